Source: an optimization exercise on an open RTL-to-GDS flow (aim: small area). Production flows keep margins and buffers that such runs may drop. At most, simulation tests tie the RTL to the original design; equivalence was not proved. The runs stand in the order in which they began. Some may have run side by side, so a run need not build on the results above it, and the first need not be the original design. The series may have gaps, and a smaller design here may also do less where the tests do not look. Function not checked in runs 3 to 5, 8, 15 and 18: the RTL went through the layout flow alone. Power figures rest on the tool's default switching activity, not on a simulated workload.

<file path="flow/run.sh">
#!/bin/bash
# synth_recipe.tcl (not shown) runs the flow's synth.tcl, then flattens the netlist and writes it again
# the make line also repeats each setting of config.mk as NAME=value (left out here)
make -C /OpenROAD-flow-scripts/flow DESIGN_CONFIG=/design/flow/config.mk WORK_HOME=/design/flow/orfs CLKGATE_MAP_FILE= SYNTH_SCRIPT=/design/flow/synth_recipe.tcl finish
</file>
<file path="flow/design.v">
`timescale 1ns/1ps
package wallacePkg;
	localparam int rowCount = 13;
	localparam int rowWidth = 26;
	localparam int rowShift = 2;
	localparam int productWidth = 48;
	localparam int firstLayerRows = 9;
	localparam int earlyRows = 6;
	localparam int thirdLayerRows = 4;
	localparam int fourthLayerRows = 3;
	localparam int pipeDepth = 3;
	function automatic logic [productWidth-1:0] alignRow(input logic [rowWidth-1:0] row, input int index);
		logic [productWidth-1:0] extended;
		extended = {{(productWidth - rowWidth){row[rowWidth-1]}}, row};
		alignRow = extended << (rowShift * index);
	endfunction
	function automatic logic [productWidth-1:0] csaSum(input logic [productWidth-1:0] a,
			input logic [productWidth-1:0] b, input logic [productWidth-1:0] c);
		csaSum = a ^ b ^ c;
	endfunction
	function automatic logic [productWidth-1:0] csaCarry(input logic [productWidth-1:0] a,
			input logic [productWidth-1:0] b, input logic [productWidth-1:0] c);
		logic [productWidth-1:0] majority;
		majority = (a & b) | (a & c) | (b & c);
		csaCarry = majority << 1;
	endfunction
endpackage
`timescale 1ns/1ps
module earlyReducer
(
	input logic clk,
	input logic rstN,
	input logic [wallacePkg::rowCount*wallacePkg::rowWidth-1:0] rows,
	input logic inValid,
	output logic [wallacePkg::earlyRows*wallacePkg::productWidth-1:0] earlyRowsQ,
	output logic earlyValid
);
	localparam int W = wallacePkg::productWidth;
	localparam int RW = wallacePkg::rowWidth;
	localparam int N = wallacePkg::rowCount;
	localparam int L1 = wallacePkg::firstLayerRows;
	localparam int L2 = wallacePkg::earlyRows;
	logic [N*W-1:0] aligned;
	logic [L1*W-1:0] layer1;
	logic [L2*W-1:0] layer2;
	genvar k;
	genvar g;
	generate
		for (k = 0; k < N; k++) begin : genAlign
			assign aligned[k*W +: W] = wallacePkg::alignRow(rows[k*RW +: RW], k);
		end
	endgenerate
	generate
		for (g = 0; g < N / 3; g++) begin : genLayer1
			assign layer1[(2*g)*W +: W] = wallacePkg::csaSum(
				aligned[(3*g)*W +: W],
				aligned[(3*g+1)*W +: W],
				aligned[(3*g+2)*W +: W]
			);
			assign layer1[(2*g+1)*W +: W] = wallacePkg::csaCarry(
				aligned[(3*g)*W +: W],
				aligned[(3*g+1)*W +: W],
				aligned[(3*g+2)*W +: W]
			);
		end
		for (k = 3 * (N / 3); k < N; k++) begin : genPass1
			assign layer1[(k - N / 3)*W +: W] = aligned[k*W +: W];
		end
	endgenerate
	generate
		for (g = 0; g < L1 / 3; g++) begin : genLayer2
			assign layer2[(2*g)*W +: W] = wallacePkg::csaSum(
				layer1[(3*g)*W +: W],
				layer1[(3*g+1)*W +: W],
				layer1[(3*g+2)*W +: W]
			);
			assign layer2[(2*g+1)*W +: W] = wallacePkg::csaCarry(
				layer1[(3*g)*W +: W],
				layer1[(3*g+1)*W +: W],
				layer1[(3*g+2)*W +: W]
			);
		end
	endgenerate
	always_ff @(posedge clk) begin
		earlyRowsQ <= layer2;
	end
	always_ff @(posedge clk or negedge rstN) begin
		if (!rstN) begin
			earlyValid <= 1'b0;
		end else begin
			earlyValid <= inValid;
		end
	end
endmodule
`timescale 1ns/1ps
module lateReducer
(
	input logic clk,
	input logic rstN,
	input logic [wallacePkg::earlyRows*wallacePkg::productWidth-1:0] earlyRowsQ,
	input logic earlyValid,
	output logic [wallacePkg::productWidth-1:0] sumQ,
	output logic [wallacePkg::productWidth-1:0] carryQ,
	output logic pairValid
);
	localparam int W = wallacePkg::productWidth;
	localparam int L2 = wallacePkg::earlyRows;
	localparam int L3 = wallacePkg::thirdLayerRows;
	localparam int L4 = wallacePkg::fourthLayerRows;
	logic [L3*W-1:0] layer3;
	logic [L4*W-1:0] layer4;
	logic [W-1:0] pairSum;
	logic [W-1:0] pairCarry;
	genvar g;
	genvar k;
	generate
		for (g = 0; g < L2 / 3; g++) begin : genLayer3
			assign layer3[(2*g)*W +: W] = wallacePkg::csaSum(
				earlyRowsQ[(3*g)*W +: W],
				earlyRowsQ[(3*g+1)*W +: W],
				earlyRowsQ[(3*g+2)*W +: W]
			);
			assign layer3[(2*g+1)*W +: W] = wallacePkg::csaCarry(
				earlyRowsQ[(3*g)*W +: W],
				earlyRowsQ[(3*g+1)*W +: W],
				earlyRowsQ[(3*g+2)*W +: W]
			);
		end
	endgenerate
	generate
		for (g = 0; g < L3 / 3; g++) begin : genLayer4
			assign layer4[(2*g)*W +: W] = wallacePkg::csaSum(
				layer3[(3*g)*W +: W],
				layer3[(3*g+1)*W +: W],
				layer3[(3*g+2)*W +: W]
			);
			assign layer4[(2*g+1)*W +: W] = wallacePkg::csaCarry(
				layer3[(3*g)*W +: W],
				layer3[(3*g+1)*W +: W],
				layer3[(3*g+2)*W +: W]
			);
		end
		for (k = 3 * (L3 / 3); k < L3; k++) begin : genPass4
			assign layer4[(k - L3 / 3)*W +: W] = layer3[k*W +: W];
		end
	endgenerate
	assign pairSum = wallacePkg::csaSum(layer4[0 +: W], layer4[W +: W], layer4[2*W +: W]);
	assign pairCarry = wallacePkg::csaCarry(layer4[0 +: W], layer4[W +: W], layer4[2*W +: W]);
	always_ff @(posedge clk) begin
		sumQ <= pairSum;
		carryQ <= pairCarry;
	end
	always_ff @(posedge clk or negedge rstN) begin
		if (!rstN) begin
			pairValid <= 1'b0;
		end else begin
			pairValid <= earlyValid;
		end
	end
endmodule
`timescale 1ns/1ps
module finalAdder
(
	input logic clk,
	input logic rstN,
	input logic [wallacePkg::productWidth-1:0] sumQ,
	input logic [wallacePkg::productWidth-1:0] carryQ,
	input logic pairValid,
	output logic [wallacePkg::productWidth-1:0] product,
	output logic outValid
);
	logic [wallacePkg::productWidth-1:0] fullSum;
	assign fullSum = sumQ + carryQ;
	always_ff @(posedge clk) begin
		product <= fullSum;
	end
	always_ff @(posedge clk or negedge rstN) begin
		if (!rstN) begin
			outValid <= 1'b0;
		end else begin
			outValid <= pairValid;
		end
	end
endmodule
`timescale 1ns/1ps
module wallaceTree
(
	input logic clk,
	input logic rstN,
	input logic [337:0] rows,
	input logic inValid,
	output logic [47:0] product,
	output logic outValid
);
	logic [wallacePkg::earlyRows*wallacePkg::productWidth-1:0] earlyRowsQ;
	logic earlyValid;
	logic [wallacePkg::productWidth-1:0] sumQ;
	logic [wallacePkg::productWidth-1:0] carryQ;
	logic pairValid;
	earlyReducer uEarly (
		.clk(clk),
		.rstN(rstN),
		.rows(rows),
		.inValid(inValid),
		.earlyRowsQ(earlyRowsQ),
		.earlyValid(earlyValid)
	);
	lateReducer uLate (
		.clk(clk),
		.rstN(rstN),
		.earlyRowsQ(earlyRowsQ),
		.earlyValid(earlyValid),
		.sumQ(sumQ),
		.carryQ(carryQ),
		.pairValid(pairValid)
	);
	finalAdder uFinal (
		.clk(clk),
		.rstN(rstN),
		.sumQ(sumQ),
		.carryQ(carryQ),
		.pairValid(pairValid),
		.product(product),
		.outValid(outValid)
	);
endmodule
</file>
<file path="flow/constraint.sdc">
create_clock -name core_clock -period 3.0 [get_ports {clk}]
set_input_delay 0.6000 -clock core_clock [delete_from_list [all_inputs] [get_ports {clk}]]
set_output_delay 0.6000 -clock core_clock [all_outputs]
set_load 0.01 [all_outputs]
</file>
<file path="flow/config.mk">
export PLATFORM = sky130hd
export DESIGN_NAME = wallaceTree
export DESIGN_NICKNAME = wallaceTree
export VERILOG_FILES = /design/flow/design.v
export SDC_FILE = /design/flow/constraint.sdc
export NUM_CORES = 4
export LEC_CHECK = 0
export CAP_MARGIN = 20
export CORE_MARGIN = 2
export CORE_UTILIZATION = 40
export SLEW_MARGIN = 20
</file>
==> impl_metrics.json, run 1 <==
{
  "num_rows": 75,
  "cp-endpoint": "uFinal.product[31]",
  "cp.required_ps": 3460,
  "power.leakage_nw": 10.1,
  "grt_pass1_vias": 11600,
  "worstSetupPathType": "flip-flop to flip-flop",
  "nets": 2456,
  "finalSetupViolations": 0,
  "firstDrtPassIters": 4,
  "grt.total_usage": 0.161,
  "tns_ps": 0,
  "antenna_left": 0,
  "drv_cap": 0,
  "place.gp.congestion": 0.865,
  "wl_per_cell_microns": 14.6,
  "p_per_area_nw_per_um2": 983,
  "synth_compound_area_frac": 0.0526,
  "core-area_sq_um": 41700,
  "synth_mux_area_frac": 0,
  "remaining_drc_errors": 0,
  "die_width_microns": 209,
  "path_clk_slew_ps": 60,
  "cts_sinks": 330,
  "synthArstFlopShare": 0.00909,
  "synth-seq-area-share": 0.394,
  "post_cts_buffers": 0,
  "synth_cell_types": 61,
  "skew_ps": 20.4,
  "startpoint_type": "flip-flop",
  "synth_seq_cells": 330,
  "worst_pin_slew_ps": 522,
  "cp.arrival_ps": 3170,
  "post_cts_resized": 0,
  "finalHoldViolCount": 0,
  "p_total_mw": 22.2,
  "postCtsHoldBufs": 0,
  "hold_ws_ps": 251,
  "grt_start_max_net_pins": 14,
  "rsz0062_at_grt": "false",
  "r2r_setup_slack_ps": 290,
  "dieArea_sq_um": 43600,
  "yosys_warnings": 3,
  "slew_violations": 0,
  "ctsHtreeMaxLevel": 2,
  "synth_fa_ha_area_frac": 0.431,
  "final_layout_size_suffix_gt1_frac": 0.0446,
  "dp_hpwl_mm": 28.6,
  "slew_headroom": 0.649,
  "cts_tree": "done",
  "status": "finished clean",
  "hp-class": "input port to async pin",
  "finalCritPeriodShare": 0.904,
  "wirelength_mm": 33.4,
  "syn_inst": 1302,
  "grt_pass1_wl_mm": 56.0,
  "io_buffers": 387,
  "ys.flop_type": "dfxtp_1",
  "antenna_found_initial": 1,
  "ir_drop_mv": 0.378,
  "worstReg2RegEnd": "uFinal.product[31]",
  "grt.overflow.total": 0,
  "reg2regPathDepth": 9,
  "worst_setup_path_end_kind": "flip-flop",
  "dp_cells": 2219,
  "max_freq_mhz": 369,
  "synth_edf_count": 0,
  "min_period_ps": 2710,
  "synth_xor_area_frac": 0.0240,
  "die_h_microns": 209,
  "n_antenna_cell": 0,
  "avgSynthCellArea_sq_um": 12.9,
  "viasPerCell": 4.43,
  "dr_total_vias": 10100,
  "cts_max_path_buffers": 3,
  "postLayoutCoreUtil": 0.543,
  "cp_max_fo": 3,
  "r2r_start": "uLate.sumQ[7]",
  "startpoint": "uLate.sumQ[7]",
  "io_pins": 390,
  "numCtsBuffers": 38,
  "final_cell_count_no_fill": 2287,
  "drtIter0Drc": 270,
  "area_growth_pct": 34.8,
  "start_util": 0.403,
  "synth-simple-area-share": 0.0319,
  "clk_latency_ps": 530,
  "cts-root-buf": "clkbuf_16",
  "synth_comb_area_leader": "adder cells",
  "netlist_area_sq_um": 16800
}
[cell type report]
cell class	count	area, sq um
fillers	3606	19000
multi-input cells	680	9060
flip-flops and latches	330	6620
repair buffers	393	3920
clock buffers	53	1130
inverters	277	1040
well taps	539	674
clock inverters	15	184
[power by group]
group	switching [mW]	total, mW	internal, mW
registers	0.580	6.71	6.13
clock network	1.76	4.73	2.98
logic	5.82	10.8	4.98
total	8.15	22.2	14.1
[metrics by stage]
step           worst slack, ps  cell area, sq um
6_report                   288             22600
4_1_cts                    265             22600
2_1_floorplan              649             16800
3_3_place_gp               292             21300
3_5_place_dp               285             21300
5_1_grt                   67.0             22600
[Yosys cell counts (all sizes together), types with 2 or more instances]
library cell / count / area [sq um]
nor3: 7 / 35.0
nor2: 21 / 81.3
o2111ai: 2 / 17.5
o21ai: 22 / 114
nor4b: 3 / 26.3
a22oi: 2 / 15.0
a211oi: 5 / 42.5
a21oi: 40 / 204
dfrtp: 3 / 75.1
xor2: 24 / 210
o211ai: 9 / 72.6
clkbuf: 4 / 16.3
o21a: 6 / 46.3
nor2b: 3 / 18.8
nor3b: 2 / 15.0
nand4: 8 / 50.1
fa: 306 / 6130
a31oi: 4 / 25.0
o311ai: 2 / 17.5
and2: 3 / 18.8
xnor2: 22 / 193
o211a: 2 / 20.0
buf: 11 / 55.1
o31ai: 2 / 15.0
a21o: 12 / 90.1
a21boi: 2 / 15.0
a2111oi: 2 / 23.8
o21bai: 7 / 63.8
and3: 3 / 18.8
nand2: 36 / 138
nand3: 17 / 85.1
inv: 277 / 1040
dfxtp: 327 / 6550
ha: 89 / 1110
nor4: 3 / 18.8
[critical path: stages, from the launching register on]
cell,delay (ps)
dfxtp_1,300
ha_1,230
fa_1,440
a211oi_2,260
o211ai_2,160
nand3_1,140
nand3_1,210
a41o_1,370
nor4b_1,360
a311o_1,190
[routing by layer]
layer | global-route usage | wire, microns
met5 | 0 | 9
met2 | 0.288 | 17200
met1 | 0.189 | 13200
met4 | 0.0461 | 775
met3 | 0.0422 | 2280
[placed cells by master (no fill, tap or decap), types with 3 or more instances in the layout]
master	instances
a21oi_1	39
xor2_1	24
nand3_1	17
a21o_1	12
clkbuf_8	6
o21bai_1	6
dfxtp_1	327
nor4b_1	3
o21ai_1	4
bufinv_16	4
nor2b_1	3
o21a_1	5
and2_1	3
nor4_1	3
nor3_1	7
clkdlybuf4s50_1	387
inv_1	277
nand2_1	35
dfrtp_1	3
nor2_1	20
o211ai_1	8
fa_1	306
xnor2_1	22
clkbuf_1	6
nand4_1	8
and3_1	3
o21ai_0	17
clkbuf_16	41
buf_4	6
a31oi_1	4
a211oi_1	4
clkinv_2	8
ha_1	89
[how the worst min path moves through the flow]
stage	start	endpoint	slack (ps)	depth (start not counted)
floorplan	rstN	uEarly.earlyValid	300	0
global placement	uEarly.earlyRowsQ[2]	uLate.sumQ[2]	310	0
detailed placement	uLate.sumQ[5]	uFinal.product[5]	310	0
CTS	rstN	uLate.pairValid	220	1
global route	rstN	uLate.pairValid	240	1
finish	rstN	uLate.pairValid	250	1
[state kept, by name (all words and copies together) (netlist names)]
register           cells
uLate.sumQ            48
uFinal.outValid        1
uEarly.earlyValid      1
uLate.pairValid        1
uFinal.product        48
uEarly.earlyRowsQ    190
uLate.carryQ          41
[logic make-up (layout without fill, tap and decap cells)]
kind of cell	count (synthesis)	after routing
adder cells (fa/ha/maj)	395	395
flip-flops	330	330
buffers and inverters	292	738
AO/OA/AOI/OAI	130	130
AND/OR/NAND/NOR	109	109
XOR/XNOR	46	46
==> run 2: changes to the inputs <==
==> flow/design.v (replaced) <==
`timescale 1ns/1ps
package wallacePkg;
	localparam int rowCount = 13;
	localparam int rowWidth = 26;
	localparam int rowShift = 2;
	localparam int productWidth = 48;
	localparam int pipeDepth = 3;
endpackage
`timescale 1ns/1ps
module fullAdder (input logic a, input logic b, input logic c, output logic s, output logic co);
	assign s = a ^ b ^ c;
	assign co = (a & b) | (a & c) | (b & c);
endmodule
module halfAdder (input logic a, input logic b, output logic s, output logic co);
	assign s = a ^ b;
	assign co = a & b;
endmodule
module earlyReducer
(
	input logic clk,
	input logic rstN,
	input logic [337:0] rows,
	input logic inValid,
	output logic [8:0] lowQ,
	output logic [38:0] pairAQ,
	output logic [38:0] pairBQ,
	output logic carryQ,
	output logic earlyValid
);
	logic w1, w2, w3, w4, w5, w6, w7, w8, w9, w10, w11, w12, w13, w14, w15, w16, w17, w18, w19, w20, w21, w22, w23, w24, w25, w26, w27, w28, w29, w30, w31, w32, w33, w34, w35, w36, w37, w38, w39, w40, w41, w42, w43, w44, w45, w46, w47, w48, w49, w50, w51, w52, w53, w54, w55, w56, w57, w58, w59, w60, w61, w62, w63, w64, w65, w66, w67, w68, w69, w70, w71, w72, w73, w74, w75, w76, w77, w78, w79, w80, w81, w82, w83, w84, w85, w86, w87, w88, w89, w90, w91, w92, w93, w94, w95, w96, w97, w98, w99, w100, w101, w102, w103, w104, w105, w106, w107, w108, w109, w110, w111, w112, w113, w114, w115, w116, w117, w118, w119, w120, w121, w122, w123, w124, w125, w126, w127, w128, w129, w130, w131, w132, w133, w134, w135, w136, w137, w138, w139, w140, w141, w142, w143, w144, w145, w146, w147, w148, w149, w150, w151, w152, w153, w154, w155, w156, w157, w158, w159, w160, w161, w162, w163, w164, w165, w166, w167, w168, w169, w170, w171, w172, w173, w174, w175, w176, w177, w178, w179, w180, w181, w182, w183, w184, w185, w186, w187, w188, w189, w190, w191, w192, w193, w194, w195, w196, w197, w198, w199, w200, w201, w202, w203, w204, w205, w206, w207, w208, w209, w210, w211, w212, w213, w214, w215, w216, w217, w218, w219, w220, w221, w222, w223, w224, w225, w226, w227, w228, w229, w230, w231, w232, w233, w234, w235, w236, w237, w238, w239, w240, w241, w242, w243, w244, w245, w246, w247, w248, w249, w250, w251, w252, w253, w254, w255, w256, w257, w258, w259, w260, w261, w262, w263, w264, w265, w266, w267, w268, w269, w270, w271, w272, w273, w274, w275, w276, w277, w278, w279, w280, w281, w282, w283, w284, w285, w286, w287, w288, w289, w290, w291, w292, w293, w294, w295, w296, w297, w298, w299, w300, w301, w302, w303, w304, w305, w306, w307, w308, w309, w310, w311, w312, w313, w314, w315, w316, w317, w318, w319, w320, w321, w322, w323, w324, w325, w326, w327, w328, w329, w330, w331, w332, w333, w334, w335, w336, w337, w338, w339, w340, w341, w342, w343, w344, w345, w346, w347, w348, w349, w350, w351, w352, w353, w354, w355, w356, w357, w358, w359, w360, w361, w362, w363, w364, w365, w366, w367, w368, w369, w370, w371, w372, w373, w374, w375, w376, w377, w378, w379, w380, w381, w382, w383, w384, w385, w386, w387, w388, w389, w390, w391, w392, w393, w394, w395, w396, w397, w398, w399, w400, w401, w402, w403, w404, w405, w406, w407, w408, w409, w410, w411, w412, w413, w414, w415, w416, w417, w418, w419, w420, w421, w422, w423, w424, w425, w426, w427, w428, w429, w430, w431, w432, w433, w434, w435, w436, w437, w438, w439, w440, w441, w442, w443, w444, w445, w446, w447, w448, w449, w450, w451, w452, w453, w454, w455, w456, w457, w458, w459, w460, w461, w462, w463, w464, w465, w466, w467, w468, w469, w470, w471, w472, w473, w474, w475, w476, w477, w478, w479, w480, w481, w482, w483, w484, w485, w486, w487, w488, w489, w490, w491, w492, w493, w494, w495, w496, w497, w498, w499, w500, w501, w502, w503, w504, w505, w506, w507, w508, w509, w510, w511, w512, w513, w514, w515, w516, w517, w518, w519, w520, w521, w522, w523, w524, w525, w526, w527, w528, w529, w530, w531, w532, w533, w534, w535, w536, w537, w538, w539, w540, w541, w542, w543, w544, w545, w546, w547, w548, w549, w550, w551, w552, w553, w554, w555, w556, w557, w558, w559, w560, w561;
	halfAdder uw1 (.a(rows[18]), .b(rows[42]), .s(w1), .co(w2));
	fullAdder uw3 (.a(rows[19]), .b(rows[43]), .c(rows[67]), .s(w3), .co(w4));
	fullAdder uw5 (.a(rows[20]), .b(rows[44]), .c(rows[68]), .s(w5), .co(w6));
	halfAdder uw7 (.a(rows[92]), .b(rows[116]), .s(w7), .co(w8));
	fullAdder uw9 (.a(rows[21]), .b(rows[45]), .c(rows[69]), .s(w9), .co(w10));
	fullAdder uw11 (.a(rows[93]), .b(rows[117]), .c(rows[141]), .s(w11), .co(w12));
	fullAdder uw13 (.a(rows[22]), .b(rows[46]), .c(rows[70]), .s(w13), .co(w14));
	fullAdder uw15 (.a(rows[94]), .b(rows[118]), .c(rows[142]), .s(w15), .co(w16));
	halfAdder uw17 (.a(rows[166]), .b(rows[190]), .s(w17), .co(w18));
	fullAdder uw19 (.a(rows[23]), .b(rows[47]), .c(rows[71]), .s(w19), .co(w20));
	fullAdder uw21 (.a(rows[95]), .b(rows[119]), .c(rows[143]), .s(w21), .co(w22));
	fullAdder uw23 (.a(rows[167]), .b(rows[191]), .c(rows[215]), .s(w23), .co(w24));
	fullAdder uw25 (.a(rows[24]), .b(rows[48]), .c(rows[72]), .s(w25), .co(w26));
	fullAdder uw27 (.a(rows[96]), .b(rows[120]), .c(rows[144]), .s(w27), .co(w28));
	fullAdder uw29 (.a(rows[168]), .b(rows[192]), .c(rows[216]), .s(w29), .co(w30));
	halfAdder uw31 (.a(rows[240]), .b(rows[264]), .s(w31), .co(w32));
	fullAdder uw33 (.a(rows[25]), .b(rows[49]), .c(rows[73]), .s(w33), .co(w34));
	fullAdder uw35 (.a(rows[97]), .b(rows[121]), .c(rows[145]), .s(w35), .co(w36));
	fullAdder uw37 (.a(rows[169]), .b(rows[193]), .c(rows[217]), .s(w37), .co(w38));
	fullAdder uw39 (.a(rows[241]), .b(rows[265]), .c(rows[289]), .s(w39), .co(w40));
	fullAdder uw41 (.a(rows[25]), .b(rows[50]), .c(rows[74]), .s(w41), .co(w42));
	fullAdder uw43 (.a(rows[98]), .b(rows[122]), .c(rows[146]), .s(w43), .co(w44));
	fullAdder uw45 (.a(rows[170]), .b(rows[194]), .c(rows[218]), .s(w45), .co(w46));
	fullAdder uw47 (.a(rows[242]), .b(rows[266]), .c(rows[290]), .s(w47), .co(w48));
	fullAdder uw49 (.a(rows[75]), .b(rows[99]), .c(rows[123]), .s(w49), .co(w50));
	fullAdder uw51 (.a(rows[147]), .b(rows[171]), .c(rows[195]), .s(w51), .co(w52));
	fullAdder uw53 (.a(rows[219]), .b(rows[243]), .c(rows[267]), .s(w53), .co(w54));
	fullAdder uw55 (.a(rows[291]), .b(rows[315]), .c(~rows[25]), .s(w55), .co(w56));
	assign w57 = ~(rows[76] ^ rows[100]);
	assign w58 = rows[76] | rows[100];
	fullAdder uw59 (.a(rows[124]), .b(rows[148]), .c(rows[172]), .s(w59), .co(w60));
	fullAdder uw61 (.a(rows[196]), .b(rows[220]), .c(rows[244]), .s(w61), .co(w62));
	halfAdder uw63 (.a(rows[268]), .b(rows[292]), .s(w63), .co(w64));
	fullAdder uw65 (.a(rows[101]), .b(rows[125]), .c(rows[149]), .s(w65), .co(w66));
	fullAdder uw67 (.a(rows[173]), .b(rows[197]), .c(rows[221]), .s(w67), .co(w68));
	fullAdder uw69 (.a(rows[245]), .b(rows[269]), .c(rows[293]), .s(w69), .co(w70));
	assign w71 = ~(rows[102] ^ rows[126]);
	assign w72 = rows[102] | rows[126];
	fullAdder uw73 (.a(rows[150]), .b(rows[174]), .c(rows[198]), .s(w73), .co(w74));
	halfAdder uw75 (.a(rows[222]), .b(rows[246]), .s(w75), .co(w76));
	fullAdder uw77 (.a(rows[127]), .b(rows[151]), .c(rows[175]), .s(w77), .co(w78));
	fullAdder uw79 (.a(rows[199]), .b(rows[223]), .c(rows[247]), .s(w79), .co(w80));
	assign w81 = ~(rows[128] ^ rows[152]);
	assign w82 = rows[128] | rows[152];
	halfAdder uw83 (.a(rows[176]), .b(rows[200]), .s(w83), .co(w84));
	fullAdder uw85 (.a(rows[153]), .b(rows[177]), .c(rows[201]), .s(w85), .co(w86));
	halfAdder uw87 (.a(1'b1), .b(rows[154]), .s(w87), .co(w88));
	halfAdder uw89 (.a(rows[12]), .b(rows[36]), .s(w89), .co(w90));
	fullAdder uw91 (.a(rows[13]), .b(rows[37]), .c(rows[61]), .s(w91), .co(w92));
	fullAdder uw93 (.a(rows[14]), .b(rows[38]), .c(rows[62]), .s(w93), .co(w94));
	halfAdder uw95 (.a(rows[86]), .b(rows[110]), .s(w95), .co(w96));
	fullAdder uw97 (.a(rows[15]), .b(rows[39]), .c(rows[63]), .s(w97), .co(w98));
	fullAdder uw99 (.a(rows[87]), .b(rows[111]), .c(rows[135]), .s(w99), .co(w100));
	fullAdder uw101 (.a(rows[16]), .b(rows[40]), .c(rows[64]), .s(w101), .co(w102));
	fullAdder uw103 (.a(rows[88]), .b(rows[112]), .c(rows[136]), .s(w103), .co(w104));
	halfAdder uw105 (.a(rows[160]), .b(rows[184]), .s(w105), .co(w106));
	fullAdder uw107 (.a(rows[17]), .b(rows[41]), .c(rows[65]), .s(w107), .co(w108));
	fullAdder uw109 (.a(rows[89]), .b(rows[113]), .c(rows[137]), .s(w109), .co(w110));
	fullAdder uw111 (.a(rows[161]), .b(rows[185]), .c(rows[209]), .s(w111), .co(w112));
	fullAdder uw113 (.a(rows[66]), .b(rows[90]), .c(rows[114]), .s(w113), .co(w114));
	fullAdder uw115 (.a(rows[138]), .b(rows[162]), .c(rows[186]), .s(w115), .co(w116));
	fullAdder uw117 (.a(rows[210]), .b(rows[234]), .c(w1), .s(w117), .co(w118));
	fullAdder uw119 (.a(rows[91]), .b(rows[115]), .c(rows[139]), .s(w119), .co(w120));
	fullAdder uw121 (.a(rows[163]), .b(rows[187]), .c(rows[211]), .s(w121), .co(w122));
	fullAdder uw123 (.a(rows[235]), .b(w2), .c(w3), .s(w123), .co(w124));
	fullAdder uw125 (.a(rows[140]), .b(rows[164]), .c(rows[188]), .s(w125), .co(w126));
	fullAdder uw127 (.a(rows[212]), .b(rows[236]), .c(rows[260]), .s(w127), .co(w128));
	fullAdder uw129 (.a(w7), .b(w4), .c(w5), .s(w129), .co(w130));
	fullAdder uw131 (.a(rows[165]), .b(rows[189]), .c(rows[213]), .s(w131), .co(w132));
	fullAdder uw133 (.a(rows[237]), .b(rows[261]), .c(w8), .s(w133), .co(w134));
	fullAdder uw135 (.a(w6), .b(w9), .c(w11), .s(w135), .co(w136));
	fullAdder uw137 (.a(rows[214]), .b(rows[238]), .c(rows[262]), .s(w137), .co(w138));
	fullAdder uw139 (.a(rows[286]), .b(w17), .c(w10), .s(w139), .co(w140));
	fullAdder uw141 (.a(w12), .b(w13), .c(w15), .s(w141), .co(w142));
	fullAdder uw143 (.a(rows[239]), .b(rows[263]), .c(rows[287]), .s(w143), .co(w144));
	fullAdder uw145 (.a(w18), .b(w14), .c(w16), .s(w145), .co(w146));
	fullAdder uw147 (.a(w19), .b(w21), .c(w23), .s(w147), .co(w148));
	fullAdder uw149 (.a(rows[288]), .b(rows[312]), .c(w31), .s(w149), .co(w150));
	fullAdder uw151 (.a(w20), .b(w22), .c(w24), .s(w151), .co(w152));
	fullAdder uw153 (.a(w25), .b(w27), .c(w29), .s(w153), .co(w154));
	fullAdder uw155 (.a(rows[313]), .b(w32), .c(w26), .s(w155), .co(w156));
	fullAdder uw157 (.a(w28), .b(w30), .c(w33), .s(w157), .co(w158));
	fullAdder uw159 (.a(w35), .b(w37), .c(w39), .s(w159), .co(w160));
	fullAdder uw161 (.a(rows[314]), .b(w34), .c(w36), .s(w161), .co(w162));
	fullAdder uw163 (.a(w38), .b(w40), .c(w41), .s(w163), .co(w164));
	fullAdder uw165 (.a(w43), .b(w45), .c(w47), .s(w165), .co(w166));
	fullAdder uw167 (.a(~rows[51]), .b(w42), .c(w44), .s(w167), .co(w168));
	fullAdder uw169 (.a(w46), .b(w48), .c(w49), .s(w169), .co(w170));
	fullAdder uw171 (.a(w51), .b(w53), .c(w55), .s(w171), .co(w172));
	fullAdder uw173 (.a(rows[316]), .b(w57), .c(w63), .s(w173), .co(w174));
	fullAdder uw175 (.a(w50), .b(w52), .c(w54), .s(w175), .co(w176));
	fullAdder uw177 (.a(w56), .b(w59), .c(w61), .s(w177), .co(w178));
	fullAdder uw179 (.a(rows[317]), .b(~rows[77]), .c(w58), .s(w179), .co(w180));
	fullAdder uw181 (.a(w64), .b(w60), .c(w62), .s(w181), .co(w182));
	fullAdder uw183 (.a(w65), .b(w67), .c(w69), .s(w183), .co(w184));
	fullAdder uw185 (.a(rows[270]), .b(rows[294]), .c(rows[318]), .s(w185), .co(w186));
	fullAdder uw187 (.a(w71), .b(w75), .c(w66), .s(w187), .co(w188));
	fullAdder uw189 (.a(w68), .b(w70), .c(w73), .s(w189), .co(w190));
	fullAdder uw191 (.a(rows[271]), .b(rows[295]), .c(rows[319]), .s(w191), .co(w192));
	fullAdder uw193 (.a(~rows[103]), .b(w72), .c(w76), .s(w193), .co(w194));
	fullAdder uw195 (.a(w74), .b(w77), .c(w79), .s(w195), .co(w196));
	fullAdder uw197 (.a(rows[224]), .b(rows[248]), .c(rows[272]), .s(w197), .co(w198));
	fullAdder uw199 (.a(rows[296]), .b(rows[320]), .c(w81), .s(w199), .co(w200));
	fullAdder uw201 (.a(w83), .b(w78), .c(w80), .s(w201), .co(w202));
	fullAdder uw203 (.a(rows[225]), .b(rows[249]), .c(rows[273]), .s(w203), .co(w204));
	fullAdder uw205 (.a(rows[297]), .b(rows[321]), .c(~rows[129]), .s(w205), .co(w206));
	fullAdder uw207 (.a(w82), .b(w84), .c(w85), .s(w207), .co(w208));
	fullAdder uw209 (.a(rows[178]), .b(rows[202]), .c(rows[226]), .s(w209), .co(w210));
	fullAdder uw211 (.a(rows[250]), .b(rows[274]), .c(rows[298]), .s(w211), .co(w212));
	fullAdder uw213 (.a(rows[322]), .b(w87), .c(w86), .s(w213), .co(w214));
	fullAdder uw215 (.a(rows[179]), .b(rows[203]), .c(rows[227]), .s(w215), .co(w216));
	fullAdder uw217 (.a(rows[251]), .b(rows[275]), .c(rows[299]), .s(w217), .co(w218));
	fullAdder uw219 (.a(rows[323]), .b(~rows[155]), .c(w88), .s(w219), .co(w220));
	assign w221 = ~(rows[180] ^ rows[204]);
	assign w222 = rows[180] | rows[204];
	fullAdder uw223 (.a(rows[228]), .b(rows[252]), .c(rows[276]), .s(w223), .co(w224));
	halfAdder uw225 (.a(rows[300]), .b(rows[324]), .s(w225), .co(w226));
	fullAdder uw227 (.a(rows[205]), .b(rows[229]), .c(rows[253]), .s(w227), .co(w228));
	fullAdder uw229 (.a(rows[277]), .b(rows[301]), .c(rows[325]), .s(w229), .co(w230));
	assign w231 = ~(rows[206] ^ rows[230]);
	assign w232 = rows[206] | rows[230];
	halfAdder uw233 (.a(rows[254]), .b(rows[278]), .s(w233), .co(w234));
	fullAdder uw235 (.a(rows[231]), .b(rows[255]), .c(rows[279]), .s(w235), .co(w236));
	halfAdder uw237 (.a(1'b1), .b(rows[232]), .s(w237), .co(w238));
	halfAdder uw239 (.a(rows[8]), .b(rows[32]), .s(w239), .co(w240));
	fullAdder uw241 (.a(rows[9]), .b(rows[33]), .c(rows[57]), .s(w241), .co(w242));
	fullAdder uw243 (.a(rows[10]), .b(rows[34]), .c(rows[58]), .s(w243), .co(w244));
	halfAdder uw245 (.a(rows[82]), .b(rows[106]), .s(w245), .co(w246));
	fullAdder uw247 (.a(rows[11]), .b(rows[35]), .c(rows[59]), .s(w247), .co(w248));
	fullAdder uw249 (.a(rows[83]), .b(rows[107]), .c(rows[131]), .s(w249), .co(w250));
	fullAdder uw251 (.a(rows[60]), .b(rows[84]), .c(rows[108]), .s(w251), .co(w252));
	fullAdder uw253 (.a(rows[132]), .b(rows[156]), .c(w89), .s(w253), .co(w254));
	fullAdder uw255 (.a(rows[85]), .b(rows[109]), .c(rows[133]), .s(w255), .co(w256));
	fullAdder uw257 (.a(rows[157]), .b(w90), .c(w91), .s(w257), .co(w258));
	fullAdder uw259 (.a(rows[134]), .b(rows[158]), .c(rows[182]), .s(w259), .co(w260));
	fullAdder uw261 (.a(w95), .b(w92), .c(w93), .s(w261), .co(w262));
	fullAdder uw263 (.a(rows[159]), .b(rows[183]), .c(w96), .s(w263), .co(w264));
	fullAdder uw265 (.a(w94), .b(w97), .c(w99), .s(w265), .co(w266));
	fullAdder uw267 (.a(rows[208]), .b(w105), .c(w98), .s(w267), .co(w268));
	fullAdder uw269 (.a(w100), .b(w101), .c(w103), .s(w269), .co(w270));
	fullAdder uw271 (.a(w106), .b(w102), .c(w104), .s(w271), .co(w272));
	fullAdder uw273 (.a(w107), .b(w109), .c(w111), .s(w273), .co(w274));
	fullAdder uw275 (.a(w108), .b(w110), .c(w112), .s(w275), .co(w276));
	fullAdder uw277 (.a(w113), .b(w115), .c(w117), .s(w277), .co(w278));
	fullAdder uw279 (.a(w114), .b(w116), .c(w119), .s(w279), .co(w280));
	fullAdder uw281 (.a(w121), .b(w118), .c(w123), .s(w281), .co(w282));
	fullAdder uw283 (.a(w120), .b(w122), .c(w125), .s(w283), .co(w284));
	fullAdder uw285 (.a(w127), .b(w124), .c(w129), .s(w285), .co(w286));
	fullAdder uw287 (.a(w126), .b(w128), .c(w131), .s(w287), .co(w288));
	fullAdder uw289 (.a(w133), .b(w130), .c(w135), .s(w289), .co(w290));
	fullAdder uw291 (.a(w132), .b(w137), .c(w134), .s(w291), .co(w292));
	fullAdder uw293 (.a(w139), .b(w136), .c(w141), .s(w293), .co(w294));
	fullAdder uw295 (.a(w138), .b(w143), .c(w140), .s(w295), .co(w296));
	fullAdder uw297 (.a(w142), .b(w145), .c(w147), .s(w297), .co(w298));
	fullAdder uw299 (.a(w144), .b(w149), .c(w146), .s(w299), .co(w300));
	fullAdder uw301 (.a(w148), .b(w151), .c(w153), .s(w301), .co(w302));
	fullAdder uw303 (.a(w150), .b(w152), .c(w155), .s(w303), .co(w304));
	fullAdder uw305 (.a(w154), .b(w157), .c(w159), .s(w305), .co(w306));
	fullAdder uw307 (.a(w156), .b(w158), .c(w160), .s(w307), .co(w308));
	fullAdder uw309 (.a(w161), .b(w163), .c(w165), .s(w309), .co(w310));
	fullAdder uw311 (.a(w162), .b(w164), .c(w166), .s(w311), .co(w312));
	fullAdder uw313 (.a(w167), .b(w169), .c(w171), .s(w313), .co(w314));
	fullAdder uw315 (.a(w173), .b(w168), .c(w170), .s(w315), .co(w316));
	fullAdder uw317 (.a(w172), .b(w175), .c(w177), .s(w317), .co(w318));
	fullAdder uw319 (.a(w174), .b(w179), .c(w176), .s(w319), .co(w320));
	fullAdder uw321 (.a(w178), .b(w181), .c(w183), .s(w321), .co(w322));
	fullAdder uw323 (.a(w185), .b(w180), .c(w182), .s(w323), .co(w324));
	fullAdder uw325 (.a(w187), .b(w184), .c(w189), .s(w325), .co(w326));
	fullAdder uw327 (.a(w186), .b(w191), .c(w193), .s(w327), .co(w328));
	fullAdder uw329 (.a(w188), .b(w190), .c(w195), .s(w329), .co(w330));
	fullAdder uw331 (.a(w192), .b(w197), .c(w194), .s(w331), .co(w332));
	fullAdder uw333 (.a(w199), .b(w196), .c(w201), .s(w333), .co(w334));
	fullAdder uw335 (.a(w198), .b(w203), .c(w205), .s(w335), .co(w336));
	fullAdder uw337 (.a(w200), .b(w202), .c(w207), .s(w337), .co(w338));
	fullAdder uw339 (.a(w204), .b(w206), .c(w209), .s(w339), .co(w340));
	fullAdder uw341 (.a(w211), .b(w208), .c(w213), .s(w341), .co(w342));
	fullAdder uw343 (.a(w210), .b(w212), .c(w215), .s(w343), .co(w344));
	fullAdder uw345 (.a(w217), .b(w219), .c(w214), .s(w345), .co(w346));
	fullAdder uw347 (.a(w221), .b(w225), .c(w216), .s(w347), .co(w348));
	fullAdder uw349 (.a(w218), .b(w223), .c(w220), .s(w349), .co(w350));
	fullAdder uw351 (.a(~rows[181]), .b(w222), .c(w226), .s(w351), .co(w352));
	fullAdder uw353 (.a(w224), .b(w227), .c(w229), .s(w353), .co(w354));
	fullAdder uw355 (.a(rows[302]), .b(rows[326]), .c(w231), .s(w355), .co(w356));
	fullAdder uw357 (.a(w233), .b(w228), .c(w230), .s(w357), .co(w358));
	fullAdder uw359 (.a(rows[303]), .b(rows[327]), .c(~rows[207]), .s(w359), .co(w360));
	fullAdder uw361 (.a(w232), .b(w234), .c(w235), .s(w361), .co(w362));
	fullAdder uw363 (.a(rows[256]), .b(rows[280]), .c(rows[304]), .s(w363), .co(w364));
	fullAdder uw365 (.a(rows[328]), .b(w237), .c(w236), .s(w365), .co(w366));
	fullAdder uw367 (.a(rows[257]), .b(rows[281]), .c(rows[305]), .s(w367), .co(w368));
	fullAdder uw369 (.a(rows[329]), .b(~rows[233]), .c(w238), .s(w369), .co(w370));
	assign w371 = ~(rows[258] ^ rows[282]);
	assign w372 = rows[258] | rows[282];
	halfAdder uw373 (.a(rows[306]), .b(rows[330]), .s(w373), .co(w374));
	fullAdder uw375 (.a(rows[283]), .b(rows[307]), .c(rows[331]), .s(w375), .co(w376));
	halfAdder uw377 (.a(1'b1), .b(rows[284]), .s(w377), .co(w378));
	halfAdder uw379 (.a(rows[6]), .b(rows[30]), .s(w379), .co(w380));
	fullAdder uw381 (.a(rows[7]), .b(rows[31]), .c(rows[55]), .s(w381), .co(w382));
	fullAdder uw383 (.a(rows[56]), .b(rows[80]), .c(rows[104]), .s(w383), .co(w384));
	fullAdder uw385 (.a(rows[81]), .b(rows[105]), .c(w240), .s(w385), .co(w386));
	fullAdder uw387 (.a(rows[130]), .b(w245), .c(w242), .s(w387), .co(w388));
	fullAdder uw389 (.a(w246), .b(w244), .c(w247), .s(w389), .co(w390));
	fullAdder uw391 (.a(w248), .b(w250), .c(w251), .s(w391), .co(w392));
	fullAdder uw393 (.a(w252), .b(w255), .c(w254), .s(w393), .co(w394));
	fullAdder uw395 (.a(w256), .b(w259), .c(w258), .s(w395), .co(w396));
	fullAdder uw397 (.a(w260), .b(w263), .c(w262), .s(w397), .co(w398));
	fullAdder uw399 (.a(w264), .b(w267), .c(w266), .s(w399), .co(w400));
	fullAdder uw401 (.a(w268), .b(w270), .c(w271), .s(w401), .co(w402));
	fullAdder uw403 (.a(w272), .b(w274), .c(w275), .s(w403), .co(w404));
	fullAdder uw405 (.a(w276), .b(w279), .c(w278), .s(w405), .co(w406));
	fullAdder uw407 (.a(w280), .b(w283), .c(w282), .s(w407), .co(w408));
	fullAdder uw409 (.a(w284), .b(w287), .c(w286), .s(w409), .co(w410));
	fullAdder uw411 (.a(w288), .b(w291), .c(w290), .s(w411), .co(w412));
	fullAdder uw413 (.a(w292), .b(w295), .c(w294), .s(w413), .co(w414));
	fullAdder uw415 (.a(w296), .b(w299), .c(w298), .s(w415), .co(w416));
	fullAdder uw417 (.a(w300), .b(w303), .c(w302), .s(w417), .co(w418));
	fullAdder uw419 (.a(w304), .b(w306), .c(w307), .s(w419), .co(w420));
	fullAdder uw421 (.a(w308), .b(w310), .c(w311), .s(w421), .co(w422));
	fullAdder uw423 (.a(w312), .b(w315), .c(w314), .s(w423), .co(w424));
	fullAdder uw425 (.a(w316), .b(w319), .c(w318), .s(w425), .co(w426));
	fullAdder uw427 (.a(w320), .b(w323), .c(w322), .s(w427), .co(w428));
	fullAdder uw429 (.a(w327), .b(w324), .c(w326), .s(w429), .co(w430));
	fullAdder uw431 (.a(w328), .b(w331), .c(w330), .s(w431), .co(w432));
	fullAdder uw433 (.a(w332), .b(w335), .c(w334), .s(w433), .co(w434));
	fullAdder uw435 (.a(w336), .b(w339), .c(w338), .s(w435), .co(w436));
	fullAdder uw437 (.a(w340), .b(w343), .c(w345), .s(w437), .co(w438));
	fullAdder uw439 (.a(w344), .b(w347), .c(w349), .s(w439), .co(w440));
	fullAdder uw441 (.a(w351), .b(w348), .c(w350), .s(w441), .co(w442));
	fullAdder uw443 (.a(w352), .b(w355), .c(w354), .s(w443), .co(w444));
	fullAdder uw445 (.a(w359), .b(w356), .c(w358), .s(w445), .co(w446));
	fullAdder uw447 (.a(w360), .b(w363), .c(w362), .s(w447), .co(w448));
	fullAdder uw449 (.a(w364), .b(w367), .c(w369), .s(w449), .co(w450));
	fullAdder uw451 (.a(w371), .b(w373), .c(w368), .s(w451), .co(w452));
	fullAdder uw453 (.a(~rows[259]), .b(w372), .c(w374), .s(w453), .co(w454));
	fullAdder uw455 (.a(rows[308]), .b(rows[332]), .c(w377), .s(w455), .co(w456));
	fullAdder uw457 (.a(rows[309]), .b(rows[333]), .c(~rows[285]), .s(w457), .co(w458));
	halfAdder uw459 (.a(1'b1), .b(rows[310]), .s(w459), .co(w460));
	halfAdder uw461 (.a(rows[4]), .b(rows[28]), .s(w461), .co(w462));
	fullAdder uw463 (.a(rows[5]), .b(rows[29]), .c(rows[53]), .s(w463), .co(w464));
	fullAdder uw465 (.a(rows[54]), .b(rows[78]), .c(w379), .s(w465), .co(w466));
	fullAdder uw467 (.a(rows[79]), .b(w380), .c(w381), .s(w467), .co(w468));
	fullAdder uw469 (.a(w239), .b(w382), .c(w383), .s(w469), .co(w470));
	fullAdder uw471 (.a(w384), .b(w241), .c(w385), .s(w471), .co(w472));
	fullAdder uw473 (.a(w243), .b(w386), .c(w387), .s(w473), .co(w474));
	fullAdder uw475 (.a(w249), .b(w388), .c(w389), .s(w475), .co(w476));
	fullAdder uw477 (.a(w253), .b(w390), .c(w391), .s(w477), .co(w478));
	fullAdder uw479 (.a(w392), .b(w257), .c(w393), .s(w479), .co(w480));
	fullAdder uw481 (.a(w261), .b(w394), .c(w395), .s(w481), .co(w482));
	fullAdder uw483 (.a(w265), .b(w396), .c(w397), .s(w483), .co(w484));
	fullAdder uw485 (.a(w269), .b(w398), .c(w399), .s(w485), .co(w486));
	fullAdder uw487 (.a(w273), .b(w400), .c(w401), .s(w487), .co(w488));
	fullAdder uw489 (.a(w277), .b(w402), .c(w403), .s(w489), .co(w490));
	fullAdder uw491 (.a(w404), .b(w281), .c(w405), .s(w491), .co(w492));
	fullAdder uw493 (.a(w285), .b(w406), .c(w407), .s(w493), .co(w494));
	fullAdder uw495 (.a(w289), .b(w408), .c(w409), .s(w495), .co(w496));
	fullAdder uw497 (.a(w293), .b(w410), .c(w411), .s(w497), .co(w498));
	fullAdder uw499 (.a(w297), .b(w412), .c(w413), .s(w499), .co(w500));
	fullAdder uw501 (.a(w301), .b(w414), .c(w415), .s(w501), .co(w502));
	fullAdder uw503 (.a(w305), .b(w416), .c(w417), .s(w503), .co(w504));
	fullAdder uw505 (.a(w309), .b(w418), .c(w419), .s(w505), .co(w506));
	fullAdder uw507 (.a(w313), .b(w420), .c(w421), .s(w507), .co(w508));
	fullAdder uw509 (.a(w317), .b(w422), .c(w423), .s(w509), .co(w510));
	fullAdder uw511 (.a(w321), .b(w424), .c(w425), .s(w511), .co(w512));
	fullAdder uw513 (.a(w325), .b(w426), .c(w427), .s(w513), .co(w514));
	fullAdder uw515 (.a(w329), .b(w428), .c(w429), .s(w515), .co(w516));
	fullAdder uw517 (.a(w333), .b(w430), .c(w431), .s(w517), .co(w518));
	fullAdder uw519 (.a(w337), .b(w432), .c(w433), .s(w519), .co(w520));
	fullAdder uw521 (.a(w341), .b(w434), .c(w435), .s(w521), .co(w522));
	fullAdder uw523 (.a(w342), .b(w436), .c(w437), .s(w523), .co(w524));
	fullAdder uw525 (.a(w346), .b(w439), .c(w438), .s(w525), .co(w526));
	fullAdder uw527 (.a(w353), .b(w440), .c(w441), .s(w527), .co(w528));
	fullAdder uw529 (.a(w357), .b(w442), .c(w443), .s(w529), .co(w530));
	fullAdder uw531 (.a(w361), .b(w444), .c(w445), .s(w531), .co(w532));
	fullAdder uw533 (.a(w365), .b(w446), .c(w447), .s(w533), .co(w534));
	fullAdder uw535 (.a(w366), .b(w449), .c(w448), .s(w535), .co(w536));
	fullAdder uw537 (.a(w370), .b(w451), .c(w450), .s(w537), .co(w538));
	fullAdder uw539 (.a(w375), .b(w453), .c(w452), .s(w539), .co(w540));
	fullAdder uw541 (.a(w376), .b(w454), .c(w455), .s(w541), .co(w542));
	fullAdder uw543 (.a(w378), .b(w457), .c(w456), .s(w543), .co(w544));
	fullAdder uw545 (.a(rows[334]), .b(w459), .c(w458), .s(w545), .co(w546));
	assign w547 = rows[335] ^ ~rows[311] ^ w460;
	halfAdder uw548 (.a(rows[2]), .b(rows[26]), .s(w548), .co(w549));
	fullAdder uw550 (.a(rows[3]), .b(rows[27]), .c(w549), .s(w550), .co(w551));
	fullAdder uw552 (.a(rows[52]), .b(w461), .c(w551), .s(w552), .co(w553));
	fullAdder uw554 (.a(w462), .b(w463), .c(w553), .s(w554), .co(w555));
	fullAdder uw556 (.a(w464), .b(w465), .c(w555), .s(w556), .co(w557));
	fullAdder uw558 (.a(w466), .b(w467), .c(w557), .s(w558), .co(w559));
	fullAdder uw560 (.a(w468), .b(w469), .c(w559), .s(w560), .co(w561));
	always_ff @(posedge clk) begin
		lowQ[0] <= rows[0];
		lowQ[1] <= rows[1];
		lowQ[2] <= w548;
		lowQ[3] <= w550;
		lowQ[4] <= w552;
		lowQ[5] <= w554;
		lowQ[6] <= w556;
		lowQ[7] <= w558;
		lowQ[8] <= w560;
		pairAQ[0] <= w470;
		pairBQ[0] <= w471;
		pairAQ[1] <= w472;
		pairBQ[1] <= w473;
		pairAQ[2] <= w474;
		pairBQ[2] <= w475;
		pairAQ[3] <= w476;
		pairBQ[3] <= w477;
		pairAQ[4] <= w478;
		pairBQ[4] <= w479;
		pairAQ[5] <= w480;
		pairBQ[5] <= w481;
		pairAQ[6] <= w482;
		pairBQ[6] <= w483;
		pairAQ[7] <= w484;
		pairBQ[7] <= w485;
		pairAQ[8] <= w486;
		pairBQ[8] <= w487;
		pairAQ[9] <= w488;
		pairBQ[9] <= w489;
		pairAQ[10] <= w490;
		pairBQ[10] <= w491;
		pairAQ[11] <= w492;
		pairBQ[11] <= w493;
		pairAQ[12] <= w494;
		pairBQ[12] <= w495;
		pairAQ[13] <= w496;
		pairBQ[13] <= w497;
		pairAQ[14] <= w498;
		pairBQ[14] <= w499;
		pairAQ[15] <= w500;
		pairBQ[15] <= w501;
		pairAQ[16] <= w502;
		pairBQ[16] <= w503;
		pairAQ[17] <= w504;
		pairBQ[17] <= w505;
		pairAQ[18] <= w506;
		pairBQ[18] <= w507;
		pairAQ[19] <= w508;
		pairBQ[19] <= w509;
		pairAQ[20] <= w510;
		pairBQ[20] <= w511;
		pairAQ[21] <= w512;
		pairBQ[21] <= w513;
		pairAQ[22] <= w514;
		pairBQ[22] <= w515;
		pairAQ[23] <= w516;
		pairBQ[23] <= w517;
		pairAQ[24] <= w518;
		pairBQ[24] <= w519;
		pairAQ[25] <= w520;
		pairBQ[25] <= w521;
		pairAQ[26] <= w522;
		pairBQ[26] <= w523;
		pairAQ[27] <= w524;
		pairBQ[27] <= w525;
		pairAQ[28] <= w526;
		pairBQ[28] <= w527;
		pairAQ[29] <= w528;
		pairBQ[29] <= w529;
		pairAQ[30] <= w530;
		pairBQ[30] <= w531;
		pairAQ[31] <= w532;
		pairBQ[31] <= w533;
		pairAQ[32] <= w534;
		pairBQ[32] <= w535;
		pairAQ[33] <= w536;
		pairBQ[33] <= w537;
		pairAQ[34] <= w538;
		pairBQ[34] <= w539;
		pairAQ[35] <= w540;
		pairBQ[35] <= w541;
		pairAQ[36] <= w542;
		pairBQ[36] <= w543;
		pairAQ[37] <= w544;
		pairBQ[37] <= w545;
		pairAQ[38] <= w546;
		pairBQ[38] <= w547;
		carryQ <= w561;
	end
	always_ff @(posedge clk or negedge rstN) begin
		if (!rstN) begin
			earlyValid <= 1'b0;
		end else begin
			earlyValid <= inValid;
		end
	end
endmodule
`timescale 1ns/1ps
module lateReducer
(
	input logic clk,
	input logic rstN,
	input logic [8:0] lowQ,
	input logic [38:0] pairAQ,
	input logic [38:0] pairBQ,
	input logic carryQ,
	input logic earlyValid,
	output logic [47:0] sumQ,
	output logic pairValid
);
	always_ff @(posedge clk) begin
		sumQ <= {pairAQ + pairBQ + 39'(carryQ), lowQ};
	end
	always_ff @(posedge clk or negedge rstN) begin
		if (!rstN) begin
			pairValid <= 1'b0;
		end else begin
			pairValid <= earlyValid;
		end
	end
endmodule
`timescale 1ns/1ps
module finalAdder
(
	input logic clk,
	input logic rstN,
	input logic [47:0] sumQ,
	input logic pairValid,
	output logic [47:0] product,
	output logic outValid
);
	always_ff @(posedge clk) begin
		product <= sumQ;
	end
	always_ff @(posedge clk or negedge rstN) begin
		if (!rstN) begin
			outValid <= 1'b0;
		end else begin
			outValid <= pairValid;
		end
	end
endmodule
`timescale 1ns/1ps
module wallaceTree
(
	input logic clk,
	input logic rstN,
	input logic [337:0] rows,
	input logic inValid,
	output logic [47:0] product,
	output logic outValid
);
	logic [8:0] lowQ;
	logic [38:0] pairAQ;
	logic [38:0] pairBQ;
	logic carryQ;
	logic earlyValid;
	logic [47:0] sumQ;
	logic pairValid;
	earlyReducer uEarly (
		.clk(clk),
		.rstN(rstN),
		.rows(rows),
		.inValid(inValid),
		.lowQ(lowQ),
		.pairAQ(pairAQ),
		.pairBQ(pairBQ),
		.carryQ(carryQ),
		.earlyValid(earlyValid)
	);
	lateReducer uLate (
		.clk(clk),
		.rstN(rstN),
		.lowQ(lowQ),
		.pairAQ(pairAQ),
		.pairBQ(pairBQ),
		.carryQ(carryQ),
		.earlyValid(earlyValid),
		.sumQ(sumQ),
		.pairValid(pairValid)
	);
	finalAdder uFinal (
		.clk(clk),
		.rstN(rstN),
		.sumQ(sumQ),
		.pairValid(pairValid),
		.product(product),
		.outValid(outValid)
	);
endmodule
==> flow/flow/run.sh (new file) <==
#!/bin/bash
# Standard layout with smaller port buffers and no CTS dummy loads.
export BUFFER_PORTS_ARGS="-buffer_cell sky130_fd_sc_hd__buf_1"
export CTS_ARGS="-sink_clustering_enable -repair_clock_nets -dont_use_dummy_load"
bash standard.sh > standard.log 2>&1
status=$?
tail -20 standard.log
exit $status
==> flow/standard.sh (new file) <==
#!/bin/bash
# synth_recipe.tcl (not shown) runs the flow's synth.tcl, then flattens the netlist and writes it again
# the make line also repeats each setting of config.mk as NAME=value (left out here)
make -C /OpenROAD-flow-scripts/flow DESIGN_CONFIG=/design/flow/config.mk WORK_HOME=/design/flow/orfs CLKGATE_MAP_FILE= SYNTH_SCRIPT=/design/flow/synth_recipe.tcl "${@:-finish}"
--- a/flow/config.mk
+++ b/flow/config.mk
@@ -9,3 +9,4 @@
 export CORE_MARGIN = 2
 export CORE_UTILIZATION = 40
 export SLEW_MARGIN = 20
+export SYNTH_HIERARCHICAL = 1
removed: flow/run.sh
==> impl_metrics.json, run 2 <==
{
  "dieArea_sq_um": 30100,
  "synth_edf_count": 0,
  "synth_top_area_frac": 0.443,
  "status": "finished clean",
  "max_freq_mhz": 345,
  "tns_ps": 0,
  "fin_ws_ps": 104,
  "finalSetupViolations": 0,
  "cpLargestDelayFamily": "compound AO/OA/AOI/OAI gates",
  "hp-class": "input port to flip-flop",
  "mostFrequentLayoutCells": "buf_1, fa_1, dfxtp_1",
  "numCtsBuffers": 17,
  "worst_setup_path_end_kind": "flip-flop",
  "antenna_left": 0,
  "wirelength_mm": 23.6,
  "startpoint": "uEarly.pairAQ[0]",
  "drtIter0Drc": 190,
  "worstSetupPathType": "flip-flop to flip-flop",
  "max_stage_delay_ps": 460,
  "worstReg2RegEnd": "uLate.sumQ[44]",
  "dp_hpwl_mm": 21.1,
  "cts_tree": "done",
  "r2r_setup_slack_ps": 100,
  "wl_per_cell_microns": 14.7,
  "skew_ps": 18.5,
  "reg_top3": "uFinal.product (48), uLate.sumQ (48)",
  "avgSynthCellArea_sq_um": 14.1,
  "postLayoutCoreUtil": 0.488,
  "path_clk_slew_ps": 70,
  "viasPerCell": 4.62,
  "cts-root-buf": "clkbuf_16",
  "power.switching_mw": 5.51,
  "internal-power_mw": 8.13,
  "drv_cap": 0,
  "synthArstFlopShare": 0.0160,
  "firstDrtPassIters": 4,
  "antenna_found_initial": 1,
  "crit_buf_inv": 1,
  "ctsHtreeMaxLevel": 4,
  "finalCritPeriodShare": 0.965,
  "slew_violations": 0,
  "clk_latency_ps": 430,
  "layout_commonest_cell": "buf_1",
  "pwr-share-clk": 0.132,
  "cp.required_ps": 3340,
  "start_util": 0.403,
  "num_rows": 62,
  "slowest_stage": "fa_1",
  "yosys_warnings": 9,
  "ir_drop_mv": 0.457,
  "nets": 1879,
  "area_growth_pct": 21.1,
  "cts_max_path_buffers": 2,
  "synth_seq_cells": 187,
  "r2r_start": "uEarly.pairAQ[0]",
  "min_period_ps": 2900,
  "grt_pass1_vias": 8436,
  "io_buffers": 387,
  "yosys-top-cells-area": "fa_1, dfxtp_1, ha_1, xnor2_1, a21oi_1",
  "ys.flop_type": "dfxtp_1",
  "syn_inst": 817,
  "final_layout_size_suffix_gt1_frac": 0.0419,
  "netlist_area_sq_um": 11500,
  "rsz0062_at_grt": "false",
  "dr_total_vias": 7402,
  "worstPathCellList": "fa_1 -> buf_4 -> a211oi_2 -> o21ai_1 -> and2_4 -> a221o_1 -> a31oi_4 -> o21ai_2 -> a41oi_2 -> xnor2_1",
  "power.leakage_nw": 5.53,
  "grt.total_usage": 0.169,
  "synth_common_cells": "fa_1, dfxtp_1, ha_1",
  "p_seq_frac": 0.303,
  "place.gp.congestion": 0.793,
  "synth-seq-area-share": 0.327,
  "die_h_microns": 173,
  "cp.arrival_ps": 3230,
  "io_pins": 390,
  "cp-endpoint": "uLate.sumQ[44]",
  "cp_max_fo": 4,
  "grt_start_max_net_pins": 19,
  "startpoint_type": "flip-flop",
  "die_width_microns": 173,
  "pwr-share-comb": 0.565,
  "cts_sinks": 187,
  "core-area_sq_um": 28500,
  "yosysMostFrequentCell": "fa_1",
  "pre_cts_slack_ps": -265,
  "finalHoldViolCount": 0,
  "path_depth": 10,
  "synth_top_area_cell": "fa_1",
  "p_per_area_nw_per_um2": 981,
  "p_total_mw": 13.6,
  "swShare": 0.404,
  "hold_ws_ps": 263,
  "grt.overflow.total": 0,
  "fill_cells": 2608,
  "reg2regPathDepth": 10,
  "remaining_drc_errors": 0,
  "grt_pass1_wl_mm": 40.2,
  "synth_cell_types": 49,
  "post_cts_buffers": 0
}
## run 2: how the worst min path moves through the flow
stage	from	end	slack (ps)	cells past startpoint
after detailed placement	uLate.sumQ[8]	uFinal.product[8]	310	0
after floorplan	rstN	uEarly.earlyValid	300	0
after global routing	rows[0]	uEarly.lowQ[0]	260	1
final	rows[0]	uEarly.lowQ[0]	260	1
after global placement	uLate.sumQ[6]	uFinal.product[6]	310	0
after CTS	rows[0]	uEarly.lowQ[0]	260	1
## run 2: layer usage
metal,GRT usage,up-vias,wire length [microns]
met1,0.208,3631,9650
li1,-,3472,-
met4,0.0505,0,463
met2,0.302,276,12100
met3,0.0311,23,1350
met5,0,-,0
## run 2: modules after synthesis, one instance, submodules excluded, excerpt
module        times used  flip-flops and latches  cells
earlyReducer           1                      89    132
finalAdder             1                      49     49
fullAdder            252                       0      1
halfAdder             22                       0      1
lateReducer            1                      49    362
## run 2: repair_timing
item,4_1_cts,5_1_grt
gates resized for setup,0,2
setup endpoints to repair,0,3
hold buffers,1,0
hold endpoints to repair,3,0
## run 2: cell families (layout without fill, tap and decap cells)
family,Yosys count,in the layout,synth area share
xor+xnor,37,37,0.0294
flops,187,187,0.327
simple gates,97,97,0.0381
buf+inv,55,452,0.0186
other cells,1,5,0.000327
fa+ha+maj,319,319,0.514
compound gates,121,121,0.0727
## run 2: area by class of cell
class / count / area [sq um] / share of cell area
multi-input combinational: 578 / 7570 / 0.545
sequential: 187 / 3760 / 0.270
timing repair buffer: 395 / 1520 / 0.109
tap: 384 / 480 / 0.0345
clock buffer: 17 / 425 / 0.0306
inverter: 40 / 150 / 0.0108
antenna: 1 / 2.50 / 0.000180
## run 2: power groups by stage
stage	Clock (mW)	Combinational [mW]	Sequential, mW
2_1_floorplan	0	5.36	4.25
3_3_place_gp	0	7.64	4.19
3_5_place_dp	0	7.76	4.20
4_1_cts	1.86	7.81	4.15
5_1_grt	1.95	8.85	4.25
6_report	1.81	7.71	4.12
## run 2: metrics by stage
| step | area (sq um) | instances |
|---|---|---|
| after global placement | 13500 | 1583 |
| after detailed placement | 13500 | 1583 |
| after global routing | 13900 | 1602 |
| after floorplan | 11500 | 820 |
| after CTS | 13900 | 1601 |
| final | 13900 | 1602 |
==> run 3: changes to the inputs <==
==> flow/design.v (replaced) <==
`timescale 1ns/1ps
package wallacePkg;
	localparam int rowCount = 13;
	localparam int rowWidth = 26;
	localparam int rowShift = 2;
	localparam int productWidth = 48;
	localparam int pipeDepth = 3;
endpackage
`timescale 1ns/1ps
module fullAdder (input logic a, input logic b, input logic c, output logic s, output logic co);
	assign s = a ^ b ^ c;
	assign co = (a & b) | (a & c) | (b & c);
endmodule
module halfAdder (input logic a, input logic b, output logic s, output logic co);
	assign s = a ^ b;
	assign co = a & b;
endmodule
module earlyReducer
(
	input logic clk,
	input logic rstN,
	input logic [337:0] rows,
	input logic inValid,
	output logic [8:0] lowQ,
	output logic [38:0] pairAQ,
	output logic [38:0] pairBQ,
	output logic carryQ,
	output logic earlyValid
);
	logic w1, w2, w3, w4, w5, w6, w7, w8, w9, w10, w11, w12, w13, w14, w15, w16, w17, w18, w19, w20, w21, w22, w23, w24, w25, w26, w27, w28, w29, w30, w31, w32, w33, w34, w35, w36, w37, w38, w39, w40, w41, w42, w43, w44, w45, w46, w47, w48, w49, w50, w51, w52, w53, w54, w55, w56, w57, w58, w59, w60, w61, w62, w63, w64, w65, w66, w67, w68, w69, w70, w71, w72, w73, w74, w75, w76, w77, w78, w79, w80, w81, w82, w83, w84, w85, w86, w87, w88, w89, w90, w91, w92, w93, w94, w95, w96, w97, w98, w99, w100, w101, w102, w103, w104, w105, w106, w107, w108, w109, w110, w111, w112, w113, w114, w115, w116, w117, w118, w119, w120, w121, w122, w123, w124, w125, w126, w127, w128, w129, w130, w131, w132, w133, w134, w135, w136, w137, w138, w139, w140, w141, w142, w143, w144, w145, w146, w147, w148, w149, w150, w151, w152, w153, w154, w155, w156, w157, w158, w159, w160, w161, w162, w163, w164, w165, w166, w167, w168, w169, w170, w171, w172, w173, w174, w175, w176, w177, w178, w179, w180, w181, w182, w183, w184, w185, w186, w187, w188, w189, w190, w191, w192, w193, w194, w195, w196, w197, w198, w199, w200, w201, w202, w203, w204, w205, w206, w207, w208, w209, w210, w211, w212, w213, w214, w215, w216, w217, w218, w219, w220, w221, w222, w223, w224, w225, w226, w227, w228, w229, w230, w231, w232, w233, w234, w235, w236, w237, w238, w239, w240, w241, w242, w243, w244, w245, w246, w247, w248, w249, w250, w251, w252, w253, w254, w255, w256, w257, w258, w259, w260, w261, w262, w263, w264, w265, w266, w267, w268, w269, w270, w271, w272, w273, w274, w275, w276, w277, w278, w279, w280, w281, w282, w283, w284, w285, w286, w287, w288, w289, w290, w291, w292, w293, w294, w295, w296, w297, w298, w299, w300, w301, w302, w303, w304, w305, w306, w307, w308, w309, w310, w311, w312, w313, w314, w315, w316, w317, w318, w319, w320, w321, w322, w323, w324, w325, w326, w327, w328, w329, w330, w331, w332, w333, w334, w335, w336, w337, w338, w339, w340, w341, w342, w343, w344, w345, w346, w347, w348, w349, w350, w351, w352, w353, w354, w355, w356, w357, w358, w359, w360, w361, w362, w363, w364, w365, w366, w367, w368, w369, w370, w371, w372, w373, w374, w375, w376, w377, w378, w379, w380, w381, w382, w383, w384, w385, w386, w387, w388, w389, w390, w391, w392, w393, w394, w395, w396, w397, w398, w399, w400, w401, w402, w403, w404, w405, w406, w407, w408, w409, w410, w411, w412, w413, w414, w415, w416, w417, w418, w419, w420, w421, w422, w423, w424, w425, w426, w427, w428, w429, w430, w431, w432, w433, w434, w435, w436, w437, w438, w439, w440, w441, w442, w443, w444, w445, w446, w447, w448, w449, w450, w451, w452, w453, w454, w455, w456, w457, w458, w459, w460, w461, w462, w463, w464, w465, w466, w467, w468, w469, w470, w471, w472, w473, w474, w475, w476, w477, w478, w479, w480, w481, w482, w483, w484, w485, w486, w487, w488, w489, w490, w491, w492, w493, w494, w495, w496, w497, w498, w499, w500, w501, w502, w503, w504, w505, w506, w507, w508, w509, w510, w511, w512, w513, w514, w515, w516, w517, w518, w519, w520, w521, w522, w523, w524, w525, w526, w527, w528, w529, w530, w531, w532, w533, w534, w535, w536, w537, w538, w539, w540, w541, w542, w543, w544, w545, w546, w547, w548, w549, w550, w551, w552, w553, w554, w555, w556, w557;
	halfAdder uw1 (.a(rows[18]), .b(rows[42]), .s(w1), .co(w2));
	fullAdder uw3 (.a(rows[19]), .b(rows[43]), .c(rows[67]), .s(w3), .co(w4));
	fullAdder uw5 (.a(rows[20]), .b(rows[44]), .c(rows[68]), .s(w5), .co(w6));
	halfAdder uw7 (.a(rows[92]), .b(rows[116]), .s(w7), .co(w8));
	fullAdder uw9 (.a(rows[21]), .b(rows[45]), .c(rows[69]), .s(w9), .co(w10));
	fullAdder uw11 (.a(rows[93]), .b(rows[117]), .c(rows[141]), .s(w11), .co(w12));
	fullAdder uw13 (.a(rows[22]), .b(rows[46]), .c(rows[70]), .s(w13), .co(w14));
	fullAdder uw15 (.a(rows[94]), .b(rows[118]), .c(rows[142]), .s(w15), .co(w16));
	halfAdder uw17 (.a(rows[166]), .b(rows[190]), .s(w17), .co(w18));
	fullAdder uw19 (.a(rows[23]), .b(rows[47]), .c(rows[71]), .s(w19), .co(w20));
	fullAdder uw21 (.a(rows[95]), .b(rows[119]), .c(rows[143]), .s(w21), .co(w22));
	fullAdder uw23 (.a(rows[167]), .b(rows[191]), .c(rows[215]), .s(w23), .co(w24));
	fullAdder uw25 (.a(rows[24]), .b(rows[48]), .c(rows[72]), .s(w25), .co(w26));
	fullAdder uw27 (.a(rows[96]), .b(rows[120]), .c(rows[144]), .s(w27), .co(w28));
	fullAdder uw29 (.a(rows[168]), .b(rows[192]), .c(rows[216]), .s(w29), .co(w30));
	halfAdder uw31 (.a(rows[240]), .b(rows[264]), .s(w31), .co(w32));
	fullAdder uw33 (.a(rows[25]), .b(rows[49]), .c(rows[73]), .s(w33), .co(w34));
	fullAdder uw35 (.a(rows[97]), .b(rows[121]), .c(rows[145]), .s(w35), .co(w36));
	fullAdder uw37 (.a(rows[169]), .b(rows[193]), .c(rows[217]), .s(w37), .co(w38));
	fullAdder uw39 (.a(rows[241]), .b(rows[265]), .c(rows[289]), .s(w39), .co(w40));
	fullAdder uw41 (.a(rows[25]), .b(rows[50]), .c(rows[74]), .s(w41), .co(w42));
	fullAdder uw43 (.a(rows[98]), .b(rows[122]), .c(rows[146]), .s(w43), .co(w44));
	fullAdder uw45 (.a(rows[170]), .b(rows[194]), .c(rows[218]), .s(w45), .co(w46));
	fullAdder uw47 (.a(rows[242]), .b(rows[266]), .c(rows[290]), .s(w47), .co(w48));
	fullAdder uw49 (.a(rows[75]), .b(rows[99]), .c(rows[123]), .s(w49), .co(w50));
	fullAdder uw51 (.a(rows[147]), .b(rows[171]), .c(rows[195]), .s(w51), .co(w52));
	fullAdder uw53 (.a(rows[219]), .b(rows[243]), .c(rows[267]), .s(w53), .co(w54));
	fullAdder uw55 (.a(rows[291]), .b(rows[315]), .c(~rows[25]), .s(w55), .co(w56));
	assign w57 = ~(rows[76] ^ rows[100]);
	assign w58 = rows[76] | rows[100];
	fullAdder uw59 (.a(rows[124]), .b(rows[148]), .c(rows[172]), .s(w59), .co(w60));
	fullAdder uw61 (.a(rows[196]), .b(rows[220]), .c(rows[244]), .s(w61), .co(w62));
	halfAdder uw63 (.a(rows[268]), .b(rows[292]), .s(w63), .co(w64));
	fullAdder uw65 (.a(rows[101]), .b(rows[125]), .c(rows[149]), .s(w65), .co(w66));
	fullAdder uw67 (.a(rows[173]), .b(rows[197]), .c(rows[221]), .s(w67), .co(w68));
	fullAdder uw69 (.a(rows[245]), .b(rows[269]), .c(rows[293]), .s(w69), .co(w70));
	assign w71 = ~(rows[102] ^ rows[126]);
	assign w72 = rows[102] | rows[126];
	fullAdder uw73 (.a(rows[150]), .b(rows[174]), .c(rows[198]), .s(w73), .co(w74));
	halfAdder uw75 (.a(rows[222]), .b(rows[246]), .s(w75), .co(w76));
	fullAdder uw77 (.a(rows[127]), .b(rows[151]), .c(rows[175]), .s(w77), .co(w78));
	fullAdder uw79 (.a(rows[199]), .b(rows[223]), .c(rows[247]), .s(w79), .co(w80));
	assign w81 = ~(rows[128] ^ rows[152]);
	assign w82 = rows[128] | rows[152];
	halfAdder uw83 (.a(rows[176]), .b(rows[200]), .s(w83), .co(w84));
	fullAdder uw85 (.a(rows[153]), .b(rows[177]), .c(rows[201]), .s(w85), .co(w86));
	assign w87 = ~rows[154];
	halfAdder uw88 (.a(rows[12]), .b(rows[36]), .s(w88), .co(w89));
	fullAdder uw90 (.a(rows[13]), .b(rows[37]), .c(rows[61]), .s(w90), .co(w91));
	fullAdder uw92 (.a(rows[14]), .b(rows[38]), .c(rows[62]), .s(w92), .co(w93));
	halfAdder uw94 (.a(rows[86]), .b(rows[110]), .s(w94), .co(w95));
	fullAdder uw96 (.a(rows[15]), .b(rows[39]), .c(rows[63]), .s(w96), .co(w97));
	fullAdder uw98 (.a(rows[87]), .b(rows[111]), .c(rows[135]), .s(w98), .co(w99));
	fullAdder uw100 (.a(rows[16]), .b(rows[40]), .c(rows[64]), .s(w100), .co(w101));
	fullAdder uw102 (.a(rows[88]), .b(rows[112]), .c(rows[136]), .s(w102), .co(w103));
	halfAdder uw104 (.a(rows[160]), .b(rows[184]), .s(w104), .co(w105));
	fullAdder uw106 (.a(rows[17]), .b(rows[41]), .c(rows[65]), .s(w106), .co(w107));
	fullAdder uw108 (.a(rows[89]), .b(rows[113]), .c(rows[137]), .s(w108), .co(w109));
	fullAdder uw110 (.a(rows[161]), .b(rows[185]), .c(rows[209]), .s(w110), .co(w111));
	fullAdder uw112 (.a(rows[66]), .b(rows[90]), .c(rows[114]), .s(w112), .co(w113));
	fullAdder uw114 (.a(rows[138]), .b(rows[162]), .c(rows[186]), .s(w114), .co(w115));
	fullAdder uw116 (.a(rows[210]), .b(rows[234]), .c(w1), .s(w116), .co(w117));
	fullAdder uw118 (.a(rows[91]), .b(rows[115]), .c(rows[139]), .s(w118), .co(w119));
	fullAdder uw120 (.a(rows[163]), .b(rows[187]), .c(rows[211]), .s(w120), .co(w121));
	fullAdder uw122 (.a(rows[235]), .b(w2), .c(w3), .s(w122), .co(w123));
	fullAdder uw124 (.a(rows[140]), .b(rows[164]), .c(rows[188]), .s(w124), .co(w125));
	fullAdder uw126 (.a(rows[212]), .b(rows[236]), .c(rows[260]), .s(w126), .co(w127));
	fullAdder uw128 (.a(w7), .b(w4), .c(w5), .s(w128), .co(w129));
	fullAdder uw130 (.a(rows[165]), .b(rows[189]), .c(rows[213]), .s(w130), .co(w131));
	fullAdder uw132 (.a(rows[237]), .b(rows[261]), .c(w8), .s(w132), .co(w133));
	fullAdder uw134 (.a(w6), .b(w9), .c(w11), .s(w134), .co(w135));
	fullAdder uw136 (.a(rows[214]), .b(rows[238]), .c(rows[262]), .s(w136), .co(w137));
	fullAdder uw138 (.a(rows[286]), .b(w17), .c(w10), .s(w138), .co(w139));
	fullAdder uw140 (.a(w12), .b(w13), .c(w15), .s(w140), .co(w141));
	fullAdder uw142 (.a(rows[239]), .b(rows[263]), .c(rows[287]), .s(w142), .co(w143));
	fullAdder uw144 (.a(w18), .b(w14), .c(w16), .s(w144), .co(w145));
	fullAdder uw146 (.a(w19), .b(w21), .c(w23), .s(w146), .co(w147));
	fullAdder uw148 (.a(rows[288]), .b(rows[312]), .c(w31), .s(w148), .co(w149));
	fullAdder uw150 (.a(w20), .b(w22), .c(w24), .s(w150), .co(w151));
	fullAdder uw152 (.a(w25), .b(w27), .c(w29), .s(w152), .co(w153));
	fullAdder uw154 (.a(rows[313]), .b(w32), .c(w26), .s(w154), .co(w155));
	fullAdder uw156 (.a(w28), .b(w30), .c(w33), .s(w156), .co(w157));
	fullAdder uw158 (.a(w35), .b(w37), .c(w39), .s(w158), .co(w159));
	fullAdder uw160 (.a(rows[314]), .b(w34), .c(w36), .s(w160), .co(w161));
	fullAdder uw162 (.a(w38), .b(w40), .c(w41), .s(w162), .co(w163));
	fullAdder uw164 (.a(w43), .b(w45), .c(w47), .s(w164), .co(w165));
	fullAdder uw166 (.a(~rows[51]), .b(w42), .c(w44), .s(w166), .co(w167));
	fullAdder uw168 (.a(w46), .b(w48), .c(w49), .s(w168), .co(w169));
	fullAdder uw170 (.a(w51), .b(w53), .c(w55), .s(w170), .co(w171));
	fullAdder uw172 (.a(rows[316]), .b(w57), .c(w63), .s(w172), .co(w173));
	fullAdder uw174 (.a(w50), .b(w52), .c(w54), .s(w174), .co(w175));
	fullAdder uw176 (.a(w56), .b(w59), .c(w61), .s(w176), .co(w177));
	fullAdder uw178 (.a(rows[317]), .b(~rows[77]), .c(w58), .s(w178), .co(w179));
	fullAdder uw180 (.a(w64), .b(w60), .c(w62), .s(w180), .co(w181));
	fullAdder uw182 (.a(w65), .b(w67), .c(w69), .s(w182), .co(w183));
	fullAdder uw184 (.a(rows[270]), .b(rows[294]), .c(rows[318]), .s(w184), .co(w185));
	fullAdder uw186 (.a(w71), .b(w75), .c(w66), .s(w186), .co(w187));
	fullAdder uw188 (.a(w68), .b(w70), .c(w73), .s(w188), .co(w189));
	fullAdder uw190 (.a(rows[271]), .b(rows[295]), .c(rows[319]), .s(w190), .co(w191));
	fullAdder uw192 (.a(~rows[103]), .b(w72), .c(w76), .s(w192), .co(w193));
	fullAdder uw194 (.a(w74), .b(w77), .c(w79), .s(w194), .co(w195));
	fullAdder uw196 (.a(rows[224]), .b(rows[248]), .c(rows[272]), .s(w196), .co(w197));
	fullAdder uw198 (.a(rows[296]), .b(rows[320]), .c(w81), .s(w198), .co(w199));
	fullAdder uw200 (.a(w83), .b(w78), .c(w80), .s(w200), .co(w201));
	fullAdder uw202 (.a(rows[225]), .b(rows[249]), .c(rows[273]), .s(w202), .co(w203));
	fullAdder uw204 (.a(rows[297]), .b(rows[321]), .c(~rows[129]), .s(w204), .co(w205));
	fullAdder uw206 (.a(w82), .b(w84), .c(w85), .s(w206), .co(w207));
	fullAdder uw208 (.a(rows[178]), .b(rows[202]), .c(rows[226]), .s(w208), .co(w209));
	fullAdder uw210 (.a(rows[250]), .b(rows[274]), .c(rows[298]), .s(w210), .co(w211));
	fullAdder uw212 (.a(rows[322]), .b(w87), .c(w86), .s(w212), .co(w213));
	fullAdder uw214 (.a(rows[154]), .b(rows[179]), .c(rows[203]), .s(w214), .co(w215));
	fullAdder uw216 (.a(rows[227]), .b(rows[251]), .c(rows[275]), .s(w216), .co(w217));
	fullAdder uw218 (.a(rows[299]), .b(rows[323]), .c(~rows[155]), .s(w218), .co(w219));
	assign w220 = ~(rows[180] ^ rows[204]);
	assign w221 = rows[180] | rows[204];
	fullAdder uw222 (.a(rows[228]), .b(rows[252]), .c(rows[276]), .s(w222), .co(w223));
	halfAdder uw224 (.a(rows[300]), .b(rows[324]), .s(w224), .co(w225));
	fullAdder uw226 (.a(rows[205]), .b(rows[229]), .c(rows[253]), .s(w226), .co(w227));
	fullAdder uw228 (.a(rows[277]), .b(rows[301]), .c(rows[325]), .s(w228), .co(w229));
	assign w230 = ~(rows[206] ^ rows[230]);
	assign w231 = rows[206] | rows[230];
	halfAdder uw232 (.a(rows[254]), .b(rows[278]), .s(w232), .co(w233));
	fullAdder uw234 (.a(rows[231]), .b(rows[255]), .c(rows[279]), .s(w234), .co(w235));
	assign w236 = ~rows[232];
	halfAdder uw237 (.a(rows[8]), .b(rows[32]), .s(w237), .co(w238));
	fullAdder uw239 (.a(rows[9]), .b(rows[33]), .c(rows[57]), .s(w239), .co(w240));
	fullAdder uw241 (.a(rows[10]), .b(rows[34]), .c(rows[58]), .s(w241), .co(w242));
	halfAdder uw243 (.a(rows[82]), .b(rows[106]), .s(w243), .co(w244));
	fullAdder uw245 (.a(rows[11]), .b(rows[35]), .c(rows[59]), .s(w245), .co(w246));
	fullAdder uw247 (.a(rows[83]), .b(rows[107]), .c(rows[131]), .s(w247), .co(w248));
	fullAdder uw249 (.a(rows[60]), .b(rows[84]), .c(rows[108]), .s(w249), .co(w250));
	fullAdder uw251 (.a(rows[132]), .b(rows[156]), .c(w88), .s(w251), .co(w252));
	fullAdder uw253 (.a(rows[85]), .b(rows[109]), .c(rows[133]), .s(w253), .co(w254));
	fullAdder uw255 (.a(rows[157]), .b(w89), .c(w90), .s(w255), .co(w256));
	fullAdder uw257 (.a(rows[134]), .b(rows[158]), .c(rows[182]), .s(w257), .co(w258));
	fullAdder uw259 (.a(w94), .b(w91), .c(w92), .s(w259), .co(w260));
	fullAdder uw261 (.a(rows[159]), .b(rows[183]), .c(w95), .s(w261), .co(w262));
	fullAdder uw263 (.a(w93), .b(w96), .c(w98), .s(w263), .co(w264));
	fullAdder uw265 (.a(rows[208]), .b(w104), .c(w97), .s(w265), .co(w266));
	fullAdder uw267 (.a(w99), .b(w100), .c(w102), .s(w267), .co(w268));
	fullAdder uw269 (.a(w105), .b(w101), .c(w103), .s(w269), .co(w270));
	fullAdder uw271 (.a(w106), .b(w108), .c(w110), .s(w271), .co(w272));
	fullAdder uw273 (.a(w107), .b(w109), .c(w111), .s(w273), .co(w274));
	fullAdder uw275 (.a(w112), .b(w114), .c(w116), .s(w275), .co(w276));
	fullAdder uw277 (.a(w113), .b(w115), .c(w118), .s(w277), .co(w278));
	fullAdder uw279 (.a(w120), .b(w117), .c(w122), .s(w279), .co(w280));
	fullAdder uw281 (.a(w119), .b(w121), .c(w124), .s(w281), .co(w282));
	fullAdder uw283 (.a(w126), .b(w123), .c(w128), .s(w283), .co(w284));
	fullAdder uw285 (.a(w125), .b(w127), .c(w130), .s(w285), .co(w286));
	fullAdder uw287 (.a(w132), .b(w129), .c(w134), .s(w287), .co(w288));
	fullAdder uw289 (.a(w131), .b(w136), .c(w133), .s(w289), .co(w290));
	fullAdder uw291 (.a(w138), .b(w135), .c(w140), .s(w291), .co(w292));
	fullAdder uw293 (.a(w137), .b(w142), .c(w139), .s(w293), .co(w294));
	fullAdder uw295 (.a(w141), .b(w144), .c(w146), .s(w295), .co(w296));
	fullAdder uw297 (.a(w143), .b(w148), .c(w145), .s(w297), .co(w298));
	fullAdder uw299 (.a(w147), .b(w150), .c(w152), .s(w299), .co(w300));
	fullAdder uw301 (.a(w149), .b(w151), .c(w154), .s(w301), .co(w302));
	fullAdder uw303 (.a(w153), .b(w156), .c(w158), .s(w303), .co(w304));
	fullAdder uw305 (.a(w155), .b(w157), .c(w159), .s(w305), .co(w306));
	fullAdder uw307 (.a(w160), .b(w162), .c(w164), .s(w307), .co(w308));
	fullAdder uw309 (.a(w161), .b(w163), .c(w165), .s(w309), .co(w310));
	fullAdder uw311 (.a(w166), .b(w168), .c(w170), .s(w311), .co(w312));
	fullAdder uw313 (.a(w172), .b(w167), .c(w169), .s(w313), .co(w314));
	fullAdder uw315 (.a(w171), .b(w174), .c(w176), .s(w315), .co(w316));
	fullAdder uw317 (.a(w173), .b(w178), .c(w175), .s(w317), .co(w318));
	fullAdder uw319 (.a(w177), .b(w180), .c(w182), .s(w319), .co(w320));
	fullAdder uw321 (.a(w184), .b(w179), .c(w181), .s(w321), .co(w322));
	fullAdder uw323 (.a(w186), .b(w183), .c(w188), .s(w323), .co(w324));
	fullAdder uw325 (.a(w185), .b(w190), .c(w192), .s(w325), .co(w326));
	fullAdder uw327 (.a(w187), .b(w189), .c(w194), .s(w327), .co(w328));
	fullAdder uw329 (.a(w191), .b(w196), .c(w193), .s(w329), .co(w330));
	fullAdder uw331 (.a(w198), .b(w195), .c(w200), .s(w331), .co(w332));
	fullAdder uw333 (.a(w197), .b(w202), .c(w204), .s(w333), .co(w334));
	fullAdder uw335 (.a(w199), .b(w201), .c(w206), .s(w335), .co(w336));
	fullAdder uw337 (.a(w203), .b(w205), .c(w208), .s(w337), .co(w338));
	fullAdder uw339 (.a(w210), .b(w207), .c(w212), .s(w339), .co(w340));
	fullAdder uw341 (.a(w209), .b(w211), .c(w214), .s(w341), .co(w342));
	fullAdder uw343 (.a(w216), .b(w218), .c(w213), .s(w343), .co(w344));
	fullAdder uw345 (.a(w220), .b(w224), .c(w215), .s(w345), .co(w346));
	fullAdder uw347 (.a(w217), .b(w219), .c(w222), .s(w347), .co(w348));
	fullAdder uw349 (.a(~rows[181]), .b(w221), .c(w225), .s(w349), .co(w350));
	fullAdder uw351 (.a(w223), .b(w226), .c(w228), .s(w351), .co(w352));
	fullAdder uw353 (.a(rows[302]), .b(rows[326]), .c(w230), .s(w353), .co(w354));
	fullAdder uw355 (.a(w232), .b(w227), .c(w229), .s(w355), .co(w356));
	fullAdder uw357 (.a(rows[303]), .b(rows[327]), .c(~rows[207]), .s(w357), .co(w358));
	fullAdder uw359 (.a(w231), .b(w233), .c(w234), .s(w359), .co(w360));
	fullAdder uw361 (.a(rows[256]), .b(rows[280]), .c(rows[304]), .s(w361), .co(w362));
	fullAdder uw363 (.a(rows[328]), .b(w236), .c(w235), .s(w363), .co(w364));
	fullAdder uw365 (.a(rows[232]), .b(rows[257]), .c(rows[281]), .s(w365), .co(w366));
	fullAdder uw367 (.a(rows[305]), .b(rows[329]), .c(~rows[233]), .s(w367), .co(w368));
	assign w369 = ~(rows[258] ^ rows[282]);
	assign w370 = rows[258] | rows[282];
	halfAdder uw371 (.a(rows[306]), .b(rows[330]), .s(w371), .co(w372));
	fullAdder uw373 (.a(rows[283]), .b(rows[307]), .c(rows[331]), .s(w373), .co(w374));
	assign w375 = ~rows[284];
	halfAdder uw376 (.a(rows[6]), .b(rows[30]), .s(w376), .co(w377));
	fullAdder uw378 (.a(rows[7]), .b(rows[31]), .c(rows[55]), .s(w378), .co(w379));
	fullAdder uw380 (.a(rows[56]), .b(rows[80]), .c(rows[104]), .s(w380), .co(w381));
	fullAdder uw382 (.a(rows[81]), .b(rows[105]), .c(w238), .s(w382), .co(w383));
	fullAdder uw384 (.a(rows[130]), .b(w243), .c(w240), .s(w384), .co(w385));
	fullAdder uw386 (.a(w244), .b(w242), .c(w245), .s(w386), .co(w387));
	fullAdder uw388 (.a(w246), .b(w248), .c(w249), .s(w388), .co(w389));
	fullAdder uw390 (.a(w250), .b(w253), .c(w252), .s(w390), .co(w391));
	fullAdder uw392 (.a(w254), .b(w257), .c(w256), .s(w392), .co(w393));
	fullAdder uw394 (.a(w258), .b(w261), .c(w260), .s(w394), .co(w395));
	fullAdder uw396 (.a(w262), .b(w265), .c(w264), .s(w396), .co(w397));
	fullAdder uw398 (.a(w266), .b(w268), .c(w269), .s(w398), .co(w399));
	fullAdder uw400 (.a(w270), .b(w272), .c(w273), .s(w400), .co(w401));
	fullAdder uw402 (.a(w274), .b(w277), .c(w276), .s(w402), .co(w403));
	fullAdder uw404 (.a(w278), .b(w281), .c(w280), .s(w404), .co(w405));
	fullAdder uw406 (.a(w282), .b(w285), .c(w284), .s(w406), .co(w407));
	fullAdder uw408 (.a(w286), .b(w289), .c(w288), .s(w408), .co(w409));
	fullAdder uw410 (.a(w290), .b(w293), .c(w292), .s(w410), .co(w411));
	fullAdder uw412 (.a(w294), .b(w297), .c(w296), .s(w412), .co(w413));
	fullAdder uw414 (.a(w298), .b(w301), .c(w300), .s(w414), .co(w415));
	fullAdder uw416 (.a(w302), .b(w304), .c(w305), .s(w416), .co(w417));
	fullAdder uw418 (.a(w306), .b(w308), .c(w309), .s(w418), .co(w419));
	fullAdder uw420 (.a(w310), .b(w313), .c(w312), .s(w420), .co(w421));
	fullAdder uw422 (.a(w314), .b(w317), .c(w316), .s(w422), .co(w423));
	fullAdder uw424 (.a(w318), .b(w321), .c(w320), .s(w424), .co(w425));
	fullAdder uw426 (.a(w325), .b(w322), .c(w324), .s(w426), .co(w427));
	fullAdder uw428 (.a(w326), .b(w329), .c(w328), .s(w428), .co(w429));
	fullAdder uw430 (.a(w330), .b(w333), .c(w332), .s(w430), .co(w431));
	fullAdder uw432 (.a(w334), .b(w337), .c(w336), .s(w432), .co(w433));
	fullAdder uw434 (.a(w338), .b(w341), .c(w343), .s(w434), .co(w435));
	fullAdder uw436 (.a(w342), .b(w345), .c(w347), .s(w436), .co(w437));
	fullAdder uw438 (.a(w349), .b(w346), .c(w348), .s(w438), .co(w439));
	fullAdder uw440 (.a(w350), .b(w353), .c(w352), .s(w440), .co(w441));
	fullAdder uw442 (.a(w357), .b(w354), .c(w356), .s(w442), .co(w443));
	fullAdder uw444 (.a(w358), .b(w361), .c(w360), .s(w444), .co(w445));
	fullAdder uw446 (.a(w362), .b(w365), .c(w367), .s(w446), .co(w447));
	fullAdder uw448 (.a(w369), .b(w371), .c(w366), .s(w448), .co(w449));
	fullAdder uw450 (.a(~rows[259]), .b(w370), .c(w372), .s(w450), .co(w451));
	fullAdder uw452 (.a(rows[308]), .b(rows[332]), .c(w375), .s(w452), .co(w453));
	fullAdder uw454 (.a(rows[284]), .b(rows[309]), .c(rows[333]), .s(w454), .co(w455));
	assign w456 = ~rows[310];
	halfAdder uw457 (.a(rows[4]), .b(rows[28]), .s(w457), .co(w458));
	fullAdder uw459 (.a(rows[5]), .b(rows[29]), .c(rows[53]), .s(w459), .co(w460));
	fullAdder uw461 (.a(rows[54]), .b(rows[78]), .c(w376), .s(w461), .co(w462));
	fullAdder uw463 (.a(rows[79]), .b(w377), .c(w378), .s(w463), .co(w464));
	fullAdder uw465 (.a(w237), .b(w379), .c(w380), .s(w465), .co(w466));
	fullAdder uw467 (.a(w381), .b(w239), .c(w382), .s(w467), .co(w468));
	fullAdder uw469 (.a(w241), .b(w383), .c(w384), .s(w469), .co(w470));
	fullAdder uw471 (.a(w247), .b(w385), .c(w386), .s(w471), .co(w472));
	fullAdder uw473 (.a(w251), .b(w387), .c(w388), .s(w473), .co(w474));
	fullAdder uw475 (.a(w389), .b(w255), .c(w390), .s(w475), .co(w476));
	fullAdder uw477 (.a(w259), .b(w391), .c(w392), .s(w477), .co(w478));
	fullAdder uw479 (.a(w263), .b(w393), .c(w394), .s(w479), .co(w480));
	fullAdder uw481 (.a(w267), .b(w395), .c(w396), .s(w481), .co(w482));
	fullAdder uw483 (.a(w271), .b(w397), .c(w398), .s(w483), .co(w484));
	fullAdder uw485 (.a(w275), .b(w399), .c(w400), .s(w485), .co(w486));
	fullAdder uw487 (.a(w401), .b(w279), .c(w402), .s(w487), .co(w488));
	fullAdder uw489 (.a(w283), .b(w403), .c(w404), .s(w489), .co(w490));
	fullAdder uw491 (.a(w287), .b(w405), .c(w406), .s(w491), .co(w492));
	fullAdder uw493 (.a(w291), .b(w407), .c(w408), .s(w493), .co(w494));
	fullAdder uw495 (.a(w295), .b(w409), .c(w410), .s(w495), .co(w496));
	fullAdder uw497 (.a(w299), .b(w411), .c(w412), .s(w497), .co(w498));
	fullAdder uw499 (.a(w303), .b(w413), .c(w414), .s(w499), .co(w500));
	fullAdder uw501 (.a(w307), .b(w415), .c(w416), .s(w501), .co(w502));
	fullAdder uw503 (.a(w311), .b(w417), .c(w418), .s(w503), .co(w504));
	fullAdder uw505 (.a(w315), .b(w419), .c(w420), .s(w505), .co(w506));
	fullAdder uw507 (.a(w319), .b(w421), .c(w422), .s(w507), .co(w508));
	fullAdder uw509 (.a(w323), .b(w423), .c(w424), .s(w509), .co(w510));
	fullAdder uw511 (.a(w327), .b(w425), .c(w426), .s(w511), .co(w512));
	fullAdder uw513 (.a(w331), .b(w427), .c(w428), .s(w513), .co(w514));
	fullAdder uw515 (.a(w335), .b(w429), .c(w430), .s(w515), .co(w516));
	fullAdder uw517 (.a(w339), .b(w431), .c(w432), .s(w517), .co(w518));
	fullAdder uw519 (.a(w340), .b(w433), .c(w434), .s(w519), .co(w520));
	fullAdder uw521 (.a(w344), .b(w436), .c(w435), .s(w521), .co(w522));
	fullAdder uw523 (.a(w351), .b(w437), .c(w438), .s(w523), .co(w524));
	fullAdder uw525 (.a(w355), .b(w439), .c(w440), .s(w525), .co(w526));
	fullAdder uw527 (.a(w359), .b(w441), .c(w442), .s(w527), .co(w528));
	fullAdder uw529 (.a(w363), .b(w443), .c(w444), .s(w529), .co(w530));
	fullAdder uw531 (.a(w364), .b(w446), .c(w445), .s(w531), .co(w532));
	fullAdder uw533 (.a(w368), .b(w448), .c(w447), .s(w533), .co(w534));
	fullAdder uw535 (.a(w373), .b(w450), .c(w449), .s(w535), .co(w536));
	fullAdder uw537 (.a(w374), .b(w452), .c(w451), .s(w537), .co(w538));
	fullAdder uw539 (.a(~rows[285]), .b(w453), .c(w454), .s(w539), .co(w540));
	fullAdder uw541 (.a(rows[334]), .b(w456), .c(w455), .s(w541), .co(w542));
	assign w543 = rows[310] ^ rows[335] ^ ~rows[311];
	halfAdder uw544 (.a(rows[2]), .b(rows[26]), .s(w544), .co(w545));
	fullAdder uw546 (.a(rows[3]), .b(rows[27]), .c(w545), .s(w546), .co(w547));
	fullAdder uw548 (.a(rows[52]), .b(w457), .c(w547), .s(w548), .co(w549));
	fullAdder uw550 (.a(w458), .b(w459), .c(w549), .s(w550), .co(w551));
	fullAdder uw552 (.a(w460), .b(w461), .c(w551), .s(w552), .co(w553));
	fullAdder uw554 (.a(w462), .b(w463), .c(w553), .s(w554), .co(w555));
	fullAdder uw556 (.a(w464), .b(w465), .c(w555), .s(w556), .co(w557));
	always_ff @(posedge clk) begin
		lowQ[0] <= rows[0];
		lowQ[1] <= rows[1];
		lowQ[2] <= w544;
		lowQ[3] <= w546;
		lowQ[4] <= w548;
		lowQ[5] <= w550;
		lowQ[6] <= w552;
		lowQ[7] <= w554;
		lowQ[8] <= w556;
		pairAQ[0] <= w466;
		pairBQ[0] <= w467;
		pairAQ[1] <= w468;
		pairBQ[1] <= w469;
		pairAQ[2] <= w470;
		pairBQ[2] <= w471;
		pairAQ[3] <= w472;
		pairBQ[3] <= w473;
		pairAQ[4] <= w474;
		pairBQ[4] <= w475;
		pairAQ[5] <= w476;
		pairBQ[5] <= w477;
		pairAQ[6] <= w478;
		pairBQ[6] <= w479;
		pairAQ[7] <= w480;
		pairBQ[7] <= w481;
		pairAQ[8] <= w482;
		pairBQ[8] <= w483;
		pairAQ[9] <= w484;
		pairBQ[9] <= w485;
		pairAQ[10] <= w486;
		pairBQ[10] <= w487;
		pairAQ[11] <= w488;
		pairBQ[11] <= w489;
		pairAQ[12] <= w490;
		pairBQ[12] <= w491;
		pairAQ[13] <= w492;
		pairBQ[13] <= w493;
		pairAQ[14] <= w494;
		pairBQ[14] <= w495;
		pairAQ[15] <= w496;
		pairBQ[15] <= w497;
		pairAQ[16] <= w498;
		pairBQ[16] <= w499;
		pairAQ[17] <= w500;
		pairBQ[17] <= w501;
		pairAQ[18] <= w502;
		pairBQ[18] <= w503;
		pairAQ[19] <= w504;
		pairBQ[19] <= w505;
		pairAQ[20] <= w506;
		pairBQ[20] <= w507;
		pairAQ[21] <= w508;
		pairBQ[21] <= w509;
		pairAQ[22] <= w510;
		pairBQ[22] <= w511;
		pairAQ[23] <= w512;
		pairBQ[23] <= w513;
		pairAQ[24] <= w514;
		pairBQ[24] <= w515;
		pairAQ[25] <= w516;
		pairBQ[25] <= w517;
		pairAQ[26] <= w518;
		pairBQ[26] <= w519;
		pairAQ[27] <= w520;
		pairBQ[27] <= w521;
		pairAQ[28] <= w522;
		pairBQ[28] <= w523;
		pairAQ[29] <= w524;
		pairBQ[29] <= w525;
		pairAQ[30] <= w526;
		pairBQ[30] <= w527;
		pairAQ[31] <= w528;
		pairBQ[31] <= w529;
		pairAQ[32] <= w530;
		pairBQ[32] <= w531;
		pairAQ[33] <= w532;
		pairBQ[33] <= w533;
		pairAQ[34] <= w534;
		pairBQ[34] <= w535;
		pairAQ[35] <= w536;
		pairBQ[35] <= w537;
		pairAQ[36] <= w538;
		pairBQ[36] <= w539;
		pairAQ[37] <= w540;
		pairBQ[37] <= w541;
		pairAQ[38] <= w542;
		pairBQ[38] <= w543;
		carryQ <= w557;
	end
	always_ff @(posedge clk or negedge rstN) begin
		if (!rstN) begin
			earlyValid <= 1'b0;
		end else begin
			earlyValid <= inValid;
		end
	end
endmodule
`timescale 1ns/1ps
module lateReducer
(
	input logic clk,
	input logic rstN,
	input logic [8:0] lowQ,
	input logic [38:0] pairAQ,
	input logic [38:0] pairBQ,
	input logic carryQ,
	input logic earlyValid,
	output logic [47:0] sumQ,
	output logic pairValid
);
	logic [38:0] g, p;
	genvar i;
	generate
		for (i = 0; i < 39; i++) begin : genPg
			halfAdder uHa (.a(pairAQ[i]), .b(pairBQ[i]), .s(p[i]), .co(g[i]));
		end
	endgenerate
	logic G1, P1, G2, P2, G3, P3, G4, P4, G5, P5, G6, P6, G7, P7, G8, P8, G9, P9, G10, P10, G11, P11, G12, P12, G13, P13, G14, P14, G15, P15, G16, P16, G17, P17, G18, P18, G19, P19, G20, P20, G21, P21, G22, P22, G23, P23, G24, P24, G25, P25, G26, P26, G27, P27, G28, P28, G29, P29, G30, P30, G31, P31, G32, P32, G33, P33, G34, P34, G35, P35, G36, P36, G37, P37, G38, P38, G39, P39, G40, P40, G41, P41, G42, P42, G43, P43, G44, P44, G45, P45, G46, P46, G47, P47, G48, P48, G49, P49, G50, P50, G51, P51, G52, P52, G53, P53, G54, P54, G55, P55, G56, P56, G57, P57, G58, P58, G59, P59, G60, P60, G61, P61, G62, P62, G63, P63, G64, P64, G65, P65, G66, P66, G67, P67, G68, P68, G69, P69, G70, P70, G71, P71, G72, P72;
	assign G1 = g[0] | (p[0] & carryQ);
	assign P1 = p[0] & 1'b0;
	assign G2 = g[2] | (p[2] & g[1]);
	assign P2 = p[2] & p[1];
	assign G3 = g[4] | (p[4] & g[3]);
	assign P3 = p[4] & p[3];
	assign G4 = g[6] | (p[6] & g[5]);
	assign P4 = p[6] & p[5];
	assign G5 = g[8] | (p[8] & g[7]);
	assign P5 = p[8] & p[7];
	assign G6 = g[10] | (p[10] & g[9]);
	assign P6 = p[10] & p[9];
	assign G7 = g[12] | (p[12] & g[11]);
	assign P7 = p[12] & p[11];
	assign G8 = g[14] | (p[14] & g[13]);
	assign P8 = p[14] & p[13];
	assign G9 = g[16] | (p[16] & g[15]);
	assign P9 = p[16] & p[15];
	assign G10 = g[18] | (p[18] & g[17]);
	assign P10 = p[18] & p[17];
	assign G11 = g[20] | (p[20] & g[19]);
	assign P11 = p[20] & p[19];
	assign G12 = g[22] | (p[22] & g[21]);
	assign P12 = p[22] & p[21];
	assign G13 = g[24] | (p[24] & g[23]);
	assign P13 = p[24] & p[23];
	assign G14 = g[26] | (p[26] & g[25]);
	assign P14 = p[26] & p[25];
	assign G15 = g[28] | (p[28] & g[27]);
	assign P15 = p[28] & p[27];
	assign G16 = g[30] | (p[30] & g[29]);
	assign P16 = p[30] & p[29];
	assign G17 = g[32] | (p[32] & g[31]);
	assign P17 = p[32] & p[31];
	assign G18 = g[34] | (p[34] & g[33]);
	assign P18 = p[34] & p[33];
	assign G19 = g[36] | (p[36] & g[35]);
	assign P19 = p[36] & p[35];
	assign G20 = g[38] | (p[38] & g[37]);
	assign P20 = p[38] & p[37];
	assign G21 = G2 | (P2 & G1);
	assign P21 = P2 & P1;
	assign G22 = G4 | (P4 & G3);
	assign P22 = P4 & P3;
	assign G23 = G6 | (P6 & G5);
	assign P23 = P6 & P5;
	assign G24 = G8 | (P8 & G7);
	assign P24 = P8 & P7;
	assign G25 = G10 | (P10 & G9);
	assign P25 = P10 & P9;
	assign G26 = G12 | (P12 & G11);
	assign P26 = P12 & P11;
	assign G27 = G14 | (P14 & G13);
	assign P27 = P14 & P13;
	assign G28 = G16 | (P16 & G15);
	assign P28 = P16 & P15;
	assign G29 = G18 | (P18 & G17);
	assign P29 = P18 & P17;
	assign G30 = G20 | (P20 & G19);
	assign P30 = P20 & P19;
	assign G31 = G22 | (P22 & G21);
	assign P31 = P22 & P21;
	assign G32 = G24 | (P24 & G23);
	assign P32 = P24 & P23;
	assign G33 = G26 | (P26 & G25);
	assign P33 = P26 & P25;
	assign G34 = G28 | (P28 & G27);
	assign P34 = P28 & P27;
	assign G35 = G30 | (P30 & G29);
	assign P35 = P30 & P29;
	assign G36 = G32 | (P32 & G31);
	assign P36 = P32 & P31;
	assign G37 = G34 | (P34 & G33);
	assign P37 = P34 & P33;
	assign G38 = G37 | (P37 & G36);
	assign P38 = P37 & P36;
	assign G39 = G33 | (P33 & G36);
	assign P39 = P33 & P36;
	assign G40 = G35 | (P35 & G38);
	assign P40 = P35 & P38;
	assign G41 = G23 | (P23 & G31);
	assign P41 = P23 & P31;
	assign G42 = G25 | (P25 & G36);
	assign P42 = P25 & P36;
	assign G43 = G27 | (P27 & G39);
	assign P43 = P27 & P39;
	assign G44 = G29 | (P29 & G38);
	assign P44 = P29 & P38;
	assign G45 = G3 | (P3 & G21);
	assign P45 = P3 & P21;
	assign G46 = G5 | (P5 & G31);
	assign P46 = P5 & P31;
	assign G47 = G7 | (P7 & G41);
	assign P47 = P7 & P41;
	assign G48 = G9 | (P9 & G36);
	assign P48 = P9 & P36;
	assign G49 = G11 | (P11 & G42);
	assign P49 = P11 & P42;
	assign G50 = G13 | (P13 & G39);
	assign P50 = P13 & P39;
	assign G51 = G15 | (P15 & G43);
	assign P51 = P15 & P43;
	assign G52 = G17 | (P17 & G38);
	assign P52 = P17 & P38;
	assign G53 = G19 | (P19 & G44);
	assign P53 = P19 & P44;
	assign G54 = g[1] | (p[1] & G1);
	assign P54 = p[1] & P1;
	assign G55 = g[3] | (p[3] & G21);
	assign P55 = p[3] & P21;
	assign G56 = g[5] | (p[5] & G45);
	assign P56 = p[5] & P45;
	assign G57 = g[7] | (p[7] & G31);
	assign P57 = p[7] & P31;
	assign G58 = g[9] | (p[9] & G46);
	assign P58 = p[9] & P46;
	assign G59 = g[11] | (p[11] & G41);
	assign P59 = p[11] & P41;
	assign G60 = g[13] | (p[13] & G47);
	assign P60 = p[13] & P47;
	assign G61 = g[15] | (p[15] & G36);
	assign P61 = p[15] & P36;
	assign G62 = g[17] | (p[17] & G48);
	assign P62 = p[17] & P48;
	assign G63 = g[19] | (p[19] & G42);
	assign P63 = p[19] & P42;
	assign G64 = g[21] | (p[21] & G49);
	assign P64 = p[21] & P49;
	assign G65 = g[23] | (p[23] & G39);
	assign P65 = p[23] & P39;
	assign G66 = g[25] | (p[25] & G50);
	assign P66 = p[25] & P50;
	assign G67 = g[27] | (p[27] & G43);
	assign P67 = p[27] & P43;
	assign G68 = g[29] | (p[29] & G51);
	assign P68 = p[29] & P51;
	assign G69 = g[31] | (p[31] & G38);
	assign P69 = p[31] & P38;
	assign G70 = g[33] | (p[33] & G52);
	assign P70 = p[33] & P52;
	assign G71 = g[35] | (p[35] & G44);
	assign P71 = p[35] & P44;
	assign G72 = g[37] | (p[37] & G53);
	assign P72 = p[37] & P53;
	logic [38:0] carries;
	assign carries[0] = carryQ;
	assign carries[1] = G1;
	assign carries[2] = G54;
	assign carries[3] = G21;
	assign carries[4] = G55;
	assign carries[5] = G45;
	assign carries[6] = G56;
	assign carries[7] = G31;
	assign carries[8] = G57;
	assign carries[9] = G46;
	assign carries[10] = G58;
	assign carries[11] = G41;
	assign carries[12] = G59;
	assign carries[13] = G47;
	assign carries[14] = G60;
	assign carries[15] = G36;
	assign carries[16] = G61;
	assign carries[17] = G48;
	assign carries[18] = G62;
	assign carries[19] = G42;
	assign carries[20] = G63;
	assign carries[21] = G49;
	assign carries[22] = G64;
	assign carries[23] = G39;
	assign carries[24] = G65;
	assign carries[25] = G50;
	assign carries[26] = G66;
	assign carries[27] = G43;
	assign carries[28] = G67;
	assign carries[29] = G51;
	assign carries[30] = G68;
	assign carries[31] = G38;
	assign carries[32] = G69;
	assign carries[33] = G52;
	assign carries[34] = G70;
	assign carries[35] = G44;
	assign carries[36] = G71;
	assign carries[37] = G53;
	assign carries[38] = G72;
	always_ff @(posedge clk) begin
		sumQ <= {p ^ carries, lowQ};
	end
	always_ff @(posedge clk or negedge rstN) begin
		if (!rstN) begin
			pairValid <= 1'b0;
		end else begin
			pairValid <= earlyValid;
		end
	end
endmodule
`timescale 1ns/1ps
module finalAdder
(
	input logic clk,
	input logic rstN,
	input logic [47:0] sumQ,
	input logic pairValid,
	output logic [47:0] product,
	output logic outValid
);
	always_ff @(posedge clk) begin
		product <= sumQ;
	end
	always_ff @(posedge clk or negedge rstN) begin
		if (!rstN) begin
			outValid <= 1'b0;
		end else begin
			outValid <= pairValid;
		end
	end
endmodule
`timescale 1ns/1ps
module wallaceTree
(
	input logic clk,
	input logic rstN,
	input logic [337:0] rows,
	input logic inValid,
	output logic [47:0] product,
	output logic outValid
);
	logic [8:0] lowQ;
	logic [38:0] pairAQ;
	logic [38:0] pairBQ;
	logic carryQ;
	logic earlyValid;
	logic [47:0] sumQ;
	logic pairValid;
	earlyReducer uEarly (
		.clk(clk),
		.rstN(rstN),
		.rows(rows),
		.inValid(inValid),
		.lowQ(lowQ),
		.pairAQ(pairAQ),
		.pairBQ(pairBQ),
		.carryQ(carryQ),
		.earlyValid(earlyValid)
	);
	lateReducer uLate (
		.clk(clk),
		.rstN(rstN),
		.lowQ(lowQ),
		.pairAQ(pairAQ),
		.pairBQ(pairBQ),
		.carryQ(carryQ),
		.earlyValid(earlyValid),
		.sumQ(sumQ),
		.pairValid(pairValid)
	);
	finalAdder uFinal (
		.clk(clk),
		.rstN(rstN),
		.sumQ(sumQ),
		.pairValid(pairValid),
		.product(product),
		.outValid(outValid)
	);
endmodule
==> flow/flow/run.sh (replaced) <==
#!/bin/bash
# Standard layout with smaller port buffers and no CTS dummy loads.
export BUFFER_PORTS_ARGS="-buffer_cell sky130_fd_sc_hd__buf_1"
export CTS_ARGS="-sink_clustering_enable -repair_clock_nets -dont_use_dummy_load -buf_list {sky130_fd_sc_hd__clkbuf_4 sky130_fd_sc_hd__clkbuf_8} -sink_clustering_size 30 -sink_clustering_max_diameter 100"
bash standard.sh > standard.log 2>&1
status=$?
tail -20 standard.log
exit $status
==> impl_metrics.json, run 3 <==
{
  "status": "finished clean",
  "synth_top_area_cell": "fa_1",
  "finalSetupViolations": 0,
  "p_total_mw": 11.2,
  "power.leakage_nw": 5.24,
  "avgSynthCellArea_sq_um": 15.8,
  "synth_edf_count": 0,
  "place_area_sq_um": 12700,
  "cts-root-buf": "clkbuf_8",
  "p_per_area_nw_per_um2": 852,
  "dp_hpwl_mm": 17.7,
  "swShare": 0.365,
  "die_width_microns": 168,
  "synth_cell_types": 32,
  "slew_violations": 0,
  "worst_pin_slew_ps": 389,
  "startpoint_type": "input port",
  "final_area_sq_um": 13100,
  "yosys_warnings": 9,
  "drtIter0Drc": 134,
  "final_layout_size_suffix_gt1_frac": 0.0522,
  "worst_setup_path_end_kind": "flip-flop",
  "area_growth_pct": 21.2,
  "cts_tree": "done",
  "netlist_area_sq_um": 10800,
  "tns_ps": 0,
  "hold_ws_ps": 271,
  "ys.flop_type": "dfxtp_1",
  "antenna_left": 0,
  "synthArstFlopShare": 0.0160,
  "internal-power_mw": 7.08,
  "syn_inst": 685,
  "viasPerCell": 4.44,
  "wirelength_mm": 19.5,
  "synth-seq-area-share": 0.348,
  "grt_pass1_vias": 7172,
  "cp.arrival_ps": 3160,
  "grt.total_usage": 0.146,
  "max_freq_mhz": 352,
  "cp_max_fo": 3,
  "n_antenna_cell": 0,
  "slew_headroom": 0.738,
  "pwr-share-comb": 0.518,
  "skew_ps": 41.9,
  "num_rows": 60,
  "io_pins": 390,
  "die_h_microns": 168,
  "power.switching_mw": 4.07,
  "io_buffers": 387,
  "rsz0062_at_grt": "true",
  "cts_max_path_buffers": 2,
  "yosys-top-cells-area": "fa_1, dfxtp_1, ha_1, xnor2_1, inv_1",
  "worstSetupPathType": "input port to flip-flop",
  "ir_drop_mv": 0.261,
  "reg_top3": "uFinal.product (48), uLate.sumQ (48)",
  "dr_total_vias": 6368,
  "drv_cap": 0,
  "grt_start_max_net_pins": 21,
  "post_cts_buffers": 0,
  "start_util": 0.404,
  "clk_latency_ps": 450,
  "pwr-share-clk": 0.111,
  "dieArea_sq_um": 28300,
  "hp-class": "input port to flip-flop",
  "nets": 1771,
  "path_clk_slew_ps": 90,
  "synth_top_area_frac": 0.467,
  "finalHoldViolCount": 0,
  "remaining_drc_errors": 0,
  "core-area_sq_um": 26700,
  "p_seq_frac": 0.371,
  "fill_cells": 2431,
  "synth_common_cells": "fa_1, dfxtp_1, ha_1",
  "place.gp.congestion": 0.798,
  "min_period_ps": 2840,
  "grt.overflow.total": 0,
  "firstDrtPassIters": 4,
  "cp.required_ps": 3320,
  "antenna_found_initial": 1,
  "numCtsBuffers": 17,
  "mostFrequentLayoutCells": "buf_1, fa_1, dfxtp_1",
  "ctsHtreeMaxLevel": 4,
  "synth_seq_cells": 187,
  "cts_sinks": 187,
  "layout_commonest_cell": "buf_1",
  "finalCritPeriodShare": 0.947,
  "wl_per_cell_microns": 13.6,
  "yosysMostFrequentCell": "fa_1",
  "grt_pass1_wl_mm": 32.6
}
run 3: per-module statistics from Yosys, one instance, submodules excluded, a selection:
module        copies in the design  area, sq um  cells inside
halfAdder                       57         12.5             1
earlyReducer                     1         2030           135
fullAdder                      252         20.0             1
finalAdder                       1          986            49
lateReducer                      1         2020           192
run 3: routing by layer:
metal,track usage,vias to the layer above,share of wire
met5,0,-,0.00067
met4,0.0349,2,0.010
met3,0.0374,15,0.068
met2,0.268,229,0.54
met1,0.171,3117,0.38
li1,-,3005,-
run 3: layout make-up:
type                            count  area, sq um  share of cell area
Multi-Input combinational cell    456         7030               0.537
Sequential cell                   187         3760               0.287
Timing Repair Buffer              391         1490               0.113
Tap cell                          341          427              0.0326
Clock buffer                       17          234              0.0179
Inverter                           42          158              0.0120
run 3: power groups by stage:
stage               sequential, mW  combinational, mW  clock (mW)
global route                  4.26               6.84        1.42
detailed placement            4.18               5.77           0
global placement              4.17               5.66           0
floorplan                     4.24               3.94           0
CTS                           4.13               5.84        1.32
finish                        4.13               5.78        1.24
run 3: worst paths after layout:
check                                       from            endpoint  slack (ps)  depth (start not counted)
worst max register to register  uEarly.pairBQ[0]      uLate.sumQ[47]         180                         13
worst min-delay path                     rows[0]      uEarly.lowQ[0]         270                          1
worst max-delay path                    rows[25]   uEarly.pairBQ[21]         160                          7
worst min register to register    uLate.sumQ[13]  uFinal.product[13]         300                          0
max in group asynchronous                   rstN     uFinal.outValid        2340                          2
min in group asynchronous                   rstN     uLate.pairValid         510                          2
run 3: critical path, stage by stage:
cell	delay, ps
buf_1	220
inv_1	110
fa_1	410
fa_1	470
fa_1	440
fa_1	500
fa_1	400
run 3: logic make-up after synthesis:
family,after synthesis,share of synthesized area
xor gates and xnor gates,20,0.0175
and+or+nand+nor,51,0.0219
AOI/OAI and AO/OA,50,0.0343
adders and majority gates,335,0.564
DFF,187,0.348
buffers and inverters,42,0.0146
run 3: timing repair:
| item | in CTS | in global routing |
|---|---|---|
| setup endpoints to repair | 1 | 5 |
| hold buffers | 1 | 0 |
| gates resized for setup | 1 | 16 |
| pin swaps | 0 | 12 |
| hold endpoints to repair | 3 | 0 |
run 3: through the flow:
step,instances,setup WS (ps),util
detailed placement,1417,-333,0.477
floorplan,685,-20.1,-
finish,1434,160,0.490
global route,1434,-16.9,0.490
CTS,1435,33.3,0.486
global placement,1417,-274,0.477
==> run 4: changes to the inputs <==
==> flow/flow/run.sh (replaced) <==
#!/bin/bash
# Standard layout with smaller port buffers and no CTS dummy loads.
export BUFFER_PORTS_ARGS="-buffer_cell sky130_fd_sc_hd__buf_1"
export CTS_ARGS="-sink_clustering_enable -repair_clock_nets -dont_use_dummy_load"
bash standard.sh > standard.log 2>&1
status=$?
tail -20 standard.log
exit $status
==> impl_metrics.json, run 4 <==
{
  "max_freq_mhz": 349,
  "p_per_area_nw_per_um2": 883,
  "crit_buf_inv": 2,
  "viasPerCell": 4.46,
  "grt_pass1_wl_mm": 32.6,
  "power.leakage_nw": 5.32,
  "worstPathCellList": "buf_1 -> inv_1 -> fa_1 -> fa_1 -> fa_1 -> fa_1 -> fa_1",
  "worst_setup_path_end_kind": "flip-flop",
  "final_area_sq_um": 13300,
  "antenna_found_initial": 1,
  "path_clk_slew_ps": 70,
  "yosys_warnings": 9,
  "slowest_stage": "fa_1",
  "cts_sinks": 187,
  "cpLargestDelayFamily": "adder cells",
  "final_layout_size_suffix_gt1_frac": 0.0522,
  "fill_cells": 2411,
  "drtIter0Drc": 129,
  "num_rows": 60,
  "cts_tree": "done",
  "ir_drop_mv": 0.374,
  "hp-start": "rows[0]",
  "max_stage_delay_ps": 500,
  "io_pins": 390,
  "synth_seq_cells": 187,
  "netlist_area_sq_um": 10800,
  "avgSynthCellArea_sq_um": 15.8,
  "fin_ws_ps": 133,
  "synth_top_area_frac": 0.467,
  "synthArstFlopShare": 0.0160,
  "wl_per_cell_microns": 13.6,
  "cp.arrival_ps": 3160,
  "r2r_start": "uEarly.pairBQ[0]",
  "synth_cell_types": 32,
  "tns_ps": 0,
  "startpoint": "rows[25]",
  "slew_violations": 0,
  "dp_hpwl_mm": 17.7,
  "reg_top3": "uFinal.product (48), uLate.sumQ (48)",
  "die_width_microns": 168,
  "grt.total_usage": 0.146,
  "yosysMostFrequentCell": "fa_1",
  "synth_common_cells": "fa_1, dfxtp_1, ha_1",
  "slew_headroom": 0.741,
  "drv_cap": 0,
  "nets": 1771,
  "startpoint_type": "input port",
  "yosys-top-cells-area": "fa_1, dfxtp_1, ha_1, xnor2_1, inv_1",
  "n_antenna_cell": 0,
  "core-area_sq_um": 26700,
  "worstSetupPathType": "input port to flip-flop",
  "wirelength_mm": 19.6,
  "layout_commonest_cell": "buf_1",
  "skew_ps": 28.7,
  "finalHoldViolCount": 0,
  "hp-class": "input port to flip-flop",
  "grt_start_max_net_pins": 21,
  "place.gp.congestion": 0.798,
  "numCtsBuffers": 17,
  "pre_cts_slack_ps": -333,
  "place_area_sq_um": 12700,
  "min_period_ps": 2870,
  "ctsHtreeMaxLevel": 4,
  "finalSetupViolations": 0,
  "cp.required_ps": 3290,
  "firstDrtPassIters": 4,
  "start_util": 0.404,
  "grt.overflow.total": 0,
  "synth_top_area_cell": "fa_1",
  "io_buffers": 387,
  "grt_pass1_vias": 7174,
  "clk_latency_ps": 420,
  "antenna_left": 0,
  "critPathMostFrequentCell": "fa_1",
  "synth-seq-area-share": 0.348,
  "area_growth_pct": 23.0,
  "worst_pin_slew_ps": 384,
  "die_h_microns": 168,
  "status": "finished clean",
  "mostFrequentLayoutCells": "buf_1, fa_1, dfxtp_1",
  "syn_inst": 685,
  "cts-root-buf": "clkbuf_16",
  "dieArea_sq_um": 28300,
  "synth_edf_count": 0,
  "cp_max_fo": 3,
  "post_cts_buffers": 0,
  "remaining_drc_errors": 0,
  "finalCritPeriodShare": 0.956,
  "cts_max_path_buffers": 2,
  "ys.flop_type": "dfxtp_1",
  "dr_total_vias": 6392
}
run 4: per-stage QoR:
step | hold WS [ps] | power, mW | utilization | std cells
5_1_grt | 263 | 13.1 | 0.497 | 1434
2_1_floorplan | 304 | 8.18 | - | 685
4_1_cts | 263 | 11.9 | 0.493 | 1435
3_5_place_dp | 312 | 9.95 | 0.477 | 1417
6_report | 289 | 11.7 | 0.497 | 1434
3_3_place_gp | 310 | 9.83 | 0.477 | 1417
run 4: logic make-up after synthesis:
family          after synthesis  synth area share
fa+ha+maj                   335             0.564
flops                       187             0.348
simple gates                 51            0.0219
compound gates               50            0.0343
buf+inv                      42            0.0146
xor+xnor                     20            0.0175
run 4: final timing paths:
path / to / slack, ps / cells past startpoint
min reg2reg: uFinal.product[13] / 310 / 0
min: uEarly.lowQ[0] / 290 / 1
max in group asynchronous: uEarly.earlyValid / 2310 / 2
max: uEarly.pairBQ[21] / 130 / 7
max reg2reg: uLate.sumQ[47] / 190 / 13
min in group asynchronous: uFinal.outValid / 530 / 2
run 4: repair_timing:
item                                    CTS  global route
hold buffers                              1             0
hold endpoints to repair                  3             0
endpoints found under the setup margin    1             4
pin swaps                                 0            12
gates resized for setup                   1            16
run 4: per-layer routing:
layer / global-route usage / up-vias / part of all wire
met1: 0.171 / 3127 / 0.38
met5: 0 / - / 0.00066
li1: - / 3009 / -
met4: 0.0416 / 2 / 0.014
met2: 0.269 / 232 / 0.54
met3: 0.0329 / 22 / 0.066
run 4: Yosys stat by module (local to each module, per instance), excerpt:
module / times used / cells inside / flip-flops and latches / area (sq um)
finalAdder: 1 / 49 / 49 / 986
lateReducer: 1 / 192 / 49 / 2020
fullAdder: 252 / 1 / 0 / 20.0
earlyReducer: 1 / 135 / 89 / 2030
halfAdder: 57 / 1 / 0 / 12.5
run 4: where the power goes:
part / internal [mW] / switching, mW
combinational: 2.79 / 3.00
clock: 0.986 / 0.801
sequential: 3.80 / 0.344
run 4: final cells by class:
| cell class | count | area (sq um) | share of cell area |
|---|---|---|---|
| multi-input combinational | 456 | 7030 | 0.529 |
| timing repair buffer | 391 | 1490 | 0.112 |
| clock buffer | 17 | 425 | 0.0320 |
| sequential | 187 | 3760 | 0.283 |
| inverter | 42 | 158 | 0.0119 |
| tap | 341 | 427 | 0.0321 |
==> run 5: changes to the inputs <==
==> flow/flow/run.sh (replaced) <==
#!/bin/bash
# Standard layout with smaller port buffers and no CTS dummy loads.
export BUFFER_PORTS_ARGS="-buffer_cell sky130_fd_sc_hd__buf_1"
export CTS_ARGS="-sink_clustering_enable -repair_clock_nets -dont_use_dummy_load -buf_list {sky130_fd_sc_hd__clkbuf_4 sky130_fd_sc_hd__clkbuf_8} -sink_clustering_size 30 -sink_clustering_max_diameter 100"
bash standard.sh > standard.log 2>&1
status=$?
tail -20 standard.log
exit $status
--- a/flow/config.mk
+++ b/flow/config.mk
@@ -5,6 +5,7 @@
 export SDC_FILE = /design/flow/constraint.sdc
 export NUM_CORES = 4
 export LEC_CHECK = 0
+export ABC_AREA = 1
 export CAP_MARGIN = 20
 export CORE_MARGIN = 2
 export CORE_UTILIZATION = 40
==> impl_metrics.json, run 5 <==
{
  "nets": 1826,
  "cts_tree": "done",
  "worstReg2RegEnd": "uLate.sumQ[39]",
  "min_period_ps": 2860,
  "cts_sinks": 187,
  "skew_ps": 49.7,
  "ff_latch_area_sq_um": 3760,
  "final_cell_count_no_fill": 1489,
  "wirelength_mm": 20.9,
  "grt.overflow.total": 0,
  "dp_cells": 1471,
  "r2r_start": "uEarly.pairAQ[0]",
  "place_area_sq_um": 12900,
  "layout_commonest_cell": "buf_1",
  "critPathMostFrequentCell": "fa_1",
  "crit_buf_inv": 1,
  "remaining_drc_errors": 0,
  "synth_edf_count": 0,
  "hold_end": "uEarly.lowQ[0]",
  "slew_headroom": 0.838,
  "slew_violations": 0,
  "rsz0062_at_grt": "false",
  "r2r_setup_slack_ps": 790,
  "worst_pin_slew_ps": 241,
  "synth_top_area_cell": "fa_1",
  "drtIter0Drc": 123,
  "multi_input_area_sq_um": 6970,
  "antenna_left": 0,
  "tns_ps": 0,
  "io_buffers": 387,
  "syn_inst": 743,
  "n_antenna_cell": 0,
  "cp.required_ps": 3300,
  "synth_common_cells": "fa_1, dfxtp_1, ha_1",
  "pre_cts_slack_ps": -296,
  "area_growth_pct": 19.7,
  "status": "finished clean",
  "yosys-top-cells-area": "fa_1, dfxtp_1, ha_1, inv_1, nand2_1",
  "worstSetupPathType": "input port to flip-flop",
  "met2_length_mm": 10.9,
  "final_layout_size_suffix_gt1_frac": 0.0557,
  "numCtsBuffers": 17,
  "dp_hpwl_mm": 19.4,
  "ys.flop_type": "dfxtp_1",
  "core-area_sq_um": 27000,
  "wl_met1_mm": 8.31,
  "num_rows": 60,
  "finalHoldViolCount": 0,
  "mostFrequentLayoutCells": "buf_1, fa_1, dfxtp_1",
  "cpLargestDelayFamily": "adder cells",
  "fin_ws_ps": 139,
  "cts-root-buf": "clkbuf_8",
  "p_per_area_nw_per_um2": 850,
  "synth-seq-area-share": 0.343,
  "yosys_warnings": 9,
  "max_stage_delay_ps": 670,
  "wl_per_cell_microns": 14.1,
  "slowest_stage": "fa_1",
  "reg_top3": "uFinal.product (48), uLate.sumQ (48)",
  "synth_cell_types": 26,
  "finalSetupViolations": 0,
  "avgSynthCellArea_sq_um": 14.7,
  "worst_setup_path_end_kind": "flip-flop",
  "dieArea_sq_um": 28700,
  "cp_max_fo": 1,
  "worstPathCellList": "buf_1 -> fa_1 -> fa_1 -> fa_1 -> fa_1 -> fa_1",
  "place.gp.congestion": 0.814,
  "ir_drop_mv": 0.310,
  "postLayoutCoreUtil": 0.486,
  "final_area_sq_um": 13100,
  "clk_latency_ps": 460,
  "startpoint_type": "input port",
  "path_clk_slew_ps": 70,
  "grt_pass1_wl_mm": 34.1,
  "fill_cells": 2466,
  "grt_start_max_net_pins": 20,
  "wl_met3_mm": 1.41,
  "cts_max_path_buffers": 2,
  "reg2regPathDepth": 19,
  "p_total_mw": 11.1,
  "hold_ws_ps": 266,
  "post_cts_buffers": 0,
  "start_util": 0.406,
  "netlist_area_sq_um": 10900,
  "drv_cap": 0,
  "synth_seq_cells": 187,
  "max_freq_mhz": 350,
  "power.leakage_nw": 5.38,
  "startpoint": "rows[20]",
  "io_pins": 390,
  "hp-class": "input port to flip-flop",
  "grt_pass1_vias": 7230,
  "dr.max_layer_used": "met4",
  "grt.total_usage": 0.156,
  "hp-start": "rows[0]",
  "ctsHtreeMaxLevel": 4,
  "cp.arrival_ps": 3160,
  "viasPerCell": 4.34,
  "finalCritPeriodShare": 0.954,
  "synthArstFlopShare": 0.0160,
  "die_h_microns": 169,
  "holdPathStages": 1,
  "die_width_microns": 169,
  "dr_total_vias": 6457,
  "synth_top_area_frac": 0.461,
  "antenna_found_initial": 0,
  "firstDrtPassIters": 4,
  "yosysMostFrequentCell": "fa_1"
}
==> run 5: layer usage <==
metal  up-vias  GRT usage
met3        22     0.0441
li1       3085          -
met2       232      0.282
met1      3118      0.184
met5         -          0
met4         0     0.0386
==> run 5: cell type report <==
cell class                      instances  share of cell area
Multi-Input combinational cell        486               0.531
Clock buffer                           17              0.0178
Sequential cell                       187               0.287
Timing Repair Buffer                  388               0.112
Inverter                               70              0.0200
Tap cell                              341              0.0325
==> run 5: report_power, final <==
part,switching (mW),total (mW),internal (mW)
sequential,0.296,4.09,3.79
combinational,3.19,5.82,2.63
clock,0.741,1.24,0.502
==> run 5: how the worst max path moves through the flow <==
stage / slack (ps) / endpoint / depth (start not counted)
6_report: 140 / uEarly.pairBQ[12] / 6
5_1_grt: 110 / uEarly.pairBQ[21] / 7
4_1_cts: 170 / uEarly.pairBQ[11] / 6
3_5_place_dp: -300 / uEarly.pairBQ[11] / 6
3_3_place_gp: -270 / uEarly.pairBQ[11] / 6
2_1_floorplan: -20 / uEarly.lowQ[8] / 7
==> run 5: cells by family (layout without fill, tap and decap cells) <==
family | after synthesis | in the layout | synth area share
adder cells (fa/ha/maj) | 335 | 335 | 0.556
flip-flops | 187 | 187 | 0.343
AND/OR/NAND/NOR | 113 | 113 | 0.0497
buffers and inverters | 70 | 475 | 0.0240
AO/OA/AOI/OAI | 19 | 19 | 0.0122
XOR/XNOR | 19 | 19 | 0.0152
==> run 5: what timing repair did <==
item / 4_1_cts / 5_1_grt
hold buffers: 1 / 0
gates resized for setup: 0 / 0
endpoints found under the hold margin: 3 / 0
==> run 5: worst reg2reg max path: cells and delay by family (launching register included) <==
family,cells,cell delay (ps)
XOR/XNOR,1,120
AND/OR/NAND/NOR,14,950
adder cells (fa/ha/maj),3,660
buffers and inverters,1,90
flip-flops,1,310
==> run 5: per-module statistics from Yosys (local to each module, per instance), excerpt <==
module / times used / area, sq um / cells inside / flops+latches
halfAdder: 57 / 12.5 / 1 / 0
lateReducer: 1 / 2170 / 243 / 49
earlyReducer: 1 / 2040 / 142 / 89
fullAdder: 252 / 20.0 / 1 / 0
finalAdder: 1 / 986 / 49 / 49
==> run 6: changes to the inputs <==
--- a/flow/design.v
+++ b/flow/design.v
@@ -21,13 +21,13 @@
 	input logic rstN,
 	input logic [337:0] rows,
 	input logic inValid,
-	output logic [8:0] lowQ,
-	output logic [38:0] pairAQ,
-	output logic [38:0] pairBQ,
+	output logic [13:0] lowQ,
+	output logic [33:0] pairAQ,
+	output logic [33:0] pairBQ,
 	output logic carryQ,
 	output logic earlyValid
 );
-	logic w1, w2, w3, w4, w5, w6, w7, w8, w9, w10, w11, w12, w13, w14, w15, w16, w17, w18, w19, w20, w21, w22, w23, w24, w25, w26, w27, w28, w29, w30, w31, w32, w33, w34, w35, w36, w37, w38, w39, w40, w41, w42, w43, w44, w45, w46, w47, w48, w49, w50, w51, w52, w53, w54, w55, w56, w57, w58, w59, w60, w61, w62, w63, w64, w65, w66, w67, w68, w69, w70, w71, w72, w73, w74, w75, w76, w77, w78, w79, w80, w81, w82, w83, w84, w85, w86, w87, w88, w89, w90, w91, w92, w93, w94, w95, w96, w97, w98, w99, w100, w101, w102, w103, w104, w105, w106, w107, w108, w109, w110, w111, w112, w113, w114, w115, w116, w117, w118, w119, w120, w121, w122, w123, w124, w125, w126, w127, w128, w129, w130, w131, w132, w133, w134, w135, w136, w137, w138, w139, w140, w141, w142, w143, w144, w145, w146, w147, w148, w149, w150, w151, w152, w153, w154, w155, w156, w157, w158, w159, w160, w161, w162, w163, w164, w165, w166, w167, w168, w169, w170, w171, w172, w173, w174, w175, w176, w177, w178, w179, w180, w181, w182, w183, w184, w185, w186, w187, w188, w189, w190, w191, w192, w193, w194, w195, w196, w197, w198, w199, w200, w201, w202, w203, w204, w205, w206, w207, w208, w209, w210, w211, w212, w213, w214, w215, w216, w217, w218, w219, w220, w221, w222, w223, w224, w225, w226, w227, w228, w229, w230, w231, w232, w233, w234, w235, w236, w237, w238, w239, w240, w241, w242, w243, w244, w245, w246, w247, w248, w249, w250, w251, w252, w253, w254, w255, w256, w257, w258, w259, w260, w261, w262, w263, w264, w265, w266, w267, w268, w269, w270, w271, w272, w273, w274, w275, w276, w277, w278, w279, w280, w281, w282, w283, w284, w285, w286, w287, w288, w289, w290, w291, w292, w293, w294, w295, w296, w297, w298, w299, w300, w301, w302, w303, w304, w305, w306, w307, w308, w309, w310, w311, w312, w313, w314, w315, w316, w317, w318, w319, w320, w321, w322, w323, w324, w325, w326, w327, w328, w329, w330, w331, w332, w333, w334, w335, w336, w337, w338, w339, w340, w341, w342, w343, w344, w345, w346, w347, w348, w349, w350, w351, w352, w353, w354, w355, w356, w357, w358, w359, w360, w361, w362, w363, w364, w365, w366, w367, w368, w369, w370, w371, w372, w373, w374, w375, w376, w377, w378, w379, w380, w381, w382, w383, w384, w385, w386, w387, w388, w389, w390, w391, w392, w393, w394, w395, w396, w397, w398, w399, w400, w401, w402, w403, w404, w405, w406, w407, w408, w409, w410, w411, w412, w413, w414, w415, w416, w417, w418, w419, w420, w421, w422, w423, w424, w425, w426, w427, w428, w429, w430, w431, w432, w433, w434, w435, w436, w437, w438, w439, w440, w441, w442, w443, w444, w445, w446, w447, w448, w449, w450, w451, w452, w453, w454, w455, w456, w457, w458, w459, w460, w461, w462, w463, w464, w465, w466, w467, w468, w469, w470, w471, w472, w473, w474, w475, w476, w477, w478, w479, w480, w481, w482, w483, w484, w485, w486, w487, w488, w489, w490, w491, w492, w493, w494, w495, w496, w497, w498, w499, w500, w501, w502, w503, w504, w505, w506, w507, w508, w509, w510, w511, w512, w513, w514, w515, w516, w517, w518, w519, w520, w521, w522, w523, w524, w525, w526, w527, w528, w529, w530, w531, w532, w533, w534, w535, w536, w537, w538, w539, w540, w541, w542, w543, w544, w545, w546, w547, w548, w549, w550, w551, w552, w553, w554, w555, w556, w557;
+	logic w1, w2, w3, w4, w5, w6, w7, w8, w9, w10, w11, w12, w13, w14, w15, w16, w17, w18, w19, w20, w21, w22, w23, w24, w25, w26, w27, w28, w29, w30, w31, w32, w33, w34, w35, w36, w37, w38, w39, w40, w41, w42, w43, w44, w45, w46, w47, w48, w49, w50, w51, w52, w53, w54, w55, w56, w57, w58, w59, w60, w61, w62, w63, w64, w65, w66, w67, w68, w69, w70, w71, w72, w73, w74, w75, w76, w77, w78, w79, w80, w81, w82, w83, w84, w85, w86, w87, w88, w89, w90, w91, w92, w93, w94, w95, w96, w97, w98, w99, w100, w101, w102, w103, w104, w105, w106, w107, w108, w109, w110, w111, w112, w113, w114, w115, w116, w117, w118, w119, w120, w121, w122, w123, w124, w125, w126, w127, w128, w129, w130, w131, w132, w133, w134, w135, w136, w137, w138, w139, w140, w141, w142, w143, w144, w145, w146, w147, w148, w149, w150, w151, w152, w153, w154, w155, w156, w157, w158, w159, w160, w161, w162, w163, w164, w165, w166, w167, w168, w169, w170, w171, w172, w173, w174, w175, w176, w177, w178, w179, w180, w181, w182, w183, w184, w185, w186, w187, w188, w189, w190, w191, w192, w193, w194, w195, w196, w197, w198, w199, w200, w201, w202, w203, w204, w205, w206, w207, w208, w209, w210, w211, w212, w213, w214, w215, w216, w217, w218, w219, w220, w221, w222, w223, w224, w225, w226, w227, w228, w229, w230, w231, w232, w233, w234, w235, w236, w237, w238, w239, w240, w241, w242, w243, w244, w245, w246, w247, w248, w249, w250, w251, w252, w253, w254, w255, w256, w257, w258, w259, w260, w261, w262, w263, w264, w265, w266, w267, w268, w269, w270, w271, w272, w273, w274, w275, w276, w277, w278, w279, w280, w281, w282, w283, w284, w285, w286, w287, w288, w289, w290, w291, w292, w293, w294, w295, w296, w297, w298, w299, w300, w301, w302, w303, w304, w305, w306, w307, w308, w309, w310, w311, w312, w313, w314, w315, w316, w317, w318, w319, w320, w321, w322, w323, w324, w325, w326, w327, w328, w329, w330, w331, w332, w333, w334, w335, w336, w337, w338, w339, w340, w341, w342, w343, w344, w345, w346, w347, w348, w349, w350, w351, w352, w353, w354, w355, w356, w357, w358, w359, w360, w361, w362, w363, w364, w365, w366, w367, w368, w369, w370, w371, w372, w373, w374, w375, w376, w377, w378, w379, w380, w381, w382, w383, w384, w385, w386, w387, w388, w389, w390, w391, w392, w393, w394, w395, w396, w397, w398, w399, w400, w401, w402, w403, w404, w405, w406, w407, w408, w409, w410, w411, w412, w413, w414, w415, w416, w417, w418, w419, w420, w421, w422, w423, w424, w425, w426, w427, w428, w429, w430, w431, w432, w433, w434, w435, w436, w437, w438, w439, w440, w441, w442, w443, w444, w445, w446, w447, w448, w449, w450, w451, w452, w453, w454, w455, w456, w457, w458, w459, w460, w461, w462, w463, w464, w465, w466, w467, w468, w469, w470, w471, w472, w473, w474, w475, w476, w477, w478, w479, w480, w481, w482, w483, w484, w485, w486, w487, w488, w489, w490, w491, w492, w493, w494, w495, w496, w497, w498, w499, w500, w501, w502, w503, w504, w505, w506, w507, w508, w509, w510, w511, w512, w513, w514, w515, w516, w517, w518, w519, w520, w521, w522, w523, w524, w525, w526, w527, w528, w529, w530, w531, w532, w533, w534, w535, w536, w537, w538, w539, w540, w541, w542, w543, w544, w545, w546, w547, w548, w549, w550, w551, w552, w553, w554, w555, w556, w557, w558, w559, w560, w561, w562, w563, w564, w565, w566, w567, w568, w569, w570, w571, w572, w573, w574, w575, w576, w577, w578, w579, w580, w581, w582, w583, w584, w585, w586, w587, w588, w589, w590, w591;
 	halfAdder uw1 (.a(rows[18]), .b(rows[42]), .s(w1), .co(w2));
 	fullAdder uw3 (.a(rows[19]), .b(rows[43]), .c(rows[67]), .s(w3), .co(w4));
 	fullAdder uw5 (.a(rows[20]), .b(rows[44]), .c(rows[68]), .s(w5), .co(w6));
@@ -312,9 +312,38 @@
 	fullAdder uw546 (.a(rows[3]), .b(rows[27]), .c(w545), .s(w546), .co(w547));
 	fullAdder uw548 (.a(rows[52]), .b(w457), .c(w547), .s(w548), .co(w549));
 	fullAdder uw550 (.a(w458), .b(w459), .c(w549), .s(w550), .co(w551));
-	fullAdder uw552 (.a(w460), .b(w461), .c(w551), .s(w552), .co(w553));
-	fullAdder uw554 (.a(w462), .b(w463), .c(w553), .s(w554), .co(w555));
-	fullAdder uw556 (.a(w464), .b(w465), .c(w555), .s(w556), .co(w557));
+	halfAdder uw552 (.a(w460), .b(w461), .s(w552), .co(w553));
+	halfAdder uw554 (.a(w462), .b(w463), .s(w554), .co(w555));
+	halfAdder uw556 (.a(w464), .b(w465), .s(w556), .co(w557));
+	halfAdder uw558 (.a(w466), .b(w467), .s(w558), .co(w559));
+	halfAdder uw560 (.a(w468), .b(w469), .s(w560), .co(w561));
+	halfAdder uw562 (.a(w470), .b(w471), .s(w562), .co(w563));
+	halfAdder uw564 (.a(w472), .b(w473), .s(w564), .co(w565));
+	halfAdder uw566 (.a(w474), .b(w475), .s(w566), .co(w567));
+	assign w568 = w553 | (w552 & w551);
+	assign w569 = w557 | (w556 & w555);
+	assign w570 = w556 & w554;
+	assign w571 = w561 | (w560 & w559);
+	assign w572 = w560 & w558;
+	assign w573 = w565 | (w564 & w563);
+	assign w574 = w564 & w562;
+	assign w575 = w569 | (w570 & w568);
+	assign w576 = w573 | (w574 & w571);
+	assign w577 = w574 & w572;
+	assign w578 = w576 | (w577 & w575);
+	assign w579 = w571 | (w572 & w575);
+	assign w580 = w555 | (w554 & w568);
+	assign w581 = w559 | (w558 & w575);
+	assign w582 = w563 | (w562 & w579);
+	assign w583 = w567 | (w566 & w578);
+	assign w584 = w552 ^ w551;
+	assign w585 = w554 ^ w568;
+	assign w586 = w556 ^ w580;
+	assign w587 = w558 ^ w575;
+	assign w588 = w560 ^ w581;
+	assign w589 = w562 ^ w579;
+	assign w590 = w564 ^ w582;
+	assign w591 = w566 ^ w578;
 	always_ff @(posedge clk) begin
 		lowQ[0] <= rows[0];
 		lowQ[1] <= rows[1];
@@ -322,88 +351,83 @@
 		lowQ[3] <= w546;
 		lowQ[4] <= w548;
 		lowQ[5] <= w550;
-		lowQ[6] <= w552;
-		lowQ[7] <= w554;
-		lowQ[8] <= w556;
-		pairAQ[0] <= w466;
-		pairBQ[0] <= w467;
-		pairAQ[1] <= w468;
-		pairBQ[1] <= w469;
-		pairAQ[2] <= w470;
-		pairBQ[2] <= w471;
-		pairAQ[3] <= w472;
-		pairBQ[3] <= w473;
-		pairAQ[4] <= w474;
-		pairBQ[4] <= w475;
-		pairAQ[5] <= w476;
-		pairBQ[5] <= w477;
-		pairAQ[6] <= w478;
-		pairBQ[6] <= w479;
-		pairAQ[7] <= w480;
-		pairBQ[7] <= w481;
-		pairAQ[8] <= w482;
-		pairBQ[8] <= w483;
-		pairAQ[9] <= w484;
-		pairBQ[9] <= w485;
-		pairAQ[10] <= w486;
-		pairBQ[10] <= w487;
-		pairAQ[11] <= w488;
-		pairBQ[11] <= w489;
-		pairAQ[12] <= w490;
-		pairBQ[12] <= w491;
-		pairAQ[13] <= w492;
-		pairBQ[13] <= w493;
-		pairAQ[14] <= w494;
-		pairBQ[14] <= w495;
-		pairAQ[15] <= w496;
-		pairBQ[15] <= w497;
-		pairAQ[16] <= w498;
-		pairBQ[16] <= w499;
-		pairAQ[17] <= w500;
-		pairBQ[17] <= w501;
-		pairAQ[18] <= w502;
-		pairBQ[18] <= w503;
-		pairAQ[19] <= w504;
-		pairBQ[19] <= w505;
-		pairAQ[20] <= w506;
-		pairBQ[20] <= w507;
-		pairAQ[21] <= w508;
-		pairBQ[21] <= w509;
-		pairAQ[22] <= w510;
-		pairBQ[22] <= w511;
-		pairAQ[23] <= w512;
-		pairBQ[23] <= w513;
-		pairAQ[24] <= w514;
-		pairBQ[24] <= w515;
-		pairAQ[25] <= w516;
-		pairBQ[25] <= w517;
-		pairAQ[26] <= w518;
-		pairBQ[26] <= w519;
-		pairAQ[27] <= w520;
-		pairBQ[27] <= w521;
-		pairAQ[28] <= w522;
-		pairBQ[28] <= w523;
-		pairAQ[29] <= w524;
-		pairBQ[29] <= w525;
-		pairAQ[30] <= w526;
-		pairBQ[30] <= w527;
-		pairAQ[31] <= w528;
-		pairBQ[31] <= w529;
-		pairAQ[32] <= w530;
-		pairBQ[32] <= w531;
-		pairAQ[33] <= w532;
-		pairBQ[33] <= w533;
-		pairAQ[34] <= w534;
-		pairBQ[34] <= w535;
-		pairAQ[35] <= w536;
-		pairBQ[35] <= w537;
-		pairAQ[36] <= w538;
-		pairBQ[36] <= w539;
-		pairAQ[37] <= w540;
-		pairBQ[37] <= w541;
-		pairAQ[38] <= w542;
-		pairBQ[38] <= w543;
-		carryQ <= w557;
+		lowQ[6] <= w584;
+		lowQ[7] <= w585;
+		lowQ[8] <= w586;
+		lowQ[9] <= w587;
+		lowQ[10] <= w588;
+		lowQ[11] <= w589;
+		lowQ[12] <= w590;
+		lowQ[13] <= w591;
+		pairAQ[0] <= w476;
+		pairBQ[0] <= w477;
+		pairAQ[1] <= w478;
+		pairBQ[1] <= w479;
+		pairAQ[2] <= w480;
+		pairBQ[2] <= w481;
+		pairAQ[3] <= w482;
+		pairBQ[3] <= w483;
+		pairAQ[4] <= w484;
+		pairBQ[4] <= w485;
+		pairAQ[5] <= w486;
+		pairBQ[5] <= w487;
+		pairAQ[6] <= w488;
+		pairBQ[6] <= w489;
+		pairAQ[7] <= w490;
+		pairBQ[7] <= w491;
+		pairAQ[8] <= w492;
+		pairBQ[8] <= w493;
+		pairAQ[9] <= w494;
+		pairBQ[9] <= w495;
+		pairAQ[10] <= w496;
+		pairBQ[10] <= w497;
+		pairAQ[11] <= w498;
+		pairBQ[11] <= w499;
+		pairAQ[12] <= w500;
+		pairBQ[12] <= w501;
+		pairAQ[13] <= w502;
+		pairBQ[13] <= w503;
+		pairAQ[14] <= w504;
+		pairBQ[14] <= w505;
+		pairAQ[15] <= w506;
+		pairBQ[15] <= w507;
+		pairAQ[16] <= w508;
+		pairBQ[16] <= w509;
+		pairAQ[17] <= w510;
+		pairBQ[17] <= w511;
+		pairAQ[18] <= w512;
+		pairBQ[18] <= w513;
+		pairAQ[19] <= w514;
+		pairBQ[19] <= w515;
+		pairAQ[20] <= w516;
+		pairBQ[20] <= w517;
+		pairAQ[21] <= w518;
+		pairBQ[21] <= w519;
+		pairAQ[22] <= w520;
+		pairBQ[22] <= w521;
+		pairAQ[23] <= w522;
+		pairBQ[23] <= w523;
+		pairAQ[24] <= w524;
+		pairBQ[24] <= w525;
+		pairAQ[25] <= w526;
+		pairBQ[25] <= w527;
+		pairAQ[26] <= w528;
+		pairBQ[26] <= w529;
+		pairAQ[27] <= w530;
+		pairBQ[27] <= w531;
+		pairAQ[28] <= w532;
+		pairBQ[28] <= w533;
+		pairAQ[29] <= w534;
+		pairBQ[29] <= w535;
+		pairAQ[30] <= w536;
+		pairBQ[30] <= w537;
+		pairAQ[31] <= w538;
+		pairBQ[31] <= w539;
+		pairAQ[32] <= w540;
+		pairBQ[32] <= w541;
+		pairAQ[33] <= w542;
+		pairBQ[33] <= w543;
+		carryQ <= w583;
 	end
 	always_ff @(posedge clk or negedge rstN) begin
 		if (!rstN) begin
@@ -418,22 +442,22 @@
 (
 	input logic clk,
 	input logic rstN,
-	input logic [8:0] lowQ,
-	input logic [38:0] pairAQ,
-	input logic [38:0] pairBQ,
+	input logic [13:0] lowQ,
+	input logic [33:0] pairAQ,
+	input logic [33:0] pairBQ,
 	input logic carryQ,
 	input logic earlyValid,
 	output logic [47:0] sumQ,
 	output logic pairValid
 );
-	logic [38:0] g, p;
+	logic [33:0] g, p;
 	genvar i;
 	generate
-		for (i = 0; i < 39; i++) begin : genPg
+		for (i = 0; i < 34; i++) begin : genPg
 			halfAdder uHa (.a(pairAQ[i]), .b(pairBQ[i]), .s(p[i]), .co(g[i]));
 		end
 	endgenerate
-	logic G1, P1, G2, P2, G3, P3, G4, P4, G5, P5, G6, P6, G7, P7, G8, P8, G9, P9, G10, P10, G11, P11, G12, P12, G13, P13, G14, P14, G15, P15, G16, P16, G17, P17, G18, P18, G19, P19, G20, P20, G21, P21, G22, P22, G23, P23, G24, P24, G25, P25, G26, P26, G27, P27, G28, P28, G29, P29, G30, P30, G31, P31, G32, P32, G33, P33, G34, P34, G35, P35, G36, P36, G37, P37, G38, P38, G39, P39, G40, P40, G41, P41, G42, P42, G43, P43, G44, P44, G45, P45, G46, P46, G47, P47, G48, P48, G49, P49, G50, P50, G51, P51, G52, P52, G53, P53, G54, P54, G55, P55, G56, P56, G57, P57, G58, P58, G59, P59, G60, P60, G61, P61, G62, P62, G63, P63, G64, P64, G65, P65, G66, P66, G67, P67, G68, P68, G69, P69, G70, P70, G71, P71, G72, P72;
+	logic G1, P1, G2, P2, G3, P3, G4, P4, G5, P5, G6, P6, G7, P7, G8, P8, G9, P9, G10, P10, G11, P11, G12, P12, G13, P13, G14, P14, G15, P15, G16, P16, G17, P17, G18, P18, G19, P19, G20, P20, G21, P21, G22, P22, G23, P23, G24, P24, G25, P25, G26, P26, G27, P27, G28, P28, G29, P29, G30, P30, G31, P31, G32, P32, G33, P33, G34, P34, G35, P35, G36, P36, G37, P37, G38, P38, G39, P39, G40, P40, G41, P41, G42, P42, G43, P43, G44, P44, G45, P45, G46, P46, G47, P47, G48, P48, G49, P49, G50, P50, G51, P51, G52, P52, G53, P53, G54, P54, G55, P55, G56, P56, G57, P57, G58, P58, G59, P59, G60, P60, G61, P61;
 	assign G1 = g[0] | (p[0] & carryQ);
 	assign P1 = p[0] & 1'b0;
 	assign G2 = g[2] | (p[2] & g[1]);
@@ -468,156 +492,129 @@
 	assign P16 = p[30] & p[29];
 	assign G17 = g[32] | (p[32] & g[31]);
 	assign P17 = p[32] & p[31];
-	assign G18 = g[34] | (p[34] & g[33]);
-	assign P18 = p[34] & p[33];
-	assign G19 = g[36] | (p[36] & g[35]);
-	assign P19 = p[36] & p[35];
-	assign G20 = g[38] | (p[38] & g[37]);
-	assign P20 = p[38] & p[37];
-	assign G21 = G2 | (P2 & G1);
-	assign P21 = P2 & P1;
-	assign G22 = G4 | (P4 & G3);
-	assign P22 = P4 & P3;
-	assign G23 = G6 | (P6 & G5);
-	assign P23 = P6 & P5;
-	assign G24 = G8 | (P8 & G7);
-	assign P24 = P8 & P7;
-	assign G25 = G10 | (P10 & G9);
-	assign P25 = P10 & P9;
-	assign G26 = G12 | (P12 & G11);
-	assign P26 = P12 & P11;
-	assign G27 = G14 | (P14 & G13);
-	assign P27 = P14 & P13;
-	assign G28 = G16 | (P16 & G15);
-	assign P28 = P16 & P15;
-	assign G29 = G18 | (P18 & G17);
-	assign P29 = P18 & P17;
-	assign G30 = G20 | (P20 & G19);
-	assign P30 = P20 & P19;
-	assign G31 = G22 | (P22 & G21);
-	assign P31 = P22 & P21;
-	assign G32 = G24 | (P24 & G23);
-	assign P32 = P24 & P23;
-	assign G33 = G26 | (P26 & G25);
-	assign P33 = P26 & P25;
-	assign G34 = G28 | (P28 & G27);
-	assign P34 = P28 & P27;
-	assign G35 = G30 | (P30 & G29);
-	assign P35 = P30 & P29;
-	assign G36 = G32 | (P32 & G31);
-	assign P36 = P32 & P31;
-	assign G37 = G34 | (P34 & G33);
-	assign P37 = P34 & P33;
-	assign G38 = G37 | (P37 & G36);
-	assign P38 = P37 & P36;
-	assign G39 = G33 | (P33 & G36);
-	assign P39 = P33 & P36;
-	assign G40 = G35 | (P35 & G38);
-	assign P40 = P35 & P38;
-	assign G41 = G23 | (P23 & G31);
-	assign P41 = P23 & P31;
-	assign G42 = G25 | (P25 & G36);
-	assign P42 = P25 & P36;
-	assign G43 = G27 | (P27 & G39);
-	assign P43 = P27 & P39;
-	assign G44 = G29 | (P29 & G38);
-	assign P44 = P29 & P38;
-	assign G45 = G3 | (P3 & G21);
-	assign P45 = P3 & P21;
-	assign G46 = G5 | (P5 & G31);
-	assign P46 = P5 & P31;
-	assign G47 = G7 | (P7 & G41);
-	assign P47 = P7 & P41;
-	assign G48 = G9 | (P9 & G36);
-	assign P48 = P9 & P36;
-	assign G49 = G11 | (P11 & G42);
-	assign P49 = P11 & P42;
-	assign G50 = G13 | (P13 & G39);
-	assign P50 = P13 & P39;
-	assign G51 = G15 | (P15 & G43);
-	assign P51 = P15 & P43;
-	assign G52 = G17 | (P17 & G38);
-	assign P52 = P17 & P38;
-	assign G53 = G19 | (P19 & G44);
-	assign P53 = P19 & P44;
-	assign G54 = g[1] | (p[1] & G1);
-	assign P54 = p[1] & P1;
-	assign G55 = g[3] | (p[3] & G21);
-	assign P55 = p[3] & P21;
-	assign G56 = g[5] | (p[5] & G45);
-	assign P56 = p[5] & P45;
-	assign G57 = g[7] | (p[7] & G31);
-	assign P57 = p[7] & P31;
-	assign G58 = g[9] | (p[9] & G46);
-	assign P58 = p[9] & P46;
-	assign G59 = g[11] | (p[11] & G41);
-	assign P59 = p[11] & P41;
-	assign G60 = g[13] | (p[13] & G47);
-	assign P60 = p[13] & P47;
-	assign G61 = g[15] | (p[15] & G36);
-	assign P61 = p[15] & P36;
-	assign G62 = g[17] | (p[17] & G48);
-	assign P62 = p[17] & P48;
-	assign G63 = g[19] | (p[19] & G42);
-	assign P63 = p[19] & P42;
-	assign G64 = g[21] | (p[21] & G49);
-	assign P64 = p[21] & P49;
-	assign G65 = g[23] | (p[23] & G39);
-	assign P65 = p[23] & P39;
-	assign G66 = g[25] | (p[25] & G50);
-	assign P66 = p[25] & P50;
-	assign G67 = g[27] | (p[27] & G43);
-	assign P67 = p[27] & P43;
-	assign G68 = g[29] | (p[29] & G51);
-	assign P68 = p[29] & P51;
-	assign G69 = g[31] | (p[31] & G38);
-	assign P69 = p[31] & P38;
-	assign G70 = g[33] | (p[33] & G52);
-	assign P70 = p[33] & P52;
-	assign G71 = g[35] | (p[35] & G44);
-	assign P71 = p[35] & P44;
-	assign G72 = g[37] | (p[37] & G53);
-	assign P72 = p[37] & P53;
-	logic [38:0] carries;
+	assign G18 = G2 | (P2 & G1);
+	assign P18 = P2 & P1;
+	assign G19 = G4 | (P4 & G3);
+	assign P19 = P4 & P3;
+	assign G20 = G6 | (P6 & G5);
+	assign P20 = P6 & P5;
+	assign G21 = G8 | (P8 & G7);
+	assign P21 = P8 & P7;
+	assign G22 = G10 | (P10 & G9);
+	assign P22 = P10 & P9;
+	assign G23 = G12 | (P12 & G11);
+	assign P23 = P12 & P11;
+	assign G24 = G14 | (P14 & G13);
+	assign P24 = P14 & P13;
+	assign G25 = G16 | (P16 & G15);
+	assign P25 = P16 & P15;
+	assign G26 = G19 | (P19 & G18);
+	assign P26 = P19 & P18;
+	assign G27 = G21 | (P21 & G20);
+	assign P27 = P21 & P20;
+	assign G28 = G23 | (P23 & G22);
+	assign P28 = P23 & P22;
+	assign G29 = G25 | (P25 & G24);
+	assign P29 = P25 & P24;
+	assign G30 = G27 | (P27 & G26);
+	assign P30 = P27 & P26;
+	assign G31 = G29 | (P29 & G28);
+	assign P31 = P29 & P28;
+	assign G32 = G31 | (P31 & G30);
+	assign P32 = P31 & P30;
+	assign G33 = G28 | (P28 & G30);
+	assign P33 = P28 & P30;
+	assign G34 = G20 | (P20 & G26);
+	assign P34 = P20 & P26;
+	assign G35 = G22 | (P22 & G30);
+	assign P35 = P22 & P30;
+	assign G36 = G24 | (P24 & G33);
+	assign P36 = P24 & P33;
+	assign G37 = G3 | (P3 & G18);
+	assign P37 = P3 & P18;
+	assign G38 = G5 | (P5 & G26);
+	assign P38 = P5 & P26;
+	assign G39 = G7 | (P7 & G34);
+	assign P39 = P7 & P34;
+	assign G40 = G9 | (P9 & G30);
+	assign P40 = P9 & P30;
+	assign G41 = G11 | (P11 & G35);
+	assign P41 = P11 & P35;
+	assign G42 = G13 | (P13 & G33);
+	assign P42 = P13 & P33;
+	assign G43 = G15 | (P15 & G36);
+	assign P43 = P15 & P36;
+	assign G44 = G17 | (P17 & G32);
+	assign P44 = P17 & P32;
+	assign G45 = g[1] | (p[1] & G1);
+	assign P45 = p[1] & P1;
+	assign G46 = g[3] | (p[3] & G18);
+	assign P46 = p[3] & P18;
+	assign G47 = g[5] | (p[5] & G37);
+	assign P47 = p[5] & P37;
+	assign G48 = g[7] | (p[7] & G26);
+	assign P48 = p[7] & P26;
+	assign G49 = g[9] | (p[9] & G38);
+	assign P49 = p[9] & P38;
+	assign G50 = g[11] | (p[11] & G34);
+	assign P50 = p[11] & P34;
+	assign G51 = g[13] | (p[13] & G39);
+	assign P51 = p[13] & P39;
+	assign G52 = g[15] | (p[15] & G30);
+	assign P52 = p[15] & P30;
+	assign G53 = g[17] | (p[17] & G40);
+	assign P53 = p[17] & P40;
+	assign G54 = g[19] | (p[19] & G35);
+	assign P54 = p[19] & P35;
+	assign G55 = g[21] | (p[21] & G41);
+	assign P55 = p[21] & P41;
+	assign G56 = g[23] | (p[23] & G33);
+	assign P56 = p[23] & P33;
+	assign G57 = g[25] | (p[25] & G42);
+	assign P57 = p[25] & P42;
+	assign G58 = g[27] | (p[27] & G36);
+	assign P58 = p[27] & P36;
+	assign G59 = g[29] | (p[29] & G43);
+	assign P59 = p[29] & P43;
+	assign G60 = g[31] | (p[31] & G32);
+	assign P60 = p[31] & P32;
+	assign G61 = g[33] | (p[33] & G44);
+	assign P61 = p[33] & P44;
+	logic [33:0] carries;
 	assign carries[0] = carryQ;
 	assign carries[1] = G1;
-	assign carries[2] = G54;
-	assign carries[3] = G21;
-	assign carries[4] = G55;
-	assign carries[5] = G45;
-	assign carries[6] = G56;
-	assign carries[7] = G31;
-	assign carries[8] = G57;
-	assign carries[9] = G46;
-	assign carries[10] = G58;
-	assign carries[11] = G41;
-	assign carries[12] = G59;
-	assign carries[13] = G47;
-	assign carries[14] = G60;
-	assign carries[15] = G36;
-	assign carries[16] = G61;
-	assign carries[17] = G48;
-	assign carries[18] = G62;
-	assign carries[19] = G42;
-	assign carries[20] = G63;
-	assign carries[21] = G49;
-	assign carries[22] = G64;
-	assign carries[23] = G39;
-	assign carries[24] = G65;
-	assign carries[25] = G50;
-	assign carries[26] = G66;
-	assign carries[27] = G43;
-	assign carries[28] = G67;
-	assign carries[29] = G51;
-	assign carries[30] = G68;
-	assign carries[31] = G38;
-	assign carries[32] = G69;
-	assign carries[33] = G52;
-	assign carries[34] = G70;
-	assign carries[35] = G44;
-	assign carries[36] = G71;
-	assign carries[37] = G53;
-	assign carries[38] = G72;
+	assign carries[2] = G45;
+	assign carries[3] = G18;
+	assign carries[4] = G46;
+	assign carries[5] = G37;
+	assign carries[6] = G47;
+	assign carries[7] = G26;
+	assign carries[8] = G48;
+	assign carries[9] = G38;
+	assign carries[10] = G49;
+	assign carries[11] = G34;
+	assign carries[12] = G50;
+	assign carries[13] = G39;
+	assign carries[14] = G51;
+	assign carries[15] = G30;
+	assign carries[16] = G52;
+	assign carries[17] = G40;
+	assign carries[18] = G53;
+	assign carries[19] = G35;
+	assign carries[20] = G54;
+	assign carries[21] = G41;
+	assign carries[22] = G55;
+	assign carries[23] = G33;
+	assign carries[24] = G56;
+	assign carries[25] = G42;
+	assign carries[26] = G57;
+	assign carries[27] = G36;
+	assign carries[28] = G58;
+	assign carries[29] = G43;
+	assign carries[30] = G59;
+	assign carries[31] = G32;
+	assign carries[32] = G60;
+	assign carries[33] = G44;
 	always_ff @(posedge clk) begin
 		sumQ <= {p ^ carries, lowQ};
 	end
@@ -660,9 +657,9 @@
 	output logic [47:0] product,
 	output logic outValid
 );
-	logic [8:0] lowQ;
-	logic [38:0] pairAQ;
-	logic [38:0] pairBQ;
+	logic [13:0] lowQ;
+	logic [33:0] pairAQ;
+	logic [33:0] pairBQ;
 	logic carryQ;
 	logic earlyValid;
 	logic [47:0] sumQ;
--- a/flow/config.mk
+++ b/flow/config.mk
@@ -5,7 +5,6 @@
 export SDC_FILE = /design/flow/constraint.sdc
 export NUM_CORES = 4
 export LEC_CHECK = 0
-export ABC_AREA = 1
 export CAP_MARGIN = 20
 export CORE_MARGIN = 2
 export CORE_UTILIZATION = 40
==> impl_metrics.json, run 6 <==
{
  "cts_tree": "done",
  "antenna_left": 0,
  "pwr-share-comb": 0.530,
  "place_area_sq_um": 12700,
  "cp_max_fo": 3,
  "p_per_area_nw_per_um2": 856,
  "drtIter0Drc": 150,
  "synth_common_cells": "fa_1, dfxtp_1, ha_1",
  "worst_setup_path_end_kind": "flip-flop",
  "min_period_ps": 2840,
  "power.switching_mw": 4.09,
  "critPathMostFrequentCell": "fa_1",
  "yosysMostFrequentCell": "fa_1",
  "syn_inst": 693,
  "die_h_microns": 168,
  "finalHoldViolCount": 0,
  "reg2regPathDepth": 11,
  "ctsHtreeMaxLevel": 4,
  "core-area_sq_um": 26200,
  "multi_input_area_sq_um": 6960,
  "final_cell_count_no_fill": 1437,
  "yosys_warnings": 9,
  "grt_start_max_net_pins": 20,
  "synth_top_area_cell": "fa_1",
  "n_antenna_cell": 0,
  "firstDrtPassIters": 4,
  "synth_cell_types": 38,
  "num_rows": 59,
  "reg_top3": "uFinal.product (48), uLate.sumQ (48)",
  "dr_total_vias": 6392,
  "ys.flop_type": "dfxtp_1",
  "dp_cells": 1419,
  "p_total_mw": 11.1,
  "dp_hpwl_mm": 19.9,
  "hold_ws_ps": 281,
  "grt_pass1_vias": 7375,
  "antenna_found_initial": 0,
  "netlist_area_sq_um": 10700,
  "fill_cells": 2371,
  "numCtsBuffers": 17,
  "grt_pass1_wl_mm": 35.2,
  "startpoint_type": "input port",
  "power.leakage_nw": 5.21,
  "die_width_microns": 168,
  "status": "finished clean",
  "slowest_stage": "fa_1",
  "area_growth_pct": 20.6,
  "layout_commonest_cell": "buf_1",
  "synth-seq-area-share": 0.341,
  "pwr-share-clk": 0.108,
  "nets": 1782,
  "post_cts_buffers": 0,
  "worstPathCellList": "buf_1 -> fa_1 -> fa_1 -> fa_1 -> ha_1 -> a21oi_1 -> o21a_1 -> o31ai_1 -> ha_2 -> or2_4",
  "synth_top_area_frac": 0.465,
  "p_seq_frac": 0.362,
  "yosys-top-cells-area": "fa_1, dfxtp_1, ha_1, xnor2_1, inv_1",
  "cp.required_ps": 3340,
  "hold_end": "uEarly.earlyValid",
  "grt.total_usage": 0.164,
  "remaining_drc_errors": 0,
  "slew_headroom": 0.729,
  "place.gp.congestion": 0.855,
  "wl_per_cell_microns": 14.9,
  "finalCritPeriodShare": 0.946,
  "synth_edf_count": 0,
  "synthArstFlopShare": 0.0165,
  "ff_latch_area_sq_um": 3660,
  "worst_pin_slew_ps": 406,
  "r2r_setup_slack_ps": 310,
  "finalSetupViolations": 0,
  "hp-start": "inValid",
  "final_layout_size_suffix_gt1_frac": 0.0445,
  "viasPerCell": 4.45,
  "cts_sinks": 182,
  "internal-power_mw": 6.99,
  "mostFrequentLayoutCells": "buf_1, fa_1, dfxtp_1",
  "rsz0062_at_grt": "false",
  "start_util": 0.409,
  "io_pins": 390,
  "r2r_start": "uEarly.pairAQ[0]",
  "cts-root-buf": "clkbuf_8",
  "synth_seq_cells": 182,
  "slew_violations": 0,
  "cts_max_path_buffers": 2,
  "dieArea_sq_um": 28100,
  "ir_drop_mv": 0.332,
  "avgSynthCellArea_sq_um": 15.5,
  "final_area_sq_um": 12900,
  "skew_ps": 45.7,
  "pre_cts_slack_ps": -318,
  "fin_ws_ps": 161,
  "clk_latency_ps": 450,
  "max_freq_mhz": 352,
  "hp-class": "input port to flip-flop",
  "grt.overflow.total": 0,
  "drv_cap": 0,
  "cp.arrival_ps": 3180,
  "worstReg2RegEnd": "uLate.sumQ[36]",
  "wirelength_mm": 21.5,
  "swShare": 0.369,
  "holdPathStages": 1,
  "path_clk_slew_ps": 90,
  "max_stage_delay_ps": 500,
  "io_buffers": 387,
  "worstSetupPathType": "input port to flip-flop"
}
[run 6: critical path: cells and delay by family]
family | cells | cell delay [ps]
AOI/OAI and AO/OA | 3 | 400
and+or+nand+nor | 1 | 210
buffers and inverters | 1 | 100
adders and majority gates | 5 | 1870
[run 6: through the flow]
step                setup TNS (ps)   util
finish                           0  0.493
global placement             -5460  0.484
detailed placement           -6330  0.484
global route                     0  0.493
floorplan                     -244      -
CTS                              0  0.493
[run 6: Yosys stat by module, one instance, submodules excluded, excerpt]
module | flops+latches | copies in the design | area (sq um) | cells
fullAdder | 0 | 249 | 20.0 | 1
halfAdder | 0 | 60 | 12.5 | 1
lateReducer | 49 | 1 | 1900 | 181
earlyReducer | 84 | 1 | 2100 | 154
finalAdder | 49 | 1 | 986 | 49
[run 6: power by group through the flow]
stage / combinational [mW] / clock (mW) / sequential (mW)
after floorplan: 3.95 / 0 / 4.16
after global placement: 5.94 / 0 / 4.06
after detailed placement: 6.06 / 0 / 4.07
after CTS: 6.11 / 1.27 / 4.03
after global routing: 6.90 / 1.36 / 4.12
final: 5.87 / 1.20 / 4.00
[run 6: how the worst max path moves through the flow]
stage	startpoint	to
floorplan	rows[108]	uEarly.carryQ
global placement	rows[108]	uEarly.carryQ
detailed placement	rows[9]	uEarly.carryQ
CTS	uEarly.pairAQ[0]	uLate.sumQ[36]
global route	uEarly.pairAQ[0]	uLate.sumQ[36]
finish	rows[9]	uEarly.carryQ
[run 6: kinds of logic (layout without fill, tap and decap cells)]
| logic type | after synthesis | after routing | share of synthesized area |
|---|---|---|---|
| AND/OR/NAND/NOR | 56 | 56 | 0.0239 |
| flip-flops | 182 | 182 | 0.341 |
| adder cells (fa/ha/maj) | 337 | 337 | 0.568 |
| buffers and inverters | 43 | 452 | 0.0151 |
| XOR/XNOR | 21 | 21 | 0.0172 |
| AO/OA/AOI/OAI | 54 | 54 | 0.0350 |
[run 6: repair_timing]
action / 4_1_cts / 5_1_grt
endpoints found under the setup margin: 0 / 0
resized for setup: 0 / 0
hold buffers: 1 / 0
endpoints found under the hold margin: 3 / 0
[run 6: area by class of cell]
type,instances,area share
Tap cell,335,0.0324
Multi-Input combinational cell,468,0.539
Sequential cell,182,0.283
Timing Repair Buffer,392,0.115
Clock buffer,17,0.0181
Inverter,43,0.0125
[run 6: per-layer routing]
layer,global-route usage,vias up,share of wire,routed length [microns]
li1,-,3028,-,-
met1,0.192,3132,0.39,8300
met2,0.298,209,0.54,11500
met3,0.0433,23,0.064,1390
met4,0.0431,0,0.014,291
met5,0,-,0,0
==> run 7: changes to the inputs <==
==> flow/flow/run.sh (replaced) <==
#!/bin/bash
# Standard layout with smaller port buffers and no CTS dummy loads.
export BUFFER_PORTS_ARGS="-buffer_cell sky130_fd_sc_hd__buf_1"
export CTS_ARGS="-sink_clustering_enable -repair_clock_nets -dont_use_dummy_load -buf_list {sky130_fd_sc_hd__clkbuf_8} -sink_clustering_size 50 -sink_clustering_max_diameter 200"
bash standard.sh > standard.log 2>&1
status=$?
tail -20 standard.log
exit $status
==> impl_metrics.json, run 7 <==
{
  "avgSynthCellArea_sq_um": 15.5,
  "num_rows": 59,
  "grt_pass1_wl_mm": 35.2,
  "cp.required_ps": 3340,
  "finalHoldViolCount": 0,
  "p_per_area_nw_per_um2": 856,
  "grt.overflow.total": 0,
  "wirelength_mm": 21.5,
  "start_util": 0.409,
  "die_width_microns": 168,
  "slew_headroom": 0.729,
  "antenna_found_initial": 0,
  "drv_cap": 0,
  "rsz0062_at_grt": "false",
  "worst_setup_path_end_kind": "flip-flop",
  "r2r_start": "uEarly.pairAQ[0]",
  "path_clk_slew_ps": 90,
  "numCtsBuffers": 17,
  "hp-class": "input port to flip-flop",
  "synth_top_area_frac": 0.465,
  "worst_pin_slew_ps": 406,
  "yosysMostFrequentCell": "fa_1",
  "finalCritPeriodShare": 0.946,
  "cts_tree": "done",
  "cp_max_fo": 3,
  "worstSetupPathType": "input port to flip-flop",
  "pre_cts_slack_ps": -318,
  "place_area_sq_um": 12700,
  "yosys_warnings": 9,
  "finalSetupViolations": 0,
  "netlist_area_sq_um": 10700,
  "dieArea_sq_um": 28100,
  "skew_ps": 45.7,
  "clk_latency_ps": 450,
  "post_cts_buffers": 0,
  "synth_common_cells": "fa_1, dfxtp_1, ha_1",
  "viasPerCell": 4.45,
  "worstReg2RegEnd": "uLate.sumQ[36]",
  "startpoint_type": "input port",
  "wl_per_cell_microns": 14.9,
  "synth_cell_types": 38,
  "cts-root-buf": "clkbuf_8",
  "dp_hpwl_mm": 19.9,
  "synth_seq_cells": 182,
  "startpoint": "rows[9]",
  "reg2regPathDepth": 11,
  "fin_ws_ps": 161,
  "grt_pass1_vias": 7375,
  "cp-endpoint": "uEarly.carryQ",
  "firstDrtPassIters": 4,
  "die_h_microns": 168,
  "reg_top3": "uFinal.product (48), uLate.sumQ (48)",
  "antenna_left": 0,
  "cts_sinks": 182,
  "place.gp.congestion": 0.855,
  "ir_drop_mv": 0.332,
  "max_freq_mhz": 352,
  "layout_commonest_cell": "buf_1",
  "nets": 1782,
  "final_layout_size_suffix_gt1_frac": 0.0445,
  "status": "finished clean",
  "yosys-top-cells-area": "fa_1, dfxtp_1, ha_1, xnor2_1, inv_1",
  "final_area_sq_um": 12900,
  "cp.arrival_ps": 3180,
  "core-area_sq_um": 26200,
  "remaining_drc_errors": 0,
  "r2r_setup_slack_ps": 310,
  "synth_top_area_cell": "fa_1",
  "min_period_ps": 2840,
  "synth_edf_count": 0,
  "dr_total_vias": 6392,
  "slew_violations": 0,
  "area_growth_pct": 20.6,
  "ys.flop_type": "dfxtp_1",
  "grt.total_usage": 0.164,
  "io_pins": 390,
  "ctsHtreeMaxLevel": 4,
  "io_buffers": 387,
  "cts_max_path_buffers": 2,
  "grt_start_max_net_pins": 20,
  "power.leakage_nw": 5.21,
  "synthArstFlopShare": 0.0165,
  "syn_inst": 693,
  "n_antenna_cell": 0,
  "mostFrequentLayoutCells": "buf_1, fa_1, dfxtp_1",
  "drtIter0Drc": 150,
  "synth-seq-area-share": 0.341
}
==> run 7: cell counts after synthesis <==
No cell type changed its count.
==> run 7: layout make-up <==
class,count,area (sq um)
multi-input combinational,468,6960
clock buffer,17,234
timing repair buffer,392,1490
inverter,43,161
fill,2371,13300
sequential,182,3660
tap,335,419
==> run 7: worst min path at each step <==
stage / startpoint / to / slack, ps / cells after the start
6_report: inValid / uEarly.earlyValid / 280 / 1
5_1_grt: rows[0] / uEarly.lowQ[0] / 230 / 1
4_1_cts: inValid / uEarly.earlyValid / 240 / 1
3_5_place_dp: uLate.sumQ[14] / uFinal.product[14] / 310 / 0
3_3_place_gp: uEarly.lowQ[5] / uLate.sumQ[5] / 310 / 0
2_1_floorplan: rstN / uEarly.earlyValid / 300 / 0
==> run 7: critical path, stage by stage <==
cell and delay, ps:
buf_1 100, fa_1 440, fa_1 500, fa_1 420, ha_1 330, a21oi_1 200
o21a_1 130, o31ai_1 70, ha_2 180, or2_4 210
==> run 7: cell families after synthesis <==
family / after synthesis / synth area share
flip-flops: 182 / 0.341
buffers and inverters: 43 / 0.0151
adder cells (fa/ha/maj): 337 / 0.568
AND/OR/NAND/NOR: 56 / 0.0239
AO/OA/AOI/OAI: 54 / 0.0350
XOR/XNOR: 21 / 0.0172
==> run 7: repair_timing <==
action	CTS	global route
hold buffers	1	0
resized for setup	0	0
hold endpoints to repair	3	0
==> run 7: Yosys stat by module (local to each module, per instance), excerpt <==
module | cells inside | times used
halfAdder | 1 | 60
lateReducer | 181 | 1
earlyReducer | 154 | 1
finalAdder | 49 | 1
fullAdder | 1 | 249
==> run 7: metrics by stage <==
step            util  total power, mW  instances  hold WS (ps)  TNS (ps)
2_1_floorplan      -             8.11        693           304      -244
3_3_place_gp   0.484             10.0       1419           310     -5460
3_5_place_dp   0.484             10.1       1419           312     -6330
4_1_cts        0.493             11.4       1437           242         0
5_1_grt        0.493             12.4       1437           232         0
6_report       0.493             11.1       1437           281         0
==> run 7: power by group <==
group          switching, mW  internal, mW  leakage (nW)  total (mW)
Clock                  0.698         0.502         0.122        1.20
Combinational           3.10          2.77          3.55        5.87
Sequential             0.292          3.71          1.55        4.00
Total                   4.09          6.99          5.21        11.1
==> run 7: per-layer routing <==
metal / global-route usage / wire, microns / up-vias
li1: - / - / 3028
met1: 0.192 / 8300 / 3132
met2: 0.298 / 11500 / 209
met3: 0.0433 / 1390 / 23
met4: 0.0431 / 291 / 0
met5: 0 / 0 / -
==> run 8: changes to the inputs <==
==> flow/design.v (replaced) <==
`timescale 1ns/1ps
package wallacePkg;
	localparam int rowCount = 13;
	localparam int rowWidth = 26;
	localparam int rowShift = 2;
	localparam int productWidth = 48;
	localparam int pipeDepth = 3;
endpackage
`timescale 1ns/1ps
module fullAdder (input logic a, input logic b, input logic c, output logic s, output logic co);
	assign s = a ^ b ^ c;
	assign co = (a & b) | (a & c) | (b & c);
endmodule
module halfAdder (input logic a, input logic b, output logic s, output logic co);
	assign s = a ^ b;
	assign co = a & b;
endmodule
module earlyReducer
(
	input logic clk,
	input logic rstN,
	input logic [337:0] rows,
	input logic inValid,
	output logic [13:0] lowQ,
	output logic [67:0] pairQ,
	output logic carryQ,
	output logic earlyValid
);
	logic w1, w2, w3, w4, w5, w6, w7, w8, w9, w10, w11, w12, w13, w14, w15, w16, w17, w18, w19, w20, w21, w22, w23, w24, w25, w26, w27, w28, w29, w30, w31, w32, w33, w34, w35, w36, w37, w38, w39, w40, w41, w42, w43, w44, w45, w46, w47, w48, w49, w50, w51, w52, w53, w54, w55, w56, w57, w58, w59, w60, w61, w62, w63, w64, w65, w66, w67, w68, w69, w70, w71, w72, w73, w74, w75, w76, w77, w78, w79, w80, w81, w82, w83, w84, w85, w86, w87, w88, w89, w90, w91, w92, w93, w94, w95, w96, w97, w98, w99, w100, w101, w102, w103, w104, w105, w106, w107, w108, w109, w110, w111, w112, w113, w114, w115, w116, w117, w118, w119, w120, w121, w122, w123, w124, w125, w126, w127, w128, w129, w130, w131, w132, w133, w134, w135, w136, w137, w138, w139, w140, w141, w142, w143, w144, w145, w146, w147, w148, w149, w150, w151, w152, w153, w154, w155, w156, w157, w158, w159, w160, w161, w162, w163, w164, w165, w166, w167, w168, w169, w170, w171, w172, w173, w174, w175, w176, w177, w178, w179, w180, w181, w182, w183, w184, w185, w186, w187, w188, w189, w190, w191, w192, w193, w194, w195, w196, w197, w198, w199, w200, w201, w202, w203, w204, w205, w206, w207, w208, w209, w210, w211, w212, w213, w214, w215, w216, w217, w218, w219, w220, w221, w222, w223, w224, w225, w226, w227, w228, w229, w230, w231, w232, w233, w234, w235, w236, w237, w238, w239, w240, w241, w242, w243, w244, w245, w246, w247, w248, w249, w250, w251, w252, w253, w254, w255, w256, w257, w258, w259, w260, w261, w262, w263, w264, w265, w266, w267, w268, w269, w270, w271, w272, w273, w274, w275, w276, w277, w278, w279, w280, w281, w282, w283, w284, w285, w286, w287, w288, w289, w290, w291, w292, w293, w294, w295, w296, w297, w298, w299, w300, w301, w302, w303, w304, w305, w306, w307, w308, w309, w310, w311, w312, w313, w314, w315, w316, w317, w318, w319, w320, w321, w322, w323, w324, w325, w326, w327, w328, w329, w330, w331, w332, w333, w334, w335, w336, w337, w338, w339, w340, w341, w342, w343, w344, w345, w346, w347, w348, w349, w350, w351, w352, w353, w354, w355, w356, w357, w358, w359, w360, w361, w362, w363, w364, w365, w366, w367, w368, w369, w370, w371, w372, w373, w374, w375, w376, w377, w378, w379, w380, w381, w382, w383, w384, w385, w386, w387, w388, w389, w390, w391, w392, w393, w394, w395, w396, w397, w398, w399, w400, w401, w402, w403, w404, w405, w406, w407, w408, w409, w410, w411, w412, w413, w414, w415, w416, w417, w418, w419, w420, w421, w422, w423, w424, w425, w426, w427, w428, w429, w430, w431, w432, w433, w434, w435, w436, w437, w438, w439, w440, w441, w442, w443, w444, w445, w446, w447, w448, w449, w450, w451, w452, w453, w454, w455, w456, w457, w458, w459, w460, w461, w462, w463, w464, w465, w466, w467, w468, w469, w470, w471, w472, w473, w474, w475, w476, w477, w478, w479, w480, w481, w482, w483, w484, w485, w486, w487, w488, w489, w490, w491, w492, w493, w494, w495, w496, w497, w498, w499, w500, w501, w502, w503, w504, w505, w506, w507, w508, w509, w510, w511, w512, w513, w514, w515, w516, w517, w518, w519, w520, w521, w522, w523, w524, w525, w526, w527, w528, w529, w530, w531, w532, w533, w534, w535, w536, w537, w538, w539, w540, w541, w542, w543, w544, w545, w546, w547, w548, w549, w550, w551, w552, w553, w554, w555, w556, w557, w558, w559, w560, w561, w562, w563, w564, w565, w566, w567, w568, w569, w570, w571, w572, w573, w574, w575, w576, w577, w578, w579, w580, w581, w582, w583, w584, w585, w586, w587, w588, w589, w590, w591, w592, w593, w594, w595, w596, w597, w598;
	halfAdder uw1 (.a(rows[18]), .b(rows[42]), .s(w1), .co(w2));
	fullAdder uw3 (.a(rows[19]), .b(rows[43]), .c(rows[67]), .s(w3), .co(w4));
	fullAdder uw5 (.a(rows[20]), .b(rows[44]), .c(rows[68]), .s(w5), .co(w6));
	halfAdder uw7 (.a(rows[92]), .b(rows[116]), .s(w7), .co(w8));
	fullAdder uw9 (.a(rows[21]), .b(rows[45]), .c(rows[69]), .s(w9), .co(w10));
	fullAdder uw11 (.a(rows[93]), .b(rows[117]), .c(rows[141]), .s(w11), .co(w12));
	fullAdder uw13 (.a(rows[22]), .b(rows[46]), .c(rows[70]), .s(w13), .co(w14));
	fullAdder uw15 (.a(rows[94]), .b(rows[118]), .c(rows[142]), .s(w15), .co(w16));
	halfAdder uw17 (.a(rows[166]), .b(rows[190]), .s(w17), .co(w18));
	fullAdder uw19 (.a(rows[23]), .b(rows[47]), .c(rows[71]), .s(w19), .co(w20));
	fullAdder uw21 (.a(rows[95]), .b(rows[119]), .c(rows[143]), .s(w21), .co(w22));
	fullAdder uw23 (.a(rows[167]), .b(rows[191]), .c(rows[215]), .s(w23), .co(w24));
	fullAdder uw25 (.a(rows[24]), .b(rows[48]), .c(rows[72]), .s(w25), .co(w26));
	fullAdder uw27 (.a(rows[96]), .b(rows[120]), .c(rows[144]), .s(w27), .co(w28));
	fullAdder uw29 (.a(rows[168]), .b(rows[192]), .c(rows[216]), .s(w29), .co(w30));
	halfAdder uw31 (.a(rows[240]), .b(rows[264]), .s(w31), .co(w32));
	fullAdder uw33 (.a(rows[25]), .b(rows[49]), .c(rows[73]), .s(w33), .co(w34));
	fullAdder uw35 (.a(rows[97]), .b(rows[121]), .c(rows[145]), .s(w35), .co(w36));
	fullAdder uw37 (.a(rows[169]), .b(rows[193]), .c(rows[217]), .s(w37), .co(w38));
	fullAdder uw39 (.a(rows[241]), .b(rows[265]), .c(rows[289]), .s(w39), .co(w40));
	fullAdder uw41 (.a(rows[25]), .b(rows[50]), .c(rows[74]), .s(w41), .co(w42));
	fullAdder uw43 (.a(rows[98]), .b(rows[122]), .c(rows[146]), .s(w43), .co(w44));
	fullAdder uw45 (.a(rows[170]), .b(rows[194]), .c(rows[218]), .s(w45), .co(w46));
	fullAdder uw47 (.a(rows[242]), .b(rows[266]), .c(rows[290]), .s(w47), .co(w48));
	fullAdder uw49 (.a(rows[75]), .b(rows[99]), .c(rows[123]), .s(w49), .co(w50));
	fullAdder uw51 (.a(rows[147]), .b(rows[171]), .c(rows[195]), .s(w51), .co(w52));
	fullAdder uw53 (.a(rows[219]), .b(rows[243]), .c(rows[267]), .s(w53), .co(w54));
	assign w55 = ~rows[291];
	fullAdder uw56 (.a(rows[25]), .b(rows[51]), .c(w55), .s(w56), .co(w57));
	fullAdder uw58 (.a(rows[76]), .b(rows[100]), .c(rows[124]), .s(w58), .co(w59));
	fullAdder uw60 (.a(rows[148]), .b(rows[172]), .c(rows[196]), .s(w60), .co(w61));
	fullAdder uw62 (.a(rows[220]), .b(rows[244]), .c(rows[268]), .s(w62), .co(w63));
	fullAdder uw64 (.a(rows[101]), .b(rows[125]), .c(rows[149]), .s(w64), .co(w65));
	fullAdder uw66 (.a(rows[173]), .b(rows[197]), .c(rows[221]), .s(w66), .co(w67));
	fullAdder uw68 (.a(rows[245]), .b(rows[269]), .c(rows[293]), .s(w68), .co(w69));
	fullAdder uw70 (.a(rows[102]), .b(rows[126]), .c(rows[150]), .s(w70), .co(w71));
	fullAdder uw72 (.a(rows[174]), .b(rows[198]), .c(rows[222]), .s(w72), .co(w73));
	fullAdder uw74 (.a(rows[127]), .b(rows[151]), .c(rows[175]), .s(w74), .co(w75));
	fullAdder uw76 (.a(rows[199]), .b(rows[223]), .c(rows[247]), .s(w76), .co(w77));
	fullAdder uw78 (.a(rows[128]), .b(rows[152]), .c(rows[176]), .s(w78), .co(w79));
	fullAdder uw80 (.a(rows[153]), .b(rows[177]), .c(rows[201]), .s(w80), .co(w81));
	halfAdder uw82 (.a(rows[12]), .b(rows[36]), .s(w82), .co(w83));
	fullAdder uw84 (.a(rows[13]), .b(rows[37]), .c(rows[61]), .s(w84), .co(w85));
	fullAdder uw86 (.a(rows[14]), .b(rows[38]), .c(rows[62]), .s(w86), .co(w87));
	halfAdder uw88 (.a(rows[86]), .b(rows[110]), .s(w88), .co(w89));
	fullAdder uw90 (.a(rows[15]), .b(rows[39]), .c(rows[63]), .s(w90), .co(w91));
	fullAdder uw92 (.a(rows[87]), .b(rows[111]), .c(rows[135]), .s(w92), .co(w93));
	fullAdder uw94 (.a(rows[16]), .b(rows[40]), .c(rows[64]), .s(w94), .co(w95));
	fullAdder uw96 (.a(rows[88]), .b(rows[112]), .c(rows[136]), .s(w96), .co(w97));
	halfAdder uw98 (.a(rows[160]), .b(rows[184]), .s(w98), .co(w99));
	fullAdder uw100 (.a(rows[17]), .b(rows[41]), .c(rows[65]), .s(w100), .co(w101));
	fullAdder uw102 (.a(rows[89]), .b(rows[113]), .c(rows[137]), .s(w102), .co(w103));
	fullAdder uw104 (.a(rows[161]), .b(rows[185]), .c(rows[209]), .s(w104), .co(w105));
	fullAdder uw106 (.a(rows[66]), .b(rows[90]), .c(rows[114]), .s(w106), .co(w107));
	fullAdder uw108 (.a(rows[138]), .b(rows[162]), .c(rows[186]), .s(w108), .co(w109));
	fullAdder uw110 (.a(rows[210]), .b(rows[234]), .c(w1), .s(w110), .co(w111));
	fullAdder uw112 (.a(rows[91]), .b(rows[115]), .c(rows[139]), .s(w112), .co(w113));
	fullAdder uw114 (.a(rows[163]), .b(rows[187]), .c(rows[211]), .s(w114), .co(w115));
	fullAdder uw116 (.a(rows[235]), .b(w2), .c(w3), .s(w116), .co(w117));
	fullAdder uw118 (.a(rows[140]), .b(rows[164]), .c(rows[188]), .s(w118), .co(w119));
	fullAdder uw120 (.a(rows[212]), .b(rows[236]), .c(rows[260]), .s(w120), .co(w121));
	fullAdder uw122 (.a(w7), .b(w4), .c(w5), .s(w122), .co(w123));
	fullAdder uw124 (.a(rows[165]), .b(rows[189]), .c(rows[213]), .s(w124), .co(w125));
	fullAdder uw126 (.a(rows[237]), .b(rows[261]), .c(w8), .s(w126), .co(w127));
	fullAdder uw128 (.a(w6), .b(w9), .c(w11), .s(w128), .co(w129));
	fullAdder uw130 (.a(rows[214]), .b(rows[238]), .c(rows[262]), .s(w130), .co(w131));
	fullAdder uw132 (.a(rows[286]), .b(w17), .c(w10), .s(w132), .co(w133));
	fullAdder uw134 (.a(w12), .b(w13), .c(w15), .s(w134), .co(w135));
	fullAdder uw136 (.a(rows[239]), .b(rows[263]), .c(rows[287]), .s(w136), .co(w137));
	fullAdder uw138 (.a(w18), .b(w14), .c(w16), .s(w138), .co(w139));
	fullAdder uw140 (.a(w19), .b(w21), .c(w23), .s(w140), .co(w141));
	fullAdder uw142 (.a(rows[288]), .b(rows[312]), .c(w31), .s(w142), .co(w143));
	fullAdder uw144 (.a(w20), .b(w22), .c(w24), .s(w144), .co(w145));
	fullAdder uw146 (.a(w25), .b(w27), .c(w29), .s(w146), .co(w147));
	fullAdder uw148 (.a(rows[313]), .b(w32), .c(w26), .s(w148), .co(w149));
	fullAdder uw150 (.a(w28), .b(w30), .c(w33), .s(w150), .co(w151));
	fullAdder uw152 (.a(w35), .b(w37), .c(w39), .s(w152), .co(w153));
	fullAdder uw154 (.a(rows[314]), .b(w34), .c(w36), .s(w154), .co(w155));
	fullAdder uw156 (.a(w38), .b(w40), .c(w41), .s(w156), .co(w157));
	fullAdder uw158 (.a(w43), .b(w45), .c(w47), .s(w158), .co(w159));
	fullAdder uw160 (.a(rows[315]), .b(w42), .c(w44), .s(w160), .co(w161));
	fullAdder uw162 (.a(w46), .b(w48), .c(w49), .s(w162), .co(w163));
	assign w164 = ~w56;
	fullAdder uw165 (.a(w51), .b(w53), .c(w164), .s(w165), .co(w166));
	fullAdder uw167 (.a(rows[316]), .b(w50), .c(w52), .s(w167), .co(w168));
	fullAdder uw169 (.a(w54), .b(w58), .c(w60), .s(w169), .co(w170));
	assign w171 = ~w62;
	fullAdder uw172 (.a(rows[292]), .b(w57), .c(w171), .s(w172), .co(w173));
	assign w174 = ~rows[77];
	fullAdder uw175 (.a(rows[292]), .b(rows[317]), .c(w174), .s(w175), .co(w176));
	fullAdder uw177 (.a(w59), .b(w61), .c(w63), .s(w177), .co(w178));
	fullAdder uw179 (.a(w64), .b(w66), .c(w68), .s(w179), .co(w180));
	fullAdder uw181 (.a(rows[270]), .b(rows[294]), .c(rows[318]), .s(w181), .co(w182));
	fullAdder uw183 (.a(w65), .b(w67), .c(w69), .s(w183), .co(w184));
	assign w185 = ~rows[246];
	fullAdder uw186 (.a(w185), .b(w70), .c(w72), .s(w186), .co(w187));
	fullAdder uw188 (.a(rows[246]), .b(rows[271]), .c(rows[295]), .s(w188), .co(w189));
	fullAdder uw190 (.a(rows[319]), .b(w71), .c(w73), .s(w190), .co(w191));
	assign w192 = ~rows[103];
	fullAdder uw193 (.a(w192), .b(w74), .c(w76), .s(w193), .co(w194));
	fullAdder uw195 (.a(rows[224]), .b(rows[248]), .c(rows[272]), .s(w195), .co(w196));
	assign w197 = ~rows[200];
	fullAdder uw198 (.a(rows[296]), .b(rows[320]), .c(w197), .s(w198), .co(w199));
	fullAdder uw200 (.a(w75), .b(w77), .c(w78), .s(w200), .co(w201));
	fullAdder uw202 (.a(rows[200]), .b(rows[225]), .c(rows[249]), .s(w202), .co(w203));
	fullAdder uw204 (.a(rows[273]), .b(rows[297]), .c(rows[321]), .s(w204), .co(w205));
	assign w206 = ~rows[129];
	fullAdder uw207 (.a(w206), .b(w79), .c(w80), .s(w207), .co(w208));
	fullAdder uw209 (.a(rows[178]), .b(rows[202]), .c(rows[226]), .s(w209), .co(w210));
	fullAdder uw211 (.a(rows[250]), .b(rows[274]), .c(rows[298]), .s(w211), .co(w212));
	assign w213 = ~rows[154];
	fullAdder uw214 (.a(rows[322]), .b(w213), .c(w81), .s(w214), .co(w215));
	fullAdder uw216 (.a(rows[154]), .b(rows[179]), .c(rows[203]), .s(w216), .co(w217));
	fullAdder uw218 (.a(rows[227]), .b(rows[251]), .c(rows[275]), .s(w218), .co(w219));
	assign w220 = ~rows[155];
	fullAdder uw221 (.a(rows[299]), .b(rows[323]), .c(w220), .s(w221), .co(w222));
	fullAdder uw223 (.a(rows[180]), .b(rows[204]), .c(rows[228]), .s(w223), .co(w224));
	fullAdder uw225 (.a(rows[252]), .b(rows[276]), .c(rows[300]), .s(w225), .co(w226));
	fullAdder uw227 (.a(rows[205]), .b(rows[229]), .c(rows[253]), .s(w227), .co(w228));
	fullAdder uw229 (.a(rows[277]), .b(rows[301]), .c(rows[325]), .s(w229), .co(w230));
	fullAdder uw231 (.a(rows[206]), .b(rows[230]), .c(rows[254]), .s(w231), .co(w232));
	fullAdder uw233 (.a(rows[231]), .b(rows[255]), .c(rows[279]), .s(w233), .co(w234));
	halfAdder uw235 (.a(rows[8]), .b(rows[32]), .s(w235), .co(w236));
	fullAdder uw237 (.a(rows[9]), .b(rows[33]), .c(rows[57]), .s(w237), .co(w238));
	fullAdder uw239 (.a(rows[10]), .b(rows[34]), .c(rows[58]), .s(w239), .co(w240));
	halfAdder uw241 (.a(rows[82]), .b(rows[106]), .s(w241), .co(w242));
	fullAdder uw243 (.a(rows[11]), .b(rows[35]), .c(rows[59]), .s(w243), .co(w244));
	fullAdder uw245 (.a(rows[83]), .b(rows[107]), .c(rows[131]), .s(w245), .co(w246));
	fullAdder uw247 (.a(rows[60]), .b(rows[84]), .c(rows[108]), .s(w247), .co(w248));
	fullAdder uw249 (.a(rows[132]), .b(rows[156]), .c(w82), .s(w249), .co(w250));
	fullAdder uw251 (.a(rows[85]), .b(rows[109]), .c(rows[133]), .s(w251), .co(w252));
	fullAdder uw253 (.a(rows[157]), .b(w83), .c(w84), .s(w253), .co(w254));
	fullAdder uw255 (.a(rows[134]), .b(rows[158]), .c(rows[182]), .s(w255), .co(w256));
	fullAdder uw257 (.a(w88), .b(w85), .c(w86), .s(w257), .co(w258));
	fullAdder uw259 (.a(rows[159]), .b(rows[183]), .c(w89), .s(w259), .co(w260));
	fullAdder uw261 (.a(w87), .b(w90), .c(w92), .s(w261), .co(w262));
	fullAdder uw263 (.a(rows[208]), .b(w98), .c(w91), .s(w263), .co(w264));
	fullAdder uw265 (.a(w93), .b(w94), .c(w96), .s(w265), .co(w266));
	fullAdder uw267 (.a(w99), .b(w95), .c(w97), .s(w267), .co(w268));
	fullAdder uw269 (.a(w100), .b(w102), .c(w104), .s(w269), .co(w270));
	fullAdder uw271 (.a(w101), .b(w103), .c(w105), .s(w271), .co(w272));
	fullAdder uw273 (.a(w106), .b(w108), .c(w110), .s(w273), .co(w274));
	fullAdder uw275 (.a(w107), .b(w109), .c(w112), .s(w275), .co(w276));
	fullAdder uw277 (.a(w114), .b(w111), .c(w116), .s(w277), .co(w278));
	fullAdder uw279 (.a(w113), .b(w115), .c(w118), .s(w279), .co(w280));
	fullAdder uw281 (.a(w120), .b(w117), .c(w122), .s(w281), .co(w282));
	fullAdder uw283 (.a(w119), .b(w121), .c(w124), .s(w283), .co(w284));
	fullAdder uw285 (.a(w126), .b(w123), .c(w128), .s(w285), .co(w286));
	fullAdder uw287 (.a(w125), .b(w130), .c(w127), .s(w287), .co(w288));
	fullAdder uw289 (.a(w132), .b(w129), .c(w134), .s(w289), .co(w290));
	fullAdder uw291 (.a(w131), .b(w136), .c(w133), .s(w291), .co(w292));
	fullAdder uw293 (.a(w135), .b(w138), .c(w140), .s(w293), .co(w294));
	fullAdder uw295 (.a(w137), .b(w142), .c(w139), .s(w295), .co(w296));
	fullAdder uw297 (.a(w141), .b(w144), .c(w146), .s(w297), .co(w298));
	fullAdder uw299 (.a(w143), .b(w145), .c(w148), .s(w299), .co(w300));
	fullAdder uw301 (.a(w147), .b(w150), .c(w152), .s(w301), .co(w302));
	fullAdder uw303 (.a(w149), .b(w151), .c(w153), .s(w303), .co(w304));
	fullAdder uw305 (.a(w154), .b(w156), .c(w158), .s(w305), .co(w306));
	fullAdder uw307 (.a(w155), .b(w157), .c(w159), .s(w307), .co(w308));
	fullAdder uw309 (.a(w160), .b(w162), .c(w165), .s(w309), .co(w310));
	fullAdder uw311 (.a(w161), .b(w163), .c(w166), .s(w311), .co(w312));
	assign w313 = ~w172;
	fullAdder uw314 (.a(w167), .b(w169), .c(w313), .s(w314), .co(w315));
	fullAdder uw316 (.a(w175), .b(w168), .c(w170), .s(w316), .co(w317));
	assign w318 = ~w173;
	fullAdder uw319 (.a(w177), .b(w318), .c(w179), .s(w319), .co(w320));
	fullAdder uw321 (.a(w176), .b(w181), .c(w178), .s(w321), .co(w322));
	fullAdder uw323 (.a(w180), .b(w183), .c(w186), .s(w323), .co(w324));
	fullAdder uw325 (.a(w182), .b(w188), .c(w184), .s(w325), .co(w326));
	fullAdder uw327 (.a(w187), .b(w190), .c(w193), .s(w327), .co(w328));
	fullAdder uw329 (.a(w189), .b(w195), .c(w198), .s(w329), .co(w330));
	fullAdder uw331 (.a(w191), .b(w194), .c(w200), .s(w331), .co(w332));
	fullAdder uw333 (.a(w196), .b(w199), .c(w202), .s(w333), .co(w334));
	fullAdder uw335 (.a(w204), .b(w201), .c(w207), .s(w335), .co(w336));
	fullAdder uw337 (.a(w203), .b(w205), .c(w209), .s(w337), .co(w338));
	fullAdder uw339 (.a(w211), .b(w208), .c(w214), .s(w339), .co(w340));
	fullAdder uw341 (.a(w210), .b(w212), .c(w216), .s(w341), .co(w342));
	fullAdder uw343 (.a(w218), .b(w221), .c(w215), .s(w343), .co(w344));
	fullAdder uw345 (.a(w217), .b(w219), .c(w222), .s(w345), .co(w346));
	assign w347 = ~rows[324];
	fullAdder uw348 (.a(w347), .b(w223), .c(w225), .s(w348), .co(w349));
	fullAdder uw350 (.a(rows[324]), .b(w224), .c(w226), .s(w350), .co(w351));
	assign w352 = ~rows[181];
	fullAdder uw353 (.a(w352), .b(w227), .c(w229), .s(w353), .co(w354));
	assign w355 = ~rows[278];
	fullAdder uw356 (.a(rows[302]), .b(rows[326]), .c(w355), .s(w356), .co(w357));
	fullAdder uw358 (.a(w228), .b(w230), .c(w231), .s(w358), .co(w359));
	fullAdder uw360 (.a(rows[278]), .b(rows[303]), .c(rows[327]), .s(w360), .co(w361));
	assign w362 = ~rows[207];
	fullAdder uw363 (.a(w362), .b(w232), .c(w233), .s(w363), .co(w364));
	fullAdder uw365 (.a(rows[256]), .b(rows[280]), .c(rows[304]), .s(w365), .co(w366));
	assign w367 = ~rows[232];
	fullAdder uw368 (.a(rows[328]), .b(w367), .c(w234), .s(w368), .co(w369));
	fullAdder uw370 (.a(rows[232]), .b(rows[257]), .c(rows[281]), .s(w370), .co(w371));
	assign w372 = ~rows[233];
	fullAdder uw373 (.a(rows[305]), .b(rows[329]), .c(w372), .s(w373), .co(w374));
	fullAdder uw375 (.a(rows[258]), .b(rows[282]), .c(rows[306]), .s(w375), .co(w376));
	fullAdder uw377 (.a(rows[283]), .b(rows[307]), .c(rows[331]), .s(w377), .co(w378));
	halfAdder uw379 (.a(rows[6]), .b(rows[30]), .s(w379), .co(w380));
	fullAdder uw381 (.a(rows[7]), .b(rows[31]), .c(rows[55]), .s(w381), .co(w382));
	fullAdder uw383 (.a(rows[56]), .b(rows[80]), .c(rows[104]), .s(w383), .co(w384));
	fullAdder uw385 (.a(rows[81]), .b(rows[105]), .c(w236), .s(w385), .co(w386));
	fullAdder uw387 (.a(rows[130]), .b(w241), .c(w238), .s(w387), .co(w388));
	fullAdder uw389 (.a(w242), .b(w240), .c(w243), .s(w389), .co(w390));
	fullAdder uw391 (.a(w244), .b(w246), .c(w247), .s(w391), .co(w392));
	fullAdder uw393 (.a(w248), .b(w251), .c(w250), .s(w393), .co(w394));
	fullAdder uw395 (.a(w252), .b(w255), .c(w254), .s(w395), .co(w396));
	fullAdder uw397 (.a(w256), .b(w259), .c(w258), .s(w397), .co(w398));
	fullAdder uw399 (.a(w260), .b(w263), .c(w262), .s(w399), .co(w400));
	fullAdder uw401 (.a(w264), .b(w266), .c(w267), .s(w401), .co(w402));
	fullAdder uw403 (.a(w268), .b(w270), .c(w271), .s(w403), .co(w404));
	fullAdder uw405 (.a(w272), .b(w275), .c(w274), .s(w405), .co(w406));
	fullAdder uw407 (.a(w276), .b(w279), .c(w278), .s(w407), .co(w408));
	fullAdder uw409 (.a(w280), .b(w283), .c(w282), .s(w409), .co(w410));
	fullAdder uw411 (.a(w284), .b(w287), .c(w286), .s(w411), .co(w412));
	fullAdder uw413 (.a(w288), .b(w291), .c(w290), .s(w413), .co(w414));
	fullAdder uw415 (.a(w292), .b(w295), .c(w294), .s(w415), .co(w416));
	fullAdder uw417 (.a(w296), .b(w299), .c(w298), .s(w417), .co(w418));
	fullAdder uw419 (.a(w300), .b(w302), .c(w303), .s(w419), .co(w420));
	fullAdder uw421 (.a(w304), .b(w306), .c(w307), .s(w421), .co(w422));
	fullAdder uw423 (.a(w308), .b(w310), .c(w311), .s(w423), .co(w424));
	fullAdder uw425 (.a(w312), .b(w316), .c(w315), .s(w425), .co(w426));
	fullAdder uw427 (.a(w317), .b(w321), .c(w320), .s(w427), .co(w428));
	fullAdder uw429 (.a(w322), .b(w325), .c(w324), .s(w429), .co(w430));
	fullAdder uw431 (.a(w329), .b(w326), .c(w328), .s(w431), .co(w432));
	fullAdder uw433 (.a(w330), .b(w333), .c(w332), .s(w433), .co(w434));
	fullAdder uw435 (.a(w334), .b(w337), .c(w336), .s(w435), .co(w436));
	fullAdder uw437 (.a(w338), .b(w341), .c(w343), .s(w437), .co(w438));
	fullAdder uw439 (.a(w342), .b(w345), .c(w348), .s(w439), .co(w440));
	fullAdder uw441 (.a(w346), .b(w349), .c(w350), .s(w441), .co(w442));
	fullAdder uw443 (.a(w356), .b(w351), .c(w354), .s(w443), .co(w444));
	fullAdder uw445 (.a(w357), .b(w360), .c(w359), .s(w445), .co(w446));
	fullAdder uw447 (.a(w361), .b(w365), .c(w364), .s(w447), .co(w448));
	fullAdder uw449 (.a(w366), .b(w370), .c(w373), .s(w449), .co(w450));
	fullAdder uw451 (.a(w371), .b(w374), .c(w375), .s(w451), .co(w452));
	fullAdder uw453 (.a(rows[330]), .b(w376), .c(w377), .s(w453), .co(w454));
	assign w455 = ~rows[284];
	fullAdder uw456 (.a(rows[308]), .b(rows[332]), .c(w455), .s(w456), .co(w457));
	fullAdder uw458 (.a(rows[284]), .b(rows[309]), .c(rows[333]), .s(w458), .co(w459));
	halfAdder uw460 (.a(rows[4]), .b(rows[28]), .s(w460), .co(w461));
	fullAdder uw462 (.a(rows[5]), .b(rows[29]), .c(rows[53]), .s(w462), .co(w463));
	fullAdder uw464 (.a(rows[54]), .b(rows[78]), .c(w379), .s(w464), .co(w465));
	fullAdder uw466 (.a(rows[79]), .b(w380), .c(w381), .s(w466), .co(w467));
	fullAdder uw468 (.a(w235), .b(w382), .c(w383), .s(w468), .co(w469));
	fullAdder uw470 (.a(w384), .b(w237), .c(w385), .s(w470), .co(w471));
	fullAdder uw472 (.a(w239), .b(w386), .c(w387), .s(w472), .co(w473));
	fullAdder uw474 (.a(w245), .b(w388), .c(w389), .s(w474), .co(w475));
	fullAdder uw476 (.a(w249), .b(w390), .c(w391), .s(w476), .co(w477));
	fullAdder uw478 (.a(w392), .b(w253), .c(w393), .s(w478), .co(w479));
	fullAdder uw480 (.a(w257), .b(w394), .c(w395), .s(w480), .co(w481));
	fullAdder uw482 (.a(w261), .b(w396), .c(w397), .s(w482), .co(w483));
	fullAdder uw484 (.a(w265), .b(w398), .c(w399), .s(w484), .co(w485));
	fullAdder uw486 (.a(w269), .b(w400), .c(w401), .s(w486), .co(w487));
	fullAdder uw488 (.a(w273), .b(w402), .c(w403), .s(w488), .co(w489));
	fullAdder uw490 (.a(w404), .b(w277), .c(w405), .s(w490), .co(w491));
	fullAdder uw492 (.a(w281), .b(w406), .c(w407), .s(w492), .co(w493));
	fullAdder uw494 (.a(w285), .b(w408), .c(w409), .s(w494), .co(w495));
	fullAdder uw496 (.a(w289), .b(w410), .c(w411), .s(w496), .co(w497));
	fullAdder uw498 (.a(w293), .b(w412), .c(w413), .s(w498), .co(w499));
	fullAdder uw500 (.a(w297), .b(w414), .c(w415), .s(w500), .co(w501));
	fullAdder uw502 (.a(w301), .b(w416), .c(w417), .s(w502), .co(w503));
	fullAdder uw504 (.a(w305), .b(w418), .c(w419), .s(w504), .co(w505));
	fullAdder uw506 (.a(w309), .b(w420), .c(w421), .s(w506), .co(w507));
	fullAdder uw508 (.a(w314), .b(w422), .c(w423), .s(w508), .co(w509));
	fullAdder uw510 (.a(w319), .b(w424), .c(w425), .s(w510), .co(w511));
	fullAdder uw512 (.a(w323), .b(w426), .c(w427), .s(w512), .co(w513));
	fullAdder uw514 (.a(w327), .b(w428), .c(w429), .s(w514), .co(w515));
	fullAdder uw516 (.a(w331), .b(w430), .c(w431), .s(w516), .co(w517));
	fullAdder uw518 (.a(w335), .b(w432), .c(w433), .s(w518), .co(w519));
	fullAdder uw520 (.a(w339), .b(w434), .c(w435), .s(w520), .co(w521));
	fullAdder uw522 (.a(w340), .b(w436), .c(w437), .s(w522), .co(w523));
	fullAdder uw524 (.a(w344), .b(w439), .c(w438), .s(w524), .co(w525));
	fullAdder uw526 (.a(w353), .b(w440), .c(w441), .s(w526), .co(w527));
	fullAdder uw528 (.a(w358), .b(w442), .c(w443), .s(w528), .co(w529));
	fullAdder uw530 (.a(w363), .b(w444), .c(w445), .s(w530), .co(w531));
	fullAdder uw532 (.a(w368), .b(w446), .c(w447), .s(w532), .co(w533));
	fullAdder uw534 (.a(w369), .b(w449), .c(w448), .s(w534), .co(w535));
	assign w536 = ~rows[330];
	fullAdder uw537 (.a(w536), .b(w450), .c(w451), .s(w537), .co(w538));
	assign w539 = ~rows[259];
	fullAdder uw540 (.a(w539), .b(w452), .c(w453), .s(w540), .co(w541));
	fullAdder uw542 (.a(w378), .b(w456), .c(w454), .s(w542), .co(w543));
	assign w544 = ~rows[285];
	fullAdder uw545 (.a(w544), .b(w457), .c(w458), .s(w545), .co(w546));
	assign w547 = ~rows[310];
	fullAdder uw548 (.a(rows[334]), .b(w547), .c(w459), .s(w548), .co(w549));
	assign w550 = rows[310] ^ rows[311] ^ rows[335];
	halfAdder uw551 (.a(rows[2]), .b(rows[26]), .s(w551), .co(w552));
	fullAdder uw553 (.a(rows[3]), .b(rows[27]), .c(w552), .s(w553), .co(w554));
	fullAdder uw555 (.a(rows[52]), .b(w460), .c(w554), .s(w555), .co(w556));
	fullAdder uw557 (.a(w461), .b(w462), .c(w556), .s(w557), .co(w558));
	halfAdder uw559 (.a(w463), .b(w464), .s(w559), .co(w560));
	halfAdder uw561 (.a(w465), .b(w466), .s(w561), .co(w562));
	halfAdder uw563 (.a(w467), .b(w468), .s(w563), .co(w564));
	halfAdder uw565 (.a(w469), .b(w470), .s(w565), .co(w566));
	halfAdder uw567 (.a(w471), .b(w472), .s(w567), .co(w568));
	halfAdder uw569 (.a(w473), .b(w474), .s(w569), .co(w570));
	halfAdder uw571 (.a(w475), .b(w476), .s(w571), .co(w572));
	halfAdder uw573 (.a(w477), .b(w478), .s(w573), .co(w574));
	assign w575 = w560 | (w559 & w558);
	assign w576 = w564 | (w563 & w562);
	assign w577 = w563 & w561;
	assign w578 = w568 | (w567 & w566);
	assign w579 = w567 & w565;
	assign w580 = w572 | (w571 & w570);
	assign w581 = w571 & w569;
	assign w582 = w576 | (w577 & w575);
	assign w583 = w580 | (w581 & w578);
	assign w584 = w581 & w579;
	assign w585 = w583 | (w584 & w582);
	assign w586 = w578 | (w579 & w582);
	assign w587 = w562 | (w561 & w575);
	assign w588 = w566 | (w565 & w582);
	assign w589 = w570 | (w569 & w586);
	assign w590 = w574 | (w573 & w585);
	assign w591 = w559 ^ w558;
	assign w592 = w561 ^ w575;
	assign w593 = w563 ^ w587;
	assign w594 = w565 ^ w582;
	assign w595 = w567 ^ w588;
	assign w596 = w569 ^ w586;
	assign w597 = w571 ^ w589;
	assign w598 = w573 ^ w585;
	always_ff @(posedge clk) begin
		lowQ[0] <= rows[0];
		lowQ[1] <= rows[1];
		lowQ[2] <= w551;
		lowQ[3] <= w553;
		lowQ[4] <= w555;
		lowQ[5] <= w557;
		lowQ[6] <= w591;
		lowQ[7] <= w592;
		lowQ[8] <= w593;
		lowQ[9] <= w594;
		lowQ[10] <= w595;
		lowQ[11] <= w596;
		lowQ[12] <= w597;
		lowQ[13] <= w598;
		pairQ[0] <= w479;
		pairQ[1] <= w480;
		pairQ[2] <= w481;
		pairQ[3] <= w482;
		pairQ[4] <= w483;
		pairQ[5] <= w484;
		pairQ[6] <= w485;
		pairQ[7] <= w486;
		pairQ[8] <= w487;
		pairQ[9] <= w488;
		pairQ[10] <= w489;
		pairQ[11] <= w490;
		pairQ[12] <= w491;
		pairQ[13] <= w492;
		pairQ[14] <= w493;
		pairQ[15] <= w494;
		pairQ[16] <= w495;
		pairQ[17] <= w496;
		pairQ[18] <= w497;
		pairQ[19] <= w498;
		pairQ[20] <= w499;
		pairQ[21] <= w500;
		pairQ[22] <= w501;
		pairQ[23] <= w502;
		pairQ[24] <= w503;
		pairQ[25] <= w504;
		pairQ[26] <= w505;
		pairQ[27] <= w506;
		pairQ[28] <= w507;
		pairQ[29] <= w508;
		pairQ[30] <= w509;
		pairQ[31] <= w510;
		pairQ[32] <= w511;
		pairQ[33] <= w512;
		pairQ[34] <= w513;
		pairQ[35] <= w514;
		pairQ[36] <= w515;
		pairQ[37] <= w516;
		pairQ[38] <= w517;
		pairQ[39] <= w518;
		pairQ[40] <= w519;
		pairQ[41] <= w520;
		pairQ[42] <= w521;
		pairQ[43] <= w522;
		pairQ[44] <= w523;
		pairQ[45] <= w524;
		pairQ[46] <= w525;
		pairQ[47] <= w526;
		pairQ[48] <= w527;
		pairQ[49] <= w528;
		pairQ[50] <= w529;
		pairQ[51] <= w530;
		pairQ[52] <= w531;
		pairQ[53] <= w532;
		pairQ[54] <= w533;
		pairQ[55] <= w534;
		pairQ[56] <= w535;
		pairQ[57] <= w537;
		pairQ[58] <= w538;
		pairQ[59] <= w540;
		pairQ[60] <= w541;
		pairQ[61] <= w542;
		pairQ[62] <= w543;
		pairQ[63] <= w545;
		pairQ[64] <= w546;
		pairQ[65] <= w548;
		pairQ[66] <= w549;
		pairQ[67] <= w550;
		carryQ <= w590;
	end
	always_ff @(posedge clk or negedge rstN) begin
		if (!rstN) begin
			earlyValid <= 1'b0;
		end else begin
			earlyValid <= inValid;
		end
	end
endmodule
`timescale 1ns/1ps
module lateReducer
(
	input logic clk,
	input logic rstN,
	input logic [13:0] lowQ,
	input logic [67:0] pairQ,
	input logic carryQ,
	input logic earlyValid,
	output logic [47:0] sumQ,
	output logic pairValid
);
	logic l1, l2, l3, l4, l5, l6, l7, l8, l9, l10, l11, l12, l13, l14, l15, l16, l17, l18, l19, l20, l21, l22, l23, l24, l25, l26, l27, l28, l29, l30, l31, l32, l33, l34, l35, l36, l37, l38, l39, l40, l41, l42, l43, l44, l45, l46, l47, l48, l49, l50, l51, l52, l53, l54, l55, l56, l57, l58, l59, l60, l61, l62, l63, l64, l65, l66, l67, l68, l69, l70, l71, l72, l73, l74, l75, l76, l77, l78, l79, l80, l81, l82, l83, l84, l85, l86, l87, l88, l89, l90, l91, l92, l93, l94, l95, l96, l97, l98, l99, l100, l101, l102, l103, l104, l105, l106, l107, l108, l109, l110, l111, l112, l113, l114, l115, l116, l117, l118, l119, l120, l121, l122, l123, l124, l125, l126, l127, l128, l129, l130, l131, l132, l133, l134, l135, l136, l137, l138, l139, l140, l141, l142, l143, l144, l145, l146, l147, l148, l149, l150, l151, l152, l153, l154, l155, l156, l157, l158, l159, l160, l161, l162, l163, l164, l165, l166, l167, l168, l169, l170, l171, l172, l173, l174, l175, l176, l177, l178, l179, l180, l181, l182, l183, l184, l185, l186, l187, l188, l189, l190;
	halfAdder ul1 (.a(pairQ[0]), .b(pairQ[1]), .s(l1), .co(l2));
	halfAdder ul3 (.a(pairQ[2]), .b(pairQ[3]), .s(l3), .co(l4));
	halfAdder ul5 (.a(pairQ[4]), .b(pairQ[5]), .s(l5), .co(l6));
	halfAdder ul7 (.a(pairQ[6]), .b(pairQ[7]), .s(l7), .co(l8));
	halfAdder ul9 (.a(pairQ[8]), .b(pairQ[9]), .s(l9), .co(l10));
	halfAdder ul11 (.a(pairQ[10]), .b(pairQ[11]), .s(l11), .co(l12));
	halfAdder ul13 (.a(pairQ[12]), .b(pairQ[13]), .s(l13), .co(l14));
	halfAdder ul15 (.a(pairQ[14]), .b(pairQ[15]), .s(l15), .co(l16));
	halfAdder ul17 (.a(pairQ[16]), .b(pairQ[17]), .s(l17), .co(l18));
	halfAdder ul19 (.a(pairQ[18]), .b(pairQ[19]), .s(l19), .co(l20));
	halfAdder ul21 (.a(pairQ[20]), .b(pairQ[21]), .s(l21), .co(l22));
	halfAdder ul23 (.a(pairQ[22]), .b(pairQ[23]), .s(l23), .co(l24));
	halfAdder ul25 (.a(pairQ[24]), .b(pairQ[25]), .s(l25), .co(l26));
	halfAdder ul27 (.a(pairQ[26]), .b(pairQ[27]), .s(l27), .co(l28));
	halfAdder ul29 (.a(pairQ[28]), .b(pairQ[29]), .s(l29), .co(l30));
	halfAdder ul31 (.a(pairQ[30]), .b(pairQ[31]), .s(l31), .co(l32));
	halfAdder ul33 (.a(pairQ[32]), .b(pairQ[33]), .s(l33), .co(l34));
	halfAdder ul35 (.a(pairQ[34]), .b(pairQ[35]), .s(l35), .co(l36));
	halfAdder ul37 (.a(pairQ[36]), .b(pairQ[37]), .s(l37), .co(l38));
	halfAdder ul39 (.a(pairQ[38]), .b(pairQ[39]), .s(l39), .co(l40));
	halfAdder ul41 (.a(pairQ[40]), .b(pairQ[41]), .s(l41), .co(l42));
	halfAdder ul43 (.a(pairQ[42]), .b(pairQ[43]), .s(l43), .co(l44));
	halfAdder ul45 (.a(pairQ[44]), .b(pairQ[45]), .s(l45), .co(l46));
	halfAdder ul47 (.a(pairQ[46]), .b(pairQ[47]), .s(l47), .co(l48));
	halfAdder ul49 (.a(pairQ[48]), .b(pairQ[49]), .s(l49), .co(l50));
	halfAdder ul51 (.a(pairQ[50]), .b(pairQ[51]), .s(l51), .co(l52));
	halfAdder ul53 (.a(pairQ[52]), .b(pairQ[53]), .s(l53), .co(l54));
	halfAdder ul55 (.a(pairQ[54]), .b(pairQ[55]), .s(l55), .co(l56));
	halfAdder ul57 (.a(pairQ[56]), .b(pairQ[57]), .s(l57), .co(l58));
	halfAdder ul59 (.a(pairQ[58]), .b(pairQ[59]), .s(l59), .co(l60));
	halfAdder ul61 (.a(pairQ[60]), .b(pairQ[61]), .s(l61), .co(l62));
	halfAdder ul63 (.a(pairQ[62]), .b(pairQ[63]), .s(l63), .co(l64));
	halfAdder ul65 (.a(pairQ[64]), .b(pairQ[65]), .s(l65), .co(l66));
	assign l67 = pairQ[66] ^ ~pairQ[67];
	assign l68 = pairQ[66] & ~pairQ[67];
	assign l69 = l2 | (l1 & carryQ);
	assign l70 = l6 | (l5 & l4);
	assign l71 = l5 & l3;
	assign l72 = l10 | (l9 & l8);
	assign l73 = l9 & l7;
	assign l74 = l14 | (l13 & l12);
	assign l75 = l13 & l11;
	assign l76 = l18 | (l17 & l16);
	assign l77 = l17 & l15;
	assign l78 = l22 | (l21 & l20);
	assign l79 = l21 & l19;
	assign l80 = l26 | (l25 & l24);
	assign l81 = l25 & l23;
	assign l82 = l30 | (l29 & l28);
	assign l83 = l29 & l27;
	assign l84 = l34 | (l33 & l32);
	assign l85 = l33 & l31;
	assign l86 = l38 | (l37 & l36);
	assign l87 = l37 & l35;
	assign l88 = l42 | (l41 & l40);
	assign l89 = l41 & l39;
	assign l90 = l46 | (l45 & l44);
	assign l91 = l45 & l43;
	assign l92 = l50 | (l49 & l48);
	assign l93 = l49 & l47;
	assign l94 = l54 | (l53 & l52);
	assign l95 = l53 & l51;
	assign l96 = l58 | (l57 & l56);
	assign l97 = l57 & l55;
	assign l98 = l62 | (l61 & l60);
	assign l99 = l61 & l59;
	assign l100 = l66 | (l65 & l64);
	assign l101 = l65 & l63;
	assign l102 = l70 | (l71 & l69);
	assign l103 = l74 | (l75 & l72);
	assign l104 = l75 & l73;
	assign l105 = l78 | (l79 & l76);
	assign l106 = l79 & l77;
	assign l107 = l82 | (l83 & l80);
	assign l108 = l83 & l81;
	assign l109 = l86 | (l87 & l84);
	assign l110 = l87 & l85;
	assign l111 = l90 | (l91 & l88);
	assign l112 = l91 & l89;
	assign l113 = l94 | (l95 & l92);
	assign l114 = l95 & l93;
	assign l115 = l98 | (l99 & l96);
	assign l116 = l99 & l97;
	assign l117 = l103 | (l104 & l102);
	assign l118 = l107 | (l108 & l105);
	assign l119 = l108 & l106;
	assign l120 = l111 | (l112 & l109);
	assign l121 = l112 & l110;
	assign l122 = l115 | (l116 & l113);
	assign l123 = l116 & l114;
	assign l124 = l118 | (l119 & l117);
	assign l125 = l122 | (l123 & l120);
	assign l126 = l123 & l121;
	assign l127 = l125 | (l126 & l124);
	assign l128 = l120 | (l121 & l124);
	assign l129 = l105 | (l106 & l117);
	assign l130 = l109 | (l110 & l124);
	assign l131 = l113 | (l114 & l128);
	assign l132 = l72 | (l73 & l102);
	assign l133 = l76 | (l77 & l117);
	assign l134 = l80 | (l81 & l129);
	assign l135 = l84 | (l85 & l124);
	assign l136 = l88 | (l89 & l130);
	assign l137 = l92 | (l93 & l128);
	assign l138 = l96 | (l97 & l131);
	assign l139 = l100 | (l101 & l127);
	assign l140 = l4 | (l3 & l69);
	assign l141 = l8 | (l7 & l102);
	assign l142 = l12 | (l11 & l132);
	assign l143 = l16 | (l15 & l117);
	assign l144 = l20 | (l19 & l133);
	assign l145 = l24 | (l23 & l129);
	assign l146 = l28 | (l27 & l134);
	assign l147 = l32 | (l31 & l124);
	assign l148 = l36 | (l35 & l135);
	assign l149 = l40 | (l39 & l130);
	assign l150 = l44 | (l43 & l136);
	assign l151 = l48 | (l47 & l128);
	assign l152 = l52 | (l51 & l137);
	assign l153 = l56 | (l55 & l131);
	assign l154 = l60 | (l59 & l138);
	assign l155 = l64 | (l63 & l127);
	assign l156 = l68 | (l67 & l139);
	assign l157 = l1 ^ carryQ;
	assign l158 = l3 ^ l69;
	assign l159 = l5 ^ l140;
	assign l160 = l7 ^ l102;
	assign l161 = l9 ^ l141;
	assign l162 = l11 ^ l132;
	assign l163 = l13 ^ l142;
	assign l164 = l15 ^ l117;
	assign l165 = l17 ^ l143;
	assign l166 = l19 ^ l133;
	assign l167 = l21 ^ l144;
	assign l168 = l23 ^ l129;
	assign l169 = l25 ^ l145;
	assign l170 = l27 ^ l134;
	assign l171 = l29 ^ l146;
	assign l172 = l31 ^ l124;
	assign l173 = l33 ^ l147;
	assign l174 = l35 ^ l135;
	assign l175 = l37 ^ l148;
	assign l176 = l39 ^ l130;
	assign l177 = l41 ^ l149;
	assign l178 = l43 ^ l136;
	assign l179 = l45 ^ l150;
	assign l180 = l47 ^ l128;
	assign l181 = l49 ^ l151;
	assign l182 = l51 ^ l137;
	assign l183 = l53 ^ l152;
	assign l184 = l55 ^ l131;
	assign l185 = l57 ^ l153;
	assign l186 = l59 ^ l138;
	assign l187 = l61 ^ l154;
	assign l188 = l63 ^ l127;
	assign l189 = l65 ^ l155;
	assign l190 = l67 ^ l139;
	always_ff @(posedge clk) begin
		sumQ[13:0] <= lowQ;
		sumQ[14] <= l157;
		sumQ[15] <= l158;
		sumQ[16] <= l159;
		sumQ[17] <= l160;
		sumQ[18] <= l161;
		sumQ[19] <= l162;
		sumQ[20] <= l163;
		sumQ[21] <= l164;
		sumQ[22] <= l165;
		sumQ[23] <= l166;
		sumQ[24] <= l167;
		sumQ[25] <= l168;
		sumQ[26] <= l169;
		sumQ[27] <= l170;
		sumQ[28] <= l171;
		sumQ[29] <= l172;
		sumQ[30] <= l173;
		sumQ[31] <= l174;
		sumQ[32] <= l175;
		sumQ[33] <= l176;
		sumQ[34] <= l177;
		sumQ[35] <= l178;
		sumQ[36] <= l179;
		sumQ[37] <= l180;
		sumQ[38] <= l181;
		sumQ[39] <= l182;
		sumQ[40] <= l183;
		sumQ[41] <= l184;
		sumQ[42] <= l185;
		sumQ[43] <= l186;
		sumQ[44] <= l187;
		sumQ[45] <= l188;
		sumQ[46] <= l189;
		sumQ[47] <= l190;
	end
	always_ff @(posedge clk or negedge rstN) begin
		if (!rstN) begin
			pairValid <= 1'b0;
		end else begin
			pairValid <= earlyValid;
		end
	end
endmodule
`timescale 1ns/1ps
module finalAdder
(
	input logic clk,
	input logic rstN,
	input logic [47:0] sumQ,
	input logic pairValid,
	output logic [47:0] product,
	output logic outValid
);
	always_ff @(posedge clk) begin
		product <= sumQ;
	end
	always_ff @(posedge clk or negedge rstN) begin
		if (!rstN) begin
			outValid <= 1'b0;
		end else begin
			outValid <= pairValid;
		end
	end
endmodule
`timescale 1ns/1ps
module wallaceTree
(
	input logic clk,
	input logic rstN,
	input logic [337:0] rows,
	input logic inValid,
	output logic [47:0] product,
	output logic outValid
);
	logic [13:0] lowQ;
	logic [67:0] pairQ;
	logic carryQ;
	logic earlyValid;
	logic [47:0] sumQ;
	logic pairValid;
	earlyReducer uEarly (
		.clk(clk),
		.rstN(rstN),
		.rows(rows),
		.inValid(inValid),
		.lowQ(lowQ),
		.pairQ(pairQ),
		.carryQ(carryQ),
		.earlyValid(earlyValid)
	);
	lateReducer uLate (
		.clk(clk),
		.rstN(rstN),
		.lowQ(lowQ),
		.pairQ(pairQ),
		.carryQ(carryQ),
		.earlyValid(earlyValid),
		.sumQ(sumQ),
		.pairValid(pairValid)
	);
	finalAdder uFinal (
		.clk(clk),
		.rstN(rstN),
		.sumQ(sumQ),
		.pairValid(pairValid),
		.product(product),
		.outValid(outValid)
	);
endmodule
==> flow/flow/run.sh (replaced) <==
#!/bin/bash
# Standard layout with smaller port buffers and no CTS dummy loads.
export BUFFER_PORTS_ARGS="-buffer_cell sky130_fd_sc_hd__buf_1"
export CTS_ARGS="-sink_clustering_enable -repair_clock_nets -dont_use_dummy_load -buf_list {sky130_fd_sc_hd__clkbuf_4 sky130_fd_sc_hd__clkbuf_8} -sink_clustering_size 30 -sink_clustering_max_diameter 100"
bash standard.sh > standard.log 2>&1
status=$?
tail -20 standard.log
exit $status
--- a/flow/config.mk
+++ b/flow/config.mk
@@ -7,6 +7,6 @@
 export LEC_CHECK = 0
 export CAP_MARGIN = 20
 export CORE_MARGIN = 2
-export CORE_UTILIZATION = 40
+export CORE_UTILIZATION = 30
 export SLEW_MARGIN = 20
 export SYNTH_HIERARCHICAL = 1
==> impl_metrics.json, run 8 <==
{
  "cp.required_ps": 3340,
  "firstDrtPassIters": 4,
  "p_seq_frac": 0.350,
  "hold_ws_ps": 234,
  "synth_comb_area_leader": "adder cells",
  "layout_commonest_cell": "buf_1",
  "grt.total_usage": 0.130,
  "r2r_start": "uEarly.pairQ[1]",
  "n_antenna_cell": 0,
  "power.leakage_nw": 5.15,
  "cp.arrival_ps": 3210,
  "grt_start_max_net_pins": 20,
  "synth_common_cells": "fa_1, dfxtp_1, ha_1",
  "area_growth_pct": 23.7,
  "pwr-share-clk": 0.108,
  "numCtsBuffers": 17,
  "netlist_area_sq_um": 10600,
  "hp-class": "input port to flip-flop",
  "dr_total_vias": 6452,
  "avgSynthCellArea_sq_um": 15.8,
  "use_met3": 0.0324,
  "wl_per_cell_microns": 15.2,
  "synthArstFlopShare": 0.0165,
  "fill_cells": 3458,
  "power.switching_mw": 4.38,
  "num_rows": 69,
  "drtIter0Drc": 108,
  "synth-seq-area-share": 0.344,
  "synth_cell_types": 38,
  "largest_register": "uEarly.pairQ",
  "reg_top3": "uEarly.pairQ (68), uFinal.product (48), uLate.sumQ (48)",
  "p_total_mw": 11.6,
  "place.gp.congestion": 0.844,
  "antenna_left": 0,
  "io_pins": 390,
  "dieArea_sq_um": 37000,
  "cts_sinks": 182,
  "grt_util_met2": 0.235,
  "finalCritPeriodShare": 0.955,
  "syn_inst": 675,
  "finalHoldViolCount": 0,
  "max_freq_mhz": 349,
  "min_period_ps": 2860,
  "dp_hpwl_mm": 21.7,
  "holdPathStages": 1,
  "wirelength_mm": 23.6,
  "ff_latch_area_sq_um": 3660,
  "antenna_found_initial": 0,
  "synth_mux_area_frac": 0,
  "internal-power_mw": 7.22,
  "grt_pass1_wl_mm": 35.4,
  "worst_setup_path_end_kind": "flip-flop",
  "mostFrequentLayoutCells": "buf_1, fa_1, dfxtp_1",
  "io_buffers": 387,
  "postLayoutCoreUtil": 0.374,
  "ir_drop_mv": 0.499,
  "slew_violations": 0,
  "slew_headroom": 0.667,
  "reg2regPathDepth": 14,
  "start_util": 0.302,
  "worst_pin_slew_ps": 494,
  "viasPerCell": 4.15,
  "core-area_sq_um": 35200,
  "worstSetupPathType": "input port to flip-flop",
  "ctsHtreeMaxLevel": 4,
  "largest_reg_flops": 68,
  "synth_seq_cells": 182,
  "r2r_setup_slack_ps": 170,
  "swShare": 0.378,
  "place_area_sq_um": 12800,
  "final_layout_size_suffix_gt1_frac": 0.0676,
  "use_met1": 0.147,
  "clk_latency_ps": 460,
  "yosysMostFrequentCell": "fa_1",
  "hold_end": "uEarly.lowQ[1]",
  "synth_top_area_frac": 0.479,
  "synth_compound_area_frac": 0.0357,
  "synth_xor_area_frac": 0.0181,
  "dp_cells": 1535,
  "synth_fa_ha_area_frac": 0.568,
  "path_clk_slew_ps": 90,
  "final_cell_count_no_fill": 1556,
  "die_width_microns": 192,
  "cts_tree": "done",
  "grt.overflow.total": 0,
  "synth-simple-area-share": 0.0242,
  "pre_cts_slack_ps": -326,
  "skew_ps": 42.4,
  "fin_ws_ps": 135,
  "remaining_drc_errors": 0,
  "multi_input_area_sq_um": 7010,
  "top_usage_layer": "met2",
  "worstReg2RegEnd": "uLate.sumQ[36]",
  "pwr-share-comb": 0.542,
  "finalSetupViolations": 0,
  "tns_ps": 0,
  "cts-root-buf": "clkbuf_8",
  "yosys-top-cells-area": "fa_1, dfxtp_1, ha_1, xnor2_1, inv_1",
  "synth_edf_count": 0,
  "die_h_microns": 192,
  "yosys_warnings": 9,
  "status": "finished clean",
  "cp_max_fo": 3,
  "grt_pass1_vias": 7237,
  "nets": 1768,
  "p_per_area_nw_per_um2": 881,
  "final_area_sq_um": 13200,
  "ys.flop_type": "dfxtp_1",
  "startpoint_type": "input port",
  "drv_cap": 0,
  "cts_max_path_buffers": 2,
  "synth_top_area_cell": "fa_1",
  "hp-start": "rows[1]"
}
[run 8: changes by cell type in the layout (fill, tap and decap cells not counted), moves of 3 or more]
cell,before,now
buf_4,4,15
nor2_1,26,22
ha_1,86,70
inv_1,43,30
a21oi_1,14,17
o21bai_1,0,5
fa_2,12,18
nor2_2,0,3
[run 8: cell families (layout without fill, tap and decap cells)]
group,Yosys count,after routing
flip-flops,182,182
AND/OR/NAND/NOR,56,56
XOR/XNOR,22,22
AO/OA/AOI/OAI,54,54
adder cells (fa/ha/maj),330,330
buffers and inverters,31,451
[run 8: modules after synthesis, one instance, submodules excluded, excerpt]
module,flops+latches,cells,times used
earlyReducer,84,132,1
lateReducer,49,186,1
finalAdder,49,49,1
fullAdder,0,1,255
halfAdder,0,1,53
[run 8: how the worst max path moves through the flow]
| stage | from | endpoint | slack, ps | cells after the start |
|---|---|---|---|---|
| 2_1_floorplan | rows[108] | uEarly.carryQ | -140 | 9 |
| 3_3_place_gp | rows[108] | uEarly.carryQ | -340 | 10 |
| 3_5_place_dp | rows[108] | uEarly.carryQ | -330 | 10 |
| 4_1_cts | uEarly.pairQ[0] | uLate.sumQ[44] | 3 | 15 |
| 5_1_grt | uEarly.pairQ[1] | uLate.sumQ[44] | -0.1 | 15 |
| 6_report | rows[108] | uEarly.carryQ | 140 | 10 |
[run 8: what timing repair did]
action / 4_1_cts / 5_1_grt
setup endpoints to repair: 3 / 5
hold buffers: 1 / 0
setup buffers: 3 / 0
gates resized for setup: 6 / 5
pin swaps: 6 / 6
endpoints found under the hold margin: 3 / 0
[run 8: power groups by stage]
stage	clock (mW)	sequential (mW)	combinational [mW]
after CTS	1.34	4.09	6.45
after global placement	0	4.12	6.21
final	1.25	4.06	6.29
after global routing	1.43	4.18	7.31
after detailed placement	0	4.14	6.30
after floorplan	0	4.16	4.06
[run 8: layout make-up]
type                       count  share of cell area
timing repair buffer         403               0.120
clock buffer                  17              0.0178
multi-input combinational    462               0.532
inverter                      31             0.00884
tap                          461              0.0438
sequential                   182               0.278
[run 8: metal layers]
layer  routed length (microns)  vias to the layer above
li1                          -                     2998
met4                       546                        0
met1                      8750                     3154
met3                      1790                       30
met2                     12500                      270
met5                         0                        -
[run 8: worst max-delay path: stages]
cell     delay (ps)
buf_1            90
fa_1            560
fa_1            460
fa_1            580
ha_4            220
a21oi_2         110
o21a_1          120
o31ai_1          70
ha_2            180
or2_4           210
==> run 9: changes to the inputs <==
--- a/flow/design.v
+++ b/flow/design.v
@@ -22,11 +22,11 @@
 	input logic [337:0] rows,
 	input logic inValid,
 	output logic [13:0] lowQ,
-	output logic [67:0] pairQ,
+	output logic [64:0] pairQ,
 	output logic carryQ,
 	output logic earlyValid
 );
-	logic w1, w2, w3, w4, w5, w6, w7, w8, w9, w10, w11, w12, w13, w14, w15, w16, w17, w18, w19, w20, w21, w22, w23, w24, w25, w26, w27, w28, w29, w30, w31, w32, w33, w34, w35, w36, w37, w38, w39, w40, w41, w42, w43, w44, w45, w46, w47, w48, w49, w50, w51, w52, w53, w54, w55, w56, w57, w58, w59, w60, w61, w62, w63, w64, w65, w66, w67, w68, w69, w70, w71, w72, w73, w74, w75, w76, w77, w78, w79, w80, w81, w82, w83, w84, w85, w86, w87, w88, w89, w90, w91, w92, w93, w94, w95, w96, w97, w98, w99, w100, w101, w102, w103, w104, w105, w106, w107, w108, w109, w110, w111, w112, w113, w114, w115, w116, w117, w118, w119, w120, w121, w122, w123, w124, w125, w126, w127, w128, w129, w130, w131, w132, w133, w134, w135, w136, w137, w138, w139, w140, w141, w142, w143, w144, w145, w146, w147, w148, w149, w150, w151, w152, w153, w154, w155, w156, w157, w158, w159, w160, w161, w162, w163, w164, w165, w166, w167, w168, w169, w170, w171, w172, w173, w174, w175, w176, w177, w178, w179, w180, w181, w182, w183, w184, w185, w186, w187, w188, w189, w190, w191, w192, w193, w194, w195, w196, w197, w198, w199, w200, w201, w202, w203, w204, w205, w206, w207, w208, w209, w210, w211, w212, w213, w214, w215, w216, w217, w218, w219, w220, w221, w222, w223, w224, w225, w226, w227, w228, w229, w230, w231, w232, w233, w234, w235, w236, w237, w238, w239, w240, w241, w242, w243, w244, w245, w246, w247, w248, w249, w250, w251, w252, w253, w254, w255, w256, w257, w258, w259, w260, w261, w262, w263, w264, w265, w266, w267, w268, w269, w270, w271, w272, w273, w274, w275, w276, w277, w278, w279, w280, w281, w282, w283, w284, w285, w286, w287, w288, w289, w290, w291, w292, w293, w294, w295, w296, w297, w298, w299, w300, w301, w302, w303, w304, w305, w306, w307, w308, w309, w310, w311, w312, w313, w314, w315, w316, w317, w318, w319, w320, w321, w322, w323, w324, w325, w326, w327, w328, w329, w330, w331, w332, w333, w334, w335, w336, w337, w338, w339, w340, w341, w342, w343, w344, w345, w346, w347, w348, w349, w350, w351, w352, w353, w354, w355, w356, w357, w358, w359, w360, w361, w362, w363, w364, w365, w366, w367, w368, w369, w370, w371, w372, w373, w374, w375, w376, w377, w378, w379, w380, w381, w382, w383, w384, w385, w386, w387, w388, w389, w390, w391, w392, w393, w394, w395, w396, w397, w398, w399, w400, w401, w402, w403, w404, w405, w406, w407, w408, w409, w410, w411, w412, w413, w414, w415, w416, w417, w418, w419, w420, w421, w422, w423, w424, w425, w426, w427, w428, w429, w430, w431, w432, w433, w434, w435, w436, w437, w438, w439, w440, w441, w442, w443, w444, w445, w446, w447, w448, w449, w450, w451, w452, w453, w454, w455, w456, w457, w458, w459, w460, w461, w462, w463, w464, w465, w466, w467, w468, w469, w470, w471, w472, w473, w474, w475, w476, w477, w478, w479, w480, w481, w482, w483, w484, w485, w486, w487, w488, w489, w490, w491, w492, w493, w494, w495, w496, w497, w498, w499, w500, w501, w502, w503, w504, w505, w506, w507, w508, w509, w510, w511, w512, w513, w514, w515, w516, w517, w518, w519, w520, w521, w522, w523, w524, w525, w526, w527, w528, w529, w530, w531, w532, w533, w534, w535, w536, w537, w538, w539, w540, w541, w542, w543, w544, w545, w546, w547, w548, w549, w550, w551, w552, w553, w554, w555, w556, w557, w558, w559, w560, w561, w562, w563, w564, w565, w566, w567, w568, w569, w570, w571, w572, w573, w574, w575, w576, w577, w578, w579, w580, w581, w582, w583, w584, w585, w586, w587, w588, w589, w590, w591, w592, w593, w594, w595, w596, w597, w598;
+	logic w1, w2, w3, w4, w5, w6, w7, w8, w9, w10, w11, w12, w13, w14, w15, w16, w17, w18, w19, w20, w21, w22, w23, w24, w25, w26, w27, w28, w29, w30, w31, w32, w33, w34, w35, w36, w37, w38, w39, w40, w41, w42, w43, w44, w45, w46, w47, w48, w49, w50, w51, w52, w53, w54, w55, w56, w57, w58, w59, w60, w61, w62, w63, w64, w65, w66, w67, w68, w69, w70, w71, w72, w73, w74, w75, w76, w77, w78, w79, w80, w81, w82, w83, w84, w85, w86, w87, w88, w89, w90, w91, w92, w93, w94, w95, w96, w97, w98, w99, w100, w101, w102, w103, w104, w105, w106, w107, w108, w109, w110, w111, w112, w113, w114, w115, w116, w117, w118, w119, w120, w121, w122, w123, w124, w125, w126, w127, w128, w129, w130, w131, w132, w133, w134, w135, w136, w137, w138, w139, w140, w141, w142, w143, w144, w145, w146, w147, w148, w149, w150, w151, w152, w153, w154, w155, w156, w157, w158, w159, w160, w161, w162, w163, w164, w165, w166, w167, w168, w169, w170, w171, w172, w173, w174, w175, w176, w177, w178, w179, w180, w181, w182, w183, w184, w185, w186, w187, w188, w189, w190, w191, w192, w193, w194, w195, w196, w197, w198, w199, w200, w201, w202, w203, w204, w205, w206, w207, w208, w209, w210, w211, w212, w213, w214, w215, w216, w217, w218, w219, w220, w221, w222, w223, w224, w225, w226, w227, w228, w229, w230, w231, w232, w233, w234, w235, w236, w237, w238, w239, w240, w241, w242, w243, w244, w245, w246, w247, w248, w249, w250, w251, w252, w253, w254, w255, w256, w257, w258, w259, w260, w261, w262, w263, w264, w265, w266, w267, w268, w269, w270, w271, w272, w273, w274, w275, w276, w277, w278, w279, w280, w281, w282, w283, w284, w285, w286, w287, w288, w289, w290, w291, w292, w293, w294, w295, w296, w297, w298, w299, w300, w301, w302, w303, w304, w305, w306, w307, w308, w309, w310, w311, w312, w313, w314, w315, w316, w317, w318, w319, w320, w321, w322, w323, w324, w325, w326, w327, w328, w329, w330, w331, w332, w333, w334, w335, w336, w337, w338, w339, w340, w341, w342, w343, w344, w345, w346, w347, w348, w349, w350, w351, w352, w353, w354, w355, w356, w357, w358, w359, w360, w361, w362, w363, w364, w365, w366, w367, w368, w369, w370, w371, w372, w373, w374, w375, w376, w377, w378, w379, w380, w381, w382, w383, w384, w385, w386, w387, w388, w389, w390, w391, w392, w393, w394, w395, w396, w397, w398, w399, w400, w401, w402, w403, w404, w405, w406, w407, w408, w409, w410, w411, w412, w413, w414, w415, w416, w417, w418, w419, w420, w421, w422, w423, w424, w425, w426, w427, w428, w429, w430, w431, w432, w433, w434, w435, w436, w437, w438, w439, w440, w441, w442, w443, w444, w445, w446, w447, w448, w449, w450, w451, w452, w453, w454, w455, w456, w457, w458, w459, w460, w461, w462, w463, w464, w465, w466, w467, w468, w469, w470, w471, w472, w473, w474, w475, w476, w477, w478, w479, w480, w481, w482, w483, w484, w485, w486, w487, w488, w489, w490, w491, w492, w493, w494, w495, w496, w497, w498, w499, w500, w501, w502, w503, w504, w505, w506, w507, w508, w509, w510, w511, w512, w513, w514, w515, w516, w517, w518, w519, w520, w521, w522, w523, w524, w525, w526, w527, w528, w529, w530, w531, w532, w533, w534, w535, w536, w537, w538, w539, w540, w541, w542, w543, w544, w545, w546, w547, w548, w549, w550, w551, w552, w553, w554, w555, w556, w557, w558, w559, w560, w561, w562, w563, w564, w565, w566, w567, w568, w569, w570, w571, w572, w573, w574, w575, w576, w577, w578, w579, w580, w581, w582, w583, w584, w585, w586, w587, w588, w589, w590, w591, w592, w593, w594, w595, w596, w597, w598, w599, w600, w601, w602, w603, w604;
 	halfAdder uw1 (.a(rows[18]), .b(rows[42]), .s(w1), .co(w2));
 	fullAdder uw3 (.a(rows[19]), .b(rows[43]), .c(rows[67]), .s(w3), .co(w4));
 	fullAdder uw5 (.a(rows[20]), .b(rows[44]), .c(rows[68]), .s(w5), .co(w6));
@@ -350,6 +350,10 @@
 	assign w596 = w569 ^ w586;
 	assign w597 = w571 ^ w589;
 	assign w598 = w573 ^ w585;
+	halfAdder uw599 (.a(w545), .b(w543), .s(w599), .co(w600));
+	fullAdder uw601 (.a(w546), .b(w548), .c(w600), .s(w601), .co(w602));
+	assign w603 = w550 ^ w549 ^ w602;
+	assign w604 = ~w603;
 	always_ff @(posedge clk) begin
 		lowQ[0] <= rows[0];
 		lowQ[1] <= rows[1];
@@ -427,12 +431,9 @@
 		pairQ[59] <= w540;
 		pairQ[60] <= w541;
 		pairQ[61] <= w542;
-		pairQ[62] <= w543;
-		pairQ[63] <= w545;
-		pairQ[64] <= w546;
-		pairQ[65] <= w548;
-		pairQ[66] <= w549;
-		pairQ[67] <= w550;
+		pairQ[62] <= w599;
+		pairQ[63] <= w601;
+		pairQ[64] <= w604;
 		carryQ <= w590;
 	end
 	always_ff @(posedge clk or negedge rstN) begin
@@ -449,13 +450,13 @@
 	input logic clk,
 	input logic rstN,
 	input logic [13:0] lowQ,
-	input logic [67:0] pairQ,
+	input logic [64:0] pairQ,
 	input logic carryQ,
 	input logic earlyValid,
 	output logic [47:0] sumQ,
 	output logic pairValid
 );
-	logic l1, l2, l3, l4, l5, l6, l7, l8, l9, l10, l11, l12, l13, l14, l15, l16, l17, l18, l19, l20, l21, l22, l23, l24, l25, l26, l27, l28, l29, l30, l31, l32, l33, l34, l35, l36, l37, l38, l39, l40, l41, l42, l43, l44, l45, l46, l47, l48, l49, l50, l51, l52, l53, l54, l55, l56, l57, l58, l59, l60, l61, l62, l63, l64, l65, l66, l67, l68, l69, l70, l71, l72, l73, l74, l75, l76, l77, l78, l79, l80, l81, l82, l83, l84, l85, l86, l87, l88, l89, l90, l91, l92, l93, l94, l95, l96, l97, l98, l99, l100, l101, l102, l103, l104, l105, l106, l107, l108, l109, l110, l111, l112, l113, l114, l115, l116, l117, l118, l119, l120, l121, l122, l123, l124, l125, l126, l127, l128, l129, l130, l131, l132, l133, l134, l135, l136, l137, l138, l139, l140, l141, l142, l143, l144, l145, l146, l147, l148, l149, l150, l151, l152, l153, l154, l155, l156, l157, l158, l159, l160, l161, l162, l163, l164, l165, l166, l167, l168, l169, l170, l171, l172, l173, l174, l175, l176, l177, l178, l179, l180, l181, l182, l183, l184, l185, l186, l187, l188, l189, l190;
+	logic l1, l2, l3, l4, l5, l6, l7, l8, l9, l10, l11, l12, l13, l14, l15, l16, l17, l18, l19, l20, l21, l22, l23, l24, l25, l26, l27, l28, l29, l30, l31, l32, l33, l34, l35, l36, l37, l38, l39, l40, l41, l42, l43, l44, l45, l46, l47, l48, l49, l50, l51, l52, l53, l54, l55, l56, l57, l58, l59, l60, l61, l62, l63, l64, l65, l66, l67, l68, l69, l70, l71, l72, l73, l74, l75, l76, l77, l78, l79, l80, l81, l82, l83, l84, l85, l86, l87, l88, l89, l90, l91, l92, l93, l94, l95, l96, l97, l98, l99, l100, l101, l102, l103, l104, l105, l106, l107, l108, l109, l110, l111, l112, l113, l114, l115, l116, l117, l118, l119, l120, l121, l122, l123, l124, l125, l126, l127, l128, l129, l130, l131, l132, l133, l134, l135, l136, l137, l138, l139, l140, l141, l142, l143, l144, l145, l146, l147, l148, l149, l150, l151, l152, l153, l154, l155, l156, l157, l158, l159, l160, l161, l162, l163, l164, l165, l166, l167, l168, l169, l170, l171, l172, l173, l174, l175, l176, l177, l178, l179, l180, l181;
 	halfAdder ul1 (.a(pairQ[0]), .b(pairQ[1]), .s(l1), .co(l2));
 	halfAdder ul3 (.a(pairQ[2]), .b(pairQ[3]), .s(l3), .co(l4));
 	halfAdder ul5 (.a(pairQ[4]), .b(pairQ[5]), .s(l5), .co(l6));
@@ -487,168 +488,161 @@
 	halfAdder ul57 (.a(pairQ[56]), .b(pairQ[57]), .s(l57), .co(l58));
 	halfAdder ul59 (.a(pairQ[58]), .b(pairQ[59]), .s(l59), .co(l60));
 	halfAdder ul61 (.a(pairQ[60]), .b(pairQ[61]), .s(l61), .co(l62));
-	halfAdder ul63 (.a(pairQ[62]), .b(pairQ[63]), .s(l63), .co(l64));
-	halfAdder ul65 (.a(pairQ[64]), .b(pairQ[65]), .s(l65), .co(l66));
-	assign l67 = pairQ[66] ^ ~pairQ[67];
-	assign l68 = pairQ[66] & ~pairQ[67];
-	assign l69 = l2 | (l1 & carryQ);
-	assign l70 = l6 | (l5 & l4);
-	assign l71 = l5 & l3;
-	assign l72 = l10 | (l9 & l8);
-	assign l73 = l9 & l7;
-	assign l74 = l14 | (l13 & l12);
-	assign l75 = l13 & l11;
-	assign l76 = l18 | (l17 & l16);
-	assign l77 = l17 & l15;
-	assign l78 = l22 | (l21 & l20);
-	assign l79 = l21 & l19;
-	assign l80 = l26 | (l25 & l24);
-	assign l81 = l25 & l23;
-	assign l82 = l30 | (l29 & l28);
-	assign l83 = l29 & l27;
-	assign l84 = l34 | (l33 & l32);
-	assign l85 = l33 & l31;
-	assign l86 = l38 | (l37 & l36);
-	assign l87 = l37 & l35;
-	assign l88 = l42 | (l41 & l40);
-	assign l89 = l41 & l39;
-	assign l90 = l46 | (l45 & l44);
-	assign l91 = l45 & l43;
-	assign l92 = l50 | (l49 & l48);
-	assign l93 = l49 & l47;
-	assign l94 = l54 | (l53 & l52);
-	assign l95 = l53 & l51;
-	assign l96 = l58 | (l57 & l56);
-	assign l97 = l57 & l55;
-	assign l98 = l62 | (l61 & l60);
-	assign l99 = l61 & l59;
-	assign l100 = l66 | (l65 & l64);
-	assign l101 = l65 & l63;
-	assign l102 = l70 | (l71 & l69);
-	assign l103 = l74 | (l75 & l72);
-	assign l104 = l75 & l73;
-	assign l105 = l78 | (l79 & l76);
-	assign l106 = l79 & l77;
-	assign l107 = l82 | (l83 & l80);
-	assign l108 = l83 & l81;
-	assign l109 = l86 | (l87 & l84);
-	assign l110 = l87 & l85;
-	assign l111 = l90 | (l91 & l88);
-	assign l112 = l91 & l89;
-	assign l113 = l94 | (l95 & l92);
-	assign l114 = l95 & l93;
-	assign l115 = l98 | (l99 & l96);
-	assign l116 = l99 & l97;
-	assign l117 = l103 | (l104 & l102);
-	assign l118 = l107 | (l108 & l105);
-	assign l119 = l108 & l106;
-	assign l120 = l111 | (l112 & l109);
-	assign l121 = l112 & l110;
-	assign l122 = l115 | (l116 & l113);
-	assign l123 = l116 & l114;
-	assign l124 = l118 | (l119 & l117);
-	assign l125 = l122 | (l123 & l120);
-	assign l126 = l123 & l121;
-	assign l127 = l125 | (l126 & l124);
-	assign l128 = l120 | (l121 & l124);
-	assign l129 = l105 | (l106 & l117);
-	assign l130 = l109 | (l110 & l124);
-	assign l131 = l113 | (l114 & l128);
-	assign l132 = l72 | (l73 & l102);
-	assign l133 = l76 | (l77 & l117);
-	assign l134 = l80 | (l81 & l129);
-	assign l135 = l84 | (l85 & l124);
-	assign l136 = l88 | (l89 & l130);
-	assign l137 = l92 | (l93 & l128);
-	assign l138 = l96 | (l97 & l131);
-	assign l139 = l100 | (l101 & l127);
-	assign l140 = l4 | (l3 & l69);
-	assign l141 = l8 | (l7 & l102);
-	assign l142 = l12 | (l11 & l132);
-	assign l143 = l16 | (l15 & l117);
-	assign l144 = l20 | (l19 & l133);
-	assign l145 = l24 | (l23 & l129);
-	assign l146 = l28 | (l27 & l134);
-	assign l147 = l32 | (l31 & l124);
-	assign l148 = l36 | (l35 & l135);
-	assign l149 = l40 | (l39 & l130);
-	assign l150 = l44 | (l43 & l136);
-	assign l151 = l48 | (l47 & l128);
-	assign l152 = l52 | (l51 & l137);
-	assign l153 = l56 | (l55 & l131);
-	assign l154 = l60 | (l59 & l138);
-	assign l155 = l64 | (l63 & l127);
-	assign l156 = l68 | (l67 & l139);
-	assign l157 = l1 ^ carryQ;
-	assign l158 = l3 ^ l69;
-	assign l159 = l5 ^ l140;
-	assign l160 = l7 ^ l102;
-	assign l161 = l9 ^ l141;
-	assign l162 = l11 ^ l132;
-	assign l163 = l13 ^ l142;
-	assign l164 = l15 ^ l117;
-	assign l165 = l17 ^ l143;
-	assign l166 = l19 ^ l133;
-	assign l167 = l21 ^ l144;
-	assign l168 = l23 ^ l129;
-	assign l169 = l25 ^ l145;
-	assign l170 = l27 ^ l134;
-	assign l171 = l29 ^ l146;
-	assign l172 = l31 ^ l124;
-	assign l173 = l33 ^ l147;
-	assign l174 = l35 ^ l135;
-	assign l175 = l37 ^ l148;
-	assign l176 = l39 ^ l130;
-	assign l177 = l41 ^ l149;
-	assign l178 = l43 ^ l136;
-	assign l179 = l45 ^ l150;
-	assign l180 = l47 ^ l128;
-	assign l181 = l49 ^ l151;
-	assign l182 = l51 ^ l137;
-	assign l183 = l53 ^ l152;
-	assign l184 = l55 ^ l131;
-	assign l185 = l57 ^ l153;
-	assign l186 = l59 ^ l138;
-	assign l187 = l61 ^ l154;
-	assign l188 = l63 ^ l127;
-	assign l189 = l65 ^ l155;
-	assign l190 = l67 ^ l139;
+	assign l63 = l2 | (l1 & carryQ);
+	assign l64 = l6 | (l5 & l4);
+	assign l65 = l5 & l3;
+	assign l66 = l10 | (l9 & l8);
+	assign l67 = l9 & l7;
+	assign l68 = l14 | (l13 & l12);
+	assign l69 = l13 & l11;
+	assign l70 = l18 | (l17 & l16);
+	assign l71 = l17 & l15;
+	assign l72 = l22 | (l21 & l20);
+	assign l73 = l21 & l19;
+	assign l74 = l26 | (l25 & l24);
+	assign l75 = l25 & l23;
+	assign l76 = l30 | (l29 & l28);
+	assign l77 = l29 & l27;
+	assign l78 = l34 | (l33 & l32);
+	assign l79 = l33 & l31;
+	assign l80 = l38 | (l37 & l36);
+	assign l81 = l37 & l35;
+	assign l82 = l42 | (l41 & l40);
+	assign l83 = l41 & l39;
+	assign l84 = l46 | (l45 & l44);
+	assign l85 = l45 & l43;
+	assign l86 = l50 | (l49 & l48);
+	assign l87 = l49 & l47;
+	assign l88 = l54 | (l53 & l52);
+	assign l89 = l53 & l51;
+	assign l90 = l58 | (l57 & l56);
+	assign l91 = l57 & l55;
+	assign l92 = l62 | (l61 & l60);
+	assign l93 = l61 & l59;
+	assign l94 = l64 | (l65 & l63);
+	assign l95 = l68 | (l69 & l66);
+	assign l96 = l69 & l67;
+	assign l97 = l72 | (l73 & l70);
+	assign l98 = l73 & l71;
+	assign l99 = l76 | (l77 & l74);
+	assign l100 = l77 & l75;
+	assign l101 = l80 | (l81 & l78);
+	assign l102 = l81 & l79;
+	assign l103 = l84 | (l85 & l82);
+	assign l104 = l85 & l83;
+	assign l105 = l88 | (l89 & l86);
+	assign l106 = l89 & l87;
+	assign l107 = l92 | (l93 & l90);
+	assign l108 = l93 & l91;
+	assign l109 = l95 | (l96 & l94);
+	assign l110 = l99 | (l100 & l97);
+	assign l111 = l100 & l98;
+	assign l112 = l103 | (l104 & l101);
+	assign l113 = l104 & l102;
+	assign l114 = l107 | (l108 & l105);
+	assign l115 = l108 & l106;
+	assign l116 = l110 | (l111 & l109);
+	assign l117 = l114 | (l115 & l112);
+	assign l118 = l115 & l113;
+	assign l119 = l117 | (l118 & l116);
+	assign l120 = l112 | (l113 & l116);
+	assign l121 = l97 | (l98 & l109);
+	assign l122 = l101 | (l102 & l116);
+	assign l123 = l105 | (l106 & l120);
+	assign l124 = l66 | (l67 & l94);
+	assign l125 = l70 | (l71 & l109);
+	assign l126 = l74 | (l75 & l121);
+	assign l127 = l78 | (l79 & l116);
+	assign l128 = l82 | (l83 & l122);
+	assign l129 = l86 | (l87 & l120);
+	assign l130 = l90 | (l91 & l123);
+	assign l131 = l4 | (l3 & l63);
+	assign l132 = l8 | (l7 & l94);
+	assign l133 = l12 | (l11 & l124);
+	assign l134 = l16 | (l15 & l109);
+	assign l135 = l20 | (l19 & l125);
+	assign l136 = l24 | (l23 & l121);
+	assign l137 = l28 | (l27 & l126);
+	assign l138 = l32 | (l31 & l116);
+	assign l139 = l36 | (l35 & l127);
+	assign l140 = l40 | (l39 & l122);
+	assign l141 = l44 | (l43 & l128);
+	assign l142 = l48 | (l47 & l120);
+	assign l143 = l52 | (l51 & l129);
+	assign l144 = l56 | (l55 & l123);
+	assign l145 = l60 | (l59 & l130);
+	assign l146 = l1 ^ carryQ;
+	assign l147 = l3 ^ l63;
+	assign l148 = l5 ^ l131;
+	assign l149 = l7 ^ l94;
+	assign l150 = l9 ^ l132;
+	assign l151 = l11 ^ l124;
+	assign l152 = l13 ^ l133;
+	assign l153 = l15 ^ l109;
+	assign l154 = l17 ^ l134;
+	assign l155 = l19 ^ l125;
+	assign l156 = l21 ^ l135;
+	assign l157 = l23 ^ l121;
+	assign l158 = l25 ^ l136;
+	assign l159 = l27 ^ l126;
+	assign l160 = l29 ^ l137;
+	assign l161 = l31 ^ l116;
+	assign l162 = l33 ^ l138;
+	assign l163 = l35 ^ l127;
+	assign l164 = l37 ^ l139;
+	assign l165 = l39 ^ l122;
+	assign l166 = l41 ^ l140;
+	assign l167 = l43 ^ l128;
+	assign l168 = l45 ^ l141;
+	assign l169 = l47 ^ l120;
+	assign l170 = l49 ^ l142;
+	assign l171 = l51 ^ l129;
+	assign l172 = l53 ^ l143;
+	assign l173 = l55 ^ l123;
+	assign l174 = l57 ^ l144;
+	assign l175 = l59 ^ l130;
+	assign l176 = l61 ^ l145;
+	assign l177 = pairQ[62] ^ l119;
+	assign l178 = l119 & pairQ[62];
+	assign l179 = pairQ[63] ^ l178;
+	assign l180 = l178 & pairQ[63];
+	assign l181 = pairQ[64] ^ l180;
 	always_ff @(posedge clk) begin
 		sumQ[13:0] <= lowQ;
-		sumQ[14] <= l157;
-		sumQ[15] <= l158;
-		sumQ[16] <= l159;
-		sumQ[17] <= l160;
-		sumQ[18] <= l161;
-		sumQ[19] <= l162;
-		sumQ[20] <= l163;
-		sumQ[21] <= l164;
-		sumQ[22] <= l165;
-		sumQ[23] <= l166;
-		sumQ[24] <= l167;
-		sumQ[25] <= l168;
-		sumQ[26] <= l169;
-		sumQ[27] <= l170;
-		sumQ[28] <= l171;
-		sumQ[29] <= l172;
-		sumQ[30] <= l173;
-		sumQ[31] <= l174;
-		sumQ[32] <= l175;
-		sumQ[33] <= l176;
-		sumQ[34] <= l177;
-		sumQ[35] <= l178;
-		sumQ[36] <= l179;
-		sumQ[37] <= l180;
-		sumQ[38] <= l181;
-		sumQ[39] <= l182;
-		sumQ[40] <= l183;
-		sumQ[41] <= l184;
-		sumQ[42] <= l185;
-		sumQ[43] <= l186;
-		sumQ[44] <= l187;
-		sumQ[45] <= l188;
-		sumQ[46] <= l189;
-		sumQ[47] <= l190;
+		sumQ[14] <= l146;
+		sumQ[15] <= l147;
+		sumQ[16] <= l148;
+		sumQ[17] <= l149;
+		sumQ[18] <= l150;
+		sumQ[19] <= l151;
+		sumQ[20] <= l152;
+		sumQ[21] <= l153;
+		sumQ[22] <= l154;
+		sumQ[23] <= l155;
+		sumQ[24] <= l156;
+		sumQ[25] <= l157;
+		sumQ[26] <= l158;
+		sumQ[27] <= l159;
+		sumQ[28] <= l160;
+		sumQ[29] <= l161;
+		sumQ[30] <= l162;
+		sumQ[31] <= l163;
+		sumQ[32] <= l164;
+		sumQ[33] <= l165;
+		sumQ[34] <= l166;
+		sumQ[35] <= l167;
+		sumQ[36] <= l168;
+		sumQ[37] <= l169;
+		sumQ[38] <= l170;
+		sumQ[39] <= l171;
+		sumQ[40] <= l172;
+		sumQ[41] <= l173;
+		sumQ[42] <= l174;
+		sumQ[43] <= l175;
+		sumQ[44] <= l176;
+		sumQ[45] <= l177;
+		sumQ[46] <= l179;
+		sumQ[47] <= l181;
 	end
 	always_ff @(posedge clk or negedge rstN) begin
 		if (!rstN) begin
@@ -690,7 +684,7 @@
 	output logic outValid
 );
 	logic [13:0] lowQ;
-	logic [67:0] pairQ;
+	logic [64:0] pairQ;
 	logic carryQ;
 	logic earlyValid;
 	logic [47:0] sumQ;
--- a/flow/config.mk
+++ b/flow/config.mk
@@ -7,6 +7,6 @@
 export LEC_CHECK = 0
 export CAP_MARGIN = 20
 export CORE_MARGIN = 2
-export CORE_UTILIZATION = 30
+export CORE_UTILIZATION = 35
 export SLEW_MARGIN = 20
 export SYNTH_HIERARCHICAL = 1
==> impl_metrics.json, run 9 <==
{
  "nets": 1741,
  "netlist_area_sq_um": 10500,
  "io_pins": 390,
  "avgSynthCellArea_sq_um": 16.0,
  "slew_violations": 0,
  "ys.flop_type": "dfxtp_1",
  "status": "finished clean",
  "worstSetupPathType": "input port to flip-flop",
  "hp-class": "input port to flip-flop",
  "wl_per_cell_microns": 14.3,
  "die_h_microns": 177,
  "slew_headroom": 0.761,
  "cts_sinks": 179,
  "rsz0062_at_grt": "false",
  "synth_top_area_frac": 0.487,
  "grt_start_max_net_pins": 19,
  "yosys_warnings": 9,
  "drv_cap": 0,
  "mostFrequentLayoutCells": "buf_1, fa_1, dfxtp_1",
  "numCtsBuffers": 17,
  "cts_max_path_buffers": 2,
  "grt.overflow.total": 0,
  "dieArea_sq_um": 31500,
  "clk_latency_ps": 440,
  "cp.arrival_ps": 3200,
  "p_per_area_nw_per_um2": 864,
  "slowest_stage": "fa_1",
  "critPathMostFrequentCell": "fa_1",
  "max_stage_delay_ps": 580,
  "post_cts_buffers": 0,
  "power.leakage_nw": 5.04,
  "final_layout_size_suffix_gt1_frac": 0.0553,
  "synth_cell_types": 34,
  "max_freq_mhz": 347,
  "synth_edf_count": 0,
  "path_clk_slew_ps": 90,
  "startpoint_type": "input port",
  "io_buffers": 387,
  "finalHoldViolCount": 0,
  "dr_total_vias": 6238,
  "skew_ps": 37.0,
  "reg_top3": "uEarly.pairQ (65), uFinal.product (48), uLate.sumQ (48)",
  "dp_hpwl_mm": 19.4,
  "synthArstFlopShare": 0.0168,
  "p_total_mw": 11.1,
  "postLayoutCoreUtil": 0.433,
  "antenna_left": 0,
  "yosysMostFrequentCell": "fa_1",
  "yosys-top-cells-area": "fa_1, dfxtp_1, ha_1, xnor2_1, inv_1",
  "fill_cells": 2810,
  "worst_pin_slew_ps": 354,
  "cts_tree": "done",
  "finalSetupViolations": 0,
  "place.gp.congestion": 0.777,
  "largest_reg_flops": 65,
  "firstDrtPassIters": 4,
  "min_period_ps": 2880,
  "start_util": 0.355,
  "viasPerCell": 4.28,
  "ctsHtreeMaxLevel": 4,
  "worst_setup_path_end_kind": "flip-flop",
  "cp.required_ps": 3320,
  "core-area_sq_um": 29600,
  "synth_common_cells": "fa_1, dfxtp_1, ha_1",
  "synth_top_area_cell": "fa_1",
  "ir_drop_mv": 0.383,
  "synth-seq-area-share": 0.342,
  "cp_max_fo": 3,
  "drtIter0Drc": 117,
  "cpLargestDelayFamily": "adder cells",
  "remaining_drc_errors": 0,
  "worstPathCellList": "buf_1 -> fa_1 -> fa_1 -> fa_1 -> ha_4 -> a21oi_2 -> o21a_1 -> o31ai_1 -> ha_2 -> or2_4",
  "largest_register": "uEarly.pairQ",
  "finalCritPeriodShare": 0.960,
  "antenna_found_initial": 2,
  "grt_pass1_vias": 7199,
  "crit_buf_inv": 1,
  "layout_commonest_cell": "buf_1",
  "grt.total_usage": 0.141,
  "die_width_microns": 177,
  "dp_cells": 1439,
  "wirelength_mm": 20.9,
  "syn_inst": 657,
  "cts-root-buf": "clkbuf_8",
  "area_growth_pct": 22.1,
  "final_cell_count_no_fill": 1459,
  "grt_pass1_wl_mm": 33.8,
  "num_rows": 63,
  "synth_seq_cells": 179,
  "ff_latch_area_sq_um": 3600,
  "multi_input_area_sq_um": 6910
}
## run 9: Yosys stat by module (local to each module, per instance), a selection
module	cells inside	flops+latches	copies in the design	cell area (sq um)
lateReducer	169	49	1	1830
earlyReducer	131	81	1	1930
fullAdder	1	0	256	20.0
halfAdder	1	0	52	12.5
finalAdder	49	49	1	986
## run 9: worst paths after layout
kind	start	endpoint	slack (ps)	cells after the start
min in group asynchronous	rstN	uEarly.earlyValid	490	2
worst min-delay path	rows[0]	uEarly.lowQ[0]	250	1
worst max-delay path	rows[108]	uEarly.carryQ	120	10
worst min register to register	uLate.sumQ[6]	uFinal.product[6]	290	0
max in group asynchronous	rstN	uFinal.outValid	2370	2
worst max register to register	uEarly.pairQ[1]	uLate.sumQ[34]	170	13
## run 9: timing repair
action / in CTS / in global routing
setup endpoints to repair: 0 / 5
gates resized for setup: 0 / 5
hold buffers: 1 / 0
endpoints found under the hold margin: 3 / 0
## run 9: kinds of logic (layout without fill, tap and decap cells)
group | after synthesis | after routing | share of synthesized area
adders and majority gates | 331 | 331 | 0.576
DFF | 179 | 179 | 0.342
and+or+nand+nor | 50 | 50 | 0.0222
AOI/OAI and AO/OA | 46 | 46 | 0.0303
buffers and inverters | 28 | 438 | 0.00999
xor gates and xnor gates | 23 | 23 | 0.0191
other | 0 | 2 | 0
## run 9: metrics by stage
| step | setup TNS [ps] | hold WS [ps] | cell area, sq um | setup slack, ps |
|---|---|---|---|---|
| after floorplan | -288 | 304 | 10600 | -142 |
| after global placement | -5770 | 310 | 12600 | -323 |
| after detailed placement | -6380 | 312 | 12600 | -352 |
| after CTS | 0 | 212 | 12800 | 36.4 |
| after global routing | 0 | 207 | 12800 | 11.0 |
| final | 0 | 249 | 12800 | 119 |
## run 9: layout make-up
cell class / count / share of cell area
Clock buffer: 17 / 0.0182
Antenna cell: 2 / 0.000390
Multi-Input combinational cell: 450 / 0.538
Sequential cell: 179 / 0.280
Timing Repair Buffer: 393 / 0.117
Inverter: 28 / 0.00818
Tap cell: 390 / 0.0380
## run 9: where the power goes
part           internal (mW)  switching, mW
Combinational           2.80           3.08
Clock                  0.503          0.727
Sequential              3.68          0.300
## run 9: metal layers
layer | track usage | wire length, microns
met1 | 0.158 | 7690
met2 | 0.261 | 11200
met3 | 0.0431 | 1780
met4 | 0.0297 | 214
met5 | 0 | 0
==> run 10: changes to the inputs <==
--- a/flow/config.mk
+++ b/flow/config.mk
@@ -7,6 +7,6 @@
 export LEC_CHECK = 0
 export CAP_MARGIN = 20
 export CORE_MARGIN = 2
-export CORE_UTILIZATION = 35
+export CORE_UTILIZATION = 30
 export SLEW_MARGIN = 20
 export SYNTH_HIERARCHICAL = 1
==> impl_metrics.json, run 10 <==
{
  "nets": 1743,
  "syn_inst": 657,
  "final_layout_size_suffix_gt1_frac": 0.0533,
  "layout_commonest_cell": "buf_1",
  "wl_met1_mm": 7.97,
  "numCtsBuffers": 17,
  "grt.overflow.total": 0,
  "internal-power_mw": 6.97,
  "synth_edf_count": 0,
  "slew_violations": 0,
  "power.switching_mw": 4.11,
  "finalHoldViolCount": 0,
  "cts_tree": "done",
  "num_rows": 68,
  "ctsHtreeMaxLevel": 4,
  "status": "finished clean",
  "p_total_mw": 11.1,
  "cp.required_ps": 3330,
  "netlist_area_sq_um": 10500,
  "power.leakage_nw": 5.05,
  "wirelength_mm": 21.5,
  "cts_max_path_buffers": 2,
  "largest_reg_flops": 65,
  "start_util": 0.305,
  "avgSynthCellArea_sq_um": 16.0,
  "finalSetupViolations": 0,
  "max_freq_mhz": 351,
  "dieArea_sq_um": 36600,
  "cp.arrival_ps": 3180,
  "wl_per_cell_microns": 14.1,
  "viasPerCell": 4.10,
  "min_period_ps": 2850,
  "area_growth_pct": 22.7,
  "grt_pass1_vias": 7210,
  "wl_met3_mm": 1.76,
  "tns_ps": 0,
  "mostFrequentLayoutCells": "buf_1, fa_1, dfxtp_1",
  "hp-class": "input port to flip-flop",
  "dr.max_layer_used": "met5",
  "ir_drop_mv": 0.326,
  "grt.total_usage": 0.123,
  "dr_total_vias": 6246,
  "cts-root-buf": "clkbuf_8",
  "skew_ps": 31.9,
  "worst_pin_slew_ps": 328,
  "final_cell_count_no_fill": 1524,
  "synth_seq_cells": 179,
  "worstSetupPathType": "input port to flip-flop",
  "largest_register": "uEarly.pairQ",
  "drtIter0Drc": 76,
  "finalCritPeriodShare": 0.951,
  "met2_length_mm": 11.4,
  "synth_top_area_frac": 0.487,
  "antenna_found_initial": 2,
  "drv_cap": 0,
  "io_buffers": 387,
  "synth_common_cells": "fa_1, dfxtp_1, ha_1",
  "reg_top3": "uEarly.pairQ (65), uFinal.product (48), uLate.sumQ (48)",
  "ys.flop_type": "dfxtp_1",
  "yosysMostFrequentCell": "fa_1",
  "core-area_sq_um": 34500,
  "dp_cells": 1506,
  "synthArstFlopShare": 0.0168,
  "place.gp.congestion": 0.825,
  "swShare": 0.371,
  "grt_start_max_net_pins": 18,
  "die_h_microns": 191,
  "yosys_warnings": 9,
  "antenna_left": 0,
  "yosys-top-cells-area": "fa_1, dfxtp_1, ha_1, xnor2_1, inv_1",
  "p_per_area_nw_per_um2": 858,
  "io_pins": 390,
  "reg2regPathDepth": 13,
  "pwr-share-comb": 0.530,
  "startpoint_type": "input port",
  "remaining_drc_errors": 0,
  "post_cts_resized": 0,
  "slew_headroom": 0.779,
  "clk_latency_ps": 460,
  "cts_sinks": 179,
  "die_width_microns": 191,
  "worst_setup_path_end_kind": "flip-flop",
  "synth_cell_types": 34,
  "synth_top_area_cell": "fa_1",
  "pwr-share-clk": 0.110,
  "firstDrtPassIters": 4,
  "grt_pass1_wl_mm": 34.1,
  "n_antenna_cell": 0,
  "dp_hpwl_mm": 19.7,
  "p_seq_frac": 0.359,
  "rsz0062_at_grt": "false",
  "holdPathStages": 1,
  "path_clk_slew_ps": 80,
  "cp_max_fo": 3,
  "synth-seq-area-share": 0.342
}
## run 10: cell types whose count changed in the layout (fill, tap and decap cells not counted), moves of 2 or more
| cell | before | now |
|---|---|---|
| diode_2 | 2 | 0 |
| nor2_1 | 21 | 23 |
| buf_4 | 5 | 7 |
| nor2_2 | 2 | 0 |
## run 10: final timing paths
kind                                 startpoint                end  slack (ps)
worst min register to register    uLate.sumQ[8]  uFinal.product[8]         320
min in group asynchronous                  rstN  uEarly.earlyValid         490
worst max register to register  uEarly.pairQ[0]     uLate.sumQ[36]         150
max in group asynchronous                  rstN    uLate.pairValid        2370
worst max-delay path                  rows[108]      uEarly.carryQ         150
worst min-delay path                    rows[0]     uEarly.lowQ[0]         250
## run 10: timing repair
item	CTS	global route
hold buffers	1	0
endpoints found under the hold margin	3	0
endpoints found under the setup margin	0	5
setup buffers	0	0
## run 10: power by group through the flow
| stage | Sequential [mW] | Clock, mW | Combinational, mW |
|---|---|---|---|
| CTS | 4.01 | 1.31 | 6.12 |
| detailed placement | 4.06 | 0 | 6.07 |
| finish | 3.98 | 1.22 | 5.88 |
| global placement | 4.03 | 0 | 5.98 |
| global route | 4.10 | 1.39 | 6.96 |
| floorplan | 4.13 | 0 | 3.98 |
## run 10: cell families after synthesis
kind of cell,share of synthesized area
buffers and inverters,0.00999
flip-flops,0.342
AND/OR/NAND/NOR,0.0222
adder cells (fa/ha/maj),0.576
AO/OA/AOI/OAI,0.0303
XOR/XNOR,0.0191
## run 10: metrics by stage
stage	cell area [sq um]	setup WS [ps]	hold WS [ps]	utilization
after global routing	12900	10.7	202	0.374
after floorplan	10600	-142	304	-
after detailed placement	12700	-329	312	0.367
after CTS	12900	36.4	205	0.374
after global placement	12700	-336	310	0.367
final	12900	147	249	0.374
## run 10: modules after synthesis, one instance, submodules excluded, excerpt
module / cells inside / cell area, sq um / copies in the design / flops+latches
finalAdder: 49 / 986 / 1 / 49
earlyReducer: 131 / 1930 / 1 / 81
halfAdder: 1 / 12.5 / 52 / 0
lateReducer: 169 / 1830 / 1 / 49
fullAdder: 1 / 20.0 / 256 / 0
## run 10: critical path, cell delays in order
cell and delay [ps]:
buf_1 90, fa_1 570, fa_1 450, fa_1 570
ha_4 220, a21oi_2 110, o21a_1 120, o31ai_1 60
ha_2 180, or2_4 210
## run 10: cell type report
class / instances / area (sq um)
timing repair buffer: 395 / 1520
fill: 3429 / 21600
clock buffer: 17 / 234
sequential: 179 / 3600
multi-input combinational: 450 / 6890
tap: 455 / 569
inverter: 28 / 105
## run 10: routing by layer
metal | vias to the layer above | GRT usage
met5 | - | 0
li1 | 2922 | -
met3 | 18 | 0.0400
met4 | 2 | 0.0317
met1 | 3057 | 0.136
met2 | 247 | 0.226
==> run 11: changes to the inputs <==
--- a/flow/config.mk
+++ b/flow/config.mk
@@ -7,6 +7,6 @@
 export LEC_CHECK = 0
 export CAP_MARGIN = 20
 export CORE_MARGIN = 2
-export CORE_UTILIZATION = 30
+export CORE_UTILIZATION = 45
 export SLEW_MARGIN = 20
 export SYNTH_HIERARCHICAL = 1
==> impl_metrics.json, run 11 <==
{
  "synth-simple-area-share": 0.0222,
  "syn_inst": 657,
  "final_layout_size_suffix_gt1_frac": 0.0562,
  "power.switching_mw": 4.06,
  "ctsHtreeMaxLevel": 4,
  "reg2regPathDepth": 12,
  "synth_fa_ha_area_frac": 0.576,
  "synth_cell_types": 34,
  "max_stage_delay_ps": 570,
  "cts_sinks": 179,
  "max_freq_mhz": 348,
  "io_buffers": 387,
  "avgSynthCellArea_sq_um": 16.0,
  "synth_seq_cells": 179,
  "final_cell_count_no_fill": 1380,
  "cts-root-buf": "clkbuf_8",
  "io_pins": 390,
  "grt_pass1_vias": 7052,
  "pwr-share-clk": 0.109,
  "dp_cells": 1362,
  "status": "finished clean",
  "remaining_drc_errors": 0,
  "fill_cells": 1965,
  "ys.flop_type": "dfxtp_1",
  "hp-start": "rows[1]",
  "p_per_area_nw_per_um2": 865,
  "synth_comb_area_leader": "adder cells",
  "synth_top_area_frac": 0.487,
  "synth-seq-area-share": 0.342,
  "grt_pass1_wl_mm": 33.7,
  "synth_edf_count": 0,
  "place.gp.congestion": 0.811,
  "wirelength_mm": 20.8,
  "worstSetupPathType": "input port to flip-flop",
  "largest_reg_flops": 65,
  "viasPerCell": 4.56,
  "numCtsBuffers": 17,
  "cp.arrival_ps": 3200,
  "min_period_ps": 2870,
  "finalSetupViolations": 0,
  "worst_pin_slew_ps": 303,
  "synth_top_area_cell": "fa_1",
  "num_rows": 55,
  "p_seq_frac": 0.361,
  "reg_top3": "uEarly.pairQ (65), uFinal.product (48), uLate.sumQ (48)",
  "power.leakage_nw": 5.05,
  "firstDrtPassIters": 4,
  "synth_xor_area_frac": 0.0191,
  "yosys_warnings": 9,
  "yosys-top-cells-area": "fa_1, dfxtp_1, ha_1, xnor2_1, inv_1",
  "dr_total_vias": 6287,
  "mostFrequentLayoutCells": "buf_1, fa_1, dfxtp_1",
  "drtIter0Drc": 129,
  "swShare": 0.368,
  "synth_mux_area_frac": 0,
  "layout_commonest_cell": "buf_1",
  "cp_max_fo": 3,
  "tns_ps": 0,
  "cts_tree": "done",
  "synthArstFlopShare": 0.0168,
  "worst_setup_path_end_kind": "flip-flop",
  "synth_common_cells": "fa_1, dfxtp_1, ha_1",
  "pre_cts_slack_ps": -302,
  "cts_max_path_buffers": 2,
  "slowest_stage": "fa_1",
  "hold_end": "uEarly.lowQ[1]",
  "dieArea_sq_um": 24600,
  "drv_cap": 0,
  "core-area_sq_um": 22800,
  "cp.required_ps": 3330,
  "grt.total_usage": 0.183,
  "fin_ws_ps": 131,
  "path_clk_slew_ps": 90,
  "largest_register": "uEarly.pairQ",
  "grt_start_max_net_pins": 17,
  "n_antenna_cell": 0,
  "yosysMostFrequentCell": "fa_1",
  "die_h_microns": 157,
  "holdPathStages": 1,
  "die_width_microns": 157,
  "finalHoldViolCount": 0,
  "antenna_found_initial": 0,
  "skew_ps": 35.4,
  "critPathMostFrequentCell": "fa_1",
  "slew_headroom": 0.796,
  "worstReg2RegEnd": "uLate.sumQ[47]",
  "final_area_sq_um": 12800,
  "r2r_setup_slack_ps": 200,
  "cpLargestDelayFamily": "adder cells",
  "wl_per_cell_microns": 15.1,
  "start_util": 0.462,
  "startpoint_type": "input port",
  "synth_compound_area_frac": 0.0303,
  "slew_violations": 0,
  "pwr-share-comb": 0.530,
  "rsz0062_at_grt": "false",
  "nets": 1741,
  "clk_latency_ps": 450,
  "hp-class": "input port to flip-flop",
  "grt.overflow.total": 0,
  "netlist_area_sq_um": 10500,
  "antenna_left": 0,
  "dp_hpwl_mm": 19.3,
  "ir_drop_mv": 0.299,
  "area_growth_pct": 21.2,
  "ff_latch_area_sq_um": 3600,
  "worstPathCellList": "buf_1 -> fa_1 -> fa_1 -> fa_1 -> ha_4 -> a21oi_2 -> o21a_1 -> o31ai_1 -> ha_2 -> or2_4",
  "r2r_start": "uEarly.pairQ[1]",
  "crit_buf_inv": 1,
  "internal-power_mw": 6.98,
  "multi_input_area_sq_um": 6920,
  "place_area_sq_um": 12500,
  "finalCritPeriodShare": 0.956
}
## run 11: changes by cell type in the layout (fill, tap and decap cells not counted), sizes merged
cell | before | now
buf | 394 | 392
## run 11: per-module statistics from Yosys, one instance, submodules excluded, a selection
module,times used,cells
halfAdder,52,1
lateReducer,1,169
earlyReducer,1,131
fullAdder,256,1
finalAdder,1,49
## run 11: layer usage
metal,vias to the layer above,global-route usage,part of all wire
met5,-,0,0
li1,2922,-,-
met3,17,0.0504,0.069
met1,3120,0.217,0.38
met4,0,0.0349,0.0092
met2,228,0.334,0.54
## run 11: final cells by class
type	count	area share
Inverter	28	0.00824
Tap cell	313	0.0307
Multi-Input combinational cell	450	0.543
Timing Repair Buffer	393	0.118
Sequential cell	179	0.282
Clock buffer	17	0.0183
## run 11: repair_timing
| item | CTS | global route |
|---|---|---|
| gates resized for setup | 0 | 6 |
| endpoints found under the setup margin | 0 | 5 |
| setup buffers | 0 | 0 |
| hold endpoints to repair | 3 | 0 |
| hold buffers | 1 | 0 |
## run 11: stage by stage
step           power (mW)  hold slack [ps]   util
3_3_place_gp         9.85              309  0.548
6_report             11.0              241  0.560
2_1_floorplan        8.11              304      -
3_5_place_dp         9.98              312  0.548
5_1_grt              12.4              190  0.560
4_1_cts              11.2              202  0.559
## run 11: power groups by stage
stage / sequential, mW / combinational (mW) / clock (mW)
5_1_grt: 4.11 / 6.89 / 1.37
6_report: 3.98 / 5.85 / 1.20
4_1_cts: 4.01 / 5.96 / 1.27
2_1_floorplan: 4.13 / 3.98 / 0
3_5_place_dp: 4.06 / 5.92 / 0
3_3_place_gp: 4.03 / 5.82 / 0
## run 11: kinds of logic (layout without fill, tap and decap cells)
logic type / Yosys count / after routing
xor gates and xnor gates: 23 / 23
DFF: 179 / 179
and+or+nand+nor: 50 / 50
adders and majority gates: 331 / 331
buffers and inverters: 28 / 438
AOI/OAI and AO/OA: 46 / 46
## run 11: worst max-delay path by stage
stage / slack (ps) / from / end / cells after the start
6_report: 130 / rows[108] / uEarly.carryQ / 10
5_1_grt: 10 / uEarly.pairQ[0] / uLate.sumQ[47] / 12
4_1_cts: 20 / uEarly.pairQ[1] / uLate.sumQ[40] / 12
3_5_place_dp: -300 / rows[108] / uEarly.carryQ / 10
3_3_place_gp: -330 / rows[108] / uEarly.carryQ / 10
2_1_floorplan: -140 / rows[108] / uEarly.carryQ / 9
==> run 12: changes to the inputs <==
--- a/flow/config.mk
+++ b/flow/config.mk
@@ -5,8 +5,9 @@
 export SDC_FILE = /design/flow/constraint.sdc
 export NUM_CORES = 4
 export LEC_CHECK = 0
+export ABC_AREA = 1
 export CAP_MARGIN = 20
 export CORE_MARGIN = 2
-export CORE_UTILIZATION = 45
+export CORE_UTILIZATION = 30
 export SLEW_MARGIN = 20
 export SYNTH_HIERARCHICAL = 1
==> impl_metrics.json, run 12 <==
{
  "synthArstFlopShare": 0.0168,
  "place_area_sq_um": 12800,
  "grt.total_usage": 0.123,
  "die_width_microns": 192,
  "grt.overflow.total": 0,
  "wl_per_cell_microns": 13.5,
  "synth_common_cells": "fa_1, dfxtp_1, ha_1",
  "cts-root-buf": "clkbuf_8",
  "postLayoutCoreUtil": 0.375,
  "critPathMostFrequentCell": "fa_1",
  "synth_mux_area_frac": 0,
  "max_freq_mhz": 353,
  "netlist_area_sq_um": 10600,
  "dr_total_vias": 6318,
  "finalCritPeriodShare": 0.944,
  "p_per_area_nw_per_um2": 845,
  "finalHoldViolCount": 0,
  "cp.required_ps": 3340,
  "pwr-share-comb": 0.527,
  "nets": 1784,
  "synth_comb_area_leader": "adder cells",
  "ctsHtreeMaxLevel": 4,
  "final_layout_size_suffix_gt1_frac": 0.0568,
  "cp_max_fo": 3,
  "antenna_left": 0,
  "slew_violations": 0,
  "rsz0062_at_grt": "false",
  "fill_cells": 3397,
  "drtIter0Drc": 48,
  "remaining_drc_errors": 0,
  "p_seq_frac": 0.362,
  "dp_hpwl_mm": 19.5,
  "power.switching_mw": 4.12,
  "worst_setup_path_end_kind": "flip-flop",
  "cts_sinks": 179,
  "synth_top_area_frac": 0.482,
  "swShare": 0.375,
  "io_pins": 390,
  "grt_pass1_wl_mm": 33.8,
  "tns_ps": 0,
  "met2_length_mm": 11.4,
  "max_stage_delay_ps": 580,
  "slowest_stage": "fa_1",
  "slew_headroom": 0.812,
  "min_period_ps": 2830,
  "n_antenna_cell": 0,
  "yosys-top-cells-area": "fa_1, dfxtp_1, ha_1, inv_1, nand2_1",
  "grt_pass1_vias": 7190,
  "clk_latency_ps": 460,
  "viasPerCell": 4.04,
  "wl_met3_mm": 1.90,
  "avgSynthCellArea_sq_um": 15.2,
  "numCtsBuffers": 17,
  "synth-seq-area-share": 0.338,
  "cts_max_path_buffers": 2,
  "status": "finished clean",
  "synth_edf_count": 0,
  "startpoint_type": "input port",
  "final_area_sq_um": 13000,
  "p_total_mw": 11.0,
  "synth_fa_ha_area_frac": 0.570,
  "r2r_start": "uEarly.pairQ[0]",
  "num_rows": 68,
  "largest_reg_flops": 65,
  "place.gp.congestion": 0.857,
  "worstPathCellList": "buf_1 -> fa_1 -> fa_1 -> fa_1 -> ha_4 -> a21oi_2 -> o21a_1 -> nand2_1 -> ha_2 -> or2_4",
  "synth_cell_types": 25,
  "start_util": 0.306,
  "internal-power_mw": 6.87,
  "wirelength_mm": 21.1,
  "post_cts_buffers": 0,
  "mostFrequentLayoutCells": "buf_1, fa_1, dfxtp_1",
  "skew_ps": 26.2,
  "drv_cap": 0,
  "io_buffers": 387,
  "ys.flop_type": "dfxtp_1",
  "ff_latch_area_sq_um": 3600,
  "synth-simple-area-share": 0.0421,
  "ir_drop_mv": 0.339,
  "wl_met1_mm": 7.47,
  "pwr-share-clk": 0.112,
  "worstSetupPathType": "input port to flip-flop",
  "antenna_found_initial": 0,
  "cts_tree": "done",
  "cp.arrival_ps": 3180,
  "cpLargestDelayFamily": "adder cells",
  "synth_seq_cells": 179,
  "worst_pin_slew_ps": 282,
  "path_clk_slew_ps": 80,
  "die_h_microns": 192,
  "synth_top_area_cell": "fa_1",
  "dieArea_sq_um": 37000,
  "yosys_warnings": 9,
  "startpoint": "rows[108]",
  "hp-start": "rows[0]",
  "dr.max_layer_used": "met4",
  "hp-class": "input port to flip-flop",
  "largest_register": "uEarly.pairQ",
  "layout_commonest_cell": "buf_1",
  "power.leakage_nw": 5.19,
  "synth_compound_area_frac": 0.0149,
  "finalSetupViolations": 0,
  "area_growth_pct": 22.3,
  "grt_start_max_net_pins": 17,
  "firstDrtPassIters": 4,
  "core-area_sq_um": 34700,
  "multi_input_area_sq_um": 6910,
  "hold_ws_ps": 287,
  "crit_buf_inv": 1,
  "post_cts_resized": 0,
  "reg_top3": "uEarly.pairQ (65), uFinal.product (48), uLate.sumQ (48)",
  "synth_xor_area_frac": 0.0165,
  "syn_inst": 699,
  "yosysMostFrequentCell": "fa_1"
}
run 12: repair_timing:
action	CTS	global route
hold buffers	1	0
endpoints found under the hold margin	3	0
setup endpoints to repair	0	0
run 12: Yosys stat by module (local to each module, per instance), excerpt:
module	times used	cell area, sq um	flops+latches	cells inside
earlyReducer	1	1960	81	150
fullAdder	256	20.0	0	1
finalAdder	1	986	49	49
halfAdder	52	12.5	0	1
lateReducer	1	1910	49	192
run 12: kinds of logic after synthesis:
group           after synthesis
compound gates               24
xor+xnor                     20
fa+ha+maj                   331
buf+inv                      50
flops                       179
simple gates                 95
run 12: worst paths after layout:
kind | to | slack [ps] | cells after the start
worst min-delay path | uEarly.lowQ[0] | 290 | 1
max in group asynchronous | uFinal.outValid | 2380 | 2
min in group asynchronous | uEarly.earlyValid | 460 | 2
worst min register to register | uFinal.product[36] | 310 | 0
worst max-delay path | uEarly.carryQ | 170 | 10
worst max register to register | uLate.sumQ[47] | 540 | 19
run 12: final cells by class:
class | count | area share
well taps | 455 | 0.0438
flip-flops and latches | 179 | 0.277
clock buffers | 17 | 0.0180
inverters | 50 | 0.0144
repair buffers | 394 | 0.116
multi-input cells | 470 | 0.531
run 12: metrics by stage:
| stage | setup slack, ps | std cells |
|---|---|---|
| finish | 168 | 1565 |
| global route | 104 | 1565 |
| CTS | 149 | 1565 |
| detailed placement | -377 | 1547 |
| global placement | -358 | 1547 |
| floorplan | -123 | 699 |
run 12: per-layer routing:
metal	vias up	track usage
met5	-	0
met4	0	0.0405
met2	235	0.228
met3	17	0.0429
li1	2993	-
met1	3073	0.128
run 12: power by group through the flow:
| stage | registers, mW | logic [mW] | clock network [mW] |
|---|---|---|---|
| after floorplan | 4.13 | 4.02 | 0 |
| after global placement | 4.03 | 5.88 | 0 |
| after detailed placement | 4.04 | 5.98 | 0 |
| after CTS | 4.00 | 6.02 | 1.31 |
| after global routing | 4.09 | 6.89 | 1.40 |
| final | 3.97 | 5.79 | 1.23 |
==> run 13: changes to the inputs <==
--- a/flow/config.mk
+++ b/flow/config.mk
@@ -5,9 +5,10 @@
 export SDC_FILE = /design/flow/constraint.sdc
 export NUM_CORES = 4
 export LEC_CHECK = 0
-export ABC_AREA = 1
 export CAP_MARGIN = 20
 export CORE_MARGIN = 2
 export CORE_UTILIZATION = 30
+export GPL_ROUTABILITY_DRIVEN = 0
+export GPL_TIMING_DRIVEN = 0
 export SLEW_MARGIN = 20
 export SYNTH_HIERARCHICAL = 1
==> impl_metrics.json, run 13 <==
{
  "status": "finished clean",
  "hold_end": "uEarly.lowQ[1]",
  "hp-class": "input port to flip-flop",
  "post_cts_buffers": 0,
  "finalHoldViolCount": 0,
  "synth_cell_types": 34,
  "multi_input_area_sq_um": 6910,
  "min_period_ps": 2910,
  "grt_start_max_net_pins": 19,
  "die_width_microns": 191,
  "dieArea_sq_um": 36600,
  "max_freq_mhz": 344,
  "synthArstFlopShare": 0.0168,
  "p_per_area_nw_per_um2": 859,
  "skew_ps": 35.6,
  "power.leakage_nw": 5.02,
  "slew_headroom": 0.759,
  "reg_top3": "uEarly.pairQ (65), uFinal.product (48), uLate.sumQ (48)",
  "worstReg2RegEnd": "uLate.sumQ[47]",
  "syn_inst": 657,
  "fill_cells": 3396,
  "synth_top_area_frac": 0.487,
  "pre_cts_slack_ps": -368,
  "grt.total_usage": 0.124,
  "core-area_sq_um": 34500,
  "synth-seq-area-share": 0.342,
  "mostFrequentLayoutCells": "buf_1, fa_1, dfxtp_1",
  "io_buffers": 387,
  "final_layout_size_suffix_gt1_frac": 0.0480,
  "start_util": 0.305,
  "ff_latch_area_sq_um": 3600,
  "synth_top_area_cell": "fa_1",
  "die_h_microns": 191,
  "r2r_start": "uEarly.pairQ[1]",
  "grt_pass1_vias": 7235,
  "antenna_left": 0,
  "dr_total_vias": 6203,
  "synth_seq_cells": 179,
  "grt.overflow.total": 0,
  "wirelength_mm": 21.7,
  "drtIter0Drc": 126,
  "drv_cap": 0,
  "n_antenna_cell": 0,
  "cts_tree": "done",
  "grt_pass1_wl_mm": 34.3,
  "r2r_setup_slack_ps": 170,
  "ir_drop_mv": 0.333,
  "cp.required_ps": 3330,
  "finalCritPeriodShare": 0.970,
  "ctsHtreeMaxLevel": 4,
  "slew_violations": 0,
  "wl_per_cell_microns": 14.3,
  "holdPathStages": 1,
  "dp_hpwl_mm": 19.8,
  "cp.arrival_ps": 3240,
  "yosys-top-cells-area": "fa_1, dfxtp_1, ha_1, xnor2_1, inv_1",
  "area_growth_pct": 22.4,
  "ys.flop_type": "dfxtp_1",
  "worst_pin_slew_ps": 358,
  "rsz0062_at_grt": "false",
  "viasPerCell": 4.09,
  "yosysMostFrequentCell": "fa_1",
  "largest_reg_flops": 65,
  "worstSetupPathType": "input port to flip-flop",
  "clk_latency_ps": 450,
  "cts_max_path_buffers": 2,
  "nets": 1736,
  "synth_edf_count": 0,
  "largest_register": "uEarly.pairQ",
  "worst_setup_path_end_kind": "flip-flop",
  "layout_commonest_cell": "buf_1",
  "firstDrtPassIters": 4,
  "io_pins": 390,
  "remaining_drc_errors": 0,
  "cts_sinks": 179,
  "yosys_warnings": 9,
  "antenna_found_initial": 2,
  "hold_ws_ps": 245,
  "num_rows": 68,
  "netlist_area_sq_um": 10500,
  "hp-start": "rows[1]",
  "finalSetupViolations": 0,
  "reg2regPathDepth": 12,
  "cp_max_fo": 3,
  "fin_ws_ps": 89.9,
  "path_clk_slew_ps": 90,
  "avgSynthCellArea_sq_um": 16.0,
  "cts-root-buf": "clkbuf_8",
  "numCtsBuffers": 17,
  "startpoint_type": "input port",
  "synth_common_cells": "fa_1, dfxtp_1, ha_1"
}
-- run 13: cell types whose count changed after synthesis, sizes merged, moves of 5 or more --
cell,previous run,this run
inv,49,28
xnor2,17,22
nand3,9,4
a21o,2,11
nand2,56,10
o21ai,0,6
-- run 13: how the worst max path moves through the flow --
| stage | from | to | cells past startpoint |
|---|---|---|---|
| floorplan | rows[108] | uEarly.carryQ | 9 |
| global placement | rows[108] | uEarly.carryQ | 10 |
| detailed placement | rows[94] | uEarly.pairQ[19] | 6 |
| CTS | uEarly.pairQ[1] | uLate.sumQ[47] | 12 |
| global route | uEarly.pairQ[1] | uLate.sumQ[47] | 12 |
| finish | rows[108] | uEarly.carryQ | 10 |
-- run 13: repair_timing --
action	CTS	global route
gates resized for setup	1	1
endpoints found under the setup margin	1	2
hold buffers	1	0
hold endpoints to repair	3	0
pin swaps	0	2
-- run 13: metrics by stage --
stage	setup TNS [ps]	std cells	power (mW)	instance area (sq um)	utilization
finish	0	1517	11.1	12900	0.373
global placement	-6690	1499	9.94	12600	0.365
floorplan	-288	657	8.11	10600	-
CTS	0	1517	11.4	12900	0.373
global route	0	1517	12.4	12900	0.373
detailed placement	-7110	1499	10.1	12600	0.365
-- run 13: layout make-up --
cell class	count	share of cell area
Clock buffer	17	0.0182
Inverter	28	0.00816
Multi-Input combinational cell	450	0.536
Sequential cell	179	0.279
Tap cell	455	0.0442
Timing Repair Buffer	388	0.114
-- run 13: cells by family (layout without fill, tap and decap cells) --
kind of cell	Yosys count	count (layout)	share of synthesized area
simple gates	50	50	0.0222
fa+ha+maj	331	331	0.576
compound gates	46	46	0.0303
flops	179	179	0.342
buf+inv	28	433	0.00999
xor+xnor	23	23	0.0191
-- run 13: power breakdown --
part	leakage, nW	switching (mW)	internal [mW]
combinational	3.38	3.10	2.74
sequential	1.52	0.300	3.68
clock	0.122	0.734	0.502
-- run 13: modules after synthesis, one instance, submodules excluded, a selection --
module	cell area [sq um]	flip-flops and latches	times used	cells
earlyReducer	1930	81	1	131
lateReducer	1830	49	1	169
finalAdder	986	49	1	49
fullAdder	20.0	0	256	1
halfAdder	12.5	0	52	1
-- run 13: worst max-delay path: stages --
cell	delay, ps
buf_1	90
fa_1	580
fa_1	450
fa_1	590
ha_4	230
a21oi_2	110
o21a_1	120
o31ai_1	80
ha_2	180
or2_4	210
-- run 13: metal layers --
| metal | part of all wire | track usage | wire, microns |
|---|---|---|---|
| met1 | 0.36 | 0.134 | 7740 |
| met2 | 0.54 | 0.231 | 11600 |
| met3 | 0.091 | 0.0441 | 1970 |
| met4 | 0.013 | 0.0293 | 288 |
| met5 | 0.0011 | 0 | 23 |
==> run 14: changes to the inputs <==
--- a/flow/config.mk
+++ b/flow/config.mk
@@ -8,7 +8,6 @@
 export CAP_MARGIN = 20
 export CORE_MARGIN = 2
 export CORE_UTILIZATION = 30
-export GPL_ROUTABILITY_DRIVEN = 0
 export GPL_TIMING_DRIVEN = 0
 export SLEW_MARGIN = 20
 export SYNTH_HIERARCHICAL = 1
==> impl_metrics.json, run 14 <==
{
  "finalSetupViolations": 0,
  "synth-seq-area-share": 0.342,
  "antenna_left": 0,
  "grt_pass1_wl_mm": 34.3,
  "place.gp.congestion": 0.833,
  "reg_top3": "uEarly.pairQ (65), uFinal.product (48), uLate.sumQ (48)",
  "power.switching_mw": 4.13,
  "mostFrequentLayoutCells": "buf_1, fa_1, dfxtp_1",
  "largest_register": "uEarly.pairQ",
  "postLayoutCoreUtil": 0.373,
  "swShare": 0.374,
  "yosysMostFrequentCell": "fa_1",
  "synthArstFlopShare": 0.0168,
  "pre_cts_slack_ps": -368,
  "reg2regPathDepth": 12,
  "firstDrtPassIters": 4,
  "cts_max_path_buffers": 2,
  "wl_per_cell_microns": 14.3,
  "yosys-top-cells-area": "fa_1, dfxtp_1, ha_1, xnor2_1, inv_1",
  "r2r_start": "uEarly.pairQ[1]",
  "grt_pass1_vias": 7235,
  "hp-class": "input port to flip-flop",
  "synth_top_area_cell": "fa_1",
  "remaining_drc_errors": 0,
  "cpLargestDelayFamily": "adder cells",
  "final_area_sq_um": 12900,
  "finalHoldViolCount": 0,
  "status": "finished clean",
  "antenna_found_initial": 2,
  "synth_seq_cells": 179,
  "pwr-share-clk": 0.112,
  "hp-start": "rows[1]",
  "n_antenna_cell": 0,
  "cp_max_fo": 3,
  "die_width_microns": 191,
  "io_pins": 390,
  "cts_sinks": 179,
  "power.leakage_nw": 5.02,
  "path_clk_slew_ps": 90,
  "finalCritPeriodShare": 0.970,
  "synth_cell_types": 34,
  "cp.required_ps": 3330,
  "dp_hpwl_mm": 19.8,
  "slew_headroom": 0.759,
  "avgSynthCellArea_sq_um": 16.0,
  "synth_edf_count": 0,
  "grt.total_usage": 0.124,
  "fin_ws_ps": 89.9,
  "cts-root-buf": "clkbuf_8",
  "fill_cells": 3396,
  "ir_drop_mv": 0.333,
  "syn_inst": 657,
  "max_stage_delay_ps": 590,
  "multi_input_area_sq_um": 6910,
  "place_area_sq_um": 12600,
  "cts_tree": "done",
  "synth_top_area_frac": 0.487,
  "ff_latch_area_sq_um": 3600,
  "worst_setup_path_end_kind": "flip-flop",
  "io_buffers": 387,
  "synth_common_cells": "fa_1, dfxtp_1, ha_1",
  "slew_violations": 0,
  "nets": 1736,
  "grt_start_max_net_pins": 19,
  "layout_commonest_cell": "buf_1",
  "clk_latency_ps": 450,
  "start_util": 0.305,
  "viasPerCell": 4.09,
  "die_h_microns": 191,
  "wirelength_mm": 21.7,
  "pwr-share-comb": 0.528,
  "dr_total_vias": 6203,
  "critPathMostFrequentCell": "fa_1",
  "internal-power_mw": 6.93,
  "tns_ps": 0,
  "worstSetupPathType": "input port to flip-flop",
  "num_rows": 68,
  "p_per_area_nw_per_um2": 859,
  "drv_cap": 0,
  "ctsHtreeMaxLevel": 4,
  "netlist_area_sq_um": 10500,
  "numCtsBuffers": 17,
  "dieArea_sq_um": 36600,
  "max_freq_mhz": 344,
  "skew_ps": 35.6,
  "worstReg2RegEnd": "uLate.sumQ[47]",
  "p_seq_frac": 0.360,
  "p_total_mw": 11.1,
  "startpoint_type": "input port",
  "drtIter0Drc": 126,
  "largest_reg_flops": 65,
  "worst_pin_slew_ps": 358,
  "hold_end": "uEarly.lowQ[1]",
  "min_period_ps": 2910,
  "ys.flop_type": "dfxtp_1",
  "r2r_setup_slack_ps": 170,
  "post_cts_buffers": 0,
  "crit_buf_inv": 1,
  "grt.overflow.total": 0,
  "holdPathStages": 1,
  "rsz0062_at_grt": "false",
  "yosys_warnings": 9,
  "final_layout_size_suffix_gt1_frac": 0.0480,
  "slowest_stage": "fa_1",
  "worstPathCellList": "buf_1 -> fa_1 -> fa_1 -> fa_1 -> ha_4 -> a21oi_2 -> o21a_1 -> o31ai_1 -> ha_2 -> or2_4",
  "core-area_sq_um": 34500,
  "cp.arrival_ps": 3240,
  "area_growth_pct": 22.4
}
[run 14: worst max-delay path by stage]
stage,startpoint,to,slack (ps),cells after the start
2_1_floorplan,rows[108],uEarly.carryQ,-140,9
3_3_place_gp,rows[108],uEarly.carryQ,-380,10
3_5_place_dp,rows[94],uEarly.pairQ[19],-370,6
4_1_cts,uEarly.pairQ[1],uLate.sumQ[47],20,12
5_1_grt,uEarly.pairQ[1],uLate.sumQ[47],10,12
6_report,rows[108],uEarly.carryQ,90,10
[run 14: power by group through the flow]
stage / logic, mW / registers [mW] / clock network (mW)
finish: 5.84 / 3.98 / 1.24
global route: 6.91 / 4.09 / 1.41
CTS: 6.08 / 4.01 / 1.32
detailed placement: 6.00 / 4.05 / 0
global placement: 5.91 / 4.03 / 0
floorplan: 3.98 / 4.13 / 0
[run 14: timing repair]
action                                  in CTS  in global routing
gates resized for setup                      1                  1
hold endpoints to repair                     3                  0
endpoints found under the setup margin       1                  2
pin swaps                                    0                  2
hold buffers                                 1                  0
[run 14: cell type report]
| class | instances | area share |
|---|---|---|
| well taps | 455 | 0.0442 |
| flip-flops and latches | 179 | 0.279 |
| repair buffers | 388 | 0.114 |
| inverters | 28 | 0.00816 |
| multi-input cells | 450 | 0.536 |
| clock buffers | 17 | 0.0182 |
[run 14: per-stage QoR]
step	std cells	hold slack, ps
3_5_place_dp	1499	312
4_1_cts	1517	201
3_3_place_gp	1499	310
2_1_floorplan	657	304
5_1_grt	1517	203
6_report	1517	245
[run 14: modules after synthesis, one instance, submodules excluded, excerpt]
module	cell area, sq um	flip-flops and latches
earlyReducer	1930	81
lateReducer	1830	49
halfAdder	12.5	0
finalAdder	986	49
fullAdder	20.0	0
[run 14: layer usage]
layer  wire length, microns  global-route usage  vias to the layer above
met5                     23                   0                        -
met4                    288              0.0293                        4
met3                   1970              0.0441                       22
met2                  11600               0.231                      243
met1                   7740               0.134                     3025
li1                       -                   -                     2909
[run 14: cells by family (layout without fill, tap and decap cells)]
kind of cell / Yosys count / count (layout) / share of synthesized area
compound gates: 46 / 46 / 0.0303
fa+ha+maj: 331 / 331 / 0.576
flops: 179 / 179 / 0.342
buf+inv: 28 / 433 / 0.00999
xor+xnor: 23 / 23 / 0.0191
simple gates: 50 / 50 / 0.0222
==> run 15: changes to the inputs <==
--- a/flow/design.v
+++ b/flow/design.v
@@ -11,6 +11,9 @@
 	assign s = a ^ b ^ c;
 	assign co = (a & b) | (a & c) | (b & c);
 endmodule
+module sumXor (input logic a, input logic b, output logic y);
+	assign y = a ^ b;
+endmodule
 module halfAdder (input logic a, input logic b, output logic s, output logic co);
 	assign s = a ^ b;
 	assign co = a & b;
@@ -342,14 +345,14 @@
 	assign w588 = w566 | (w565 & w582);
 	assign w589 = w570 | (w569 & w586);
 	assign w590 = w574 | (w573 & w585);
-	assign w591 = w559 ^ w558;
-	assign w592 = w561 ^ w575;
-	assign w593 = w563 ^ w587;
-	assign w594 = w565 ^ w582;
-	assign w595 = w567 ^ w588;
-	assign w596 = w569 ^ w586;
-	assign w597 = w571 ^ w589;
-	assign w598 = w573 ^ w585;
+	sumXor uw591 (.a(w559), .b(w558), .y(w591));
+	sumXor uw592 (.a(w561), .b(w575), .y(w592));
+	sumXor uw593 (.a(w563), .b(w587), .y(w593));
+	sumXor uw594 (.a(w565), .b(w582), .y(w594));
+	sumXor uw595 (.a(w567), .b(w588), .y(w595));
+	sumXor uw596 (.a(w569), .b(w586), .y(w596));
+	sumXor uw597 (.a(w571), .b(w589), .y(w597));
+	sumXor uw598 (.a(w573), .b(w585), .y(w598));
 	halfAdder uw599 (.a(w545), .b(w543), .s(w599), .co(w600));
 	fullAdder uw601 (.a(w546), .b(w548), .c(w600), .s(w601), .co(w602));
 	assign w603 = w550 ^ w549 ^ w602;
@@ -571,37 +574,37 @@
 	assign l143 = l52 | (l51 & l129);
 	assign l144 = l56 | (l55 & l123);
 	assign l145 = l60 | (l59 & l130);
-	assign l146 = l1 ^ carryQ;
-	assign l147 = l3 ^ l63;
-	assign l148 = l5 ^ l131;
-	assign l149 = l7 ^ l94;
-	assign l150 = l9 ^ l132;
-	assign l151 = l11 ^ l124;
-	assign l152 = l13 ^ l133;
-	assign l153 = l15 ^ l109;
-	assign l154 = l17 ^ l134;
-	assign l155 = l19 ^ l125;
-	assign l156 = l21 ^ l135;
-	assign l157 = l23 ^ l121;
-	assign l158 = l25 ^ l136;
-	assign l159 = l27 ^ l126;
-	assign l160 = l29 ^ l137;
-	assign l161 = l31 ^ l116;
-	assign l162 = l33 ^ l138;
-	assign l163 = l35 ^ l127;
-	assign l164 = l37 ^ l139;
-	assign l165 = l39 ^ l122;
-	assign l166 = l41 ^ l140;
-	assign l167 = l43 ^ l128;
-	assign l168 = l45 ^ l141;
-	assign l169 = l47 ^ l120;
-	assign l170 = l49 ^ l142;
-	assign l171 = l51 ^ l129;
-	assign l172 = l53 ^ l143;
-	assign l173 = l55 ^ l123;
-	assign l174 = l57 ^ l144;
-	assign l175 = l59 ^ l130;
-	assign l176 = l61 ^ l145;
+	sumXor ul146 (.a(l1), .b(carryQ), .y(l146));
+	sumXor ul147 (.a(l3), .b(l63), .y(l147));
+	sumXor ul148 (.a(l5), .b(l131), .y(l148));
+	sumXor ul149 (.a(l7), .b(l94), .y(l149));
+	sumXor ul150 (.a(l9), .b(l132), .y(l150));
+	sumXor ul151 (.a(l11), .b(l124), .y(l151));
+	sumXor ul152 (.a(l13), .b(l133), .y(l152));
+	sumXor ul153 (.a(l15), .b(l109), .y(l153));
+	sumXor ul154 (.a(l17), .b(l134), .y(l154));
+	sumXor ul155 (.a(l19), .b(l125), .y(l155));
+	sumXor ul156 (.a(l21), .b(l135), .y(l156));
+	sumXor ul157 (.a(l23), .b(l121), .y(l157));
+	sumXor ul158 (.a(l25), .b(l136), .y(l158));
+	sumXor ul159 (.a(l27), .b(l126), .y(l159));
+	sumXor ul160 (.a(l29), .b(l137), .y(l160));
+	sumXor ul161 (.a(l31), .b(l116), .y(l161));
+	sumXor ul162 (.a(l33), .b(l138), .y(l162));
+	sumXor ul163 (.a(l35), .b(l127), .y(l163));
+	sumXor ul164 (.a(l37), .b(l139), .y(l164));
+	sumXor ul165 (.a(l39), .b(l122), .y(l165));
+	sumXor ul166 (.a(l41), .b(l140), .y(l166));
+	sumXor ul167 (.a(l43), .b(l128), .y(l167));
+	sumXor ul168 (.a(l45), .b(l141), .y(l168));
+	sumXor ul169 (.a(l47), .b(l120), .y(l169));
+	sumXor ul170 (.a(l49), .b(l142), .y(l170));
+	sumXor ul171 (.a(l51), .b(l129), .y(l171));
+	sumXor ul172 (.a(l53), .b(l143), .y(l172));
+	sumXor ul173 (.a(l55), .b(l123), .y(l173));
+	sumXor ul174 (.a(l57), .b(l144), .y(l174));
+	sumXor ul175 (.a(l59), .b(l130), .y(l175));
+	sumXor ul176 (.a(l61), .b(l145), .y(l176));
 	assign l177 = pairQ[62] ^ l119;
 	assign l178 = l119 & pairQ[62];
 	assign l179 = pairQ[63] ^ l178;
==> impl_metrics.json, run 15 <==
{
  "synth_top_area_cell": "fa_1",
  "max_freq_mhz": 349,
  "die_h_microns": 192,
  "slew_headroom": 0.671,
  "core-area_sq_um": 34600,
  "rsz0062_at_grt": "false",
  "antenna_found_initial": 0,
  "worstPathCellList": "buf_1 -> ha_1 -> fa_1 -> fa_1 -> ha_1 -> and3_1 -> a221oi_2 -> o21ai_1 -> xor2_1",
  "dr_total_vias": 6250,
  "finalCritPeriodShare": 0.955,
  "yosys_warnings": 9,
  "startpoint": "rows[8]",
  "place.gp.congestion": 0.814,
  "worst_pin_slew_ps": 494,
  "cp.arrival_ps": 3200,
  "swShare": 0.380,
  "ctsHtreeMaxLevel": 4,
  "grt_pass1_vias": 7136,
  "worst_setup_path_end_kind": "flip-flop",
  "cts-root-buf": "clkbuf_8",
  "synth_cell_types": 35,
  "p_seq_frac": 0.355,
  "firstDrtPassIters": 4,
  "internal-power_mw": 6.94,
  "slew_violations": 0,
  "worstReg2RegEnd": "uLate.sumQ[47]",
  "largest_reg_flops": 65,
  "hp-class": "input port to flip-flop",
  "syn_inst": 665,
  "cp_max_fo": 5,
  "nets": 1723,
  "n_antenna_cell": 0,
  "largest_register": "uEarly.pairQ",
  "synth_edf_count": 0,
  "startpoint_type": "input port",
  "cts_tree": "done",
  "yosys-top-cells-area": "fa_1, dfxtp_1, ha_1, xor2_1, a21o_1",
  "ys.flop_type": "dfxtp_1",
  "tns_ps": 0,
  "synth_seq_cells": 179,
  "synth-seq-area-share": 0.341,
  "avgSynthCellArea_sq_um": 15.9,
  "reg_top3": "uEarly.pairQ (65), uFinal.product (48), uLate.sumQ (48)",
  "finalSetupViolations": 0,
  "io_buffers": 387,
  "skew_ps": 24.9,
  "worstSetupPathType": "input port to flip-flop",
  "power.switching_mw": 4.25,
  "start_util": 0.305,
  "cts_max_path_buffers": 2,
  "fill_cells": 3363,
  "postLayoutCoreUtil": 0.373,
  "dp_hpwl_mm": 18.8,
  "wl_per_cell_microns": 13.5,
  "status": "finished clean",
  "final_layout_size_suffix_gt1_frac": 0.0411,
  "synth_common_cells": "fa_1, dfxtp_1, ha_1",
  "reg2regPathDepth": 11,
  "cp-endpoint": "uEarly.lowQ[13]",
  "cts_sinks": 179,
  "grt_start_max_net_pins": 17,
  "netlist_area_sq_um": 10600,
  "area_growth_pct": 22.2,
  "clk_latency_ps": 450,
  "yosysMostFrequentCell": "fa_1",
  "final_cell_count_no_fill": 1525,
  "grt.total_usage": 0.119,
  "grt_pass1_wl_mm": 33.4,
  "post_cts_buffers": 0,
  "drtIter0Drc": 75,
  "synth_top_area_frac": 0.485,
  "grt.overflow.total": 0,
  "dieArea_sq_um": 36700,
  "ir_drop_mv": 0.316,
  "num_rows": 68,
  "max_stage_delay_ps": 500,
  "synthArstFlopShare": 0.0168,
  "numCtsBuffers": 17,
  "r2r_start": "uEarly.pairQ[6]",
  "ff_latch_area_sq_um": 3600,
  "r2r_setup_slack_ps": 260,
  "antenna_left": 0,
  "cp.required_ps": 3340,
  "multi_input_area_sq_um": 6950,
  "min_period_ps": 2870,
  "pre_cts_slack_ps": -297,
  "remaining_drc_errors": 0,
  "path_clk_slew_ps": 80,
  "p_per_area_nw_per_um2": 866,
  "finalHoldViolCount": 0,
  "viasPerCell": 4.10,
  "io_pins": 390,
  "power.leakage_nw": 5.15,
  "layout_commonest_cell": "buf_1",
  "pwr-share-comb": 0.536,
  "mostFrequentLayoutCells": "buf_1, fa_1, dfxtp_1",
  "pwr-share-clk": 0.110,
  "die_width_microns": 192,
  "wirelength_mm": 20.6,
  "dp_cells": 1507,
  "fin_ws_ps": 135,
  "slowest_stage": "fa_1",
  "drv_cap": 0
}
-- run 15: Yosys stat by module, one instance, submodules excluded, excerpt --
module / cells inside / cell area [sq um]
earlyReducer: 131 / 1910
lateReducer: 138 / 1550
finalAdder: 49 / 986
fullAdder: 1 / 20.0
halfAdder: 1 / 12.5
sumXor: 1 / 8.76
-- run 15: logic make-up after synthesis --
kind of cell	share of synthesized area
AOI/OAI and AO/OA	0.0448
buffers and inverters	0.00888
adders and majority gates	0.549
DFF	0.341
xor gates and xnor gates	0.0365
and+or+nand+nor	0.0201
-- run 15: worst min path at each step --
stage                             start                 to  slack (ps)  cells past startpoint
after floorplan                    rstN  uEarly.earlyValid         300                      0
after global placement    uLate.sumQ[2]  uFinal.product[2]         310                      0
after detailed placement  uLate.sumQ[0]  uFinal.product[0]         310                      0
after CTS                       inValid  uEarly.earlyValid         190                      1
after global routing            inValid  uEarly.earlyValid         190                      1
final                           rows[1]     uEarly.lowQ[1]         230                      1
-- run 15: stage by stage --
stage	instance area, sq um	power [mW]	hold slack (ps)
floorplan	10600	8.36	304
global placement	12700	10.1	310
detailed placement	12700	10.2	312
CTS	12900	11.5	189
global route	12900	12.5	191
finish	12900	11.2	232
-- run 15: area by class of cell --
class | count | area share
well taps | 455 | 0.0441
clock buffers | 17 | 0.0181
multi-input cells | 461 | 0.539
flip-flops and latches | 179 | 0.279
repair buffers | 388 | 0.113
inverters | 25 | 0.00727
-- run 15: layer usage --
layer  vias to the layer above  track usage  routed length (microns)
met1                      3068        0.132                     7920
met5                         -            0                        0
li1                       2951            -                        -
met2                       213        0.222                    11200
met4                         0       0.0317                      254
met3                        18       0.0323                     1260
-- run 15: what timing repair did --
item / CTS / global route
hold buffers: 1 / 0
gates resized for setup: 1 / 1
hold endpoints to repair: 3 / 0
setup endpoints to repair: 1 / 2
-- run 15: critical path: cells and delay by family --
family / cells / cell delay (ps)
adders and majority gates: 4 / 1510
xor gates and xnor gates: 1 / 180
and+or+nand+nor: 1 / 230
buffers and inverters: 1 / 70
AOI/OAI and AO/OA: 2 / 620
-- run 15: power groups by stage --
stage                     Combinational (mW)  Sequential [mW]  Clock (mW)
after floorplan                         4.23             4.13           0
after global placement                  6.06             4.03           0
after detailed placement                6.16             4.04           0
after CTS                               6.22             4.00        1.33
after global routing                    7.03             4.07        1.40
final                                   5.99             3.97        1.23
==> run 16: changes to the inputs <==
==> flow/design.v: back to that of run 9 <==
--- a/flow/config.mk
+++ b/flow/config.mk
@@ -9,5 +9,6 @@
 export CORE_MARGIN = 2
 export CORE_UTILIZATION = 30
 export GPL_TIMING_DRIVEN = 0
+export PLACE_DENSITY = 0.7
 export SLEW_MARGIN = 20
 export SYNTH_HIERARCHICAL = 1
==> impl_metrics.json, run 16 <==
{
  "finalSetupViolations": 0,
  "cp_max_fo": 1,
  "antenna_found_initial": 0,
  "start_util": 0.305,
  "grt.overflow.total": 0,
  "cts-root-buf": "clkbuf_8",
  "slew_violations": 0,
  "synth_top_area_frac": 0.487,
  "startpoint_type": "input port",
  "cp.arrival_ps": 3250,
  "reg_top3": "uEarly.pairQ (65), uFinal.product (48), uLate.sumQ (48)",
  "max_stage_delay_ps": 600,
  "postLayoutCoreUtil": 0.373,
  "dr_total_vias": 6216,
  "hold_end": "uEarly.lowQ[1]",
  "synthArstFlopShare": 0.0168,
  "max_freq_mhz": 343,
  "yosysMostFrequentCell": "fa_1",
  "cts_sinks": 179,
  "r2r_start": "uEarly.pairQ[0]",
  "reg2regPathDepth": 12,
  "place_area_sq_um": 12600,
  "finalHoldViolCount": 0,
  "final_cell_count_no_fill": 1517,
  "rsz0062_at_grt": "false",
  "skew_ps": 20.6,
  "holdPathStages": 1,
  "critPathMostFrequentCell": "fa_1",
  "fill_cells": 3313,
  "worstReg2RegEnd": "uLate.sumQ[47]",
  "finalCritPeriodShare": 0.972,
  "ir_drop_mv": 0.390,
  "path_clk_slew_ps": 90,
  "ctsHtreeMaxLevel": 4,
  "syn_inst": 657,
  "io_buffers": 387,
  "r2r_setup_slack_ps": 210,
  "worstSetupPathType": "input port to flip-flop",
  "firstDrtPassIters": 5,
  "die_width_microns": 191,
  "numCtsBuffers": 17,
  "slew_headroom": 0.788,
  "num_rows": 68,
  "synth_cell_types": 34,
  "status": "finished clean",
  "dp_hpwl_mm": 19.2,
  "ys.flop_type": "dfxtp_1",
  "grt_pass1_wl_mm": 33.8,
  "grt.total_usage": 0.123,
  "cts_max_path_buffers": 2,
  "synth_edf_count": 0,
  "grt_start_max_net_pins": 17,
  "min_period_ps": 2910,
  "viasPerCell": 4.10,
  "synth_seq_cells": 179,
  "drtIter0Drc": 110,
  "wl_per_cell_microns": 13.9,
  "synth_common_cells": "fa_1, dfxtp_1, ha_1",
  "wirelength_mm": 21.0,
  "cpLargestDelayFamily": "adder cells",
  "worstPathCellList": "buf_1 -> fa_1 -> fa_1 -> fa_1 -> fa_1 -> fa_1",
  "grt_pass1_vias": 7237,
  "largest_reg_flops": 65,
  "avgSynthCellArea_sq_um": 16.0,
  "cts_tree": "done",
  "yosys_warnings": 9,
  "io_pins": 390,
  "p_per_area_nw_per_um2": 861,
  "worst_pin_slew_ps": 318,
  "final_area_sq_um": 12900,
  "antenna_left": 0,
  "worst_setup_path_end_kind": "flip-flop",
  "hp-start": "rows[1]",
  "largest_register": "uEarly.pairQ",
  "place.gp.congestion": 0.831,
  "dp_cells": 1499,
  "yosys-top-cells-area": "fa_1, dfxtp_1, ha_1, xnor2_1, inv_1",
  "nets": 1736,
  "n_antenna_cell": 0,
  "layout_commonest_cell": "buf_1",
  "dieArea_sq_um": 36600,
  "core-area_sq_um": 34500,
  "mostFrequentLayoutCells": "buf_1, fa_1, dfxtp_1",
  "synth-seq-area-share": 0.342,
  "die_h_microns": 191,
  "final_layout_size_suffix_gt1_frac": 0.0480,
  "power.leakage_nw": 5.02,
  "remaining_drc_errors": 0,
  "netlist_area_sq_um": 10500,
  "synth_top_area_cell": "fa_1",
  "hp-class": "input port to flip-flop",
  "slowest_stage": "fa_1",
  "area_growth_pct": 22.4,
  "cp.required_ps": 3330,
  "clk_latency_ps": 470,
  "drv_cap": 0,
  "crit_buf_inv": 1
}
==> run 16: changes by cell type after synthesis, sizes merged, moves of 3 or more <==
| cell | previous run | this run |
|---|---|---|
| a41o | 3 | 0 |
| a31o | 4 | 1 |
| ha | 54 | 75 |
| inv | 25 | 28 |
| xnor2 | 4 | 22 |
| xor2 | 40 | 1 |
| and3 | 6 | 0 |
| a21o | 26 | 11 |
| a31oi | 0 | 3 |
| nor2 | 9 | 23 |
==> run 16: worst max-delay path by stage <==
stage | start | to | slack (ps) | cells after the start
final | rows[23] | uEarly.pairQ[25] | 90 | 6
after global routing | uEarly.pairQ[0] | uLate.sumQ[47] | 5 | 12
after CTS | uEarly.pairQ[0] | uLate.sumQ[47] | 3 | 12
after detailed placement | rows[23] | uEarly.pairQ[25] | -430 | 6
after global placement | rows[23] | uEarly.pairQ[25] | -410 | 6
after floorplan | rows[108] | uEarly.carryQ | -140 | 9
==> run 16: report_power, final <==
| part | internal [mW] | switching [mW] |
|---|---|---|
| Sequential | 3.68 | 0.302 |
| Combinational | 2.75 | 3.12 |
| Clock | 0.500 | 0.727 |
==> run 16: cell type report <==
type	count	area (sq um)	area share
flip-flops and latches	179	3600	0.279
multi-input cells	450	6910	0.536
well taps	455	569	0.0442
repair buffers	388	1460	0.114
clock buffers	17	234	0.0182
inverters	28	105	0.00816
==> run 16: stage by stage <==
step / setup WS (ps) / total power [mW] / hold WS [ps] / setup TNS (ps)
final: 85.2 / 11.1 / 211 / 0
after global routing: 5.50 / 12.4 / 173 / 0
after CTS: 2.56 / 11.4 / 166 / 0
after detailed placement: -434 / 10.1 / 312 / -7230
after global placement: -407 / 9.90 / 310 / -6360
after floorplan: -142 / 8.11 / 304 / -288
==> run 16: cell families (layout without fill, tap and decap cells) <==
family	Yosys count	after routing	synth area share
xor gates and xnor gates	23	23	0.0191
AOI/OAI and AO/OA	46	46	0.0303
adders and majority gates	331	331	0.576
DFF	179	179	0.342
and+or+nand+nor	50	50	0.0222
buffers and inverters	28	433	0.00999
==> run 16: layer usage <==
layer	up-vias	global-route usage	wire, microns
met5	-	0	0
met4	0	0.0370	317
met3	22	0.0417	1790
met2	252	0.235	11600
met1	3040	0.125	7300
li1	2902	-	-
==> run 16: worst reg2reg max path, delay by kind of cell, from the launching register on <==
| family | cells | cell delay, ps |
|---|---|---|
| adder cells (fa/ha/maj) | 4 | 860 |
| AND/OR/NAND/NOR | 2 | 490 |
| XOR/XNOR | 1 | 160 |
| flip-flops | 1 | 310 |
| AO/OA/AOI/OAI | 5 | 870 |
==> run 16: timing repair <==
action / CTS / global route
resized for setup: 0 / 2
endpoints found under the hold margin: 3 / 0
setup endpoints to repair: 0 / 4
hold buffers: 1 / 0
setup buffers: 0 / 0
==> run 16: Yosys stat by module (local to each module, per instance), excerpt <==
module | cells inside | area [sq um]
finalAdder | 49 | 986
earlyReducer | 131 | 1930
fullAdder | 1 | 20.0
lateReducer | 169 | 1830
halfAdder | 1 | 12.5
==> run 17: changes to the inputs <==
--- a/flow/config.mk
+++ b/flow/config.mk
@@ -9,6 +9,6 @@
 export CORE_MARGIN = 2
 export CORE_UTILIZATION = 30
 export GPL_TIMING_DRIVEN = 0
-export PLACE_DENSITY = 0.7
+export PLACE_DENSITY = 0.5
 export SLEW_MARGIN = 20
 export SYNTH_HIERARCHICAL = 1
==> impl_metrics.json, run 17 <==
{
  "status": "finished clean",
  "slew_violations": 0,
  "power.switching_mw": 4.13,
  "antenna_found_initial": 1,
  "p_per_area_nw_per_um2": 859,
  "pwr-share-clk": 0.112,
  "avgSynthCellArea_sq_um": 16.0,
  "fin_ws_ps": 137,
  "reg_top3": "uEarly.pairQ (65), uFinal.product (48), uLate.sumQ (48)",
  "grt.total_usage": 0.125,
  "remaining_drc_errors": 0,
  "p_total_mw": 11.1,
  "viasPerCell": 4.08,
  "worstReg2RegEnd": "uLate.sumQ[47]",
  "antenna_left": 0,
  "yosys_warnings": 9,
  "slew_headroom": 0.768,
  "place.gp.congestion": 0.772,
  "power.leakage_nw": 5.02,
  "synth_cell_types": 34,
  "die_h_microns": 191,
  "final_cell_count_no_fill": 1518,
  "synth_fa_ha_area_frac": 0.576,
  "rsz0062_at_grt": "false",
  "largest_register": "uEarly.pairQ",
  "synth_comb_area_leader": "adder cells",
  "pwr-share-comb": 0.529,
  "io_pins": 390,
  "core-area_sq_um": 34500,
  "firstDrtPassIters": 4,
  "synth_compound_area_frac": 0.0303,
  "synth_top_area_cell": "fa_1",
  "finalHoldViolCount": 0,
  "cp.required_ps": 3330,
  "worst_setup_path_end_kind": "flip-flop",
  "place_area_sq_um": 12600,
  "synth_mux_area_frac": 0,
  "synth_edf_count": 0,
  "tns_ps": 0,
  "syn_inst": 657,
  "drv_cap": 0,
  "cp_max_fo": 3,
  "reg2regPathDepth": 12,
  "skew_ps": 27.9,
  "grt_pass1_wl_mm": 34.4,
  "synth_common_cells": "fa_1, dfxtp_1, ha_1",
  "worstSetupPathType": "input port to flip-flop",
  "grt_pass1_vias": 7162,
  "synthArstFlopShare": 0.0168,
  "cp-endpoint": "uEarly.carryQ",
  "worst_pin_slew_ps": 348,
  "dr_total_vias": 6191,
  "grt.overflow.total": 0,
  "synth-simple-area-share": 0.0222,
  "cts_sinks": 179,
  "grt_start_max_net_pins": 19,
  "min_period_ps": 2860,
  "r2r_setup_slack_ps": 160,
  "r2r_start": "uEarly.pairQ[1]",
  "cts-root-buf": "clkbuf_8",
  "yosysMostFrequentCell": "fa_1",
  "cp.arrival_ps": 3200,
  "swShare": 0.373,
  "internal-power_mw": 6.95,
  "pre_cts_slack_ps": -345,
  "start_util": 0.305,
  "finalCritPeriodShare": 0.954,
  "path_clk_slew_ps": 90,
  "synth-seq-area-share": 0.342,
  "ir_drop_mv": 0.332,
  "hp-class": "input port to flip-flop",
  "holdPathStages": 1,
  "cts_max_path_buffers": 2,
  "p_seq_frac": 0.359,
  "startpoint": "rows[108]",
  "n_antenna_cell": 0,
  "synth_top_area_frac": 0.487,
  "dp_hpwl_mm": 19.9,
  "synth_seq_cells": 179,
  "final_layout_size_suffix_gt1_frac": 0.0508,
  "ctsHtreeMaxLevel": 4,
  "area_growth_pct": 22.6,
  "wirelength_mm": 21.5,
  "clk_latency_ps": 460,
  "startpoint_type": "input port",
  "wl_per_cell_microns": 14.2,
  "io_buffers": 387,
  "drtIter0Drc": 94,
  "largest_reg_flops": 65,
  "max_freq_mhz": 349,
  "netlist_area_sq_um": 10500,
  "nets": 1737,
  "layout_commonest_cell": "buf_1",
  "ys.flop_type": "dfxtp_1",
  "finalSetupViolations": 0,
  "yosys-top-cells-area": "fa_1, dfxtp_1, ha_1, xnor2_1, inv_1",
  "synth_xor_area_frac": 0.0191,
  "die_width_microns": 191,
  "mostFrequentLayoutCells": "buf_1, fa_1, dfxtp_1",
  "numCtsBuffers": 17,
  "dieArea_sq_um": 36600,
  "num_rows": 68,
  "final_area_sq_um": 12900,
  "cts_tree": "done",
  "dp_cells": 1499
}
-- run 17: metrics by stage --
step,hold WS [ps],util
final,236,0.373
after detailed placement,312,0.365
after global placement,310,0.365
after CTS,188,0.373
after global routing,189,0.373
after floorplan,304,-
-- run 17: critical path: stages --
cell	delay (ps)
buf_1	90
fa_1	560
fa_1	450
fa_1	580
ha_4	230
a21oi_2	100
o21a_1	120
o31ai_1	70
ha_2	180
or2_4	220
-- run 17: worst min path at each step --
stage	from	to	slack, ps
finish	inValid	uEarly.earlyValid	240
global route	inValid	uEarly.earlyValid	190
CTS	inValid	uEarly.earlyValid	190
detailed placement	uLate.sumQ[30]	uFinal.product[30]	310
global placement	uLate.sumQ[41]	uFinal.product[41]	310
floorplan	rstN	uEarly.earlyValid	300
-- run 17: metal layers --
| layer | wire length [microns] | GRT usage | share of wire | vias up |
|---|---|---|---|---|
| met3 | 1860 | 0.0413 | 0.086 | 22 |
| met4 | 313 | 0.0340 | 0.015 | 2 |
| met2 | 11300 | 0.225 | 0.52 | 224 |
| met1 | 8040 | 0.141 | 0.37 | 3039 |
| li1 | - | - | - | 2904 |
| met5 | 16 | 0 | 0.00074 | - |
-- run 17: power groups by stage --
| stage | combinational (mW) | clock [mW] | sequential, mW |
|---|---|---|---|
| finish | 5.87 | 1.24 | 3.98 |
| global route | 6.98 | 1.41 | 4.10 |
| CTS | 6.08 | 1.33 | 4.01 |
| detailed placement | 6.02 | 0 | 4.05 |
| global placement | 5.98 | 0 | 4.03 |
| floorplan | 3.98 | 0 | 4.13 |
-- run 17: logic make-up after synthesis --
group / count (synthesis)
fa+ha+maj: 331
flops: 179
simple gates: 50
compound gates: 46
buf+inv: 28
xor+xnor: 23
-- run 17: repair_timing --
| item | 4_1_cts | 5_1_grt |
|---|---|---|
| endpoints found under the hold margin | 3 | 0 |
| setup buffers | 0 | 1 |
| hold buffers | 1 | 0 |
| gates resized for setup | 1 | 4 |
| pin swaps | 0 | 5 |
| endpoints found under the setup margin | 1 | 2 |
-- run 17: modules after synthesis (local to each module, per instance), a selection --
module | flip-flops and latches | times used | area, sq um | cells inside
earlyReducer | 81 | 1 | 1930 | 131
finalAdder | 49 | 1 | 986 | 49
fullAdder | 0 | 256 | 20.0 | 1
halfAdder | 0 | 52 | 12.5 | 1
lateReducer | 49 | 1 | 1830 | 169
-- run 17: layout make-up --
class	count	area, sq um
inverters	28	105
flip-flops and latches	179	3600
clock buffers	17	234
fillers	3417	21600
multi-input cells	450	6920
repair buffers	389	1470
well taps	455	569
==> run 18: changes to the inputs <==
--- a/flow/design.v
+++ b/flow/design.v
@@ -21,12 +21,12 @@
 	input logic rstN,
 	input logic [337:0] rows,
 	input logic inValid,
-	output logic [13:0] lowQ,
-	output logic [64:0] pairQ,
+	output logic [15:0] lowQ,
+	output logic [60:0] pairQ,
 	output logic carryQ,
 	output logic earlyValid
 );
-	logic w1, w2, w3, w4, w5, w6, w7, w8, w9, w10, w11, w12, w13, w14, w15, w16, w17, w18, w19, w20, w21, w22, w23, w24, w25, w26, w27, w28, w29, w30, w31, w32, w33, w34, w35, w36, w37, w38, w39, w40, w41, w42, w43, w44, w45, w46, w47, w48, w49, w50, w51, w52, w53, w54, w55, w56, w57, w58, w59, w60, w61, w62, w63, w64, w65, w66, w67, w68, w69, w70, w71, w72, w73, w74, w75, w76, w77, w78, w79, w80, w81, w82, w83, w84, w85, w86, w87, w88, w89, w90, w91, w92, w93, w94, w95, w96, w97, w98, w99, w100, w101, w102, w103, w104, w105, w106, w107, w108, w109, w110, w111, w112, w113, w114, w115, w116, w117, w118, w119, w120, w121, w122, w123, w124, w125, w126, w127, w128, w129, w130, w131, w132, w133, w134, w135, w136, w137, w138, w139, w140, w141, w142, w143, w144, w145, w146, w147, w148, w149, w150, w151, w152, w153, w154, w155, w156, w157, w158, w159, w160, w161, w162, w163, w164, w165, w166, w167, w168, w169, w170, w171, w172, w173, w174, w175, w176, w177, w178, w179, w180, w181, w182, w183, w184, w185, w186, w187, w188, w189, w190, w191, w192, w193, w194, w195, w196, w197, w198, w199, w200, w201, w202, w203, w204, w205, w206, w207, w208, w209, w210, w211, w212, w213, w214, w215, w216, w217, w218, w219, w220, w221, w222, w223, w224, w225, w226, w227, w228, w229, w230, w231, w232, w233, w234, w235, w236, w237, w238, w239, w240, w241, w242, w243, w244, w245, w246, w247, w248, w249, w250, w251, w252, w253, w254, w255, w256, w257, w258, w259, w260, w261, w262, w263, w264, w265, w266, w267, w268, w269, w270, w271, w272, w273, w274, w275, w276, w277, w278, w279, w280, w281, w282, w283, w284, w285, w286, w287, w288, w289, w290, w291, w292, w293, w294, w295, w296, w297, w298, w299, w300, w301, w302, w303, w304, w305, w306, w307, w308, w309, w310, w311, w312, w313, w314, w315, w316, w317, w318, w319, w320, w321, w322, w323, w324, w325, w326, w327, w328, w329, w330, w331, w332, w333, w334, w335, w336, w337, w338, w339, w340, w341, w342, w343, w344, w345, w346, w347, w348, w349, w350, w351, w352, w353, w354, w355, w356, w357, w358, w359, w360, w361, w362, w363, w364, w365, w366, w367, w368, w369, w370, w371, w372, w373, w374, w375, w376, w377, w378, w379, w380, w381, w382, w383, w384, w385, w386, w387, w388, w389, w390, w391, w392, w393, w394, w395, w396, w397, w398, w399, w400, w401, w402, w403, w404, w405, w406, w407, w408, w409, w410, w411, w412, w413, w414, w415, w416, w417, w418, w419, w420, w421, w422, w423, w424, w425, w426, w427, w428, w429, w430, w431, w432, w433, w434, w435, w436, w437, w438, w439, w440, w441, w442, w443, w444, w445, w446, w447, w448, w449, w450, w451, w452, w453, w454, w455, w456, w457, w458, w459, w460, w461, w462, w463, w464, w465, w466, w467, w468, w469, w470, w471, w472, w473, w474, w475, w476, w477, w478, w479, w480, w481, w482, w483, w484, w485, w486, w487, w488, w489, w490, w491, w492, w493, w494, w495, w496, w497, w498, w499, w500, w501, w502, w503, w504, w505, w506, w507, w508, w509, w510, w511, w512, w513, w514, w515, w516, w517, w518, w519, w520, w521, w522, w523, w524, w525, w526, w527, w528, w529, w530, w531, w532, w533, w534, w535, w536, w537, w538, w539, w540, w541, w542, w543, w544, w545, w546, w547, w548, w549, w550, w551, w552, w553, w554, w555, w556, w557, w558, w559, w560, w561, w562, w563, w564, w565, w566, w567, w568, w569, w570, w571, w572, w573, w574, w575, w576, w577, w578, w579, w580, w581, w582, w583, w584, w585, w586, w587, w588, w589, w590, w591, w592, w593, w594, w595, w596, w597, w598, w599, w600, w601, w602, w603, w604;
+	logic w1, w2, w3, w4, w5, w6, w7, w8, w9, w10, w11, w12, w13, w14, w15, w16, w17, w18, w19, w20, w21, w22, w23, w24, w25, w26, w27, w28, w29, w30, w31, w32, w33, w34, w35, w36, w37, w38, w39, w40, w41, w42, w43, w44, w45, w46, w47, w48, w49, w50, w51, w52, w53, w54, w55, w56, w57, w58, w59, w60, w61, w62, w63, w64, w65, w66, w67, w68, w69, w70, w71, w72, w73, w74, w75, w76, w77, w78, w79, w80, w81, w82, w83, w84, w85, w86, w87, w88, w89, w90, w91, w92, w93, w94, w95, w96, w97, w98, w99, w100, w101, w102, w103, w104, w105, w106, w107, w108, w109, w110, w111, w112, w113, w114, w115, w116, w117, w118, w119, w120, w121, w122, w123, w124, w125, w126, w127, w128, w129, w130, w131, w132, w133, w134, w135, w136, w137, w138, w139, w140, w141, w142, w143, w144, w145, w146, w147, w148, w149, w150, w151, w152, w153, w154, w155, w156, w157, w158, w159, w160, w161, w162, w163, w164, w165, w166, w167, w168, w169, w170, w171, w172, w173, w174, w175, w176, w177, w178, w179, w180, w181, w182, w183, w184, w185, w186, w187, w188, w189, w190, w191, w192, w193, w194, w195, w196, w197, w198, w199, w200, w201, w202, w203, w204, w205, w206, w207, w208, w209, w210, w211, w212, w213, w214, w215, w216, w217, w218, w219, w220, w221, w222, w223, w224, w225, w226, w227, w228, w229, w230, w231, w232, w233, w234, w235, w236, w237, w238, w239, w240, w241, w242, w243, w244, w245, w246, w247, w248, w249, w250, w251, w252, w253, w254, w255, w256, w257, w258, w259, w260, w261, w262, w263, w264, w265, w266, w267, w268, w269, w270, w271, w272, w273, w274, w275, w276, w277, w278, w279, w280, w281, w282, w283, w284, w285, w286, w287, w288, w289, w290, w291, w292, w293, w294, w295, w296, w297, w298, w299, w300, w301, w302, w303, w304, w305, w306, w307, w308, w309, w310, w311, w312, w313, w314, w315, w316, w317, w318, w319, w320, w321, w322, w323, w324, w325, w326, w327, w328, w329, w330, w331, w332, w333, w334, w335, w336, w337, w338, w339, w340, w341, w342, w343, w344, w345, w346, w347, w348, w349, w350, w351, w352, w353, w354, w355, w356, w357, w358, w359, w360, w361, w362, w363, w364, w365, w366, w367, w368, w369, w370, w371, w372, w373, w374, w375, w376, w377, w378, w379, w380, w381, w382, w383, w384, w385, w386, w387, w388, w389, w390, w391, w392, w393, w394, w395, w396, w397, w398, w399, w400, w401, w402, w403, w404, w405, w406, w407, w408, w409, w410, w411, w412, w413, w414, w415, w416, w417, w418, w419, w420, w421, w422, w423, w424, w425, w426, w427, w428, w429, w430, w431, w432, w433, w434, w435, w436, w437, w438, w439, w440, w441, w442, w443, w444, w445, w446, w447, w448, w449, w450, w451, w452, w453, w454, w455, w456, w457, w458, w459, w460, w461, w462, w463, w464, w465, w466, w467, w468, w469, w470, w471, w472, w473, w474, w475, w476, w477, w478, w479, w480, w481, w482, w483, w484, w485, w486, w487, w488, w489, w490, w491, w492, w493, w494, w495, w496, w497, w498, w499, w500, w501, w502, w503, w504, w505, w506, w507, w508, w509, w510, w511, w512, w513, w514, w515, w516, w517, w518, w519, w520, w521, w522, w523, w524, w525, w526, w527, w528, w529, w530, w531, w532, w533, w534, w535, w536, w537, w538, w539, w540, w541, w542, w543, w544, w545, w546, w547, w548, w549, w550, w551, w552, w553, w554, w555, w556, w557, w558, w559, w560, w561, w562, w563, w564, w565, w566, w567, w568, w569, w570, w571, w572, w573, w574, w575, w576, w577, w578, w579, w580, w581, w582, w583, w584, w585, w586, w587, w588, w589, w590, w591, w592, w593, w594, w595, w596, w597, w598, w599, w600, w601, w602, w603, w604, w605, w606, w607, w608, w609, w610, w611, w612, w613, w614;
 	halfAdder uw1 (.a(rows[18]), .b(rows[42]), .s(w1), .co(w2));
 	fullAdder uw3 (.a(rows[19]), .b(rows[43]), .c(rows[67]), .s(w3), .co(w4));
 	fullAdder uw5 (.a(rows[20]), .b(rows[44]), .c(rows[68]), .s(w5), .co(w6));
@@ -326,34 +326,42 @@
 	halfAdder uw569 (.a(w473), .b(w474), .s(w569), .co(w570));
 	halfAdder uw571 (.a(w475), .b(w476), .s(w571), .co(w572));
 	halfAdder uw573 (.a(w477), .b(w478), .s(w573), .co(w574));
-	assign w575 = w560 | (w559 & w558);
-	assign w576 = w564 | (w563 & w562);
-	assign w577 = w563 & w561;
-	assign w578 = w568 | (w567 & w566);
-	assign w579 = w567 & w565;
-	assign w580 = w572 | (w571 & w570);
-	assign w581 = w571 & w569;
-	assign w582 = w576 | (w577 & w575);
-	assign w583 = w580 | (w581 & w578);
-	assign w584 = w581 & w579;
-	assign w585 = w583 | (w584 & w582);
-	assign w586 = w578 | (w579 & w582);
-	assign w587 = w562 | (w561 & w575);
-	assign w588 = w566 | (w565 & w582);
-	assign w589 = w570 | (w569 & w586);
-	assign w590 = w574 | (w573 & w585);
-	assign w591 = w559 ^ w558;
-	assign w592 = w561 ^ w575;
-	assign w593 = w563 ^ w587;
-	assign w594 = w565 ^ w582;
-	assign w595 = w567 ^ w588;
-	assign w596 = w569 ^ w586;
-	assign w597 = w571 ^ w589;
-	assign w598 = w573 ^ w585;
-	halfAdder uw599 (.a(w545), .b(w543), .s(w599), .co(w600));
-	fullAdder uw601 (.a(w546), .b(w548), .c(w600), .s(w601), .co(w602));
-	assign w603 = w550 ^ w549 ^ w602;
-	assign w604 = ~w603;
+	halfAdder uw575 (.a(w479), .b(w480), .s(w575), .co(w576));
+	halfAdder uw577 (.a(w481), .b(w482), .s(w577), .co(w578));
+	assign w579 = w560 | (w559 & w558);
+	assign w580 = w564 | (w563 & w562);
+	assign w581 = w563 & w561;
+	assign w582 = w568 | (w567 & w566);
+	assign w583 = w567 & w565;
+	assign w584 = w572 | (w571 & w570);
+	assign w585 = w571 & w569;
+	assign w586 = w576 | (w575 & w574);
+	assign w587 = w575 & w573;
+	assign w588 = w580 | (w581 & w579);
+	assign w589 = w584 | (w585 & w582);
+	assign w590 = w585 & w583;
+	assign w591 = w589 | (w590 & w588);
+	assign w592 = w582 | (w583 & w588);
+	assign w593 = w586 | (w587 & w591);
+	assign w594 = w562 | (w561 & w579);
+	assign w595 = w566 | (w565 & w588);
+	assign w596 = w570 | (w569 & w592);
+	assign w597 = w574 | (w573 & w591);
+	assign w598 = w578 | (w577 & w593);
+	assign w599 = w559 ^ w558;
+	assign w600 = w561 ^ w579;
+	assign w601 = w563 ^ w594;
+	assign w602 = w565 ^ w588;
+	assign w603 = w567 ^ w595;
+	assign w604 = w569 ^ w592;
+	assign w605 = w571 ^ w596;
+	assign w606 = w573 ^ w591;
+	assign w607 = w575 ^ w597;
+	assign w608 = w577 ^ w593;
+	halfAdder uw609 (.a(w545), .b(w543), .s(w609), .co(w610));
+	fullAdder uw611 (.a(w546), .b(w548), .c(w610), .s(w611), .co(w612));
+	assign w613 = w550 ^ w549 ^ w612;
+	assign w614 = ~w613;
 	always_ff @(posedge clk) begin
 		lowQ[0] <= rows[0];
 		lowQ[1] <= rows[1];
@@ -361,80 +369,78 @@
 		lowQ[3] <= w553;
 		lowQ[4] <= w555;
 		lowQ[5] <= w557;
-		lowQ[6] <= w591;
-		lowQ[7] <= w592;
-		lowQ[8] <= w593;
-		lowQ[9] <= w594;
-		lowQ[10] <= w595;
-		lowQ[11] <= w596;
-		lowQ[12] <= w597;
-		lowQ[13] <= w598;
-		pairQ[0] <= w479;
-		pairQ[1] <= w480;
-		pairQ[2] <= w481;
-		pairQ[3] <= w482;
-		pairQ[4] <= w483;
-		pairQ[5] <= w484;
-		pairQ[6] <= w485;
-		pairQ[7] <= w486;
-		pairQ[8] <= w487;
-		pairQ[9] <= w488;
-		pairQ[10] <= w489;
-		pairQ[11] <= w490;
-		pairQ[12] <= w491;
-		pairQ[13] <= w492;
-		pairQ[14] <= w493;
-		pairQ[15] <= w494;
-		pairQ[16] <= w495;
-		pairQ[17] <= w496;
-		pairQ[18] <= w497;
-		pairQ[19] <= w498;
-		pairQ[20] <= w499;
-		pairQ[21] <= w500;
-		pairQ[22] <= w501;
-		pairQ[23] <= w502;
-		pairQ[24] <= w503;
-		pairQ[25] <= w504;
-		pairQ[26] <= w505;
-		pairQ[27] <= w506;
-		pairQ[28] <= w507;
-		pairQ[29] <= w508;
-		pairQ[30] <= w509;
-		pairQ[31] <= w510;
-		pairQ[32] <= w511;
-		pairQ[33] <= w512;
-		pairQ[34] <= w513;
-		pairQ[35] <= w514;
-		pairQ[36] <= w515;
-		pairQ[37] <= w516;
-		pairQ[38] <= w517;
-		pairQ[39] <= w518;
-		pairQ[40] <= w519;
-		pairQ[41] <= w520;
-		pairQ[42] <= w521;
-		pairQ[43] <= w522;
-		pairQ[44] <= w523;
-		pairQ[45] <= w524;
-		pairQ[46] <= w525;
-		pairQ[47] <= w526;
-		pairQ[48] <= w527;
-		pairQ[49] <= w528;
-		pairQ[50] <= w529;
-		pairQ[51] <= w530;
-		pairQ[52] <= w531;
-		pairQ[53] <= w532;
-		pairQ[54] <= w533;
-		pairQ[55] <= w534;
-		pairQ[56] <= w535;
-		pairQ[57] <= w537;
-		pairQ[58] <= w538;
-		pairQ[59] <= w540;
-		pairQ[60] <= w541;
-		pairQ[61] <= w542;
-		pairQ[62] <= w599;
-		pairQ[63] <= w601;
-		pairQ[64] <= w604;
-		carryQ <= w590;
+		lowQ[6] <= w599;
+		lowQ[7] <= w600;
+		lowQ[8] <= w601;
+		lowQ[9] <= w602;
+		lowQ[10] <= w603;
+		lowQ[11] <= w604;
+		lowQ[12] <= w605;
+		lowQ[13] <= w606;
+		lowQ[14] <= w607;
+		lowQ[15] <= w608;
+		pairQ[0] <= w483;
+		pairQ[1] <= w484;
+		pairQ[2] <= w485;
+		pairQ[3] <= w486;
+		pairQ[4] <= w487;
+		pairQ[5] <= w488;
+		pairQ[6] <= w489;
+		pairQ[7] <= w490;
+		pairQ[8] <= w491;
+		pairQ[9] <= w492;
+		pairQ[10] <= w493;
+		pairQ[11] <= w494;
+		pairQ[12] <= w495;
+		pairQ[13] <= w496;
+		pairQ[14] <= w497;
+		pairQ[15] <= w498;
+		pairQ[16] <= w499;
+		pairQ[17] <= w500;
+		pairQ[18] <= w501;
+		pairQ[19] <= w502;
+		pairQ[20] <= w503;
+		pairQ[21] <= w504;
+		pairQ[22] <= w505;
+		pairQ[23] <= w506;
+		pairQ[24] <= w507;
+		pairQ[25] <= w508;
+		pairQ[26] <= w509;
+		pairQ[27] <= w510;
+		pairQ[28] <= w511;
+		pairQ[29] <= w512;
+		pairQ[30] <= w513;
+		pairQ[31] <= w514;
+		pairQ[32] <= w515;
+		pairQ[33] <= w516;
+		pairQ[34] <= w517;
+		pairQ[35] <= w518;
+		pairQ[36] <= w519;
+		pairQ[37] <= w520;
+		pairQ[38] <= w521;
+		pairQ[39] <= w522;
+		pairQ[40] <= w523;
+		pairQ[41] <= w524;
+		pairQ[42] <= w525;
+		pairQ[43] <= w526;
+		pairQ[44] <= w527;
+		pairQ[45] <= w528;
+		pairQ[46] <= w529;
+		pairQ[47] <= w530;
+		pairQ[48] <= w531;
+		pairQ[49] <= w532;
+		pairQ[50] <= w533;
+		pairQ[51] <= w534;
+		pairQ[52] <= w535;
+		pairQ[53] <= w537;
+		pairQ[54] <= w538;
+		pairQ[55] <= w540;
+		pairQ[56] <= w541;
+		pairQ[57] <= w542;
+		pairQ[58] <= w609;
+		pairQ[59] <= w611;
+		pairQ[60] <= w614;
+		carryQ <= w598;
 	end
 	always_ff @(posedge clk or negedge rstN) begin
 		if (!rstN) begin
@@ -449,14 +455,14 @@
 (
 	input logic clk,
 	input logic rstN,
-	input logic [13:0] lowQ,
-	input logic [64:0] pairQ,
+	input logic [15:0] lowQ,
+	input logic [60:0] pairQ,
 	input logic carryQ,
 	input logic earlyValid,
 	output logic [47:0] sumQ,
 	output logic pairValid
 );
-	logic l1, l2, l3, l4, l5, l6, l7, l8, l9, l10, l11, l12, l13, l14, l15, l16, l17, l18, l19, l20, l21, l22, l23, l24, l25, l26, l27, l28, l29, l30, l31, l32, l33, l34, l35, l36, l37, l38, l39, l40, l41, l42, l43, l44, l45, l46, l47, l48, l49, l50, l51, l52, l53, l54, l55, l56, l57, l58, l59, l60, l61, l62, l63, l64, l65, l66, l67, l68, l69, l70, l71, l72, l73, l74, l75, l76, l77, l78, l79, l80, l81, l82, l83, l84, l85, l86, l87, l88, l89, l90, l91, l92, l93, l94, l95, l96, l97, l98, l99, l100, l101, l102, l103, l104, l105, l106, l107, l108, l109, l110, l111, l112, l113, l114, l115, l116, l117, l118, l119, l120, l121, l122, l123, l124, l125, l126, l127, l128, l129, l130, l131, l132, l133, l134, l135, l136, l137, l138, l139, l140, l141, l142, l143, l144, l145, l146, l147, l148, l149, l150, l151, l152, l153, l154, l155, l156, l157, l158, l159, l160, l161, l162, l163, l164, l165, l166, l167, l168, l169, l170, l171, l172, l173, l174, l175, l176, l177, l178, l179, l180, l181;
+	logic l1, l2, l3, l4, l5, l6, l7, l8, l9, l10, l11, l12, l13, l14, l15, l16, l17, l18, l19, l20, l21, l22, l23, l24, l25, l26, l27, l28, l29, l30, l31, l32, l33, l34, l35, l36, l37, l38, l39, l40, l41, l42, l43, l44, l45, l46, l47, l48, l49, l50, l51, l52, l53, l54, l55, l56, l57, l58, l59, l60, l61, l62, l63, l64, l65, l66, l67, l68, l69, l70, l71, l72, l73, l74, l75, l76, l77, l78, l79, l80, l81, l82, l83, l84, l85, l86, l87, l88, l89, l90, l91, l92, l93, l94, l95, l96, l97, l98, l99, l100, l101, l102, l103, l104, l105, l106, l107, l108, l109, l110, l111, l112, l113, l114, l115, l116, l117, l118, l119, l120, l121, l122, l123, l124, l125, l126, l127, l128, l129, l130, l131, l132, l133, l134, l135, l136, l137, l138, l139, l140, l141, l142, l143, l144, l145, l146, l147, l148, l149, l150, l151, l152, l153, l154, l155, l156, l157, l158, l159, l160, l161, l162, l163, l164, l165;
 	halfAdder ul1 (.a(pairQ[0]), .b(pairQ[1]), .s(l1), .co(l2));
 	halfAdder ul3 (.a(pairQ[2]), .b(pairQ[3]), .s(l3), .co(l4));
 	halfAdder ul5 (.a(pairQ[4]), .b(pairQ[5]), .s(l5), .co(l6));
@@ -486,163 +492,147 @@
 	halfAdder ul53 (.a(pairQ[52]), .b(pairQ[53]), .s(l53), .co(l54));
 	halfAdder ul55 (.a(pairQ[54]), .b(pairQ[55]), .s(l55), .co(l56));
 	halfAdder ul57 (.a(pairQ[56]), .b(pairQ[57]), .s(l57), .co(l58));
-	halfAdder ul59 (.a(pairQ[58]), .b(pairQ[59]), .s(l59), .co(l60));
-	halfAdder ul61 (.a(pairQ[60]), .b(pairQ[61]), .s(l61), .co(l62));
-	assign l63 = l2 | (l1 & carryQ);
-	assign l64 = l6 | (l5 & l4);
-	assign l65 = l5 & l3;
-	assign l66 = l10 | (l9 & l8);
-	assign l67 = l9 & l7;
-	assign l68 = l14 | (l13 & l12);
-	assign l69 = l13 & l11;
-	assign l70 = l18 | (l17 & l16);
-	assign l71 = l17 & l15;
-	assign l72 = l22 | (l21 & l20);
-	assign l73 = l21 & l19;
-	assign l74 = l26 | (l25 & l24);
-	assign l75 = l25 & l23;
-	assign l76 = l30 | (l29 & l28);
-	assign l77 = l29 & l27;
-	assign l78 = l34 | (l33 & l32);
-	assign l79 = l33 & l31;
-	assign l80 = l38 | (l37 & l36);
-	assign l81 = l37 & l35;
-	assign l82 = l42 | (l41 & l40);
-	assign l83 = l41 & l39;
-	assign l84 = l46 | (l45 & l44);
-	assign l85 = l45 & l43;
-	assign l86 = l50 | (l49 & l48);
-	assign l87 = l49 & l47;
-	assign l88 = l54 | (l53 & l52);
-	assign l89 = l53 & l51;
-	assign l90 = l58 | (l57 & l56);
-	assign l91 = l57 & l55;
-	assign l92 = l62 | (l61 & l60);
-	assign l93 = l61 & l59;
-	assign l94 = l64 | (l65 & l63);
-	assign l95 = l68 | (l69 & l66);
-	assign l96 = l69 & l67;
-	assign l97 = l72 | (l73 & l70);
-	assign l98 = l73 & l71;
-	assign l99 = l76 | (l77 & l74);
-	assign l100 = l77 & l75;
-	assign l101 = l80 | (l81 & l78);
-	assign l102 = l81 & l79;
-	assign l103 = l84 | (l85 & l82);
-	assign l104 = l85 & l83;
-	assign l105 = l88 | (l89 & l86);
-	assign l106 = l89 & l87;
-	assign l107 = l92 | (l93 & l90);
-	assign l108 = l93 & l91;
-	assign l109 = l95 | (l96 & l94);
-	assign l110 = l99 | (l100 & l97);
-	assign l111 = l100 & l98;
-	assign l112 = l103 | (l104 & l101);
-	assign l113 = l104 & l102;
-	assign l114 = l107 | (l108 & l105);
-	assign l115 = l108 & l106;
-	assign l116 = l110 | (l111 & l109);
-	assign l117 = l114 | (l115 & l112);
-	assign l118 = l115 & l113;
-	assign l119 = l117 | (l118 & l116);
-	assign l120 = l112 | (l113 & l116);
-	assign l121 = l97 | (l98 & l109);
-	assign l122 = l101 | (l102 & l116);
-	assign l123 = l105 | (l106 & l120);
-	assign l124 = l66 | (l67 & l94);
-	assign l125 = l70 | (l71 & l109);
-	assign l126 = l74 | (l75 & l121);
-	assign l127 = l78 | (l79 & l116);
-	assign l128 = l82 | (l83 & l122);
-	assign l129 = l86 | (l87 & l120);
-	assign l130 = l90 | (l91 & l123);
-	assign l131 = l4 | (l3 & l63);
-	assign l132 = l8 | (l7 & l94);
-	assign l133 = l12 | (l11 & l124);
-	assign l134 = l16 | (l15 & l109);
-	assign l135 = l20 | (l19 & l125);
-	assign l136 = l24 | (l23 & l121);
-	assign l137 = l28 | (l27 & l126);
-	assign l138 = l32 | (l31 & l116);
-	assign l139 = l36 | (l35 & l127);
-	assign l140 = l40 | (l39 & l122);
-	assign l141 = l44 | (l43 & l128);
-	assign l142 = l48 | (l47 & l120);
-	assign l143 = l52 | (l51 & l129);
-	assign l144 = l56 | (l55 & l123);
-	assign l145 = l60 | (l59 & l130);
-	assign l146 = l1 ^ carryQ;
-	assign l147 = l3 ^ l63;
-	assign l148 = l5 ^ l131;
-	assign l149 = l7 ^ l94;
-	assign l150 = l9 ^ l132;
-	assign l151 = l11 ^ l124;
-	assign l152 = l13 ^ l133;
-	assign l153 = l15 ^ l109;
-	assign l154 = l17 ^ l134;
-	assign l155 = l19 ^ l125;
-	assign l156 = l21 ^ l135;
-	assign l157 = l23 ^ l121;
-	assign l158 = l25 ^ l136;
-	assign l159 = l27 ^ l126;
-	assign l160 = l29 ^ l137;
-	assign l161 = l31 ^ l116;
-	assign l162 = l33 ^ l138;
-	assign l163 = l35 ^ l127;
-	assign l164 = l37 ^ l139;
-	assign l165 = l39 ^ l122;
-	assign l166 = l41 ^ l140;
-	assign l167 = l43 ^ l128;
-	assign l168 = l45 ^ l141;
-	assign l169 = l47 ^ l120;
-	assign l170 = l49 ^ l142;
-	assign l171 = l51 ^ l129;
-	assign l172 = l53 ^ l143;
-	assign l173 = l55 ^ l123;
-	assign l174 = l57 ^ l144;
-	assign l175 = l59 ^ l130;
-	assign l176 = l61 ^ l145;
-	assign l177 = pairQ[62] ^ l119;
-	assign l178 = l119 & pairQ[62];
-	assign l179 = pairQ[63] ^ l178;
-	assign l180 = l178 & pairQ[63];
-	assign l181 = pairQ[64] ^ l180;
+	assign l59 = l2 | (l1 & carryQ);
+	assign l60 = l6 | (l5 & l4);
+	assign l61 = l5 & l3;
+	assign l62 = l10 | (l9 & l8);
+	assign l63 = l9 & l7;
+	assign l64 = l14 | (l13 & l12);
+	assign l65 = l13 & l11;
+	assign l66 = l18 | (l17 & l16);
+	assign l67 = l17 & l15;
+	assign l68 = l22 | (l21 & l20);
+	assign l69 = l21 & l19;
+	assign l70 = l26 | (l25 & l24);
+	assign l71 = l25 & l23;
+	assign l72 = l30 | (l29 & l28);
+	assign l73 = l29 & l27;
+	assign l74 = l34 | (l33 & l32);
+	assign l75 = l33 & l31;
+	assign l76 = l38 | (l37 & l36);
+	assign l77 = l37 & l35;
+	assign l78 = l42 | (l41 & l40);
+	assign l79 = l41 & l39;
+	assign l80 = l46 | (l45 & l44);
+	assign l81 = l45 & l43;
+	assign l82 = l50 | (l49 & l48);
+	assign l83 = l49 & l47;
+	assign l84 = l54 | (l53 & l52);
+	assign l85 = l53 & l51;
+	assign l86 = l58 | (l57 & l56);
+	assign l87 = l57 & l55;
+	assign l88 = l60 | (l61 & l59);
+	assign l89 = l64 | (l65 & l62);
+	assign l90 = l65 & l63;
+	assign l91 = l68 | (l69 & l66);
+	assign l92 = l69 & l67;
+	assign l93 = l72 | (l73 & l70);
+	assign l94 = l73 & l71;
+	assign l95 = l76 | (l77 & l74);
+	assign l96 = l77 & l75;
+	assign l97 = l80 | (l81 & l78);
+	assign l98 = l81 & l79;
+	assign l99 = l84 | (l85 & l82);
+	assign l100 = l85 & l83;
+	assign l101 = l89 | (l90 & l88);
+	assign l102 = l93 | (l94 & l91);
+	assign l103 = l94 & l92;
+	assign l104 = l97 | (l98 & l95);
+	assign l105 = l98 & l96;
+	assign l106 = l102 | (l103 & l101);
+	assign l107 = l104 | (l105 & l106);
+	assign l108 = l91 | (l92 & l101);
+	assign l109 = l95 | (l96 & l106);
+	assign l110 = l99 | (l100 & l107);
+	assign l111 = l62 | (l63 & l88);
+	assign l112 = l66 | (l67 & l101);
+	assign l113 = l70 | (l71 & l108);
+	assign l114 = l74 | (l75 & l106);
+	assign l115 = l78 | (l79 & l109);
+	assign l116 = l82 | (l83 & l107);
+	assign l117 = l86 | (l87 & l110);
+	assign l118 = l4 | (l3 & l59);
+	assign l119 = l8 | (l7 & l88);
+	assign l120 = l12 | (l11 & l111);
+	assign l121 = l16 | (l15 & l101);
+	assign l122 = l20 | (l19 & l112);
+	assign l123 = l24 | (l23 & l108);
+	assign l124 = l28 | (l27 & l113);
+	assign l125 = l32 | (l31 & l106);
+	assign l126 = l36 | (l35 & l114);
+	assign l127 = l40 | (l39 & l109);
+	assign l128 = l44 | (l43 & l115);
+	assign l129 = l48 | (l47 & l107);
+	assign l130 = l52 | (l51 & l116);
+	assign l131 = l56 | (l55 & l110);
+	assign l132 = l1 ^ carryQ;
+	assign l133 = l3 ^ l59;
+	assign l134 = l5 ^ l118;
+	assign l135 = l7 ^ l88;
+	assign l136 = l9 ^ l119;
+	assign l137 = l11 ^ l111;
+	assign l138 = l13 ^ l120;
+	assign l139 = l15 ^ l101;
+	assign l140 = l17 ^ l121;
+	assign l141 = l19 ^ l112;
+	assign l142 = l21 ^ l122;
+	assign l143 = l23 ^ l108;
+	assign l144 = l25 ^ l123;
+	assign l145 = l27 ^ l113;
+	assign l146 = l29 ^ l124;
+	assign l147 = l31 ^ l106;
+	assign l148 = l33 ^ l125;
+	assign l149 = l35 ^ l114;
+	assign l150 = l37 ^ l126;
+	assign l151 = l39 ^ l109;
+	assign l152 = l41 ^ l127;
+	assign l153 = l43 ^ l115;
+	assign l154 = l45 ^ l128;
+	assign l155 = l47 ^ l107;
+	assign l156 = l49 ^ l129;
+	assign l157 = l51 ^ l116;
+	assign l158 = l53 ^ l130;
+	assign l159 = l55 ^ l110;
+	assign l160 = l57 ^ l131;
+	assign l161 = pairQ[58] ^ l117;
+	assign l162 = l117 & pairQ[58];
+	assign l163 = pairQ[59] ^ l162;
+	assign l164 = l162 & pairQ[59];
+	assign l165 = pairQ[60] ^ l164;
 	always_ff @(posedge clk) begin
-		sumQ[13:0] <= lowQ;
-		sumQ[14] <= l146;
-		sumQ[15] <= l147;
-		sumQ[16] <= l148;
-		sumQ[17] <= l149;
-		sumQ[18] <= l150;
-		sumQ[19] <= l151;
-		sumQ[20] <= l152;
-		sumQ[21] <= l153;
-		sumQ[22] <= l154;
-		sumQ[23] <= l155;
-		sumQ[24] <= l156;
-		sumQ[25] <= l157;
-		sumQ[26] <= l158;
-		sumQ[27] <= l159;
-		sumQ[28] <= l160;
-		sumQ[29] <= l161;
-		sumQ[30] <= l162;
-		sumQ[31] <= l163;
-		sumQ[32] <= l164;
-		sumQ[33] <= l165;
-		sumQ[34] <= l166;
-		sumQ[35] <= l167;
-		sumQ[36] <= l168;
-		sumQ[37] <= l169;
-		sumQ[38] <= l170;
-		sumQ[39] <= l171;
-		sumQ[40] <= l172;
-		sumQ[41] <= l173;
-		sumQ[42] <= l174;
-		sumQ[43] <= l175;
-		sumQ[44] <= l176;
-		sumQ[45] <= l177;
-		sumQ[46] <= l179;
-		sumQ[47] <= l181;
+		sumQ[15:0] <= lowQ;
+		sumQ[16] <= l132;
+		sumQ[17] <= l133;
+		sumQ[18] <= l134;
+		sumQ[19] <= l135;
+		sumQ[20] <= l136;
+		sumQ[21] <= l137;
+		sumQ[22] <= l138;
+		sumQ[23] <= l139;
+		sumQ[24] <= l140;
+		sumQ[25] <= l141;
+		sumQ[26] <= l142;
+		sumQ[27] <= l143;
+		sumQ[28] <= l144;
+		sumQ[29] <= l145;
+		sumQ[30] <= l146;
+		sumQ[31] <= l147;
+		sumQ[32] <= l148;
+		sumQ[33] <= l149;
+		sumQ[34] <= l150;
+		sumQ[35] <= l151;
+		sumQ[36] <= l152;
+		sumQ[37] <= l153;
+		sumQ[38] <= l154;
+		sumQ[39] <= l155;
+		sumQ[40] <= l156;
+		sumQ[41] <= l157;
+		sumQ[42] <= l158;
+		sumQ[43] <= l159;
+		sumQ[44] <= l160;
+		sumQ[45] <= l161;
+		sumQ[46] <= l163;
+		sumQ[47] <= l165;
 	end
 	always_ff @(posedge clk or negedge rstN) begin
 		if (!rstN) begin
@@ -683,8 +673,8 @@
 	output logic [47:0] product,
 	output logic outValid
 );
-	logic [13:0] lowQ;
-	logic [64:0] pairQ;
+	logic [15:0] lowQ;
+	logic [60:0] pairQ;
 	logic carryQ;
 	logic earlyValid;
 	logic [47:0] sumQ;
--- a/flow/config.mk
+++ b/flow/config.mk
@@ -9,6 +9,5 @@
 export CORE_MARGIN = 2
 export CORE_UTILIZATION = 30
 export GPL_TIMING_DRIVEN = 0
-export PLACE_DENSITY = 0.5
 export SLEW_MARGIN = 20
 export SYNTH_HIERARCHICAL = 1
==> impl_metrics.json, run 18 <==
{
  "power.leakage_nw": 4.98,
  "dieArea_sq_um": 36500,
  "postLayoutCoreUtil": 0.373,
  "tns_ps": -198,
  "synthArstFlopShare": 0.0169,
  "final_area_sq_um": 12900,
  "hp-start": "inValid",
  "path_clk_slew_ps": 80,
  "wirelength_mm": 21.0,
  "die_width_microns": 191,
  "viasPerCell": 4.08,
  "synth_cell_types": 36,
  "cp.required_ps": 3290,
  "drtIter0Drc": 80,
  "clk_latency_ps": 450,
  "finalSetupViolations": 2,
  "p_seq_frac": 0.358,
  "cts_sinks": 177,
  "internal-power_mw": 6.87,
  "cts_tree": "done",
  "slowest_stage": "fa_1",
  "min_period_ps": 3190,
  "ctsHtreeMaxLevel": 4,
  "status": "failed layout checks",
  "synth_edf_count": 0,
  "synth_top_area_cell": "fa_1",
  "synth_seq_cells": 177,
  "hold_ws_ps": 268,
  "cp.arrival_ps": 3480,
  "max_stage_delay_ps": 530,
  "nets": 1735,
  "layout_commonest_cell": "buf_1",
  "p_per_area_nw_per_um2": 856,
  "worst_setup_path_end_kind": "flip-flop",
  "netlist_area_sq_um": 10500,
  "firstDrtPassIters": 4,
  "critPathMostFrequentCell": "fa_1",
  "grt_start_max_net_pins": 19,
  "so.violations": "negative setup slack",
  "grt_pass1_vias": 7284,
  "place.gp.congestion": 0.885,
  "largest_reg_flops": 61,
  "skew_ps": 41.6,
  "slew_violations": 0,
  "largest_register": "uEarly.pairQ",
  "remaining_drc_errors": 0,
  "io_buffers": 387,
  "dr_total_vias": 6193,
  "mostFrequentLayoutCells": "buf_1, fa_1, dfxtp_1",
  "drv_cap": 0,
  "startpoint_type": "input port",
  "finalHoldViolCount": 0,
  "yosysMostFrequentCell": "fa_1",
  "wl_per_cell_microns": 13.9,
  "fill_cells": 3400,
  "place_area_sq_um": 12600,
  "pwr-share-clk": 0.112,
  "cts-root-buf": "clkbuf_8",
  "dp_hpwl_mm": 19.4,
  "io_pins": 390,
  "r2r_setup_slack_ps": 370,
  "worstPathCellList": "buf_6 -> fa_1 -> fa_2 -> fa_1 -> fa_1 -> ha_4 -> a21o_1 -> a31o_1 -> ha_2 -> or2_1",
  "holdPathStages": 1,
  "syn_inst": 655,
  "max_freq_mhz": 313,
  "grt.overflow.total": 0,
  "worst_pin_slew_ps": 405,
  "avgSynthCellArea_sq_um": 16.0,
  "cts_max_path_buffers": 2,
  "worstSetupPathType": "input port to flip-flop",
  "rsz0062_at_grt": "true",
  "slew_headroom": 0.727,
  "reg_top3": "uEarly.pairQ (61), uFinal.product (48), uLate.sumQ (48)",
  "power.switching_mw": 4.15,
  "multi_input_area_sq_um": 6940,
  "core-area_sq_um": 34500,
  "finalCritPeriodShare": 1.06,
  "reg2regPathDepth": 11,
  "fin_ws_ps": -191,
  "p_total_mw": 11.0,
  "die_h_microns": 191,
  "yosys_warnings": 9,
  "yosys-top-cells-area": "fa_1, dfxtp_1, ha_1, xnor2_1, inv_1",
  "r2r_start": "uEarly.pairQ[1]",
  "ys.flop_type": "dfxtp_1",
  "num_rows": 68,
  "antenna_left": 0,
  "ff_latch_area_sq_um": 3560,
  "swShare": 0.377,
  "final_layout_size_suffix_gt1_frac": 0.0490,
  "grt_pass1_wl_mm": 34.8,
  "ir_drop_mv": 0.293,
  "cp_max_fo": 2,
  "hold_end": "uEarly.earlyValid",
  "start_util": 0.304,
  "hp-class": "input port to flip-flop",
  "numCtsBuffers": 17,
  "antenna_found_initial": 2,
  "synth_top_area_frac": 0.488,
  "pwr-share-comb": 0.531,
  "synth_common_cells": "fa_1, dfxtp_1, ha_1",
  "grt.total_usage": 0.124,
  "worstReg2RegEnd": "uLate.sumQ[30]",
  "area_growth_pct": 22.6,
  "synth-seq-area-share": 0.339
}
## run 18: cell count changes in the layout (fill, tap and decap cells not counted), sizes merged, moves of 2 or more
cell,change
a21o,-4
nand2,+4
inv,-3
nand4,-3
o21ai,+3
a211oi,+2
and4,+2
dfxtp,-2
nand3,+2
nor3b,-2
o211ai,+2
o21a,-2
## run 18: kinds of logic (layout without fill, tap and decap cells)
kind of cell,after synthesis,after routing,share of synthesized area
DFF,177,177,0.339
and+or+nand+nor,53,53,0.0248
AOI/OAI and AO/OA,46,46,0.0313
adders and majority gates,331,331,0.577
buffers and inverters,25,431,0.00893
other,0,1,0
xor gates and xnor gates,23,23,0.0192
## run 18: worst max-delay path by stage
stage	start	to	slack, ps	cells past startpoint
after floorplan	rows[13]	uEarly.carryQ	-430	9
after global placement	rows[13]	uEarly.carryQ	-660	10
after detailed placement	rows[13]	uEarly.carryQ	-660	10
after CTS	rows[13]	uEarly.carryQ	-180	10
after global routing	rows[13]	uEarly.carryQ	-250	10
final	rows[13]	uEarly.carryQ	-190	10
## run 18: repair_timing
item	4_1_cts	5_1_grt
resized for setup	1	2
endpoints found under the setup margin	2	2
setup buffers	1	0
pin swaps	0	0
hold buffers	1	0
hold endpoints to repair	3	0
## run 18: worst max-delay path, delay by kind of cell
family	cells	cell delay (ps)
buf+inv	1	90
fa+ha+maj	6	2200
compound gates	2	340
simple gates	1	240
## run 18: per-layer routing
| layer | share of wire | track usage |
|---|---|---|
| met2 | 0.54 | 0.241 |
| met3 | 0.088 | 0.0371 |
| met4 | 0.016 | 0.0328 |
| met5 | 0.00033 | 0 |
| met1 | 0.36 | 0.129 |
## run 18: modules after synthesis, one instance, submodules excluded, a selection
module	cell area (sq um)	flops+latches
finalAdder	986	49
lateReducer	1820	49
fullAdder	20.0	0
halfAdder	12.5	0
earlyReducer	1920	79
## run 18: power by group through the flow
stage	Sequential (mW)	Combinational (mW)	Clock, mW
2_1_floorplan	4.09	4.08	0
3_5_place_dp	4.02	5.99	0
4_1_cts	3.97	6.06	1.32
5_1_grt	4.06	6.95	1.40
6_report	3.94	5.85	1.23
3_3_place_gp	4.01	5.93	0
## run 18: area by class of cell
type	count	area share
antenna	1	0.000194
multi-input combinational	453	0.539
sequential	177	0.276
inverter	25	0.00729
clock buffer	17	0.0182
timing repair buffer	389	0.115
tap	455	0.0442
## run 18: per-stage QoR
stage / std cells / worst slack [ps]
CTS: 1516 / -178
global placement: 1497 / -658
detailed placement: 1497 / -655
floorplan: 655 / -428
finish: 1517 / -191
global route: 1516 / -254

[separate check: timing with driven ports]
The flow's constraints put no driver on any port. The routed layouts listed below were extracted and timed again, unchanged, in two steps.
Step 1: set_driving_cell puts a clkbuf_16 on clk and a buf_2 on each other input, an assumption about the parent block.
Step 2 adds t to the input delays and takes it off the output delays; t is the mean of the earliest and latest rising clock arrival at the registers after step 1. Input paths then give back, and output paths get back, about the clock's delay inside the block.
Slacks: ideal ports / drivers / drivers and shift; pairs: ideal ports / drivers.
run	t (ns)	setup slack, ns	worst register clock-pin slew, ns
run 1	0.569	0.288 / 0.288 / 0.288	0.06 / 0.06
run 2	0.464	0.104 / 0.104 / -0.243	0.07 / 0.07
run 3	0.469	0.160 / 0.176 / -0.289	0.11 / 0.11
run 4	0.450	0.133 / 0.154 / -0.296	0.08 / 0.08
run 5	0.474	0.139 / 0.139 / -0.335	0.11 / 0.11
run 6	0.475	0.161 / 0.182 / -0.293	0.11 / 0.11
run 7	0.475	0.161 / 0.182 / -0.293	0.11 / 0.11
run 8	0.488	0.135 / 0.157 / -0.331	0.10 / 0.10
run 9	0.471	0.119 / 0.138 / -0.333	0.10 / 0.10
run 10	0.485	0.147 / 0.150 / -0.321	0.10 / 0.10
run 11	0.471	0.131 / 0.146 / -0.324	0.09 / 0.09
run 12	0.491	0.168 / 0.187 / -0.304	0.09 / 0.09
run 13	0.478	0.090 / 0.106 / -0.372	0.10 / 0.10
run 14	0.478	0.090 / 0.106 / -0.372	0.10 / 0.10
run 15	0.481	0.135 / 0.152 / -0.329	0.09 / 0.09
run 16	0.502	0.085 / 0.105 / -0.398	0.09 / 0.09
run 17	0.491	0.137 / 0.156 / -0.335	0.10 / 0.10
run 18	0.468	-0.191 / -0.181 / -0.649	0.11 / 0.11
Met with ideal ports but missed after step 2: setup timing in 16 of these runs. The setup slack of run 16, which loses most, moves by +0.020 ns with the drivers and by -0.483 ns with both steps.
